Background: an optimization exercise with open tools, aiming at small area. Do not read the settings as production practice.
RTL that was checked went through simulation tests only; none was proved equivalent to the original.
The runs stand in the order in which they began. Some may have run side by side, so a run need not build on the results above it, and the first need not be the original design.
The series may have gaps, and a smaller design here may also do less where the tests do not look.
Function not checked in runs 2, 8, 9, 16 to 18, 22 and 23: the RTL went through the layout flow alone.
The clock port is modelled as an ideal driver; clocking choices that lean on that would not hold on a real chip.

===== flow/run.sh =====
#!/bin/bash
# synth_recipe.tcl (not shown) runs the flow's synth.tcl, then flattens the netlist and writes it again
# the make line also repeats each setting of config.mk as NAME=value (left out here)
make -C /OpenROAD-flow-scripts/flow DESIGN_CONFIG=/design/flow/config.mk WORK_HOME=/design/flow/orfs CLKGATE_MAP_FILE= SYNTH_SCRIPT=/design/flow/synth_recipe.tcl finish

===== flow/config.mk =====
export PLATFORM = sky130hd
export DESIGN_NAME = delay_calc_top
export DESIGN_NICKNAME = delay_calc_top
export VERILOG_FILES = /design/flow/design.v
export SDC_FILE = /design/flow/constraint.sdc
export NUM_CORES = 4
export LEC_CHECK = 0
export CAP_MARGIN = 20
export CORE_MARGIN = 2
export CORE_UTILIZATION = 40
export SLEW_MARGIN = 20

===== flow/constraint.sdc =====
create_clock -name core_clock -period 7.5 [get_ports {clk}]
set_input_delay 1.5000 -clock core_clock [delete_from_list [all_inputs] [get_ports {clk}]]
set_output_delay 1.5000 -clock core_clock [all_outputs]
set_load 0.01 [all_outputs]

===== flow/design.v =====
`default_nettype none
package delay_pkg;
    localparam int coord_w = 16;           
    localparam int diff_w  = 16;           
    localparam int sum_w   = 33;
    localparam int root_w  = 17;
    localparam int elem_w  = 7;            
    localparam int delay_w    = 8;
    localparam int dist_shift = 2;         
    localparam int delay_max  = 255;       
    localparam int sqrt_stages = root_w;
    localparam int calc_latency = 1 + 2 + sqrt_stages + 1;
endpackage
`default_nettype wire
`default_nettype none
module delay_decode (
    input  logic                                 clk,
    input  logic                                 reset,
    input  logic                                 start,
    input  logic signed [delay_pkg::coord_w-1:0] x_elem,
    input  logic signed [delay_pkg::coord_w-1:0] z_elem,
    input  logic signed [delay_pkg::coord_w-1:0] x_focus,
    input  logic signed [delay_pkg::coord_w-1:0] z_focus,
    input  logic        [delay_pkg::elem_w-1:0]  elem,
    output logic                                 req_valid,
    output logic        [delay_pkg::diff_w-1:0]  req_dx,
    output logic        [delay_pkg::diff_w-1:0]  req_dz,
    output logic        [delay_pkg::elem_w-1:0]  req_elem
);
    localparam int coord_w     = delay_pkg::coord_w;
    localparam int diff_w      = delay_pkg::diff_w;
    logic signed [coord_w:0] x_diff;
    logic signed [coord_w:0] z_diff;
    logic        [coord_w:0] x_mag;
    logic        [coord_w:0] z_mag;
    always_comb begin
        x_diff = x_focus - x_elem;
        z_diff = z_focus - z_elem;
        x_mag  = x_diff[coord_w] ? -x_diff : x_diff;
        z_mag  = z_diff[coord_w] ? -z_diff : z_diff;
    end
    always_ff @(posedge clk) begin
        if (reset) begin
            req_valid <= 1'b0;
        end else begin
            req_valid <= start;
        end
    end
    always_ff @(posedge clk) begin
        if (start) begin
            req_dx   <= x_mag[diff_w-1:0];
            req_dz   <= z_mag[diff_w-1:0];
            req_elem <= elem;
        end
    end
endmodule
`default_nettype wire
`default_nettype none
module dist_square_sum (
    input  logic                          clk,
    input  logic                          reset,
    input  logic                          req_valid,
    input  logic [delay_pkg::diff_w-1:0]  req_dx,
    input  logic [delay_pkg::diff_w-1:0]  req_dz,
    input  logic [delay_pkg::elem_w-1:0]  req_elem,
    output logic                          sq_valid,
    output logic [delay_pkg::sum_w-1:0]   sum_sq,
    output logic [delay_pkg::elem_w-1:0]  sq_elem
);
    localparam int diff_w      = delay_pkg::diff_w;
    localparam int sum_w       = delay_pkg::sum_w;
    localparam int elem_w      = delay_pkg::elem_w;
    logic                  prod_valid;
    logic [2*diff_w-1:0]   dx_sq;
    logic [2*diff_w-1:0]   dz_sq;
    logic [elem_w-1:0]     prod_elem;
    always_ff @(posedge clk) begin
        if (reset) begin
            prod_valid <= 1'b0;
            sq_valid   <= 1'b0;
        end else begin
            prod_valid <= req_valid;
            sq_valid   <= prod_valid;
        end
    end
    always_ff @(posedge clk) begin
        dx_sq     <= req_dx * req_dx;
        dz_sq     <= req_dz * req_dz;
        prod_elem <= req_elem;
    end
    always_ff @(posedge clk) begin
        sum_sq  <= sum_w'(dx_sq) + sum_w'(dz_sq);
        sq_elem <= prod_elem;
    end
endmodule
`default_nettype wire
`default_nettype none
module isqrt_pipe (
    input  logic                          clk,
    input  logic                          reset,
    input  logic                          sq_valid,
    input  logic [delay_pkg::sum_w-1:0]   sum_sq,
    input  logic [delay_pkg::elem_w-1:0]  sq_elem,
    output logic                          root_valid,
    output logic [delay_pkg::root_w-1:0]  root,
    output logic [delay_pkg::elem_w-1:0]  root_elem
);
    localparam int sum_w       = delay_pkg::sum_w;
    localparam int root_w      = delay_pkg::root_w;
    localparam int elem_w      = delay_pkg::elem_w;
    localparam int sqrt_stages = delay_pkg::sqrt_stages;
    logic                  stage_valid [sqrt_stages+1];
    logic [2*root_w-1:0]   stage_rad   [sqrt_stages+1];
    logic [root_w+1:0]     stage_rem   [sqrt_stages+1];
    logic [root_w-1:0]     stage_root  [sqrt_stages+1];
    logic [elem_w-1:0]     stage_elem  [sqrt_stages+1];
    assign stage_valid[0] = sq_valid;
    assign stage_rad[0]   = {{(2*root_w-sum_w){1'b0}}, sum_sq};
    assign stage_rem[0]   = '0;
    assign stage_root[0]  = '0;
    assign stage_elem[0]  = sq_elem;
    for (genvar i = 0; i < sqrt_stages; i++) begin : g_stage
        logic [root_w+1:0] shifted;
        logic [root_w+1:0] trial;
        assign shifted = {stage_rem[i][root_w-1:0], stage_rad[i][2*root_w-1 -: 2]};
        assign trial   = {stage_root[i], 2'b01};
        always_ff @(posedge clk) begin
            if (reset) begin
                stage_valid[i+1] <= 1'b0;
            end else begin
                stage_valid[i+1] <= stage_valid[i];
            end
        end
        always_ff @(posedge clk) begin
            stage_rad[i+1]  <= {stage_rad[i][2*root_w-3:0], 2'b00};
            stage_elem[i+1] <= stage_elem[i];
            if (shifted >= trial) begin
                stage_rem[i+1]  <= shifted - trial;     
                stage_root[i+1] <= {stage_root[i][root_w-2:0], 1'b1};
            end else begin
                stage_rem[i+1]  <= shifted;             
                stage_root[i+1] <= {stage_root[i][root_w-2:0], 1'b0};
            end
        end
    end
    assign root_valid = stage_valid[sqrt_stages];
    assign root       = stage_root[sqrt_stages];
    assign root_elem  = stage_elem[sqrt_stages];
endmodule
`default_nettype wire
`default_nettype none
module delay_result (
    input  logic                          clk,
    input  logic                          reset,
    input  logic                          root_valid,
    input  logic [delay_pkg::root_w-1:0]  root,
    input  logic [delay_pkg::elem_w-1:0]  root_elem,
    output logic [delay_pkg::delay_w-1:0] delay_out,
    output logic [delay_pkg::elem_w-1:0]  elem_out,
    output logic                          done
);
    localparam int root_w      = delay_pkg::root_w;
    localparam int delay_w     = delay_pkg::delay_w;
    localparam int dist_shift  = delay_pkg::dist_shift;
    localparam int delay_max   = delay_pkg::delay_max;
    logic [root_w-1:0]  scaled;
    logic [delay_w-1:0] delay_sat;
    always_comb begin
        scaled = root >> dist_shift;
        if (scaled > delay_max) begin
            delay_sat = delay_w'(delay_max);     
        end else begin
            delay_sat = scaled[delay_w-1:0];
        end
    end
    always_ff @(posedge clk) begin
        if (reset) begin
            delay_out <= '0;
            elem_out  <= '0;
            done      <= 1'b0;
        end else begin
            done <= root_valid;
            if (root_valid) begin
                delay_out <= delay_sat;
                elem_out  <= root_elem;
            end
        end
    end
endmodule
`default_nettype wire
`default_nettype none
module delay_calc_top (
    input  logic                                 clk,
    input  logic                                 reset,
    input  logic                                 start,
    input  logic signed [delay_pkg::coord_w-1:0] x_elem,
    input  logic signed [delay_pkg::coord_w-1:0] z_elem,
    input  logic signed [delay_pkg::coord_w-1:0] x_focus,
    input  logic signed [delay_pkg::coord_w-1:0] z_focus,
    input  logic        [delay_pkg::elem_w-1:0]  elem,
    output logic        [delay_pkg::delay_w-1:0] delay_out,
    output logic        [delay_pkg::elem_w-1:0]  elem_out,
    output logic                                 done
);
    localparam int diff_w      = delay_pkg::diff_w;
    localparam int sum_w       = delay_pkg::sum_w;
    localparam int root_w      = delay_pkg::root_w;
    localparam int elem_w      = delay_pkg::elem_w;
    logic              req_valid;
    logic [diff_w-1:0] req_dx;
    logic [diff_w-1:0] req_dz;
    logic [elem_w-1:0] req_elem;
    logic              sq_valid;
    logic [sum_w-1:0]  sum_sq;
    logic [elem_w-1:0] sq_elem;
    logic              root_valid;
    logic [root_w-1:0] root;
    logic [elem_w-1:0] root_elem;
    delay_decode u_decode (
        .clk     (clk),
        .reset   (reset),
        .start   (start),
        .x_elem  (x_elem),
        .z_elem  (z_elem),
        .x_focus (x_focus),
        .z_focus (z_focus),
        .elem    (elem),
        .req_valid (req_valid),
        .req_dx    (req_dx),
        .req_dz    (req_dz),
        .req_elem  (req_elem)
    );
    dist_square_sum u_square_sum (
        .clk      (clk),
        .reset    (reset),
        .req_valid (req_valid),
        .req_dx    (req_dx),
        .req_dz    (req_dz),
        .req_elem  (req_elem),
        .sq_valid (sq_valid),
        .sum_sq   (sum_sq),
        .sq_elem  (sq_elem)
    );
    isqrt_pipe u_isqrt (
        .clk        (clk),
        .reset      (reset),
        .sq_valid   (sq_valid),
        .sum_sq     (sum_sq),
        .sq_elem    (sq_elem),
        .root_valid (root_valid),
        .root       (root),
        .root_elem  (root_elem)
    );
    delay_result u_result (
        .clk        (clk),
        .reset      (reset),
        .root_valid (root_valid),
        .root       (root),
        .root_elem  (root_elem),
        .delay_out  (delay_out),
        .elem_out   (elem_out),
        .done       (done)
    );
endmodule
`default_nettype wire

==> results.yml, run 1 <==
timing:
  fmaxAchievable_ghz: 0.1463
  setup_slack_ns: 0.6653
  max_slew_margin: 0.3604
  fin_crit_sh: 0.9113
  grt_setup_unrepaired: "false"
  fin_hold_ws_ns: 0.3071
  finClkSkew_ns: 0.02878
  drv_slew: 0
  setup_viol: 0
  worst_slew_pin_slew_ns: 0.9559
  tns_ns: 0
  hold_violations: 0
  post-route-min-period_ns: 6.835
drt:
  detail-route-antenna-nets: 0
  dr_total_vias: 27180
  drtIter0Drc: 1166
  avgViaCountPerCell: 4.642
  wl_per_cell_um: 13.41
  finalWirelength_um: 78500
  dr.pass1.iters: 5
  drc: 0
synthesis:
  ys_top_cells_by_area: "dfxtp_1 38%, fa_1 15%, ha_1 11%"
  avgSynthCellArea_um2: 10.27
  syn_inst: 4247
  netlist_area_um2: 43610
  ys_seq_area_frac: 0.4065
  yosys.area.top_type: "dfxtp_1"
  synth.most_common_cell: "dfxtp_1"
  synth_cell_types: 79
  async_reset_ff_frac: 0
  synth-edff-count: 39
  ys.flop_type: "dfxtp_1"
  synth_top_area_share: 0.3797
  yosys_warnings: 9
  ys_seq_elements: 866
  synthTopCellsByCount: "827 x dfxtp_1, 719 x inv_1, 396 x ha_1, 330 x fa_1, 256 x nand2_1"
floorplanning:
  dieHeight_um: 334.2
  ios: 90
  start_util: 0.4017
  die_width_um: 334.2
  die_area_um2: 111700
  placementRows: 121
  core_area_um2: 108600
layout:
  area_delta_synth_final_pct: 12.75
  drive_above_1_share: 0.04954
  final_nets: 5170
  diodes: 0
  final_cells: 5855
clocking:
  cts_resized: 0
  post_cts_buffers: 0
  cts_root_buf: "clkbuf_16"
  clkLatencyLatePin_ns: 0.65
  cts.path.max_buffers: 3
  cts_tree: "built"
  postCtsHoldBufs: 0
  htreeDepth: 3
  clkTransAtPathRegs_ns: 0.06
  cts_num_sinks: 866
  cts_made_buffers: 87
critical_path:
  required_ns: 8.07
  crit_type: "reg -> reg"
  rr_worst_depth: 23
  path_max_fanout: 14
  arrival_ns: 7.41
  cp-start-kind: "flip-flop"
  end_kind: "flip-flop"
global_route:
  grt_pass1_vias: 28470
  grt_start_max_net_pins: 41
  grt_use_total: 0.1455
  grt_first_pass_wirelength_um: 134300
  gr-total-overflow: 0
  grt_antenna_before_repair: 0
worst_hold_path:
  holdPathStages: 0
  hold_class: "reg -> reg"
placed_design:
  dp.cells: 5695
  port_buffers: 89
  place.gp.congestion: 0.8411
  pre_cts_slack_ns: 0.7283
  hpwlAfterDp_um: 62370
job:
  cap_violations: 0
outcome:
  outcome: "no timing/DRC/antenna violations"
==> state kept, by name, indices dropped and copies added (netlist names) <==
name and flops:
u_isqrt.stage_rad 210, u_result.delay_out 8, u_isqrt.stage_root 150, u_decode.req_elem 7, u_square_sum.sum_sq 29, u_isqrt.stage_elem 119
u_isqrt.stage_valid 17, u_square_sum.sq_elem 7, u_result.elem_out 7, u_isqrt.stage_rem 209, u_square_sum.prod_elem 7, u_decode.req_valid 1
u_square_sum.dz_sq 30, u_decode.req_dz 16, u_square_sum.sq_valid 1, u_square_sum.prod_valid 1, u_result.done 1, u_decode.req_dx 16
u_square_sum.dx_sq 30
==> metrics by stage <==
step / area [um2] / utilization
after floorplan: 43610 / -
after CTS: 49150 / 0.4528
after global placement: 46120 / 0.4248
final: 49160 / 0.4529
after global routing: 49160 / 0.4529
after detailed placement: 46120 / 0.4248
==> placed cells by master (no fill, tap or decap), types with 13 or more instances in the layout <==
cell type        netlist  final
ha_1                 396    396
nand4_1               22     22
and2_1               109    109
a21o_1                88     88
o21bai_1              19     19
fa_1                 330    330
clkinv_2               0     18
o21a_1                55     55
nor4_1                21     21
or2_2                 20     20
nand3_1               33     33
o31ai_1               23     23
o21ai_0              106    106
mux2_2                13     13
nand2b_1              53     53
clkbuf_1              65     15
or3_1                 24     24
and3_1                20     20
clkdlybuf4s50_1        0     88
xor2_1               113    113
xnor2_1              171    171
dfxtp_1              827    827
a21oi_1              174    174
nor3_1                78     77
nor2b_1               66     66
nand2_1              256    256
buf_4                  0     17
nor2_1               227    227
clkbuf_16              0     89
edfxtp_1              39     39
inv_1                719    719
==> critical path, stage by stage, from the launching register on <==
cell and delay [ns]:
edfxtp_1 0.65, inv_1 0.21, nor2_1 0.22, inv_1 0.10
fa_1 0.48, fa_1 0.49, inv_1 0.06, fa_1 0.49
inv_1 0.05, fa_1 0.46, fa_1 0.52, fa_1 0.54
inv_1 0.04, ha_1 0.35, a21o_1 0.18, a21o_1 0.17
a21o_1 0.19, a2bb2oi_1 0.13, o21ai_0 0.26, a21oi_1 0.31
a31oi_1 0.19, a221o_1 0.36, a21oi_1 0.18, xnor2_1 0.12
==> cell families after synthesis <==
family          synth area share
compound gates           0.08654
xor+xnor                 0.05704
fa+ha+maj                 0.2651
buf+inv                  0.06826
flops                     0.4065
mux                     0.006686
other cells           0.00008600
simple gates              0.1097
==> layout make-up <==
class	count	area (um2)
Clock inverter	44	595.6
Clock buffer	116	2440
Fill cell	10210	59390
Inverter	719	2699
Tap cell	1414	1769
Multi-Input combinational cell	2590	22920
Timing Repair Buffer	106	1013
Sequential cell	866	17730
==> layer usage <==
metal,global-route usage,share of wire
met4,0.04907,0.029
met2,0.2691,0.51
met3,0.01913,0.030
met1,0.1725,0.43
met5,0,0
==> worst paths after layout <==
check / startpoint / to / slack, ns
max: u_decode.req_dz[11] / u_square_sum.dz_sq[31] / 0.67
min: u_isqrt.stage_root[15][7] / u_isqrt.stage_root[16][8] / 0.31
max reg2reg: u_decode.req_dz[11] / u_square_sum.dz_sq[31] / 0.67
min reg2reg: u_isqrt.stage_root[15][7] / u_isqrt.stage_root[16][8] / 0.31
Power of run 1 is not shown: default switching activity piles up to over one toggle a cycle in this logic, so the estimate is an artifact.
==> run 2, diff against run 1 <==
==> flow/design.v (replaced) <==
`default_nettype none
package delay_pkg;
    localparam int coord_w = 16;           
    localparam int elem_w  = 7;            
    localparam int delay_w = 8;            
endpackage
`default_nettype wire
`default_nettype none
module delay_decode (
    input  logic [15:0] x_elem,
    input  logic [15:0] z_elem,
    input  logic [15:0] x_focus,
    input  logic [15:0] z_focus,
    output logic [10:0] dx,
    output logic [10:0] dz,
    output logic        far
);
    logic [16:0] x_diff;
    logic [16:0] z_diff;
    logic n0, n1, n2, n3, n4, n5, n6, n7, n8, n9, n10, n11;
    logic n12, n13, n14, n15, n16, n17, n18, n19, n20, n21, n22, n23;
    logic n24, n25, n26, n27, n28, n29, n30, n31, n32, n33, n34, n35;
    logic n36, n37, n38, n39, n40, n41, n42, n43, n44, n45, n46, n47;
    logic n48, n49, n50, n51, n52, n53, n54, n55, n56, n57, n58, n59;
    logic n60, n61, n62, n63, n64, n65, n66, n67, n68, n69, n70, n71;
    logic n72, n73, n74, n75, n76, n77, n78, n79, n80, n81, n82, n83;
    logic n84, n85, n86, n87, n88, n89, n90, n91, n92, n93, n94, n95;
    logic n96, n97, n98, n99, n100, n101;
    assign n0 = ~x_elem[0];
    assign n1 = ~x_elem[1];
    assign n2 = ~x_elem[2];
    assign n3 = ~x_elem[3];
    assign n4 = ~x_elem[4];
    assign n5 = ~x_elem[5];
    assign n6 = ~x_elem[6];
    assign n7 = ~x_elem[7];
    assign n8 = ~x_elem[8];
    assign n9 = ~x_elem[9];
    assign n10 = ~x_elem[10];
    assign n11 = ~x_elem[11];
    assign n12 = ~x_elem[12];
    assign n13 = ~x_elem[13];
    assign n14 = ~x_elem[14];
    assign n15 = ~x_elem[15];
    assign n16 = ~x_elem[15];
    assign n17 = ~(x_focus[0] ^ n0);
    assign n18 = x_focus[0] | n0;
    assign n19 = x_focus[1] ^ n1 ^ n18;
    assign n20 = (x_focus[1] & n1) | (x_focus[1] & n18) | (n1 & n18);
    assign n21 = x_focus[2] ^ n2 ^ n20;
    assign n22 = (x_focus[2] & n2) | (x_focus[2] & n20) | (n2 & n20);
    assign n23 = x_focus[3] ^ n3 ^ n22;
    assign n24 = (x_focus[3] & n3) | (x_focus[3] & n22) | (n3 & n22);
    assign n25 = x_focus[4] ^ n4 ^ n24;
    assign n26 = (x_focus[4] & n4) | (x_focus[4] & n24) | (n4 & n24);
    assign n27 = x_focus[5] ^ n5 ^ n26;
    assign n28 = (x_focus[5] & n5) | (x_focus[5] & n26) | (n5 & n26);
    assign n29 = x_focus[6] ^ n6 ^ n28;
    assign n30 = (x_focus[6] & n6) | (x_focus[6] & n28) | (n6 & n28);
    assign n31 = x_focus[7] ^ n7 ^ n30;
    assign n32 = (x_focus[7] & n7) | (x_focus[7] & n30) | (n7 & n30);
    assign n33 = x_focus[8] ^ n8 ^ n32;
    assign n34 = (x_focus[8] & n8) | (x_focus[8] & n32) | (n8 & n32);
    assign n35 = x_focus[9] ^ n9 ^ n34;
    assign n36 = (x_focus[9] & n9) | (x_focus[9] & n34) | (n9 & n34);
    assign n37 = x_focus[10] ^ n10 ^ n36;
    assign n38 = (x_focus[10] & n10) | (x_focus[10] & n36) | (n10 & n36);
    assign n39 = x_focus[11] ^ n11 ^ n38;
    assign n40 = (x_focus[11] & n11) | (x_focus[11] & n38) | (n11 & n38);
    assign n41 = x_focus[12] ^ n12 ^ n40;
    assign n42 = (x_focus[12] & n12) | (x_focus[12] & n40) | (n12 & n40);
    assign n43 = x_focus[13] ^ n13 ^ n42;
    assign n44 = (x_focus[13] & n13) | (x_focus[13] & n42) | (n13 & n42);
    assign n45 = x_focus[14] ^ n14 ^ n44;
    assign n46 = (x_focus[14] & n14) | (x_focus[14] & n44) | (n14 & n44);
    assign n47 = x_focus[15] ^ n15 ^ n46;
    assign n48 = (x_focus[15] & n15) | (x_focus[15] & n46) | (n15 & n46);
    assign n49 = x_focus[15] ^ n16 ^ n48;
    assign n50 = (x_focus[15] & n16) | (x_focus[15] & n48) | (n16 & n48);
    assign n51 = ~z_elem[0];
    assign n52 = ~z_elem[1];
    assign n53 = ~z_elem[2];
    assign n54 = ~z_elem[3];
    assign n55 = ~z_elem[4];
    assign n56 = ~z_elem[5];
    assign n57 = ~z_elem[6];
    assign n58 = ~z_elem[7];
    assign n59 = ~z_elem[8];
    assign n60 = ~z_elem[9];
    assign n61 = ~z_elem[10];
    assign n62 = ~z_elem[11];
    assign n63 = ~z_elem[12];
    assign n64 = ~z_elem[13];
    assign n65 = ~z_elem[14];
    assign n66 = ~z_elem[15];
    assign n67 = ~z_elem[15];
    assign n68 = ~(z_focus[0] ^ n51);
    assign n69 = z_focus[0] | n51;
    assign n70 = z_focus[1] ^ n52 ^ n69;
    assign n71 = (z_focus[1] & n52) | (z_focus[1] & n69) | (n52 & n69);
    assign n72 = z_focus[2] ^ n53 ^ n71;
    assign n73 = (z_focus[2] & n53) | (z_focus[2] & n71) | (n53 & n71);
    assign n74 = z_focus[3] ^ n54 ^ n73;
    assign n75 = (z_focus[3] & n54) | (z_focus[3] & n73) | (n54 & n73);
    assign n76 = z_focus[4] ^ n55 ^ n75;
    assign n77 = (z_focus[4] & n55) | (z_focus[4] & n75) | (n55 & n75);
    assign n78 = z_focus[5] ^ n56 ^ n77;
    assign n79 = (z_focus[5] & n56) | (z_focus[5] & n77) | (n56 & n77);
    assign n80 = z_focus[6] ^ n57 ^ n79;
    assign n81 = (z_focus[6] & n57) | (z_focus[6] & n79) | (n57 & n79);
    assign n82 = z_focus[7] ^ n58 ^ n81;
    assign n83 = (z_focus[7] & n58) | (z_focus[7] & n81) | (n58 & n81);
    assign n84 = z_focus[8] ^ n59 ^ n83;
    assign n85 = (z_focus[8] & n59) | (z_focus[8] & n83) | (n59 & n83);
    assign n86 = z_focus[9] ^ n60 ^ n85;
    assign n87 = (z_focus[9] & n60) | (z_focus[9] & n85) | (n60 & n85);
    assign n88 = z_focus[10] ^ n61 ^ n87;
    assign n89 = (z_focus[10] & n61) | (z_focus[10] & n87) | (n61 & n87);
    assign n90 = z_focus[11] ^ n62 ^ n89;
    assign n91 = (z_focus[11] & n62) | (z_focus[11] & n89) | (n62 & n89);
    assign n92 = z_focus[12] ^ n63 ^ n91;
    assign n93 = (z_focus[12] & n63) | (z_focus[12] & n91) | (n63 & n91);
    assign n94 = z_focus[13] ^ n64 ^ n93;
    assign n95 = (z_focus[13] & n64) | (z_focus[13] & n93) | (n64 & n93);
    assign n96 = z_focus[14] ^ n65 ^ n95;
    assign n97 = (z_focus[14] & n65) | (z_focus[14] & n95) | (n65 & n95);
    assign n98 = z_focus[15] ^ n66 ^ n97;
    assign n99 = (z_focus[15] & n66) | (z_focus[15] & n97) | (n66 & n97);
    assign n100 = z_focus[15] ^ n67 ^ n99;
    assign n101 = (z_focus[15] & n67) | (z_focus[15] & n99) | (n67 & n99);
    assign x_diff = {n49, n47, n45, n43, n41, n39, n37, n35, n33, n31, n29, n27, n25, n23, n21, n19, n17};
    assign z_diff = {n100, n98, n96, n94, n92, n90, n88, n86, n84, n82, n80, n78, n76, n74, n72, n70, n68};
    assign dx  = x_diff[10:0];
    assign dz  = z_diff[10:0];
    assign far = !(x_diff[16:10] == 7'h00 || x_diff[16:10] == 7'h7f) ||
                 !(z_diff[16:10] == 7'h00 || z_diff[16:10] == 7'h7f);
endmodule
`default_nettype wire
`default_nettype none
module dist_square_sum (
    input  logic [10:0] dx,
    input  logic [10:0] dz,
    output logic [21:0] sum_sq
);
    logic n0, n1, n2, n3, n4, n5, n6, n7, n8, n9, n10, n11;
    logic n12, n13, n14, n15, n16, n17, n18, n19, n20, n21, n22, n23;
    logic n24, n25, n26, n27, n28, n29, n30, n31, n32, n33, n34, n35;
    logic n36, n37, n38, n39, n40, n41, n42, n43, n44, n45, n46, n47;
    logic n48, n49, n50, n51, n52, n53, n54, n55, n56, n57, n58, n59;
    logic n60, n61, n62, n63, n64, n65, n66, n67, n68, n69, n70, n71;
    logic n72, n73, n74, n75, n76, n77, n78, n79, n80, n81, n82, n83;
    logic n84, n85, n86, n87, n88, n89, n90, n91, n92, n93, n94, n95;
    logic n96, n97, n98, n99, n100, n101, n102, n103, n104, n105, n106, n107;
    logic n108, n109, n110, n111, n112, n113, n114, n115, n116, n117, n118, n119;
    logic n120, n121, n122, n123, n124, n125, n126, n127, n128, n129, n130, n131;
    logic n132, n133, n134, n135, n136, n137, n138, n139, n140, n141, n142, n143;
    logic n144, n145, n146, n147, n148, n149, n150, n151, n152, n153, n154, n155;
    logic n156, n157, n158, n159, n160, n161, n162, n163, n164, n165, n166, n167;
    logic n168, n169, n170, n171, n172, n173, n174, n175, n176, n177, n178, n179;
    logic n180, n181, n182, n183, n184, n185, n186, n187, n188, n189, n190, n191;
    logic n192, n193, n194, n195, n196, n197, n198, n199, n200, n201, n202, n203;
    logic n204, n205, n206, n207, n208, n209, n210, n211, n212, n213, n214, n215;
    logic n216, n217, n218, n219, n220, n221, n222, n223, n224, n225, n226, n227;
    logic n228, n229, n230, n231, n232, n233, n234, n235, n236, n237, n238, n239;
    logic n240, n241, n242, n243, n244, n245, n246, n247, n248, n249, n250, n251;
    logic n252, n253, n254, n255, n256, n257, n258, n259, n260, n261, n262, n263;
    logic n264, n265, n266, n267, n268, n269, n270, n271, n272, n273, n274, n275;
    logic n276, n277, n278, n279, n280, n281, n282, n283, n284, n285, n286, n287;
    logic n288, n289, n290, n291, n292, n293, n294, n295, n296, n297, n298, n299;
    logic n300, n301, n302, n303, n304, n305, n306, n307, n308, n309, n310, n311;
    logic n312, n313, n314, n315, n316, n317, n318, n319, n320, n321, n322, n323;
    logic n324, n325, n326, n327, n328, n329, n330, n331, n332, n333, n334, n335;
    logic n336, n337, n338, n339, n340, n341, n342, n343, n344, n345, n346, n347;
    logic n348, n349, n350, n351, n352, n353;
    assign n0 = dx[0] & dx[1];
    assign n1 = dx[0] & dx[2];
    assign n2 = dx[0] & dx[3];
    assign n3 = dx[0] & dx[4];
    assign n4 = dx[0] & dx[5];
    assign n5 = dx[0] & dx[6];
    assign n6 = dx[0] & dx[7];
    assign n7 = dx[0] & dx[8];
    assign n8 = dx[0] & dx[9];
    assign n9 = dx[1] & dx[2];
    assign n10 = dx[1] & dx[3];
    assign n11 = dx[1] & dx[4];
    assign n12 = dx[1] & dx[5];
    assign n13 = dx[1] & dx[6];
    assign n14 = dx[1] & dx[7];
    assign n15 = dx[1] & dx[8];
    assign n16 = dx[1] & dx[9];
    assign n17 = dx[2] & dx[3];
    assign n18 = dx[2] & dx[4];
    assign n19 = dx[2] & dx[5];
    assign n20 = dx[2] & dx[6];
    assign n21 = dx[2] & dx[7];
    assign n22 = dx[2] & dx[8];
    assign n23 = dx[2] & dx[9];
    assign n24 = dx[3] & dx[4];
    assign n25 = dx[3] & dx[5];
    assign n26 = dx[3] & dx[6];
    assign n27 = dx[3] & dx[7];
    assign n28 = dx[3] & dx[8];
    assign n29 = dx[3] & dx[9];
    assign n30 = dx[4] & dx[5];
    assign n31 = dx[4] & dx[6];
    assign n32 = dx[4] & dx[7];
    assign n33 = dx[4] & dx[8];
    assign n34 = dx[4] & dx[9];
    assign n35 = dx[5] & dx[6];
    assign n36 = dx[5] & dx[7];
    assign n37 = dx[5] & dx[8];
    assign n38 = dx[5] & dx[9];
    assign n39 = dx[6] & dx[7];
    assign n40 = dx[6] & dx[8];
    assign n41 = dx[6] & dx[9];
    assign n42 = dx[7] & dx[8];
    assign n43 = dx[7] & dx[9];
    assign n44 = dx[8] & dx[9];
    assign n45 = ~(dx[10] & dx[0]);
    assign n46 = ~(dx[10] & dx[1]);
    assign n47 = ~(dx[10] & dx[2]);
    assign n48 = ~(dx[10] & dx[3]);
    assign n49 = ~(dx[10] & dx[4]);
    assign n50 = ~(dx[10] & dx[5]);
    assign n51 = ~(dx[10] & dx[6]);
    assign n52 = ~(dx[10] & dx[7]);
    assign n53 = ~(dx[10] & dx[8]);
    assign n54 = ~(dx[10] & dx[9]);
    assign n55 = dz[0] & dz[1];
    assign n56 = dz[0] & dz[2];
    assign n57 = dz[0] & dz[3];
    assign n58 = dz[0] & dz[4];
    assign n59 = dz[0] & dz[5];
    assign n60 = dz[0] & dz[6];
    assign n61 = dz[0] & dz[7];
    assign n62 = dz[0] & dz[8];
    assign n63 = dz[0] & dz[9];
    assign n64 = dz[1] & dz[2];
    assign n65 = dz[1] & dz[3];
    assign n66 = dz[1] & dz[4];
    assign n67 = dz[1] & dz[5];
    assign n68 = dz[1] & dz[6];
    assign n69 = dz[1] & dz[7];
    assign n70 = dz[1] & dz[8];
    assign n71 = dz[1] & dz[9];
    assign n72 = dz[2] & dz[3];
    assign n73 = dz[2] & dz[4];
    assign n74 = dz[2] & dz[5];
    assign n75 = dz[2] & dz[6];
    assign n76 = dz[2] & dz[7];
    assign n77 = dz[2] & dz[8];
    assign n78 = dz[2] & dz[9];
    assign n79 = dz[3] & dz[4];
    assign n80 = dz[3] & dz[5];
    assign n81 = dz[3] & dz[6];
    assign n82 = dz[3] & dz[7];
    assign n83 = dz[3] & dz[8];
    assign n84 = dz[3] & dz[9];
    assign n85 = dz[4] & dz[5];
    assign n86 = dz[4] & dz[6];
    assign n87 = dz[4] & dz[7];
    assign n88 = dz[4] & dz[8];
    assign n89 = dz[4] & dz[9];
    assign n90 = dz[5] & dz[6];
    assign n91 = dz[5] & dz[7];
    assign n92 = dz[5] & dz[8];
    assign n93 = dz[5] & dz[9];
    assign n94 = dz[6] & dz[7];
    assign n95 = dz[6] & dz[8];
    assign n96 = dz[6] & dz[9];
    assign n97 = dz[7] & dz[8];
    assign n98 = dz[7] & dz[9];
    assign n99 = dz[8] & dz[9];
    assign n100 = ~(dz[10] & dz[0]);
    assign n101 = ~(dz[10] & dz[1]);
    assign n102 = ~(dz[10] & dz[2]);
    assign n103 = ~(dz[10] & dz[3]);
    assign n104 = ~(dz[10] & dz[4]);
    assign n105 = ~(dz[10] & dz[5]);
    assign n106 = ~(dz[10] & dz[6]);
    assign n107 = ~(dz[10] & dz[7]);
    assign n108 = ~(dz[10] & dz[8]);
    assign n109 = ~(dz[10] & dz[9]);
    assign n110 = n6 ^ n13;
    assign n111 = n6 & n13;
    assign n112 = n8 ^ n15 ^ n21;
    assign n113 = (n8 & n15) | (n8 & n21) | (n15 & n21);
    assign n114 = n26 ^ n30;
    assign n115 = n26 & n30;
    assign n116 = n16 ^ n22 ^ n27;
    assign n117 = (n16 & n22) | (n16 & n27) | (n22 & n27);
    assign n118 = n31 ^ n45;
    assign n119 = n31 & n45;
    assign n120 = n23 ^ n28 ^ n32;
    assign n121 = (n23 & n28) | (n23 & n32) | (n28 & n32);
    assign n122 = n35 ^ dx[6] ^ n46;
    assign n123 = (n35 & dx[6]) | (n35 & n46) | (dx[6] & n46);
    assign n124 = n78 ^ n83 ^ n87;
    assign n125 = (n78 & n83) | (n78 & n87) | (n83 & n87);
    assign n126 = n29 ^ n33 ^ n36;
    assign n127 = (n29 & n33) | (n29 & n36) | (n33 & n36);
    assign n128 = n34 ^ n37 ^ n39;
    assign n129 = (n34 & n37) | (n34 & n39) | (n37 & n39);
    assign n130 = n4 ^ n11 ^ n17;
    assign n131 = (n4 & n11) | (n4 & n17) | (n11 & n17);
    assign n132 = n5 ^ n12;
    assign n133 = n5 & n12;
    assign n134 = n19 ^ n24 ^ dx[4];
    assign n135 = (n19 & n24) | (n19 & dx[4]) | (n24 & dx[4]);
    assign n136 = n61 ^ n68 ^ n74;
    assign n137 = (n61 & n68) | (n61 & n74) | (n68 & n74);
    assign n138 = n7 ^ n14 ^ n20;
    assign n139 = (n7 & n14) | (n7 & n20) | (n14 & n20);
    assign n140 = n25 ^ n62 ^ n69;
    assign n141 = (n25 & n62) | (n25 & n69) | (n62 & n69);
    assign n142 = n75 ^ n80;
    assign n143 = n75 & n80;
    assign n144 = dx[5] ^ n63 ^ n70;
    assign n145 = (dx[5] & n63) | (dx[5] & n70) | (n63 & n70);
    assign n146 = n76 ^ n81 ^ n85;
    assign n147 = (n76 & n81) | (n76 & n85) | (n81 & n85);
    assign n148 = dz[5] ^ n112 ^ n114;
    assign n149 = (dz[5] & n112) | (dz[5] & n114) | (n112 & n114);
    assign n150 = n71 ^ n77 ^ n82;
    assign n151 = (n71 & n77) | (n71 & n82) | (n77 & n82);
    assign n152 = n86 ^ n100 ^ n113;
    assign n153 = (n86 & n100) | (n86 & n113) | (n100 & n113);
    assign n154 = n115 ^ n116 ^ n118;
    assign n155 = (n115 & n116) | (n115 & n118) | (n116 & n118);
    assign n156 = n90 ^ dz[6] ^ n101;
    assign n157 = (n90 & dz[6]) | (n90 & n101) | (dz[6] & n101);
    assign n158 = ~(n117 ^ n119);
    assign n159 = n117 | n119;
    assign n160 = n120 ^ n122 ^ n124;
    assign n161 = (n120 & n122) | (n120 & n124) | (n122 & n124);
    assign n162 = n47 ^ n84 ^ n88;
    assign n163 = (n47 & n84) | (n47 & n88) | (n84 & n88);
    assign n164 = n91 ^ n102 ^ n121;
    assign n165 = (n91 & n102) | (n91 & n121) | (n102 & n121);
    assign n166 = n123 ^ n125 ^ n126;
    assign n167 = (n123 & n125) | (n123 & n126) | (n125 & n126);
    assign n168 = dx[7] ^ n48 ^ n89;
    assign n169 = (dx[7] & n48) | (dx[7] & n89) | (n48 & n89);
    assign n170 = n92 ^ n94 ^ dz[7];
    assign n171 = (n92 & n94) | (n92 & dz[7]) | (n94 & dz[7]);
    assign n172 = n103 ^ n127 ^ n128;
    assign n173 = (n103 & n127) | (n103 & n128) | (n127 & n128);
    assign n174 = n38 ^ n40 ^ n49;
    assign n175 = (n38 & n40) | (n38 & n49) | (n40 & n49);
    assign n176 = n93 ^ n95 ^ n104;
    assign n177 = (n93 & n95) | (n93 & n104) | (n95 & n104);
    assign n178 = n41 ^ n42 ^ dx[8];
    assign n179 = (n41 & n42) | (n41 & dx[8]) | (n42 & dx[8]);
    assign n180 = n50 ^ n96 ^ n97;
    assign n181 = (n50 & n96) | (n50 & n97) | (n96 & n97);
    assign n182 = n2 ^ n9 ^ dx[2];
    assign n183 = (n2 & n9) | (n2 & dx[2]) | (n9 & dx[2]);
    assign n184 = n3 ^ n10;
    assign n185 = n3 & n10;
    assign n186 = dx[3] ^ n59 ^ n66;
    assign n187 = (dx[3] & n59) | (dx[3] & n66) | (n59 & n66);
    assign n188 = n72 ^ dz[3];
    assign n189 = n72 & dz[3];
    assign n190 = n18 ^ n60 ^ n67;
    assign n191 = (n18 & n60) | (n18 & n67) | (n60 & n67);
    assign n192 = n73 ^ n131 ^ n132;
    assign n193 = (n73 & n131) | (n73 & n132) | (n131 & n132);
    assign n194 = n79 ^ dz[4] ^ n110;
    assign n195 = (n79 & dz[4]) | (n79 & n110) | (dz[4] & n110);
    assign n196 = n133 ^ n134 ^ n136;
    assign n197 = (n133 & n134) | (n133 & n136) | (n134 & n136);
    assign n198 = n111 ^ n135 ^ n137;
    assign n199 = (n111 & n135) | (n111 & n137) | (n135 & n137);
    assign n200 = n138 ^ n140 ^ n142;
    assign n201 = (n138 & n140) | (n138 & n142) | (n140 & n142);
    assign n202 = n139 ^ n141 ^ n143;
    assign n203 = (n139 & n141) | (n139 & n143) | (n141 & n143);
    assign n204 = n144 ^ n146 ^ n148;
    assign n205 = (n144 & n146) | (n144 & n148) | (n146 & n148);
    assign n206 = n145 ^ n147 ^ n149;
    assign n207 = (n145 & n147) | (n145 & n149) | (n147 & n149);
    assign n208 = n150 ^ n152 ^ n154;
    assign n209 = (n150 & n152) | (n150 & n154) | (n152 & n154);
    assign n210 = n151 ^ n153 ^ n155;
    assign n211 = (n151 & n153) | (n151 & n155) | (n153 & n155);
    assign n212 = n156 ^ n158 ^ n160;
    assign n213 = (n156 & n158) | (n156 & n160) | (n158 & n160);
    assign n214 = n157 ^ n159 ^ n161;
    assign n215 = (n157 & n159) | (n157 & n161) | (n159 & n161);
    assign n216 = n162 ^ n164 ^ n166;
    assign n217 = (n162 & n164) | (n162 & n166) | (n164 & n166);
    assign n218 = n163 ^ n165 ^ n167;
    assign n219 = (n163 & n165) | (n163 & n167) | (n165 & n167);
    assign n220 = n168 ^ n170 ^ n172;
    assign n221 = (n168 & n170) | (n168 & n172) | (n170 & n172);
    assign n222 = n129 ^ n169 ^ n171;
    assign n223 = (n129 & n169) | (n129 & n171) | (n169 & n171);
    assign n224 = n173 ^ n174 ^ n176;
    assign n225 = (n173 & n174) | (n173 & n176) | (n174 & n176);
    assign n226 = dz[8] ^ n105 ^ n175;
    assign n227 = (dz[8] & n105) | (dz[8] & n175) | (n105 & n175);
    assign n228 = n177 ^ n178 ^ n180;
    assign n229 = (n177 & n178) | (n177 & n180) | (n178 & n180);
    assign n230 = n43 ^ n51 ^ n98;
    assign n231 = (n43 & n51) | (n43 & n98) | (n51 & n98);
    assign n232 = n106 ^ n179 ^ n181;
    assign n233 = (n106 & n179) | (n106 & n181) | (n179 & n181);
    assign n234 = n44 ^ dx[9] ^ n52;
    assign n235 = (n44 & dx[9]) | (n44 & n52) | (dx[9] & n52);
    assign n236 = n99 ^ dz[9] ^ n107;
    assign n237 = (n99 & dz[9]) | (n99 & n107) | (dz[9] & n107);
    assign n238 = n0 ^ dx[1];
    assign n239 = n0 & dx[1];
    assign n240 = n57 ^ n64;
    assign n241 = n57 & n64;
    assign n242 = n58 ^ n65 ^ n183;
    assign n243 = (n58 & n65) | (n58 & n183) | (n65 & n183);
    assign n244 = n130 ^ n185 ^ n186;
    assign n245 = (n130 & n185) | (n130 & n186) | (n185 & n186);
    assign n246 = n187 ^ n189 ^ n190;
    assign n247 = (n187 & n189) | (n187 & n190) | (n189 & n190);
    assign n248 = n191 ^ n193 ^ n194;
    assign n249 = (n191 & n193) | (n191 & n194) | (n193 & n194);
    assign n250 = n195 ^ n197 ^ n198;
    assign n251 = (n195 & n197) | (n195 & n198) | (n197 & n198);
    assign n252 = n199 ^ n201 ^ n202;
    assign n253 = (n199 & n201) | (n199 & n202) | (n201 & n202);
    assign n254 = n203 ^ n205 ^ n206;
    assign n255 = (n203 & n205) | (n203 & n206) | (n205 & n206);
    assign n256 = n207 ^ n209 ^ n210;
    assign n257 = (n207 & n209) | (n207 & n210) | (n209 & n210);
    assign n258 = n211 ^ n213 ^ n214;
    assign n259 = (n211 & n213) | (n211 & n214) | (n213 & n214);
    assign n260 = n215 ^ n217 ^ n218;
    assign n261 = (n215 & n217) | (n215 & n218) | (n217 & n218);
    assign n262 = n219 ^ n221 ^ n222;
    assign n263 = (n219 & n221) | (n219 & n222) | (n221 & n222);
    assign n264 = n223 ^ n225 ^ n226;
    assign n265 = (n223 & n225) | (n223 & n226) | (n225 & n226);
    assign n266 = n227 ^ n229 ^ n230;
    assign n267 = (n227 & n229) | (n227 & n230) | (n229 & n230);
    assign n268 = n231 ^ n233 ^ n234;
    assign n269 = (n231 & n233) | (n231 & n234) | (n233 & n234);
    assign n270 = n53 ^ n108 ^ n235;
    assign n271 = (n53 & n108) | (n53 & n235) | (n108 & n235);
    assign n272 = dx[10] ^ n54 ^ dz[10];
    assign n273 = (dx[10] & n54) | (dx[10] & dz[10]) | (n54 & dz[10]);
    assign n274 = n55 ^ dz[1];
    assign n275 = n55 & dz[1];
    assign n276 = n1 ^ n56 ^ n239;
    assign n277 = (n1 & n56) | (n1 & n239) | (n56 & n239);
    assign n278 = dz[2] ^ n182 ^ n240;
    assign n279 = (dz[2] & n182) | (dz[2] & n240) | (n182 & n240);
    assign n280 = n184 ^ n241 ^ n242;
    assign n281 = (n184 & n241) | (n184 & n242) | (n241 & n242);
    assign n282 = n188 ^ n243 ^ n244;
    assign n283 = (n188 & n243) | (n188 & n244) | (n243 & n244);
    assign n284 = n192 ^ n245 ^ n246;
    assign n285 = (n192 & n245) | (n192 & n246) | (n245 & n246);
    assign n286 = n196 ^ n247 ^ n248;
    assign n287 = (n196 & n247) | (n196 & n248) | (n247 & n248);
    assign n288 = n200 ^ n249 ^ n250;
    assign n289 = (n200 & n249) | (n200 & n250) | (n249 & n250);
    assign n290 = n204 ^ n251 ^ n252;
    assign n291 = (n204 & n251) | (n204 & n252) | (n251 & n252);
    assign n292 = n208 ^ n253 ^ n254;
    assign n293 = (n208 & n253) | (n208 & n254) | (n253 & n254);
    assign n294 = n212 ^ n255 ^ n256;
    assign n295 = (n212 & n255) | (n212 & n256) | (n255 & n256);
    assign n296 = n216 ^ n257 ^ n258;
    assign n297 = (n216 & n257) | (n216 & n258) | (n257 & n258);
    assign n298 = n220 ^ n259 ^ n260;
    assign n299 = (n220 & n259) | (n220 & n260) | (n259 & n260);
    assign n300 = n224 ^ n261 ^ n262;
    assign n301 = (n224 & n261) | (n224 & n262) | (n261 & n262);
    assign n302 = n228 ^ n263 ^ n264;
    assign n303 = (n228 & n263) | (n228 & n264) | (n263 & n264);
    assign n304 = n232 ^ n265 ^ n266;
    assign n305 = (n232 & n265) | (n232 & n266) | (n265 & n266);
    assign n306 = n236 ^ n267 ^ n268;
    assign n307 = (n236 & n267) | (n236 & n268) | (n267 & n268);
    assign n308 = n237 ^ n269 ^ n270;
    assign n309 = (n237 & n269) | (n237 & n270) | (n269 & n270);
    assign n310 = n109 ^ n271 ^ n272;
    assign n311 = (n109 & n271) | (n109 & n272) | (n271 & n272);
    assign n312 = dx[0] ^ dz[0];
    assign n313 = dx[0] & dz[0];
    assign n314 = n238 ^ n274;
    assign n315 = n238 & n274;
    assign n316 = n275 ^ n276 ^ n315;
    assign n317 = (n275 & n276) | (n275 & n315) | (n276 & n315);
    assign n318 = n277 ^ n278 ^ n317;
    assign n319 = (n277 & n278) | (n277 & n317) | (n278 & n317);
    assign n320 = n279 ^ n280 ^ n319;
    assign n321 = (n279 & n280) | (n279 & n319) | (n280 & n319);
    assign n322 = n281 ^ n282 ^ n321;
    assign n323 = (n281 & n282) | (n281 & n321) | (n282 & n321);
    assign n324 = n283 ^ n284 ^ n323;
    assign n325 = (n283 & n284) | (n283 & n323) | (n284 & n323);
    assign n326 = n285 ^ n286 ^ n325;
    assign n327 = (n285 & n286) | (n285 & n325) | (n286 & n325);
    assign n328 = n287 ^ n288 ^ n327;
    assign n329 = (n287 & n288) | (n287 & n327) | (n288 & n327);
    assign n330 = n289 ^ n290 ^ n329;
    assign n331 = (n289 & n290) | (n289 & n329) | (n290 & n329);
    assign n332 = n291 ^ n292 ^ n331;
    assign n333 = (n291 & n292) | (n291 & n331) | (n292 & n331);
    assign n334 = n293 ^ n294 ^ n333;
    assign n335 = (n293 & n294) | (n293 & n333) | (n294 & n333);
    assign n336 = n295 ^ n296 ^ n335;
    assign n337 = (n295 & n296) | (n295 & n335) | (n296 & n335);
    assign n338 = n297 ^ n298 ^ n337;
    assign n339 = (n297 & n298) | (n297 & n337) | (n298 & n337);
    assign n340 = n299 ^ n300 ^ n339;
    assign n341 = (n299 & n300) | (n299 & n339) | (n300 & n339);
    assign n342 = n301 ^ n302 ^ n341;
    assign n343 = (n301 & n302) | (n301 & n341) | (n302 & n341);
    assign n344 = n303 ^ n304 ^ n343;
    assign n345 = (n303 & n304) | (n303 & n343) | (n304 & n343);
    assign n346 = n305 ^ n306 ^ n345;
    assign n347 = (n305 & n306) | (n305 & n345) | (n306 & n345);
    assign n348 = n307 ^ n308 ^ n347;
    assign n349 = (n307 & n308) | (n307 & n347) | (n308 & n347);
    assign n350 = n309 ^ n310 ^ n349;
    assign n351 = (n309 & n310) | (n309 & n349) | (n310 & n349);
    assign n352 = n273 ^ n311 ^ n351;
    assign n353 = (n273 & n311) | (n273 & n351) | (n311 & n351);
    assign sum_sq = {n352, n350, n348, n346, n344, n342, n340, n338, n336, n334, n332, n330, n328, n326, n324, n322, n320, n318, n316, n314, n313, n312};
endmodule
`default_nettype wire
`default_nettype none
module isqrt_steps_0_6 (
    input  logic [15:0] t_in,
    output logic [7:0] r_out,
    output logic [3:0] t_out,
    output logic [5:0] q_out
);
    logic n0, n1, n2, n3, n4, n5, n6, n7, n8, n9, n10, n11;
    logic n12, n13, n14, n15, n16, n17, n18, n19, n20, n21, n22, n23;
    logic n24, n25, n26, n27, n28, n29, n30, n31, n32, n33, n34, n35;
    logic n36, n37, n38, n39, n40, n41, n42, n43, n44, n45, n46, n47;
    logic n48, n49, n50, n51, n52, n53, n54, n55, n56, n57, n58, n59;
    logic n60, n61, n62, n63, n64, n65, n66, n67, n68, n69, n70, n71;
    logic n72, n73, n74, n75, n76, n77, n78, n79, n80, n81, n82, n83;
    logic n84, n85, n86, n87, n88, n89, n90, n91, n92, n93, n94, n95;
    logic n96, n97, n98, n99, n100, n101, n102, n103, n104, n105, n106, n107;
    logic n108, n109;
    assign n0 = ~t_in[14];
    assign n1 = ~(t_in[15] ^ t_in[14]);
    assign n2 = t_in[15] | t_in[14];
    assign n3 = ~n2;
    assign n4 = ~n3;
    assign n5 = ~n3;
    assign n6 = n4 ^ n5;
    assign n7 = ~n3;
    assign n8 = ~n3;
    assign n9 = t_in[12] ^ n3 ^ n8;
    assign n10 = (t_in[12] & n3) | (t_in[12] & n8) | (n3 & n8);
    assign n11 = ~(t_in[13] ^ n10);
    assign n12 = t_in[13] | n10;
    assign n13 = n0 ^ n6 ^ n12;
    assign n14 = (n0 & n6) | (n0 & n12) | (n6 & n12);
    assign n15 = n1 ^ n7 ^ n14;
    assign n16 = (n1 & n7) | (n1 & n14) | (n7 & n14);
    assign n17 = ~n15;
    assign n18 = ~n15;
    assign n19 = n17 ^ n18;
    assign n20 = ~n15;
    assign n21 = n4 ^ n20;
    assign n22 = ~n15;
    assign n23 = ~n15;
    assign n24 = t_in[10] ^ n15 ^ n23;
    assign n25 = (t_in[10] & n15) | (t_in[10] & n23) | (n15 & n23);
    assign n26 = ~(t_in[11] ^ n25);
    assign n27 = t_in[11] | n25;
    assign n28 = n9 ^ n19 ^ n27;
    assign n29 = (n9 & n19) | (n9 & n27) | (n19 & n27);
    assign n30 = n11 ^ n21 ^ n29;
    assign n31 = (n11 & n21) | (n11 & n29) | (n21 & n29);
    assign n32 = n13 ^ n22 ^ n31;
    assign n33 = (n13 & n22) | (n13 & n31) | (n22 & n31);
    assign n34 = ~n32;
    assign n35 = ~n32;
    assign n36 = n34 ^ n35;
    assign n37 = ~n32;
    assign n38 = n17 ^ n37;
    assign n39 = ~n32;
    assign n40 = n4 ^ n39;
    assign n41 = ~n32;
    assign n42 = ~n32;
    assign n43 = t_in[8] ^ n32 ^ n42;
    assign n44 = (t_in[8] & n32) | (t_in[8] & n42) | (n32 & n42);
    assign n45 = ~(t_in[9] ^ n44);
    assign n46 = t_in[9] | n44;
    assign n47 = n24 ^ n36 ^ n46;
    assign n48 = (n24 & n36) | (n24 & n46) | (n36 & n46);
    assign n49 = n26 ^ n38 ^ n48;
    assign n50 = (n26 & n38) | (n26 & n48) | (n38 & n48);
    assign n51 = n28 ^ n40 ^ n50;
    assign n52 = (n28 & n40) | (n28 & n50) | (n40 & n50);
    assign n53 = n30 ^ n41 ^ n52;
    assign n54 = (n30 & n41) | (n30 & n52) | (n41 & n52);
    assign n55 = ~n53;
    assign n56 = ~n53;
    assign n57 = n55 ^ n56;
    assign n58 = ~n53;
    assign n59 = n34 ^ n58;
    assign n60 = ~n53;
    assign n61 = n17 ^ n60;
    assign n62 = ~n53;
    assign n63 = n4 ^ n62;
    assign n64 = ~n53;
    assign n65 = ~n53;
    assign n66 = t_in[6] ^ n53 ^ n65;
    assign n67 = (t_in[6] & n53) | (t_in[6] & n65) | (n53 & n65);
    assign n68 = ~(t_in[7] ^ n67);
    assign n69 = t_in[7] | n67;
    assign n70 = n43 ^ n57 ^ n69;
    assign n71 = (n43 & n57) | (n43 & n69) | (n57 & n69);
    assign n72 = n45 ^ n59 ^ n71;
    assign n73 = (n45 & n59) | (n45 & n71) | (n59 & n71);
    assign n74 = n47 ^ n61 ^ n73;
    assign n75 = (n47 & n61) | (n47 & n73) | (n61 & n73);
    assign n76 = n49 ^ n63 ^ n75;
    assign n77 = (n49 & n63) | (n49 & n75) | (n63 & n75);
    assign n78 = n51 ^ n64 ^ n77;
    assign n79 = (n51 & n64) | (n51 & n77) | (n64 & n77);
    assign n80 = ~n78;
    assign n81 = ~n78;
    assign n82 = n80 ^ n81;
    assign n83 = ~n78;
    assign n84 = n55 ^ n83;
    assign n85 = ~n78;
    assign n86 = n34 ^ n85;
    assign n87 = ~n78;
    assign n88 = n17 ^ n87;
    assign n89 = ~n78;
    assign n90 = n4 ^ n89;
    assign n91 = ~n78;
    assign n92 = ~n78;
    assign n93 = t_in[4] ^ n78 ^ n92;
    assign n94 = (t_in[4] & n78) | (t_in[4] & n92) | (n78 & n92);
    assign n95 = ~(t_in[5] ^ n94);
    assign n96 = t_in[5] | n94;
    assign n97 = n66 ^ n82 ^ n96;
    assign n98 = (n66 & n82) | (n66 & n96) | (n82 & n96);
    assign n99 = n68 ^ n84 ^ n98;
    assign n100 = (n68 & n84) | (n68 & n98) | (n84 & n98);
    assign n101 = n70 ^ n86 ^ n100;
    assign n102 = (n70 & n86) | (n70 & n100) | (n86 & n100);
    assign n103 = n72 ^ n88 ^ n102;
    assign n104 = (n72 & n88) | (n72 & n102) | (n88 & n102);
    assign n105 = n74 ^ n90 ^ n104;
    assign n106 = (n74 & n90) | (n74 & n104) | (n90 & n104);
    assign n107 = n76 ^ n91 ^ n106;
    assign n108 = (n76 & n91) | (n76 & n106) | (n91 & n106);
    assign n109 = ~n107;
    assign r_out = {n107, n105, n103, n101, n99, n97, n95, n93};
    assign t_out = {t_in[3], t_in[2], t_in[1], t_in[0]};
    assign q_out = {n4, n17, n34, n55, n80, n109};
endmodule
module isqrt_steps_6_8 (
    input  logic [7:0] r_in,
    input  logic [5:0] q_in,
    input  logic [3:0] t_in,
    output logic [7:0] q_out
);
    logic n0, n1, n2, n3, n4, n5, n6, n7, n8, n9, n10, n11;
    logic n12, n13, n14, n15, n16, n17, n18, n19, n20, n21, n22, n23;
    logic n24, n25, n26, n27, n28, n29, n30, n31, n32, n33, n34, n35;
    logic n36, n37, n38, n39, n40, n41, n42, n43, n44, n45, n46, n47;
    logic n48, n49, n50, n51, n52, n53, n54, n55, n56, n57, n58, n59;
    logic n60, n61, n62, n63, n64, n65, n66, n67, n68, n69;
    assign n0 = ~r_in[7];
    assign n1 = q_in[0] ^ n0;
    assign n2 = ~r_in[7];
    assign n3 = q_in[1] ^ n2;
    assign n4 = ~r_in[7];
    assign n5 = q_in[2] ^ n4;
    assign n6 = ~r_in[7];
    assign n7 = q_in[3] ^ n6;
    assign n8 = ~r_in[7];
    assign n9 = q_in[4] ^ n8;
    assign n10 = ~r_in[7];
    assign n11 = q_in[5] ^ n10;
    assign n12 = ~r_in[7];
    assign n13 = ~r_in[7];
    assign n14 = t_in[2] ^ r_in[7] ^ n13;
    assign n15 = (t_in[2] & r_in[7]) | (t_in[2] & n13) | (r_in[7] & n13);
    assign n16 = ~(t_in[3] ^ n15);
    assign n17 = t_in[3] | n15;
    assign n18 = r_in[0] ^ n1 ^ n17;
    assign n19 = (r_in[0] & n1) | (r_in[0] & n17) | (n1 & n17);
    assign n20 = r_in[1] ^ n3 ^ n19;
    assign n21 = (r_in[1] & n3) | (r_in[1] & n19) | (n3 & n19);
    assign n22 = r_in[2] ^ n5 ^ n21;
    assign n23 = (r_in[2] & n5) | (r_in[2] & n21) | (n5 & n21);
    assign n24 = r_in[3] ^ n7 ^ n23;
    assign n25 = (r_in[3] & n7) | (r_in[3] & n23) | (n7 & n23);
    assign n26 = r_in[4] ^ n9 ^ n25;
    assign n27 = (r_in[4] & n9) | (r_in[4] & n25) | (n9 & n25);
    assign n28 = r_in[5] ^ n11 ^ n27;
    assign n29 = (r_in[5] & n11) | (r_in[5] & n27) | (n11 & n27);
    assign n30 = r_in[6] ^ n12 ^ n29;
    assign n31 = (r_in[6] & n12) | (r_in[6] & n29) | (n12 & n29);
    assign n32 = ~n30;
    assign n33 = ~n30;
    assign n34 = n32 ^ n33;
    assign n35 = ~n30;
    assign n36 = q_in[0] ^ n35;
    assign n37 = ~n30;
    assign n38 = q_in[1] ^ n37;
    assign n39 = ~n30;
    assign n40 = q_in[2] ^ n39;
    assign n41 = ~n30;
    assign n42 = q_in[3] ^ n41;
    assign n43 = ~n30;
    assign n44 = q_in[4] ^ n43;
    assign n45 = ~n30;
    assign n46 = q_in[5] ^ n45;
    assign n47 = ~n30;
    assign n48 = ~n30;
    assign n49 = t_in[0] ^ n30 ^ n48;
    assign n50 = (t_in[0] & n30) | (t_in[0] & n48) | (n30 & n48);
    assign n51 = ~(t_in[1] ^ n50);
    assign n52 = t_in[1] | n50;
    assign n53 = n14 ^ n34 ^ n52;
    assign n54 = (n14 & n34) | (n14 & n52) | (n34 & n52);
    assign n55 = n16 ^ n36 ^ n54;
    assign n56 = (n16 & n36) | (n16 & n54) | (n36 & n54);
    assign n57 = n18 ^ n38 ^ n56;
    assign n58 = (n18 & n38) | (n18 & n56) | (n38 & n56);
    assign n59 = n20 ^ n40 ^ n58;
    assign n60 = (n20 & n40) | (n20 & n58) | (n40 & n58);
    assign n61 = n22 ^ n42 ^ n60;
    assign n62 = (n22 & n42) | (n22 & n60) | (n42 & n60);
    assign n63 = n24 ^ n44 ^ n62;
    assign n64 = (n24 & n44) | (n24 & n62) | (n44 & n62);
    assign n65 = n26 ^ n46 ^ n64;
    assign n66 = (n26 & n46) | (n26 & n64) | (n46 & n64);
    assign n67 = n28 ^ n47 ^ n66;
    assign n68 = (n28 & n47) | (n28 & n66) | (n47 & n66);
    assign n69 = ~n67;
    assign q_out = {q_in[5], q_in[4], q_in[3], q_in[2], q_in[1], q_in[0], n32, n69};
endmodule
`default_nettype wire
`default_nettype none
`default_nettype wire
`default_nettype none
module delay_calc_top (
    input  logic                                 clk,
    input  logic                                 reset,
    input  logic                                 start,
    input  logic signed [delay_pkg::coord_w-1:0] x_elem,
    input  logic signed [delay_pkg::coord_w-1:0] z_elem,
    input  logic signed [delay_pkg::coord_w-1:0] x_focus,
    input  logic signed [delay_pkg::coord_w-1:0] z_focus,
    input  logic        [delay_pkg::elem_w-1:0]  elem,
    output logic        [delay_pkg::delay_w-1:0] delay_out,
    output logic        [delay_pkg::elem_w-1:0]  elem_out,
    output logic                                 done
);
    logic [10:0] dx, dz;
    logic        far;
    logic [10:0] p1_dx;
    logic [10:0] p1_dz;
    logic        p1_sat;
    logic [6:0] p1_tag;
    logic        p1_valid;
    logic [21:0] sum_sq_p1_dx;
    logic [15:0] p2_t;
    logic        p2_sat;
    logic [6:0] p2_tag;
    logic        p2_valid;
    logic [7:0] r_q6;
    logic [3:0] t_q6;
    logic [5:0] q_q6;
    logic [7:0] p3_r;
    logic [5:0] p3_q;
    logic [3:0] p3_t;
    logic        p3_sat;
    logic [6:0] p3_tag;
    logic        p3_valid;
    logic [7:0] q_q8;
    delay_decode u_decode (
        .x_elem (x_elem), .z_elem (z_elem), .x_focus (x_focus), .z_focus (z_focus),
        .dx (dx), .dz (dz), .far (far)
    );
    always_ff @(posedge clk) begin
        p1_valid <= (start && !reset);
        p1_dx <= dx;
        p1_dz <= dz;
        p1_sat <= far;
        p1_tag <= elem;
    end
    dist_square_sum u_sq_p1_dx (.dx (p1_dx), .dz (p1_dz), .sum_sq (sum_sq_p1_dx));
    always_ff @(posedge clk) begin
        p2_valid <= (p1_valid && !reset);
        p2_t <= sum_sq_p1_dx[19:4];
        p2_sat <= (p1_sat || sum_sq_p1_dx[21] || sum_sq_p1_dx[20]);
        p2_tag <= p1_tag;
    end
    isqrt_steps_0_6 u_root_0_6 (.t_in (p2_t), .r_out (r_q6), .t_out (t_q6), .q_out (q_q6));
    always_ff @(posedge clk) begin
        if (reset) begin
            p3_valid <= 1'b0;
            p3_r <= '0;
            p3_q <= '0;
            p3_t <= '0;
            p3_sat <= '0;
            p3_tag <= '0;
        end else begin
            p3_valid <= (p2_valid && !reset);
            if ((p2_valid && !reset)) begin
                p3_r <= r_q6;
                p3_q <= q_q6;
                p3_t <= t_q6;
                p3_sat <= p2_sat;
                p3_tag <= p2_tag;
            end
        end
    end
    isqrt_steps_6_8 u_root_6_8 (.r_in (p3_r), .q_in (p3_q), .t_in (p3_t), .q_out (q_q8));
    assign delay_out = q_q8 | {8{p3_sat}};
    assign elem_out  = p3_tag;
    assign done      = p3_valid;
endmodule
`default_nettype wire
==> results.yml, run 2 <==
critical_path:
  crit_family: "adder cells"
  crit_type: "reg -> reg"
  end_kind: "flip-flop"
  cp-start-kind: "flip-flop"
  arrival_ns: 7.91
  cpMostUsedCell: "fa_2"
  required_ns: 7.71
  cp-startpoint: "p1_dx[0]"
  rr_worst_depth: 26
  cp_slowest_cell: "fa_1"
  critPathBufInv: 4
  rr_endpoint: "p2_sat"
  cpPeakStageDelay_ns: 0.52
  cp_num_cells: 26
  path_max_fanout: 3
  reg2reg_from: "p1_dx[0]"
  r2r_slack_ns: -0.19
  critPathCapture: "p2_sat"
synthesis:
  yosys_warnings: 1
  async_reset_ff_frac: 0
  yosys.area.top_type: "fa_1"
  synth_cell_types: 44
  avgSynthCellArea_um2: 10.09
  synth-edff-count: 0
  ys_top_cells_by_area: "fa_1 38%, dfxtp_1 22%, inv_1 9.1%"
  synthTopCellsByCount: "180 x inv_1, 143 x fa_1, 83 x dfxtp_1, 74 x and2_1, 34 x nor2_1"
  syn_inst: 739
  synth_top_area_share: 0.3838
  netlist_area_um2: 7460
  ys.flop_type: "dfxtp_1"
  ys_seq_area_frac: 0.2227
  ys_seq_elements: 83
  synth.most_common_cell: "inv_1"
drt:
  avgViaCountPerCell: 4.338
  wl_per_cell_um: 12.14
  dr_wl_met2_um: 6108
  dr.pass1.iters: 4
  drc: 0
  drtIter0Drc: 142
  highest_layer: "met4"
  dr_wl_met3_um: 499
  dr_total_vias: 4681
  detail-route-antenna-nets: 0
  finalWirelength_um: 13100
  wl_met1_um: 6315
clocking:
  cts.path.max_buffers: 2
  cts_made_buffers: 9
  htreeDepth: 3
  postCtsHoldBufs: 0
  clkLatencyLatePin_ns: 0.35
  cts_tree: "built"
  cts_num_sinks: 83
  cts_root_buf: "clkbuf_16"
  clkTransAtPathRegs_ns: 0.07
layout:
  regMostFlops: "p2_t"
  final_nets: 1088
  final_cell_area_um2: 9321
  drive_above_1_share: 0.1506
  largestRegisters: "p2_t x16, p1_dx x11, p1_dz x11"
  largest_register_ffs: 16
  area_delta_synth_final_pct: 24.96
  num-fill-cells: 1689
  final_common_cell: "inv_1"
  utilization: 0.5137
  mostFrequentLayoutCells: "170 x inv_1, 107 x fa_1, 85 x clkdlybuf4s50_1, 78 x dfxtp_1, 71 x and2_1"
  diodes: 0
timing:
  fin_crit_sh: 1.026
  post-route-min-period_ns: 7.694
  max_slew_margin: 0.2827
  drv_slew: 0
  setup_slack_ns: -0.1942
  fmaxAchievable_ghz: 0.1300
  worst_slew_pin_slew_ns: 1.073
  grt_setup_unrepaired: "true"
  tns_ns: -0.2125
  setup_viol: 2
  finClkSkew_ns: 0.01071
  hold_violations: 0
outcome:
  outcome: "failed layout checks"
  so.violations: "setup timing"
floorplanning:
  dieHeight_um: 140.6
  start_util: 0.4111
  die_area_um2: 19760
  core_area_um2: 18150
  placementRows: 49
  ios: 90
  die_width_um: 140.6
placed_design:
  port_buffers: 89
  place.gp.congestion: 0.7778
  pre_cts_slack_ns: -0.8304
  hpwlAfterDp_um: 10980
  placed_area_um2: 8826
global_route:
  grt_pass1_vias: 5003
  grt_antenna_before_repair: 0
  grt_use_total: 0.1466
  gr-total-overflow: 0
  grt_first_pass_wirelength_um: 23180
  grt_start_max_net_pins: 35
job:
  cap_violations: 0
worst_hold_path:
  hold_class: "reg -> reg"
[run 2: cell type report]
type	instances	area (um2)	area share
Clock buffer	9	225.2	0.02416
Clock inverter	7	81.33	0.008725
Inverter	180	678.2	0.07275
Multi-Input combinational cell	447	5210	0.5589
Sequential cell	83	1668	0.1789
Tap cell	229	286.5	0.03074
Timing Repair Buffer	124	1172	0.1258
[run 2: timing repair]
item                                    CTS  global route
pin swaps                                 3            27
setup buffers                             1             0
endpoints found under the setup margin    2             2
gates resized for setup                  26            37
gates cloned                              0             0
[run 2: worst min-delay path by stage]
| stage | start | end | slack [ns] | cells past startpoint |
|---|---|---|---|---|
| CTS | p1_tag[3] | p2_tag[3] | 0.33 | 0 |
| floorplan | p1_tag[0] | p2_tag[0] | 0.31 | 0 |
| global route | p1_tag[6] | p2_tag[6] | 0.34 | 0 |
| global placement | p1_tag[6] | p2_tag[6] | 0.31 | 0 |
| finish | p1_tag[3] | p2_tag[3] | 0.33 | 0 |
| detailed placement | p1_tag[3] | p2_tag[3] | 0.31 | 0 |
[run 2: logic make-up (layout without fill, tap and decap cells)]
group                      count (synthesis)  after routing  share of synthesized area
adders and majority gates                170            170                     0.4289
DFF                                       83             83                     0.2227
muxes                                     21             21                    0.02835
xor gates and xnor gates                  40             40                    0.05183
and+or+nand+nor                          180            180                     0.1307
AOI/OAI and AO/OA                         36             36                    0.03220
buffers and inverters                    209            320                     0.1053
[run 2: worst register-to-register path, delay by kind of cell, from the launching register on]
kind / cells / cell delay [ns]
buffers and inverters: 4 / 0.28
adders and majority gates: 18 / 6.40
xor gates and xnor gates: 1 / 0.16
DFF: 1 / 0.34
AOI/OAI and AO/OA: 1 / 0.05
and+or+nand+nor: 2 / 0.34
[run 2: through the flow]
| stage | hold WS, ns | instances |
|---|---|---|
| finish | 0.3278 | 1079 |
| global route | 0.3381 | 1079 |
| CTS | 0.3282 | 1079 |
| detailed placement | 0.3121 | 1062 |
| global placement | 0.3111 | 1062 |
| floorplan | 0.3096 | 739 |
[run 2: routing by layer]
layer	global-route usage	up-vias
li1	-	2365
met1	0.1944	2207
met2	0.2466	99
met3	0.02667	10
met4	0.04421	0
met5	0	-
Power of run 2 is left out for the same reason.
==> run 3, diff against run 2 <==
--- a/flow/design.v
+++ b/flow/design.v
@@ -172,5 +172,7 @@
     logic n324, n325, n326, n327, n328, n329, n330, n331, n332, n333, n334, n335;
     logic n336, n337, n338, n339, n340, n341, n342, n343, n344, n345, n346, n347;
-    logic n348, n349, n350, n351, n352, n353;
+    logic n348, n349, n350, n351, n352, n353, n354, n355, n356, n357, n358, n359;
+    logic n360, n361, n362, n363, n364, n365, n366, n367, n368, n369, n370, n371;
+    logic n372, n373, n374, n375, n376, n377;
     assign n0 = dx[0] & dx[1];
     assign n1 = dx[0] & dx[2];
@@ -511,6 +513,6 @@
     assign n336 = n295 ^ n296 ^ n335;
     assign n337 = (n295 & n296) | (n295 & n335) | (n296 & n335);
-    assign n338 = n297 ^ n298 ^ n337;
-    assign n339 = (n297 & n298) | (n297 & n337) | (n298 & n337);
+    assign n338 = n297 ^ n298;
+    assign n339 = n297 & n298;
     assign n340 = n299 ^ n300 ^ n339;
     assign n341 = (n299 & n300) | (n299 & n339) | (n300 & n339);
@@ -527,5 +529,29 @@
     assign n352 = n273 ^ n311 ^ n351;
     assign n353 = (n273 & n311) | (n273 & n351) | (n311 & n351);
-    assign sum_sq = {n352, n350, n348, n346, n344, n342, n340, n338, n336, n334, n332, n330, n328, n326, n324, n322, n320, n318, n316, n314, n313, n312};
+    assign n354 = ~(n297 ^ n298);
+    assign n355 = n297 | n298;
+    assign n356 = n299 ^ n300 ^ n355;
+    assign n357 = (n299 & n300) | (n299 & n355) | (n300 & n355);
+    assign n358 = n301 ^ n302 ^ n357;
+    assign n359 = (n301 & n302) | (n301 & n357) | (n302 & n357);
+    assign n360 = n303 ^ n304 ^ n359;
+    assign n361 = (n303 & n304) | (n303 & n359) | (n304 & n359);
+    assign n362 = n305 ^ n306 ^ n361;
+    assign n363 = (n305 & n306) | (n305 & n361) | (n306 & n361);
+    assign n364 = n307 ^ n308 ^ n363;
+    assign n365 = (n307 & n308) | (n307 & n363) | (n308 & n363);
+    assign n366 = n309 ^ n310 ^ n365;
+    assign n367 = (n309 & n310) | (n309 & n365) | (n310 & n365);
+    assign n368 = n273 ^ n311 ^ n367;
+    assign n369 = (n273 & n311) | (n273 & n367) | (n311 & n367);
+    assign n370 = n337 ? n354 : n338;
+    assign n371 = n337 ? n356 : n340;
+    assign n372 = n337 ? n358 : n342;
+    assign n373 = n337 ? n360 : n344;
+    assign n374 = n337 ? n362 : n346;
+    assign n375 = n337 ? n364 : n348;
+    assign n376 = n337 ? n366 : n350;
+    assign n377 = n337 ? n368 : n352;
+    assign sum_sq = {n377, n376, n375, n374, n373, n372, n371, n370, n336, n334, n332, n330, n328, n326, n324, n322, n320, n318, n316, n314, n313, n312};
 endmodule
 `default_nettype wire
==> results.yml, run 3 <==
global_route:
  grt_start_max_net_pins: 30
  grt_use_total: 0.1507
  gr-total-overflow: 0
  grt_antenna_before_repair: 0
  grt_first_pass_wirelength_um: 23880
  grt_pass1_vias: 5147
timing:
  setup_viol: 0
  finClkSkew_ns: 0.007079
  fin_crit_sh: 0.9746
  post-route-min-period_ns: 7.310
  fin_hold_ws_ns: 0.3263
  grt_setup_unrepaired: "false"
  max_slew_margin: 0.6440
  drv_slew: 0
  fmaxAchievable_ghz: 0.1368
  tns_ns: 0
  worst_slew_pin_slew_ns: 0.5341
  hold_violations: 0
drt:
  detail-route-antenna-nets: 0
  wl_per_cell_um: 12.28
  dr_total_vias: 4795
  drc: 0
  avgViaCountPerCell: 4.419
  finalWirelength_um: 13330
  dr.pass1.iters: 4
  drtIter0Drc: 123
synthesis:
  synth_compound_area_frac: 0.04096
  netlist_area_um2: 7575
  yosys_warnings: 1
  synthTopCellsByCount: "170 x inv_1, 136 x fa_1, 83 x dfxtp_1, 70 x and2_1, 47 x nand2_1"
  ys_seq_elements: 83
  avgSynthCellArea_um2: 9.967
  ys_top_cells_by_area: "fa_1 36%, dfxtp_1 22%, inv_1 8.4%"
  synth_top_area_share: 0.3594
  synth_comb_area_leader: "adder cells"
  yosys.area.top_type: "fa_1"
  synth-adder-area-share: 0.4171
  ys.flop_type: "dfxtp_1"
  yosys.area_share.simple: 0.1312
  synthMuxAreaShare: 0.03056
  async_reset_ff_frac: 0
  ys_seq_area_frac: 0.2194
  synth_cell_types: 49
  synth-edff-count: 0
  synth.most_common_cell: "inv_1"
  syn_inst: 760
  synth_xor_area_frac: 0.06046
clocking:
  cts_root_buf: "clkbuf_16"
  cts.path.max_buffers: 2
  cts_made_buffers: 9
  cts_num_sinks: 83
  clkTransAtPathRegs_ns: 0.07
  postCtsHoldBufs: 0
  htreeDepth: 3
  cts_tree: "built"
  clkLatencyLatePin_ns: 0.35
critical_path:
  end_kind: "flip-flop"
  crit_type: "in -> reg"
  crit_chain: "clkdlybuf4s50_1 -> inv_1 -> ha_1 -> fa_1 -> fa_1 -> fa_2 -> fa_1 -> fa_2 -> fa_1 -> fa_2 -> fa_2 -> fa_2 -> fa_1 -> inv_1 -> fa_1 -> fa_1 -> fa_1 -> fa_1 -> inv_1 -> fa_1 -> nand3_1 -> nor4_1 -> o21ai_1"
  crit_family: "adder cells"
  path_max_fanout: 2
  cp_slowest_cell: "fa_1"
  cpMostUsedCell: "fa_1"
  cpPeakStageDelay_ns: 0.50
  required_ns: 7.73
  cp-start-kind: "input port"
  critPathBufInv: 4
  arrival_ns: 7.54
floorplanning:
  start_util: 0.4063
  ios: 90
  core_area_um2: 18640
  dieHeight_um: 141.6
  placementRows: 50
  die_width_um: 141.6
  die_area_um2: 20050
outcome:
  outcome: "no timing/DRC/antenna violations"
placed_design:
  port_buffers: 89
  place.gp.congestion: 0.7751
  hpwlAfterDp_um: 11110
layout:
  final_common_cell: "inv_1"
  regMostFlops: "p2_t"
  largest_register_ffs: 16
  area_delta_synth_final_pct: 20.07
  largestRegisters: "p2_t x16, p1_dx x11, p1_dz x11"
  diodes: 0
  mostFrequentLayoutCells: "170 x inv_1, 124 x fa_1, 88 x clkdlybuf4s50_1, 81 x dfxtp_1, 70 x and2_1"
  drive_above_1_share: 0.07873
  final_nets: 1090
  utilization: 0.4879
  num-fill-cells: 1794
worst_hold_path:
  hold_class: "reg -> reg"
job:
  cap_violations: 0
## run 3: cell types whose count changed after synthesis, sizes merged, moves of 3 or more
| cell | change |
|---|---|
| xor2 | +6 |
| inv | -10 |
| nand2 | +14 |
| ha | +8 |
| o21ai | -3 |
| nor2 | +4 |
| fa | -7 |
| and2 | -4 |
## run 3: timing repair
action                     CTS  global route
setup buffers                0             0
setup endpoints to repair    1             3
hold endpoints to repair     0             0
gates cloned                 0             0
gates resized for setup      3            17
pin swaps                    1             2
## run 3: cell families (layout without fill, tap and decap cells)
group | Yosys count | after routing
xor gates and xnor gates | 48 | 48
and+or+nand+nor | 193 | 193
AOI/OAI and AO/OA | 42 | 42
muxes | 23 | 23
DFF | 83 | 83
adders and majority gates | 171 | 171
buffers and inverters | 200 | 291
## run 3: metal layers
metal  global-route usage  wire [um]  part of all wire  vias to the layer above
li1                     -          -                 -                     2425
met1               0.1901       6205              0.47                     2274
met2               0.2614       6494              0.49                       80
met3              0.02936        407             0.031                       16
met4              0.04895        221             0.017                        0
met5                    0          0                 0                        -
## run 3: area by class of cell
class / count / area, um2 / share of cell area
Clock inverter: 7 / 58.81 / 0.006466
Multi-Input combinational cell: 477 / 5207 / 0.5726
Sequential cell: 83 / 1667 / 0.1832
Inverter: 170 / 638.1 / 0.07016
Timing Repair Buffer: 105 / 1006 / 0.1106
Clock buffer: 9 / 225.2 / 0.02476
Tap cell: 234 / 292.8 / 0.03219
## run 3: worst reg2reg max path, stage by stage, from the launching register on
cell      delay (ns)
dfxtp_2         0.37
and2_1          0.18
ha_1            0.32
xor2_2          0.17
fa_1            0.49
fa_1            0.42
fa_1            0.39
fa_1            0.41
fa_1            0.40
fa_1            0.39
fa_1            0.41
fa_1            0.40
fa_1            0.40
fa_1            0.39
fa_2            0.37
or2_1           0.26
a311o_1         0.31
o311ai_2        0.11
nand3_1         0.16
o211a_1         0.23
or4_1           0.48
## run 3: path summary, 6_finish.rpt
kind | startpoint | to | slack [ns] | cells after the start
worst min-delay path | p1_tag[5] | p2_tag[5] | 0.33 | 0
worst min register to register | p1_tag[5] | p2_tag[5] | 0.33 | 0
worst max-delay path | z_focus[0] | p1_sat | 0.19 | 23
worst max register to register | p1_dx[0] | p2_sat | 0.33 | 20
## run 3: per-stage QoR
step	worst slack [ns]	instance area, um2	instances
after CTS	0.006653	9050	1085
after global placement	-0.4093	8756	1069
after detailed placement	-0.4595	8756	1069
final	0.1903	9095	1085
after floorplan	0.3487	7575	760
after global routing	0.003876	9095	1085
Power of run 3 is left out for the same reason.
==> run 4, diff against run 3 <==
==> flow/flow/run.sh (new file) <==
#!/bin/bash
# Layout flow: the standard flow (standard.sh) with three changes to how the layout is
# made: the port buffers are sky130_fd_sc_hd__buf_1 cells, clock tree synthesis adds no
# dummy loads, and its buffers come from the list below. Everything else (synthesis,
# floorplan, power grid, tap cells, placement, routing) is the standard flow.
set -euo pipefail
W=$PWD
{
  echo "include $W/config.mk"
  echo "export BUFFER_PORTS_ARGS = -buffer_cell sky130_fd_sc_hd__buf_1"
  echo "export CTS_ARGS = -sink_clustering_enable -repair_clock_nets -dont_use_dummy_load"
} > "$W/own_config.mk"
sed "s#DESIGN_CONFIG=[^ ]*#DESIGN_CONFIG=$W/own_config.mk#" standard.sh > "$W/own_standard.sh"
bash "$W/own_standard.sh" > "$W/own_flow.log" 2>&1
==> flow/standard.sh (new file) <==
#!/bin/bash
# synth_recipe.tcl (not shown) runs the flow's synth.tcl, then flattens the netlist and writes it again
# the make line also repeats each setting of config.mk as NAME=value (left out here)
make -C /OpenROAD-flow-scripts/flow DESIGN_CONFIG=/design/flow/config.mk WORK_HOME=/design/flow/orfs CLKGATE_MAP_FILE= SYNTH_SCRIPT=/design/flow/synth_recipe.tcl "${@:-finish}"
removed: flow/run.sh
==> results.yml, run 4 <==
outcome:
  outcome: "no timing/DRC/antenna violations"
global_route:
  grt_pass1_vias: 5197
  grt_first_pass_wirelength_um: 24030
  grt_use_total: 0.1516
  grt_start_max_net_pins: 30
  grt_antenna_before_repair: 0
  gr-total-overflow: 0
placed_design:
  pre_cts_slack_ns: -0.1012
  place.gp.congestion: 0.8127
  port_buffers: 89
  hpwlAfterDp_um: 11020
timing:
  grt_setup_unrepaired: "false"
  max_slew_margin: 0.6520
  setup_viol: 0
  fin_crit_sh: 0.9660
  finClkSkew_ns: 0.01865
  worst_slew_pin_slew_ns: 0.5202
  fmaxAchievable_ghz: 0.1380
  drv_slew: 0
  setup_slack_ns: 0.2552
  hold_violations: 0
  tns_ns: 0
  post-route-min-period_ns: 7.245
floorplanning:
  core_area_um2: 18640
  placementRows: 50
  die_area_um2: 20050
  die_width_um: 141.6
  start_util: 0.4063
  ios: 90
  dieHeight_um: 141.6
clocking:
  cts_tree: "built"
  cts_root_buf: "clkbuf_16"
  cts_num_sinks: 83
  cts_made_buffers: 9
  cts.path.max_buffers: 2
  htreeDepth: 3
  clkLatencyLatePin_ns: 0.34
  clkTransAtPathRegs_ns: 0.07
synthesis:
  yosys.area_share.simple: 0.1312
  yosys.area.top_type: "fa_1"
  synthTopCellsByCount: "170 x inv_1, 136 x fa_1, 83 x dfxtp_1, 70 x and2_1, 47 x nand2_1"
  synth_comb_area_leader: "adder cells"
  synth_compound_area_frac: 0.04096
  synth_xor_area_frac: 0.06046
  avgSynthCellArea_um2: 9.967
  async_reset_ff_frac: 0
  synth_cell_types: 49
  ys_top_cells_by_area: "fa_1 36%, dfxtp_1 22%, inv_1 8.4%"
  synth.most_common_cell: "inv_1"
  yosys_warnings: 1
  ys.flop_type: "dfxtp_1"
  synth-edff-count: 0
  ys_seq_elements: 83
  synth_top_area_share: 0.3594
  syn_inst: 760
  netlist_area_um2: 7575
  synth-adder-area-share: 0.4171
  synthMuxAreaShare: 0.03056
  ys_seq_area_frac: 0.2194
drt:
  dr.pass1.iters: 4
  drc: 0
  avgViaCountPerCell: 4.462
  drtIter0Drc: 212
  finalWirelength_um: 13300
  detail-route-antenna-nets: 0
  wl_per_cell_um: 12.34
  dr_total_vias: 4810
layout:
  drive_above_1_share: 0.05569
  diodes: 0
  mostFrequentLayoutCells: "170 x inv_1, 134 x fa_1, 89 x buf_1, 82 x dfxtp_1, 70 x and2_1"
  largestRegisters: "p2_t x16, p1_dx x11, p1_dz x11"
  final_nets: 1090
  final_common_cell: "inv_1"
  largest_register_ffs: 16
  regMostFlops: "p2_t"
  area_delta_synth_final_pct: 11.55
critical_path:
  cp-start-kind: "input port"
  required_ns: 7.71
  r2r_slack_ns: 0.38
  path_max_fanout: 2
  arrival_ns: 7.46
  crit_type: "in -> reg"
  end_kind: "flip-flop"
job:
  cap_violations: 0
worst_hold_path:
  hold_class: "reg -> reg"
[run 4: cell counts after synthesis]
No cell type changed its count.
[run 4: path summary, 6_finish.rpt]
check / from / to / cells after the start
worst max-delay path: z_focus[0] / p1_sat / 22
worst min-delay path: p1_tag[5] / p2_tag[5] / 0
worst max register to register: p1_dx[2] / p2_sat / 20
worst min register to register: p1_tag[5] / p2_tag[5] / 0
[run 4: metal layers]
layer,routed length [um],part of all wire,GRT usage,vias to the layer above
met4,201,0.015,0.04632,0
met5,0,0,0,-
li1,-,-,-,2415
met1,6219,0.47,0.1923,2293
met2,6375,0.48,0.2616,89
met3,502,0.038,0.03139,13
[run 4: per-stage QoR]
step	cell area (um2)	hold slack (ns)	cells	util
floorplan	7575	0.3096	760	-
global placement	8199	0.3105	1069	0.4398
detailed placement	8199	0.3136	1069	0.4398
CTS	8424	0.3272	1078	0.4519
global route	8449	0.3283	1078	0.4532
finish	8449	0.3234	1078	0.4532
[run 4: worst max-delay path: stages]
cell     delay, ns
buf_1         0.07
inv_1         0.04
ha_1          0.18
fa_1          0.39
fa_1          0.41
fa_1          0.39
fa_1          0.41
fa_1          0.39
fa_1          0.38
fa_1          0.38
fa_1          0.43
fa_1          0.40
fa_1          0.36
inv_1         0.07
fa_1          0.17
fa_1          0.18
fa_1          0.18
fa_1          0.16
inv_1         0.05
fa_1          0.45
nor4_1        0.32
o21ai_0       0.12
[run 4: layout make-up]
cell class                 count  area, um2
timing repair buffer         105      454.2
fill                        1784      10190
tap                          234      292.8
clock buffer                   9      225.2
multi-input combinational    477       5176
inverter                     170      638.1
sequential                    83       1663
[run 4: cell families (layout without fill, tap and decap cells)]
group	count (synthesis)	after routing
compound gates	42	42
xor+xnor	48	48
fa+ha+maj	171	171
buf+inv	200	284
flops	83	83
mux	23	23
simple gates	193	193
[run 4: repair_timing]
| item | 4_1_cts | 5_1_grt |
|---|---|---|
| resized for setup | 0 | 6 |
| endpoints found under the setup margin | 0 | 2 |
| hold buffers | 0 | 0 |
| setup buffers | 0 | 0 |
Power of run 4 is left out for the same reason.
==> run 5, diff against run 4 <==
==> flow/flow/run.sh (replaced) <==
#!/bin/bash
set -euo pipefail
W=$PWD
{
  echo "include $W/config.mk"
  echo "export BUFFER_PORTS_ARGS = -buffer_cell sky130_fd_sc_hd__buf_1"
  echo "export CTS_ARGS = -sink_clustering_enable -repair_clock_nets -dont_use_dummy_load -buf_list sky130_fd_sc_hd__clkbuf_8"
} > "$W/own_config.mk"
sed "s#DESIGN_CONFIG=[^ ]*#DESIGN_CONFIG=$W/own_config.mk#" standard.sh > "$W/own_standard.sh"
bash "$W/own_standard.sh" > "$W/own_flow.log" 2>&1
--- a/flow/config.mk
+++ b/flow/config.mk
@@ -9,3 +9,4 @@
 export CORE_MARGIN = 2
 export CORE_UTILIZATION = 40
+export GPL_TIMING_DRIVEN = 0
 export SLEW_MARGIN = 20
==> results.yml, run 5 <==
outcome:
  outcome: "no timing/DRC/antenna violations"
layout:
  diodes: 0
  seqCellArea_um2: 1663
  regMostFlops: "p2_t"
  utilization: 0.4489
  final_common_cell: "inv_1"
  final_nets: 1103
  mostFrequentLayoutCells: "170 x inv_1, 129 x fa_1, 90 x buf_1, 82 x dfxtp_1, 70 x and2_1"
  drive_above_1_share: 0.05018
  largest_register_ffs: 16
  largestRegisters: "p2_t x16, p1_dx x11, p1_dz x11"
  area_delta_synth_final_pct: 10.47
  multi_input_area_um2: 5190
  num-fill-cells: 1849
floorplanning:
  ios: 90
  dieHeight_um: 141.6
  die_area_um2: 20050
  placementRows: 50
  start_util: 0.4063
  die_width_um: 141.6
  core_area_um2: 18640
critical_path:
  required_ns: 7.73
  path_max_fanout: 2
  arrival_ns: 7.42
  end_kind: "flip-flop"
  cp-start-kind: "input port"
  crit_type: "in -> reg"
clocking:
  clkTransAtPathRegs_ns: 0.09
  htreeDepth: 3
  post_cts_buffers: 0
  clkLatencyLatePin_ns: 0.36
  cts_made_buffers: 9
  cts.path.max_buffers: 2
  cts_num_sinks: 83
  postCtsHoldBufs: 0
  cts_tree: "built"
  cts_root_buf: "clkbuf_8"
worst_hold_path:
  hold_class: "reg -> reg"
drt:
  dr_total_vias: 4903
  detail-route-antenna-nets: 0
  dr.pass1.iters: 4
  drtIter0Drc: 147
  wl_per_cell_um: 12.71
  drc: 0
  avgViaCountPerCell: 4.494
  finalWirelength_um: 13870
placed_design:
  pre_cts_slack_ns: -0.1814
  port_buffers: 88
  hpwlAfterDp_um: 11510
  place.gp.congestion: 0.7946
synthesis:
  synth_top_area_share: 0.3594
  netlist_area_um2: 7575
  async_reset_ff_frac: 0
  ys.flop_type: "dfxtp_1"
  synth-edff-count: 0
  ys_seq_area_frac: 0.2194
  avgSynthCellArea_um2: 9.967
  ys_top_cells_by_area: "fa_1 36%, dfxtp_1 22%, inv_1 8.4%"
  synthTopCellsByCount: "170 x inv_1, 136 x fa_1, 83 x dfxtp_1, 70 x and2_1, 47 x nand2_1"
  yosys.area.top_type: "fa_1"
  ys_seq_elements: 83
  yosys_warnings: 1
  synth.most_common_cell: "inv_1"
  synth_cell_types: 49
  syn_inst: 760
timing:
  hold_violations: 0
  setup_viol: 0
  grt_setup_unrepaired: "false"
  max_slew_margin: 0.4445
  worst_slew_pin_slew_ns: 0.8333
  finClkSkew_ns: 0.02242
  drv_slew: 0
  fmaxAchievable_ghz: 0.1390
  fin_crit_sh: 0.9590
  post-route-min-period_ns: 7.193
  setup_slack_ns: 0.3075
job:
  cap_violations: 0
global_route:
  grt_start_max_net_pins: 17
  grt_first_pass_wirelength_um: 24630
  grt_pass1_vias: 5298
  grt_use_total: 0.1566
  grt_antenna_before_repair: 0
  gr-total-overflow: 0
-- run 5: stage by stage --
stage / hold slack (ns) / std cells / cell area (um2) / TNS, ns
2_1_floorplan: 0.3096 / 760 / 7575 / 0
3_3_place_gp: 0.3103 / 1082 / 8198 / -0.2364
4_1_cts: 0.3182 / 1091 / 8342 / 0
3_5_place_dp: 0.3121 / 1082 / 8198 / -0.3615
6_report: 0.3183 / 1091 / 8368 / 0
5_1_grt: 0.3177 / 1091 / 8368 / 0
-- run 5: final timing paths --
check / from / end / slack, ns / depth (start not counted)
min reg2reg: p1_tag[4] / p2_tag[4] / 0.32 / 0
min: p1_tag[4] / p2_tag[4] / 0.32 / 0
max reg2reg: p1_dx[3] / p2_sat / 0.33 / 22
max: z_elem[0] / p1_sat / 0.31 / 22
-- run 5: metal layers --
layer  vias to the layer above  GRT usage  routed length [um]
met5                         -          0                   0
met2                        97     0.2795                6932
met4                         0    0.04737                 242
li1                       2437          -                   -
met1                      2352     0.1923                6129
met3                        17    0.03037                 565
-- run 5: logic make-up (layout without fill, tap and decap cells) --
kind of cell,count (synthesis),count (layout),share of synthesized area
buffers and inverters,200,297,0.1004
AND/OR/NAND/NOR,193,193,0.1312
adder cells (fa/ha/maj),171,171,0.4171
flip-flops,83,83,0.2194
XOR/XNOR,48,48,0.06046
AO/OA/AOI/OAI,42,42,0.04096
multiplexers,23,23,0.03056
-- run 5: cell type report --
| type | instances | area share |
|---|---|---|
| multi-input cells | 477 | 0.6202 |
| plain buffers | 30 | 0.01555 |
| inverters | 170 | 0.07626 |
| flip-flops and latches | 83 | 0.1987 |
| repair buffers | 88 | 0.03947 |
| clock buffers | 9 | 0.01480 |
| well taps | 234 | 0.03499 |
-- run 5: critical path, cell delays in order --
cell	delay (ns)
buf_1	0.08
ha_1	0.21
fa_1	0.40
fa_1	0.40
fa_1	0.39
fa_1	0.41
fa_1	0.40
fa_1	0.40
fa_1	0.39
fa_2	0.37
fa_1	0.39
fa_1	0.37
inv_1	0.07
fa_1	0.18
fa_1	0.19
fa_1	0.18
fa_1	0.17
inv_1	0.05
fa_1	0.50
nand3_1	0.08
nor4_1	0.17
o21ai_0	0.12
-- run 5: timing repair --
| action | 4_1_cts | 5_1_grt |
|---|---|---|
| endpoints found under the setup margin | 1 | 2 |
| gates resized for setup | 7 | 10 |
| pin swaps | 1 | 3 |
Power of run 5 is left out for the same reason.
==> run 6, diff against run 5 <==
--- a/flow/flow/run.sh
+++ b/flow/flow/run.sh
@@ -6,4 +6,5 @@
   echo "export BUFFER_PORTS_ARGS = -buffer_cell sky130_fd_sc_hd__buf_1"
   echo "export CTS_ARGS = -sink_clustering_enable -repair_clock_nets -dont_use_dummy_load -buf_list sky130_fd_sc_hd__clkbuf_8"
+  echo "export REMOVE_ABC_BUFFERS = 1"
 } > "$W/own_config.mk"
 sed "s#DESIGN_CONFIG=[^ ]*#DESIGN_CONFIG=$W/own_config.mk#" standard.sh > "$W/own_standard.sh"
==> results.yml, run 6 <==
synthesis:
  yosys_warnings: 1
  synth-edff-count: 0
  ys_seq_elements: 83
  synth_cell_types: 49
  syn_inst: 760
  synth_top_area_share: 0.3594
  synthTopCellsByCount: "170 x inv_1, 136 x fa_1, 83 x dfxtp_1, 70 x and2_1, 47 x nand2_1"
  ys_seq_area_frac: 0.2194
  netlist_area_um2: 7575
  ys_top_cells_by_area: "fa_1 36%, dfxtp_1 22%, inv_1 8.4%"
  yosys.area.top_type: "fa_1"
  synth.most_common_cell: "inv_1"
  async_reset_ff_frac: 0
  avgSynthCellArea_um2: 9.967
  ys.flop_type: "dfxtp_1"
clocking:
  cts_num_sinks: 83
  cts_root_buf: "clkbuf_8"
  htreeDepth: 3
  cts.path.max_buffers: 2
  postCtsHoldBufs: 0
  clkLatencyLatePin_ns: 0.37
  cts_tree: "built"
  cts_made_buffers: 9
  clkTransAtPathRegs_ns: 0.07
timing:
  drv_slew: 0
  fin_hold_ws_ns: 0.3278
  finClkSkew_ns: 0.02915
  max_slew_margin: 0.6386
  setup_viol: 0
  hold_violations: 0
  post-route-min-period_ns: 7.238
  tns_ns: 0
  fmaxAchievable_ghz: 0.1382
  fin_crit_sh: 0.9651
  grt_setup_unrepaired: "false"
  worst_slew_pin_slew_ns: 0.5413
critical_path:
  cp_num_cells: 20
  end_kind: "flip-flop"
  critPathBufInv: 0
  required_ns: 7.73
  cp-start-kind: "flip-flop"
  crit_type: "reg -> reg"
  path_max_fanout: 12
  cpMostUsedCell: "fa_1"
  crit_family: "adder cells"
  rr_worst_depth: 20
  cpPeakStageDelay_ns: 0.48
  crit_chain: "and2_1 -> ha_1 -> xor2_2 -> fa_1 -> fa_1 -> fa_1 -> fa_1 -> fa_1 -> fa_1 -> fa_1 -> fa_1 -> fa_1 -> fa_1 -> fa_2 -> or2_1 -> a311o_1 -> o311ai_1 -> nand3_1 -> o211a_1 -> or4_1"
  r2r_slack_ns: 0.26
  cp_slowest_cell: "fa_1"
  arrival_ns: 7.47
layout:
  num-fill-cells: 1829
  regMostFlops: "p2_t"
  diodes: 0
  largest_register_ffs: 16
  final_nets: 1077
  multi_input_area_um2: 5175
  seqCellArea_um2: 1679
  final_common_cell: "inv_1"
  drive_above_1_share: 0.04934
  final_cell_area_um2: 8279
  area_delta_synth_final_pct: 9.300
  mostFrequentLayoutCells: "170 x inv_1, 135 x fa_1, 88 x buf_1, 75 x dfxtp_1, 70 x and2_1"
  largestRegisters: "p2_t x16, p1_dx x11, p1_dz x11"
  final_cells: 1065
drt:
  dr.pass1.iters: 4
  avgViaCountPerCell: 4.537
  finalWirelength_um: 13190
  drtIter0Drc: 92
  detail-route-antenna-nets: 0
  dr_total_vias: 4832
  drc: 0
  wl_per_cell_um: 12.38
floorplanning:
  dieHeight_um: 141.6
  die_width_um: 141.6
  placementRows: 50
  start_util: 0.4063
  ios: 90
  die_area_um2: 20050
  core_area_um2: 18640
placed_design:
  place.gp.congestion: 0.7717
  port_buffers: 89
  dp.cells: 1054
  hpwlAfterDp_um: 10780
  placed_area_um2: 8102
global_route:
  grt_pass1_vias: 5085
  grt_first_pass_wirelength_um: 23440
  grt_antenna_before_repair: 0
  gr-total-overflow: 0
  grt_start_max_net_pins: 30
  grt_use_total: 0.1478
outcome:
  outcome: "no timing/DRC/antenna violations"
job:
  cap_violations: 0
worst_hold_path:
  holdPathStages: 0
  hold_class: "reg -> reg"
[run 6: area by class of cell]
class,instances,area share
Inverter,170,0.07707
Sequential cell,83,0.2028
Tap cell,234,0.03536
Clock buffer,9,0.01496
Multi-Input combinational cell,477,0.6251
Timing Repair Buffer,92,0.04473
[run 6: what timing repair did]
item / 4_1_cts / 5_1_grt
setup endpoints to repair: 1 / 3
setup buffers: 0 / 2
pin swaps: 0 / 1
resized for setup: 1 / 13
[run 6: through the flow]
step	setup slack, ns	utilization
2_1_floorplan	0.3487	-
3_3_place_gp	-0.05134	0.4334
4_1_cts	0.003210	0.4413
5_1_grt	0.02589	0.4441
3_5_place_dp	-0.1293	0.4346
6_report	0.2618	0.4441
[run 6: metal layers]
layer,part of all wire,GRT usage,vias up,wire [um]
met5,0,0,-,0
met4,0.013,0.04000,0,165
met3,0.039,0.02835,10,519
met2,0.51,0.2693,82,6670
met1,0.44,0.1788,2350,5832
li1,-,-,2390,-
[run 6: kinds of logic after synthesis]
group                    count (synthesis)  share of synthesized area
AO/OA/AOI/OAI                           42                    0.04096
adder cells (fa/ha/maj)                171                     0.4171
XOR/XNOR                                48                    0.06046
multiplexers                            23                    0.03056
flip-flops                              83                     0.2194
buffers and inverters                  200                     0.1004
AND/OR/NAND/NOR                        193                     0.1312
[run 6: worst paths after layout]
path | end | start
max | p2_sat | p1_dx[3]
min | p2_tag[3] | p1_tag[3]
max reg2reg | p2_sat | p1_dx[3]
min reg2reg | p2_tag[3] | p1_tag[3]
Power of run 6 is left out for the same reason.
==> run 7, diff against run 6 <==
--- a/flow/config.mk
+++ b/flow/config.mk
@@ -9,4 +9,3 @@
 export CORE_MARGIN = 2
 export CORE_UTILIZATION = 40
-export GPL_TIMING_DRIVEN = 0
 export SLEW_MARGIN = 20
==> results.yml, run 7 <==
clocking:
  cts_num_sinks: 83
  cts_root_buf: "clkbuf_8"
  clkLatencyLatePin_ns: 0.38
  postCtsHoldBufs: 0
  cts_made_buffers: 9
  clkTransAtPathRegs_ns: 0.07
  post_cts_buffers: 0
  cts.path.max_buffers: 2
  cts_tree: "built"
  cts_resized: 0
  htreeDepth: 3
critical_path:
  crit_type: "in -> reg"
  path_max_fanout: 2
  crit_chain: "buf_1 -> inv_1 -> ha_1 -> fa_1 -> fa_1 -> fa_1 -> fa_1 -> fa_1 -> fa_1 -> fa_1 -> fa_1 -> fa_1 -> fa_1 -> inv_1 -> fa_1 -> fa_1 -> fa_1 -> fa_1 -> inv_1 -> fa_1 -> nand3_1 -> nor4_1 -> o21ai_0"
  cpPeakStageDelay_ns: 0.50
  cp_slowest_cell: "fa_1"
  arrival_ns: 7.45
  r2r_slack_ns: 0.39
  required_ns: 7.74
  end_kind: "flip-flop"
  cpMostUsedCell: "fa_1"
  cp-start-kind: "input port"
synthesis:
  synth_cell_types: 49
  ys_seq_elements: 83
  synth_top_area_share: 0.3594
  yosys.area.top_type: "fa_1"
  synth.most_common_cell: "inv_1"
  ys_seq_area_frac: 0.2194
  syn_inst: 760
  synthTopCellsByCount: "170 x inv_1, 136 x fa_1, 83 x dfxtp_1, 70 x and2_1, 47 x nand2_1"
  yosys_warnings: 1
  ys_top_cells_by_area: "fa_1 36%, dfxtp_1 22%, inv_1 8.4%"
  async_reset_ff_frac: 0
  netlist_area_um2: 7575
  ys.flop_type: "dfxtp_1"
  avgSynthCellArea_um2: 9.967
  synth-edff-count: 0
global_route:
  grt_pass1_vias: 5102
  grt_use_total: 0.1497
  grt_first_pass_wirelength_um: 23780
  grt_start_max_net_pins: 30
  grt_antenna_before_repair: 0
  gr-total-overflow: 0
worst_hold_path:
  hold_class: "reg -> reg"
placed_design:
  dp.cells: 1069
  place.gp.congestion: 0.8033
  port_buffers: 89
  hpwlAfterDp_um: 11190
drt:
  dr_wl_met2_um: 6621
  dr_total_vias: 4818
  finalWirelength_um: 13350
  avgViaCountPerCell: 4.469
  highest_layer: "met4"
  dr.pass1.iters: 6
  wl_met1_um: 6083
  drc: 0
  wl_per_cell_um: 12.38
  drtIter0Drc: 107
  detail-route-antenna-nets: 0
  dr_wl_met3_um: 417
timing:
  max_slew_margin: 0.6501
  finClkSkew_ns: 0.03166
  worst_slew_pin_slew_ns: 0.5242
  drv_slew: 0
  fin_crit_sh: 0.9611
  grt_setup_unrepaired: "false"
  post-route-min-period_ns: 7.208
  fmaxAchievable_ghz: 0.1387
  hold_violations: 0
  setup_viol: 0
job:
  cap_violations: 0
layout:
  area_delta_synth_final_pct: 10.14
  final_cells: 1078
  largestRegisters: "p2_t x16, p1_dx x11, p1_dz x11"
  num-fill-cells: 1866
  final_nets: 1090
  regMostFlops: "p2_t"
  largest_register_ffs: 16
  mostFrequentLayoutCells: "170 x inv_1, 134 x fa_1, 89 x buf_1, 81 x dfxtp_1, 70 x and2_1"
  final_common_cell: "inv_1"
  diodes: 0
  drive_above_1_share: 0.05569
floorplanning:
  die_width_um: 141.6
  start_util: 0.4063
  die_area_um2: 20050
  core_area_um2: 18640
  dieHeight_um: 141.6
  placementRows: 50
  ios: 90
outcome:
  outcome: "no timing/DRC/antenna violations"
run 7: metal layers:
metal / track usage / up-vias
met5: 0 / -
met4: 0.04789 / 0
met3: 0.02565 / 14
met2: 0.2629 / 84
met1: 0.1885 / 2313
li1: - / 2407
run 7: worst max-delay path: cells and delay by family:
family / cells / cell delay, ns
buffers and inverters: 4 / 0.22
and+or+nand+nor: 2 / 0.29
AOI/OAI and AO/OA: 1 / 0.13
adders and majority gates: 16 / 5.31
run 7: path summary, 6_finish.rpt:
check,depth (start not counted),from,end
max,23,z_focus[0],p1_sat
min,0,p1_tag[2],p2_tag[2]
max reg2reg,20,p1_dx[2],p2_sat
min reg2reg,0,p1_tag[2],p2_tag[2]
run 7: metrics by stage:
| step | util | area, um2 | setup WS [ns] | hold WS, ns | TNS [ns] |
|---|---|---|---|---|---|
| after detailed placement | 0.4398 | 8199 | -0.06585 | 0.3136 | -0.06585 |
| after global routing | 0.4475 | 8343 | 0.03128 | 0.3415 | 0 |
| final | 0.4475 | 8343 | 0.2918 | 0.3284 | 0 |
| after CTS | 0.4464 | 8323 | 0.1509 | 0.3313 | 0 |
| after global placement | 0.4398 | 8199 | 0.005948 | 0.3097 | 0 |
| after floorplan | - | 7452 | 0.3487 | 0.3096 | 0 |
run 7: area by class of cell:
type	instances	area, um2	area share
timing repair buffer	105	454.2	0.05444
clock buffer	9	123.9	0.01485
inverter	170	638.1	0.07648
tap	234	292.8	0.03509
sequential	83	1664	0.1995
multi-input combinational	477	5170	0.6197
run 7: cells by family after synthesis:
family,count (synthesis),share of synthesized area
multiplexers,23,0.03056
flip-flops,83,0.2194
AND/OR/NAND/NOR,193,0.1312
adder cells (fa/ha/maj),171,0.4171
AO/OA/AOI/OAI,42,0.04096
XOR/XNOR,48,0.06046
buffers and inverters,200,0.1004
Power of run 7 is left out for the same reason.
==> run 8, diff against run 7 <==
--- a/flow/design.v
+++ b/flow/design.v
@@ -174,5 +174,4 @@
     logic n348, n349, n350, n351, n352, n353, n354, n355, n356, n357, n358, n359;
     logic n360, n361, n362, n363, n364, n365, n366, n367, n368, n369, n370, n371;
-    logic n372, n373, n374, n375, n376, n377;
     assign n0 = dx[0] & dx[1];
     assign n1 = dx[0] & dx[2];
@@ -513,10 +512,10 @@
     assign n336 = n295 ^ n296 ^ n335;
     assign n337 = (n295 & n296) | (n295 & n335) | (n296 & n335);
-    assign n338 = n297 ^ n298;
-    assign n339 = n297 & n298;
+    assign n338 = n297 ^ n298 ^ n337;
+    assign n339 = (n297 & n298) | (n297 & n337) | (n298 & n337);
     assign n340 = n299 ^ n300 ^ n339;
     assign n341 = (n299 & n300) | (n299 & n339) | (n300 & n339);
-    assign n342 = n301 ^ n302 ^ n341;
-    assign n343 = (n301 & n302) | (n301 & n341) | (n302 & n341);
+    assign n342 = n301 ^ n302;
+    assign n343 = n301 & n302;
     assign n344 = n303 ^ n304 ^ n343;
     assign n345 = (n303 & n304) | (n303 & n343) | (n304 & n343);
@@ -529,29 +528,23 @@
     assign n352 = n273 ^ n311 ^ n351;
     assign n353 = (n273 & n311) | (n273 & n351) | (n311 & n351);
-    assign n354 = ~(n297 ^ n298);
-    assign n355 = n297 | n298;
-    assign n356 = n299 ^ n300 ^ n355;
-    assign n357 = (n299 & n300) | (n299 & n355) | (n300 & n355);
-    assign n358 = n301 ^ n302 ^ n357;
-    assign n359 = (n301 & n302) | (n301 & n357) | (n302 & n357);
-    assign n360 = n303 ^ n304 ^ n359;
-    assign n361 = (n303 & n304) | (n303 & n359) | (n304 & n359);
-    assign n362 = n305 ^ n306 ^ n361;
-    assign n363 = (n305 & n306) | (n305 & n361) | (n306 & n361);
-    assign n364 = n307 ^ n308 ^ n363;
-    assign n365 = (n307 & n308) | (n307 & n363) | (n308 & n363);
-    assign n366 = n309 ^ n310 ^ n365;
-    assign n367 = (n309 & n310) | (n309 & n365) | (n310 & n365);
-    assign n368 = n273 ^ n311 ^ n367;
-    assign n369 = (n273 & n311) | (n273 & n367) | (n311 & n367);
-    assign n370 = n337 ? n354 : n338;
-    assign n371 = n337 ? n356 : n340;
-    assign n372 = n337 ? n358 : n342;
-    assign n373 = n337 ? n360 : n344;
-    assign n374 = n337 ? n362 : n346;
-    assign n375 = n337 ? n364 : n348;
-    assign n376 = n337 ? n366 : n350;
-    assign n377 = n337 ? n368 : n352;
-    assign sum_sq = {n377, n376, n375, n374, n373, n372, n371, n370, n336, n334, n332, n330, n328, n326, n324, n322, n320, n318, n316, n314, n313, n312};
+    assign n354 = ~(n301 ^ n302);
+    assign n355 = n301 | n302;
+    assign n356 = n303 ^ n304 ^ n355;
+    assign n357 = (n303 & n304) | (n303 & n355) | (n304 & n355);
+    assign n358 = n305 ^ n306 ^ n357;
+    assign n359 = (n305 & n306) | (n305 & n357) | (n306 & n357);
+    assign n360 = n307 ^ n308 ^ n359;
+    assign n361 = (n307 & n308) | (n307 & n359) | (n308 & n359);
+    assign n362 = n309 ^ n310 ^ n361;
+    assign n363 = (n309 & n310) | (n309 & n361) | (n310 & n361);
+    assign n364 = n273 ^ n311 ^ n363;
+    assign n365 = (n273 & n311) | (n273 & n363) | (n311 & n363);
+    assign n366 = n341 ? n354 : n342;
+    assign n367 = n341 ? n356 : n344;
+    assign n368 = n341 ? n358 : n346;
+    assign n369 = n341 ? n360 : n348;
+    assign n370 = n341 ? n362 : n350;
+    assign n371 = n341 ? n364 : n352;
+    assign sum_sq = {n371, n370, n369, n368, n367, n366, n340, n338, n336, n334, n332, n330, n328, n326, n324, n322, n320, n318, n316, n314, n313, n312};
 endmodule
 `default_nettype wire
--- a/flow/config.mk
+++ b/flow/config.mk
@@ -9,3 +9,4 @@
 export CORE_MARGIN = 2
 export CORE_UTILIZATION = 40
+export GPL_TIMING_DRIVEN = 0
 export SLEW_MARGIN = 20
==> results.yml, run 8 <==
floorplanning:
  core_area_um2: 18580
  dieHeight_um: 141.0
  ios: 90
  placementRows: 50
  die_area_um2: 19880
  die_width_um: 141.0
  start_util: 0.4040
timing:
  finClkSkew_ns: 0.03918
  drv_slew: 0
  max_slew_margin: 0.6445
  hold_violations: 0
  fmaxAchievable_ghz: 0.1387
  post-route-min-period_ns: 7.210
  setup_slack_ns: 0.2901
  worst_slew_pin_slew_ns: 0.5333
  grt_setup_unrepaired: "false"
  setup_viol: 0
  fin_crit_sh: 0.9613
drt:
  drc: 0
  dr_total_vias: 4672
  avgViaCountPerCell: 4.395
  finalWirelength_um: 12670
  drtIter0Drc: 121
  dr.pass1.iters: 4
  wl_per_cell_um: 11.92
  detail-route-antenna-nets: 0
layout:
  largest_register_ffs: 16
  diodes: 0
  seqCellArea_um2: 1684
  largestRegisters: "p2_t x16, p1_dx x11, p1_dz x11"
  num-fill-cells: 1777
  final_common_cell: "inv_1"
  mostFrequentLayoutCells: "168 x inv_1, 126 x fa_1, 88 x buf_1, 73 x dfxtp_1, 69 x and2_1"
  drive_above_1_share: 0.06876
  final_nets: 1075
  utilization: 0.4457
  regMostFlops: "p2_t"
  final_cell_area_um2: 8282
  area_delta_synth_final_pct: 10.34
  multi_input_area_um2: 5165
  final_cells: 1063
clocking:
  clkLatencyLatePin_ns: 0.37
  postCtsHoldBufs: 0
  cts_num_sinks: 83
  clkTransAtPathRegs_ns: 0.08
  cts_root_buf: "clkbuf_8"
  cts_made_buffers: 9
  cts.path.max_buffers: 2
  cts_tree: "built"
  htreeDepth: 3
synthesis:
  synthTopCellsByCount: "168 x inv_1, 138 x fa_1, 83 x dfxtp_1, 69 x and2_1, 46 x nand2_1"
  syn_inst: 760
  synth_top_area_share: 0.3681
  yosys.area.top_type: "fa_1"
  ys_seq_elements: 83
  synth_cell_types: 36
  synth.most_common_cell: "inv_1"
  synth-edff-count: 0
  ys.flop_type: "dfxtp_1"
  yosys_warnings: 1
  avgSynthCellArea_um2: 9.876
  netlist_area_um2: 7506
  ys_top_cells_by_area: "fa_1 37%, dfxtp_1 22%, inv_1 8.4%"
  async_reset_ff_frac: 0
  ys_seq_area_frac: 0.2214
global_route:
  gr-total-overflow: 0
  grt_first_pass_wirelength_um: 22900
  grt_pass1_vias: 4893
  grt_start_max_net_pins: 30
  grt_use_total: 0.1427
  grt_antenna_before_repair: 0
placed_design:
  place.gp.congestion: 0.7764
  port_buffers: 89
  dp.cells: 1050
  placed_area_um2: 8020
  pre_cts_slack_ns: -0.5844
  hpwlAfterDp_um: 10500
critical_path:
  end_kind: "flip-flop"
  required_ns: 7.75
  critPathBufInv: 0
  rr_endpoint: "p2_sat"
  path_max_fanout: 10
  cp_slowest_cell: "fa_1"
  rr_worst_depth: 23
  crit_chain: "and2_1 -> ha_1 -> xor2_2 -> fa_1 -> fa_2 -> fa_2 -> fa_2 -> fa_2 -> fa_2 -> fa_2 -> fa_2 -> fa_2 -> fa_2 -> fa_2 -> fa_1 -> fa_2 -> or2_2 -> a31oi_4 -> o21bai_2 -> a21oi_2 -> xor2_1 -> a22oi_1 -> o22a_1"
  arrival_ns: 7.46
  cp_num_cells: 23
  crit_type: "reg -> reg"
  cp-startpoint: "p1_dx[0]"
  cpPeakStageDelay_ns: 0.49
  cpMostUsedCell: "fa_2"
  r2r_slack_ns: 0.29
  critPathCapture: "p2_sat"
  reg2reg_from: "p1_dx[0]"
  cp-start-kind: "flip-flop"
  crit_family: "adder cells"
outcome:
  outcome: "no timing/DRC/antenna violations"
job:
  cap_violations: 0
worst_hold_path:
  holdPathStages: 0
  hold_class: "reg -> reg"
[run 8: routing by layer]
layer	wire, um	track usage	vias to the layer above
met4	143	0.03632	0
li1	-	-	2358
met3	448	0.02615	9
met1	6210	0.1945	2221
met5	0	0	-
met2	5871	0.2367	84
[run 8: layout make-up]
class                   instances  share of cell area
multi-input cells             475              0.6237
flip-flops and latches         83              0.2034
inverters                     168             0.07614
repair buffers                 94             0.04653
well taps                     234             0.03535
clock buffers                   9             0.01496
[run 8: worst min-delay path by stage]
stage	from	end	slack [ns]
after floorplan	p1_tag[0]	p2_tag[0]	0.31
after global placement	p1_tag[2]	p2_tag[2]	0.31
after detailed placement	p1_tag[6]	p2_tag[6]	0.31
after CTS	p1_tag[3]	p2_tag[3]	0.34
after global routing	p1_tag[1]	p2_tag[1]	0.35
final	p1_tag[3]	p2_tag[3]	0.33
[run 8: worst reg2reg max path, stage by stage (launching register included)]
cell      delay (ns)
dfxtp_4         0.38
and2_1          0.16
ha_1            0.33
xor2_2          0.21
fa_1            0.49
fa_2            0.38
fa_2            0.35
fa_2            0.35
fa_2            0.35
fa_2            0.35
fa_2            0.35
fa_2            0.35
fa_2            0.35
fa_2            0.35
fa_2            0.35
fa_1            0.39
fa_2            0.37
or2_2           0.32
a31oi_4         0.17
o21bai_2        0.12
a21oi_2         0.20
xor2_1          0.17
a22oi_1         0.10
o22a_1          0.17
[run 8: cell families (layout without fill, tap and decap cells)]
kind of cell | after synthesis | after routing | synth area share
simple gates | 204 | 204 | 0.1385
buf+inv | 202 | 271 | 0.1020
fa+ha+maj | 171 | 171 | 0.4229
flops | 83 | 83 | 0.2214
xor+xnor | 48 | 48 | 0.05968
compound gates | 33 | 33 | 0.03017
mux | 19 | 19 | 0.02534
[run 8: through the flow]
stage / hold WS (ns) / TNS [ns]
2_1_floorplan: 0.3096 / 0
5_1_grt: 0.3478 / 0
3_3_place_gp: 0.3106 / -0.8000
4_1_cts: 0.3373 / 0
3_5_place_dp: 0.3138 / -0.8144
6_report: 0.3338 / 0
[run 8: what timing repair did]
item / in CTS / in global routing
setup endpoints to repair: 2 / 3
pin swaps: 5 / 6
setup buffers: 4 / 0
resized for setup: 21 / 15
Power of run 8 is left out for the same reason.
==> run 9, diff against run 8 <==
--- a/flow/design.v
+++ b/flow/design.v
@@ -173,5 +173,5 @@
     logic n336, n337, n338, n339, n340, n341, n342, n343, n344, n345, n346, n347;
     logic n348, n349, n350, n351, n352, n353, n354, n355, n356, n357, n358, n359;
-    logic n360, n361, n362, n363, n364, n365, n366, n367, n368, n369, n370, n371;
+    logic n360, n361, n362, n363, n364, n365;
     assign n0 = dx[0] & dx[1];
     assign n1 = dx[0] & dx[2];
@@ -516,10 +516,10 @@
     assign n340 = n299 ^ n300 ^ n339;
     assign n341 = (n299 & n300) | (n299 & n339) | (n300 & n339);
-    assign n342 = n301 ^ n302;
-    assign n343 = n301 & n302;
+    assign n342 = n301 ^ n302 ^ n341;
+    assign n343 = (n301 & n302) | (n301 & n341) | (n302 & n341);
     assign n344 = n303 ^ n304 ^ n343;
     assign n345 = (n303 & n304) | (n303 & n343) | (n304 & n343);
-    assign n346 = n305 ^ n306 ^ n345;
-    assign n347 = (n305 & n306) | (n305 & n345) | (n306 & n345);
+    assign n346 = n305 ^ n306;
+    assign n347 = n305 & n306;
     assign n348 = n307 ^ n308 ^ n347;
     assign n349 = (n307 & n308) | (n307 & n347) | (n308 & n347);
@@ -528,23 +528,17 @@
     assign n352 = n273 ^ n311 ^ n351;
     assign n353 = (n273 & n311) | (n273 & n351) | (n311 & n351);
-    assign n354 = ~(n301 ^ n302);
-    assign n355 = n301 | n302;
-    assign n356 = n303 ^ n304 ^ n355;
-    assign n357 = (n303 & n304) | (n303 & n355) | (n304 & n355);
-    assign n358 = n305 ^ n306 ^ n357;
-    assign n359 = (n305 & n306) | (n305 & n357) | (n306 & n357);
-    assign n360 = n307 ^ n308 ^ n359;
-    assign n361 = (n307 & n308) | (n307 & n359) | (n308 & n359);
-    assign n362 = n309 ^ n310 ^ n361;
-    assign n363 = (n309 & n310) | (n309 & n361) | (n310 & n361);
-    assign n364 = n273 ^ n311 ^ n363;
-    assign n365 = (n273 & n311) | (n273 & n363) | (n311 & n363);
-    assign n366 = n341 ? n354 : n342;
-    assign n367 = n341 ? n356 : n344;
-    assign n368 = n341 ? n358 : n346;
-    assign n369 = n341 ? n360 : n348;
-    assign n370 = n341 ? n362 : n350;
-    assign n371 = n341 ? n364 : n352;
-    assign sum_sq = {n371, n370, n369, n368, n367, n366, n340, n338, n336, n334, n332, n330, n328, n326, n324, n322, n320, n318, n316, n314, n313, n312};
+    assign n354 = ~(n305 ^ n306);
+    assign n355 = n305 | n306;
+    assign n356 = n307 ^ n308 ^ n355;
+    assign n357 = (n307 & n308) | (n307 & n355) | (n308 & n355);
+    assign n358 = n309 ^ n310 ^ n357;
+    assign n359 = (n309 & n310) | (n309 & n357) | (n310 & n357);
+    assign n360 = n273 ^ n311 ^ n359;
+    assign n361 = (n273 & n311) | (n273 & n359) | (n311 & n359);
+    assign n362 = n345 ? n354 : n346;
+    assign n363 = n345 ? n356 : n348;
+    assign n364 = n345 ? n358 : n350;
+    assign n365 = n345 ? n360 : n352;
+    assign sum_sq = {n365, n364, n363, n362, n344, n342, n340, n338, n336, n334, n332, n330, n328, n326, n324, n322, n320, n318, n316, n314, n313, n312};
 endmodule
 `default_nettype wire
==> results.yml, run 9 <==
timing:
  hold_violations: 0
  post-route-min-period_ns: 7.569
  fin_crit_sh: 1.009
  grt_setup_unrepaired: "true"
  fmaxAchievable_ghz: 0.1321
  drv_slew: 0
  setup_slack_ns: -0.06856
  fin_hold_ws_ns: 0.3286
  worst_slew_pin_slew_ns: 0.5395
  setup_viol: 1
  finClkSkew_ns: 0.01341
  max_slew_margin: 0.6403
outcome:
  so.violations: "setup timing"
  outcome: "failed layout checks"
clocking:
  cts_num_sinks: 83
  cts.path.max_buffers: 2
  clkTransAtPathRegs_ns: 0.08
  clkLatencyLatePin_ns: 0.36
  cts_made_buffers: 9
  cts_root_buf: "clkbuf_8"
  htreeDepth: 3
  postCtsHoldBufs: 0
  cts_tree: "built"
synthesis:
  async_reset_ff_frac: 0
  yosys.area.top_type: "fa_1"
  synth_top_area_share: 0.3718
  ys_top_cells_by_area: "fa_1 37%, dfxtp_1 22%, inv_1 8.3%"
  ys.flop_type: "dfxtp_1"
  synth-edff-count: 0
  netlist_area_um2: 7537
  ys_seq_elements: 83
  synth_cell_types: 41
  syn_inst: 753
  synthTopCellsByCount: "167 x inv_1, 140 x fa_1, 83 x dfxtp_1, 67 x and2_1, 46 x nand2_1"
  synth.most_common_cell: "inv_1"
  ys_seq_area_frac: 0.2205
  avgSynthCellArea_um2: 10.01
  yosys_warnings: 1
global_route:
  grt_start_max_net_pins: 30
  grt_use_total: 0.1469
  grt_pass1_vias: 5050
  grt_antenna_before_repair: 0
  gr-total-overflow: 0
  grt_first_pass_wirelength_um: 23440
critical_path:
  reg2reg_from: "p1_dx[0]"
  cp-start-kind: "flip-flop"
  arrival_ns: 7.80
  r2r_slack_ns: -0.07
  path_max_fanout: 4
  required_ns: 7.73
  cp-startpoint: "p1_dx[0]"
  end_kind: "flip-flop"
  crit_type: "reg -> reg"
worst_hold_path:
  hp-start: "p1_tag[2]"
  hold_class: "reg -> reg"
drt:
  avgViaCountPerCell: 4.467
  finalWirelength_um: 13150
  detail-route-antenna-nets: 0
  dr_total_vias: 4739
  drtIter0Drc: 127
  dr.pass1.iters: 4
  drc: 0
  wl_per_cell_um: 12.39
layout:
  regMostFlops: "p2_t"
  final_nets: 1073
  final_common_cell: "inv_1"
  largest_register_ffs: 16
  drive_above_1_share: 0.08343
  diodes: 0
  largestRegisters: "p2_t x16, p1_dx x11, p1_dz x11"
  mostFrequentLayoutCells: "165 x inv_1, 126 x fa_1, 88 x buf_1, 71 x dfxtp_1, 65 x and2_1"
  area_delta_synth_final_pct: 11.25
placed_design:
  hpwlAfterDp_um: 10760
  port_buffers: 89
  place.gp.congestion: 0.7846
floorplanning:
  dieHeight_um: 141.3
  die_width_um: 141.3
  start_util: 0.4057
  core_area_um2: 18580
  placementRows: 50
  ios: 90
  die_area_um2: 19960
job:
  cap_violations: 0
==> run 9: repair_timing <==
action                     CTS  global route
setup buffers                9             1
pin swaps                    4             4
setup endpoints to repair    4             3
resized for setup           31            16
==> run 9: layout make-up <==
class	instances	area, um2
clock buffers	9	123.9
repair buffers	100	434.2
fillers	1801	10190
well taps	234	292.8
inverters	167	630.6
flip-flops and latches	83	1689
multi-input cells	468	5215
==> run 9: metrics by stage <==
stage	TNS (ns)	utilization	instance area (um2)	worst slack, ns	instances
2_1_floorplan	-0.4422	-	7397	-0.4422	718
5_1_grt	-0.3103	0.4513	8386	-0.3103	1061
6_report	-0.06856	0.4513	8386	-0.06856	1061
3_5_place_dp	-2.361	0.4331	8046	-1.202	1042
3_3_place_gp	-2.148	0.4319	8024	-1.163	1041
4_1_cts	-0.2084	0.4480	8324	-0.2084	1060
==> run 9: worst max-delay path, cell delays in order, from the launching register on <==
cell and delay [ns]:
dfxtp_4 0.36, and2_1 0.18, ha_4 0.25, xnor2_2 0.15, fa_1 0.50, inv_1 0.05, fa_2 0.36, fa_2 0.39
fa_2 0.35, fa_2 0.35, fa_2 0.34, fa_2 0.36, fa_2 0.35, fa_2 0.36, fa_2 0.35, fa_2 0.35
fa_2 0.35, fa_2 0.36, fa_2 0.35, fa_2 0.37, or2_4 0.25, a31oi_4 0.18, xor2_1 0.17, a22oi_1 0.08
o22ai_1 0.14, nand2b_1 0.13
==> run 9: worst paths after layout <==
check,cells after the start,end
worst max-delay path,25,p2_sat
worst min-delay path,0,p2_tag[2]
worst max register to register,25,p2_sat
worst min register to register,0,p2_tag[2]
==> run 9: cells by family (layout without fill, tap and decap cells) <==
group | count (synthesis) | in the layout | synth area share
buf+inv | 202 | 276 | 0.1018
simple gates | 193 | 193 | 0.1320
fa+ha+maj | 171 | 171 | 0.4231
flops | 83 | 83 | 0.2205
xor+xnor | 52 | 52 | 0.06706
compound gates | 32 | 32 | 0.02905
mux | 20 | 20 | 0.02656
==> run 9: per-layer routing <==
layer / vias to the layer above / part of all wire / wire length, um / track usage
li1: 2338 / - / - / -
met1: 2304 / 0.48 / 6301 / 0.1923
met2: 88 / 0.47 / 6240 / 0.2527
met3: 9 / 0.035 / 456 / 0.02632
met4: 0 / 0.012 / 153 / 0.03947
met5: - / 0 / 0 / 0
Power of run 9 is left out for the same reason.
==> run 10, diff against run 9 <==
==> flow/design.v: back to that of run 3 <==
--- a/flow/flow/run.sh
+++ b/flow/flow/run.sh
@@ -1,3 +1,11 @@
 #!/bin/bash
+# Layout flow: the standard flow (standard.sh) with these changes to how the layout is
+# made:
+#  - after the standard synthesis, fa_polarity.py re-balances the inverters around the
+#    full-adder cells (flips self-dual adders; registers and ports untouched);
+#  - the port buffers are sky130_fd_sc_hd__buf_1 cells;
+#  - clock tree synthesis adds no dummy loads and uses clkbuf_8 cells;
+#  - the buffers ABC inserted are removed at floorplan (repair adds back what timing needs).
+# Each tool's output goes to a log file in this folder (ORFS's own logs stay under orfs/logs).
 set -euo pipefail
 W=$PWD
@@ -9,3 +17,6 @@
 } > "$W/own_config.mk"
 sed "s#DESIGN_CONFIG=[^ ]*#DESIGN_CONFIG=$W/own_config.mk#" standard.sh > "$W/own_standard.sh"
+bash "$W/own_standard.sh" synth > "$W/own_synth.log" 2>&1
+R=$(ls -d "$W"/orfs/results/*/delay_calc_top/base)
+openroad -python -exit "$W/flow/fa_polarity.py" "$R/1_synth.odb" "$R/1_synth.odb" > "$W/own_fa_polarity.log" 2>&1
 bash "$W/own_standard.sh" > "$W/own_flow.log" 2>&1
==> flow/flow/fa_polarity.py (new file) <==
"""Re-balance inverters around full-adder cells in a synthesized netlist (OpenROAD odb).

A full adder is self-dual: complementing its three inputs complements both outputs. Each
fa cell may therefore be "flipped" (used on complemented signals) without changing what
the design computes, as long as the signals into and out of it are complemented to match.
This script picks, for each fa cell, whether to flip it so that the number of inverters
needed between signal sources and their loads is smallest, then rewires: it removes the
inverters it models and adds one inverter per source net whose loads need the complement.
Registers, ports and all other cells are left as they are.

Usage: openroad -python -exit fa_polarity.py IN.odb OUT.odb
"""
import sys, random
import odb

src_path, dst_path = sys.argv[1], sys.argv[2]
db = odb.dbDatabase.create()
db = odb.read_db(db, src_path)
block = db.getChip().getBlock()

def mname(inst):
    return inst.getMaster().getName()

def is_fa(inst):
    return mname(inst).startswith('sky130_fd_sc_hd__fa_')

def is_inv(inst):
    return mname(inst).startswith('sky130_fd_sc_hd__inv_')

def sig_iterms(net):
    return [it for it in net.getITerms() if it.isInputSignal() or it.isOutputSignal()]

def driver(net):
    for it in net.getITerms():
        if it.isOutputSignal():
            return it
    return None

def inv_out_net(inv):
    for it in inv.getITerms():
        if it.isOutputSignal():
            return it.getNet()
    return None

def inv_in_net(inv):
    for it in inv.getITerms():
        if it.isInputSignal():
            return it.getNet()
    return None

insts = list(block.getInsts())
fas = [i for i in insts if is_fa(i)]
fa_id = {i.getName(): k for k, i in enumerate(fas)}
n_inv_before = sum(1 for i in insts if is_inv(i))

# Removable inverters: input net driven by a non-inverter cell or an input port, output
# net has no port and no inverter load.
removable = set()
for inv in insts:
    if not is_inv(inv):
        continue
    a, y = inv_in_net(inv), inv_out_net(inv)
    if a is None or y is None:
        continue
    d = driver(a)
    if d is not None and is_inv(d.getInst()):
        continue
    if len(list(y.getBTerms())) > 0:
        continue
    if any(it.isInputSignal() and is_inv(it.getInst()) for it in y.getITerms()):
        continue
    removable.add(inv.getName())

# Source nets and their loads: (iterm, parity). A load is an input iterm that is not a
# removable inverter.
sources = []      # list of dict(net, drv_fa (index or None), loads=[(iterm, parity)], invs=[inst])
fixed_fa = set()  # fa cells that must not flip (drive a port)
for net in block.getNets():
    if net.getSigType() in ('POWER', 'GROUND'):
        continue
    d = driver(net)
    if d is not None and is_inv(d.getInst()) and d.getInst().getName() in removable:
        continue
    loads, invs = [], []
    has_port_load = any(bt.getIoType() in ('OUTPUT', 'INOUT') for bt in net.getBTerms())
    for it in net.getITerms():
        if not it.isInputSignal():
            continue
        inst = it.getInst()
        if is_inv(inst) and inst.getName() in removable:
            invs.append(inst)
            for it2 in inv_out_net(inst).getITerms():
                if it2.isInputSignal():
                    loads.append((it2, 1))
        else:
            loads.append((it, 0))
    drv_fa = fa_id.get(d.getInst().getName()) if (d is not None and is_fa(d.getInst())) else None
    if has_port_load and drv_fa is not None:
        fixed_fa.add(drv_fa)
    if not invs and not any(is_fa(it.getInst()) for it, _ in loads) and drv_fa is None:
        continue
    sources.append(dict(net=net, drv=drv_fa, loads=loads, invs=invs))

# index: fa -> sources it touches
touch = {k: set() for k in range(len(fas))}
load_fa = []
for si, s in enumerate(sources):
    lf = []
    for it, par in s['loads']:
        inst = it.getInst()
        lf.append(fa_id.get(inst.getName()) if is_fa(inst) else None)
        if is_fa(inst):
            touch[fa_id[inst.getName()]].add(si)
    load_fa.append(lf)
    if s['drv'] is not None:
        touch[s['drv']].add(si)

x = [0] * len(fas)

def cost_src(si):
    s = sources[si]
    xs = x[s['drv']] if s['drv'] is not None else 0
    for (it, par), f in zip(s['loads'], load_fa[si]):
        if par ^ xs ^ (x[f] if f is not None else 0):
            return 1
    return 0

def total():
    return sum(cost_src(si) for si in range(len(sources)))

best = total()
start = best
rng = random.Random(1)
best_x = list(x)
for restart in range(30):
    if restart:
        x = list(best_x)
        for k in rng.sample(range(len(fas)), max(1, len(fas) // 10)):
            if k not in fixed_fa:
                x[k] ^= 1
    cur = total()
    improved = True
    while improved:
        improved = False
        order = list(range(len(fas)))
        rng.shuffle(order)
        for k in order:
            if k in fixed_fa:
                continue
            before = sum(cost_src(si) for si in touch[k])
            x[k] ^= 1
            after = sum(cost_src(si) for si in touch[k])
            if after < before:
                cur += after - before
                improved = True
            else:
                x[k] ^= 1
    if cur < best:
        best, best_x = cur, list(x)
x = best_x

# Rewire.
inv_master = db.findMaster('sky130_fd_sc_hd__inv_1')
count = 0
for si, s in enumerate(sources):
    xs = x[s['drv']] if s['drv'] is not None else 0
    need = [bool(par ^ xs ^ (x[f] if f is not None else 0)) for (it, par), f in zip(s['loads'], load_fa[si])]
    changed = xs or any(x[f] for f in load_fa[si] if f is not None) or s['invs']
    if not changed:
        continue
    for inv in s['invs']:
        y = inv_out_net(inv)
        odb.dbInst_destroy(inv)
    inv_net = None
    if any(need):
        name = 'fapol_n%d' % count
        inv_net = odb.dbNet_create(block, name)
        inst = odb.dbInst_create(block, inv_master, 'fapol_i%d' % count)
        count += 1
        for it in inst.getITerms():
            if it.isInputSignal():
                it.connect(s['net'])
            elif it.isOutputSignal():
                it.connect(inv_net)
    for (it, par), nd in zip(s['loads'], need):
        it.disconnect()
        it.connect(inv_net if nd else s['net'])

# Drop nets left without connections.
for net in list(block.getNets()):
    if len(list(net.getITerms())) == 0 and len(list(net.getBTerms())) == 0:
        odb.dbNet_destroy(net)

n_inv_after = sum(1 for i in block.getInsts() if is_inv(i))
print('fa_polarity: %d fa cells, %d flipped; modelled inverters %d -> %d; all inverters %d -> %d'
      % (len(fas), sum(x), start, best, n_inv_before, n_inv_after))
odb.write_db(db, dst_path)
==> results.yml, run 10 <==
clocking:
  htreeDepth: 3
  cts.path.max_buffers: 2
  cts_made_buffers: 9
  cts_num_sinks: 83
  cts_root_buf: "clkbuf_8"
  cts_tree: "built"
  post_cts_buffers: 0
  clkLatencyLatePin_ns: 0.37
  clkTransAtPathRegs_ns: 0.10
  postCtsHoldBufs: 0
timing:
  tns_ns: 0
  fin_hold_ws_ns: 0.3089
  max_slew_margin: 0.6134
  finClkSkew_ns: 0.03103
  setup_slack_ns: 0.2140
  setup_viol: 0
  worst_slew_pin_slew_ns: 0.5757
  drv_slew: 0
  fmaxAchievable_ghz: 0.1373
  hold_violations: 0
  fin_crit_sh: 0.9715
  post-route-min-period_ns: 7.286
global_route:
  grt_use_total: 0.1483
  grt_start_max_net_pins: 30
  grt_antenna_before_repair: 0
  gr-total-overflow: 0
  grt_pass1_vias: 5083
  grt_first_pass_wirelength_um: 23320
placed_design:
  hpwlAfterDp_um: 10630
  placed_area_um2: 7911
  pre_cts_slack_ns: -0.9158
  place.gp.congestion: 0.7916
  port_buffers: 89
floorplanning:
  ios: 90
  die_width_um: 139.9
  placementRows: 49
  core_area_um2: 18020
  dieHeight_um: 139.9
  die_area_um2: 19580
  start_util: 0.4100
job:
  cap_violations: 0
drt:
  avgViaCountPerCell: 4.618
  detail-route-antenna-nets: 0
  finalWirelength_um: 13220
  wl_per_cell_um: 13.10
  drtIter0Drc: 130
  dr_total_vias: 4660
  dr.pass1.iters: 4
  drc: 0
critical_path:
  cp-start-kind: "input port"
  end_kind: "flip-flop"
  required_ns: 7.73
  arrival_ns: 7.52
  cp_slowest_cell: "fa_1"
  crit_type: "in -> reg"
  crit_chain: "buf_1 -> inv_1 -> ha_1 -> inv_1 -> fa_1 -> fa_2 -> fa_2 -> fa_2 -> fa_2 -> fa_2 -> fa_2 -> fa_2 -> fa_2 -> fa_2 -> fa_2 -> fa_2 -> fa_2 -> fa_2 -> inv_2 -> fa_1 -> o31ai_2 -> o21ai_1"
  cpMostUsedCell: "fa_2"
  path_max_fanout: 2
  cpPeakStageDelay_ns: 0.41
layout:
  final_common_cell: "inv_1"
  drive_above_1_share: 0.08590
  regMostFlops: "p2_t"
  num-fill-cells: 1766
  largestRegisters: "p2_t x16, p1_dx x11, p1_dz x11"
  final_nets: 1026
  largest_register_ffs: 16
  diodes: 0
  final_cell_area_um2: 8134
  area_delta_synth_final_pct: 10.06
  mostFrequentLayoutCells: "120 x inv_1, 108 x fa_1, 88 x buf_1, 75 x dfxtp_1, 70 x and2_1"
synthesis:
  avgSynthCellArea_um2: 10.39
  netlist_area_um2: 7391
  yosys_warnings: 1
  syn_inst: 711
outcome:
  outcome: "no timing/DRC/antenna violations"
worst_hold_path:
  hold_class: "reg -> reg"
## run 10: layer usage
metal  routed length (um)  track usage  vias up  part of all wire
met5                    0            0        -                 0
met4                  172      0.03895        0             0.013
met3                  393      0.02530       16             0.030
met2                 6964       0.2745       77              0.53
met1                 5689       0.1784     2289              0.43
li1                     -            -     2278                 -
## run 10: area by class of cell
| type | instances | area [um2] | share of cell area |
|---|---|---|---|
| sequential | 83 | 1674 | 0.2058 |
| inverter | 121 | 454.2 | 0.05584 |
| tap | 229 | 286.5 | 0.03523 |
| clock buffer | 9 | 123.9 | 0.01523 |
| timing repair buffer | 90 | 355.3 | 0.04369 |
| multi-input combinational | 477 | 5240 | 0.6442 |
## run 10: what timing repair did
item	CTS	global route
endpoints found under the setup margin	1	2
pin swaps	3	4
resized for setup	20	21
## run 10: metrics by stage
step                std cells    util
finish                   1009  0.4513
global route             1009  0.4513
CTS                      1009  0.4486
detailed placement       1000  0.4389
global placement          999  0.4377
floorplan                 681       -
## run 10: worst paths after layout
kind	from	to	slack (ns)	depth (start not counted)
min	p1_tag[1]	p2_tag[1]	0.31	0
min reg2reg	p1_tag[1]	p2_tag[1]	0.31	0
max	x_focus[0]	p1_sat	0.21	22
max reg2reg	p1_dx[2]	p2_sat	0.34	20
## run 10: critical path, delay by kind of cell
kind | cells | cell delay, ns
adder cells (fa/ha/maj) | 16 | 5.48
AO/OA/AOI/OAI | 2 | 0.33
buffers and inverters | 4 | 0.22
Power of run 10 is left out for the same reason.
==> run 11, diff against run 10 <==
--- a/flow/flow/run.sh
+++ b/flow/flow/run.sh
@@ -2,6 +2,6 @@
 # Layout flow: the standard flow (standard.sh) with these changes to how the layout is
 # made:
-#  - after the standard synthesis, fa_polarity.py re-balances the inverters around the
-#    full-adder cells (flips self-dual adders; registers and ports untouched);
+#  - after the standard synthesis, polarity.py re-balances the inverters around the
+#    adder and xor cells (registers and ports untouched);
 #  - the port buffers are sky130_fd_sc_hd__buf_1 cells;
 #  - clock tree synthesis adds no dummy loads and uses clkbuf_8 cells;
@@ -19,4 +19,4 @@
 bash "$W/own_standard.sh" synth > "$W/own_synth.log" 2>&1
 R=$(ls -d "$W"/orfs/results/*/delay_calc_top/base)
-openroad -python -exit "$W/flow/fa_polarity.py" "$R/1_synth.odb" "$R/1_synth.odb" > "$W/own_fa_polarity.log" 2>&1
+openroad -python -exit "$W/flow/polarity.py" "$R/1_synth.odb" "$R/1_synth.odb" > "$W/own_polarity.log" 2>&1
 bash "$W/own_standard.sh" > "$W/own_flow.log" 2>&1
==> flow/flow/polarity.py (new file) <==
"""Re-balance inverters around adder and XOR cells in a synthesized netlist (OpenROAD odb).

Without changing what the design computes:
  - a full adder (fa) is self-dual: complementing its three inputs complements both outputs,
    so an fa cell may be used on complemented signals ("flipped");
  - a half adder (ha) whose inputs or outputs should be complemented is rebuilt from an
    xor2/xnor2 cell and a two-input carry cell (nand2, nor2, and2, or2, nand2b, nor2b) that
    take the inputs in the polarity they arrive in and give each output in the chosen one;
  - an xor2/xnor2 cell takes its inputs in any polarity and gives its output in either, by
    choosing between xor2 and xnor2.
The script chooses these polarities to make the inverters and replacement cells smallest in
area (local search), removes the inverters it models and adds one inverter per source net
whose loads need the complement. Registers, ports and all other cells are left as they are.

Usage: openroad -python -exit polarity.py IN.odb OUT.odb
"""
import sys, random
import odb

src_path, dst_path = sys.argv[1], sys.argv[2]
db = odb.dbDatabase.create()
db = odb.read_db(db, src_path)
block = db.getChip().getBlock()
P = 'sky130_fd_sc_hd__'
INV_A = 3.7536
HA_A = 12.512
XOR_A = 8.7584
CARRY = {  # (pa, pb, yc) -> (cell, area, pin map: which physical input goes to which pin)
    (0, 0, 0): ('and2_1', 6.256, ('A', 'B')),
    (0, 0, 1): ('nand2_1', 3.7536, ('A', 'B')),
    (1, 1, 0): ('nor2_1', 3.7536, ('A', 'B')),
    (1, 1, 1): ('or2_1', 6.256, ('A', 'B')),
    (0, 1, 0): ('nor2b_1', 6.256, ('B_N', 'A')),    # a & ~b_phys... see below
    (1, 0, 0): ('nor2b_1', 6.256, ('A', 'B_N')),
    (0, 1, 1): ('nand2b_1', 6.256, ('B', 'A_N')),
    (1, 0, 1): ('nand2b_1', 6.256, ('A_N', 'B')),
}
# Check of the table: physical inputs A' = a ^ pa, B' = b ^ pb; wanted output (a & b) ^ yc.
#  (0,1,0): a & b = A' & ~B' : nor2b(A=B', B_N=A') = ~B' & A'          -> pins (A'->B_N, B'->A)
#  (1,0,0): a & b = ~A' & B' : nor2b(A=A', B_N=B') = ~A' & B'          -> pins (A'->A, B'->B_N)
#  (0,1,1): ~(A' & ~B')      : nand2b(A_N=B', B=A') = ~(~B' & A')      -> pins (A'->B, B'->A_N)
#  (1,0,1): ~(~A' & B')      : nand2b(A_N=A', B=B') = ~(~A' & B')      -> pins (A'->A_N, B'->B)

def mname(inst):
    return inst.getMaster().getName()

def kind(inst):
    n = mname(inst)
    if n.startswith(P + 'fa_'): return 'fa'
    if n.startswith(P + 'ha_'): return 'ha'
    if n in (P + 'xor2_1', P + 'xnor2_1'): return 'xor'
    if n.startswith(P + 'inv_'): return 'inv'
    return 'other'

def out_iterm(inst, name=None):
    for it in inst.getITerms():
        if it.isOutputSignal() and (name is None or it.getMTerm().getName() == name):
            return it
    return None

def in_iterms(inst):
    return [it for it in inst.getITerms() if it.isInputSignal()]

def driver(net):
    for it in net.getITerms():
        if it.isOutputSignal():
            return it
    return None

insts = list(block.getInsts())
n_inv_before = sum(1 for i in insts if kind(i) == 'inv')
area_before = sum(i.getMaster().getWidth() * i.getMaster().getHeight() for i in insts) / 1e6

# Removable inverters.
removable = set()
for inv in insts:
    if kind(inv) != 'inv':
        continue
    a = in_iterms(inv)[0].getNet()
    y = out_iterm(inv).getNet()
    if a is None or y is None:
        continue
    d = driver(a)
    if d is not None and kind(d.getInst()) == 'inv':
        continue
    if len(list(y.getBTerms())) > 0:
        continue
    if any(it.isInputSignal() and kind(it.getInst()) == 'inv' for it in y.getITerms()):
        continue
    removable.add(inv.getName())

# Variables: one per (inst, output pin) of fa (shared by SUM and COUT), ha SUM, ha COUT, xor.
var_of_inst_out = {}     # (inst name, pin) -> var index
var_kind = []            # 'fa' | 'has' | 'hac' | 'xor'
var_inst = []
for inst in insts:
    k = kind(inst)
    if k == 'fa':
        v = len(var_kind); var_kind.append('fa'); var_inst.append(inst)
        var_of_inst_out[(inst.getName(), 'SUM')] = v
        var_of_inst_out[(inst.getName(), 'COUT')] = v
    elif k == 'ha':
        v = len(var_kind); var_kind.append('has'); var_inst.append(inst)
        var_of_inst_out[(inst.getName(), 'SUM')] = v
        v = len(var_kind); var_kind.append('hac'); var_inst.append(inst)
        var_of_inst_out[(inst.getName(), 'COUT')] = v
    elif k == 'xor':
        v = len(var_kind); var_kind.append('xor'); var_inst.append(inst)
        var_of_inst_out[(inst.getName(), out_iterm(inst).getMTerm().getName())] = v
fa_var = {var_inst[v].getName(): v for v in range(len(var_kind)) if var_kind[v] == 'fa'}

# Sources: every signal net not driven by a removable inverter. Loads: (iterm, parity, class)
# class: ('fa', var) needs polarity var; ('abs', None) absorbs (ha / xor input); ('fix', None).
sources = []
fixed = set()
for net in block.getNets():
    if net.getSigType() in ('POWER', 'GROUND'):
        continue
    d = driver(net)
    if d is not None and kind(d.getInst()) == 'inv' and d.getInst().getName() in removable:
        continue
    loads, invs = [], []
    for it in net.getITerms():
        if not it.isInputSignal():
            continue
        inst = it.getInst()
        if kind(inst) == 'inv' and inst.getName() in removable:
            invs.append(inst)
            for it2 in out_iterm(inst).getNet().getITerms():
                if it2.isInputSignal():
                    loads.append((it2, 1))
        else:
            loads.append((it, 0))
    dv = None
    if d is not None:
        dv = var_of_inst_out.get((d.getInst().getName(), d.getMTerm().getName()))
    port_load = any(bt.getIoType() in ('OUTPUT', 'INOUT') for bt in net.getBTerms())
    if port_load and dv is not None:
        fixed.add(dv)
    cls = []
    for it, par in loads:
        k = kind(it.getInst())
        if k == 'fa':
            cls.append(('fa', fa_var[it.getInst().getName()]))
        elif k in ('ha', 'xor'):
            cls.append(('abs', None))
        else:
            cls.append(('fix', None))
    if dv is None and not invs and all(c[0] == 'fix' for c in cls):
        continue
    sources.append(dict(net=net, drv=dv, loads=loads, cls=cls, invs=invs))

# For each ha and xor: its input (source index, parity) by pin.
ha_inputs = {}
xor_inputs = {}
for si, s in enumerate(sources):
    for (it, par), c in zip(s['loads'], s['cls']):
        inst = it.getInst()
        if kind(inst) == 'ha':
            ha_inputs.setdefault(inst.getName(), {})[it.getMTerm().getName()] = (si, par)
        elif kind(inst) == 'xor':
            xor_inputs.setdefault(inst.getName(), {})[it.getMTerm().getName()] = (si, par)
# ha cells with an input that is not modelled keep their cell; their loads then need the
# original polarity like any other cell's.
for si, s in enumerate(sources):
    for k, ((it, par), c) in enumerate(zip(s['loads'], s['cls'])):
        inst = it.getInst()
        if kind(inst) == 'ha' and set(ha_inputs.get(inst.getName(), {})) != {'A', 'B'}:
            s['cls'][k] = ('fix', None)
ha_vars = {var_inst[v].getName(): (v, v + 1) for v in range(len(var_kind)) if var_kind[v] == 'has'}
# ha with an input not modelled (e.g. a constant) are kept as they are.
for name in list(ha_vars):
    if set(ha_inputs.get(name, {})) != {'A', 'B'}:
        vs, vc = ha_vars.pop(name)
        fixed.add(vs); fixed.add(vc)

for v in range(len(var_kind)):
    if var_kind[v] == 'xor' and set(xor_inputs.get(var_inst[v].getName(), {})) != {'A', 'B'}:
        fixed.add(v)

x = [0] * len(var_kind)

def spol(si):
    d = sources[si]['drv']
    return x[d] if d is not None else 0

def cost_src(si):
    s = sources[si]
    p = spol(si)
    for (it, par), c in zip(s['loads'], s['cls']):
        if c[0] == 'fa':
            if par ^ p ^ x[c[1]]:
                return INV_A
        elif c[0] == 'fix':
            if par ^ p:
                return INV_A
    return 0.0

def ha_pat(name):
    vs, vc = ha_vars[name]
    (sa, pa), (sb, pb) = ha_inputs[name]['A'], ha_inputs[name]['B']
    return (spol(sa) ^ pa, spol(sb) ^ pb, x[vs], x[vc])

def cost_ha(name):
    qa, qb, ys, yc = ha_pat(name)
    if (qa, qb, ys, yc) == (0, 0, 0, 0):
        return HA_A
    return XOR_A + CARRY[(qa, qb, yc)][1]

# dependency index
var_srcs = {v: set() for v in range(len(var_kind))}
var_has = {v: set() for v in range(len(var_kind))}
for si, s in enumerate(sources):
    if s['drv'] is not None:
        var_srcs[s['drv']].add(si)
    for c in s['cls']:
        if c[0] == 'fa':
            var_srcs[c[1]].add(si)
for name in ha_vars:
    vs, vc = ha_vars[name]
    var_has[vs].add(name); var_has[vc].add(name)
    for pin in ('A', 'B'):
        si, _ = ha_inputs[name][pin]
        d = sources[si]['drv']
        if d is not None:
            var_has[d].add(name)

def local(v):
    return sum(cost_src(si) for si in var_srcs[v]) + sum(cost_ha(n) for n in var_has[v])

def total():
    return sum(cost_src(si) for si in range(len(sources))) + sum(cost_ha(n) for n in ha_vars)

start = total()
best, best_x = start, list(x)
rng = random.Random(1)
free_vars = [v for v in range(len(var_kind)) if v not in fixed]
for restart in range(40):
    if restart:
        x = list(best_x)
        for v in rng.sample(free_vars, max(1, len(free_vars) // 10)):
            x[v] ^= 1
    improved = True
    while improved:
        improved = False
        order = list(free_vars)
        rng.shuffle(order)
        for v in order:
            b = local(v)
            x[v] ^= 1
            a = local(v)
            if a < b - 1e-9:
                improved = True
            else:
                x[v] ^= 1
    cur = total()
    if cur < best - 1e-9:
        best, best_x = cur, list(x)
x = best_x

# ---- rewrite
def master(n):
    return db.findMaster(P + n)

count = [0]
def new_inst(cell):
    count[0] += 1
    return odb.dbInst_create(block, master(cell), 'pol_i%d' % count[0])

def new_net():
    count[0] += 1
    return odb.dbNet_create(block, 'pol_n%d' % count[0])

# ha decisions need source polarities, which the rewiring below does not change.
ha_plan = {name: ha_pat(name) for name in ha_vars}

for si, s in enumerate(sources):
    p = spol(si)
    need = []
    for (it, par), c in zip(s['loads'], s['cls']):
        if c[0] == 'fa':
            need.append(bool(par ^ p ^ x[c[1]]))
        elif c[0] == 'fix':
            need.append(bool(par ^ p))
        else:
            need.append(False)         # absorbs: connects to the source net
    for inv in s['invs']:
        odb.dbInst_destroy(inv)
    inv_net = None
    if any(need):
        inv_net = new_net()
        inst = new_inst('inv_1')
        for it in inst.getITerms():
            if it.isInputSignal():
                it.connect(s['net'])
            elif it.isOutputSignal():
                it.connect(inv_net)
    for (it, par), nd in zip(s['loads'], need):
        it.disconnect()
        it.connect(inv_net if nd else s['net'])

n_ha_rebuilt = 0
for name, (qa, qb, ys, yc) in ha_plan.items():
    if (qa, qb, ys, yc) == (0, 0, 0, 0):
        continue
    inst = block.findInst(name)
    nets = {it.getMTerm().getName(): it.getNet() for it in inst.getITerms()
            if it.isInputSignal() or it.isOutputSignal()}
    odb.dbInst_destroy(inst)
    n_ha_rebuilt += 1
    # sum: physical out = a ^ b ^ ys, inputs A' = a ^ qa, B' = b ^ qb
    t = qa ^ qb ^ ys
    xs = new_inst('xnor2_1' if t else 'xor2_1')
    for it in xs.getITerms():
        n = it.getMTerm().getName()
        if n == 'A': it.connect(nets['A'])
        elif n == 'B': it.connect(nets['B'])
        elif it.isOutputSignal(): it.connect(nets['SUM'])
    cell, _, pins = CARRY[(qa, qb, yc)]
    cc = new_inst(cell)
    for it in cc.getITerms():
        n = it.getMTerm().getName()
        if n == pins[0]: it.connect(nets['A'])
        elif n == pins[1]: it.connect(nets['B'])
        elif it.isOutputSignal(): it.connect(nets['COUT'])

n_xor_swapped = 0
for v in range(len(var_kind)):
    if var_kind[v] != 'xor':
        continue
    inst = var_inst[v]
    t0 = 1 if mname(inst) == P + 'xnor2_1' else 0
    # input polarities as delivered now, relative to what the cell originally received
    q = 0
    for pin, (si, par) in xor_inputs.get(inst.getName(), {}).items():
        q ^= spol(si) ^ par
    t = t0 ^ x[v] ^ q
    if t != t0:
        nets = {it.getMTerm().getName(): it.getNet() for it in inst.getITerms()
                if it.isInputSignal() or it.isOutputSignal()}
        name = inst.getName()
        odb.dbInst_destroy(inst)
        ni = new_inst('xnor2_1' if t else 'xor2_1')
        for it in ni.getITerms():
            n = it.getMTerm().getName()
            if n in ('A', 'B'): it.connect(nets[n])
            elif it.isOutputSignal(): it.connect(nets['X' if t0 == 0 else 'Y'])
        n_xor_swapped += 1

for net in list(block.getNets()):
    if len(list(net.getITerms())) == 0 and len(list(net.getBTerms())) == 0:
        odb.dbNet_destroy(net)

insts = list(block.getInsts())
area_after = sum(i.getMaster().getWidth() * i.getMaster().getHeight() for i in insts) / 1e6
print('polarity: modelled cost %.1f -> %.1f um2; inverters %d -> %d; ha rebuilt %d; xor swapped %d; '
      'cell area %.1f -> %.1f um2' % (start, best, n_inv_before,
      sum(1 for i in insts if kind(i) == 'inv'), n_ha_rebuilt, n_xor_swapped, area_before, area_after))
odb.write_db(db, dst_path)
removed: flow/flow/fa_polarity.py
==> results.yml, run 11 <==
outcome:
  outcome: "no timing/DRC/antenna violations"
critical_path:
  arrival_ns: 7.57
  end_kind: "flip-flop"
  path_max_fanout: 2
  required_ns: 7.73
  cp-start-kind: "input port"
  crit_type: "in -> reg"
placed_design:
  hpwlAfterDp_um: 10550
  placed_area_um2: 7750
  port_buffers: 89
  pre_cts_slack_ns: -0.8690
  place.gp.congestion: 0.7826
floorplanning:
  placementRows: 49
  die_area_um2: 19170
  ios: 90
  dieHeight_um: 138.4
  die_width_um: 138.4
  start_util: 0.4052
  core_area_um2: 17840
clocking:
  clkTransAtPathRegs_ns: 0.09
  post_cts_buffers: 0
  cts_num_sinks: 83
  cts_made_buffers: 9
  htreeDepth: 3
  cts_root_buf: "clkbuf_8"
  cts.path.max_buffers: 2
  clkLatencyLatePin_ns: 0.36
  cts_tree: "built"
layout:
  diodes: 0
  final_nets: 979
  num-fill-cells: 1728
  mostFrequentLayoutCells: "111 x fa_1, 88 x buf_1, 76 x dfxtp_1, 75 x inv_1, 70 x and2_1"
  seqCellArea_um2: 1678
  final_cell_area_um2: 7976
  area_delta_synth_final_pct: 10.33
  largestRegisters: "p2_t x16, p1_dx x11, p1_dz x11"
  final_common_cell: "fa_1"
  largest_register_ffs: 16
  drive_above_1_share: 0.08367
  regMostFlops: "p2_t"
  multi_input_area_um2: 5251
drt:
  dr.pass1.iters: 4
  drtIter0Drc: 121
  wl_per_cell_um: 13.41
  drc: 0
  dr_total_vias: 4574
  finalWirelength_um: 13170
  detail-route-antenna-nets: 0
  avgViaCountPerCell: 4.658
global_route:
  grt_use_total: 0.1460
  gr-total-overflow: 0
  grt_pass1_vias: 4942
  grt_start_max_net_pins: 30
  grt_antenna_before_repair: 0
  grt_first_pass_wirelength_um: 22960
timing:
  worst_slew_pin_slew_ns: 0.5620
  finClkSkew_ns: 0.02295
  setup_viol: 0
  hold_violations: 0
  post-route-min-period_ns: 7.346
  tns_ns: 0
  setup_slack_ns: 0.1544
  fmaxAchievable_ghz: 0.1361
  max_slew_margin: 0.6248
  drv_slew: 0
  fin_crit_sh: 0.9794
synthesis:
  netlist_area_um2: 7229
  syn_inst: 684
  yosys_warnings: 1
  avgSynthCellArea_um2: 10.57
worst_hold_path:
  hold_class: "reg -> reg"
job:
  cap_violations: 0
==> run 11: worst paths after layout <==
kind | cells past startpoint | slack (ns) | to | from
worst max-delay path | 20 | 0.15 | p1_sat | z_focus[0]
worst min-delay path | 0 | 0.31 | p2_tag[5] | p1_tag[5]
worst max register to register | 20 | 0.26 | p2_sat | p1_dx[2]
worst min register to register | 0 | 0.31 | p2_tag[5] | p1_tag[5]
==> run 11: final cells by class <==
| cell class | instances | share of cell area |
|---|---|---|
| Multi-Input combinational cell | 496 | 0.6584 |
| Sequential cell | 83 | 0.2104 |
| Timing Repair Buffer | 90 | 0.04455 |
| Tap cell | 229 | 0.03592 |
| Inverter | 75 | 0.03529 |
| Clock buffer | 9 | 0.01553 |
==> run 11: layer usage <==
metal  part of all wire  GRT usage  vias up
li1                   -          -     2225
met1               0.46     0.1873     2235
met2               0.49     0.2540      100
met3              0.040    0.03117       14
met4              0.011    0.03383        0
met5                  0          0        -
==> run 11: critical path, cell delays in order <==
cell	delay, ns
buf_1	0.09
nand2b_1	0.16
fa_2	0.34
fa_2	0.35
fa_2	0.36
fa_2	0.34
fa_2	0.35
fa_2	0.35
fa_2	0.35
fa_2	0.36
fa_2	0.35
fa_1	0.38
fa_2	0.35
fa_2	0.35
fa_2	0.34
fa_1	0.36
inv_1	0.08
fa_1	0.42
nor4_1	0.28
o21ai_1	0.09
==> run 11: what timing repair did <==
item                                    4_1_cts  5_1_grt
hold buffers                                  0        0
gates resized for setup                      19       20
hold endpoints to repair                      0        0
pin swaps                                     3        4
endpoints found under the setup margin        2        3
==> run 11: per-stage QoR <==
stage / hold slack [ns] / utilization / instances
6_report: 0.3123 / 0.4471 / 982
5_1_grt: 0.3187 / 0.4471 / 982
4_1_cts: 0.3121 / 0.4439 / 982
3_5_place_dp: 0.3121 / 0.4344 / 973
3_3_place_gp: 0.3107 / 0.4331 / 972
2_1_floorplan: 0.3096 / - / 654
Power of run 11 is left out for the same reason.
==> run 12, diff against run 11 <==
--- a/flow/flow/run.sh
+++ b/flow/flow/run.sh
@@ -3,5 +3,5 @@
 # made:
 #  - after the standard synthesis, polarity.py re-balances the inverters around the
-#    adder and xor cells (registers and ports untouched);
+#    adder, xor and other complementable cells (registers and ports untouched);
 #  - the port buffers are sky130_fd_sc_hd__buf_1 cells;
 #  - clock tree synthesis adds no dummy loads and uses clkbuf_8 cells;
--- a/flow/flow/polarity.py
+++ b/flow/flow/polarity.py
@@ -42,4 +42,20 @@
 #  (1,0,1): ~(~A' & B')      : nand2b(A_N=A', B=B') = ~(~A' & B')      -> pins (A'->A_N, B'->B)
 
+# Cells whose output may be complemented by swapping to another cell with the same inputs.
+PAIRS = [('and2_1', 'nand2_1'), ('or2_1', 'nor2_1'), ('and3_1', 'nand3_1'), ('or3_1', 'nor3_1'),
+         ('and4_1', 'nand4_1'), ('or4_1', 'nor4_1'), ('a21o_1', 'a21oi_1'), ('o21a_1', 'o21ai_0'),
+         ('a22o_1', 'a22oi_1'), ('o22a_1', 'o22ai_1'), ('a211o_1', 'a211oi_1'), ('o211a_1', 'o211ai_1'),
+         ('a31o_1', 'a31oi_1'), ('o31a_1', 'o31ai_1'), ('a32o_1', 'a32oi_1'), ('o32a_1', 'o32ai_1'),
+         ('a41o_1', 'a41oi_1'), ('o41a_1', 'o41ai_1'), ('a221o_1', 'a221oi_1'), ('o221a_1', 'o221ai_1'),
+         ('a311o_1', 'a311oi_1'), ('o311a_1', 'o311ai_0'), ('a2111o_1', 'a2111oi_0'),
+         ('o2111a_1', 'o2111ai_1'), ('and2b_1', 'nand2b_1'), ('or2b_1', 'nor2b_1'),
+         ('and3b_1', 'nand3b_1'), ('or3b_1', 'nor3b_1'), ('mux2_1', 'mux2i_1'),
+         ('a21bo_1', 'a21boi_0'), ('o21ba_1', 'o21bai_1'), ('a2bb2o_1', 'a2bb2oi_1'),
+         ('o2bb2a_1', 'o2bb2ai_1'), ('buf_1', 'inv_1')]
+COMP = {}
+for a_, b_ in PAIRS:
+    COMP[P + a_] = P + b_
+    COMP[P + b_] = P + a_
+
 def mname(inst):
     return inst.getMaster().getName()
@@ -51,4 +67,5 @@
     if n in (P + 'xor2_1', P + 'xnor2_1'): return 'xor'
     if n.startswith(P + 'inv_'): return 'inv'
+    if n in COMP and db.findMaster(COMP[n]) is not None: return 'gate'
     return 'other'
 
@@ -108,4 +125,16 @@
         v = len(var_kind); var_kind.append('xor'); var_inst.append(inst)
         var_of_inst_out[(inst.getName(), out_iterm(inst).getMTerm().getName())] = v
+    elif k == 'gate':
+        v = len(var_kind); var_kind.append('gate'); var_inst.append(inst)
+        var_of_inst_out[(inst.getName(), out_iterm(inst).getMTerm().getName())] = v
+
+def marea(name):
+    m = db.findMaster(name)
+    return m.getWidth() * m.getHeight() / 1e6
+gate_delta = {}
+for v in range(len(var_kind)):
+    if var_kind[v] == 'gate':
+        n = mname(var_inst[v])
+        gate_delta[v] = marea(COMP[n]) - marea(n)
 fa_var = {var_inst[v].getName(): v for v in range(len(var_kind)) if var_kind[v] == 'fa'}
 
@@ -226,9 +255,59 @@
             var_has[d].add(name)
 
+def cost_var(v):
+    return gate_delta[v] if (x[v] and v in gate_delta) else 0.0
+
 def local(v):
-    return sum(cost_src(si) for si in var_srcs[v]) + sum(cost_ha(n) for n in var_has[v])
+    return (sum(cost_src(si) for si in var_srcs[v]) + sum(cost_ha(n) for n in var_has[v])
+            + cost_var(v))
+
+def local_set(vs):
+    srcs, has = set(), set()
+    for v in vs:
+        srcs |= var_srcs[v]; has |= var_has[v]
+    return (sum(cost_src(si) for si in srcs) + sum(cost_ha(n) for n in has)
+            + sum(cost_var(v) for v in vs))
 
 def total():
-    return sum(cost_src(si) for si in range(len(sources))) + sum(cost_ha(n) for n in ha_vars)
+    return (sum(cost_src(si) for si in range(len(sources))) + sum(cost_ha(n) for n in ha_vars)
+            + sum(cost_var(v) for v in range(len(var_kind))))
+
+groups = []
+drv_var_of_net = {}
+for si, src in enumerate(sources):
+    if src['drv'] is not None:
+        drv_var_of_net[si] = src['drv']
+load_count = {}
+for si, src in enumerate(sources):
+    if src['drv'] is not None:
+        load_count[src['drv']] = load_count.get(src['drv'], 0) + len(src['loads'])
+for v in range(len(var_kind)):
+    if var_kind[v] != 'fa':
+        continue
+    g = {v}
+    inst = var_inst[v]
+    for si, src in enumerate(sources):
+        pass
+    groups.append(g)
+fa_in_src = {v: set() for v in range(len(var_kind)) if var_kind[v] == 'fa'}
+for si, src in enumerate(sources):
+    for c in src['cls']:
+        if c[0] == 'fa':
+            fa_in_src[c[1]].add(si)
+groups = []
+for v, srcs in fa_in_src.items():
+    g = {v}
+    for si in srcs:
+        d = sources[si]['drv']
+        if d is not None and var_kind[d] in ('gate', 'xor', 'has', 'hac', 'fa'):
+            g.add(d)
+    groups.append(sorted(g))
+# sinks too: fa plus the fa cells it feeds
+for si, src in enumerate(sources):
+    d = src['drv']
+    if d is not None and var_kind[d] == 'fa':
+        g = {d} | {c[1] for c in src['cls'] if c[0] == 'fa'}
+        if len(g) > 1:
+            groups.append(sorted(g))
 
 start = total()
@@ -254,4 +333,17 @@
             else:
                 x[v] ^= 1
+        gorder = list(range(len(groups)))
+        rng.shuffle(gorder)
+        for gi in gorder:
+            g = [v for v in groups[gi] if v not in fixed]
+            if len(g) < 2:
+                continue
+            b = local_set(g)
+            for v in g: x[v] ^= 1
+            a = local_set(g)
+            if a < b - 1e-9:
+                improved = True
+            else:
+                for v in g: x[v] ^= 1
     cur = total()
     if cur < best - 1e-9:
@@ -348,4 +440,25 @@
         n_xor_swapped += 1
 
+n_gate_swapped = 0
+for v in range(len(var_kind)):
+    if var_kind[v] != 'gate' or not x[v]:
+        continue
+    inst = var_inst[v]
+    nets = {it.getMTerm().getName(): it.getNet() for it in inst.getITerms()
+            if it.isInputSignal() or it.isOutputSignal()}
+    outpin = out_iterm(inst).getMTerm().getName()
+    newm = COMP[mname(inst)]
+    odb.dbInst_destroy(inst)
+    count[0] += 1
+    ni = odb.dbInst_create(block, db.findMaster(newm), 'pol_i%d' % count[0])
+    for it in ni.getITerms():
+        n = it.getMTerm().getName()
+        if it.isOutputSignal():
+            it.connect(nets[outpin])
+        elif it.isInputSignal():
+            it.connect(nets[n])
+    n_gate_swapped += 1
+print('gates complemented: %d' % n_gate_swapped)
+
 for net in list(block.getNets()):
     if len(list(net.getITerms())) == 0 and len(list(net.getBTerms())) == 0:
==> results.yml, run 12 <==
clocking:
  cts_num_sinks: 83
  cts_made_buffers: 9
  postCtsHoldBufs: 0
  htreeDepth: 3
  clkLatencyLatePin_ns: 0.38
  cts.path.max_buffers: 2
  cts_root_buf: "clkbuf_8"
  cts_tree: "built"
  clkTransAtPathRegs_ns: 0.10
critical_path:
  arrival_ns: 7.56
  path_max_fanout: 2
  end_kind: "flip-flop"
  rr_worst_depth: 19
  rr_endpoint: "p2_sat"
  crit_type: "in -> reg"
  cp-start-kind: "input port"
  cp-startpoint: "x_focus[0]"
  critPathCapture: "p1_sat"
  reg2reg_from: "p1_dz[2]"
  r2r_slack_ns: 0.27
  required_ns: 7.74
global_route:
  grt_pass1_vias: 5064
  grt_first_pass_wirelength_um: 23230
  grt_use_total: 0.1586
  grt_antenna_before_repair: 0
  grt_start_max_net_pins: 30
  gr-total-overflow: 0
timing:
  hold_violations: 0
  grt_setup_unrepaired: "false"
  max_slew_margin: 0.6206
  fmaxAchievable_ghz: 0.1366
  setup_viol: 0
  drv_slew: 0
  finClkSkew_ns: 0.03434
  fin_hold_ws_ns: 0.3037
  post-route-min-period_ns: 7.319
  worst_slew_pin_slew_ns: 0.5640
  fin_crit_sh: 0.9759
job:
  cap_violations: 0
placed_design:
  port_buffers: 89
  place.gp.congestion: 0.8102
  hpwlAfterDp_um: 10900
drt:
  wl_per_cell_um: 13.85
  finalWirelength_um: 13490
  drtIter0Drc: 162
  drc: 0
  dr_total_vias: 4654
  dr.pass1.iters: 4
  avgViaCountPerCell: 4.778
  detail-route-antenna-nets: 0
layout:
  regMostFlops: "p2_t"
  drive_above_1_share: 0.08011
  num-fill-cells: 1628
  largest_register_ffs: 16
  final_common_cell: "fa_1"
  mostFrequentLayoutCells: "113 x fa_1, 88 x buf_1, 75 x dfxtp_1, 68 x nand2_1, 60 x inv_1"
  largestRegisters: "p2_t x16, p1_dx x11, p1_dz x11"
  diodes: 0
  area_delta_synth_final_pct: 10.26
  final_nets: 965
floorplanning:
  placementRows: 48
  start_util: 0.4110
  ios: 90
  core_area_um2: 17360
  die_area_um2: 18920
  dieHeight_um: 137.6
  die_width_um: 137.6
synthesis:
  syn_inst: 680
  netlist_area_um2: 7134
  avgSynthCellArea_um2: 10.49
  yosys_warnings: 1
outcome:
  outcome: "no timing/DRC/antenna violations"
worst_hold_path:
  hold_class: "reg -> reg"
-- run 12: how the worst min path moves through the flow --
stage                   start        end  slack [ns]  cells past startpoint
floorplan           p1_tag[0]  p2_tag[0]        0.31                      0
global placement    p1_tag[0]  p2_tag[0]        0.31                      0
detailed placement  p1_tag[6]  p2_tag[6]        0.31                      0
CTS                 p1_tag[1]  p2_tag[1]        0.30                      0
global route        p1_tag[1]  p2_tag[1]        0.32                      0
finish              p1_tag[1]  p2_tag[1]        0.30                      0
-- run 12: final cells by class --
| type | count | area, um2 | share of cell area |
|---|---|---|---|
| clock buffers | 9 | 123.9 | 0.01575 |
| inverters | 60 | 225.2 | 0.02863 |
| multi-input cells | 507 | 5194 | 0.6603 |
| flip-flops and latches | 83 | 1679 | 0.2135 |
| well taps | 225 | 281.5 | 0.03579 |
| repair buffers | 90 | 362.8 | 0.04613 |
-- run 12: timing repair --
action,4_1_cts,5_1_grt
pin swaps,4,5
resized for setup,20,16
setup endpoints to repair,2,2
setup buffers,0,0
-- run 12: layer usage --
layer,global-route usage,up-vias,share of wire
met1,0.1804,2287,0.41
met3,0.03679,11,0.059
met2,0.2980,131,0.52
met4,0.03952,0,0.010
li1,-,2225,-
met5,0,-,0
-- run 12: metrics by stage --
stage | std cells | TNS, ns | cell area, um2 | worst slack (ns) | util
after floorplan | 650 | -0.3433 | 7012 | -0.3433 | -
after global placement | 964 | -0.7774 | 7627 | -0.7774 | 0.4394
after detailed placement | 965 | -0.8415 | 7657 | -0.8415 | 0.4412
after CTS | 974 | 0 | 7834 | 0.008541 | 0.4513
after global routing | 974 | 0 | 7866 | 0.003985 | 0.4532
final | 974 | 0 | 7866 | 0.1809 | 0.4532
-- run 12: worst max-delay path, stage by stage --
cell	delay, ns
buf_1	0.09
nand2b_1	0.15
fa_2	0.35
fa_2	0.40
fa_2	0.36
fa_2	0.35
fa_2	0.35
fa_2	0.35
fa_2	0.35
fa_2	0.34
fa_2	0.35
fa_2	0.35
fa_2	0.35
fa_2	0.40
fa_2	0.34
fa_1	0.36
inv_1	0.08
fa_1	0.44
o31ai_2	0.21
o21ai_1	0.09
Power of run 12 is left out for the same reason.
==> run 13, diff against run 12 <==
--- a/flow/flow/run.sh
+++ b/flow/flow/run.sh
@@ -3,5 +3,5 @@
 # made:
 #  - after the standard synthesis, polarity.py re-balances the inverters around the
-#    adder, xor and other complementable cells (registers and ports untouched);
+#    adder and xor cells (registers and ports untouched);
 #  - the port buffers are sky130_fd_sc_hd__buf_1 cells;
 #  - clock tree synthesis adds no dummy loads and uses clkbuf_8 cells;
@@ -13,5 +13,5 @@
   echo "include $W/config.mk"
   echo "export BUFFER_PORTS_ARGS = -buffer_cell sky130_fd_sc_hd__buf_1"
-  echo "export CTS_ARGS = -sink_clustering_enable -repair_clock_nets -dont_use_dummy_load -buf_list sky130_fd_sc_hd__clkbuf_8"
+  echo "export CTS_ARGS = -sink_clustering_enable -repair_clock_nets -dont_use_dummy_load -buf_list {sky130_fd_sc_hd__clkbuf_2 sky130_fd_sc_hd__clkbuf_4 sky130_fd_sc_hd__clkbuf_8}"
   echo "export REMOVE_ABC_BUFFERS = 1"
 } > "$W/own_config.mk"
==> flow/flow/polarity.py: back to that of run 11 <==
==> results.yml, run 13 <==
timing:
  finClkSkew_ns: 0.02295
  fin_hold_ws_ns: 0.3123
  drv_slew: 0
  max_slew_margin: 0.6248
  post-route-min-period_ns: 7.346
  fin_crit_sh: 0.9794
  fmaxAchievable_ghz: 0.1361
  worst_slew_pin_slew_ns: 0.5620
  setup_viol: 0
  hold_violations: 0
critical_path:
  crit_family: "adder cells"
  reg2reg_from: "p1_dx[2]"
  cpPeakStageDelay_ns: 0.42
  r2r_slack_ns: 0.26
  crit_type: "in -> reg"
  rr_worst_depth: 20
  rr_endpoint: "p2_sat"
  path_max_fanout: 2
  arrival_ns: 7.57
  required_ns: 7.73
  cp-start-kind: "input port"
  critPathBufInv: 2
  cpMostUsedCell: "fa_2"
  end_kind: "flip-flop"
  cp_slowest_cell: "fa_1"
  crit_chain: "buf_1 -> nand2b_1 -> fa_2 -> fa_2 -> fa_2 -> fa_2 -> fa_2 -> fa_2 -> fa_2 -> fa_2 -> fa_2 -> fa_1 -> fa_2 -> fa_2 -> fa_2 -> fa_1 -> inv_1 -> fa_1 -> nor4_1 -> o21ai_1"
global_route:
  grt_first_pass_wirelength_um: 22960
  grt_antenna_before_repair: 0
  grt_pass1_vias: 4942
  grt_use_total: 0.1460
  grt_start_max_net_pins: 30
  gr-total-overflow: 0
worst_hold_path:
  hold_class: "reg -> reg"
  holdPathStages: 0
  holdPathEnd: "p2_tag[5]"
  hp-start: "p1_tag[5]"
outcome:
  outcome: "no timing/DRC/antenna violations"
floorplanning:
  placementRows: 49
  core_area_um2: 17840
  start_util: 0.4052
  dieHeight_um: 138.4
  ios: 90
  die_area_um2: 19170
  die_width_um: 138.4
layout:
  drive_above_1_share: 0.08367
  mostFrequentLayoutCells: "111 x fa_1, 88 x buf_1, 76 x dfxtp_1, 75 x inv_1, 70 x and2_1"
  final_common_cell: "fa_1"
  multi_input_area_um2: 5251
  num-fill-cells: 1728
  area_delta_synth_final_pct: 10.33
  largestRegisters: "p2_t x16, p1_dx x11, p1_dz x11"
  seqCellArea_um2: 1678
  final_nets: 979
  diodes: 0
  regMostFlops: "p2_t"
  largest_register_ffs: 16
placed_design:
  hpwlAfterDp_um: 10550
  place.gp.congestion: 0.7826
  port_buffers: 89
job:
  cap_violations: 0
drt:
  drtIter0Drc: 121
  dr.pass1.iters: 4
  wl_met1_um: 6020
  avgViaCountPerCell: 4.658
  finalWirelength_um: 13170
  highest_layer: "met4"
  dr_wl_met2_um: 6484
  drc: 0
  dr_wl_met3_um: 526
  detail-route-antenna-nets: 0
  wl_per_cell_um: 13.41
  dr_total_vias: 4574
synthesis:
  netlist_area_um2: 7229
  syn_inst: 684
  yosys_warnings: 1
  avgSynthCellArea_um2: 10.57
clocking:
  cts_tree: "built"
  cts_num_sinks: 83
  cts_root_buf: "clkbuf_8"
  clkLatencyLatePin_ns: 0.36
  htreeDepth: 3
  cts_made_buffers: 9
  post_cts_buffers: 0
  clkTransAtPathRegs_ns: 0.09
  cts.path.max_buffers: 2
## run 13: changes by cell type in the layout (fill, tap and decap cells not counted), sizes merged
cell	previous run	this run
a211o	2	0
a211oi	5	7
and2	49	70
ha	4	14
inv	60	75
nand2	68	47
nand2b	10	9
nor2	59	50
nor2b	12	13
or2	12	11
xnor2	31	35
xor2	45	30
## run 13: metrics by stage
step,std cells,util,cell area [um2],TNS [ns],setup slack (ns)
floorplan,654,-,7107,-0.3433,-0.3433
global placement,972,0.4331,7727,-0.8170,-0.8170
detailed placement,973,0.4344,7750,-0.8902,-0.8690
CTS,982,0.4439,7920,-0.002268,-0.002268
global route,982,0.4471,7976,-0.02199,-0.01255
finish,982,0.4471,7976,0,0.1544
## run 13: worst max-delay path by stage
stage | to | from | cells past startpoint | slack, ns
floorplan | p1_sat | z_focus[0] | 19 | -0.34
global placement | p1_sat | x_focus[0] | 20 | -0.82
detailed placement | p1_sat | x_focus[0] | 20 | -0.87
CTS | p1_sat | z_focus[0] | 20 | -0.002
global route | p1_sat | z_focus[0] | 20 | -0.01
finish | p1_sat | z_focus[0] | 20 | 0.15
## run 13: area by class of cell
type                            instances  share of cell area
Tap cell                              229             0.03592
Timing Repair Buffer                   90             0.04455
Clock buffer                            9             0.01553
Inverter                               75             0.03529
Sequential cell                        83              0.2104
Multi-Input combinational cell        496              0.6584
## run 13: timing repair
item,CTS,global route
pin swaps,3,4
hold buffers,0,0
gates resized for setup,19,20
setup endpoints to repair,2,3
## run 13: metal layers
layer  global-route usage  vias up
met2               0.2540      100
li1                     -     2225
met3              0.03117       14
met1               0.1873     2235
met4              0.03383        0
met5                    0        -
Power of run 13 is left out for the same reason.
==> run 14, diff against run 13 <==
--- a/flow/flow/run.sh
+++ b/flow/flow/run.sh
@@ -3,5 +3,5 @@
 # made:
 #  - after the standard synthesis, polarity.py re-balances the inverters around the
-#    adder and xor cells (registers and ports untouched);
+#    adder, xor and other complementable cells (registers and ports untouched);
 #  - the port buffers are sky130_fd_sc_hd__buf_1 cells;
 #  - clock tree synthesis adds no dummy loads and uses clkbuf_8 cells;
@@ -13,5 +13,5 @@
   echo "include $W/config.mk"
   echo "export BUFFER_PORTS_ARGS = -buffer_cell sky130_fd_sc_hd__buf_1"
-  echo "export CTS_ARGS = -sink_clustering_enable -repair_clock_nets -dont_use_dummy_load -buf_list {sky130_fd_sc_hd__clkbuf_2 sky130_fd_sc_hd__clkbuf_4 sky130_fd_sc_hd__clkbuf_8}"
+  echo "export CTS_ARGS = -sink_clustering_enable -repair_clock_nets -dont_use_dummy_load -buf_list sky130_fd_sc_hd__clkbuf_8 -sink_clustering_size 20 -sink_clustering_max_diameter 60"
   echo "export REMOVE_ABC_BUFFERS = 1"
 } > "$W/own_config.mk"
--- a/flow/flow/polarity.py
+++ b/flow/flow/polarity.py
@@ -42,4 +42,20 @@
 #  (1,0,1): ~(~A' & B')      : nand2b(A_N=A', B=B') = ~(~A' & B')      -> pins (A'->A_N, B'->B)
 
+# Cells whose output may be complemented by swapping to another cell with the same inputs.
+PAIRS = [('and2_1', 'nand2_1'), ('or2_1', 'nor2_1'), ('and3_1', 'nand3_1'), ('or3_1', 'nor3_1'),
+         ('and4_1', 'nand4_1'), ('or4_1', 'nor4_1'), ('a21o_1', 'a21oi_1'), ('o21a_1', 'o21ai_0'),
+         ('a22o_1', 'a22oi_1'), ('o22a_1', 'o22ai_1'), ('a211o_1', 'a211oi_1'), ('o211a_1', 'o211ai_1'),
+         ('a31o_1', 'a31oi_1'), ('o31a_1', 'o31ai_1'), ('a32o_1', 'a32oi_1'), ('o32a_1', 'o32ai_1'),
+         ('a41o_1', 'a41oi_1'), ('o41a_1', 'o41ai_1'), ('a221o_1', 'a221oi_1'), ('o221a_1', 'o221ai_1'),
+         ('a311o_1', 'a311oi_1'), ('o311a_1', 'o311ai_0'), ('a2111o_1', 'a2111oi_0'),
+         ('o2111a_1', 'o2111ai_1'), ('and2b_1', 'nand2b_1'), ('or2b_1', 'nor2b_1'),
+         ('and3b_1', 'nand3b_1'), ('or3b_1', 'nor3b_1'), ('mux2_1', 'mux2i_1'),
+         ('a21bo_1', 'a21boi_0'), ('o21ba_1', 'o21bai_1'), ('a2bb2o_1', 'a2bb2oi_1'),
+         ('o2bb2a_1', 'o2bb2ai_1'), ('buf_1', 'inv_1')]
+COMP = {}
+for a_, b_ in PAIRS:
+    COMP[P + a_] = P + b_
+    COMP[P + b_] = P + a_
+
 def mname(inst):
     return inst.getMaster().getName()
@@ -51,4 +67,5 @@
     if n in (P + 'xor2_1', P + 'xnor2_1'): return 'xor'
     if n.startswith(P + 'inv_'): return 'inv'
+    if n in COMP and db.findMaster(COMP[n]) is not None: return 'gate'
     return 'other'
 
@@ -108,4 +125,16 @@
         v = len(var_kind); var_kind.append('xor'); var_inst.append(inst)
         var_of_inst_out[(inst.getName(), out_iterm(inst).getMTerm().getName())] = v
+    elif k == 'gate':
+        v = len(var_kind); var_kind.append('gate'); var_inst.append(inst)
+        var_of_inst_out[(inst.getName(), out_iterm(inst).getMTerm().getName())] = v
+
+def marea(name):
+    m = db.findMaster(name)
+    return m.getWidth() * m.getHeight() / 1e6
+gate_delta = {}
+for v in range(len(var_kind)):
+    if var_kind[v] == 'gate':
+        n = mname(var_inst[v])
+        gate_delta[v] = marea(COMP[n]) - marea(n)
 fa_var = {var_inst[v].getName(): v for v in range(len(var_kind)) if var_kind[v] == 'fa'}
 
@@ -226,9 +255,59 @@
             var_has[d].add(name)
 
+def cost_var(v):
+    return gate_delta[v] if (x[v] and v in gate_delta) else 0.0
+
 def local(v):
-    return sum(cost_src(si) for si in var_srcs[v]) + sum(cost_ha(n) for n in var_has[v])
+    return (sum(cost_src(si) for si in var_srcs[v]) + sum(cost_ha(n) for n in var_has[v])
+            + cost_var(v))
+
+def local_set(vs):
+    srcs, has = set(), set()
+    for v in vs:
+        srcs |= var_srcs[v]; has |= var_has[v]
+    return (sum(cost_src(si) for si in srcs) + sum(cost_ha(n) for n in has)
+            + sum(cost_var(v) for v in vs))
 
 def total():
-    return sum(cost_src(si) for si in range(len(sources))) + sum(cost_ha(n) for n in ha_vars)
+    return (sum(cost_src(si) for si in range(len(sources))) + sum(cost_ha(n) for n in ha_vars)
+            + sum(cost_var(v) for v in range(len(var_kind))))
+
+groups = []
+drv_var_of_net = {}
+for si, src in enumerate(sources):
+    if src['drv'] is not None:
+        drv_var_of_net[si] = src['drv']
+load_count = {}
+for si, src in enumerate(sources):
+    if src['drv'] is not None:
+        load_count[src['drv']] = load_count.get(src['drv'], 0) + len(src['loads'])
+for v in range(len(var_kind)):
+    if var_kind[v] != 'fa':
+        continue
+    g = {v}
+    inst = var_inst[v]
+    for si, src in enumerate(sources):
+        pass
+    groups.append(g)
+fa_in_src = {v: set() for v in range(len(var_kind)) if var_kind[v] == 'fa'}
+for si, src in enumerate(sources):
+    for c in src['cls']:
+        if c[0] == 'fa':
+            fa_in_src[c[1]].add(si)
+groups = []
+for v, srcs in fa_in_src.items():
+    g = {v}
+    for si in srcs:
+        d = sources[si]['drv']
+        if d is not None and var_kind[d] in ('gate', 'xor', 'has', 'hac', 'fa'):
+            g.add(d)
+    groups.append(sorted(g))
+# sinks too: fa plus the fa cells it feeds
+for si, src in enumerate(sources):
+    d = src['drv']
+    if d is not None and var_kind[d] == 'fa':
+        g = {d} | {c[1] for c in src['cls'] if c[0] == 'fa'}
+        if len(g) > 1:
+            groups.append(sorted(g))
 
 start = total()
@@ -254,4 +333,17 @@
             else:
                 x[v] ^= 1
+        gorder = list(range(len(groups)))
+        rng.shuffle(gorder)
+        for gi in gorder:
+            g = [v for v in groups[gi] if v not in fixed]
+            if len(g) < 2:
+                continue
+            b = local_set(g)
+            for v in g: x[v] ^= 1
+            a = local_set(g)
+            if a < b - 1e-9:
+                improved = True
+            else:
+                for v in g: x[v] ^= 1
     cur = total()
     if cur < best - 1e-9:
@@ -259,4 +351,38 @@
 x = best_x
 
+# Simulated annealing from the best point, over single and group moves.
+moves = [[v] for v in free_vars] + [[v for v in g if v not in fixed] for g in groups]
+moves = [m for m in moves if m]
+cur = total()
+T0, T1, steps = 6.0, 0.02, 1500000
+import math
+for step in range(steps):
+    T = T0 * (T1 / T0) ** (step / steps)
+    mv = moves[rng.randrange(len(moves))]
+    b = local_set(mv)
+    for v in mv: x[v] ^= 1
+    a = local_set(mv)
+    d = a - b
+    if d <= 0 or rng.random() < math.exp(-d / T):
+        cur += d
+        if cur < best - 1e-9:
+            best, best_x = cur, list(x)
+    else:
+        for v in mv: x[v] ^= 1
+x = list(best_x)
+# final greedy polish
+improved = True
+while improved:
+    improved = False
+    for mv in moves:
+        b = local_set(mv)
+        for v in mv: x[v] ^= 1
+        a = local_set(mv)
+        if a < b - 1e-9:
+            improved = True
+        else:
+            for v in mv: x[v] ^= 1
+best = total()
+
 # ---- rewrite
 def master(n):
@@ -348,4 +474,25 @@
         n_xor_swapped += 1
 
+n_gate_swapped = 0
+for v in range(len(var_kind)):
+    if var_kind[v] != 'gate' or not x[v]:
+        continue
+    inst = var_inst[v]
+    nets = {it.getMTerm().getName(): it.getNet() for it in inst.getITerms()
+            if it.isInputSignal() or it.isOutputSignal()}
+    outpin = out_iterm(inst).getMTerm().getName()
+    newm = COMP[mname(inst)]
+    odb.dbInst_destroy(inst)
+    count[0] += 1
+    ni = odb.dbInst_create(block, db.findMaster(newm), 'pol_i%d' % count[0])
+    for it in ni.getITerms():
+        n = it.getMTerm().getName()
+        if it.isOutputSignal():
+            it.connect(nets[outpin])
+        elif it.isInputSignal():
+            it.connect(nets[n])
+    n_gate_swapped += 1
+print('gates complemented: %d' % n_gate_swapped)
+
 for net in list(block.getNets()):
     if len(list(net.getITerms())) == 0 and len(list(net.getBTerms())) == 0:
==> results.yml, run 14 <==
worst_hold_path:
  hold_class: "reg -> reg"
  holdPathStages: 0
placed_design:
  port_buffers: 89
  place.gp.congestion: 0.8126
  dp.cells: 971
  hpwlAfterDp_um: 10250
synthesis:
  yosys_warnings: 1
  netlist_area_um2: 7094
  avgSynthCellArea_um2: 10.34
  syn_inst: 686
layout:
  final_cells: 980
  largest_register_ffs: 16
  final_common_cell: "fa_1"
  utilization: 0.4504
  final_nets: 970
  diodes: 0
  regMostFlops: "p2_t"
  num-fill-cells: 1654
  mostFrequentLayoutCells: "116 x fa_1, 96 x nand2_1, 88 x buf_1, 81 x dfxtp_1, 65 x inv_1"
  drive_above_1_share: 0.06623
  area_delta_synth_final_pct: 9.806
  largestRegisters: "p2_t x16, p1_dx x11, p1_dz x11"
timing:
  fmaxAchievable_ghz: 0.1350
  fin_hold_ws_ns: 0.3083
  setup_viol: 0
  max_slew_margin: 0.6085
  finClkSkew_ns: 0.03838
  fin_crit_sh: 0.9876
  worst_slew_pin_slew_ns: 0.5864
  hold_violations: 0
  post-route-min-period_ns: 7.407
  drv_slew: 0
  grt_setup_unrepaired: "true"
clocking:
  clkLatencyLatePin_ns: 0.38
  cts_root_buf: "clkbuf_8"
  cts_num_sinks: 83
  cts_tree: "built"
  htreeDepth: 3
  post_cts_buffers: 0
  cts_made_buffers: 9
  cts.path.max_buffers: 2
  clkTransAtPathRegs_ns: 0.10
floorplanning:
  placementRows: 48
  ios: 90
  core_area_um2: 17300
  die_width_um: 137.2
  die_area_um2: 18820
  start_util: 0.4102
  dieHeight_um: 137.2
drt:
  avgViaCountPerCell: 4.690
  detail-route-antenna-nets: 0
  drc: 0
  wl_per_cell_um: 13.00
  dr_total_vias: 4596
  finalWirelength_um: 12740
  dr.pass1.iters: 4
  drtIter0Drc: 153
global_route:
  grt_start_max_net_pins: 30
  grt_antenna_before_repair: 0
  grt_pass1_vias: 4946
  gr-total-overflow: 0
  grt_first_pass_wirelength_um: 22580
  grt_use_total: 0.1546
critical_path:
  cp_slowest_cell: "fa_1"
  path_max_fanout: 2
  required_ns: 7.75
  arrival_ns: 7.66
  rr_worst_depth: 22
  crit_chain: "buf_1 -> nand2b_1 -> fa_2 -> fa_2 -> fa_2 -> fa_2 -> fa_2 -> fa_1 -> fa_2 -> fa_2 -> fa_2 -> fa_2 -> fa_1 -> fa_2 -> fa_2 -> fa_1 -> inv_1 -> fa_1 -> nor4_1 -> o21ai_1"
  cp-start-kind: "input port"
  cpPeakStageDelay_ns: 0.42
  crit_type: "in -> reg"
  end_kind: "flip-flop"
  cpMostUsedCell: "fa_2"
job:
  cap_violations: 0
outcome:
  outcome: "no timing/DRC/antenna violations"
## run 14: cell types whose count changed in the layout (fill, tap and decap cells not counted), moves of 4 or more
cell,previous run,this run
ha_1,14,3
inv_1,75,65
fa_1,111,116
nor2_1,50,54
and2_1,70,22
xor2_1,29,38
dfxtp_1,76,81
nand2_1,47,96
xnor2_1,33,38
or2_1,4,9
fa_2,25,20
## run 14: cell type report
| cell class | count | area [um2] | share of cell area |
|---|---|---|---|
| flip-flops and latches | 83 | 1664 | 0.2136 |
| inverters | 65 | 244.0 | 0.03132 |
| well taps | 225 | 281.5 | 0.03614 |
| clock buffers | 9 | 123.9 | 0.01590 |
| multi-input cells | 508 | 5121 | 0.6574 |
| repair buffers | 90 | 355.3 | 0.04562 |
## run 14: final timing paths
kind	to	slack [ns]	startpoint
max reg2reg	p2_sat	0.46	p1_dx[5]
max	p1_sat	0.09	z_focus[0]
min	p2_tag[0]	0.31	p1_tag[0]
min reg2reg	p2_tag[0]	0.31	p1_tag[0]
## run 14: what timing repair did
action,4_1_cts,5_1_grt
pin swaps,3,4
gates cloned,0,0
hold buffers,0,0
hold endpoints to repair,0,0
gates resized for setup,16,7
endpoints found under the setup margin,1,2
## run 14: metal layers
layer,track usage,part of all wire,vias up
li1,-,-,2233
met1,0.1867,0.44,2239
met2,0.2758,0.50,103
met3,0.02391,0.039,21
met4,0.06186,0.024,0
met5,0,0,-
## run 14: per-stage QoR
stage / worst slack (ns) / area (um2) / setup TNS [ns]
global route: -0.09096 / 7790 / -0.09096
finish: 0.09292 / 7790 / 0
CTS: 0.01518 / 7776 / 0
global placement: -0.7873 / 7587 / -0.7873
detailed placement: -0.8240 / 7610 / -0.8240
floorplan: -0.3433 / 6972 / -0.3433
## run 14: critical path: cells and delay by family
family | cells | cell delay [ns]
buf+inv | 2 | 0.17
simple gates | 2 | 0.43
fa+ha+maj | 15 | 5.48
compound gates | 1 | 0.08
Power of run 14 is left out for the same reason.
==> run 15, diff against run 14 <==
--- a/flow/flow/run.sh
+++ b/flow/flow/run.sh
@@ -13,5 +13,5 @@
   echo "include $W/config.mk"
   echo "export BUFFER_PORTS_ARGS = -buffer_cell sky130_fd_sc_hd__buf_1"
-  echo "export CTS_ARGS = -sink_clustering_enable -repair_clock_nets -dont_use_dummy_load -buf_list sky130_fd_sc_hd__clkbuf_8 -sink_clustering_size 20 -sink_clustering_max_diameter 60"
+  echo "export CTS_ARGS = -sink_clustering_enable -repair_clock_nets -dont_use_dummy_load -buf_list sky130_fd_sc_hd__clkbuf_8"
   echo "export REMOVE_ABC_BUFFERS = 1"
 } > "$W/own_config.mk"
==> results.yml, run 15 <==
drt:
  finalWirelength_um: 12740
  detail-route-antenna-nets: 0
  wl_per_cell_um: 13.00
  drc: 0
  dr.pass1.iters: 4
  avgViaCountPerCell: 4.690
  drtIter0Drc: 153
  dr_total_vias: 4596
worst_hold_path:
  hold_class: "reg -> reg"
critical_path:
  crit_family: "adder cells"
  cpMostUsedCell: "fa_2"
  crit_chain: "buf_1 -> nand2b_1 -> fa_2 -> fa_2 -> fa_2 -> fa_2 -> fa_2 -> fa_1 -> fa_2 -> fa_2 -> fa_2 -> fa_2 -> fa_1 -> fa_2 -> fa_2 -> fa_1 -> inv_1 -> fa_1 -> nor4_1 -> o21ai_1"
  arrival_ns: 7.66
  required_ns: 7.75
  critPathBufInv: 2
  end_kind: "flip-flop"
  cpPeakStageDelay_ns: 0.42
  crit_type: "in -> reg"
  path_max_fanout: 2
  cp_slowest_cell: "fa_1"
  cp-start-kind: "input port"
timing:
  post-route-min-period_ns: 7.407
  fin_crit_sh: 0.9876
  grt_setup_unrepaired: "true"
  fin_hold_ws_ns: 0.3083
  max_slew_margin: 0.6085
  finClkSkew_ns: 0.03838
  setup_viol: 0
  worst_slew_pin_slew_ns: 0.5864
  hold_violations: 0
  fmaxAchievable_ghz: 0.1350
  drv_slew: 0
floorplanning:
  dieHeight_um: 137.2
  core_area_um2: 17300
  ios: 90
  start_util: 0.4102
  placementRows: 48
  die_area_um2: 18820
  die_width_um: 137.2
clocking:
  clkLatencyLatePin_ns: 0.38
  post_cts_buffers: 0
  htreeDepth: 3
  cts_tree: "built"
  clkTransAtPathRegs_ns: 0.10
  cts_num_sinks: 83
  cts_root_buf: "clkbuf_8"
  cts_made_buffers: 9
  cts.path.max_buffers: 2
placed_design:
  place.gp.congestion: 0.8126
  hpwlAfterDp_um: 10250
  port_buffers: 89
layout:
  regMostFlops: "p2_t"
  area_delta_synth_final_pct: 9.806
  largestRegisters: "p2_t x16, p1_dx x11, p1_dz x11"
  largest_register_ffs: 16
  final_nets: 970
  diodes: 0
  drive_above_1_share: 0.06623
  mostFrequentLayoutCells: "116 x fa_1, 96 x nand2_1, 88 x buf_1, 81 x dfxtp_1, 65 x inv_1"
  final_common_cell: "fa_1"
job:
  cap_violations: 0
synthesis:
  yosys_warnings: 1
  avgSynthCellArea_um2: 10.34
  netlist_area_um2: 7094
  syn_inst: 686
outcome:
  outcome: "no timing/DRC/antenna violations"
global_route:
  grt_start_max_net_pins: 30
  grt_antenna_before_repair: 0
  gr-total-overflow: 0
  grt_pass1_vias: 4946
  grt_first_pass_wirelength_um: 22580
  grt_use_total: 0.1546
==> run 15: cell type report <==
class	count	area (um2)
multi-input combinational	508	5121
timing repair buffer	90	355.3
inverter	65	244.0
clock buffer	9	123.9
tap	225	281.5
fill	1654	9507
sequential	83	1664
==> run 15: what timing repair did <==
action	in CTS	in global routing
pin swaps	3	4
setup endpoints to repair	1	2
hold endpoints to repair	0	0
hold buffers	0	0
cloned	0	0
gates resized for setup	16	7
==> run 15: worst paths after layout <==
kind | slack, ns | to | from | cells past startpoint
worst max-delay path | 0.09 | p1_sat | z_focus[0] | 20
worst min-delay path | 0.31 | p2_tag[0] | p1_tag[0] | 0
worst max register to register | 0.46 | p2_sat | p1_dx[5] | 22
worst min register to register | 0.31 | p2_tag[0] | p1_tag[0] | 0
==> run 15: metrics by stage <==
| stage | util | TNS, ns | worst slack [ns] | cells | area, um2 |
|---|---|---|---|---|---|
| after floorplan | - | -0.3433 | -0.3433 | 656 | 6972 |
| after global placement | 0.4387 | -0.7873 | -0.7873 | 970 | 7587 |
| after detailed placement | 0.4400 | -0.8240 | -0.8240 | 971 | 7610 |
| after CTS | 0.4496 | 0 | 0.01518 | 980 | 7776 |
| after global routing | 0.4504 | -0.09096 | -0.09096 | 980 | 7790 |
| final | 0.4504 | 0 | 0.09292 | 980 | 7790 |
==> run 15: metal layers <==
layer,vias up,share of wire,GRT usage
met5,-,0,0
met4,0,0.024,0.06186
met3,21,0.039,0.02391
met2,103,0.50,0.2758
met1,2239,0.44,0.1867
li1,2233,-,-
Power of run 15 is left out for the same reason.
==> run 16, diff against run 15 <==
--- a/flow/design.v
+++ b/flow/design.v
@@ -16,6 +16,8 @@
     output logic        far
 );
-    logic [16:0] x_diff;
-    logic [16:0] z_diff;
+    logic [9:0] x_lo, z_lo;
+    logic [6:0] x_hi, z_hi;
+    logic       x_borrow, z_borrow;
+    logic       x_fits, z_fits;
     logic n0, n1, n2, n3, n4, n5, n6, n7, n8, n9, n10, n11;
     logic n12, n13, n14, n15, n16, n17, n18, n19, n20, n21, n22, n23;
@@ -26,5 +28,5 @@
     logic n72, n73, n74, n75, n76, n77, n78, n79, n80, n81, n82, n83;
     logic n84, n85, n86, n87, n88, n89, n90, n91, n92, n93, n94, n95;
-    logic n96, n97, n98, n99, n100, n101;
+    logic n96, n97, n98, n99;
     assign n0 = ~x_elem[0];
     assign n1 = ~x_elem[1];
@@ -43,96 +45,101 @@
     assign n14 = ~x_elem[14];
     assign n15 = ~x_elem[15];
-    assign n16 = ~x_elem[15];
-    assign n17 = ~(x_focus[0] ^ n0);
-    assign n18 = x_focus[0] | n0;
-    assign n19 = x_focus[1] ^ n1 ^ n18;
-    assign n20 = (x_focus[1] & n1) | (x_focus[1] & n18) | (n1 & n18);
-    assign n21 = x_focus[2] ^ n2 ^ n20;
-    assign n22 = (x_focus[2] & n2) | (x_focus[2] & n20) | (n2 & n20);
-    assign n23 = x_focus[3] ^ n3 ^ n22;
-    assign n24 = (x_focus[3] & n3) | (x_focus[3] & n22) | (n3 & n22);
-    assign n25 = x_focus[4] ^ n4 ^ n24;
-    assign n26 = (x_focus[4] & n4) | (x_focus[4] & n24) | (n4 & n24);
-    assign n27 = x_focus[5] ^ n5 ^ n26;
-    assign n28 = (x_focus[5] & n5) | (x_focus[5] & n26) | (n5 & n26);
-    assign n29 = x_focus[6] ^ n6 ^ n28;
-    assign n30 = (x_focus[6] & n6) | (x_focus[6] & n28) | (n6 & n28);
-    assign n31 = x_focus[7] ^ n7 ^ n30;
-    assign n32 = (x_focus[7] & n7) | (x_focus[7] & n30) | (n7 & n30);
-    assign n33 = x_focus[8] ^ n8 ^ n32;
-    assign n34 = (x_focus[8] & n8) | (x_focus[8] & n32) | (n8 & n32);
-    assign n35 = x_focus[9] ^ n9 ^ n34;
-    assign n36 = (x_focus[9] & n9) | (x_focus[9] & n34) | (n9 & n34);
-    assign n37 = x_focus[10] ^ n10 ^ n36;
-    assign n38 = (x_focus[10] & n10) | (x_focus[10] & n36) | (n10 & n36);
-    assign n39 = x_focus[11] ^ n11 ^ n38;
-    assign n40 = (x_focus[11] & n11) | (x_focus[11] & n38) | (n11 & n38);
-    assign n41 = x_focus[12] ^ n12 ^ n40;
-    assign n42 = (x_focus[12] & n12) | (x_focus[12] & n40) | (n12 & n40);
-    assign n43 = x_focus[13] ^ n13 ^ n42;
-    assign n44 = (x_focus[13] & n13) | (x_focus[13] & n42) | (n13 & n42);
-    assign n45 = x_focus[14] ^ n14 ^ n44;
-    assign n46 = (x_focus[14] & n14) | (x_focus[14] & n44) | (n14 & n44);
-    assign n47 = x_focus[15] ^ n15 ^ n46;
-    assign n48 = (x_focus[15] & n15) | (x_focus[15] & n46) | (n15 & n46);
-    assign n49 = x_focus[15] ^ n16 ^ n48;
-    assign n50 = (x_focus[15] & n16) | (x_focus[15] & n48) | (n16 & n48);
-    assign n51 = ~z_elem[0];
-    assign n52 = ~z_elem[1];
-    assign n53 = ~z_elem[2];
-    assign n54 = ~z_elem[3];
-    assign n55 = ~z_elem[4];
-    assign n56 = ~z_elem[5];
-    assign n57 = ~z_elem[6];
-    assign n58 = ~z_elem[7];
-    assign n59 = ~z_elem[8];
-    assign n60 = ~z_elem[9];
-    assign n61 = ~z_elem[10];
-    assign n62 = ~z_elem[11];
-    assign n63 = ~z_elem[12];
-    assign n64 = ~z_elem[13];
-    assign n65 = ~z_elem[14];
-    assign n66 = ~z_elem[15];
-    assign n67 = ~z_elem[15];
-    assign n68 = ~(z_focus[0] ^ n51);
-    assign n69 = z_focus[0] | n51;
-    assign n70 = z_focus[1] ^ n52 ^ n69;
-    assign n71 = (z_focus[1] & n52) | (z_focus[1] & n69) | (n52 & n69);
-    assign n72 = z_focus[2] ^ n53 ^ n71;
-    assign n73 = (z_focus[2] & n53) | (z_focus[2] & n71) | (n53 & n71);
-    assign n74 = z_focus[3] ^ n54 ^ n73;
-    assign n75 = (z_focus[3] & n54) | (z_focus[3] & n73) | (n54 & n73);
-    assign n76 = z_focus[4] ^ n55 ^ n75;
-    assign n77 = (z_focus[4] & n55) | (z_focus[4] & n75) | (n55 & n75);
-    assign n78 = z_focus[5] ^ n56 ^ n77;
-    assign n79 = (z_focus[5] & n56) | (z_focus[5] & n77) | (n56 & n77);
-    assign n80 = z_focus[6] ^ n57 ^ n79;
-    assign n81 = (z_focus[6] & n57) | (z_focus[6] & n79) | (n57 & n79);
-    assign n82 = z_focus[7] ^ n58 ^ n81;
-    assign n83 = (z_focus[7] & n58) | (z_focus[7] & n81) | (n58 & n81);
-    assign n84 = z_focus[8] ^ n59 ^ n83;
-    assign n85 = (z_focus[8] & n59) | (z_focus[8] & n83) | (n59 & n83);
-    assign n86 = z_focus[9] ^ n60 ^ n85;
-    assign n87 = (z_focus[9] & n60) | (z_focus[9] & n85) | (n60 & n85);
-    assign n88 = z_focus[10] ^ n61 ^ n87;
-    assign n89 = (z_focus[10] & n61) | (z_focus[10] & n87) | (n61 & n87);
-    assign n90 = z_focus[11] ^ n62 ^ n89;
-    assign n91 = (z_focus[11] & n62) | (z_focus[11] & n89) | (n62 & n89);
-    assign n92 = z_focus[12] ^ n63 ^ n91;
-    assign n93 = (z_focus[12] & n63) | (z_focus[12] & n91) | (n63 & n91);
-    assign n94 = z_focus[13] ^ n64 ^ n93;
-    assign n95 = (z_focus[13] & n64) | (z_focus[13] & n93) | (n64 & n93);
-    assign n96 = z_focus[14] ^ n65 ^ n95;
-    assign n97 = (z_focus[14] & n65) | (z_focus[14] & n95) | (n65 & n95);
-    assign n98 = z_focus[15] ^ n66 ^ n97;
-    assign n99 = (z_focus[15] & n66) | (z_focus[15] & n97) | (n66 & n97);
-    assign n100 = z_focus[15] ^ n67 ^ n99;
-    assign n101 = (z_focus[15] & n67) | (z_focus[15] & n99) | (n67 & n99);
-    assign x_diff = {n49, n47, n45, n43, n41, n39, n37, n35, n33, n31, n29, n27, n25, n23, n21, n19, n17};
-    assign z_diff = {n100, n98, n96, n94, n92, n90, n88, n86, n84, n82, n80, n78, n76, n74, n72, n70, n68};
-    assign dx  = x_diff[10:0];
-    assign dz  = z_diff[10:0];
-    assign far = !(x_diff[16:10] == 7'h00 || x_diff[16:10] == 7'h7f) ||
-                 !(z_diff[16:10] == 7'h00 || z_diff[16:10] == 7'h7f);
+    assign n16 = ~(x_focus[0] ^ n0);
+    assign n17 = x_focus[0] | n0;
+    assign n18 = x_focus[1] ^ n1 ^ n17;
+    assign n19 = (x_focus[1] & n1) | (x_focus[1] & n17) | (n1 & n17);
+    assign n20 = x_focus[2] ^ n2 ^ n19;
+    assign n21 = (x_focus[2] & n2) | (x_focus[2] & n19) | (n2 & n19);
+    assign n22 = x_focus[3] ^ n3 ^ n21;
+    assign n23 = (x_focus[3] & n3) | (x_focus[3] & n21) | (n3 & n21);
+    assign n24 = x_focus[4] ^ n4 ^ n23;
+    assign n25 = (x_focus[4] & n4) | (x_focus[4] & n23) | (n4 & n23);
+    assign n26 = x_focus[5] ^ n5 ^ n25;
+    assign n27 = (x_focus[5] & n5) | (x_focus[5] & n25) | (n5 & n25);
+    assign n28 = x_focus[6] ^ n6 ^ n27;
+    assign n29 = (x_focus[6] & n6) | (x_focus[6] & n27) | (n6 & n27);
+    assign n30 = x_focus[7] ^ n7 ^ n29;
+    assign n31 = (x_focus[7] & n7) | (x_focus[7] & n29) | (n7 & n29);
+    assign n32 = x_focus[8] ^ n8 ^ n31;
+    assign n33 = (x_focus[8] & n8) | (x_focus[8] & n31) | (n8 & n31);
+    assign n34 = x_focus[9] ^ n9 ^ n33;
+    assign n35 = (x_focus[9] & n9) | (x_focus[9] & n33) | (n9 & n33);
+    assign n36 = ~(x_focus[10] ^ n10);
+    assign n37 = x_focus[10] | n10;
+    assign n38 = x_focus[11] ^ n11 ^ n37;
+    assign n39 = (x_focus[11] & n11) | (x_focus[11] & n37) | (n11 & n37);
+    assign n40 = x_focus[12] ^ n12 ^ n39;
+    assign n41 = (x_focus[12] & n12) | (x_focus[12] & n39) | (n12 & n39);
+    assign n42 = x_focus[13] ^ n13 ^ n41;
+    assign n43 = (x_focus[13] & n13) | (x_focus[13] & n41) | (n13 & n41);
+    assign n44 = x_focus[14] ^ n14 ^ n43;
+    assign n45 = (x_focus[14] & n14) | (x_focus[14] & n43) | (n14 & n43);
+    assign n46 = x_focus[15] ^ n15 ^ n45;
+    assign n47 = (x_focus[15] & n15) | (x_focus[15] & n45) | (n15 & n45);
+    assign n48 = x_focus[15] ^ n15 ^ n47;
+    assign n49 = (x_focus[15] & n15) | (x_focus[15] & n47) | (n15 & n47);
+    assign n50 = ~z_elem[0];
+    assign n51 = ~z_elem[1];
+    assign n52 = ~z_elem[2];
+    assign n53 = ~z_elem[3];
+    assign n54 = ~z_elem[4];
+    assign n55 = ~z_elem[5];
+    assign n56 = ~z_elem[6];
+    assign n57 = ~z_elem[7];
+    assign n58 = ~z_elem[8];
+    assign n59 = ~z_elem[9];
+    assign n60 = ~z_elem[10];
+    assign n61 = ~z_elem[11];
+    assign n62 = ~z_elem[12];
+    assign n63 = ~z_elem[13];
+    assign n64 = ~z_elem[14];
+    assign n65 = ~z_elem[15];
+    assign n66 = ~(z_focus[0] ^ n50);
+    assign n67 = z_focus[0] | n50;
+    assign n68 = z_focus[1] ^ n51 ^ n67;
+    assign n69 = (z_focus[1] & n51) | (z_focus[1] & n67) | (n51 & n67);
+    assign n70 = z_focus[2] ^ n52 ^ n69;
+    assign n71 = (z_focus[2] & n52) | (z_focus[2] & n69) | (n52 & n69);
+    assign n72 = z_focus[3] ^ n53 ^ n71;
+    assign n73 = (z_focus[3] & n53) | (z_focus[3] & n71) | (n53 & n71);
+    assign n74 = z_focus[4] ^ n54 ^ n73;
+    assign n75 = (z_focus[4] & n54) | (z_focus[4] & n73) | (n54 & n73);
+    assign n76 = z_focus[5] ^ n55 ^ n75;
+    assign n77 = (z_focus[5] & n55) | (z_focus[5] & n75) | (n55 & n75);
+    assign n78 = z_focus[6] ^ n56 ^ n77;
+    assign n79 = (z_focus[6] & n56) | (z_focus[6] & n77) | (n56 & n77);
+    assign n80 = z_focus[7] ^ n57 ^ n79;
+    assign n81 = (z_focus[7] & n57) | (z_focus[7] & n79) | (n57 & n79);
+    assign n82 = z_focus[8] ^ n58 ^ n81;
+    assign n83 = (z_focus[8] & n58) | (z_focus[8] & n81) | (n58 & n81);
+    assign n84 = z_focus[9] ^ n59 ^ n83;
+    assign n85 = (z_focus[9] & n59) | (z_focus[9] & n83) | (n59 & n83);
+    assign n86 = ~(z_focus[10] ^ n60);
+    assign n87 = z_focus[10] | n60;
+    assign n88 = z_focus[11] ^ n61 ^ n87;
+    assign n89 = (z_focus[11] & n61) | (z_focus[11] & n87) | (n61 & n87);
+    assign n90 = z_focus[12] ^ n62 ^ n89;
+    assign n91 = (z_focus[12] & n62) | (z_focus[12] & n89) | (n62 & n89);
+    assign n92 = z_focus[13] ^ n63 ^ n91;
+    assign n93 = (z_focus[13] & n63) | (z_focus[13] & n91) | (n63 & n91);
+    assign n94 = z_focus[14] ^ n64 ^ n93;
+    assign n95 = (z_focus[14] & n64) | (z_focus[14] & n93) | (n64 & n93);
+    assign n96 = z_focus[15] ^ n65 ^ n95;
+    assign n97 = (z_focus[15] & n65) | (z_focus[15] & n95) | (n65 & n95);
+    assign n98 = z_focus[15] ^ n65 ^ n97;
+    assign n99 = (z_focus[15] & n65) | (z_focus[15] & n97) | (n65 & n97);
+    assign x_lo = {n34, n32, n30, n28, n26, n24, n22, n20, n18, n16};
+    assign x_hi = {n48, n46, n44, n42, n40, n38, n36};
+    assign x_borrow = ~n35;
+    assign z_lo = {n84, n82, n80, n78, n76, n74, n72, n70, n68, n66};
+    assign z_hi = {n98, n96, n94, n92, n90, n88, n86};
+    assign z_borrow = ~n85;
+    assign x_fits = (x_hi[6:1] == 6'h00 && (!x_hi[0] || x_borrow)) ||
+                    (x_hi[6:1] == 6'h3f && x_hi[0] && !x_borrow);
+    assign z_fits = (z_hi[6:1] == 6'h00 && (!z_hi[0] || z_borrow)) ||
+                    (z_hi[6:1] == 6'h3f && z_hi[0] && !z_borrow);
+    assign dx  = {x_hi[0] ^ x_borrow, x_lo};
+    assign dz  = {z_hi[0] ^ z_borrow, z_lo};
+    assign far = !x_fits || !z_fits;
 endmodule
 `default_nettype wire
==> results.yml, run 16 <==
placed_design:
  hpwlAfterDp_um: 10860
  placed_area_um2: 7686
  port_buffers: 89
  dp.cells: 969
  place.gp.congestion: 0.8232
critical_path:
  reg2reg_from: "p1_dx[5]"
  rr_endpoint: "p2_sat"
  required_ns: 7.76
  end_kind: "flip-flop"
  crit_type: "reg -> reg"
  rr_worst_depth: 20
  path_max_fanout: 11
  arrival_ns: 7.36
  r2r_slack_ns: 0.39
  cp-start-kind: "flip-flop"
layout:
  largest_register_ffs: 16
  final_common_cell: "fa_1"
  final_nets: 970
  mostFrequentLayoutCells: "134 x fa_1, 88 x buf_1, 80 x dfxtp_1, 72 x nand2_1, 62 x inv_1"
  num-fill-cells: 1669
  final_cells: 978
  final_cell_area_um2: 7812
  diodes: 0
  drive_above_1_share: 0.04117
  area_delta_synth_final_pct: 9.027
  largestRegisters: "p2_t x16, p1_dx x11, p1_dz x11"
  regMostFlops: "p2_t"
floorplanning:
  ios: 90
  die_width_um: 137.8
  placementRows: 48
  core_area_um2: 17420
  die_area_um2: 19000
  start_util: 0.4114
  dieHeight_um: 137.8
timing:
  tns_ns: 0
  fin_crit_sh: 0.9475
  grt_setup_unrepaired: "false"
  hold_violations: 0
  post-route-min-period_ns: 7.106
  drv_slew: 0
  finClkSkew_ns: 0.02931
  setup_viol: 0
  worst_slew_pin_slew_ns: 0.6697
  max_slew_margin: 0.5503
  fmaxAchievable_ghz: 0.1407
synthesis:
  syn_inst: 683
  avgSynthCellArea_um2: 10.49
  yosys_warnings: 1
  netlist_area_um2: 7166
clocking:
  cts.path.max_buffers: 2
  cts_root_buf: "clkbuf_8"
  clkTransAtPathRegs_ns: 0.09
  clkLatencyLatePin_ns: 0.38
  cts_made_buffers: 9
  cts_num_sinks: 83
  cts_tree: "built"
  htreeDepth: 3
drt:
  dr_total_vias: 4693
  avgViaCountPerCell: 4.799
  detail-route-antenna-nets: 0
  drtIter0Drc: 105
  dr.pass1.iters: 4
  finalWirelength_um: 13480
  drc: 0
  wl_per_cell_um: 13.78
global_route:
  gr-total-overflow: 0
  grt_first_pass_wirelength_um: 23810
  grt_use_total: 0.1627
  grt_pass1_vias: 5113
  grt_antenna_before_repair: 0
  grt_start_max_net_pins: 30
worst_hold_path:
  hp-start: "p1_tag[0]"
  hold_class: "reg -> reg"
  holdPathEnd: "p2_tag[0]"
  holdPathStages: 0
job:
  cap_violations: 0
outcome:
  outcome: "no timing/DRC/antenna violations"
run 16: layout make-up:
class | count | area, um2 | area share
Multi-Input combinational cell | 509 | 5154 | 0.6597
Tap cell | 225 | 281.5 | 0.03603
Timing Repair Buffer | 90 | 355.3 | 0.04548
Inverter | 62 | 232.7 | 0.02979
Sequential cell | 83 | 1665 | 0.2132
Clock buffer | 9 | 123.9 | 0.01586
run 16: metal layers:
| metal | GRT usage | routed length (um) | part of all wire | up-vias |
|---|---|---|---|---|
| met1 | 0.1882 | 5523 | 0.41 | 2332 |
| met5 | 0 | 0 | 0 | - |
| met3 | 0.03127 | 606 | 0.045 | 13 |
| met4 | 0.05159 | 216 | 0.016 | 0 |
| met2 | 0.3012 | 7134 | 0.53 | 112 |
| li1 | - | - | - | 2236 |
run 16: worst max-delay path, stage by stage (launching register included):
cell	delay, ns
dfxtp_1	0.65
inv_1	0.12
nor2_1	0.17
fa_1	0.43
fa_1	0.57
fa_1	0.43
fa_1	0.44
fa_1	0.41
fa_1	0.39
fa_1	0.39
fa_1	0.39
fa_1	0.39
fa_1	0.39
fa_1	0.42
nor2b_1	0.16
o22ai_1	0.17
a22oi_1	0.11
o22ai_1	0.19
a21oi_1	0.12
or4_1	0.48
a21o_1	0.16
run 16: repair_timing:
action	4_1_cts	5_1_grt
setup buffers	0	0
resized for setup	0	2
endpoints found under the setup margin	0	1
hold buffers	0	0
run 16: worst max path at each step:
stage | from | end | slack (ns) | cells after the start
6_report | p1_dx[5] | p2_sat | 0.39 | 20
5_1_grt | p1_dx[1] | p2_sat | 0.008 | 21
4_1_cts | p1_dx[3] | p2_sat | 0.29 | 21
3_5_place_dp | p1_dx[3] | p2_sat | 0.29 | 21
3_3_place_gp | p1_dx[3] | p2_sat | 0.33 | 21
2_1_floorplan | p1_dx[3] | p2_sat | 0.84 | 22
run 16: through the flow:
step                      hold WS (ns)    util  setup slack [ns]
after CTS                       0.3176  0.4484            0.2851
final                           0.3191  0.4486            0.3936
after global routing            0.3317  0.4486          0.008044
after detailed placement        0.3128  0.4413            0.2934
after global placement          0.3104  0.4400            0.3321
after floorplan                 0.3096       -            0.8445
Power of run 16 is left out for the same reason.
==> run 17, diff against run 16 <==
--- a/flow/design.v
+++ b/flow/design.v
@@ -180,6 +180,5 @@
     logic n336, n337, n338, n339, n340, n341, n342, n343, n344, n345, n346, n347;
     logic n348, n349, n350, n351, n352, n353, n354, n355, n356, n357, n358, n359;
-    logic n360, n361, n362, n363, n364, n365, n366, n367, n368, n369, n370, n371;
-    logic n372, n373, n374, n375, n376, n377;
+    logic n360, n361, n362, n363, n364, n365;
     assign n0 = dx[0] & dx[1];
     assign n1 = dx[0] & dx[2];
@@ -520,6 +519,6 @@
     assign n336 = n295 ^ n296 ^ n335;
     assign n337 = (n295 & n296) | (n295 & n335) | (n296 & n335);
-    assign n338 = n297 ^ n298;
-    assign n339 = n297 & n298;
+    assign n338 = n297 ^ n298 ^ n337;
+    assign n339 = (n297 & n298) | (n297 & n337) | (n298 & n337);
     assign n340 = n299 ^ n300 ^ n339;
     assign n341 = (n299 & n300) | (n299 & n339) | (n300 & n339);
@@ -528,6 +527,6 @@
     assign n344 = n303 ^ n304 ^ n343;
     assign n345 = (n303 & n304) | (n303 & n343) | (n304 & n343);
-    assign n346 = n305 ^ n306 ^ n345;
-    assign n347 = (n305 & n306) | (n305 & n345) | (n306 & n345);
+    assign n346 = n305 ^ n306;
+    assign n347 = n305 & n306;
     assign n348 = n307 ^ n308 ^ n347;
     assign n349 = (n307 & n308) | (n307 & n347) | (n308 & n347);
@@ -536,29 +535,17 @@
     assign n352 = n273 ^ n311 ^ n351;
     assign n353 = (n273 & n311) | (n273 & n351) | (n311 & n351);
-    assign n354 = ~(n297 ^ n298);
-    assign n355 = n297 | n298;
-    assign n356 = n299 ^ n300 ^ n355;
-    assign n357 = (n299 & n300) | (n299 & n355) | (n300 & n355);
-    assign n358 = n301 ^ n302 ^ n357;
-    assign n359 = (n301 & n302) | (n301 & n357) | (n302 & n357);
-    assign n360 = n303 ^ n304 ^ n359;
-    assign n361 = (n303 & n304) | (n303 & n359) | (n304 & n359);
-    assign n362 = n305 ^ n306 ^ n361;
-    assign n363 = (n305 & n306) | (n305 & n361) | (n306 & n361);
-    assign n364 = n307 ^ n308 ^ n363;
-    assign n365 = (n307 & n308) | (n307 & n363) | (n308 & n363);
-    assign n366 = n309 ^ n310 ^ n365;
-    assign n367 = (n309 & n310) | (n309 & n365) | (n310 & n365);
-    assign n368 = n273 ^ n311 ^ n367;
-    assign n369 = (n273 & n311) | (n273 & n367) | (n311 & n367);
-    assign n370 = n337 ? n354 : n338;
-    assign n371 = n337 ? n356 : n340;
-    assign n372 = n337 ? n358 : n342;
-    assign n373 = n337 ? n360 : n344;
-    assign n374 = n337 ? n362 : n346;
-    assign n375 = n337 ? n364 : n348;
-    assign n376 = n337 ? n366 : n350;
-    assign n377 = n337 ? n368 : n352;
-    assign sum_sq = {n377, n376, n375, n374, n373, n372, n371, n370, n336, n334, n332, n330, n328, n326, n324, n322, n320, n318, n316, n314, n313, n312};
+    assign n354 = ~(n305 ^ n306);
+    assign n355 = n305 | n306;
+    assign n356 = n307 ^ n308 ^ n355;
+    assign n357 = (n307 & n308) | (n307 & n355) | (n308 & n355);
+    assign n358 = n309 ^ n310 ^ n357;
+    assign n359 = (n309 & n310) | (n309 & n357) | (n310 & n357);
+    assign n360 = n273 ^ n311 ^ n359;
+    assign n361 = (n273 & n311) | (n273 & n359) | (n311 & n359);
+    assign n362 = n345 ? n354 : n346;
+    assign n363 = n345 ? n356 : n348;
+    assign n364 = n345 ? n358 : n350;
+    assign n365 = n345 ? n360 : n352;
+    assign sum_sq = {n365, n364, n363, n362, n344, n342, n340, n338, n336, n334, n332, n330, n328, n326, n324, n322, n320, n318, n316, n314, n313, n312};
 endmodule
 `default_nettype wire
==> results.yml, run 17 <==
outcome:
  outcome: "failed layout checks"
  so.violations: "setup timing"
clocking:
  clkLatencyLatePin_ns: 0.37
  clkTransAtPathRegs_ns: 0.08
  cts.path.max_buffers: 2
  htreeDepth: 3
  cts_tree: "built"
  cts_root_buf: "clkbuf_8"
  cts_made_buffers: 9
  cts_num_sinks: 83
critical_path:
  path_max_fanout: 3
  crit_type: "reg -> reg"
  rr_worst_depth: 23
  required_ns: 7.74
  cp-startpoint: "p1_dx[3]"
  reg2reg_from: "p1_dx[3]"
  arrival_ns: 7.75
  critPathCapture: "p2_sat"
  r2r_slack_ns: -0.01
  rr_endpoint: "p2_sat"
  end_kind: "flip-flop"
  cp-start-kind: "flip-flop"
placed_design:
  place.gp.congestion: 0.8194
  hpwlAfterDp_um: 10720
  port_buffers: 89
layout:
  area_delta_synth_final_pct: 11.54
  regMostFlops: "p2_t"
  largest_register_ffs: 16
  final_common_cell: "fa_1"
  mostFrequentLayoutCells: "124 x fa_1, 88 x buf_1, 70 x dfxtp_1, 69 x nand2_1, 64 x inv_1"
  final_nets: 964
  diodes: 0
  drive_above_1_share: 0.09505
  largestRegisters: "p2_t x16, p1_dx x11, p1_dz x11"
timing:
  post-route-min-period_ns: 7.510
  finClkSkew_ns: 0.02910
  worst_slew_pin_slew_ns: 0.5700
  max_slew_margin: 0.6195
  hold_violations: 0
  setup_slack_ns: -0.01034
  fin_hold_ws_ns: 0.3311
  fin_crit_sh: 1.001
  fmaxAchievable_ghz: 0.1332
  setup_viol: 1
  grt_setup_unrepaired: "true"
  drv_slew: 0
synthesis:
  avgSynthCellArea_um2: 10.58
  syn_inst: 669
  netlist_area_um2: 7078
  yosys_warnings: 1
drt:
  drc: 0
  dr_total_vias: 4628
  detail-route-antenna-nets: 0
  avgViaCountPerCell: 4.761
  finalWirelength_um: 13540
  dr.pass1.iters: 4
  drtIter0Drc: 199
  wl_per_cell_um: 13.93
global_route:
  grt_pass1_vias: 5197
  gr-total-overflow: 0
  grt_start_max_net_pins: 30
  grt_first_pass_wirelength_um: 23750
  grt_use_total: 0.1621
  grt_antenna_before_repair: 0
floorplanning:
  placementRows: 48
  dieHeight_um: 137.0
  start_util: 0.4092
  die_width_um: 137.0
  die_area_um2: 18770
  core_area_um2: 17300
  ios: 90
job:
  cap_violations: 0
worst_hold_path:
  hold_class: "reg -> reg"
  hp-start: "p1_tag[3]"
==> run 17: cell count changes in the layout (fill, tap and decap cells not counted), moves of 6 or more <==
cell	change
fa_2	+14
buf_4	+10
dfxtp_1	-10
fa_1	-10
xnor2_1	-10
dfxtp_4	+6
==> run 17: cell type report <==
cell class	count	area (um2)
inverter	64	240.2
timing repair buffer	100	430.4
tap	225	281.5
clock buffer	9	123.9
fill	1654	9402
sequential	83	1693
multi-input combinational	491	5126
==> run 17: how the worst min path moves through the flow <==
stage,cells past startpoint,slack [ns],endpoint
floorplan,0,0.31,p2_tag[0]
global placement,0,0.31,p2_tag[3]
detailed placement,0,0.31,p2_tag[2]
CTS,0,0.34,p2_tag[2]
global route,0,0.35,p2_tag[3]
finish,0,0.33,p2_tag[3]
==> run 17: what timing repair did <==
item	in CTS	in global routing
hold buffers	0	0
resized for setup	37	4
setup endpoints to repair	4	3
pin swaps	12	1
setup buffers	10	0
==> run 17: critical path: stages, from the launching register on <==
cell,delay (ns)
dfxtp_4,0.35
buf_4,0.13
and2_4,0.15
fa_1,0.58
fa_1,0.46
fa_1,0.50
fa_2,0.38
fa_2,0.35
fa_2,0.35
fa_2,0.36
fa_2,0.35
fa_2,0.35
fa_2,0.35
fa_2,0.34
fa_2,0.35
fa_2,0.35
fa_2,0.35
fa_2,0.37
or2_4,0.27
a31oi_4,0.18
xor2_1,0.18
a22oi_1,0.08
o22ai_1,0.14
nand2b_1,0.13
==> run 17: per-layer routing <==
layer | global-route usage | vias up | share of wire
met3 | 0.03037 | 18 | 0.050
met5 | 0 | - | 0
met2 | 0.2869 | 135 | 0.50
met1 | 0.1979 | 2283 | 0.43
met4 | 0.05498 | 0 | 0.017
li1 | - | 2192 | -
==> run 17: per-stage QoR <==
stage | utilization | setup TNS [ns] | std cells | worst slack [ns] | instance area (um2)
after floorplan | - | -0.3991 | 638 | -0.3991 | 6953
after global placement | 0.4376 | -1.561 | 952 | -1.062 | 7569
after detailed placement | 0.4389 | -1.762 | 953 | -1.151 | 7591
after CTS | 0.4554 | -0.03456 | 972 | -0.03456 | 7878
after global routing | 0.4565 | -0.2370 | 972 | -0.2370 | 7895
final | 0.4565 | -0.01034 | 972 | -0.01034 | 7895
Power of run 17 is left out for the same reason.
==> run 18, diff against run 17 <==
--- a/flow/design.v
+++ b/flow/design.v
@@ -179,6 +179,5 @@
     logic n324, n325, n326, n327, n328, n329, n330, n331, n332, n333, n334, n335;
     logic n336, n337, n338, n339, n340, n341, n342, n343, n344, n345, n346, n347;
-    logic n348, n349, n350, n351, n352, n353, n354, n355, n356, n357, n358, n359;
-    logic n360, n361, n362, n363, n364, n365;
+    logic n348, n349, n350, n351, n352, n353;
     assign n0 = dx[0] & dx[1];
     assign n1 = dx[0] & dx[2];
@@ -527,6 +526,6 @@
     assign n344 = n303 ^ n304 ^ n343;
     assign n345 = (n303 & n304) | (n303 & n343) | (n304 & n343);
-    assign n346 = n305 ^ n306;
-    assign n347 = n305 & n306;
+    assign n346 = n305 ^ n306 ^ n345;
+    assign n347 = (n305 & n306) | (n305 & n345) | (n306 & n345);
     assign n348 = n307 ^ n308 ^ n347;
     assign n349 = (n307 & n308) | (n307 & n347) | (n308 & n347);
@@ -535,17 +534,5 @@
     assign n352 = n273 ^ n311 ^ n351;
     assign n353 = (n273 & n311) | (n273 & n351) | (n311 & n351);
-    assign n354 = ~(n305 ^ n306);
-    assign n355 = n305 | n306;
-    assign n356 = n307 ^ n308 ^ n355;
-    assign n357 = (n307 & n308) | (n307 & n355) | (n308 & n355);
-    assign n358 = n309 ^ n310 ^ n357;
-    assign n359 = (n309 & n310) | (n309 & n357) | (n310 & n357);
-    assign n360 = n273 ^ n311 ^ n359;
-    assign n361 = (n273 & n311) | (n273 & n359) | (n311 & n359);
-    assign n362 = n345 ? n354 : n346;
-    assign n363 = n345 ? n356 : n348;
-    assign n364 = n345 ? n358 : n350;
-    assign n365 = n345 ? n360 : n352;
-    assign sum_sq = {n365, n364, n363, n362, n344, n342, n340, n338, n336, n334, n332, n330, n328, n326, n324, n322, n320, n318, n316, n314, n313, n312};
+    assign sum_sq = {n352, n350, n348, n346, n344, n342, n340, n338, n336, n334, n332, n330, n328, n326, n324, n322, n320, n318, n316, n314, n313, n312};
 endmodule
 `default_nettype wire
==> results.yml, run 18 <==
outcome:
  outcome: "failed layout checks"
  so.violations: "setup timing"
job:
  cap_violations: 0
layout:
  largestRegisters: "p2_t x16, p1_dx x11, p1_dz x11"
  mostFrequentLayoutCells: "124 x fa_1, 88 x buf_1, 72 x dfxtp_1, 61 x nand2_1, 61 x inv_1"
  multi_input_area_um2: 5165
  num-fill-cells: 1639
  final_nets: 954
  drive_above_1_share: 0.09673
  largest_register_ffs: 16
  final_common_cell: "fa_1"
  area_delta_synth_final_pct: 11.34
  seqCellArea_um2: 1685
  diodes: 0
  regMostFlops: "p2_t"
critical_path:
  crit_type: "reg -> reg"
  end_kind: "flip-flop"
  cp_slowest_cell: "fa_1"
  crit_chain: "buf_4 -> and2_1 -> fa_1 -> fa_1 -> fa_1 -> fa_2 -> fa_2 -> fa_2 -> fa_2 -> fa_2 -> fa_2 -> fa_2 -> fa_2 -> fa_2 -> fa_2 -> fa_2 -> fa_2 -> fa_2 -> fa_2 -> fa_2 -> xor2_2 -> a21oi_1 -> nand4bb_4"
  path_max_fanout: 11
  arrival_ns: 8.33
  required_ns: 7.73
  cpMostUsedCell: "fa_2"
  cp-start-kind: "flip-flop"
  cp-startpoint: "p1_dx[3]"
  crit_family: "adder cells"
  reg2reg_from: "p1_dx[3]"
  critPathBufInv: 1
  cpPeakStageDelay_ns: 0.57
placed_design:
  port_buffers: 89
  hpwlAfterDp_um: 10840
  place.gp.congestion: 0.8146
floorplanning:
  ios: 90
  core_area_um2: 17300
  start_util: 0.4100
  die_width_um: 137.2
  die_area_um2: 18810
  placementRows: 48
  dieHeight_um: 137.2
drt:
  drc: 0
  wl_per_cell_um: 14.32
  dr.pass1.iters: 4
  finalWirelength_um: 13730
  drtIter0Drc: 156
  dr_total_vias: 4571
  avgViaCountPerCell: 4.766
  detail-route-antenna-nets: 0
synthesis:
  syn_inst: 660
  netlist_area_um2: 7092
  avgSynthCellArea_um2: 10.75
  yosys_warnings: 1
clocking:
  htreeDepth: 3
  cts_made_buffers: 9
  cts.path.max_buffers: 2
  cts_root_buf: "clkbuf_8"
  cts_num_sinks: 83
  clkTransAtPathRegs_ns: 0.07
  cts_tree: "built"
  clkLatencyLatePin_ns: 0.37
timing:
  grt_setup_unrepaired: "true"
  finClkSkew_ns: 0.02551
  fin_crit_sh: 1.081
  max_slew_margin: 0.6064
  worst_slew_pin_slew_ns: 0.5895
  hold_violations: 0
  fin_hold_ws_ns: 0.3309
  fmaxAchievable_ghz: 0.1233
  setup_viol: 1
  drv_slew: 0
  setup_slack_ns: -0.6077
  post-route-min-period_ns: 8.108
global_route:
  gr-total-overflow: 0
  grt_pass1_vias: 5002
  grt_start_max_net_pins: 30
  grt_first_pass_wirelength_um: 23550
  grt_antenna_before_repair: 0
  grt_use_total: 0.1622
worst_hold_path:
  hold_class: "reg -> reg"
  hp-start: "p1_tag[2]"
## run 18: path summary, 6_finish.rpt
kind | slack (ns) | cells after the start | endpoint
worst min register to register | 0.33 | 0 | p2_tag[2]
worst min-delay path | 0.33 | 0 | p2_tag[2]
worst max-delay path | -0.61 | 23 | p2_sat
worst max register to register | -0.61 | 23 | p2_sat
## run 18: final cells by class
type                       instances  share of cell area
multi-input combinational        484              0.6541
tap                              225             0.03565
clock buffer                       9             0.01569
timing repair buffer              96             0.05166
sequential                        83              0.2134
inverter                          62             0.02947
## run 18: per-layer routing
metal	wire length (um)	vias up	GRT usage
met2	6921	122	0.2858
met3	554	21	0.03370
met5	0	-	0
met4	248	0	0.05155
li1	-	2150	-
met1	6007	2278	0.1986
## run 18: repair_timing
item | 4_1_cts | 5_1_grt
gates cloned | 0 | 0
endpoints found under the setup margin | 4 | 2
hold buffers | 0 | 0
pin swaps | 4 | 2
resized for setup | 30 | 9
setup buffers | 6 | 0
## run 18: through the flow
step	area, um2	setup WS, ns	instances	utilization	TNS (ns)
after floorplan	6968	-1.062	629	-	-1.412
after global placement	7584	-1.879	943	0.4384	-3.590
after detailed placement	7614	-1.917	944	0.4402	-3.737
after CTS	7866	-0.6771	959	0.4548	-0.6771
after global routing	7896	-0.8332	959	0.4565	-0.9368
final	7896	-0.6077	959	0.4565	-0.6077
## run 18: worst register-to-register path, delay by kind of cell, from the launching register on
kind                     cells  cell delay (ns)
adder cells (fa/ha/maj)     18             6.80
AND/OR/NAND/NOR              2             0.43
flip-flops                   1             0.35
buffers and inverters        1             0.19
XOR/XNOR                     1             0.17
AO/OA/AOI/OAI                1             0.06
Power of run 18 is left out for the same reason.
==> run 19, diff against run 18 <==
--- a/flow/design.v
+++ b/flow/design.v
@@ -179,5 +179,6 @@
     logic n324, n325, n326, n327, n328, n329, n330, n331, n332, n333, n334, n335;
     logic n336, n337, n338, n339, n340, n341, n342, n343, n344, n345, n346, n347;
-    logic n348, n349, n350, n351, n352, n353;
+    logic n348, n349, n350, n351, n352, n353, n354, n355, n356, n357, n358, n359;
+    logic n360, n361, n362, n363, n364, n365, n366, n367, n368, n369, n370, n371;
     assign n0 = dx[0] & dx[1];
     assign n1 = dx[0] & dx[2];
@@ -522,6 +523,6 @@
     assign n340 = n299 ^ n300 ^ n339;
     assign n341 = (n299 & n300) | (n299 & n339) | (n300 & n339);
-    assign n342 = n301 ^ n302 ^ n341;
-    assign n343 = (n301 & n302) | (n301 & n341) | (n302 & n341);
+    assign n342 = n301 ^ n302;
+    assign n343 = n301 & n302;
     assign n344 = n303 ^ n304 ^ n343;
     assign n345 = (n303 & n304) | (n303 & n343) | (n304 & n343);
@@ -534,5 +535,23 @@
     assign n352 = n273 ^ n311 ^ n351;
     assign n353 = (n273 & n311) | (n273 & n351) | (n311 & n351);
-    assign sum_sq = {n352, n350, n348, n346, n344, n342, n340, n338, n336, n334, n332, n330, n328, n326, n324, n322, n320, n318, n316, n314, n313, n312};
+    assign n354 = ~(n301 ^ n302);
+    assign n355 = n301 | n302;
+    assign n356 = n303 ^ n304 ^ n355;
+    assign n357 = (n303 & n304) | (n303 & n355) | (n304 & n355);
+    assign n358 = n305 ^ n306 ^ n357;
+    assign n359 = (n305 & n306) | (n305 & n357) | (n306 & n357);
+    assign n360 = n307 ^ n308 ^ n359;
+    assign n361 = (n307 & n308) | (n307 & n359) | (n308 & n359);
+    assign n362 = n309 ^ n310 ^ n361;
+    assign n363 = (n309 & n310) | (n309 & n361) | (n310 & n361);
+    assign n364 = n273 ^ n311 ^ n363;
+    assign n365 = (n273 & n311) | (n273 & n363) | (n311 & n363);
+    assign n366 = n341 ? n354 : n342;
+    assign n367 = n341 ? n356 : n344;
+    assign n368 = n341 ? n358 : n346;
+    assign n369 = n341 ? n360 : n348;
+    assign n370 = n341 ? n362 : n350;
+    assign n371 = n341 ? n364 : n352;
+    assign sum_sq = {n371, n370, n369, n368, n367, n366, n340, n338, n336, n334, n332, n330, n328, n326, n324, n322, n320, n318, n316, n314, n313, n312};
 endmodule
 `default_nettype wire
==> results.yml, run 19 <==
critical_path:
  rr_endpoint: "p2_sat"
  end_kind: "flip-flop"
  critPathCapture: "p2_sat"
  crit_type: "reg -> reg"
  r2r_slack_ns: 0.28
  arrival_ns: 7.46
  cp-startpoint: "p1_dx[5]"
  rr_worst_depth: 24
  required_ns: 7.74
  reg2reg_from: "p1_dx[5]"
  path_max_fanout: 3
  cp-start-kind: "flip-flop"
layout:
  largest_register_ffs: 16
  area_delta_synth_final_pct: 9.901
  regMostFlops: "p2_t"
  final_nets: 966
  diodes: 0
  mostFrequentLayoutCells: "132 x fa_1, 98 x nand2_1, 88 x buf_1, 75 x dfxtp_1, 67 x inv_1"
  num-fill-cells: 1656
  drive_above_1_share: 0.06258
  final_common_cell: "fa_1"
  largestRegisters: "p2_t x16, p1_dx x11, p1_dz x11"
drt:
  wl_per_cell_um: 13.10
  dr_total_vias: 4499
  finalWirelength_um: 12780
  drc: 0
  drtIter0Drc: 188
  detail-route-antenna-nets: 0
  avgViaCountPerCell: 4.610
  dr.pass1.iters: 4
floorplanning:
  die_width_um: 136.8
  core_area_um2: 17240
  ios: 90
  die_area_um2: 18710
  dieHeight_um: 136.8
  placementRows: 48
  start_util: 0.4091
clocking:
  htreeDepth: 3
  cts_tree: "built"
  clkTransAtPathRegs_ns: 0.07
  cts_root_buf: "clkbuf_8"
  cts_made_buffers: 9
  cts_num_sinks: 83
  cts.path.max_buffers: 2
  clkLatencyLatePin_ns: 0.37
  postCtsHoldBufs: 0
global_route:
  gr-total-overflow: 0
  grt_first_pass_wirelength_um: 22580
  grt_start_max_net_pins: 30
  grt_use_total: 0.1538
  grt_pass1_vias: 4725
  grt_antenna_before_repair: 0
worst_hold_path:
  hold_class: "reg -> reg"
timing:
  tns_ns: 0
  finClkSkew_ns: 0.02645
  grt_setup_unrepaired: "false"
  worst_slew_pin_slew_ns: 0.6193
  post-route-min-period_ns: 7.215
  hold_violations: 0
  max_slew_margin: 0.5866
  setup_viol: 0
  drv_slew: 0
  fmaxAchievable_ghz: 0.1386
  fin_crit_sh: 0.9620
placed_design:
  place.gp.congestion: 0.8106
  hpwlAfterDp_um: 10410
  port_buffers: 89
outcome:
  outcome: "no timing/DRC/antenna violations"
synthesis:
  yosys_warnings: 1
  avgSynthCellArea_um2: 10.39
  syn_inst: 679
  netlist_area_um2: 7052
job:
  cap_violations: 0
run 19: changes by cell type in the layout (fill, tap and decap cells not counted), moves of 4 or more:
cell     delta
and2_1     -29
fa_1        +8
fa_2       -13
inv_1       +6
nand2_1    +37
nor2_1      -4
or2_1       +7
xnor2_1     +8
xor2_1      +8
run 19: worst max-delay path, cell delays in order, from the launching register on:
cell and delay (ns):
dfxtp_4 0.34, inv_1 0.08, or2_1 0.26, fa_1 0.51, fa_1 0.57, fa_1 0.41
inv_1 0.08, fa_1 0.17, inv_1 0.05, fa_1 0.37, fa_1 0.40, fa_2 0.36
fa_1 0.39, fa_1 0.39, fa_1 0.39, fa_2 0.35, fa_2 0.36, fa_2 0.36
inv_1 0.08, nand2_1 0.10, a31oi_4 0.19, a21oi_1 0.08, a2bb2oi_1 0.15, or4_1 0.47
a21o_1 0.18
run 19: timing repair:
item | 4_1_cts | 5_1_grt
setup endpoints to repair | 1 | 1
gates resized for setup | 4 | 11
setup buffers | 1 | 2
gates cloned | 0 | 0
run 19: worst min-delay path by stage:
stage               from   endpoint  cells past startpoint  slack [ns]
5_1_grt        p1_tag[1]  p2_tag[1]                      0        0.34
3_3_place_gp   p1_tag[4]  p2_tag[4]                      0        0.31
6_report       p1_tag[1]  p2_tag[1]                      0        0.33
4_1_cts        p1_tag[1]  p2_tag[1]                      0        0.33
3_5_place_dp   p1_tag[4]  p2_tag[4]                      0        0.31
2_1_floorplan  p1_tag[0]  p2_tag[0]                      0        0.31
run 19: cell type report:
type	instances	area, um2	area share
Tap cell	225	281.5	0.03633
Clock buffer	9	123.9	0.01598
Multi-Input combinational cell	499	5039	0.6501
Inverter	67	251.5	0.03245
Timing Repair Buffer	93	377.9	0.04876
Sequential cell	83	1677	0.2163
run 19: through the flow:
stage                     cell area, um2  std cells  setup slack [ns]  utilization  hold WS (ns)
after global placement              7542        963           -0.2267       0.4376        0.3105
after detailed placement            7565        964           -0.2654       0.4389        0.3121
after floorplan                     6927        649            0.2778            -        0.3096
after global routing                7750        976           0.01578       0.4496        0.3351
after CTS                           7707        974          0.002941       0.4472        0.3325
final                               7750        976            0.2847       0.4496        0.3289
run 19: routing by layer:
layer,GRT usage,part of all wire,vias to the layer above
li1,-,-,2211
met1,0.2051,0.47,2172
met2,0.2611,0.48,109
met3,0.03185,0.045,7
met4,0.03036,0.0077,0
met5,0,0,-
Power of run 19 is left out for the same reason.
==> run 20, diff against run 19 <==
--- a/flow/flow/run.sh
+++ b/flow/flow/run.sh
@@ -3,5 +3,5 @@
 # made:
 #  - after the standard synthesis, polarity.py re-balances the inverters around the
-#    adder, xor and other complementable cells (registers and ports untouched);
+#    adder, xor and other complementable cells, and sizes upsized logic cells down (registers and ports untouched);
 #  - the port buffers are sky130_fd_sc_hd__buf_1 cells;
 #  - clock tree synthesis adds no dummy loads and uses clkbuf_8 cells;
--- a/flow/flow/polarity.py
+++ b/flow/flow/polarity.py
@@ -231,6 +231,15 @@
     return (spol(sa) ^ pa, spol(sb) ^ pb, x[vs], x[vc])
 
+def sum_unused(name):
+    inst = block.findInst(name)
+    net = out_iterm(inst, 'SUM').getNet()
+    return net is None or (not any(it.isInputSignal() for it in net.getITerms())
+                           and len(list(net.getBTerms())) == 0)
+ha_nosum = {name for name in ha_vars if sum_unused(name)}
+
 def cost_ha(name):
     qa, qb, ys, yc = ha_pat(name)
+    if name in ha_nosum:
+        return CARRY[(qa, qb, yc)][1]
     if (qa, qb, ys, yc) == (0, 0, 0, 0):
         return HA_A
@@ -428,5 +437,5 @@
 n_ha_rebuilt = 0
 for name, (qa, qb, ys, yc) in ha_plan.items():
-    if (qa, qb, ys, yc) == (0, 0, 0, 0):
+    if (qa, qb, ys, yc) == (0, 0, 0, 0) and name not in ha_nosum:
         continue
     inst = block.findInst(name)
@@ -437,10 +446,11 @@
     # sum: physical out = a ^ b ^ ys, inputs A' = a ^ qa, B' = b ^ qb
     t = qa ^ qb ^ ys
-    xs = new_inst('xnor2_1' if t else 'xor2_1')
-    for it in xs.getITerms():
-        n = it.getMTerm().getName()
-        if n == 'A': it.connect(nets['A'])
-        elif n == 'B': it.connect(nets['B'])
-        elif it.isOutputSignal(): it.connect(nets['SUM'])
+    if name not in ha_nosum:
+        xs = new_inst('xnor2_1' if t else 'xor2_1')
+        for it in xs.getITerms():
+            n = it.getMTerm().getName()
+            if n == 'A': it.connect(nets['A'])
+            elif n == 'B': it.connect(nets['B'])
+            elif it.isOutputSignal(): it.connect(nets['SUM'])
     cell, _, pins = CARRY[(qa, qb, yc)]
     cc = new_inst(cell)
@@ -499,4 +509,25 @@
         odb.dbNet_destroy(net)
 
+# Combinational cells that synthesis upsized go back to the smallest size of the same
+# function; the flow's timing repair sizes up again where timing needs it.
+n_down = 0
+for inst in list(block.getInsts()):
+    n = mname(inst)
+    if not n.startswith(P) or kind(inst) in ('inv',):
+        pass
+    base, _, size = n.rpartition('_')
+    if not size.isdigit() or size in ('0', '1') or '__df' in n or '__clk' in n or '__buf' in n:
+        continue
+    for small in ('1', '0'):
+        m = db.findMaster(base + '_' + small)
+        if m is not None:
+            old_pins = sorted(mt.getName() for mt in inst.getMaster().getMTerms())
+            new_pins = sorted(mt.getName() for mt in m.getMTerms())
+            if old_pins == new_pins:
+                inst.swapMaster(m)
+                n_down += 1
+                break
+print('downsized: %d' % n_down)
+
 insts = list(block.getInsts())
 area_after = sum(i.getMaster().getWidth() * i.getMaster().getHeight() for i in insts) / 1e6
==> results.yml, run 20 <==
layout:
  seqCellArea_um2: 1678
  largestRegisters: "p2_t x16, p1_dx x11, p1_dz x11"
  final_nets: 962
  final_common_cell: "fa_1"
  mostFrequentLayoutCells: "132 x fa_1, 98 x nand2_1, 88 x buf_1, 74 x dfxtp_1, 66 x inv_1"
  diodes: 0
  area_delta_synth_final_pct: 9.768
  largest_register_ffs: 16
  drive_above_1_share: 0.03605
  multi_input_area_um2: 4994
  regMostFlops: "p2_t"
  num-fill-cells: 1660
drt:
  detail-route-antenna-nets: 0
  drc: 0
  finalWirelength_um: 12650
  avgViaCountPerCell: 4.589
  drtIter0Drc: 164
  dr_total_vias: 4470
  dr.pass1.iters: 4
  wl_per_cell_um: 12.98
critical_path:
  required_ns: 7.75
  end_kind: "flip-flop"
  crit_type: "reg -> reg"
  crit_chain: "inv_1 -> or2_1 -> fa_1 -> fa_1 -> fa_1 -> inv_1 -> fa_1 -> inv_1 -> fa_1 -> fa_2 -> fa_1 -> fa_1 -> fa_1 -> fa_1 -> fa_2 -> fa_2 -> fa_2 -> inv_1 -> nand2_1 -> a31oi_4 -> a21oi_1 -> a2bb2oi_1 -> or4_1 -> a21o_1"
  path_max_fanout: 9
  cpMostUsedCell: "fa_1"
  arrival_ns: 7.42
  cp-start-kind: "flip-flop"
  cp_slowest_cell: "fa_1"
  crit_family: "adder cells"
  cpPeakStageDelay_ns: 0.57
  critPathBufInv: 4
synthesis:
  syn_inst: 679
  netlist_area_um2: 7007
  avgSynthCellArea_um2: 10.32
  yosys_warnings: 1
timing:
  setup_viol: 0
  worst_slew_pin_slew_ns: 0.5650
  hold_violations: 0
  fin_crit_sh: 0.9554
  post-route-min-period_ns: 7.166
  fmaxAchievable_ghz: 0.1396
  grt_setup_unrepaired: "false"
  drv_slew: 0
  finClkSkew_ns: 0.02420
  tns_ns: 0
  max_slew_margin: 0.6220
floorplanning:
  die_width_um: 136.4
  start_util: 0.4065
  ios: 90
  core_area_um2: 17240
  dieHeight_um: 136.4
  die_area_um2: 18590
  placementRows: 48
clocking:
  cts_root_buf: "clkbuf_8"
  clkTransAtPathRegs_ns: 0.08
  htreeDepth: 3
  cts.path.max_buffers: 2
  cts_made_buffers: 9
  cts_num_sinks: 83
  cts_tree: "built"
  clkLatencyLatePin_ns: 0.38
global_route:
  grt_start_max_net_pins: 31
  grt_first_pass_wirelength_um: 22070
  gr-total-overflow: 0
  grt_pass1_vias: 4558
  grt_antenna_before_repair: 0
  grt_use_total: 0.1526
worst_hold_path:
  hold_class: "reg -> reg"
placed_design:
  place.gp.congestion: 0.7927
  hpwlAfterDp_um: 10210
  port_buffers: 89
outcome:
  outcome: "no timing/DRC/antenna violations"
job:
  cap_violations: 0
## run 20: per-layer routing
metal  GRT usage  vias up  wire length, um
met5           0        -                0
met4     0.03646        0              116
met3     0.03356       10              584
met2      0.2473      105             5790
met1      0.2094     2143             6154
li1            -     2212                -
## run 20: repair_timing
item | in CTS | in global routing
endpoints found under the setup margin | 1 | 2
setup buffers | 0 | 1
hold buffers | 0 | 0
endpoints found under the hold margin | 0 | 0
gates resized for setup | 5 | 12
pin swaps | 0 | 1
## run 20: area by class of cell
class                           instances  share of cell area
Clock buffer                            9             0.01611
Sequential cell                        83              0.2182
Multi-Input combinational cell        499              0.6493
Tap cell                              225             0.03660
Inverter                               67             0.03270
Timing Repair Buffer                   91             0.04718
## run 20: path summary, 6_finish.rpt
kind	from	end	slack, ns	depth (start not counted)
worst min-delay path	p1_tag[1]	p2_tag[1]	0.33	0
worst min register to register	p1_tag[1]	p2_tag[1]	0.33	0
worst max register to register	p1_dx[0]	p2_sat	0.33	24
worst max-delay path	p1_dx[0]	p2_sat	0.33	24
## run 20: per-stage QoR
step                  util  cell area [um2]  std cells  setup slack (ns)  hold slack, ns
floorplan                -             6882        649            0.2781          0.3096
global placement    0.4350             7497        963           -0.2352          0.3105
detailed placement  0.4363             7520        964           -0.2622          0.3121
CTS                 0.4441             7655        973           0.01664          0.3338
global route        0.4462             7691        974           0.01672          0.3407
finish              0.4462             7691        974            0.3342          0.3313
Power of run 20 is left out for the same reason.
==> run 21, diff against run 20 <==
--- a/flow/flow/run.sh
+++ b/flow/flow/run.sh
@@ -5,5 +5,6 @@
 #    adder, xor and other complementable cells, and sizes upsized logic cells down (registers and ports untouched);
 #  - the port buffers are sky130_fd_sc_hd__buf_1 cells;
-#  - clock tree synthesis adds no dummy loads and uses clkbuf_8 cells;
+#  - clock tree synthesis adds no dummy loads and uses clkbuf_8 cells; after it,
+#    clk_downsize.tcl sizes clock buffers down while register clock-pin slew stays <= 120 ps;
 #  - the buffers ABC inserted are removed at floorplan (repair adds back what timing needs).
 # Each tool's output goes to a log file in this folder (ORFS's own logs stay under orfs/logs).
@@ -15,4 +16,5 @@
   echo "export CTS_ARGS = -sink_clustering_enable -repair_clock_nets -dont_use_dummy_load -buf_list sky130_fd_sc_hd__clkbuf_8"
   echo "export REMOVE_ABC_BUFFERS = 1"
+  echo "export POST_CTS_TCL = $W/flow/clk_downsize.tcl"
 } > "$W/own_config.mk"
 sed "s#DESIGN_CONFIG=[^ ]*#DESIGN_CONFIG=$W/own_config.mk#" standard.sh > "$W/own_standard.sh"
==> flow/flow/clk_downsize.tcl (new file) <==
set limit 0.120
proc worst_clk_slew {} {
  set w 0
  foreach p [get_pins -quiet */CLK] {
    set s [get_property $p slew_max]
    if {$s > $w} { set w $s }
  }
  return $w
}
estimate_parasitics -placement
puts "clk_downsize: worst clock-pin slew before [worst_clk_slew]"
set bufs {}
foreach inst [[ord::get_db_block] getInsts] {
  set m [[$inst getMaster] getName]
  if {[string match "sky130_fd_sc_hd__clkbuf_*" $m]} { lappend bufs $inst }
}
set n 0
foreach size {4 2} {
  foreach inst $bufs {
    set m [$inst getMaster]
    set name [$m getName]
    regexp {clkbuf_(\d+)$} $name -> cur
    if {$cur <= $size} continue
    set new [[ord::get_db] findMaster "sky130_fd_sc_hd__clkbuf_$size"]
    $inst swapMaster $new
    estimate_parasitics -placement
    if {[worst_clk_slew] > $limit} {
      $inst swapMaster $m
      estimate_parasitics -placement
    } else {
      incr n
    }
  }
}
puts "clk_downsize: $n buffers sized down; worst clock-pin slew after [worst_clk_slew]"
==> results.yml, run 21 <==
critical_path:
  path_max_fanout: 4
  crit_type: "reg -> reg"
  cp-start-kind: "flip-flop"
  arrival_ns: 7.65
  required_ns: 7.99
  end_kind: "flip-flop"
timing:
  worst_slew_pin_slew_ns: 0.5653
  grt_setup_unrepaired: "false"
  fmaxAchievable_ghz: 0.1396
  hold_violations: 0
  fin_crit_sh: 0.9553
  setup_viol: 0
  max_slew_margin: 0.6218
  finClkSkew_ns: 0.03839
  setup_slack_ns: 0.3351
  drv_slew: 0
  post-route-min-period_ns: 7.165
synthesis:
  netlist_area_um2: 7007
  syn_inst: 679
  avgSynthCellArea_um2: 10.32
  yosys_warnings: 1
drt:
  avgViaCountPerCell: 4.580
  dr.pass1.iters: 4
  detail-route-antenna-nets: 0
  wl_per_cell_um: 12.93
  finalWirelength_um: 12620
  drtIter0Drc: 158
  drc: 0
  dr_total_vias: 4470
floorplanning:
  dieHeight_um: 136.4
  ios: 90
  placementRows: 48
  die_width_um: 136.4
  start_util: 0.4065
  die_area_um2: 18590
  core_area_um2: 17240
clocking:
  cts_num_sinks: 83
  clkTransAtPathRegs_ns: 0.11
  cts_tree: "built"
  clkLatencyLatePin_ns: 0.58
job:
  cap_violations: 0
outcome:
  outcome: "no timing/DRC/antenna violations"
placed_design:
  hpwlAfterDp_um: 10210
  port_buffers: 89
  pre_cts_slack_ns: -0.2622
  place.gp.congestion: 0.7927
global_route:
  grt_pass1_vias: 4556
  grt_antenna_before_repair: 1
  grt_use_total: 0.1526
  grt_start_max_net_pins: 31
  grt_first_pass_wirelength_um: 22080
  gr-total-overflow: 0
layout:
  largestRegisters: "p2_t x16, p1_dx x11, p1_dz x11"
  seqCellArea_um2: 1692
  regMostFlops: "p2_t"
  utilization: 0.4456
  drive_above_1_share: 0.03867
  final_common_cell: "fa_1"
  largest_register_ffs: 16
  final_nets: 963
  mostFrequentLayoutCells: "133 x fa_1, 98 x nand2_1, 88 x buf_1, 73 x dfxtp_1, 66 x inv_1"
  multi_input_area_um2: 4992
  area_delta_synth_final_pct: 9.607
  num-fill-cells: 1658
worst_hold_path:
  hold_class: "reg -> reg"
-- run 21: area by class of cell, without the clock buffers --
type,count,area share
diodes,1,0.0003258
flip-flops and latches,83,0.2203
repair buffers,92,0.04822
inverters,67,0.03275
multi-input cells,499,0.6500
well taps,225,0.03666
-- run 21: path summary, 6_finish.rpt --
check / depth (start not counted) / start / slack (ns) / endpoint
setup / recovery: 24 / p1_dx[5] / 0.34 / p2_sat
hold / removal: 0 / p1_tag[1] / 0.33 / p2_tag[1]
setup reg to reg: 24 / p1_dx[5] / 0.34 / p2_sat
hold reg to reg: 0 / p1_tag[1] / 0.33 / p2_tag[1]
-- run 21: critical path, stage by stage (launching register included) --
cell	delay (ns)
dfxtp_4	0.38
inv_2	0.06
or2_1	0.24
fa_1	0.48
fa_1	0.57
fa_1	0.42
inv_1	0.08
fa_1	0.16
inv_1	0.05
fa_1	0.38
fa_2	0.36
fa_1	0.38
fa_1	0.39
fa_1	0.40
fa_1	0.40
fa_1	0.40
fa_2	0.35
fa_2	0.36
inv_1	0.08
nand2_1	0.09
a31oi_4	0.20
a21oi_1	0.07
a2bb2oi_1	0.14
or4_1	0.47
a21o_1	0.18
-- run 21: per-stage QoR --
step | TNS, ns | std cells | hold slack (ns) | area (um2)
after floorplan | 0 | 649 | 0.3096 | 6882
after global placement | -0.2352 | 963 | 0.3105 | 7497
after detailed placement | -0.2622 | 964 | 0.3121 | 7520
after global routing | 0 | 976 | 0.3415 | 7680
final | 0 | 976 | 0.3327 | 7680
-- run 21: per-layer routing --
metal / GRT usage / up-vias / wire length [um]
met5: 0 / - / 0
met4: 0.03646 / 0 / 148
met3: 0.03356 / 12 / 532
met2: 0.2471 / 97 / 5765
met1: 0.2096 / 2147 / 6175
li1: - / 2214 / -
Power of run 21 is left out for the same reason.
==> run 22, diff against run 21 <==
--- a/flow/design.v
+++ b/flow/design.v
@@ -557,9 +557,9 @@
 `default_nettype wire
 `default_nettype none
-module isqrt_steps_0_6 (
+module isqrt_steps_0_5 (
     input  logic [15:0] t_in,
-    output logic [7:0] r_out,
-    output logic [3:0] t_out,
-    output logic [5:0] q_out
+    output logic [6:0] r_out,
+    output logic [5:0] t_out,
+    output logic [4:0] q_out
 );
     logic n0, n1, n2, n3, n4, n5, n6, n7, n8, n9, n10, n11;
@@ -569,8 +569,5 @@
     logic n48, n49, n50, n51, n52, n53, n54, n55, n56, n57, n58, n59;
     logic n60, n61, n62, n63, n64, n65, n66, n67, n68, n69, n70, n71;
-    logic n72, n73, n74, n75, n76, n77, n78, n79, n80, n81, n82, n83;
-    logic n84, n85, n86, n87, n88, n89, n90, n91, n92, n93, n94, n95;
-    logic n96, n97, n98, n99, n100, n101, n102, n103, n104, n105, n106, n107;
-    logic n108, n109;
+    logic n72, n73, n74, n75, n76, n77, n78, n79, n80;
     assign n0 = ~t_in[14];
     assign n1 = ~(t_in[15] ^ t_in[14]);
@@ -654,41 +651,12 @@
     assign n79 = (n51 & n64) | (n51 & n77) | (n64 & n77);
     assign n80 = ~n78;
-    assign n81 = ~n78;
-    assign n82 = n80 ^ n81;
-    assign n83 = ~n78;
-    assign n84 = n55 ^ n83;
-    assign n85 = ~n78;
-    assign n86 = n34 ^ n85;
-    assign n87 = ~n78;
-    assign n88 = n17 ^ n87;
-    assign n89 = ~n78;
-    assign n90 = n4 ^ n89;
-    assign n91 = ~n78;
-    assign n92 = ~n78;
-    assign n93 = t_in[4] ^ n78 ^ n92;
-    assign n94 = (t_in[4] & n78) | (t_in[4] & n92) | (n78 & n92);
-    assign n95 = ~(t_in[5] ^ n94);
-    assign n96 = t_in[5] | n94;
-    assign n97 = n66 ^ n82 ^ n96;
-    assign n98 = (n66 & n82) | (n66 & n96) | (n82 & n96);
-    assign n99 = n68 ^ n84 ^ n98;
-    assign n100 = (n68 & n84) | (n68 & n98) | (n84 & n98);
-    assign n101 = n70 ^ n86 ^ n100;
-    assign n102 = (n70 & n86) | (n70 & n100) | (n86 & n100);
-    assign n103 = n72 ^ n88 ^ n102;
-    assign n104 = (n72 & n88) | (n72 & n102) | (n88 & n102);
-    assign n105 = n74 ^ n90 ^ n104;
-    assign n106 = (n74 & n90) | (n74 & n104) | (n90 & n104);
-    assign n107 = n76 ^ n91 ^ n106;
-    assign n108 = (n76 & n91) | (n76 & n106) | (n91 & n106);
-    assign n109 = ~n107;
-    assign r_out = {n107, n105, n103, n101, n99, n97, n95, n93};
-    assign t_out = {t_in[3], t_in[2], t_in[1], t_in[0]};
-    assign q_out = {n4, n17, n34, n55, n80, n109};
+    assign r_out = {n78, n76, n74, n72, n70, n68, n66};
+    assign t_out = {t_in[5], t_in[4], t_in[3], t_in[2], t_in[1], t_in[0]};
+    assign q_out = {n4, n17, n34, n55, n80};
 endmodule
-module isqrt_steps_6_8 (
-    input  logic [7:0] r_in,
-    input  logic [5:0] q_in,
-    input  logic [3:0] t_in,
+module isqrt_steps_5_8 (
+    input  logic [6:0] r_in,
+    input  logic [4:0] q_in,
+    input  logic [5:0] t_in,
     output logic [7:0] q_out
 );
@@ -698,76 +666,108 @@
     logic n36, n37, n38, n39, n40, n41, n42, n43, n44, n45, n46, n47;
     logic n48, n49, n50, n51, n52, n53, n54, n55, n56, n57, n58, n59;
-    logic n60, n61, n62, n63, n64, n65, n66, n67, n68, n69;
-    assign n0 = ~r_in[7];
+    logic n60, n61, n62, n63, n64, n65, n66, n67, n68, n69, n70, n71;
+    logic n72, n73, n74, n75, n76, n77, n78, n79, n80, n81, n82, n83;
+    logic n84, n85, n86, n87, n88, n89, n90, n91, n92, n93, n94, n95;
+    logic n96, n97, n98;
+    assign n0 = ~r_in[6];
     assign n1 = q_in[0] ^ n0;
-    assign n2 = ~r_in[7];
+    assign n2 = ~r_in[6];
     assign n3 = q_in[1] ^ n2;
-    assign n4 = ~r_in[7];
+    assign n4 = ~r_in[6];
     assign n5 = q_in[2] ^ n4;
-    assign n6 = ~r_in[7];
+    assign n6 = ~r_in[6];
     assign n7 = q_in[3] ^ n6;
-    assign n8 = ~r_in[7];
+    assign n8 = ~r_in[6];
     assign n9 = q_in[4] ^ n8;
-    assign n10 = ~r_in[7];
-    assign n11 = q_in[5] ^ n10;
-    assign n12 = ~r_in[7];
-    assign n13 = ~r_in[7];
-    assign n14 = t_in[2] ^ r_in[7] ^ n13;
-    assign n15 = (t_in[2] & r_in[7]) | (t_in[2] & n13) | (r_in[7] & n13);
-    assign n16 = ~(t_in[3] ^ n15);
-    assign n17 = t_in[3] | n15;
-    assign n18 = r_in[0] ^ n1 ^ n17;
-    assign n19 = (r_in[0] & n1) | (r_in[0] & n17) | (n1 & n17);
-    assign n20 = r_in[1] ^ n3 ^ n19;
-    assign n21 = (r_in[1] & n3) | (r_in[1] & n19) | (n3 & n19);
-    assign n22 = r_in[2] ^ n5 ^ n21;
-    assign n23 = (r_in[2] & n5) | (r_in[2] & n21) | (n5 & n21);
-    assign n24 = r_in[3] ^ n7 ^ n23;
-    assign n25 = (r_in[3] & n7) | (r_in[3] & n23) | (n7 & n23);
-    assign n26 = r_in[4] ^ n9 ^ n25;
-    assign n27 = (r_in[4] & n9) | (r_in[4] & n25) | (n9 & n25);
-    assign n28 = r_in[5] ^ n11 ^ n27;
-    assign n29 = (r_in[5] & n11) | (r_in[5] & n27) | (n11 & n27);
-    assign n30 = r_in[6] ^ n12 ^ n29;
-    assign n31 = (r_in[6] & n12) | (r_in[6] & n29) | (n12 & n29);
-    assign n32 = ~n30;
-    assign n33 = ~n30;
-    assign n34 = n32 ^ n33;
-    assign n35 = ~n30;
-    assign n36 = q_in[0] ^ n35;
-    assign n37 = ~n30;
-    assign n38 = q_in[1] ^ n37;
-    assign n39 = ~n30;
-    assign n40 = q_in[2] ^ n39;
-    assign n41 = ~n30;
-    assign n42 = q_in[3] ^ n41;
-    assign n43 = ~n30;
-    assign n44 = q_in[4] ^ n43;
-    assign n45 = ~n30;
-    assign n46 = q_in[5] ^ n45;
-    assign n47 = ~n30;
-    assign n48 = ~n30;
-    assign n49 = t_in[0] ^ n30 ^ n48;
-    assign n50 = (t_in[0] & n30) | (t_in[0] & n48) | (n30 & n48);
-    assign n51 = ~(t_in[1] ^ n50);
-    assign n52 = t_in[1] | n50;
-    assign n53 = n14 ^ n34 ^ n52;
-    assign n54 = (n14 & n34) | (n14 & n52) | (n34 & n52);
-    assign n55 = n16 ^ n36 ^ n54;
-    assign n56 = (n16 & n36) | (n16 & n54) | (n36 & n54);
-    assign n57 = n18 ^ n38 ^ n56;
-    assign n58 = (n18 & n38) | (n18 & n56) | (n38 & n56);
-    assign n59 = n20 ^ n40 ^ n58;
-    assign n60 = (n20 & n40) | (n20 & n58) | (n40 & n58);
-    assign n61 = n22 ^ n42 ^ n60;
-    assign n62 = (n22 & n42) | (n22 & n60) | (n42 & n60);
-    assign n63 = n24 ^ n44 ^ n62;
-    assign n64 = (n24 & n44) | (n24 & n62) | (n44 & n62);
-    assign n65 = n26 ^ n46 ^ n64;
-    assign n66 = (n26 & n46) | (n26 & n64) | (n46 & n64);
-    assign n67 = n28 ^ n47 ^ n66;
-    assign n68 = (n28 & n47) | (n28 & n66) | (n47 & n66);
-    assign n69 = ~n67;
-    assign q_out = {q_in[5], q_in[4], q_in[3], q_in[2], q_in[1], q_in[0], n32, n69};
+    assign n10 = ~r_in[6];
+    assign n11 = ~r_in[6];
+    assign n12 = t_in[4] ^ r_in[6] ^ n11;
+    assign n13 = (t_in[4] & r_in[6]) | (t_in[4] & n11) | (r_in[6] & n11);
+    assign n14 = ~(t_in[5] ^ n13);
+    assign n15 = t_in[5] | n13;
+    assign n16 = r_in[0] ^ n1 ^ n15;
+    assign n17 = (r_in[0] & n1) | (r_in[0] & n15) | (n1 & n15);
+    assign n18 = r_in[1] ^ n3 ^ n17;
+    assign n19 = (r_in[1] & n3) | (r_in[1] & n17) | (n3 & n17);
+    assign n20 = r_in[2] ^ n5 ^ n19;
+    assign n21 = (r_in[2] & n5) | (r_in[2] & n19) | (n5 & n19);
+    assign n22 = r_in[3] ^ n7 ^ n21;
+    assign n23 = (r_in[3] & n7) | (r_in[3] & n21) | (n7 & n21);
+    assign n24 = r_in[4] ^ n9 ^ n23;
+    assign n25 = (r_in[4] & n9) | (r_in[4] & n23) | (n9 & n23);
+    assign n26 = r_in[5] ^ n10 ^ n25;
+    assign n27 = (r_in[5] & n10) | (r_in[5] & n25) | (n10 & n25);
+    assign n28 = ~n26;
+    assign n29 = ~n26;
+    assign n30 = n28 ^ n29;
+    assign n31 = ~n26;
+    assign n32 = q_in[0] ^ n31;
+    assign n33 = ~n26;
+    assign n34 = q_in[1] ^ n33;
+    assign n35 = ~n26;
+    assign n36 = q_in[2] ^ n35;
+    assign n37 = ~n26;
+    assign n38 = q_in[3] ^ n37;
+    assign n39 = ~n26;
+    assign n40 = q_in[4] ^ n39;
+    assign n41 = ~n26;
+    assign n42 = ~n26;
+    assign n43 = t_in[2] ^ n26 ^ n42;
+    assign n44 = (t_in[2] & n26) | (t_in[2] & n42) | (n26 & n42);
+    assign n45 = ~(t_in[3] ^ n44);
+    assign n46 = t_in[3] | n44;
+    assign n47 = n12 ^ n30 ^ n46;
+    assign n48 = (n12 & n30) | (n12 & n46) | (n30 & n46);
+    assign n49 = n14 ^ n32 ^ n48;
+    assign n50 = (n14 & n32) | (n14 & n48) | (n32 & n48);
+    assign n51 = n16 ^ n34 ^ n50;
+    assign n52 = (n16 & n34) | (n16 & n50) | (n34 & n50);
+    assign n53 = n18 ^ n36 ^ n52;
+    assign n54 = (n18 & n36) | (n18 & n52) | (n36 & n52);
+    assign n55 = n20 ^ n38 ^ n54;
+    assign n56 = (n20 & n38) | (n20 & n54) | (n38 & n54);
+    assign n57 = n22 ^ n40 ^ n56;
+    assign n58 = (n22 & n40) | (n22 & n56) | (n40 & n56);
+    assign n59 = n24 ^ n41 ^ n58;
+    assign n60 = (n24 & n41) | (n24 & n58) | (n41 & n58);
+    assign n61 = ~n59;
+    assign n62 = ~n59;
+    assign n63 = n61 ^ n62;
+    assign n64 = ~n59;
+    assign n65 = n28 ^ n64;
+    assign n66 = ~n59;
+    assign n67 = q_in[0] ^ n66;
+    assign n68 = ~n59;
+    assign n69 = q_in[1] ^ n68;
+    assign n70 = ~n59;
+    assign n71 = q_in[2] ^ n70;
+    assign n72 = ~n59;
+    assign n73 = q_in[3] ^ n72;
+    assign n74 = ~n59;
+    assign n75 = q_in[4] ^ n74;
+    assign n76 = ~n59;
+    assign n77 = ~n59;
+    assign n78 = t_in[0] ^ n59 ^ n77;
+    assign n79 = (t_in[0] & n59) | (t_in[0] & n77) | (n59 & n77);
+    assign n80 = ~(t_in[1] ^ n79);
+    assign n81 = t_in[1] | n79;
+    assign n82 = n43 ^ n63 ^ n81;
+    assign n83 = (n43 & n63) | (n43 & n81) | (n63 & n81);
+    assign n84 = n45 ^ n65 ^ n83;
+    assign n85 = (n45 & n65) | (n45 & n83) | (n65 & n83);
+    assign n86 = n47 ^ n67 ^ n85;
+    assign n87 = (n47 & n67) | (n47 & n85) | (n67 & n85);
+    assign n88 = n49 ^ n69 ^ n87;
+    assign n89 = (n49 & n69) | (n49 & n87) | (n69 & n87);
+    assign n90 = n51 ^ n71 ^ n89;
+    assign n91 = (n51 & n71) | (n51 & n89) | (n71 & n89);
+    assign n92 = n53 ^ n73 ^ n91;
+    assign n93 = (n53 & n73) | (n53 & n91) | (n73 & n91);
+    assign n94 = n55 ^ n75 ^ n93;
+    assign n95 = (n55 & n75) | (n55 & n93) | (n75 & n93);
+    assign n96 = n57 ^ n76 ^ n95;
+    assign n97 = (n57 & n76) | (n57 & n95) | (n76 & n95);
+    assign n98 = ~n96;
+    assign q_out = {q_in[4], q_in[3], q_in[2], q_in[1], q_in[0], n28, n61, n98};
 endmodule
 `default_nettype wire
@@ -800,10 +800,10 @@
     logic [6:0] p2_tag;
     logic        p2_valid;
-    logic [7:0] r_q6;
-    logic [3:0] t_q6;
-    logic [5:0] q_q6;
-    logic [7:0] p3_r;
-    logic [5:0] p3_q;
-    logic [3:0] p3_t;
+    logic [6:0] r_q5;
+    logic [5:0] t_q5;
+    logic [4:0] q_q5;
+    logic [6:0] p3_r;
+    logic [4:0] p3_q;
+    logic [5:0] p3_t;
     logic        p3_sat;
     logic [6:0] p3_tag;
@@ -828,5 +828,5 @@
         p2_tag <= p1_tag;
     end
-    isqrt_steps_0_6 u_root_0_6 (.t_in (p2_t), .r_out (r_q6), .t_out (t_q6), .q_out (q_q6));
+    isqrt_steps_0_5 u_root_0_5 (.t_in (p2_t), .r_out (r_q5), .t_out (t_q5), .q_out (q_q5));
     always_ff @(posedge clk) begin
         if (reset) begin
@@ -840,7 +840,7 @@
             p3_valid <= (p2_valid && !reset);
             if ((p2_valid && !reset)) begin
-                p3_r <= r_q6;
-                p3_q <= q_q6;
-                p3_t <= t_q6;
+                p3_r <= r_q5;
+                p3_q <= q_q5;
+                p3_t <= t_q5;
                 p3_sat <= p2_sat;
                 p3_tag <= p2_tag;
@@ -848,5 +848,5 @@
         end
     end
-    isqrt_steps_6_8 u_root_6_8 (.r_in (p3_r), .q_in (p3_q), .t_in (p3_t), .q_out (q_q8));
+    isqrt_steps_5_8 u_root_5_8 (.r_in (p3_r), .q_in (p3_q), .t_in (p3_t), .q_out (q_q8));
     assign delay_out = q_q8 | {8{p3_sat}};
     assign elem_out  = p3_tag;
==> results.yml, run 22 <==
outcome:
  outcome: "failed layout checks"
  so.violations: "setup timing"
timing:
  worst_slew_pin_slew_ns: 0.5493
  setup_slack_ns: -0.7989
  fmaxAchievable_ghz: 0.1205
  drv_slew: 0
  post-route-min-period_ns: 8.299
  max_slew_margin: 0.6312
  grt_setup_unrepaired: "true"
  tns_ns: -0.7989
  setup_viol: 1
  fin_crit_sh: 1.107
  hold_violations: 0
  finClkSkew_ns: 0.03110
clocking:
  clkTransAtPathRegs_ns: 0.08
  cts_tree: "built"
  clkLatencyLatePin_ns: 0.54
  cts_num_sinks: 83
floorplanning:
  core_area_um2: 17120
  placementRows: 48
  die_width_um: 135.5
  start_util: 0.4044
  dieHeight_um: 135.5
  ios: 90
  die_area_um2: 18370
layout:
  drive_above_1_share: 0.08835
  seqCellArea_um2: 1683
  mostFrequentLayoutCells: "122 x fa_1, 92 x nand2_1, 86 x buf_1, 72 x dfxtp_1, 62 x inv_1"
  num-fill-cells: 1615
  regMostFlops: "p2_t"
  diodes: 0
  area_delta_synth_final_pct: 12.89
  multi_input_area_um2: 5091
  largest_register_ffs: 16
  largestRegisters: "p2_t x16, p1_dx x11, p1_dz x11"
  final_nets: 960
  final_common_cell: "fa_1"
critical_path:
  arrival_ns: 6.80
  crit_type: "reg -> out"
  path_max_fanout: 4
  cp-start-kind: "flip-flop"
  required_ns: 6.00
  end_kind: "primary output"
drt:
  dr.pass1.iters: 4
  avgViaCountPerCell: 4.663
  dr_total_vias: 4532
  drc: 0
  detail-route-antenna-nets: 0
  drtIter0Drc: 191
  wl_per_cell_um: 13.69
  finalWirelength_um: 13310
global_route:
  grt_pass1_vias: 5043
  gr-total-overflow: 0
  grt_antenna_before_repair: 0
  grt_start_max_net_pins: 30
  grt_first_pass_wirelength_um: 23360
  grt_use_total: 0.1619
synthesis:
  avgSynthCellArea_um2: 10.41
  netlist_area_um2: 6922
  yosys_warnings: 1
  syn_inst: 665
worst_hold_path:
  hold_class: "reg -> reg"
job:
  cap_violations: 0
placed_design:
  port_buffers: 89
  place.gp.congestion: 0.8568
  hpwlAfterDp_um: 10760
run 22: metrics by stage:
stage	utilization	cell area, um2	hold slack, ns	setup WS [ns]	instances
floorplan	-	6809	0.3096	-1.063	637
global placement	0.4338	7425	0.3112	-1.692	951
global route	0.4565	7814	0.3467	-1.078	972
detailed placement	0.4351	7447	0.3136	-1.806	952
finish	0.4565	7814	0.3330	-0.7989	972
run 22: cell type report, without the clock buffers:
class / instances / area share
inverter: 62 / 0.02978
multi-input combinational: 492 / 0.6516
sequential: 83 / 0.2154
tap: 225 / 0.03603
timing repair buffer: 101 / 0.05733
run 22: final timing paths:
| check | endpoint | slack (ns) | cells past startpoint | start |
|---|---|---|---|---|
| max reg2reg | p2_sat | 0.35 | 25 | p1_dx[5] |
| min reg2reg | p2_tag[2] | 0.33 | 0 | p1_tag[2] |
| min | p2_tag[2] | 0.33 | 0 | p1_tag[2] |
| max | delay_out[0] | -0.80 | 24 | p3_r[6] |
run 22: critical path: stages (launching register included):
cell and delay (ns):
dfxtp_4 0.38, and2_4 0.15, nor2_4 0.08, nand2b_1 0.08, fa_2 0.34, fa_2 0.35
fa_2 0.35, fa_2 0.34, fa_2 0.34, xnor3_2 0.28, xnor2_2 0.16, fa_2 0.36
fa_2 0.35, fa_2 0.35, fa_2 0.35, fa_2 0.39, xor2_4 0.18, xor2_2 0.18
buf_4 0.16, xor2_1 0.14, o221a_1 0.29, a2111oi_4 0.37, o21a_1 0.16, nor2_1 0.04
buf_2 0.14
run 22: routing by layer:
metal / global-route usage / part of all wire / vias up / wire [um]
li1: - / - / 2170 / -
met1: 0.1964 / 0.43 / 2217 / 5753
met2: 0.2946 / 0.51 / 127 / 6737
met3: 0.03292 / 0.047 / 18 / 630
met4: 0.03935 / 0.014 / 0 / 185
met5: 0 / 0 / - / 0
Power of run 22 is left out for the same reason.
==> run 23, diff against run 22 <==
--- a/flow/design.v
+++ b/flow/design.v
@@ -557,9 +557,9 @@
 `default_nettype wire
 `default_nettype none
-module isqrt_steps_0_5 (
+module isqrt_steps_0_7 (
     input  logic [15:0] t_in,
-    output logic [6:0] r_out,
-    output logic [5:0] t_out,
-    output logic [4:0] q_out
+    output logic [8:0] r_out,
+    output logic [1:0] t_out,
+    output logic [6:0] q_out
 );
     logic n0, n1, n2, n3, n4, n5, n6, n7, n8, n9, n10, n11;
@@ -569,5 +569,10 @@
     logic n48, n49, n50, n51, n52, n53, n54, n55, n56, n57, n58, n59;
     logic n60, n61, n62, n63, n64, n65, n66, n67, n68, n69, n70, n71;
-    logic n72, n73, n74, n75, n76, n77, n78, n79, n80;
+    logic n72, n73, n74, n75, n76, n77, n78, n79, n80, n81, n82, n83;
+    logic n84, n85, n86, n87, n88, n89, n90, n91, n92, n93, n94, n95;
+    logic n96, n97, n98, n99, n100, n101, n102, n103, n104, n105, n106, n107;
+    logic n108, n109, n110, n111, n112, n113, n114, n115, n116, n117, n118, n119;
+    logic n120, n121, n122, n123, n124, n125, n126, n127, n128, n129, n130, n131;
+    logic n132, n133, n134, n135, n136, n137, n138, n139, n140, n141, n142;
     assign n0 = ~t_in[14];
     assign n1 = ~(t_in[15] ^ t_in[14]);
@@ -651,12 +656,74 @@
     assign n79 = (n51 & n64) | (n51 & n77) | (n64 & n77);
     assign n80 = ~n78;
-    assign r_out = {n78, n76, n74, n72, n70, n68, n66};
-    assign t_out = {t_in[5], t_in[4], t_in[3], t_in[2], t_in[1], t_in[0]};
-    assign q_out = {n4, n17, n34, n55, n80};
+    assign n81 = ~n78;
+    assign n82 = n80 ^ n81;
+    assign n83 = ~n78;
+    assign n84 = n55 ^ n83;
+    assign n85 = ~n78;
+    assign n86 = n34 ^ n85;
+    assign n87 = ~n78;
+    assign n88 = n17 ^ n87;
+    assign n89 = ~n78;
+    assign n90 = n4 ^ n89;
+    assign n91 = ~n78;
+    assign n92 = ~n78;
+    assign n93 = t_in[4] ^ n78 ^ n92;
+    assign n94 = (t_in[4] & n78) | (t_in[4] & n92) | (n78 & n92);
+    assign n95 = ~(t_in[5] ^ n94);
+    assign n96 = t_in[5] | n94;
+    assign n97 = n66 ^ n82 ^ n96;
+    assign n98 = (n66 & n82) | (n66 & n96) | (n82 & n96);
+    assign n99 = n68 ^ n84 ^ n98;
+    assign n100 = (n68 & n84) | (n68 & n98) | (n84 & n98);
+    assign n101 = n70 ^ n86 ^ n100;
+    assign n102 = (n70 & n86) | (n70 & n100) | (n86 & n100);
+    assign n103 = n72 ^ n88 ^ n102;
+    assign n104 = (n72 & n88) | (n72 & n102) | (n88 & n102);
+    assign n105 = n74 ^ n90 ^ n104;
+    assign n106 = (n74 & n90) | (n74 & n104) | (n90 & n104);
+    assign n107 = n76 ^ n91 ^ n106;
+    assign n108 = (n76 & n91) | (n76 & n106) | (n91 & n106);
+    assign n109 = ~n107;
+    assign n110 = ~n107;
+    assign n111 = n109 ^ n110;
+    assign n112 = ~n107;
+    assign n113 = n80 ^ n112;
+    assign n114 = ~n107;
+    assign n115 = n55 ^ n114;
+    assign n116 = ~n107;
+    assign n117 = n34 ^ n116;
+    assign n118 = ~n107;
+    assign n119 = n17 ^ n118;
+    assign n120 = ~n107;
+    assign n121 = n4 ^ n120;
+    assign n122 = ~n107;
+    assign n123 = ~n107;
+    assign n124 = t_in[2] ^ n107 ^ n123;
+    assign n125 = (t_in[2] & n107) | (t_in[2] & n123) | (n107 & n123);
+    assign n126 = ~(t_in[3] ^ n125);
+    assign n127 = t_in[3] | n125;
+    assign n128 = n93 ^ n111 ^ n127;
+    assign n129 = (n93 & n111) | (n93 & n127) | (n111 & n127);
+    assign n130 = n95 ^ n113 ^ n129;
+    assign n131 = (n95 & n113) | (n95 & n129) | (n113 & n129);
+    assign n132 = n97 ^ n115 ^ n131;
+    assign n133 = (n97 & n115) | (n97 & n131) | (n115 & n131);
+    assign n134 = n99 ^ n117 ^ n133;
+    assign n135 = (n99 & n117) | (n99 & n133) | (n117 & n133);
+    assign n136 = n101 ^ n119 ^ n135;
+    assign n137 = (n101 & n119) | (n101 & n135) | (n119 & n135);
+    assign n138 = n103 ^ n121 ^ n137;
+    assign n139 = (n103 & n121) | (n103 & n137) | (n121 & n137);
+    assign n140 = n105 ^ n122 ^ n139;
+    assign n141 = (n105 & n122) | (n105 & n139) | (n122 & n139);
+    assign n142 = ~n140;
+    assign r_out = {n140, n138, n136, n134, n132, n130, n128, n126, n124};
+    assign t_out = {t_in[1], t_in[0]};
+    assign q_out = {n4, n17, n34, n55, n80, n109, n142};
 endmodule
-module isqrt_steps_5_8 (
-    input  logic [6:0] r_in,
-    input  logic [4:0] q_in,
-    input  logic [5:0] t_in,
+module isqrt_steps_7_8 (
+    input  logic [8:0] r_in,
+    input  logic [6:0] q_in,
+    input  logic [1:0] t_in,
     output logic [7:0] q_out
 );
@@ -664,110 +731,43 @@
     logic n12, n13, n14, n15, n16, n17, n18, n19, n20, n21, n22, n23;
     logic n24, n25, n26, n27, n28, n29, n30, n31, n32, n33, n34, n35;
-    logic n36, n37, n38, n39, n40, n41, n42, n43, n44, n45, n46, n47;
-    logic n48, n49, n50, n51, n52, n53, n54, n55, n56, n57, n58, n59;
-    logic n60, n61, n62, n63, n64, n65, n66, n67, n68, n69, n70, n71;
-    logic n72, n73, n74, n75, n76, n77, n78, n79, n80, n81, n82, n83;
-    logic n84, n85, n86, n87, n88, n89, n90, n91, n92, n93, n94, n95;
-    logic n96, n97, n98;
-    assign n0 = ~r_in[6];
+    logic n36;
+    assign n0 = ~r_in[8];
     assign n1 = q_in[0] ^ n0;
-    assign n2 = ~r_in[6];
+    assign n2 = ~r_in[8];
     assign n3 = q_in[1] ^ n2;
-    assign n4 = ~r_in[6];
+    assign n4 = ~r_in[8];
     assign n5 = q_in[2] ^ n4;
-    assign n6 = ~r_in[6];
+    assign n6 = ~r_in[8];
     assign n7 = q_in[3] ^ n6;
-    assign n8 = ~r_in[6];
+    assign n8 = ~r_in[8];
     assign n9 = q_in[4] ^ n8;
-    assign n10 = ~r_in[6];
-    assign n11 = ~r_in[6];
-    assign n12 = t_in[4] ^ r_in[6] ^ n11;
-    assign n13 = (t_in[4] & r_in[6]) | (t_in[4] & n11) | (r_in[6] & n11);
-    assign n14 = ~(t_in[5] ^ n13);
-    assign n15 = t_in[5] | n13;
-    assign n16 = r_in[0] ^ n1 ^ n15;
-    assign n17 = (r_in[0] & n1) | (r_in[0] & n15) | (n1 & n15);
-    assign n18 = r_in[1] ^ n3 ^ n17;
-    assign n19 = (r_in[1] & n3) | (r_in[1] & n17) | (n3 & n17);
-    assign n20 = r_in[2] ^ n5 ^ n19;
-    assign n21 = (r_in[2] & n5) | (r_in[2] & n19) | (n5 & n19);
-    assign n22 = r_in[3] ^ n7 ^ n21;
-    assign n23 = (r_in[3] & n7) | (r_in[3] & n21) | (n7 & n21);
-    assign n24 = r_in[4] ^ n9 ^ n23;
-    assign n25 = (r_in[4] & n9) | (r_in[4] & n23) | (n9 & n23);
-    assign n26 = r_in[5] ^ n10 ^ n25;
-    assign n27 = (r_in[5] & n10) | (r_in[5] & n25) | (n10 & n25);
-    assign n28 = ~n26;
-    assign n29 = ~n26;
-    assign n30 = n28 ^ n29;
-    assign n31 = ~n26;
-    assign n32 = q_in[0] ^ n31;
-    assign n33 = ~n26;
-    assign n34 = q_in[1] ^ n33;
-    assign n35 = ~n26;
-    assign n36 = q_in[2] ^ n35;
-    assign n37 = ~n26;
-    assign n38 = q_in[3] ^ n37;
-    assign n39 = ~n26;
-    assign n40 = q_in[4] ^ n39;
-    assign n41 = ~n26;
-    assign n42 = ~n26;
-    assign n43 = t_in[2] ^ n26 ^ n42;
-    assign n44 = (t_in[2] & n26) | (t_in[2] & n42) | (n26 & n42);
-    assign n45 = ~(t_in[3] ^ n44);
-    assign n46 = t_in[3] | n44;
-    assign n47 = n12 ^ n30 ^ n46;
-    assign n48 = (n12 & n30) | (n12 & n46) | (n30 & n46);
-    assign n49 = n14 ^ n32 ^ n48;
-    assign n50 = (n14 & n32) | (n14 & n48) | (n32 & n48);
-    assign n51 = n16 ^ n34 ^ n50;
-    assign n52 = (n16 & n34) | (n16 & n50) | (n34 & n50);
-    assign n53 = n18 ^ n36 ^ n52;
-    assign n54 = (n18 & n36) | (n18 & n52) | (n36 & n52);
-    assign n55 = n20 ^ n38 ^ n54;
-    assign n56 = (n20 & n38) | (n20 & n54) | (n38 & n54);
-    assign n57 = n22 ^ n40 ^ n56;
-    assign n58 = (n22 & n40) | (n22 & n56) | (n40 & n56);
-    assign n59 = n24 ^ n41 ^ n58;
-    assign n60 = (n24 & n41) | (n24 & n58) | (n41 & n58);
-    assign n61 = ~n59;
-    assign n62 = ~n59;
-    assign n63 = n61 ^ n62;
-    assign n64 = ~n59;
-    assign n65 = n28 ^ n64;
-    assign n66 = ~n59;
-    assign n67 = q_in[0] ^ n66;
-    assign n68 = ~n59;
-    assign n69 = q_in[1] ^ n68;
-    assign n70 = ~n59;
-    assign n71 = q_in[2] ^ n70;
-    assign n72 = ~n59;
-    assign n73 = q_in[3] ^ n72;
-    assign n74 = ~n59;
-    assign n75 = q_in[4] ^ n74;
-    assign n76 = ~n59;
-    assign n77 = ~n59;
-    assign n78 = t_in[0] ^ n59 ^ n77;
-    assign n79 = (t_in[0] & n59) | (t_in[0] & n77) | (n59 & n77);
-    assign n80 = ~(t_in[1] ^ n79);
-    assign n81 = t_in[1] | n79;
-    assign n82 = n43 ^ n63 ^ n81;
-    assign n83 = (n43 & n63) | (n43 & n81) | (n63 & n81);
-    assign n84 = n45 ^ n65 ^ n83;
-    assign n85 = (n45 & n65) | (n45 & n83) | (n65 & n83);
-    assign n86 = n47 ^ n67 ^ n85;
-    assign n87 = (n47 & n67) | (n47 & n85) | (n67 & n85);
-    assign n88 = n49 ^ n69 ^ n87;
-    assign n89 = (n49 & n69) | (n49 & n87) | (n69 & n87);
-    assign n90 = n51 ^ n71 ^ n89;
-    assign n91 = (n51 & n71) | (n51 & n89) | (n71 & n89);
-    assign n92 = n53 ^ n73 ^ n91;
-    assign n93 = (n53 & n73) | (n53 & n91) | (n73 & n91);
-    assign n94 = n55 ^ n75 ^ n93;
-    assign n95 = (n55 & n75) | (n55 & n93) | (n75 & n93);
-    assign n96 = n57 ^ n76 ^ n95;
-    assign n97 = (n57 & n76) | (n57 & n95) | (n76 & n95);
-    assign n98 = ~n96;
-    assign q_out = {q_in[4], q_in[3], q_in[2], q_in[1], q_in[0], n28, n61, n98};
+    assign n10 = ~r_in[8];
+    assign n11 = q_in[5] ^ n10;
+    assign n12 = ~r_in[8];
+    assign n13 = q_in[6] ^ n12;
+    assign n14 = ~r_in[8];
+    assign n15 = ~r_in[8];
+    assign n16 = t_in[0] ^ r_in[8] ^ n15;
+    assign n17 = (t_in[0] & r_in[8]) | (t_in[0] & n15) | (r_in[8] & n15);
+    assign n18 = ~(t_in[1] ^ n17);
+    assign n19 = t_in[1] | n17;
+    assign n20 = r_in[0] ^ n1 ^ n19;
+    assign n21 = (r_in[0] & n1) | (r_in[0] & n19) | (n1 & n19);
+    assign n22 = r_in[1] ^ n3 ^ n21;
+    assign n23 = (r_in[1] & n3) | (r_in[1] & n21) | (n3 & n21);
+    assign n24 = r_in[2] ^ n5 ^ n23;
+    assign n25 = (r_in[2] & n5) | (r_in[2] & n23) | (n5 & n23);
+    assign n26 = r_in[3] ^ n7 ^ n25;
+    assign n27 = (r_in[3] & n7) | (r_in[3] & n25) | (n7 & n25);
+    assign n28 = r_in[4] ^ n9 ^ n27;
+    assign n29 = (r_in[4] & n9) | (r_in[4] & n27) | (n9 & n27);
+    assign n30 = r_in[5] ^ n11 ^ n29;
+    assign n31 = (r_in[5] & n11) | (r_in[5] & n29) | (n11 & n29);
+    assign n32 = r_in[6] ^ n13 ^ n31;
+    assign n33 = (r_in[6] & n13) | (r_in[6] & n31) | (n13 & n31);
+    assign n34 = r_in[7] ^ n14 ^ n33;
+    assign n35 = (r_in[7] & n14) | (r_in[7] & n33) | (n14 & n33);
+    assign n36 = ~n34;
+    assign q_out = {q_in[6], q_in[5], q_in[4], q_in[3], q_in[2], q_in[1], q_in[0], n36};
 endmodule
 `default_nettype wire
@@ -800,10 +800,10 @@
     logic [6:0] p2_tag;
     logic        p2_valid;
-    logic [6:0] r_q5;
-    logic [5:0] t_q5;
-    logic [4:0] q_q5;
-    logic [6:0] p3_r;
-    logic [4:0] p3_q;
-    logic [5:0] p3_t;
+    logic [8:0] r_q7;
+    logic [1:0] t_q7;
+    logic [6:0] q_q7;
+    logic [8:0] p3_r;
+    logic [6:0] p3_q;
+    logic [1:0] p3_t;
     logic        p3_sat;
     logic [6:0] p3_tag;
@@ -828,5 +828,5 @@
         p2_tag <= p1_tag;
     end
-    isqrt_steps_0_5 u_root_0_5 (.t_in (p2_t), .r_out (r_q5), .t_out (t_q5), .q_out (q_q5));
+    isqrt_steps_0_7 u_root_0_7 (.t_in (p2_t), .r_out (r_q7), .t_out (t_q7), .q_out (q_q7));
     always_ff @(posedge clk) begin
         if (reset) begin
@@ -840,7 +840,7 @@
             p3_valid <= (p2_valid && !reset);
             if ((p2_valid && !reset)) begin
-                p3_r <= r_q5;
-                p3_q <= q_q5;
-                p3_t <= t_q5;
+                p3_r <= r_q7;
+                p3_q <= q_q7;
+                p3_t <= t_q7;
                 p3_sat <= p2_sat;
                 p3_tag <= p2_tag;
@@ -848,5 +848,5 @@
         end
     end
-    isqrt_steps_5_8 u_root_5_8 (.r_in (p3_r), .q_in (p3_q), .t_in (p3_t), .q_out (q_q8));
+    isqrt_steps_7_8 u_root_7_8 (.r_in (p3_r), .q_in (p3_q), .t_in (p3_t), .q_out (q_q8));
     assign delay_out = q_q8 | {8{p3_sat}};
     assign elem_out  = p3_tag;
==> results.yml, run 23 <==
timing:
  setup_slack_ns: -0.2728
  drv_slew: 0
  setup_viol: 2
  max_slew_margin: 0.5970
  post-route-min-period_ns: 7.773
  fmaxAchievable_ghz: 0.1287
  hold_violations: 0
  fin_crit_sh: 1.036
  worst_slew_pin_slew_ns: 0.6037
  tns_ns: -0.5141
  grt_setup_unrepaired: "true"
  finClkSkew_ns: 0.04399
placed_design:
  pre_cts_slack_ns: -2.018
  place.gp.congestion: 0.8150
  hpwlAfterDp_um: 10370
  port_buffers: 89
  dp.cells: 951
critical_path:
  crit_type: "reg -> reg"
  cpMostUsedCell: "fa_2"
  end_kind: "flip-flop"
  crit_family: "adder cells"
  required_ns: 7.79
  critPathBufInv: 1
  cp_slowest_cell: "fa_2"
  cpPeakStageDelay_ns: 0.40
  path_max_fanout: 3
  cp-start-kind: "flip-flop"
  arrival_ns: 8.06
drt:
  drtIter0Drc: 161
  dr.pass1.iters: 4
  dr_total_vias: 4591
  wl_per_cell_um: 13.59
  detail-route-antenna-nets: 0
  drc: 0
  finalWirelength_um: 13300
  avgViaCountPerCell: 4.689
clocking:
  clkTransAtPathRegs_ns: 0.10
  cts_tree: "built"
  cts_num_sinks: 83
  clkLatencyLatePin_ns: 0.45
synthesis:
  yosys_warnings: 1
  syn_inst: 667
  netlist_area_um2: 7017
  avgSynthCellArea_um2: 10.52
layout:
  largestRegisters: "p2_t x16, p1_dx x11, p1_dz x11"
  largest_register_ffs: 16
  drive_above_1_share: 0.1049
  mostFrequentLayoutCells: "117 x fa_1, 88 x buf_1, 71 x nand2_1, 68 x dfxtp_1, 59 x inv_1"
  final_nets: 969
  area_delta_synth_final_pct: 13.80
  final_common_cell: "fa_1"
  regMostFlops: "p2_t"
  final_cells: 979
floorplanning:
  core_area_um2: 17240
  dieHeight_um: 136.4
  start_util: 0.4071
  die_width_um: 136.4
  placementRows: 48
  ios: 90
  die_area_um2: 18620
job:
  cap_violations: 0
global_route:
  gr-total-overflow: 0
  grt_antenna_before_repair: 1
  grt_use_total: 0.1594
  grt_first_pass_wirelength_um: 22910
  grt_pass1_vias: 5046
  grt_start_max_net_pins: 32
worst_hold_path:
  hold_class: "reg -> reg"
outcome:
  outcome: "failed layout checks"
  so.violations: "setup timing"
## run 23: final timing paths
kind              cells after the start  slack [ns]      start        end
setup / recovery                     28       -0.27   p2_t[12]    p3_r[8]
hold / removal                        0        0.34  p1_tag[3]  p2_tag[3]
hold reg to reg                       0        0.34  p1_tag[3]  p2_tag[3]
setup reg to reg                     28       -0.27   p2_t[12]    p3_r[8]
## run 23: per-stage QoR
| stage | instance area, um2 | utilization | hold WS [ns] |
|---|---|---|---|
| 2_1_floorplan | 6890 | - | 0.3096 |
| 3_3_place_gp | 7506 | 0.4355 | 0.3111 |
| 3_5_place_dp | 7528 | 0.4368 | 0.3147 |
| 5_1_grt | 7985 | 0.4633 | 0.3471 |
| 6_report | 7985 | 0.4633 | 0.3381 |
## run 23: area by class of cell, without the clock buffers
cell class	instances	area, um2
fillers	1544	9251
multi-input cells	493	5205
flip-flops and latches	83	1693
repair buffers	108	494.2
well taps	225	281.5
inverters	60	225.2
diodes	1	2.502
## run 23: layer usage
layer  share of wire  wire length, um  up-vias  global-route usage
met5               0                0        -                   0
met4           0.015              196        0             0.04919
met3           0.037              486       13             0.03393
met2            0.55             7284       84              0.2979
met1            0.40             5332     2295              0.1807
li1                -                -     2199                   -
Power of run 23 is left out for the same reason.

port drivers added, routing unchanged:
The flow's constraints put no driver on any port. The routed layouts listed below were extracted and timed again, unchanged, in two steps. Step 1 assumes that a clkbuf_16 drives the clock port and a buf_2 every other input. Step 2 times the ports against the registers' clock, not the clock port: input delays grow and output delays shrink by t, the midpoint of the rising clock arrivals with the driver on. Slacks: no drivers / after step 1 / after step 2; pairs: no drivers / after step 1.
| run | t, ns | setup slack, ns | worst setup path after step 2 | latest minus earliest clock arrival (ns) | slew at the worst register clock pin (ns) |
|---|---|---|---|---|---|
| run 1 | 0.701 | 0.665 / 0.665 / 0.665 | register to register | 0.036 / 0.036 | 0.06 / 0.06 |
| run 2 | 0.383 | -0.194 / -0.194 / -0.401 | input to register | 0.012 / 0.012 | 0.07 / 0.07 |
| run 3 | 0.391 | 0.190 / 0.212 / -0.179 | input to register | 0.008 / 0.009 | 0.07 / 0.07 |
| run 4 | 0.379 | 0.255 / 0.269 / -0.110 | input to register | 0.020 / 0.021 | 0.07 / 0.07 |
| run 5 | 0.400 | 0.307 / 0.328 / -0.072 | input to register | 0.033 / 0.033 | 0.09 / 0.09 |
| run 6 | 0.392 | 0.262 / 0.262 / -0.077 | input to register | 0.030 / 0.031 | 0.09 / 0.09 |
| run 7 | 0.402 | 0.292 / 0.309 / -0.093 | input to register | 0.033 / 0.033 | 0.09 / 0.09 |
| run 8 | 0.390 | 0.290 / 0.290 / -0.040 | input to register | 0.040 / 0.040 | 0.10 / 0.10 |
| run 9 | 0.394 | -0.069 / -0.069 / -0.166 | input to register | 0.025 / 0.025 | 0.09 / 0.09 |
| run 10 | 0.394 | 0.214 / 0.225 / -0.169 | input to register | 0.033 / 0.032 | 0.10 / 0.10 |
| run 11 | 0.386 | 0.154 / 0.168 / -0.218 | input to register | 0.023 / 0.024 | 0.09 / 0.09 |
| run 12 | 0.396 | 0.181 / 0.191 / -0.205 | input to register | 0.035 / 0.035 | 0.10 / 0.10 |
| run 13 | 0.386 | 0.154 / 0.168 / -0.218 | input to register | 0.023 / 0.024 | 0.09 / 0.09 |
| run 14 | 0.400 | 0.093 / 0.109 / -0.291 | input to register | 0.039 / 0.039 | 0.10 / 0.10 |
| run 15 | 0.400 | 0.093 / 0.109 / -0.291 | input to register | 0.039 / 0.039 | 0.10 / 0.10 |
| run 16 | 0.399 | 0.394 / 0.394 / 0.394 | register to register | 0.030 / 0.029 | 0.09 / 0.09 |
| run 17 | 0.392 | -0.010 / -0.010 / -0.010 | register to register | 0.029 / 0.030 | 0.09 / 0.09 |
| run 18 | 0.393 | -0.608 / -0.608 / -0.608 | register to register | 0.026 / 0.026 | 0.09 / 0.09 |
| run 19 | 0.394 | 0.285 / 0.285 / 0.285 | register to register | 0.028 / 0.029 | 0.10 / 0.10 |
| run 20 | 0.397 | 0.334 / 0.334 / 0.334 | register to register | 0.026 / 0.026 | 0.09 / 0.09 |
| run 21 | 0.593 | 0.335 / 0.335 / 0.335 | register to register | 0.039 / 0.039 | 0.11 / 0.11 |
| run 22 | 0.559 | -0.799 / -0.831 / -0.272 | register to output | 0.032 / 0.032 | 0.11 / 0.11 |
| run 23 | 0.469 | -0.273 / -0.273 / -0.273 | register to register | 0.045 / 0.045 | 0.10 / 0.10 |
With both steps, setup timing fails in 12 of these runs, where it was met with ideal ports. The setup slack of run 12, which loses most, moves by +0.010 ns with the drivers and by -0.386 ns with both steps.
